Source: an optimization exercise on an open RTL-to-GDS flow (aim: small area, a short achievable clock period and few clock cycles per item). Production flows keep margins and buffers that such runs may drop. RTL that was checked went through simulation tests only; none was proved equivalent to the original. Runs are listed by start time; runs that overlapped did not see each other's results, and the first one shown may already differ from the original design. The series may have gaps, and a smaller design here may also do less where the tests do not look. Function not checked in runs 3 to 12 and 25 to 30: the RTL went through the layout flow alone.

`design/flow/config.mk`:
```
export PLATFORM = sky130hd
export DESIGN_NAME = text_line_statistics_top
export DESIGN_NICKNAME = text_line_statistics_top
export VERILOG_FILES = /design/flow/design.v
export SDC_FILE = /design/flow/constraint.sdc
export NUM_CORES = 4
export LEC_CHECK = 0
export CAP_MARGIN = 20
export CORE_MARGIN = 2
export CORE_UTILIZATION = 40
export SLEW_MARGIN = 20
```
`design/flow/run.sh`:
```
#!/bin/bash
# synth_recipe.tcl (not shown) runs the flow's synth.tcl, then flattens the netlist and writes it again
# the make line also repeats each setting of config.mk as NAME=value (left out here)
make -C /OpenROAD-flow-scripts/flow DESIGN_CONFIG=/design/flow/config.mk WORK_HOME=/design/flow/orfs CLKGATE_MAP_FILE= SYNTH_SCRIPT=/design/flow/synth_recipe.tcl finish
```
`design/flow/constraint.sdc`:
```
create_clock -name core_clock -period 3.5 [get_ports {clock}]
set_input_delay 0.7000 -clock core_clock [delete_from_list [all_inputs] [get_ports {clock}]]
set_output_delay 0.7000 -clock core_clock [all_outputs]
set_load 0.01 [all_outputs]
```
`design/flow/design.v`:
```
`default_nettype none
package tls_pkg;
   localparam int COUNT_BITS_DEFAULT = 16;
   localparam int OUT_BITS           = 16;
   localparam int OUT_FIELDS         = 12;
   localparam int RSP_BITS           = OUT_BITS * OUT_FIELDS;
   localparam int BYTE_BITS          = 8;
   localparam logic [BYTE_BITS-1:0] NEWLINE_BYTE = 8'd10;
   typedef enum logic {
      KIND_DATA = 1'b0,
      KIND_EOF  = 1'b1
   } kind_type;
   typedef struct packed {
      kind_type             kind;
      logic [BYTE_BITS-1:0] data_byte;
   } beat_type;
   typedef struct packed {
      logic [OUT_BITS-1:0] most_file_lines;
      logic [OUT_BITS-1:0] fewest_file_lines;
      logic [OUT_BITS-1:0] largest_file_bytes;
      logic [OUT_BITS-1:0] smallest_file_bytes;
      logic [OUT_BITS-1:0] total_empty_lines;
      logic [OUT_BITS-1:0] total_lines;
      logic [OUT_BITS-1:0] total_bytes;
      logic [OUT_BITS-1:0] line_width_max;
      logic [OUT_BITS-1:0] line_width_min;
      logic [OUT_BITS-1:0] file_empty_lines;
      logic [OUT_BITS-1:0] file_lines;
      logic [OUT_BITS-1:0] file_bytes;
   } result_type;
endpackage
`default_nettype wire
`default_nettype none
module tls_in_stage (
   input  wire logic              clock,
   input  wire logic              reset,
   input  wire logic              in_valid,
   output logic                   in_ready,
   input  wire tls_pkg::beat_type in_beat,
   output logic                   out_valid,
   output tls_pkg::beat_type      out_beat,
   input  wire logic              advance
);
   logic     valid_ff, valid_in;
   tls_pkg::beat_type beat_ff;
   logic     in_fire;
   assign in_ready = !valid_ff || advance;
   assign in_fire  = in_valid && in_ready;
   always_comb begin
      if (in_fire) begin
         valid_in = 1'b1;
      end else if (advance) begin
         valid_in = 1'b0;
      end else begin
         valid_in = valid_ff;
      end
   end
   always_ff @(posedge clock) begin
      if (reset) begin
         valid_ff <= 1'b0;
      end else begin
         valid_ff <= valid_in;
      end
   end
   always_ff @(posedge clock) begin
      if (in_fire) begin
         beat_ff <= in_beat;
      end
   end
   assign out_valid = valid_ff;
   assign out_beat  = beat_ff;
endmodule
`default_nettype wire
`default_nettype none
module tls_file_stats #(
   parameter int COUNT_BITS = tls_pkg::COUNT_BITS_DEFAULT
) (
   input  wire logic                  clock,
   input  wire logic                  reset,
   input  wire logic                  step,
   input  wire tls_pkg::beat_type     beat,
   output logic [COUNT_BITS-1:0]      file_bytes,
   output logic [COUNT_BITS-1:0]      file_lines,
   output logic [COUNT_BITS-1:0]      file_empty,
   output logic [COUNT_BITS-1:0]      width_min,
   output logic [COUNT_BITS-1:0]      width_max
);
   localparam logic [COUNT_BITS-1:0] ALL_ONES = '1;
   function automatic logic [COUNT_BITS-1:0] sat_inc(input logic [COUNT_BITS-1:0] v);
      sat_inc = (v == ALL_ONES) ? v : v + 1'b1;
   endfunction
   logic [COUNT_BITS-1:0] bytes_ff, bytes_in;
   logic [COUNT_BITS-1:0] lines_ff, lines_in;
   logic [COUNT_BITS-1:0] empty_ff, empty_in;
   logic [COUNT_BITS-1:0] len_ff, len_in;
   logic [COUNT_BITS-1:0] wmin_ff, wmin_in;
   logic [COUNT_BITS-1:0] wmax_ff, wmax_in;
   logic                  line_fresh;
   logic                  is_newline;
   assign line_fresh = (len_ff == '0);
   assign is_newline = (beat.data_byte == tls_pkg::NEWLINE_BYTE);
   always_comb begin
      bytes_in = bytes_ff;
      lines_in = lines_ff;
      empty_in = empty_ff;
      len_in   = len_ff;
      wmin_in  = wmin_ff;
      wmax_in  = wmax_ff;
      if (step) begin
         if (beat.kind == tls_pkg::KIND_EOF) begin
            bytes_in = '0;
            lines_in = '0;
            empty_in = '0;
            len_in   = '0;
            wmin_in  = ALL_ONES;
            wmax_in  = '0;
         end else begin
            bytes_in = sat_inc(bytes_ff);
            if (line_fresh) begin
               lines_in = sat_inc(lines_ff);
            end
            if (is_newline) begin
               if (len_ff < wmin_ff) begin
                  wmin_in = len_ff;
               end
               if (len_ff > wmax_ff) begin
                  wmax_in = len_ff;
               end
               if (line_fresh) begin
                  empty_in = sat_inc(empty_ff);
               end
               len_in = '0;
            end else begin
               len_in = sat_inc(len_ff);
            end
         end
      end
   end
   always_ff @(posedge clock) begin
      if (reset) begin
         bytes_ff <= '0;
         lines_ff <= '0;
         empty_ff <= '0;
         len_ff   <= '0;
         wmin_ff  <= ALL_ONES;
         wmax_ff  <= '0;
      end else begin
         bytes_ff <= bytes_in;
         lines_ff <= lines_in;
         empty_ff <= empty_in;
         len_ff   <= len_in;
         wmin_ff  <= wmin_in;
         wmax_ff  <= wmax_in;
      end
   end
   assign file_bytes = bytes_ff;
   assign file_lines = lines_ff;
   assign file_empty = empty_ff;
   assign width_min  = wmin_ff;
   assign width_max  = wmax_ff;
endmodule
`default_nettype wire
`default_nettype none
module tls_totals #(
   parameter int COUNT_BITS = tls_pkg::COUNT_BITS_DEFAULT
) (
   input  wire logic                  clock,
   input  wire logic                  reset,
   input  wire logic                  close,
   input  wire logic [COUNT_BITS-1:0] file_bytes,
   input  wire logic [COUNT_BITS-1:0] file_lines,
   input  wire logic [COUNT_BITS-1:0] file_empty,
   output logic [COUNT_BITS-1:0]      next_sum_bytes,
   output logic [COUNT_BITS-1:0]      next_sum_lines,
   output logic [COUNT_BITS-1:0]      next_sum_empty,
   output logic [COUNT_BITS-1:0]      next_size_min,
   output logic [COUNT_BITS-1:0]      next_size_max,
   output logic [COUNT_BITS-1:0]      next_lines_min,
   output logic [COUNT_BITS-1:0]      next_lines_max
);
   localparam logic [COUNT_BITS-1:0] ALL_ONES = '1;
   function automatic logic [COUNT_BITS-1:0] sat_add(input logic [COUNT_BITS-1:0] a,
                                                     input logic [COUNT_BITS-1:0] b);
      logic [COUNT_BITS:0] s;
      s = {1'b0, a} + {1'b0, b};
      sat_add = s[COUNT_BITS] ? ALL_ONES : s[COUNT_BITS-1:0];
   endfunction
   logic [COUNT_BITS-1:0] sum_bytes_ff, sum_bytes_in;
   logic [COUNT_BITS-1:0] sum_lines_ff, sum_lines_in;
   logic [COUNT_BITS-1:0] sum_empty_ff, sum_empty_in;
   logic [COUNT_BITS-1:0] size_min_ff, size_min_in;
   logic [COUNT_BITS-1:0] size_max_ff, size_max_in;
   logic [COUNT_BITS-1:0] lines_min_ff, lines_min_in;
   logic [COUNT_BITS-1:0] lines_max_ff, lines_max_in;
   assign next_sum_bytes = sat_add(sum_bytes_ff, file_bytes);
   assign next_sum_lines = sat_add(sum_lines_ff, file_lines);
   assign next_sum_empty = sat_add(sum_empty_ff, file_empty);
   assign next_size_min  = (file_bytes < size_min_ff) ? file_bytes : size_min_ff;
   assign next_size_max  = (file_bytes > size_max_ff) ? file_bytes : size_max_ff;
   assign next_lines_min = (file_lines < lines_min_ff) ? file_lines : lines_min_ff;
   assign next_lines_max = (file_lines > lines_max_ff) ? file_lines : lines_max_ff;
   always_comb begin
      sum_bytes_in = sum_bytes_ff;
      sum_lines_in = sum_lines_ff;
      sum_empty_in = sum_empty_ff;
      size_min_in  = size_min_ff;
      size_max_in  = size_max_ff;
      lines_min_in = lines_min_ff;
      lines_max_in = lines_max_ff;
      if (close) begin
         sum_bytes_in = next_sum_bytes;
         sum_lines_in = next_sum_lines;
         sum_empty_in = next_sum_empty;
         size_min_in  = next_size_min;
         size_max_in  = next_size_max;
         lines_min_in = next_lines_min;
         lines_max_in = next_lines_max;
      end
   end
   always_ff @(posedge clock) begin
      if (reset) begin
         sum_bytes_ff <= '0;
         sum_lines_ff <= '0;
         sum_empty_ff <= '0;
         size_min_ff  <= ALL_ONES;
         size_max_ff  <= '0;
         lines_min_ff <= ALL_ONES;
         lines_max_ff <= '0;
      end else begin
         sum_bytes_ff <= sum_bytes_in;
         sum_lines_ff <= sum_lines_in;
         sum_empty_ff <= sum_empty_in;
         size_min_ff  <= size_min_in;
         size_max_ff  <= size_max_in;
         lines_min_ff <= lines_min_in;
         lines_max_ff <= lines_max_in;
      end
   end
endmodule
`default_nettype wire
`default_nettype none
module text_line_statistics_top #(
   parameter int COUNT_BITS = tls_pkg::COUNT_BITS_DEFAULT
) (
   input  wire logic                           clock,
   input  wire logic                           reset,
   input  wire logic                           req_tvalid,
   output logic                                req_tready,
   input  wire logic [tls_pkg::BYTE_BITS-1:0]  req_tdata,   
   input  wire logic                           req_tuser,   
   output logic                                rsp_tvalid,
   input  wire logic                           rsp_tready,
   output logic [tls_pkg::RSP_BITS-1:0]        rsp_tdata
);
   localparam int OB = tls_pkg::OUT_BITS;
   tls_pkg::beat_type              req_beat;
   tls_pkg::beat_type              s1_beat;
   logic                  s1_valid;
   logic                  step;
   logic                  close;
   logic                  rsp_free;
   logic [COUNT_BITS-1:0] file_bytes, file_lines, file_empty, width_min, width_max;
   logic [COUNT_BITS-1:0] sum_bytes, sum_lines, sum_empty;
   logic [COUNT_BITS-1:0] size_min, size_max, lines_min, lines_max;
   logic                  rsp_valid_ff, rsp_valid_in;
   tls_pkg::result_type            rsp_data_ff, rsp_data_in;
   assign req_beat.kind      = req_tuser ? tls_pkg::KIND_EOF : tls_pkg::KIND_DATA;
   assign req_beat.data_byte = req_tdata;
   assign rsp_free = !rsp_valid_ff || rsp_tready;
   assign close    = s1_valid && (s1_beat.kind == tls_pkg::KIND_EOF) && rsp_free;
   assign step     = (s1_valid && (s1_beat.kind == tls_pkg::KIND_DATA)) || close;
   tls_in_stage u_in_stage (
      .clock     (clock),
      .reset     (reset),
      .in_valid  (req_tvalid),
      .in_ready  (req_tready),
      .in_beat   (req_beat),
      .out_valid (s1_valid),
      .out_beat  (s1_beat),
      .advance   (step)
   );
   tls_file_stats #(
      .COUNT_BITS (COUNT_BITS)
   ) u_file_stats (
      .clock      (clock),
      .reset      (reset),
      .step       (step),
      .beat       (s1_beat),
      .file_bytes (file_bytes),
      .file_lines (file_lines),
      .file_empty (file_empty),
      .width_min  (width_min),
      .width_max  (width_max)
   );
   tls_totals #(
      .COUNT_BITS (COUNT_BITS)
   ) u_totals (
      .clock          (clock),
      .reset          (reset),
      .close          (close),
      .file_bytes     (file_bytes),
      .file_lines     (file_lines),
      .file_empty     (file_empty),
      .next_sum_bytes (sum_bytes),
      .next_sum_lines (sum_lines),
      .next_sum_empty (sum_empty),
      .next_size_min  (size_min),
      .next_size_max  (size_max),
      .next_lines_min (lines_min),
      .next_lines_max (lines_max)
   );
   always_comb begin
      rsp_data_in.file_bytes          = OB'(file_bytes);
      rsp_data_in.file_lines          = OB'(file_lines);
      rsp_data_in.file_empty_lines    = OB'(file_empty);
      rsp_data_in.line_width_min      = OB'(width_min);
      rsp_data_in.line_width_max      = OB'(width_max);
      rsp_data_in.total_bytes         = OB'(sum_bytes);
      rsp_data_in.total_lines         = OB'(sum_lines);
      rsp_data_in.total_empty_lines   = OB'(sum_empty);
      rsp_data_in.smallest_file_bytes = OB'(size_min);
      rsp_data_in.largest_file_bytes  = OB'(size_max);
      rsp_data_in.fewest_file_lines   = OB'(lines_min);
      rsp_data_in.most_file_lines     = OB'(lines_max);
   end
   always_comb begin
      if (close) begin
         rsp_valid_in = 1'b1;
      end else if (rsp_tready) begin
         rsp_valid_in = 1'b0;
      end else begin
         rsp_valid_in = rsp_valid_ff;
      end
   end
   always_ff @(posedge clock) begin
      if (reset) begin
         rsp_valid_ff <= 1'b0;
      end else begin
         rsp_valid_ff <= rsp_valid_in;
      end
   end
   always_ff @(posedge clock) begin
      if (close) begin
         rsp_data_ff <= rsp_data_in;
      end
   end
   assign rsp_tvalid = rsp_valid_ff;
   assign rsp_tdata  = rsp_data_ff;
endmodule
`default_nettype wire
```
==> results.txt, run 1 <==
# TYPE chip_impl_metric gauge
chip_impl_metric{name="grt-ovfl-total",unit=""} 0
chip_impl_metric{name="synthArstFlopShare",unit=""} 0
chip_impl_metric{name="clockBufferDepth",unit=""} 3
chip_impl_metric{name="area_growth_syn_to_layout",unit="%"} 21.8
chip_impl_metric{name="cts-htree-levels",unit=""} 2
chip_impl_metric{name="finalWorstSetupSlack",unit="ps"} 493
chip_impl_metric{name="cts-hold-fix-buffers",unit=""} 0
chip_impl_metric{name="synth-seq-cells",unit=""} 411
chip_impl_metric{name="port_buffers",unit=""} 206
chip_impl_metric{name="die_height",unit="um"} 230
chip_impl_metric{name="synth_simple_gate_area_share",unit=""} 0.157
chip_impl_info{name="worstSetupStartpointType",value="flop"} 1
chip_impl_info{name="worstSetupEndpointType",value="flop"} 1
chip_impl_metric{name="synth.cell_area",unit="sq um"} 20400
chip_impl_metric{name="finalSetupTns",unit="ps"} 0
chip_impl_metric{name="slew_viol_final",unit=""} 0
chip_impl_metric{name="library_cells_used_by_synthesis",unit=""} 76
chip_impl_metric{name="finalClockSkew",unit="ps"} 26.2
chip_impl_metric{name="worstPathArrival",unit="ps"} 3430
chip_impl_metric{name="number_of_global_route_vias_before_repair",unit=""} 15269
chip_impl_metric{name="finalSetupViolations",unit=""} 0
chip_impl_metric{name="critical_path_peak_fanout",unit=""} 25
chip_impl_metric{name="synthesis.instances",unit=""} 2016
chip_impl_metric{name="synth_compound_area_frac",unit=""} 0.127
chip_impl_metric{name="gp_congestion",unit=""} 0.879
chip_impl_metric{name="synth_adder_area_share",unit=""} 0.0924
chip_impl_metric{name="wl_per_cell",unit="um"} 17.2
chip_impl_info{name="cts.root.buffer_cell",value="sky130_fd_sc_hd__clkbuf_16"} 1
chip_impl_metric{name="rows",unit=""} 82
chip_impl_metric{name="synthXorXnorAreaFrac",unit=""} 0.0330
chip_impl_metric{name="cts_setup_buffers",unit=""} 0
chip_impl_metric{name="worstMarginPinSlew",unit="ps"} 973
chip_impl_info{name="worst_hold_path_type",value="flop to flop"} 1
chip_impl_metric{name="multiplexer_share_of_the_synthesized_area",unit=""} 0.0437
chip_impl_metric{name="fin_hold_viols",unit=""} 0
chip_impl_metric{name="drt-vias-per-instance",unit=""} 5.33
chip_impl_metric{name="worstPathRequired",unit="ps"} 3930
chip_impl_metric{name="number_of_sinks_handled_by_clock_tree_synthesis",unit=""} 411
chip_impl_info{name="synth_top_cell_by_area",value="sky130_fd_sc_hd__edfxtp_1"} 1
chip_impl_metric{name="design.core.area",unit="sq um"} 50300
chip_impl_metric{name="layout_cell_share_with_drive_strength_beyond_1",unit=""} 0.0920
chip_impl_metric{name="detailed_routing_iteration_count_for_the_pre_antenna_repair_pass",unit=""} 5
chip_impl_metric{name="timing.hold.ws",unit="ps"} 456
chip_impl_metric{name="timing.reg2reg.setup_slack",unit="ps"} 490
chip_impl_metric{name="synth.yosys.seq_area_share",unit=""} 0.502
chip_impl_metric{name="post_cts_resized",unit=""} 0
chip_impl_metric{name="antenna_violating_nets_post_route",unit=""} 0
chip_impl_metric{name="grt_antenna_before_repair",unit=""} 0
chip_impl_metric{name="drt-initial-drc-count",unit=""} 939
chip_impl_metric{name="max_cap_viol_count",unit=""} 0
chip_impl_metric{name="ys.warnings.count",unit=""} 4
chip_impl_info{name="synth.top_cells.by_area",value="sky130_fd_sc_hd__edfxtp_1 (30%), sky130_fd_sc_hd__dfxtp_1 (21%), sky130_fd_sc_hd__ha_1 (8.9%), sky130_fd_sc_hd__a21oi_1 (3.6%), sky130_fd_sc_hd__nor2_1 (3.5%)"} 1
chip_impl_metric{name="post_synth.cell_area_avg",unit="sq um"} 10.1
chip_impl_metric{name="slew-limit-headroom",unit=""} 0.346
chip_impl_info{name="grt_setup_unrepaired",value="no"} 1
chip_impl_metric{name="worst_skew_pair.late_latency",unit="ps"} 580
chip_impl_metric{name="finalWorstPathRequiredPeriod",unit="ps"} 3010
chip_impl_metric{name="min_period_over_period",unit=""} 0.859
chip_impl_info{name="outcome",value="timing/DRC/antenna clean"} 1
chip_impl_metric{name="netlist.area_leader.share",unit=""} 0.296
chip_impl_metric{name="final_core_area_utilization",unit=""} 0.495
chip_impl_info{name="synth_comb_area_leader",value="simple AND/OR/NAND/NOR gates"} 1
chip_impl_info{name="postSynth.topFlopCell",value="sky130_fd_sc_hd__dfxtp_1"} 1
chip_impl_metric{name="routed_wl",unit="um"} 50600
chip_impl_metric{name="drc",unit=""} 0
chip_impl_metric{name="grt_first_pass_wirelength",unit="um"} 81000
chip_impl_metric{name="boundaryPins",unit=""} 207
chip_impl_metric{name="grt_util_all_layers",unit=""} 0.189
chip_impl_metric{name="grt_max_degree",unit=""} 131
chip_impl_metric{name="floorplan.initialDensity",unit=""} 0.406
chip_impl_metric{name="cts.reportedPaths.clkPinSlew",unit="ps"} 60
chip_impl_metric{name="dp_worst_setup_slack",unit="ps"} 436
chip_impl_metric{name="finalNetCount",unit=""} 2385
chip_impl_metric{name="fp.dieW",unit="um"} 230
chip_impl_metric{name="max_freq",unit="GHz"} 0.333
chip_impl_metric{name="routed-via-count",unit=""} 15616
chip_impl_metric{name="place_hpwl",unit="um"} 35300
chip_impl_metric{name="edff_count_synth",unit=""} 201
chip_impl_metric{name="cts_buffers",unit=""} 46
chip_impl_metric{name="antenna-diode-count",unit=""} 0
chip_impl_info{name="worst_setup_path_category",value="flop to flop"} 1
chip_impl_info{name="cts_tree",value="built"} 1
chip_impl_metric{name="floorplan.die_area",unit="sq um"} 52900
chip_impl_metric{name="syn_nets",unit=""} 2178
==> area by class of cell <==
cell class	instances	area, sq um
fillers	4580	25400
flip-flops and latches	411	10200
multi-input cells	1373	9250
repair buffers	269	2590
clock buffers	61	1300
well taps	672	841
inverters	122	465
clock inverters	24	188
==> cell usage after synthesis, drive strengths merged, types with 6 or more instances <==
master    n
dfxtp   210
edfxtp  201
nor2    196
nand2   158
a21oi   146
ha      146
inv     121
o21ai    98
clkbuf   82
nor3     60
mux2i    52
nand2b   51
nand3    46
nand4    41
a21o     39
xor2     39
xnor2    38
mux2     33
buf      28
a311oi   23
a211oi   19
a211o    18
or2      18
nand4b   17
nor4     13
or3      13
a31oi    11
o21a     11
o211ai   10
and3      7
and2      6
and4      6
or4       6
==> metal layers <==
layer / routed length, um / vias up / global-route usage
met5: 0 / - / 0
met4: 1300 / 0 / 0.0569
met3: 2450 / 78 / 0.0363
met2: 23200 / 383 / 0.306
met1: 23600 / 7471 / 0.258
li1: - / 7684 / -
==> flip-flops by register name, summed over array words and instances (netlist names) <==
signal	flops
rsp_data_ff	192
rsp_valid_ff	1
u_totals.sum_empty_ff	16
u_totals.lines_min_ff	16
u_file_stats.wmax_ff	16
u_file_stats.wmin_ff	16
u_totals.sum_bytes_ff	16
u_file_stats.bytes_ff	16
u_in_stage.beat_ff	9
u_totals.lines_max_ff	16
u_file_stats.len_ff	16
u_in_stage.valid_ff	1
u_totals.size_min_ff	16
u_file_stats.lines_ff	16
u_totals.sum_lines_ff	16
u_totals.size_max_ff	16
u_file_stats.empty_ff	16
==> path summary, 6_finish.rpt <==
kind	startpoint	cells past startpoint	endpoint
worst min register to register	u_file_stats.wmax_ff[14]	0	rsp_data_ff[78]
worst min-delay path	u_file_stats.wmax_ff[14]	0	rsp_data_ff[78]
worst max-delay path	u_file_stats.lines_ff[0]	9	u_totals.sum_lines_ff[9]
worst max register to register	u_file_stats.lines_ff[0]	9	u_totals.sum_lines_ff[9]
==> through the flow <==
step                      cell area, sq um  std cells
final                                24900       2932
after global routing                 24900       2932
after CTS                            24900       2931
after detailed placement             23400       2846
after global placement               23400       2846
after floorplan                      20400       2016
==> placed cells by master, fill, tap and decap left out, drive strengths merged, types with 5 or more instances in the layout <==
| cell | synthesis | layout |
|---|---|---|
| o21ai | 98 | 98 |
| nor2 | 196 | 196 |
| clkinv | 1 | 15 |
| clkdlybuf4s50 | 0 | 205 |
| o211ai | 10 | 10 |
| nor4 | 13 | 13 |
| a21o | 39 | 39 |
| nand2b | 51 | 51 |
| edfxtp | 201 | 201 |
| nand2 | 158 | 158 |
| buf | 28 | 64 |
| ha | 146 | 146 |
| nand3 | 46 | 46 |
| mux2i | 52 | 52 |
| a31oi | 11 | 11 |
| a211o | 18 | 18 |
| or4 | 6 | 6 |
| nand4 | 41 | 41 |
| and4 | 6 | 6 |
| a311oi | 23 | 23 |
| and3 | 7 | 7 |
| and2 | 6 | 6 |
| or3 | 13 | 13 |
| o21a | 11 | 11 |
| or2 | 18 | 18 |
| nor2b | 5 | 5 |
| xnor2 | 38 | 38 |
| a21oi | 146 | 146 |
| mux2 | 33 | 33 |
| inv | 121 | 125 |
| xor2 | 39 | 39 |
| clkbuf | 82 | 61 |
| a211oi | 19 | 19 |
| dfxtp | 210 | 210 |
| nand4b | 17 | 17 |
| nor3 | 60 | 60 |
==> kinds of logic (layout without fill, tap and decap cells) <==
family                   Yosys count  count (layout)
adder cells (fa/ha/maj)          149             149
AO/OA/AOI/OAI                    412             412
XOR/XNOR                          77              77
AND/OR/NAND/NOR                  650             650
buffers and inverters            232             476
multiplexers                      85              85
flip-flops                       411             411
==> critical path: stages, from the launching register on <==
cell                       delay, ps
sky130_fd_sc_hd__dfxtp_1         320
sky130_fd_sc_hd__ha_1            240
sky130_fd_sc_hd__fa_1            420
sky130_fd_sc_hd__a211oi_1        330
sky130_fd_sc_hd__o211ai_1        160
sky130_fd_sc_hd__a41oi_1         450
sky130_fd_sc_hd__a31oi_1         140
sky130_fd_sc_hd__buf_4           220
sky130_fd_sc_hd__nor2_1          400
sky130_fd_sc_hd__a211oi_1        160
Testbench counts, summed over its fixed seeds: cycles 100,669, items 100,653.
Power of run 1 is not shown: the default activity estimate is doubtful for this run.
==> run 2: changes to the inputs <==
==> design/flow/design.v (replaced) <==
`default_nettype none
package tls_pkg;
   localparam int COUNT_BITS_DEFAULT = 16;
   localparam int OUT_BITS           = 16;
   localparam int OUT_FIELDS         = 12;
   localparam int RSP_BITS           = OUT_BITS * OUT_FIELDS;
   localparam int BYTE_BITS          = 8;
   localparam logic [BYTE_BITS-1:0] NEWLINE_BYTE = 8'd10;
endpackage
`default_nettype wire
`default_nettype none
module tls_in_stage (
   input  wire logic                         clock,
   input  wire logic                         reset,
   input  wire logic                         in_valid,
   output logic                              in_ready,
   input  wire logic [tls_pkg::BYTE_BITS-1:0] in_data,
   input  wire logic                         in_eof,
   input  wire logic                         resume,      
   output logic                              out_data,    
   output logic                              out_nl,      
   output logic                              out_eof      
);
   logic ready_ff, data_ff, eof_ff, nl_ff;
   logic fire;
   assign fire = in_valid && ready_ff;
   always_ff @(posedge clock) begin
      if (reset) begin
         ready_ff <= 1'b1;
         data_ff  <= 1'b0;
         eof_ff   <= 1'b0;
      end else begin
         ready_ff <= resume || (ready_ff && !(in_valid && in_eof));
         data_ff  <= fire && !in_eof;
         eof_ff   <= fire && in_eof;
      end
   end
   always_ff @(posedge clock) begin
      nl_ff <= (in_data == tls_pkg::NEWLINE_BYTE);
   end
   assign in_ready = ready_ff;
   assign out_data = data_ff;
   assign out_nl   = nl_ff;
   assign out_eof  = eof_ff;
endmodule
`default_nettype wire
`default_nettype none
module tls_file_stats #(
   parameter int COUNT_BITS = tls_pkg::COUNT_BITS_DEFAULT
) (
   input  wire logic                  clock,
   input  wire logic                  clear,
   input  wire logic                  data,      
   input  wire logic                  nl,        
   output logic [COUNT_BITS-1:0]      file_bytes,
   output logic [COUNT_BITS-1:0]      file_lines,
   output logic [COUNT_BITS-1:0]      file_empty,
   output logic [COUNT_BITS-1:0]      width_min,
   output logic [COUNT_BITS-1:0]      width_max
);
   localparam logic [COUNT_BITS-1:0] ALL_ONES = '1;
   function automatic logic [COUNT_BITS-1:0] sat_inc(input logic [COUNT_BITS-1:0] v);
      sat_inc = (v == ALL_ONES) ? v : v + 1'b1;
   endfunction
   logic [COUNT_BITS-1:0] bytes_ff, lines_ff, empty_ff, len_ff, wmin_ff, wmax_ff;
   logic                  fresh_ff;    
   logic                  le_min_ff;   
   logic                  gt_max_ff;   
   always_ff @(posedge clock) begin
      if (clear) begin
         bytes_ff  <= '0;
         lines_ff  <= '0;
         empty_ff  <= '0;
         len_ff    <= '0;
         wmin_ff   <= ALL_ONES;
         wmax_ff   <= '0;
         fresh_ff  <= 1'b1;
         le_min_ff <= 1'b1;
         gt_max_ff <= 1'b0;
      end else if (data) begin
         bytes_ff <= sat_inc(bytes_ff);
         if (fresh_ff) begin
            lines_ff <= sat_inc(lines_ff);
         end
         if (nl) begin
            if (fresh_ff) begin
               empty_ff <= sat_inc(empty_ff);
            end
            if (le_min_ff) begin
               wmin_ff <= len_ff;
            end
            if (gt_max_ff) begin
               wmax_ff <= len_ff;
            end
            len_ff    <= '0;
            fresh_ff  <= 1'b1;
            le_min_ff <= 1'b1;
            gt_max_ff <= 1'b0;
         end else begin
            fresh_ff <= 1'b0;
            if (len_ff != ALL_ONES) begin
               len_ff    <= len_ff + 1'b1;
               le_min_ff <= le_min_ff && (len_ff != wmin_ff);
               gt_max_ff <= gt_max_ff || (len_ff == wmax_ff);
            end
         end
      end
   end
   assign file_bytes = bytes_ff;
   assign file_lines = lines_ff;
   assign file_empty = empty_ff;
   assign width_min  = wmin_ff;
   assign width_max  = wmax_ff;
endmodule
`default_nettype wire
`default_nettype none
module tls_totals #(
   parameter int COUNT_BITS = tls_pkg::COUNT_BITS_DEFAULT
) (
   input  wire logic                    clock,
   input  wire logic                    reset,
   input  wire logic                    rot,         
   input  wire logic [2:0]              step,        
   input  wire logic [COUNT_BITS-1:0]   file_bytes,
   input  wire logic [COUNT_BITS-1:0]   file_lines,
   input  wire logic [COUNT_BITS-1:0]   file_empty,
   output logic [7*COUNT_BITS-1:0]      words
);
   localparam logic [COUNT_BITS-1:0] ALL_ONES = '1;
   logic [COUNT_BITS-1:0] w_ff [0:6];
   logic [COUNT_BITS-1:0] a, b, bx, r;
   logic [COUNT_BITS:0]   s;
   logic                  is_add, is_min, sub, take_b;
   assign a      = w_ff[0];
   assign is_add = (step <= 3'd2);
   assign is_min = (step == 3'd3) || (step == 3'd5);
   assign sub    = !is_add;
   always_comb begin
      case (step)
         3'd1, 3'd5, 3'd6: b = file_lines;
         3'd2:             b = file_empty;
         default:          b = file_bytes;
      endcase
   end
   assign bx     = sub ? ~b : b;
   assign s      = {1'b0, a} + {1'b0, bx} + {{COUNT_BITS{1'b0}}, sub};
   assign take_b = is_min ? s[COUNT_BITS] : !s[COUNT_BITS];
   always_comb begin
      if (is_add) begin
         r = s[COUNT_BITS] ? ALL_ONES : s[COUNT_BITS-1:0];
      end else begin
         r = take_b ? b : a;
      end
   end
   always_ff @(posedge clock) begin
      if (reset) begin
         w_ff[0] <= '0;
         w_ff[1] <= '0;
         w_ff[2] <= '0;
         w_ff[3] <= ALL_ONES;
         w_ff[4] <= '0;
         w_ff[5] <= ALL_ONES;
         w_ff[6] <= '0;
      end else if (rot) begin
         w_ff[0] <= w_ff[1];
         w_ff[1] <= w_ff[2];
         w_ff[2] <= w_ff[3];
         w_ff[3] <= w_ff[4];
         w_ff[4] <= w_ff[5];
         w_ff[5] <= w_ff[6];
         w_ff[6] <= r;
      end
   end
   assign words = {w_ff[6], w_ff[5], w_ff[4], w_ff[3], w_ff[2], w_ff[1], w_ff[0]};
endmodule
`default_nettype wire
`default_nettype none
module text_line_statistics_top #(
   parameter int COUNT_BITS = tls_pkg::COUNT_BITS_DEFAULT
) (
   input  wire logic                           clock,
   input  wire logic                           reset,
   input  wire logic                           req_tvalid,
   output logic                                req_tready,
   input  wire logic [tls_pkg::BYTE_BITS-1:0]  req_tdata,   
   input  wire logic                           req_tuser,   
   output logic                                rsp_tvalid,
   input  wire logic                           rsp_tready,
   output logic [tls_pkg::RSP_BITS-1:0]        rsp_tdata
);
   logic                    s1_data, s1_nl, s1_eof;
   logic                    busy_ff, rsp_valid_ff;
   logic [2:0]              step_ff;
   logic                    rot, last, take;
   logic [COUNT_BITS-1:0]   file_bytes, file_lines, file_empty, width_min, width_max;
   logic [7*COUNT_BITS-1:0] words;
   assign rot  = s1_eof || busy_ff;
   assign last = (step_ff == 3'd6);
   assign take = rsp_valid_ff && rsp_tready;
   tls_in_stage u_in_stage (
      .clock    (clock),
      .reset    (reset),
      .in_valid (req_tvalid),
      .in_ready (req_tready),
      .in_data  (req_tdata),
      .in_eof   (req_tuser),
      .resume   (take),
      .out_data (s1_data),
      .out_nl   (s1_nl),
      .out_eof  (s1_eof)
   );
   tls_file_stats #(
      .COUNT_BITS (COUNT_BITS)
   ) u_file_stats (
      .clock      (clock),
      .clear      (reset || take),
      .data       (s1_data),
      .nl         (s1_nl),
      .file_bytes (file_bytes),
      .file_lines (file_lines),
      .file_empty (file_empty),
      .width_min  (width_min),
      .width_max  (width_max)
   );
   tls_totals #(
      .COUNT_BITS (COUNT_BITS)
   ) u_totals (
      .clock      (clock),
      .reset      (reset),
      .rot        (rot),
      .step       (step_ff),
      .file_bytes (file_bytes),
      .file_lines (file_lines),
      .file_empty (file_empty),
      .words      (words)
   );
   always_ff @(posedge clock) begin
      if (reset) begin
         busy_ff      <= 1'b0;
         step_ff      <= 3'd0;
         rsp_valid_ff <= 1'b0;
      end else begin
         if (rot) begin
            busy_ff <= !last;
            step_ff <= last ? 3'd0 : step_ff + 3'd1;
         end
         rsp_valid_ff <= (rot && last) || (rsp_valid_ff && !rsp_tready);
      end
   end
   assign rsp_tvalid = rsp_valid_ff;
   assign rsp_tdata  = {words, width_max, width_min, file_empty, file_lines, file_bytes};
endmodule
`default_nettype wire
==> results.txt, run 2 <==
# TYPE chip_impl_metric gauge
chip_impl_info{name="outcome",value="timing/DRC/antenna clean"} 1
chip_impl_metric{name="floorplan.die_area",unit="sq um"} 27400
chip_impl_info{name="postSynth.topFlopCell",value="sky130_fd_sc_hd__dfxtp_1"} 1
chip_impl_metric{name="layout_cell_share_with_drive_strength_beyond_1",unit=""} 0.110
chip_impl_metric{name="synth.cell_area",unit="sq um"} 10400
chip_impl_metric{name="slew-limit-headroom",unit=""} 0.289
chip_impl_metric{name="edff_count_synth",unit=""} 0
chip_impl_info{name="yosysMostFrequentCell",value="sky130_fd_sc_hd__nand2_1"} 1
chip_impl_info{name="critPathTopFamily",value="compound AO/OA/AOI/OAI gates"} 1
chip_impl_info{name="layout_commonest_cell",value="sky130_fd_sc_hd__nand2_1"} 1
chip_impl_metric{name="ys.warnings.count",unit=""} 5
chip_impl_metric{name="worstPathRequired",unit="ps"} 3900
chip_impl_metric{name="die_height",unit="um"} 166
chip_impl_metric{name="boundaryPins",unit=""} 207
chip_impl_metric{name="finalSetupViolations",unit=""} 0
chip_impl_metric{name="antenna-diode-count",unit=""} 0
chip_impl_metric{name="antenna_violating_nets_post_route",unit=""} 0
chip_impl_metric{name="synthArstFlopShare",unit=""} 0
chip_impl_metric{name="drt-initial-drc-count",unit=""} 857
chip_impl_metric{name="port_buffers",unit=""} 206
chip_impl_metric{name="finalClockSkew",unit="ps"} 11.9
chip_impl_metric{name="critical_path_peak_fanout",unit=""} 5
chip_impl_metric{name="grt_util_all_layers",unit=""} 0.230
chip_impl_info{name="largest_register",value="u_totals.w_ff"} 1
chip_impl_metric{name="layout.cells.non_filler",unit=""} 1946
chip_impl_metric{name="synth-seq-cells",unit=""} 220
chip_impl_metric{name="max_freq",unit="GHz"} 0.292
chip_impl_info{name="cts.root.buffer_cell",value="sky130_fd_sc_hd__clkbuf_16"} 1
chip_impl_metric{name="largest_reg_flops",unit=""} 112
chip_impl_metric{name="cts_buffers",unit=""} 25
chip_impl_metric{name="post_synth.cell_area_avg",unit="sq um"} 7.72
chip_impl_metric{name="drt-vias-per-instance",unit=""} 5.28
chip_impl_info{name="cp_cell_sequence",value="buf_12 -> nor2b_4 -> or2_4 -> nand2_4 -> o22ai_4 -> or2_4 -> inv_2 -> fa_2 -> nor2b_4 -> o21bai_4 -> a21o_1 -> a21bo_1 -> o31ai_4 -> xnor2_2 -> or3_1 -> a32o_1"} 1
chip_impl_metric{name="critical_path.max_stage_delay",unit="ps"} 380
chip_impl_metric{name="grt_antenna_before_repair",unit=""} 0
chip_impl_info{name="synth.top_cells.by_area",value="sky130_fd_sc_hd__dfxtp_1 (42%), sky130_fd_sc_hd__nand2_1 (11%), sky130_fd_sc_hd__a21oi_1 (5.9%), sky130_fd_sc_hd__xnor2_1 (5.5%), sky130_fd_sc_hd__nand3_1 (3.7%)"} 1
chip_impl_info{name="synth_top_cell_by_area",value="sky130_fd_sc_hd__dfxtp_1"} 1
chip_impl_metric{name="grt_first_pass_wirelength",unit="um"} 51600
chip_impl_metric{name="synthesis.instances",unit=""} 1354
chip_impl_metric{name="cts-hold-fix-buffers",unit=""} 0
chip_impl_info{name="critPathSlowestCell",value="sky130_fd_sc_hd__fa_2"} 1
chip_impl_info{name="worst_setup_path_category",value="flop to flop"} 1
chip_impl_info{name="worst_hold_path_type",value="flop to flop"} 1
chip_impl_info{name="most_frequent_cells_in_the_layout",value="sky130_fd_sc_hd__nand2_1 (317), sky130_fd_sc_hd__dfxtp_1 (218), sky130_fd_sc_hd__clkdlybuf4s50_1 (205)"} 1
chip_impl_metric{name="cp_num_buf_inv",unit=""} 2
chip_impl_metric{name="max_cap_viol_count",unit=""} 0
chip_impl_metric{name="worstMarginPinSlew",unit="ps"} 1070
chip_impl_metric{name="cts-htree-levels",unit=""} 1
chip_impl_metric{name="worstPathArrival",unit="ps"} 3830
chip_impl_metric{name="fin_hold_viols",unit=""} 0
chip_impl_metric{name="finalNetCount",unit=""} 1627
chip_impl_metric{name="slew_viol_final",unit=""} 0
chip_impl_metric{name="netlist.area_leader.share",unit=""} 0.422
chip_impl_metric{name="grt_max_degree",unit=""} 102
chip_impl_metric{name="placed_cells_incl_taps",unit=""} 1896
chip_impl_metric{name="finalWorstPathRequiredPeriod",unit="ps"} 3430
chip_impl_info{name="cts_tree",value="built"} 1
chip_impl_metric{name="number_of_sinks_handled_by_clock_tree_synthesis",unit=""} 220
chip_impl_metric{name="drc",unit=""} 0
chip_impl_metric{name="number_of_global_route_vias_before_repair",unit=""} 9258
chip_impl_metric{name="routed_wl",unit="um"} 33300
chip_impl_info{name="synth_commonest_cells",value="sky130_fd_sc_hd__nand2_1 (319), sky130_fd_sc_hd__dfxtp_1 (220), sky130_fd_sc_hd__a21oi_1 (124)"} 1
chip_impl_metric{name="area_growth_syn_to_layout",unit="%"} 38.8
chip_impl_info{name="grt_setup_unrepaired",value="yes"} 1
chip_impl_metric{name="design.core.area",unit="sq um"} 25800
chip_impl_info{name="worstSetupStartpointType",value="flop"} 1
chip_impl_metric{name="library_cells_used_by_synthesis",unit=""} 55
chip_impl_metric{name="rows",unit=""} 59
chip_impl_metric{name="worst_skew_pair.late_latency",unit="ps"} 520
chip_impl_metric{name="wl_per_cell",unit="um"} 17.1
chip_impl_metric{name="synth.yosys.seq_area_share",unit=""} 0.422
chip_impl_metric{name="place_hpwl",unit="um"} 24500
chip_impl_metric{name="routed-via-count",unit=""} 10269
chip_impl_metric{name="grt-ovfl-total",unit=""} 0
chip_impl_metric{name="floorplan.initialDensity",unit=""} 0.404
chip_impl_metric{name="syn_nets",unit=""} 1387
chip_impl_metric{name="fp.dieW",unit="um"} 166
chip_impl_metric{name="gp_congestion",unit=""} 0.875
chip_impl_metric{name="cts.reportedPaths.clkPinSlew",unit="ps"} 60
chip_impl_metric{name="clockBufferDepth",unit=""} 3
chip_impl_metric{name="min_period_over_period",unit=""} 0.980
chip_impl_metric{name="detailed_routing_iteration_count_for_the_pre_antenna_repair_pass",unit=""} 7
chip_impl_info{name="worstSetupEndpointType",value="flop"} 1
==> run 2: cell count changes in the layout (fill, tap and decap cells not counted), sizes merged, moves of 31 or more <==
| cell | previous run | this run |
|---|---|---|
| nor2 | 196 | 94 |
| nand2 | 158 | 320 |
| mux2i | 52 | 10 |
| buf | 64 | 100 |
| nor3 | 60 | 22 |
| nand2b | 51 | 7 |
| a21o | 39 | 7 |
| o21ai | 98 | 63 |
| edfxtp | 201 | 0 |
| ha | 146 | 19 |
| inv | 125 | 35 |
| mux2 | 33 | 2 |
| nand3 | 46 | 77 |
==> run 2: through the flow <==
| stage | worst slack, ps | area, sq um | util | hold slack [ps] | TNS, ps |
|---|---|---|---|---|---|
| after floorplan | 11.3 | 10600 | - | 442 | 0 |
| final | 71.0 | 14500 | 0.561 | 459 | 0 |
| after CTS | 5.44 | 14300 | 0.554 | 459 | 0 |
| after detailed placement | -184 | 13400 | 0.519 | 450 | -1140 |
| after global routing | -66.1 | 14500 | 0.561 | 485 | -149 |
| after global placement | -50.5 | 13400 | 0.519 | 449 | -161 |
==> run 2: path summary, 6_finish.rpt <==
kind	start	to	slack, ps	cells past startpoint
setup / recovery	step_ff[0]	u_totals.w_ff[6][14]	70	16
hold / removal	u_in_stage.ready_ff	u_in_stage.ready_ff	460	2
setup reg to reg	step_ff[0]	u_totals.w_ff[6][14]	70	16
hold reg to reg	u_in_stage.ready_ff	u_in_stage.ready_ff	460	2
==> run 2: cell families (layout without fill, tap and decap cells) <==
kind of cell               after synthesis  in the layout  share of synthesized area
AOI/OAI and AO/OA                      273            273                      0.159
adders and majority gates               20             20                     0.0247
buffers and inverters                  127            383                     0.0461
muxes                                   12             12                     0.0117
xor gates and xnor gates               101            101                     0.0847
and+or+nand+nor                        601            602                      0.252
DFF                                    220            220                      0.422
==> run 2: area by class of cell <==
type,instances,area (sq um)
clock buffers,35,703
multi-input cells,1008,5750
repair buffers,305,2890
fillers,2495,11300
flip-flops and latches,220,4410
inverters,34,128
well taps,335,419
clock inverters,9,199
==> run 2: timing repair <==
item | 4_1_cts | 5_1_grt
pin swaps | 1 | 16
gates cloned | 0 | 1
gates resized for setup | 4 | 40
endpoints found under the hold margin | 0 | 0
endpoints found under the setup margin | 14 | 16
setup buffers | 0 | 5
==> run 2: layer usage <==
layer | part of all wire | vias up | GRT usage
met5 | 0 | - | 0
met4 | 0.021 | 0 | 0.0597
met3 | 0.052 | 36 | 0.0327
met2 | 0.45 | 312 | 0.364
met1 | 0.47 | 4841 | 0.330
li1 | - | 5080 | -
==> run 2: worst reg2reg max path, cell delays in order (launching register included) <==
cell and delay (ps):
sky130_fd_sc_hd__dfxtp_4 360, sky130_fd_sc_hd__buf_12 130, sky130_fd_sc_hd__nor2b_4 100, sky130_fd_sc_hd__or2_4 180
sky130_fd_sc_hd__nand2_4 90, sky130_fd_sc_hd__o22ai_4 150, sky130_fd_sc_hd__or2_4 140, sky130_fd_sc_hd__inv_2 40
sky130_fd_sc_hd__fa_2 380, sky130_fd_sc_hd__nor2b_4 160, sky130_fd_sc_hd__o21bai_4 70, sky130_fd_sc_hd__a21o_1 180
sky130_fd_sc_hd__a21bo_1 210, sky130_fd_sc_hd__o31ai_4 370, sky130_fd_sc_hd__xnor2_2 170, sky130_fd_sc_hd__or3_1 330
sky130_fd_sc_hd__a32o_1 250
Testbench counts for the RTL of run 2, summed over its fixed seeds: cycles 101,669, items 100,653.
Power of run 2 is not shown: the default activity estimate is doubtful for this run.
==> run 3: changes to the inputs <==
--- a/design/flow/design.v
+++ b/design/flow/design.v
@@ -121,4 +121,4 @@
    input  wire logic                    reset,
-   input  wire logic                    rot,         
-   input  wire logic [2:0]              step,        
+   input  wire logic                    start,       
+   output logic                         done,        
    input  wire logic [COUNT_BITS-1:0]   file_bytes,
@@ -130,18 +130,22 @@
    logic [COUNT_BITS-1:0] w_ff [0:6];
+   logic [6:1]            t_ff;        
+   logic                  stale_ff;
+   logic [6:0]            t;
    logic [COUNT_BITS-1:0] a, b, bx, r;
    logic [COUNT_BITS:0]   s;
-   logic                  is_add, is_min, sub, take_b;
-   assign a      = w_ff[0];
-   assign is_add = (step <= 3'd2);
-   assign is_min = (step == 3'd3) || (step == 3'd5);
-   assign sub    = !is_add;
+   logic                  rot, is_add, is_min, take_b;
+   assign t      = {t_ff, start};
+   assign rot    = |t;
+   assign done   = t[6];
+   assign is_add = t[0] | t[1] | t[2];
+   assign is_min = t[3] | t[5];
    always_comb begin
-      case (step)
-         3'd1, 3'd5, 3'd6: b = file_lines;
-         3'd2:             b = file_empty;
-         default:          b = file_bytes;
-      endcase
-   end
-   assign bx     = sub ? ~b : b;
-   assign s      = {1'b0, a} + {1'b0, bx} + {{COUNT_BITS{1'b0}}, sub};
+      b = '0;
+      if (t[0] | t[3] | t[4]) b = b | file_bytes;
+      if (t[1] | t[5] | t[6]) b = b | file_lines;
+      if (t[2])               b = b | file_empty;
+   end
+   assign a      = stale_ff ? {COUNT_BITS{is_min}} : w_ff[0];
+   assign bx     = is_add ? b : ~b;
+   assign s      = {1'b0, a} + {1'b0, bx} + {{COUNT_BITS{1'b0}}, !is_add};
    assign take_b = is_min ? s[COUNT_BITS] : !s[COUNT_BITS];
@@ -156,10 +160,13 @@
       if (reset) begin
-         w_ff[0] <= '0;
-         w_ff[1] <= '0;
-         w_ff[2] <= '0;
-         w_ff[3] <= ALL_ONES;
-         w_ff[4] <= '0;
-         w_ff[5] <= ALL_ONES;
-         w_ff[6] <= '0;
-      end else if (rot) begin
+         t_ff     <= '0;
+         stale_ff <= 1'b1;
+      end else begin
+         t_ff <= t[5:0];
+         if (t[6]) begin
+            stale_ff <= 1'b0;
+         end
+      end
+   end
+   always_ff @(posedge clock) begin
+      if (rot) begin
          w_ff[0] <= w_ff[1];
@@ -191,9 +198,6 @@
    logic                    s1_data, s1_nl, s1_eof;
-   logic                    busy_ff, rsp_valid_ff;
-   logic [2:0]              step_ff;
-   logic                    rot, last, take;
+   logic                    rsp_valid_ff;
+   logic                    last, take;
    logic [COUNT_BITS-1:0]   file_bytes, file_lines, file_empty, width_min, width_max;
    logic [7*COUNT_BITS-1:0] words;
-   assign rot  = s1_eof || busy_ff;
-   assign last = (step_ff == 3'd6);
    assign take = rsp_valid_ff && rsp_tready;
@@ -229,4 +233,4 @@
       .reset      (reset),
-      .rot        (rot),
-      .step       (step_ff),
+      .start      (s1_eof),
+      .done       (last),
       .file_bytes (file_bytes),
@@ -238,11 +242,5 @@
       if (reset) begin
-         busy_ff      <= 1'b0;
-         step_ff      <= 3'd0;
          rsp_valid_ff <= 1'b0;
       end else begin
-         if (rot) begin
-            busy_ff <= !last;
-            step_ff <= last ? 3'd0 : step_ff + 3'd1;
-         end
-         rsp_valid_ff <= (rot && last) || (rsp_valid_ff && !rsp_tready);
+         rsp_valid_ff <= last || (rsp_valid_ff && !rsp_tready);
       end
==> results.txt, run 3 <==
# TYPE chip_impl_metric gauge
chip_impl_metric{name="multiplexer_share_of_the_synthesized_area",unit=""} 0.0208
chip_impl_info{name="cts.root.buffer_cell",value="sky130_fd_sc_hd__clkbuf_16"} 1
chip_impl_metric{name="grt-ovfl-total",unit=""} 0
chip_impl_info{name="synth_commonest_cells",value="sky130_fd_sc_hd__nand2_1 (121), sky130_fd_sc_hd__edfxtp_1 (112), sky130_fd_sc_hd__dfxtp_1 (111)"} 1
chip_impl_metric{name="slew-limit-headroom",unit=""} 0.513
chip_impl_metric{name="ys.warnings.count",unit=""} 5
chip_impl_metric{name="synth_simple_gate_area_share",unit=""} 0.164
chip_impl_metric{name="netlist.area_leader.share",unit=""} 0.343
chip_impl_metric{name="placed_cells_incl_taps",unit=""} 1511
chip_impl_metric{name="place_hpwl",unit="um"} 19500
chip_impl_metric{name="drt-vias-per-instance",unit=""} 5.11
chip_impl_metric{name="worstMarginPinSlew",unit="ps"} 731
chip_impl_metric{name="routed_wl",unit="um"} 27600
chip_impl_metric{name="grt_max_degree",unit=""} 54
chip_impl_metric{name="layout.cells.non_filler",unit=""} 1585
chip_impl_metric{name="finalWorstSetupSlack",unit="ps"} -227
chip_impl_metric{name="synth-seq-cells",unit=""} 223
chip_impl_info{name="outcome",value="complete, but fails checks"} 1
chip_impl_metric{name="max_freq",unit="GHz"} 0.268
chip_impl_metric{name="clockBufferDepth",unit=""} 3
chip_impl_metric{name="synth_compound_area_frac",unit=""} 0.0936
chip_impl_metric{name="number_of_global_route_vias_before_repair",unit=""} 7926
chip_impl_metric{name="library_cells_used_by_synthesis",unit=""} 55
chip_impl_metric{name="finalWorstPathRequiredPeriod",unit="ps"} 3730
chip_impl_info{name="synth_top_cell_by_area",value="sky130_fd_sc_hd__edfxtp_1"} 1
chip_impl_info{name="worstSetupStartpointType",value="flop"} 1
chip_impl_metric{name="wl_per_cell",unit="um"} 17.4
chip_impl_metric{name="antenna-diode-count",unit=""} 0
chip_impl_metric{name="largest_reg_flops",unit=""} 112
chip_impl_metric{name="design.core.area",unit="sq um"} 24200
chip_impl_metric{name="critical_path_peak_fanout",unit=""} 7
chip_impl_info{name="worst_setup_path_category",value="flop to flop"} 1
chip_impl_info{name="cp_cell_sequence",value="or3_4 -> buf_6 -> buf_6 -> a22oi_2 -> nand2_1 -> buf_4 -> buf_4 -> buf_4 -> buf_4 -> buf_4 -> buf_4 -> buf_4 -> buf_4 -> buf_4 -> buf_4 -> buf_4 -> buf_4 -> buf_4 -> buf_4 -> buf_4 -> buf_4 -> mux2i_1 -> a22oi_1"} 1
chip_impl_metric{name="finalNetCount",unit=""} 1274
chip_impl_metric{name="finalSetupTns",unit="ps"} -3010
chip_impl_metric{name="drc",unit=""} 0
chip_impl_metric{name="min_period_over_period",unit=""} 1.06
chip_impl_info{name="worst_hold_path_type",value="flop to flop"} 1
chip_impl_metric{name="detailed_routing_iteration_count_for_the_pre_antenna_repair_pass",unit=""} 5
chip_impl_info{name="worstSetupEndpointType",value="flop"} 1
chip_impl_metric{name="timing.hold.ws",unit="ps"} 444
chip_impl_metric{name="finalSetupViolations",unit=""} 16
chip_impl_metric{name="cts-htree-levels",unit=""} 1
chip_impl_info{name="layout_commonest_cell",value="sky130_fd_sc_hd__clkdlybuf4s50_1"} 1
chip_impl_metric{name="critical_path.max_stage_delay",unit="ps"} 400
chip_impl_info{name="grt_setup_unrepaired",value="yes"} 1
chip_impl_metric{name="die_height",unit="um"} 161
chip_impl_info{name="largest_register",value="u_totals.w_ff"} 1
chip_impl_metric{name="antenna_violating_nets_post_route",unit=""} 0
chip_impl_info{name="timing.critical_path.mode_cell",value="sky130_fd_sc_hd__buf_4"} 1
chip_impl_metric{name="slew_viol_final",unit=""} 0
chip_impl_metric{name="port_buffers",unit=""} 206
chip_impl_metric{name="area_growth_syn_to_layout",unit="%"} 44.9
chip_impl_metric{name="grt_util_all_layers",unit=""} 0.210
chip_impl_metric{name="number_of_sinks_handled_by_clock_tree_synthesis",unit=""} 223
chip_impl_info{name="so.violations",value="setup timing"} 1
chip_impl_metric{name="max_cap_viol_count",unit=""} 0
chip_impl_info{name="critPathSlowestCell",value="sky130_fd_sc_hd__or3_4"} 1
chip_impl_metric{name="floorplan.initialDensity",unit=""} 0.406
chip_impl_metric{name="synthXorXnorAreaFrac",unit=""} 0.0964
chip_impl_metric{name="synth.cell_area",unit="sq um"} 9820
chip_impl_metric{name="synth_adder_area_share",unit=""} 0.0263
chip_impl_metric{name="routed-via-count",unit=""} 8105
chip_impl_metric{name="boundaryPins",unit=""} 207
chip_impl_metric{name="fin_hold_viols",unit=""} 0
chip_impl_metric{name="finalClockSkew",unit="ps"} 20.1
chip_impl_metric{name="final_core_area_utilization",unit=""} 0.588
chip_impl_metric{name="grt_antenna_before_repair",unit=""} 0
chip_impl_metric{name="syn_nets",unit=""} 966
chip_impl_metric{name="synthArstFlopShare",unit=""} 0
chip_impl_metric{name="worst_skew_pair.late_latency",unit="ps"} 530
chip_impl_metric{name="worstPathArrival",unit="ps"} 3980
chip_impl_metric{name="floorplan.die_area",unit="sq um"} 25800
chip_impl_metric{name="rows",unit=""} 57
chip_impl_metric{name="cts-hold-fix-buffers",unit=""} 0
chip_impl_metric{name="drt-initial-drc-count",unit=""} 611
chip_impl_metric{name="synth.yosys.seq_area_share",unit=""} 0.569
chip_impl_metric{name="edff_count_synth",unit=""} 112
chip_impl_info{name="most_frequent_cells_in_the_layout",value="sky130_fd_sc_hd__clkdlybuf4s50_1 (206), sky130_fd_sc_hd__nand2_1 (121), sky130_fd_sc_hd__buf_4 (117)"} 1
chip_impl_metric{name="cts.reportedPaths.clkPinSlew",unit="ps"} 60
chip_impl_info{name="synth_comb_area_leader",value="simple AND/OR/NAND/NOR gates"} 1
chip_impl_metric{name="layout_cell_share_with_drive_strength_beyond_1",unit=""} 0.173
chip_impl_metric{name="post_synth.cell_area_avg",unit="sq um"} 10.5
chip_impl_info{name="synth.top_cells.by_area",value="sky130_fd_sc_hd__edfxtp_1 (34%), sky130_fd_sc_hd__dfxtp_1 (23%), sky130_fd_sc_hd__xor2_1 (6.3%), sky130_fd_sc_hd__nand2_1 (4.6%), sky130_fd_sc_hd__xnor2_1 (3.3%)"} 1
chip_impl_metric{name="worstPathRequired",unit="ps"} 3760
chip_impl_info{name="cts_tree",value="built"} 1
chip_impl_metric{name="fp.dieW",unit="um"} 161
chip_impl_info{name="yosysMostFrequentCell",value="sky130_fd_sc_hd__nand2_1"} 1
chip_impl_metric{name="timing.reg2reg.setup_slack",unit="ps"} -230
chip_impl_info{name="postSynth.topFlopCell",value="sky130_fd_sc_hd__edfxtp_1"} 1
chip_impl_metric{name="cts_buffers",unit=""} 26
chip_impl_metric{name="synthesis.instances",unit=""} 933
chip_impl_metric{name="grt_first_pass_wirelength",unit="um"} 43400
chip_impl_metric{name="gp_congestion",unit=""} 0.908
## run 3: area by class of cell
cell class	count	area [sq um]
fillers	2062	9950
flip-flops and latches	223	5590
multi-input cells	634	4180
repair buffers	335	3120
clock buffers	35	736
well taps	324	405
clock inverters	13	116
inverters	21	78.8
## run 3: per-layer routing
layer  GRT usage  up-vias  routed length (um)  share of wire
li1            -     3932                   -              -
met1       0.289     3859               12500           0.45
met2       0.340      274               12800           0.46
met3      0.0434       40                1730          0.062
met4      0.0561        0                 604          0.022
met5           0        -                   0              0
## run 3: metrics by stage
stage | area (sq um) | setup WS, ps
2_1_floorplan | 9920 | -127
3_3_place_gp | 13000 | -188
3_5_place_dp | 13000 | -299
4_1_cts | 14100 | -155
5_1_grt | 14200 | -365
6_report | 14200 | -227
## run 3: path summary, 6_finish.rpt
path | startpoint | to | depth (start not counted)
setup / recovery | u_totals.t_ff[3] | u_totals.w_ff[6][3] | 23
hold / removal | u_totals.w_ff[2][5] | u_totals.w_ff[1][5] | 0
setup reg to reg | u_totals.t_ff[3] | u_totals.w_ff[6][3] | 23
hold reg to reg | u_totals.w_ff[2][5] | u_totals.w_ff[1][5] | 0
## run 3: timing repair
item	4_1_cts	5_1_grt
setup buffers	19	4
pin swaps	18	10
cloned	3	0
gates resized for setup	33	12
setup endpoints to repair	16	16
hold endpoints to repair	0	0
## run 3: critical path: cells and delay by family (launching register included)
| kind | cells | cell delay (ps) |
|---|---|---|
| flip-flops | 1 | 320 |
| AO/OA/AOI/OAI | 2 | 230 |
| buffers and inverters | 18 | 2240 |
| AND/OR/NAND/NOR | 2 | 520 |
| multiplexers | 1 | 140 |
## run 3: cell families after synthesis
kind of cell | Yosys count
AND/OR/NAND/NOR | 343
flip-flops | 223
AO/OA/AOI/OAI | 144
XOR/XNOR | 108
buffers and inverters | 76
adder cells (fa/ha/maj) | 20
multiplexers | 19
Power of run 3 is not shown: the default activity estimate is doubtful for this run.
==> run 4: changes to the inputs <==
--- a/design/flow/config.mk
+++ b/design/flow/config.mk
@@ -7,2 +7,3 @@
 export LEC_CHECK = 0
+export ABC_AREA = 1
 export CAP_MARGIN = 20
==> results.txt, run 4 <==
# TYPE chip_impl_metric gauge
chip_impl_info{name="synth.top_cells.by_area",value="sky130_fd_sc_hd__edfxtp_1 (33%), sky130_fd_sc_hd__dfxtp_1 (22%), sky130_fd_sc_hd__nand2_1 (7.8%), sky130_fd_sc_hd__a21oi_1 (5.1%), sky130_fd_sc_hd__inv_1 (4.4%)"} 1
chip_impl_metric{name="syn_nets",unit=""} 1171
chip_impl_metric{name="synthXorXnorAreaFrac",unit=""} 0.0510
chip_impl_info{name="worst_setup_path_category",value="flop to flop"} 1
chip_impl_info{name="worst_hold_path_type",value="flop to flop"} 1
chip_impl_metric{name="synth_simple_gate_area_share",unit=""} 0.190
chip_impl_metric{name="timing.hold.ws",unit="ps"} 441
chip_impl_metric{name="edff_count_synth",unit=""} 112
chip_impl_metric{name="floorplan.initialDensity",unit=""} 0.408
chip_impl_info{name="yosysMostFrequentCell",value="sky130_fd_sc_hd__nand2_1"} 1
chip_impl_metric{name="finalWorstPathRequiredPeriod",unit="ps"} 3260
chip_impl_metric{name="grt_first_pass_wirelength",unit="um"} 44300
chip_impl_metric{name="multi_input_area",unit="sq um"} 4060
chip_impl_metric{name="finalSetupViolations",unit=""} 0
chip_impl_metric{name="number_of_global_route_vias_before_repair",unit=""} 8262
chip_impl_metric{name="grt_util_all_layers",unit=""} 0.209
chip_impl_metric{name="slew_viol_final",unit=""} 0
chip_impl_metric{name="antenna_violating_nets_post_route",unit=""} 0
chip_impl_metric{name="detailed_routing_iteration_count_for_the_pre_antenna_repair_pass",unit=""} 5
chip_impl_metric{name="dp_worst_setup_slack",unit="ps"} 36.3
chip_impl_metric{name="rows",unit=""} 58
chip_impl_metric{name="gp_congestion",unit=""} 0.920
chip_impl_metric{name="min_period_over_period",unit=""} 0.932
chip_impl_metric{name="finalNetCount",unit=""} 1403
chip_impl_info{name="synth_comb_area_leader",value="simple AND/OR/NAND/NOR gates"} 1
chip_impl_metric{name="multiplexer_share_of_the_synthesized_area",unit=""} 0
chip_impl_metric{name="library_cells_used_by_synthesis",unit=""} 51
chip_impl_metric{name="port_buffers",unit=""} 206
chip_impl_metric{name="design_area",unit="sq um"} 13700
chip_impl_info{name="postSynth.topFlopCell",value="sky130_fd_sc_hd__edfxtp_1"} 1
chip_impl_metric{name="cts_buffers",unit=""} 25
chip_impl_metric{name="antenna-diode-count",unit=""} 0
chip_impl_metric{name="grt-ovfl-total",unit=""} 0
chip_impl_info{name="largest_register",value="u_totals.w_ff"} 1
chip_impl_metric{name="floorplan.die_area",unit="sq um"} 27100
chip_impl_metric{name="worstPathArrival",unit="ps"} 3550
chip_impl_metric{name="worstMarginPinSlew",unit="ps"} 730
chip_impl_info{name="worstSetupEndpointType",value="flop"} 1
chip_impl_metric{name="synthesis.instances",unit=""} 1138
chip_impl_info{name="synth_commonest_cells",value="sky130_fd_sc_hd__nand2_1 (214), sky130_fd_sc_hd__inv_1 (122), sky130_fd_sc_hd__edfxtp_1 (112)"} 1
chip_impl_metric{name="drc",unit=""} 0
chip_impl_metric{name="number_of_sinks_handled_by_clock_tree_synthesis",unit=""} 223
chip_impl_metric{name="die_height",unit="um"} 165
chip_impl_metric{name="boundaryPins",unit=""} 207
chip_impl_metric{name="design.core.area",unit="sq um"} 25300
chip_impl_metric{name="layout_cell_share_with_drive_strength_beyond_1",unit=""} 0.0951
chip_impl_metric{name="fin_hold_viols",unit=""} 0
chip_impl_metric{name="worst_skew_pair.late_latency",unit="ps"} 530
chip_impl_metric{name="cts.reportedPaths.clkPinSlew",unit="ps"} 70
chip_impl_metric{name="routed-via-count",unit=""} 8801
chip_impl_metric{name="critical_path_peak_fanout",unit=""} 6
chip_impl_metric{name="fill_cells",unit=""} 2330
chip_impl_info{name="synth_top_cell_by_area",value="sky130_fd_sc_hd__edfxtp_1"} 1
chip_impl_metric{name="fp.dieW",unit="um"} 165
chip_impl_metric{name="cts-htree-levels",unit=""} 1
chip_impl_metric{name="ys.warnings.count",unit=""} 5
chip_impl_metric{name="grt_max_degree",unit=""} 51
chip_impl_metric{name="place_hpwl",unit="um"} 21600
chip_impl_info{name="cts_tree",value="built"} 1
chip_impl_metric{name="synth_adder_area_share",unit=""} 0.0250
chip_impl_metric{name="synthArstFlopShare",unit=""} 0
chip_impl_metric{name="area_growth_syn_to_layout",unit="%"} 33.1
chip_impl_metric{name="cts-hold-fix-buffers",unit=""} 0
chip_impl_info{name="layout_commonest_cell",value="sky130_fd_sc_hd__nand2_1"} 1
chip_impl_metric{name="ff_latch_area",unit="sq um"} 5590
chip_impl_metric{name="worstPathRequired",unit="ps"} 3790
chip_impl_metric{name="synth.cell_area",unit="sq um"} 10300
chip_impl_info{name="cts.root.buffer_cell",value="sky130_fd_sc_hd__clkbuf_16"} 1
chip_impl_info{name="worstSetupStartpointType",value="flop"} 1
chip_impl_metric{name="largest_reg_flops",unit=""} 112
chip_impl_metric{name="routed_wl",unit="um"} 29300
chip_impl_metric{name="post_synth.cell_area_avg",unit="sq um"} 9.06
chip_impl_metric{name="placed_cell_areas",unit="sq um"} 12900
chip_impl_metric{name="grt_antenna_before_repair",unit=""} 0
chip_impl_metric{name="wl_per_cell",unit="um"} 17.0
chip_impl_metric{name="synth.yosys.seq_area_share",unit=""} 0.542
chip_impl_info{name="most_frequent_cells_in_the_layout",value="sky130_fd_sc_hd__nand2_1 (211), sky130_fd_sc_hd__clkdlybuf4s50_1 (206), sky130_fd_sc_hd__inv_1 (121)"} 1
chip_impl_metric{name="slew-limit-headroom",unit=""} 0.513
chip_impl_metric{name="clockBufferDepth",unit=""} 3
chip_impl_metric{name="finalSetupTns",unit="ps"} 0
chip_impl_metric{name="synth-seq-cells",unit=""} 223
chip_impl_metric{name="finalWorstSetupSlack",unit="ps"} 240
chip_impl_metric{name="synth_compound_area_frac",unit=""} 0.123
chip_impl_metric{name="drt-vias-per-instance",unit=""} 5.12
chip_impl_metric{name="max_cap_viol_count",unit=""} 0
chip_impl_metric{name="drt-initial-drc-count",unit=""} 652
chip_impl_metric{name="max_freq",unit="GHz"} 0.307
chip_impl_metric{name="netlist.area_leader.share",unit=""} 0.326
chip_impl_info{name="outcome",value="timing/DRC/antenna clean"} 1
chip_impl_metric{name="finalClockSkew",unit="ps"} 22.8
run 4: final cells by class:
class                           instances  share of cell area
Sequential cell                       223               0.407
Tap cell                              330              0.0301
Timing Repair inverter                  1            0.000365
Multi-Input combinational cell        740               0.296
Timing Repair Buffer                  243               0.172
Inverter                              136              0.0377
Clock buffer                           31              0.0479
Clock inverter                         14             0.00875
run 4: logic make-up after synthesis:
| family | after synthesis |
|---|---|
| compound gates | 225 |
| buf+inv | 175 |
| flops | 223 |
| xor+xnor | 60 |
| simple gates | 435 |
| fa+ha+maj | 20 |
run 4: final timing paths:
check / start / endpoint / slack, ps / cells past startpoint
setup reg to reg: u_totals.t_ff[1] / u_totals.w_ff[6][4] / 240 / 19
hold / removal: u_totals.t_ff[6] / u_totals.stale_ff / 440 / 1
hold reg to reg: u_totals.t_ff[6] / u_totals.stale_ff / 440 / 1
setup / recovery: u_totals.t_ff[1] / u_totals.w_ff[6][4] / 240 / 19
run 4: metrics by stage:
| step | std cells | util |
|---|---|---|
| final | 1718 | 0.544 |
| after global routing | 1718 | 0.544 |
| after global placement | 1671 | 0.510 |
| after CTS | 1716 | 0.541 |
| after floorplan | 1138 | - |
| after detailed placement | 1671 | 0.510 |
run 4: per-layer routing:
layer,global-route usage,part of all wire,vias up
met5,0,0,-
met3,0.0357,0.065,57
met4,0.0668,0.030,0
met1,0.291,0.46,4116
li1,-,-,4331
met2,0.332,0.44,297
run 4: critical path: stages, from the launching register on:
cell and delay (ps):
sky130_fd_sc_hd__dfxtp_1 330, sky130_fd_sc_hd__nor2_2 120, sky130_fd_sc_hd__nand2_2 120, sky130_fd_sc_hd__a22o_1 240
sky130_fd_sc_hd__a21oi_2 150, sky130_fd_sc_hd__xor2_1 200, sky130_fd_sc_hd__inv_1 90, sky130_fd_sc_hd__fa_1 460
sky130_fd_sc_hd__nand3b_1 180, sky130_fd_sc_hd__nand2_1 120, sky130_fd_sc_hd__a21oi_2 90, sky130_fd_sc_hd__o21ai_2 160
sky130_fd_sc_hd__nand2_2 100, sky130_fd_sc_hd__nand2_4 100, sky130_fd_sc_hd__nand2_1 60, sky130_fd_sc_hd__nand2_2 110
sky130_fd_sc_hd__buf_4 170, sky130_fd_sc_hd__nand2_1 60, sky130_fd_sc_hd__o211ai_1 80, sky130_fd_sc_hd__nand2_1 70
run 4: what timing repair did:
item	in CTS	in global routing
endpoints found under the setup margin	0	16
resized for setup	0	14
setup buffers	0	1
Power of run 4 is not shown: the default activity estimate is doubtful for this run.
==> run 5: changes to the inputs <==
--- a/design/flow/design.v
+++ b/design/flow/design.v
@@ -128,32 +128,45 @@
 );
-   localparam logic [COUNT_BITS-1:0] ALL_ONES = '1;
-   logic [COUNT_BITS-1:0] w_ff [0:6];
-   logic [6:1]            t_ff;        
+   localparam int H = COUNT_BITS / 2;
+   localparam int N = 14;
+   localparam logic [H-1:0] ALL_ONES = '1;
+   logic [H-1:0]          c_ff [0:N-1];
+   logic [N-1:1]          t_ff;        
    logic                  stale_ff;
-   logic [6:0]            t;
-   logic [COUNT_BITS-1:0] a, b, bx, r;
-   logic [COUNT_BITS:0]   s;
-   logic                  rot, is_add, is_min, take_b;
-   assign t      = {t_ff, start};
-   assign rot    = |t;
-   assign done   = t[6];
-   assign is_add = t[0] | t[1] | t[2];
-   assign is_min = t[3] | t[5];
+   logic                  cy_ff;
+   logic [N-1:0]          t;
+   logic [COUNT_BITS-1:0] b16;
+   logic [H-1:0]          a, b, bx, r, fix;
+   logic [H:0]            s;
+   logic                  rot, hi, is_add, is_min, sel_bytes, sel_lines, sel_empty;
+   logic                  cin, take_b, do_fix;
+   assign t         = {t_ff, start};
+   assign rot       = |t;
+   assign done      = t[N-1];
+   assign hi        = t[1] | t[3] | t[5] | t[7] | t[9] | t[11] | t[13];
+   assign is_add    = t[0] | t[1] | t[2] | t[3] | t[4] | t[5];
+   assign is_min    = t[6] | t[7] | t[10] | t[11];
+   assign sel_bytes = t[0] | t[1] | t[6] | t[7] | t[8] | t[9];
+   assign sel_lines = t[2] | t[3] | t[10] | t[11] | t[12] | t[13];
+   assign sel_empty = t[4] | t[5];
    always_comb begin
-      b = '0;
-      if (t[0] | t[3] | t[4]) b = b | file_bytes;
-      if (t[1] | t[5] | t[6]) b = b | file_lines;
-      if (t[2])               b = b | file_empty;
-   end
-   assign a      = stale_ff ? {COUNT_BITS{is_min}} : w_ff[0];
-   assign bx     = is_add ? b : ~b;
-   assign s      = {1'b0, a} + {1'b0, bx} + {{COUNT_BITS{1'b0}}, !is_add};
-   assign take_b = is_min ? s[COUNT_BITS] : !s[COUNT_BITS];
+      b16 = '0;
+      if (sel_bytes) b16 = b16 | file_bytes;
+      if (sel_lines) b16 = b16 | file_lines;
+      if (sel_empty) b16 = b16 | file_empty;
+   end
+   assign b   = hi ? b16[COUNT_BITS-1:H] : b16[H-1:0];
+   assign a   = stale_ff ? {H{is_min}} : c_ff[0];
+   assign bx  = is_add ? b : ~b;
+   assign cin = hi ? cy_ff : !is_add;
+   assign s   = {1'b0, a} + {1'b0, bx} + {{H{1'b0}}, cin};
+   assign take_b = is_min ? s[H] : !s[H];
    always_comb begin
       if (is_add) begin
-         r = s[COUNT_BITS] ? ALL_ONES : s[COUNT_BITS-1:0];
-      end else begin
-         r = take_b ? b : a;
-      end
-   end
+         r = (hi && s[H]) ? ALL_ONES : s[H-1:0];
+      end else begin
+         r = (hi && take_b) ? b : a;
+      end
+   end
+   assign do_fix = hi && (is_add ? s[H] : take_b);
+   assign fix    = do_fix ? (is_add ? ALL_ONES : b16[H-1:0]) : c_ff[N-1];
    always_ff @(posedge clock) begin
@@ -163,4 +176,4 @@
       end else begin
-         t_ff <= t[5:0];
-         if (t[6]) begin
+         t_ff <= t[N-2:0];
+         if (done) begin
             stale_ff <= 1'b0;
@@ -170,13 +183,18 @@
    always_ff @(posedge clock) begin
+      cy_ff <= s[H];
+   end
+   always_ff @(posedge clock) begin
       if (rot) begin
-         w_ff[0] <= w_ff[1];
-         w_ff[1] <= w_ff[2];
-         w_ff[2] <= w_ff[3];
-         w_ff[3] <= w_ff[4];
-         w_ff[4] <= w_ff[5];
-         w_ff[5] <= w_ff[6];
-         w_ff[6] <= r;
-      end
-   end
-   assign words = {w_ff[6], w_ff[5], w_ff[4], w_ff[3], w_ff[2], w_ff[1], w_ff[0]};
+         for (int i = 0; i < N - 2; i++) begin
+            c_ff[i] <= c_ff[i+1];
+         end
+         c_ff[N-2] <= fix;
+         c_ff[N-1] <= r;
+      end
+   end
+   always_comb begin
+      for (int i = 0; i < N; i++) begin
+         words[i*H +: H] = c_ff[i];
+      end
+   end
 endmodule
==> results.txt, run 5 <==
# TYPE chip_impl_metric gauge
chip_impl_metric{name="design.core.area",unit="sq um"} 26000
chip_impl_info{name="postSynth.topFlopCell",value="sky130_fd_sc_hd__dfxtp_1"} 1
chip_impl_metric{name="synthesis.instances",unit=""} 1232
chip_impl_metric{name="library_cells_used_by_synthesis",unit=""} 38
chip_impl_metric{name="worst_skew_pair.late_latency",unit="ps"} 530
chip_impl_metric{name="cts_buffers",unit=""} 26
chip_impl_metric{name="finalNetCount",unit=""} 1463
chip_impl_metric{name="slew_viol_final",unit=""} 0
chip_impl_metric{name="ff_latch_area",unit="sq um"} 5750
chip_impl_metric{name="drt-vias-per-instance",unit=""} 5.00
chip_impl_metric{name="ys.warnings.count",unit=""} 5
chip_impl_metric{name="antenna_violating_nets_post_route",unit=""} 0
chip_impl_metric{name="number_of_global_route_vias_before_repair",unit=""} 8374
chip_impl_metric{name="drc",unit=""} 0
chip_impl_metric{name="wl_per_cell",unit="um"} 16.1
chip_impl_info{name="layout_commonest_cell",value="sky130_fd_sc_hd__nand2_1"} 1
chip_impl_metric{name="post_synth.cell_area_avg",unit="sq um"} 8.56
chip_impl_info{name="worst_setup_path_category",value="flop to flop"} 1
chip_impl_metric{name="synth.yosys.seq_area_share",unit=""} 0.545
chip_impl_metric{name="multi_input_area",unit="sq um"} 4170
chip_impl_metric{name="grt_max_degree",unit=""} 57
chip_impl_metric{name="cts-htree-levels",unit=""} 1
chip_impl_info{name="worstSetupEndpointType",value="flop"} 1
chip_impl_metric{name="detailed_routing_iteration_count_for_the_pre_antenna_repair_pass",unit=""} 5
chip_impl_metric{name="gp_congestion",unit=""} 0.889
chip_impl_metric{name="grt-ovfl-total",unit=""} 0
chip_impl_metric{name="fp.dieW",unit="um"} 166
chip_impl_metric{name="antenna-diode-count",unit=""} 0
chip_impl_metric{name="critical_path_peak_fanout",unit=""} 14
chip_impl_metric{name="max_freq",unit="GHz"} 0.309
chip_impl_info{name="most_frequent_cells_in_the_layout",value="sky130_fd_sc_hd__nand2_1 (331), sky130_fd_sc_hd__clkdlybuf4s50_1 (206), sky130_fd_sc_hd__nor2_1 (126)"} 1
chip_impl_metric{name="number_of_sinks_handled_by_clock_tree_synthesis",unit=""} 231
chip_impl_metric{name="boundaryPins",unit=""} 207
chip_impl_metric{name="synthArstFlopShare",unit=""} 0
chip_impl_metric{name="synth-seq-cells",unit=""} 231
chip_impl_metric{name="clockBufferDepth",unit=""} 3
chip_impl_info{name="cts_tree",value="built"} 1
chip_impl_metric{name="rows",unit=""} 59
chip_impl_metric{name="finalSetupViolations",unit=""} 0
chip_impl_info{name="synth_commonest_cells",value="sky130_fd_sc_hd__nand2_1 (331), sky130_fd_sc_hd__nor2_1 (127), sky130_fd_sc_hd__dfxtp_1 (119)"} 1
chip_impl_metric{name="port_buffers",unit=""} 206
chip_impl_metric{name="fin_hold_viols",unit=""} 0
chip_impl_metric{name="worstHoldPathCells",unit=""} 2
chip_impl_metric{name="finalWorstPathRequiredPeriod",unit="ps"} 3240
chip_impl_metric{name="layout_cell_share_with_drive_strength_beyond_1",unit=""} 0.0748
chip_impl_metric{name="finalSetupTns",unit="ps"} 0
chip_impl_info{name="grt_setup_unrepaired",value="no"} 1
chip_impl_info{name="worst_hold_path_type",value="flop to flop"} 1
chip_impl_metric{name="grt_util_all_layers",unit=""} 0.202
chip_impl_metric{name="synth.cell_area",unit="sq um"} 10600
chip_impl_info{name="worstSetupStartpointType",value="flop"} 1
chip_impl_metric{name="place_hpwl",unit="um"} 20800
chip_impl_metric{name="worstPathArrival",unit="ps"} 3510
chip_impl_metric{name="routed_wl",unit="um"} 28800
chip_impl_metric{name="routed-via-count",unit=""} 8958
chip_impl_metric{name="min_period_over_period",unit=""} 0.925
chip_impl_metric{name="floorplan.die_area",unit="sq um"} 27700
chip_impl_metric{name="max_cap_viol_count",unit=""} 0
chip_impl_metric{name="floorplan.initialDensity",unit=""} 0.406
chip_impl_metric{name="largest_reg_flops",unit=""} 112
chip_impl_metric{name="grt_first_pass_wirelength",unit="um"} 45800
chip_impl_metric{name="worstMarginPinSlew",unit="ps"} 759
chip_impl_metric{name="slew-limit-headroom",unit=""} 0.494
chip_impl_metric{name="finalClockSkew",unit="ps"} 9.05
chip_impl_metric{name="grt_antenna_before_repair",unit=""} 0
chip_impl_metric{name="drt-initial-drc-count",unit=""} 670
chip_impl_metric{name="syn_nets",unit=""} 1258
chip_impl_metric{name="fill_cells",unit=""} 2434
chip_impl_metric{name="netlist.area_leader.share",unit=""} 0.319
chip_impl_metric{name="area_growth_syn_to_layout",unit="%"} 32.0
chip_impl_metric{name="die_height",unit="um"} 166
chip_impl_info{name="largest_register",value="u_totals.c_ff"} 1
chip_impl_metric{name="cts.reportedPaths.clkPinSlew",unit="ps"} 60
chip_impl_info{name="yosysMostFrequentCell",value="sky130_fd_sc_hd__nand2_1"} 1
chip_impl_info{name="synth_top_cell_by_area",value="sky130_fd_sc_hd__edfxtp_1"} 1
chip_impl_info{name="cts.root.buffer_cell",value="sky130_fd_sc_hd__clkbuf_16"} 1
chip_impl_metric{name="worstPathRequired",unit="ps"} 3770
chip_impl_info{name="outcome",value="timing/DRC/antenna clean"} 1
chip_impl_metric{name="edff_count_synth",unit=""} 112
chip_impl_metric{name="worstRegToRegCells",unit=""} 19
chip_impl_info{name="synth.top_cells.by_area",value="sky130_fd_sc_hd__edfxtp_1 (32%), sky130_fd_sc_hd__dfxtp_1 (23%), sky130_fd_sc_hd__nand2_1 (12%), sky130_fd_sc_hd__nor2_1 (4.5%), sky130_fd_sc_hd__nand3_1 (4.3%)"} 1
-- run 5: cell count changes in the layout (fill, tap and decap cells not counted), moves of 7 or more --
cell	previous run	this run
sky130_fd_sc_hd__nand2_1	211	331
sky130_fd_sc_hd__nor2_1	64	126
sky130_fd_sc_hd__o21ai_0	55	27
sky130_fd_sc_hd__a21oi_1	103	76
sky130_fd_sc_hd__nand4_1	12	34
sky130_fd_sc_hd__nand3_1	67	87
sky130_fd_sc_hd__inv_1	121	107
sky130_fd_sc_hd__buf_4	35	22
sky130_fd_sc_hd__o22ai_1	12	0
sky130_fd_sc_hd__nor4_1	13	4
sky130_fd_sc_hd__dfxtp_1	111	119
sky130_fd_sc_hd__ha_1	19	11
sky130_fd_sc_hd__nor3_1	25	17
sky130_fd_sc_hd__o21a_1	7	0
-- run 5: stage by stage --
stage / hold WS [ps] / utilization / setup slack (ps) / instance area (sq um) / instances
6_report: 424 / 0.536 / 262 / 13900 / 1792
5_1_grt: 441 / 0.536 / 6.82 / 13900 / 1792
4_1_cts: 426 / 0.534 / 50.6 / 13900 / 1791
3_5_place_dp: 412 / 0.498 / 59.4 / 12900 / 1743
3_3_place_gp: 410 / 0.498 / 182 / 12900 / 1743
2_1_floorplan: 403 / - / 252 / 10600 / 1232
-- run 5: cell type report --
| cell class | count | share of cell area |
|---|---|---|
| clock inverter | 18 | 0.0157 |
| inverter | 115 | 0.0310 |
| clock buffer | 30 | 0.0515 |
| timing repair buffer | 228 | 0.160 |
| multi-input combinational | 835 | 0.299 |
| sequential | 231 | 0.413 |
| tap | 335 | 0.0301 |
-- run 5: cells by family after synthesis --
group / after synthesis / synth area share
AND/OR/NAND/NOR: 630 / 0.256
AO/OA/AOI/OAI: 131 / 0.0668
buffers and inverters: 166 / 0.0649
adder cells (fa/ha/maj): 13 / 0.0168
flip-flops: 231 / 0.545
XOR/XNOR: 61 / 0.0506
-- run 5: worst max-delay path, stage by stage, from the launching register on --
cell                      delay (ps)
sky130_fd_sc_hd__dfxtp_1         320
sky130_fd_sc_hd__nor2_1          180
sky130_fd_sc_hd__nand3_1         160
sky130_fd_sc_hd__buf_4           220
sky130_fd_sc_hd__nand2_1          70
sky130_fd_sc_hd__nand3_1          80
sky130_fd_sc_hd__nor2_1          190
sky130_fd_sc_hd__nor2_1          110
sky130_fd_sc_hd__xor2_1          170
sky130_fd_sc_hd__ha_1            350
sky130_fd_sc_hd__nand2_1          90
sky130_fd_sc_hd__inv_1            50
sky130_fd_sc_hd__a21oi_2         220
sky130_fd_sc_hd__nand2_1         160
sky130_fd_sc_hd__nand2_2         120
sky130_fd_sc_hd__nand2_2          70
sky130_fd_sc_hd__nor2_4          190
sky130_fd_sc_hd__nand2_1          70
sky130_fd_sc_hd__nand3_1          80
sky130_fd_sc_hd__nand2_1          70
-- run 5: timing repair --
| item | 4_1_cts | 5_1_grt |
|---|---|---|
| gates resized for setup | 0 | 9 |
| endpoints found under the setup margin | 0 | 16 |
| hold buffers | 0 | 0 |
| setup buffers | 0 | 1 |
-- run 5: worst paths after layout --
check / from / to / slack [ps]
hold / removal: u_totals.t_ff[2] / u_totals.t_ff[3] / 420
setup / recovery: u_totals.t_ff[7] / u_totals.c_ff[13][1] / 260
hold reg to reg: u_totals.t_ff[2] / u_totals.t_ff[3] / 420
setup reg to reg: u_totals.t_ff[7] / u_totals.c_ff[13][1] / 260
-- run 5: layer usage --
metal | track usage | vias to the layer above | wire [um]
met5 | 0 | - | 0
met1 | 0.295 | 4179 | 13600
li1 | - | 4459 | -
met4 | 0.0499 | 0 | 529
met3 | 0.0368 | 38 | 1920
met2 | 0.313 | 282 | 12800
Power of run 5 is not shown: the default activity estimate is doubtful for this run.
==> run 6: changes to the inputs <==
==> design/flow/flow/run.sh (new file) <==
#!/bin/bash
# Standard layout, with plain buf_1 cells as the port buffers.
set -euo pipefail
export BUFFER_PORTS_ARGS="-buffer_cell sky130_fd_sc_hd__buf_1"
bash standard.sh > standard_flow.log 2>&1
==> design/flow/standard.sh (new file) <==
#!/bin/bash
# synth_recipe.tcl (not shown) runs the flow's synth.tcl, then flattens the netlist and writes it again
# the make line also repeats each setting of config.mk as NAME=value (left out here)
make -C /OpenROAD-flow-scripts/flow DESIGN_CONFIG=/design/flow/config.mk WORK_HOME=/design/flow/orfs CLKGATE_MAP_FILE= SYNTH_SCRIPT=/design/flow/synth_recipe.tcl "${@:-finish}"
removed: design/flow/run.sh
==> results.txt, run 6 <==
# TYPE chip_impl_metric gauge
chip_impl_info{name="outcome",value="timing/DRC/antenna clean"} 1
chip_impl_info{name="worst_setup_path_category",value="flop to flop"} 1
chip_impl_metric{name="worstPathArrival",unit="ps"} 3560
chip_impl_metric{name="detailed_routing_iteration_count_for_the_pre_antenna_repair_pass",unit=""} 5
chip_impl_metric{name="floorplan.initialDensity",unit=""} 0.406
chip_impl_metric{name="min_period_over_period",unit=""} 0.930
chip_impl_metric{name="ys.warnings.count",unit=""} 5
chip_impl_info{name="synth_commonest_cells",value="sky130_fd_sc_hd__nand2_1 (331), sky130_fd_sc_hd__nor2_1 (127), sky130_fd_sc_hd__dfxtp_1 (119)"} 1
chip_impl_metric{name="wl_per_cell",unit="um"} 15.7
chip_impl_metric{name="grt_antenna_before_repair",unit=""} 0
chip_impl_metric{name="worstMarginPinSlew",unit="ps"} 664
chip_impl_metric{name="grt-ovfl-total",unit=""} 0
chip_impl_metric{name="design.core.area",unit="sq um"} 26000
chip_impl_metric{name="clockBufferDepth",unit=""} 3
chip_impl_metric{name="worstRegToRegCells",unit=""} 19
chip_impl_metric{name="grt_max_degree",unit=""} 54
chip_impl_metric{name="drt-initial-drc-count",unit=""} 782
chip_impl_metric{name="library_cells_used_by_synthesis",unit=""} 38
chip_impl_info{name="synth.top_cells.by_area",value="sky130_fd_sc_hd__edfxtp_1 (32%), sky130_fd_sc_hd__dfxtp_1 (23%), sky130_fd_sc_hd__nand2_1 (12%), sky130_fd_sc_hd__nor2_1 (4.5%), sky130_fd_sc_hd__nand3_1 (4.3%)"} 1
chip_impl_info{name="grt_setup_unrepaired",value="yes"} 1
chip_impl_metric{name="drt-vias-per-instance",unit=""} 4.97
chip_impl_metric{name="cts-hold-fix-buffers",unit=""} 0
chip_impl_metric{name="critical_path_peak_fanout",unit=""} 16
chip_impl_metric{name="rows",unit=""} 59
chip_impl_metric{name="finalClockSkew",unit="ps"} 30.3
chip_impl_metric{name="cts_buffers",unit=""} 27
chip_impl_metric{name="antenna_violating_nets_post_route",unit=""} 0
chip_impl_metric{name="number_of_sinks_handled_by_clock_tree_synthesis",unit=""} 231
chip_impl_info{name="yosysMostFrequentCell",value="sky130_fd_sc_hd__nand2_1"} 1
chip_impl_metric{name="synth-seq-cells",unit=""} 231
chip_impl_metric{name="fin_hold_viols",unit=""} 0
chip_impl_info{name="worstSetupEndpointType",value="flop"} 1
chip_impl_metric{name="synthArstFlopShare",unit=""} 0
chip_impl_info{name="synth_top_cell_by_area",value="sky130_fd_sc_hd__edfxtp_1"} 1
chip_impl_metric{name="die_height",unit="um"} 166
chip_impl_metric{name="slew-limit-headroom",unit=""} 0.557
chip_impl_metric{name="number_of_global_route_vias_before_repair",unit=""} 8340
chip_impl_info{name="cts.root.buffer_cell",value="sky130_fd_sc_hd__clkbuf_16"} 1
chip_impl_metric{name="synthesis.instances",unit=""} 1232
chip_impl_metric{name="grt_first_pass_wirelength",unit="um"} 44400
chip_impl_info{name="worstSetupStartpointType",value="flop"} 1
chip_impl_metric{name="largest_reg_flops",unit=""} 112
chip_impl_metric{name="finalSetupViolations",unit=""} 0
chip_impl_metric{name="antenna-diode-count",unit=""} 0
chip_impl_metric{name="layout_cell_share_with_drive_strength_beyond_1",unit=""} 0.0686
chip_impl_metric{name="synth.yosys.seq_area_share",unit=""} 0.545
chip_impl_metric{name="syn_nets",unit=""} 1258
chip_impl_metric{name="port_buffers",unit=""} 206
chip_impl_metric{name="area_growth_syn_to_layout",unit="%"} 20.1
chip_impl_metric{name="worstPathRequired",unit="ps"} 3800
chip_impl_metric{name="drc",unit=""} 0
chip_impl_metric{name="worstHoldPathCells",unit=""} 2
chip_impl_metric{name="cts.reportedPaths.clkPinSlew",unit="ps"} 60
chip_impl_metric{name="grt_util_all_layers",unit=""} 0.196
chip_impl_metric{name="finalNetCount",unit=""} 1463
chip_impl_metric{name="edff_count_synth",unit=""} 112
chip_impl_metric{name="floorplan.die_area",unit="sq um"} 27700
chip_impl_info{name="largest_register",value="u_totals.c_ff"} 1
chip_impl_info{name="most_frequent_cells_in_the_layout",value="sky130_fd_sc_hd__nand2_1 (331), sky130_fd_sc_hd__buf_1 (206), sky130_fd_sc_hd__nor2_1 (126)"} 1
chip_impl_metric{name="routed-via-count",unit=""} 8920
chip_impl_metric{name="synth.cell_area",unit="sq um"} 10600
chip_impl_info{name="postSynth.topFlopCell",value="sky130_fd_sc_hd__dfxtp_1"} 1
chip_impl_metric{name="finalWorstPathRequiredPeriod",unit="ps"} 3260
chip_impl_metric{name="cts-htree-levels",unit=""} 1
chip_impl_metric{name="max_freq",unit="GHz"} 0.307
chip_impl_metric{name="fp.dieW",unit="um"} 166
chip_impl_info{name="cts_tree",value="built"} 1
chip_impl_metric{name="boundaryPins",unit=""} 207
chip_impl_metric{name="finalSetupTns",unit="ps"} 0
chip_impl_metric{name="netlist.area_leader.share",unit=""} 0.319
chip_impl_metric{name="gp_congestion",unit=""} 0.883
chip_impl_info{name="worst_hold_path_type",value="input port to flop"} 1
chip_impl_metric{name="post_synth.cell_area_avg",unit="sq um"} 8.56
chip_impl_metric{name="fill_cells",unit=""} 2529
chip_impl_metric{name="max_cap_viol_count",unit=""} 0
chip_impl_metric{name="place_hpwl",unit="um"} 20400
chip_impl_metric{name="routed_wl",unit="um"} 28100
chip_impl_metric{name="slew_viol_final",unit=""} 0
chip_impl_metric{name="worst_skew_pair.late_latency",unit="ps"} 560
chip_impl_info{name="layout_commonest_cell",value="sky130_fd_sc_hd__nand2_1"} 1
[run 6: cell types whose count changed in the layout (fill, tap and decap cells not counted), sizes merged]
| cell | change |
|---|---|
| clkdlybuf4s50 | -206 |
| bufinv | +3 |
| clkinv | -5 |
| buf | +205 |
| clkinvlp | -2 |
| clkbuf | +6 |
[run 6: worst max-delay path, stage by stage (launching register included)]
cell and delay, ps:
sky130_fd_sc_hd__dfxtp_1 330, sky130_fd_sc_hd__nor2_1 120, sky130_fd_sc_hd__nand2_1 70, sky130_fd_sc_hd__nor2_2 160, sky130_fd_sc_hd__inv_1 70, sky130_fd_sc_hd__nand4_1 70, sky130_fd_sc_hd__nand2_1 100, sky130_fd_sc_hd__xor2_1 170
sky130_fd_sc_hd__fa_1 460, sky130_fd_sc_hd__fa_1 390, sky130_fd_sc_hd__nand2_1 100, sky130_fd_sc_hd__nand2_1 80, sky130_fd_sc_hd__nand3_1 140, sky130_fd_sc_hd__nand2_1 140, sky130_fd_sc_hd__nand2_2 120, sky130_fd_sc_hd__nand2_2 70
sky130_fd_sc_hd__nand2_1 110, sky130_fd_sc_hd__nand2_4 130, sky130_fd_sc_hd__nand2_1 80, sky130_fd_sc_hd__o21ai_1 70
[run 6: final timing paths]
check,start,to,slack [ps]
setup / recovery,u_totals.t_ff[13],u_totals.c_ff[12][4],240
hold / removal,req_tdata[4],u_in_stage.nl_ff,330
setup reg to reg,u_totals.t_ff[13],u_totals.c_ff[12][4],240
hold reg to reg,u_totals.t_ff[12],u_totals.t_ff[13],420
[run 6: stage by stage]
step	hold slack [ps]	setup slack, ps	utilization	instance area (sq um)	std cells
floorplan	403	252	-	10600	1232
global placement	410	264	0.448	11700	1743
detailed placement	409	158	0.448	11700	1743
CTS	313	163	0.487	12700	1793
global route	343	-4.20	0.488	12700	1793
finish	330	244	0.488	12700	1793
[run 6: layout make-up]
type	instances	area, sq um	area share
tap	335	419	0.0331
clock buffer	36	739	0.0583
multi-input combinational	835	4140	0.327
clock inverter	14	265	0.0209
timing repair buffer	227	931	0.0734
sequential	231	5750	0.453
inverter	115	432	0.0341
[run 6: repair_timing]
action	in CTS	in global routing
setup buffers	0	0
setup endpoints to repair	0	15
gates resized for setup	0	4
hold endpoints to repair	0	0
[run 6: logic make-up (layout without fill, tap and decap cells)]
| family | after synthesis | in the layout | synth area share |
|---|---|---|---|
| flip-flops | 231 | 231 | 0.545 |
| buffers and inverters | 166 | 392 | 0.0649 |
| AO/OA/AOI/OAI | 131 | 131 | 0.0668 |
| AND/OR/NAND/NOR | 630 | 630 | 0.256 |
| adder cells (fa/ha/maj) | 13 | 13 | 0.0168 |
| XOR/XNOR | 61 | 61 | 0.0506 |
[run 6: layer usage]
metal | routed length, um | up-vias | track usage
met2 | 12600 | 281 | 0.314
met1 | 13100 | 4140 | 0.275
met5 | 0 | - | 0
li1 | - | 4461 | -
met4 | 554 | 0 | 0.0491
met3 | 1890 | 38 | 0.0383
Power of run 6 is not shown: the default activity estimate is doubtful for this run.
==> run 7: changes to the inputs <==
--- a/design/flow/design.v
+++ b/design/flow/design.v
@@ -132,47 +132,34 @@
    logic [H-1:0]          c_ff [0:N-1];
-   logic [N-1:1]          t_ff;        
-   logic                  stale_ff;
-   logic                  cy_ff;
-   logic [N-1:0]          t;
-   logic [COUNT_BITS-1:0] b16;
-   logic [H-1:0]          a, b, bx, r, fix;
+   logic                  run_ff, stale_ff, cy_ff;
+   logic [3:0]            st_ff;                   
+   logic                  hi_ff, add_ff, min_ff, sel_b_ff, sel_l_ff;
+   logic [H-1:0]          b_ff;                    
+   logic [3:0]            nst;
+   logic [2:0]            nk;
+   logic                  n_run, n_add, n_min, n_sel_b, n_sel_l;
+   logic [COUNT_BITS-1:0] nb16;
+   logic [H-1:0]          nb;
+   logic [H-1:0]          a, b_raw, b_lo, r, fix;
    logic [H:0]            s;
-   logic                  rot, hi, is_add, is_min, sel_bytes, sel_lines, sel_empty;
    logic                  cin, take_b, do_fix;
-   assign t         = {t_ff, start};
-   assign rot       = |t;
-   assign done      = t[N-1];
-   assign hi        = t[1] | t[3] | t[5] | t[7] | t[9] | t[11] | t[13];
-   assign is_add    = t[0] | t[1] | t[2] | t[3] | t[4] | t[5];
-   assign is_min    = t[6] | t[7] | t[10] | t[11];
-   assign sel_bytes = t[0] | t[1] | t[6] | t[7] | t[8] | t[9];
-   assign sel_lines = t[2] | t[3] | t[10] | t[11] | t[12] | t[13];
-   assign sel_empty = t[4] | t[5];
-   always_comb begin
-      b16 = '0;
-      if (sel_bytes) b16 = b16 | file_bytes;
-      if (sel_lines) b16 = b16 | file_lines;
-      if (sel_empty) b16 = b16 | file_empty;
-   end
-   assign b   = hi ? b16[COUNT_BITS-1:H] : b16[H-1:0];
-   assign a   = stale_ff ? {H{is_min}} : c_ff[0];
-   assign bx  = is_add ? b : ~b;
-   assign cin = hi ? cy_ff : !is_add;
-   assign s   = {1'b0, a} + {1'b0, bx} + {{H{1'b0}}, cin};
-   assign take_b = is_min ? s[H] : !s[H];
-   always_comb begin
-      if (is_add) begin
-         r = (hi && s[H]) ? ALL_ONES : s[H-1:0];
-      end else begin
-         r = (hi && take_b) ? b : a;
-      end
-   end
-   assign do_fix = hi && (is_add ? s[H] : take_b);
-   assign fix    = do_fix ? (is_add ? ALL_ONES : b16[H-1:0]) : c_ff[N-1];
+   assign done  = run_ff && (st_ff == 4'd13);
+   assign n_run = start || (run_ff && !done);
+   assign nst   = start ? 4'd0 : st_ff + 4'd1;
+   assign nk    = nst[3:1];
+   assign n_add   = (nk <= 3'd2);
+   assign n_min   = (nk == 3'd3) || (nk == 3'd5);
+   assign n_sel_b = (nk == 3'd0) || (nk == 3'd3) || (nk == 3'd4);
+   assign n_sel_l = (nk == 3'd1) || (nk == 3'd5) || (nk == 3'd6);
+   always_comb begin
+      if (n_sel_b)      nb16 = file_bytes;
+      else if (n_sel_l) nb16 = file_lines;
+      else              nb16 = file_empty;
+   end
+   assign nb = (nst[0] ? nb16[COUNT_BITS-1:H] : nb16[H-1:0]) ^ {H{!n_add}};
    always_ff @(posedge clock) begin
       if (reset) begin
-         t_ff     <= '0;
+         run_ff   <= 1'b0;
          stale_ff <= 1'b1;
       end else begin
-         t_ff <= t[N-2:0];
+         run_ff <= n_run;
          if (done) begin
@@ -183,6 +170,32 @@
    always_ff @(posedge clock) begin
-      cy_ff <= s[H];
-   end
-   always_ff @(posedge clock) begin
-      if (rot) begin
+      st_ff    <= nst;
+      hi_ff    <= nst[0];
+      add_ff   <= n_add;
+      min_ff   <= n_min;
+      sel_b_ff <= n_sel_b;
+      sel_l_ff <= n_sel_l;
+      b_ff     <= nb;
+      cy_ff    <= s[H];
+   end
+   assign a      = stale_ff ? {H{min_ff}} : c_ff[0];
+   assign cin    = hi_ff ? cy_ff : !add_ff;
+   assign s      = {1'b0, a} + {1'b0, b_ff} + {{H{1'b0}}, cin};
+   assign take_b = min_ff ? s[H] : !s[H];
+   assign b_raw  = add_ff ? b_ff : ~b_ff;
+   always_comb begin
+      if (add_ff) begin
+         r = (hi_ff && s[H]) ? ALL_ONES : s[H-1:0];
+      end else begin
+         r = (hi_ff && take_b) ? b_raw : a;
+      end
+   end
+   always_comb begin
+      if (sel_b_ff)      b_lo = file_bytes[H-1:0];
+      else if (sel_l_ff) b_lo = file_lines[H-1:0];
+      else               b_lo = file_empty[H-1:0];
+   end
+   assign do_fix = hi_ff && (add_ff ? s[H] : take_b);
+   assign fix    = do_fix ? (add_ff ? ALL_ONES : b_lo) : c_ff[N-1];
+   always_ff @(posedge clock) begin
+      if (run_ff) begin
          for (int i = 0; i < N - 2; i++) begin
==> results.txt, run 7 <==
# TYPE chip_impl_metric gauge
chip_impl_info{name="outcome",value="timing/DRC/antenna clean"} 1
chip_impl_metric{name="routed_wl",unit="um"} 33100
chip_impl_info{name="most_frequent_cells_in_the_layout",value="sky130_fd_sc_hd__nand2_1 (320), sky130_fd_sc_hd__buf_1 (206), sky130_fd_sc_hd__nand3_1 (153)"} 1
chip_impl_metric{name="layout_cell_share_with_drive_strength_beyond_1",unit=""} 0.0642
chip_impl_metric{name="finalWorstSetupSlack",unit="ps"} 599
chip_impl_info{name="synth.top_cells.by_area",value="sky130_fd_sc_hd__edfxtp_1 (30%), sky130_fd_sc_hd__dfxtp_1 (22%), sky130_fd_sc_hd__nand2_1 (11%), sky130_fd_sc_hd__nand3_1 (6.9%), sky130_fd_sc_hd__inv_1 (4.0%)"} 1
chip_impl_metric{name="worstPathRequired",unit="ps"} 3790
chip_impl_metric{name="synth-seq-cells",unit=""} 235
chip_impl_metric{name="worstHoldPathCells",unit=""} 2
chip_impl_info{name="layout_commonest_cell",value="sky130_fd_sc_hd__nand2_1"} 1
chip_impl_metric{name="edff_count_synth",unit=""} 112
chip_impl_metric{name="post_synth.cell_area_avg",unit="sq um"} 8.55
chip_impl_metric{name="worstPathArrival",unit="ps"} 3200
chip_impl_info{name="hp-start",value="req_tdata[7]"} 1
chip_impl_metric{name="min_period_over_period",unit=""} 0.829
chip_impl_metric{name="clockBufferDepth",unit=""} 3
chip_impl_metric{name="fp.dieW",unit="um"} 171
chip_impl_metric{name="number_of_global_route_vias_before_repair",unit=""} 8951
chip_impl_metric{name="antenna-diode-count",unit=""} 0
chip_impl_metric{name="detailed_routing_iteration_count_for_the_pre_antenna_repair_pass",unit=""} 5
chip_impl_metric{name="area_growth_syn_to_layout",unit="%"} 17.1
chip_impl_metric{name="die_height",unit="um"} 171
chip_impl_metric{name="cts_buffers",unit=""} 27
chip_impl_metric{name="grt_first_pass_wirelength",unit="um"} 50000
chip_impl_metric{name="max_cap_viol_count",unit=""} 0
chip_impl_metric{name="rows",unit=""} 61
chip_impl_metric{name="grt-ovfl-total",unit=""} 0
chip_impl_metric{name="syn_nets",unit=""} 1333
chip_impl_metric{name="dp_worst_setup_slack",unit="ps"} 628
chip_impl_metric{name="finalNetCount",unit=""} 1518
chip_impl_info{name="yosysMostFrequentCell",value="sky130_fd_sc_hd__nand2_1"} 1
chip_impl_metric{name="routed-via-count",unit=""} 9680
chip_impl_info{name="r2r-start",value="u_totals.min_ff"} 1
chip_impl_metric{name="boundaryPins",unit=""} 207
chip_impl_metric{name="synthesis.instances",unit=""} 1305
chip_impl_metric{name="antenna_violating_nets_post_route",unit=""} 0
chip_impl_metric{name="finalWorstPathRequiredPeriod",unit="ps"} 2900
chip_impl_metric{name="fin_hold_viols",unit=""} 0
chip_impl_metric{name="synthArstFlopShare",unit=""} 0
chip_impl_metric{name="number_of_sinks_handled_by_clock_tree_synthesis",unit=""} 235
chip_impl_metric{name="grt_util_all_layers",unit=""} 0.219
chip_impl_metric{name="drc",unit=""} 0
chip_impl_metric{name="cts.reportedPaths.clkPinSlew",unit="ps"} 60
chip_impl_info{name="worst_r2r_endpoint",value="u_totals.c_ff[13][1]"} 1
chip_impl_metric{name="worst_skew_pair.late_latency",unit="ps"} 550
chip_impl_info{name="worstSetupEndpointType",value="flop"} 1
chip_impl_info{name="worst_hold_path_type",value="input port to flop"} 1
chip_impl_metric{name="place_hpwl",unit="um"} 24100
chip_impl_info{name="postSynth.topFlopCell",value="sky130_fd_sc_hd__dfxtp_1"} 1
chip_impl_metric{name="design.core.area",unit="sq um"} 27600
chip_impl_info{name="cts.root.buffer_cell",value="sky130_fd_sc_hd__clkbuf_16"} 1
chip_impl_metric{name="library_cells_used_by_synthesis",unit=""} 45
chip_impl_metric{name="synth.cell_area",unit="sq um"} 11200
chip_impl_metric{name="critical_path_peak_fanout",unit=""} 9
chip_impl_metric{name="largest_reg_flops",unit=""} 112
chip_impl_metric{name="slew-limit-headroom",unit=""} 0.483
chip_impl_metric{name="finalSetupTns",unit="ps"} 0
chip_impl_metric{name="worstRegToRegCells",unit=""} 13
chip_impl_metric{name="slew_viol_final",unit=""} 0
chip_impl_info{name="min_to",value="u_in_stage.nl_ff"} 1
chip_impl_metric{name="ys.warnings.count",unit=""} 5
chip_impl_metric{name="port_buffers",unit=""} 206
chip_impl_info{name="grt_setup_unrepaired",value="no"} 1
chip_impl_metric{name="drt-initial-drc-count",unit=""} 627
chip_impl_metric{name="synth.yosys.seq_area_share",unit=""} 0.522
chip_impl_info{name="worstSetupStartpointType",value="flop"} 1
chip_impl_metric{name="grt_max_degree",unit=""} 60
chip_impl_info{name="worst_setup_path_category",value="flop to flop"} 1
chip_impl_metric{name="worstMarginPinSlew",unit="ps"} 775
chip_impl_info{name="synth_commonest_cells",value="sky130_fd_sc_hd__nand2_1 (320), sky130_fd_sc_hd__nand3_1 (153), sky130_fd_sc_hd__dfxtp_1 (123)"} 1
chip_impl_metric{name="drt-vias-per-instance",unit=""} 5.12
chip_impl_metric{name="cts-htree-levels",unit=""} 1
chip_impl_metric{name="post_cts_resized",unit=""} 0
chip_impl_metric{name="finalClockSkew",unit="ps"} 16.9
chip_impl_info{name="largest_register",value="u_totals.c_ff"} 1
chip_impl_metric{name="floorplan.die_area",unit="sq um"} 29200
chip_impl_info{name="cts_tree",value="built"} 1
chip_impl_metric{name="max_freq",unit="GHz"} 0.345
chip_impl_metric{name="cts_setup_buffers",unit=""} 0
chip_impl_metric{name="finalSetupViolations",unit=""} 0
chip_impl_metric{name="netlist.area_leader.share",unit=""} 0.302
chip_impl_metric{name="floorplan.initialDensity",unit=""} 0.404
chip_impl_metric{name="cts-hold-fix-buffers",unit=""} 0
chip_impl_metric{name="timing.reg2reg.setup_slack",unit="ps"} 600
chip_impl_info{name="synth_top_cell_by_area",value="sky130_fd_sc_hd__edfxtp_1"} 1
chip_impl_metric{name="grt_antenna_before_repair",unit=""} 0
chip_impl_metric{name="gp_congestion",unit=""} 0.913
chip_impl_metric{name="wl_per_cell",unit="um"} 17.5
run 7: cell types whose count changed after synthesis, moves of 6 or more:
cell                       delta
sky130_fd_sc_hd__a21oi_1      +7
sky130_fd_sc_hd__nand3_1     +63
sky130_fd_sc_hd__a211oi_1    +17
sky130_fd_sc_hd__xnor2_1      -6
sky130_fd_sc_hd__nor2_1      -76
sky130_fd_sc_hd__o21ai_0     +30
sky130_fd_sc_hd__nand2_1     -11
sky130_fd_sc_hd__xor2_1       -8
sky130_fd_sc_hd__nand4_1     -11
sky130_fd_sc_hd__inv_2        +6
sky130_fd_sc_hd__inv_1       +13
sky130_fd_sc_hd__nor3_1      +14
sky130_fd_sc_hd__a31oi_1      +6
run 7: critical path: stages (launching register included):
cell,delay (ps)
sky130_fd_sc_hd__dfxtp_1,370
sky130_fd_sc_hd__nand2_1,70
sky130_fd_sc_hd__inv_1,160
sky130_fd_sc_hd__a21oi_1,110
sky130_fd_sc_hd__fa_1,440
sky130_fd_sc_hd__fa_1,430
sky130_fd_sc_hd__o21ai_2,210
sky130_fd_sc_hd__nand4_1,150
sky130_fd_sc_hd__nand3_1,160
sky130_fd_sc_hd__nand2_2,170
sky130_fd_sc_hd__nand2_4,160
sky130_fd_sc_hd__nand2_1,70
sky130_fd_sc_hd__nand3_1,80
sky130_fd_sc_hd__nand2_1,60
run 7: through the flow:
step | area [sq um] | utilization | hold slack, ps | cells
6_report | 13100 | 0.473 | 331 | 1889
5_1_grt | 13100 | 0.473 | 338 | 1889
4_1_cts | 13100 | 0.473 | 309 | 1889
3_5_place_dp | 12200 | 0.440 | 429 | 1839
3_3_place_gp | 12200 | 0.440 | 427 | 1839
2_1_floorplan | 11200 | - | 419 | 1305
run 7: cell type report:
| class | count | area (sq um) |
|---|---|---|
| Fill cell | 2798 | 14600 |
| Sequential cell | 235 | 5830 |
| Multi-Input combinational cell | 876 | 4500 |
| Timing Repair Buffer | 214 | 846 |
| Clock buffer | 35 | 736 |
| Inverter | 136 | 515 |
| Tap cell | 378 | 473 |
| Clock inverter | 15 | 153 |
run 7: cells by family after synthesis:
family | Yosys count | synth area share
AOI/OAI and AO/OA | 193 | 0.0968
DFF | 235 | 0.522
buffers and inverters | 194 | 0.0748
adders and majority gates | 15 | 0.0182
and+or+nand+nor | 621 | 0.251
xor gates and xnor gates | 47 | 0.0369
run 7: how the worst max path moves through the flow:
stage | cells after the start | slack [ps] | start | to
after floorplan | 2 | 60 | u_totals.run_ff | u_totals.stale_ff
after global placement | 13 | 700 | u_totals.min_ff | u_totals.c_ff[13][1]
after detailed placement | 13 | 630 | u_totals.min_ff | u_totals.c_ff[13][5]
after CTS | 13 | 620 | u_totals.min_ff | u_totals.c_ff[13][5]
after global routing | 13 | 330 | u_totals.min_ff | u_totals.c_ff[13][5]
final | 13 | 600 | u_totals.min_ff | u_totals.c_ff[13][1]
run 7: per-layer routing:
metal,part of all wire,GRT usage,vias up
li1,-,-,4772
met2,0.46,0.356,332
met4,0.029,0.0707,0
met3,0.073,0.0412,58
met1,0.43,0.293,4518
met5,0,0,-
Power of run 7 is not shown: the default activity estimate is doubtful for this run.
==> run 8: changes to the inputs <==
--- a/design/flow/config.mk
+++ b/design/flow/config.mk
@@ -7,3 +7,3 @@
 export LEC_CHECK = 0
-export ABC_AREA = 1
+export ABC_CLOCK_PERIOD_IN_PS = 1700
 export CAP_MARGIN = 20
==> results.txt, run 8 <==
# TYPE chip_impl_metric gauge
chip_impl_metric{name="wl_per_cell",unit="um"} 16.6
chip_impl_metric{name="critical_path.max_stage_delay",unit="ps"} 490
chip_impl_metric{name="edff_count_synth",unit=""} 112
chip_impl_metric{name="number_of_global_route_vias_before_repair",unit=""} 6923
chip_impl_metric{name="cts_buffers",unit=""} 26
chip_impl_info{name="synth_top_cell_by_area",value="sky130_fd_sc_hd__edfxtp_1"} 1
chip_impl_metric{name="worstMarginPinSlew",unit="ps"} 895
chip_impl_metric{name="cts-hold-fix-buffers",unit=""} 0
chip_impl_metric{name="finalNetCount",unit=""} 1193
chip_impl_info{name="worst_setup_path_category",value="flop to flop"} 1
chip_impl_metric{name="antenna-diode-count",unit=""} 0
chip_impl_metric{name="grt_max_degree",unit=""} 68
chip_impl_metric{name="max_freq",unit="GHz"} 0.314
chip_impl_metric{name="grt_util_all_layers",unit=""} 0.178
chip_impl_metric{name="multiplexer_share_of_the_synthesized_area",unit=""} 0.0206
chip_impl_metric{name="slew_viol_final",unit=""} 0
chip_impl_metric{name="netlist.area_leader.share",unit=""} 0.329
chip_impl_metric{name="place_hpwl",unit="um"} 17900
chip_impl_metric{name="finalWorstPathRequiredPeriod",unit="ps"} 3190
chip_impl_metric{name="number_of_sinks_handled_by_clock_tree_synthesis",unit=""} 235
chip_impl_metric{name="design.core.area",unit="sq um"} 25100
chip_impl_metric{name="synth.yosys.seq_area_share",unit=""} 0.570
chip_impl_metric{name="synthesis.instances",unit=""} 974
chip_impl_metric{name="routed-via-count",unit=""} 7756
chip_impl_metric{name="max_cap_viol_count",unit=""} 0
chip_impl_info{name="cts_tree",value="built"} 1
chip_impl_info{name="largest_register",value="u_totals.c_ff"} 1
chip_impl_info{name="grt_setup_unrepaired",value="no"} 1
chip_impl_metric{name="cts.reportedPaths.clkPinSlew",unit="ps"} 60
chip_impl_metric{name="die_height",unit="um"} 164
chip_impl_metric{name="rows",unit=""} 58
chip_impl_metric{name="library_cells_used_by_synthesis",unit=""} 66
chip_impl_info{name="layout_commonest_cell",value="sky130_fd_sc_hd__buf_1"} 1
chip_impl_metric{name="gp_congestion",unit=""} 0.887
chip_impl_metric{name="synthXorXnorAreaFrac",unit=""} 0.0883
chip_impl_metric{name="floorplan.initialDensity",unit=""} 0.407
chip_impl_info{name="worstSetupStartpointType",value="flop"} 1
chip_impl_metric{name="syn_nets",unit=""} 1002
chip_impl_info{name="worst_hold_path_type",value="input port to flop"} 1
chip_impl_metric{name="clockBufferDepth",unit=""} 3
chip_impl_metric{name="worstPathArrival",unit="ps"} 3470
chip_impl_metric{name="detailed_routing_iteration_count_for_the_pre_antenna_repair_pass",unit=""} 6
chip_impl_metric{name="drt-vias-per-instance",unit=""} 5.12
chip_impl_info{name="outcome",value="timing/DRC/antenna clean"} 1
chip_impl_metric{name="cts-htree-levels",unit=""} 1
chip_impl_metric{name="boundaryPins",unit=""} 207
chip_impl_info{name="synth.top_cells.by_area",value="sky130_fd_sc_hd__edfxtp_1 (33%), sky130_fd_sc_hd__dfxtp_1 (24%), sky130_fd_sc_hd__xor2_1 (5.0%), sky130_fd_sc_hd__nand2_1 (4.9%), sky130_fd_sc_hd__xnor2_1 (3.9%)"} 1
chip_impl_metric{name="antenna_violating_nets_post_route",unit=""} 0
chip_impl_info{name="cts.root.buffer_cell",value="sky130_fd_sc_hd__clkbuf_16"} 1
chip_impl_metric{name="synth_simple_gate_area_share",unit=""} 0.175
chip_impl_metric{name="slew-limit-headroom",unit=""} 0.403
chip_impl_info{name="postSynth.topFlopCell",value="sky130_fd_sc_hd__dfxtp_1"} 1
chip_impl_metric{name="fin_hold_viols",unit=""} 0
chip_impl_metric{name="finalClockSkew",unit="ps"} 21.7
chip_impl_metric{name="synth_compound_area_frac",unit=""} 0.0875
chip_impl_metric{name="post_synth.cell_area_avg",unit="sq um"} 10.5
chip_impl_metric{name="floorplan.die_area",unit="sq um"} 26800
chip_impl_metric{name="worstPathRequired",unit="ps"} 3790
chip_impl_metric{name="drc",unit=""} 0
chip_impl_info{name="most_frequent_cells_in_the_layout",value="sky130_fd_sc_hd__buf_1 (206), sky130_fd_sc_hd__nand2_1 (133), sky130_fd_sc_hd__dfxtp_1 (122)"} 1
chip_impl_info{name="worstSetupEndpointType",value="flop"} 1
chip_impl_info{name="critPathSlowestCell",value="sky130_fd_sc_hd__dfxtp_1"} 1
chip_impl_metric{name="finalSetupTns",unit="ps"} 0
chip_impl_metric{name="critical_path_peak_fanout",unit=""} 10
chip_impl_metric{name="layout_cell_share_with_drive_strength_beyond_1",unit=""} 0.0616
chip_impl_metric{name="timing.hold.ws",unit="ps"} 399
chip_impl_metric{name="post_cts_resized",unit=""} 0
chip_impl_metric{name="cts_setup_buffers",unit=""} 0
chip_impl_metric{name="worst_skew_pair.late_latency",unit="ps"} 540
chip_impl_metric{name="synth-seq-cells",unit=""} 235
chip_impl_info{name="synth_comb_area_leader",value="simple AND/OR/NAND/NOR gates"} 1
chip_impl_info{name="timing.critical_path.mode_cell",value="sky130_fd_sc_hd__fa_1"} 1
chip_impl_info{name="synth_commonest_cells",value="sky130_fd_sc_hd__nand2_1 (133), sky130_fd_sc_hd__dfxtp_1 (123), sky130_fd_sc_hd__edfxtp_1 (112)"} 1
chip_impl_metric{name="ys.warnings.count",unit=""} 5
chip_impl_metric{name="fp.dieW",unit="um"} 164
chip_impl_metric{name="routed_wl",unit="um"} 25100
chip_impl_metric{name="synthArstFlopShare",unit=""} 0
chip_impl_metric{name="layout.cells.non_filler",unit=""} 1515
chip_impl_metric{name="grt-ovfl-total",unit=""} 0
chip_impl_metric{name="port_buffers",unit=""} 206
chip_impl_info{name="cp_cell_sequence",value="mux2i_1 -> fa_1 -> fa_1 -> nor2b_1 -> o2111ai_1 -> a21o_1 -> and3_1 -> o21ai_4 -> mux2_2"} 1
chip_impl_metric{name="area_growth_syn_to_layout",unit="%"} 18.2
chip_impl_metric{name="finalSetupViolations",unit=""} 0
chip_impl_metric{name="final_core_area_utilization",unit=""} 0.481
chip_impl_metric{name="min_period_over_period",unit=""} 0.911
chip_impl_metric{name="grt_first_pass_wirelength",unit="um"} 37900
chip_impl_metric{name="drt-initial-drc-count",unit=""} 602
chip_impl_info{name="yosysMostFrequentCell",value="sky130_fd_sc_hd__nand2_1"} 1
chip_impl_metric{name="grt_antenna_before_repair",unit=""} 0
chip_impl_metric{name="largest_reg_flops",unit=""} 112
chip_impl_metric{name="placed_cells_incl_taps",unit=""} 1467
chip_impl_metric{name="synth_adder_area_share",unit=""} 0.0198
chip_impl_metric{name="synth.cell_area",unit="sq um"} 10200
==> run 8: cell count changes in the layout (fill, tap and decap cells not counted), sizes merged, moves of 40 or more <==
cell   previous run  this run
nand2           333       134
nor2             55       102
nand3           156        45
a21oi            85        45
inv             136        39
o21ai            68        14
==> run 8: stage by stage <==
step	instance area, sq um	setup WS, ps
after global placement	11300	276
after detailed placement	11300	217
final	12100	313
after global routing	12100	91.9
after floorplan	10200	45.3
after CTS	12100	210
==> run 8: worst paths after layout <==
check	endpoint	cells after the start	startpoint	slack (ps)
setup reg to reg	u_totals.c_ff[12][3]	9	u_totals.stale_ff	310
hold reg to reg	u_totals.c_ff[9][6]	0	u_totals.c_ff[10][6]	440
setup / recovery	u_totals.c_ff[12][3]	9	u_totals.stale_ff	310
hold / removal	u_in_stage.nl_ff	3	req_tdata[6]	400
==> run 8: logic make-up after synthesis <==
| family | Yosys count |
|---|---|
| buffers and inverters | 94 |
| adder cells (fa/ha/maj) | 15 |
| XOR/XNOR | 103 |
| AO/OA/AOI/OAI | 125 |
| AND/OR/NAND/NOR | 382 |
| multiplexers | 20 |
| flip-flops | 235 |
==> run 8: layout make-up <==
type,instances,area (sq um)
fillers,2383,13000
flip-flops and latches,235,5830
clock buffers,39,728
well taps,330,413
multi-input cells,645,4000
repair buffers,217,868
inverters,40,150
clock inverters,9,85.1
==> run 8: routing by layer <==
metal | GRT usage | vias to the layer above | routed length, um
li1 | - | 3795 | -
met1 | 0.244 | 3668 | 11400
met2 | 0.284 | 253 | 11500
met3 | 0.0356 | 40 | 1670
met4 | 0.0550 | 0 | 586
met5 | 0 | - | 0
==> run 8: critical path: cells and delay by family (launching register included) <==
family,cells,cell delay (ps)
and+or+nand+nor,2,360
adders and majority gates,2,880
DFF,1,490
AOI/OAI and AO/OA,3,690
muxes,2,530
Power of run 8 is not shown: the default activity estimate is doubtful for this run.
==> run 9: changes to the inputs <==
--- a/design/flow/config.mk
+++ b/design/flow/config.mk
@@ -11,2 +11,4 @@
 export CORE_UTILIZATION = 40
+export CTS_CLUSTER_DIAMETER = 100
+export CTS_CLUSTER_SIZE = 30
 export SLEW_MARGIN = 20
==> results.txt, run 9 <==
# TYPE chip_impl_metric gauge
chip_impl_metric{name="synthArstFlopShare",unit=""} 0
chip_impl_metric{name="syn_nets",unit=""} 1002
chip_impl_metric{name="grt_max_degree",unit=""} 68
chip_impl_metric{name="finalNetCount",unit=""} 1179
chip_impl_metric{name="clockBufferDepth",unit=""} 3
chip_impl_metric{name="detailed_routing_iteration_count_for_the_pre_antenna_repair_pass",unit=""} 5
chip_impl_metric{name="cts-htree-levels",unit=""} 1
chip_impl_metric{name="worstMarginPinSlew",unit="ps"} 897
chip_impl_info{name="worst_hold_path_type",value="input port to flop"} 1
chip_impl_info{name="worst_setup_path_category",value="flop to flop"} 1
chip_impl_metric{name="cts-hold-fix-buffers",unit=""} 0
chip_impl_metric{name="routed-via-count",unit=""} 7678
chip_impl_metric{name="synth.cell_area",unit="sq um"} 10200
chip_impl_info{name="layout_commonest_cell",value="sky130_fd_sc_hd__buf_1"} 1
chip_impl_metric{name="floorplan.initialDensity",unit=""} 0.407
chip_impl_metric{name="grt-ovfl-total",unit=""} 0
chip_impl_info{name="synth_top_cell_by_area",value="sky130_fd_sc_hd__edfxtp_1"} 1
chip_impl_metric{name="worst_skew_pair.late_latency",unit="ps"} 500
chip_impl_metric{name="antenna-diode-count",unit=""} 0
chip_impl_metric{name="number_of_sinks_handled_by_clock_tree_synthesis",unit=""} 235
chip_impl_metric{name="netlist.area_leader.share",unit=""} 0.329
chip_impl_info{name="cp_cell_sequence",value="mux2i_1 -> fa_1 -> fa_1 -> nor2b_1 -> o2111ai_1 -> a21o_1 -> and3_1 -> o21ai_4 -> mux2_2"} 1
chip_impl_info{name="cts.root.buffer_cell",value="sky130_fd_sc_hd__clkbuf_16"} 1
chip_impl_metric{name="grt_first_pass_wirelength",unit="um"} 36900
chip_impl_metric{name="slew-limit-headroom",unit=""} 0.402
chip_impl_metric{name="layout.cells.non_filler",unit=""} 1487
chip_impl_metric{name="port_buffers",unit=""} 206
chip_impl_metric{name="largest_reg_flops",unit=""} 112
chip_impl_info{name="worstSetupStartpointType",value="flop"} 1
chip_impl_info{name="timing.critical_path.mode_cell",value="sky130_fd_sc_hd__fa_1"} 1
chip_impl_metric{name="grt_antenna_before_repair",unit=""} 0
chip_impl_metric{name="grt_util_all_layers",unit=""} 0.173
chip_impl_metric{name="worstPathRequired",unit="ps"} 3750
chip_impl_metric{name="routed_wl",unit="um"} 24500
chip_impl_metric{name="slew_viol_final",unit=""} 0
chip_impl_info{name="critPathTopFamily",value="adder cells"} 1
chip_impl_info{name="synth_commonest_cells",value="sky130_fd_sc_hd__nand2_1 (133), sky130_fd_sc_hd__dfxtp_1 (123), sky130_fd_sc_hd__edfxtp_1 (112)"} 1
chip_impl_metric{name="cts_buffers",unit=""} 12
chip_impl_metric{name="fin_hold_viols",unit=""} 0
chip_impl_metric{name="design.core.area",unit="sq um"} 25100
chip_impl_metric{name="drc",unit=""} 0
chip_impl_metric{name="max_cap_viol_count",unit=""} 0
chip_impl_metric{name="boundaryPins",unit=""} 207
chip_impl_metric{name="synthesis.instances",unit=""} 974
chip_impl_info{name="most_frequent_cells_in_the_layout",value="sky130_fd_sc_hd__buf_1 (206), sky130_fd_sc_hd__nand2_1 (133), sky130_fd_sc_hd__dfxtp_1 (122)"} 1
chip_impl_metric{name="edff_count_synth",unit=""} 112
chip_impl_metric{name="drt-vias-per-instance",unit=""} 5.16
chip_impl_metric{name="ys.warnings.count",unit=""} 5
chip_impl_info{name="cts_tree",value="built"} 1
chip_impl_metric{name="finalClockSkew",unit="ps"} 22.7
chip_impl_info{name="outcome",value="timing/DRC/antenna clean"} 1
chip_impl_metric{name="fp.dieW",unit="um"} 164
chip_impl_metric{name="synth-seq-cells",unit=""} 235
chip_impl_metric{name="library_cells_used_by_synthesis",unit=""} 66
chip_impl_info{name="synth.top_cells.by_area",value="sky130_fd_sc_hd__edfxtp_1 (33%), sky130_fd_sc_hd__dfxtp_1 (24%), sky130_fd_sc_hd__xor2_1 (5.0%), sky130_fd_sc_hd__nand2_1 (4.9%), sky130_fd_sc_hd__xnor2_1 (3.9%)"} 1
chip_impl_metric{name="max_freq",unit="GHz"} 0.312
chip_impl_metric{name="gp_congestion",unit=""} 0.887
chip_impl_metric{name="drt-initial-drc-count",unit=""} 644
chip_impl_info{name="grt_setup_unrepaired",value="no"} 1
chip_impl_metric{name="cts.reportedPaths.clkPinSlew",unit="ps"} 110
chip_impl_metric{name="wl_per_cell",unit="um"} 16.5
chip_impl_info{name="critPathSlowestCell",value="sky130_fd_sc_hd__dfxtp_1"} 1
chip_impl_metric{name="critical_path_peak_fanout",unit=""} 10
chip_impl_metric{name="synth.yosys.seq_area_share",unit=""} 0.570
chip_impl_metric{name="layout_cell_share_with_drive_strength_beyond_1",unit=""} 0.0449
chip_impl_metric{name="finalSetupTns",unit="ps"} 0
chip_impl_info{name="yosysMostFrequentCell",value="sky130_fd_sc_hd__nand2_1"} 1
chip_impl_metric{name="min_period_over_period",unit=""} 0.916
chip_impl_info{name="postSynth.topFlopCell",value="sky130_fd_sc_hd__dfxtp_1"} 1
chip_impl_metric{name="floorplan.die_area",unit="sq um"} 26800
chip_impl_metric{name="area_growth_syn_to_layout",unit="%"} 14.1
chip_impl_metric{name="rows",unit=""} 58
chip_impl_info{name="worstSetupEndpointType",value="flop"} 1
chip_impl_metric{name="finalWorstPathRequiredPeriod",unit="ps"} 3210
chip_impl_metric{name="post_synth.cell_area_avg",unit="sq um"} 10.5
chip_impl_metric{name="placed_cells_incl_taps",unit=""} 1467
chip_impl_info{name="largest_register",value="u_totals.c_ff"} 1
chip_impl_metric{name="place_hpwl",unit="um"} 17900
chip_impl_metric{name="critical_path.max_stage_delay",unit="ps"} 520
chip_impl_metric{name="cp_num_buf_inv",unit=""} 0
chip_impl_metric{name="worstPathArrival",unit="ps"} 3450
chip_impl_metric{name="finalSetupViolations",unit=""} 0
chip_impl_metric{name="antenna_violating_nets_post_route",unit=""} 0
chip_impl_metric{name="die_height",unit="um"} 164
chip_impl_metric{name="number_of_global_route_vias_before_repair",unit=""} 6722
==> run 9: cell counts after synthesis <==
Identical to the previous run, type by type.
==> run 9: worst min-delay path, cell delays in order <==
cell and delay, ps:
sky130_fd_sc_hd__buf_1 60, sky130_fd_sc_hd__or4_1 90, sky130_fd_sc_hd__nor2_1 40
==> run 9: area by class of cell <==
class	count	area, sq um
repair buffers	217	868
well taps	330	413
inverters	40	150
clock buffers	16	337
clock inverters	4	55.1
multi-input cells	645	4000
fillers	2434	13500
flip-flops and latches	235	5830
==> run 9: through the flow <==
stage	hold WS [ps]	setup WS, ps	cell area (sq um)	util
2_1_floorplan	449	45.3	10200	-
3_3_place_gp	427	276	11300	0.448
3_5_place_dp	432	217	11300	0.448
4_1_cts	415	206	11600	0.464
5_1_grt	440	86.3	11700	0.464
6_report	427	295	11700	0.464
==> run 9: logic make-up after synthesis <==
group,count (synthesis),synth area share
buffers and inverters,94,0.0388
adder cells (fa/ha/maj),15,0.0198
AND/OR/NAND/NOR,382,0.175
AO/OA/AOI/OAI,125,0.0875
multiplexers,20,0.0206
XOR/XNOR,103,0.0883
flip-flops,235,0.570
==> run 9: worst paths after layout <==
| path | start | to | slack [ps] | cells past startpoint |
|---|---|---|---|---|
| hold reg to reg | u_totals.c_ff[10][7] | u_totals.c_ff[9][7] | 450 | 0 |
| hold / removal | req_tdata[6] | u_in_stage.nl_ff | 430 | 3 |
| setup / recovery | u_totals.stale_ff | u_totals.c_ff[12][6] | 290 | 9 |
| setup reg to reg | u_totals.stale_ff | u_totals.c_ff[12][6] | 290 | 9 |
==> run 9: metal layers <==
| metal | wire length, um | global-route usage | vias to the layer above |
|---|---|---|---|
| met3 | 1470 | 0.0298 | 26 |
| met1 | 11200 | 0.241 | 3673 |
| met5 | 0 | 0 | - |
| li1 | - | - | 3746 |
| met2 | 11400 | 0.279 | 233 |
| met4 | 506 | 0.0459 | 0 |
==> run 9: repair_timing <==
action	CTS	global route
endpoints found under the setup margin	0	8
setup buffers	0	0
hold endpoints to repair	0	0
resized for setup	0	1
Power of run 9 is not shown: the default activity estimate is doubtful for this run.
==> run 10: changes to the inputs <==
--- a/design/flow/config.mk
+++ b/design/flow/config.mk
@@ -11,4 +11,3 @@
 export CORE_UTILIZATION = 40
-export CTS_CLUSTER_DIAMETER = 100
-export CTS_CLUSTER_SIZE = 30
+export SETUP_SLACK_MARGIN = 1.5
 export SLEW_MARGIN = 20
==> results.txt, run 10 <==
# TYPE chip_impl_metric gauge
chip_impl_info{name="outcome",value="timing/DRC/antenna clean"} 1
chip_impl_metric{name="grt_antenna_before_repair",unit=""} 0
chip_impl_metric{name="wl_per_cell",unit="um"} 17.1
chip_impl_metric{name="ys.warnings.count",unit=""} 5
chip_impl_metric{name="worstPathArrival",unit="ps"} 3190
chip_impl_metric{name="cts.reportedPaths.clkPinSlew",unit="ps"} 60
chip_impl_metric{name="fp.dieW",unit="um"} 164
chip_impl_info{name="worstSetupEndpointType",value="flop"} 1
chip_impl_metric{name="synthesis.instances",unit=""} 974
chip_impl_metric{name="post_synth.cell_area_avg",unit="sq um"} 10.5
chip_impl_info{name="worst_hold_path_type",value="input port to flop"} 1
chip_impl_metric{name="grt_first_pass_wirelength",unit="um"} 39800
chip_impl_metric{name="largest_reg_flops",unit=""} 112
chip_impl_metric{name="min_period_over_period",unit=""} 0.836
chip_impl_metric{name="synthArstFlopShare",unit=""} 0
chip_impl_metric{name="cts_buffers",unit=""} 27
chip_impl_metric{name="number_of_global_route_vias_before_repair",unit=""} 7231
chip_impl_metric{name="finalWorstPathRequiredPeriod",unit="ps"} 2920
chip_impl_metric{name="grt_util_all_layers",unit=""} 0.185
chip_impl_metric{name="floorplan.die_area",unit="sq um"} 26800
chip_impl_metric{name="cts-htree-levels",unit=""} 1
chip_impl_info{name="yosysMostFrequentCell",value="sky130_fd_sc_hd__nand2_1"} 1
chip_impl_info{name="postSynth.topFlopCell",value="sky130_fd_sc_hd__dfxtp_1"} 1
chip_impl_metric{name="drt-initial-drc-count",unit=""} 692
chip_impl_metric{name="design.core.area",unit="sq um"} 25100
chip_impl_info{name="synth_comb_area_leader",value="simple AND/OR/NAND/NOR gates"} 1
chip_impl_metric{name="worstPathRequired",unit="ps"} 3770
chip_impl_info{name="cts_tree",value="built"} 1
chip_impl_metric{name="drt-vias-per-instance",unit=""} 5.16
chip_impl_metric{name="gp_congestion",unit=""} 0.875
chip_impl_metric{name="worst_skew_pair.late_latency",unit="ps"} 520
chip_impl_metric{name="cts-hold-fix-buffers",unit=""} 0
chip_impl_metric{name="detailed_routing_iteration_count_for_the_pre_antenna_repair_pass",unit=""} 5
chip_impl_metric{name="layout_cell_share_with_drive_strength_beyond_1",unit=""} 0.147
chip_impl_metric{name="routed_wl",unit="um"} 26200
chip_impl_metric{name="synthXorXnorAreaFrac",unit=""} 0.0883
chip_impl_metric{name="drc",unit=""} 0
chip_impl_metric{name="antenna-diode-count",unit=""} 0
chip_impl_info{name="largest_register",value="u_totals.c_ff"} 1
chip_impl_metric{name="boundaryPins",unit=""} 207
chip_impl_metric{name="routed-via-count",unit=""} 7928
chip_impl_metric{name="syn_nets",unit=""} 1002
chip_impl_metric{name="finalSetupViolations",unit=""} 0
chip_impl_info{name="worstSetupStartpointType",value="flop"} 1
chip_impl_metric{name="synth.yosys.seq_area_share",unit=""} 0.570
chip_impl_info{name="synth_top_cell_by_area",value="sky130_fd_sc_hd__edfxtp_1"} 1
chip_impl_metric{name="synth_adder_area_share",unit=""} 0.0198
chip_impl_metric{name="max_cap_viol_count",unit=""} 0
chip_impl_metric{name="multiplexer_share_of_the_synthesized_area",unit=""} 0.0206
chip_impl_info{name="worst_setup_path_category",value="flop to flop"} 1
chip_impl_metric{name="fin_hold_viols",unit=""} 0
chip_impl_metric{name="synth_simple_gate_area_share",unit=""} 0.175
chip_impl_metric{name="slew_viol_final",unit=""} 0
chip_impl_metric{name="worstRegToRegCells",unit=""} 10
chip_impl_metric{name="grt-ovfl-total",unit=""} 0
chip_impl_metric{name="place_hpwl",unit="um"} 18100
chip_impl_metric{name="synth_compound_area_frac",unit=""} 0.0875
chip_impl_metric{name="rows",unit=""} 58
chip_impl_info{name="cts.root.buffer_cell",value="sky130_fd_sc_hd__clkbuf_16"} 1
chip_impl_metric{name="critical_path_peak_fanout",unit=""} 6
chip_impl_info{name="synth_commonest_cells",value="sky130_fd_sc_hd__nand2_1 (133), sky130_fd_sc_hd__dfxtp_1 (123), sky130_fd_sc_hd__edfxtp_1 (112)"} 1
chip_impl_metric{name="area_growth_syn_to_layout",unit="%"} 26.2
chip_impl_metric{name="clockBufferDepth",unit=""} 3
chip_impl_metric{name="edff_count_synth",unit=""} 112
chip_impl_metric{name="finalClockSkew",unit="ps"} 10.9
chip_impl_metric{name="number_of_sinks_handled_by_clock_tree_synthesis",unit=""} 235
chip_impl_metric{name="floorplan.initialDensity",unit=""} 0.407
chip_impl_metric{name="die_height",unit="um"} 164
chip_impl_info{name="grt_setup_unrepaired",value="yes"} 1
chip_impl_metric{name="synth.cell_area",unit="sq um"} 10200
chip_impl_metric{name="antenna_violating_nets_post_route",unit=""} 0
chip_impl_metric{name="finalSetupTns",unit="ps"} 0
chip_impl_metric{name="port_buffers",unit=""} 206
chip_impl_metric{name="finalNetCount",unit=""} 1215
chip_impl_info{name="synth.top_cells.by_area",value="sky130_fd_sc_hd__edfxtp_1 (33%), sky130_fd_sc_hd__dfxtp_1 (24%), sky130_fd_sc_hd__xor2_1 (5.0%), sky130_fd_sc_hd__nand2_1 (4.9%), sky130_fd_sc_hd__xnor2_1 (3.9%)"} 1
chip_impl_metric{name="netlist.area_leader.share",unit=""} 0.329
chip_impl_metric{name="fill_cells",unit=""} 2307
chip_impl_info{name="layout_commonest_cell",value="sky130_fd_sc_hd__buf_1"} 1
chip_impl_metric{name="worstHoldPathCells",unit=""} 3
chip_impl_info{name="most_frequent_cells_in_the_layout",value="sky130_fd_sc_hd__buf_1 (206), sky130_fd_sc_hd__nand2_1 (133), sky130_fd_sc_hd__edfxtp_1 (112)"} 1
chip_impl_metric{name="grt_max_degree",unit=""} 62
chip_impl_metric{name="max_freq",unit="GHz"} 0.342
chip_impl_metric{name="slew-limit-headroom",unit=""} 0.494
chip_impl_metric{name="synth-seq-cells",unit=""} 235
chip_impl_metric{name="worstMarginPinSlew",unit="ps"} 760
chip_impl_metric{name="library_cells_used_by_synthesis",unit=""} 66
## run 10: metrics by stage
| stage | instances | util | worst slack [ps] | hold slack [ps] | instance area (sq um) |
|---|---|---|---|---|---|
| after global routing | 1535 | 0.513 | 475 | 427 | 12900 |
| after floorplan | 974 | - | 613 | 449 | 10300 |
| final | 1535 | 0.513 | 575 | 407 | 12900 |
| after detailed placement | 1464 | 0.451 | 350 | 430 | 11300 |
| after CTS | 1523 | 0.498 | 626 | 392 | 12500 |
| after global placement | 1464 | 0.451 | 414 | 428 | 11300 |
## run 10: critical path, cell delays in order, from the launching register on
cell	delay (ps)
sky130_fd_sc_hd__dfxtp_4	360
sky130_fd_sc_hd__mux2i_2	180
sky130_fd_sc_hd__fa_2	440
sky130_fd_sc_hd__fa_2	390
sky130_fd_sc_hd__nor2b_2	140
sky130_fd_sc_hd__o2111ai_2	120
sky130_fd_sc_hd__a21o_1	260
sky130_fd_sc_hd__and3_4	180
sky130_fd_sc_hd__o21ai_4	140
sky130_fd_sc_hd__buf_6	140
sky130_fd_sc_hd__mux2_2	330
## run 10: layout make-up
| type | count | area, sq um | share of cell area |
|---|---|---|---|
| Sequential cell | 235 | 5870 | 0.455 |
| Multi-Input combinational cell | 645 | 4450 | 0.345 |
| Clock inverter | 12 | 163 | 0.0126 |
| Tap cell | 330 | 413 | 0.0320 |
| Timing Repair Buffer | 238 | 1100 | 0.0856 |
| Clock buffer | 35 | 736 | 0.0571 |
| Inverter | 40 | 153 | 0.0118 |
## run 10: cell families (layout without fill, tap and decap cells)
logic type,count (synthesis),in the layout
mux,20,20
xor+xnor,103,103
flops,235,235
simple gates,382,382
fa+ha+maj,15,15
compound gates,125,125
buf+inv,94,325
## run 10: final timing paths
path                        start              endpoint  slack, ps
max             u_totals.stale_ff  u_totals.c_ff[12][3]        580
min                  req_tdata[6]      u_in_stage.nl_ff        410
max reg2reg     u_totals.stale_ff  u_totals.c_ff[12][3]        580
min reg2reg  u_totals.c_ff[10][3]   u_totals.c_ff[9][3]        440
## run 10: what timing repair did
item,in CTS,in global routing
pin swaps,11,27
cloned,1,1
setup endpoints to repair,53,64
gates resized for setup,49,54
setup buffers,11,11
## run 10: layer usage
| metal | wire length, um | up-vias | track usage |
|---|---|---|---|
| met2 | 11900 | 273 | 0.283 |
| met1 | 11900 | 3785 | 0.266 |
| li1 | - | 3835 | - |
| met4 | 593 | 0 | 0.0590 |
| met3 | 1760 | 35 | 0.0341 |
| met5 | 0 | - | 0 |
Power of run 10 is not shown: the default activity estimate is doubtful for this run.
==> run 11: changes to the inputs <==
--- a/design/flow/design.v
+++ b/design/flow/design.v
@@ -61,4 +61,11 @@
    localparam logic [COUNT_BITS-1:0] ALL_ONES = '1;
+   function automatic logic [COUNT_BITS-1:0] inc(input logic [COUNT_BITS-1:0] v);
+      logic [COUNT_BITS-1:0] low;    
+      for (int i = 0; i < COUNT_BITS; i++) begin
+         low    = ({{COUNT_BITS{1'b0}}, 1'b1} << i) - 1'b1;
+         inc[i] = v[i] ^ (&(v | ~low));
+      end
+   endfunction
    function automatic logic [COUNT_BITS-1:0] sat_inc(input logic [COUNT_BITS-1:0] v);
-      sat_inc = (v == ALL_ONES) ? v : v + 1'b1;
+      sat_inc = (v == ALL_ONES) ? v : inc(v);
    endfunction
@@ -101,3 +108,3 @@
             if (len_ff != ALL_ONES) begin
-               len_ff    <= len_ff + 1'b1;
+               len_ff    <= inc(len_ff);
                le_min_ff <= le_min_ff && (len_ff != wmin_ff);
@@ -181,3 +188,27 @@
    assign cin    = hi_ff ? cy_ff : !add_ff;
-   assign s      = {1'b0, a} + {1'b0, b_ff} + {{H{1'b0}}, cin};
+   logic [H-1:0] g0, p0, x0;
+   logic [H:0]   cc;
+   always_comb begin
+      logic [H-1:0] g, p, gn, pn;
+      g0 = a & b_ff;
+      p0 = a | b_ff;
+      x0 = p0 & ~g0;
+      g  = g0;
+      p  = p0;
+      for (int d = 1; d < H; d = d * 2) begin
+         gn = g;
+         pn = p;
+         for (int i = d; i < H; i++) begin
+            gn[i] = g[i] | (p[i] & g[i-d]);
+            pn[i] = p[i] & p[i-d];
+         end
+         g = gn;
+         p = pn;
+      end
+      cc[0] = cin;
+      for (int i = 0; i < H; i++) begin
+         cc[i+1] = g[i] | (p[i] & cin);
+      end
+      s = {cc[H], x0 ^ cc[H-1:0]};
+   end
    assign take_b = min_ff ? s[H] : !s[H];
--- a/design/flow/config.mk
+++ b/design/flow/config.mk
@@ -7,3 +7,3 @@
 export LEC_CHECK = 0
-export ABC_CLOCK_PERIOD_IN_PS = 1700
+export ABC_CLOCK_PERIOD_IN_PS = 1000
 export CAP_MARGIN = 20
@@ -11,3 +11,2 @@
 export CORE_UTILIZATION = 40
-export SETUP_SLACK_MARGIN = 1.5
 export SLEW_MARGIN = 20
==> results.txt, run 11 <==
# TYPE chip_impl_metric gauge
chip_impl_metric{name="routed-via-count",unit=""} 7709
chip_impl_info{name="synth_commonest_cells",value="sky130_fd_sc_hd__dfxtp_1 (123), sky130_fd_sc_hd__nand2_1 (121), sky130_fd_sc_hd__edfxtp_1 (112)"} 1
chip_impl_metric{name="design_area",unit="sq um"} 12300
chip_impl_metric{name="finalSetupViolations",unit=""} 0
chip_impl_info{name="layout_commonest_cell",value="sky130_fd_sc_hd__buf_1"} 1
chip_impl_info{name="worst_hold_path_type",value="input port to flop"} 1
chip_impl_metric{name="antenna-diode-count",unit=""} 0
chip_impl_metric{name="syn_nets",unit=""} 998
chip_impl_metric{name="wl_per_cell",unit="um"} 17.9
chip_impl_metric{name="grt_first_pass_wirelength",unit="um"} 40700
chip_impl_metric{name="finalSetupTns",unit="ps"} 0
chip_impl_metric{name="synthArstFlopShare",unit=""} 0
chip_impl_info{name="timing.critical_path.mode_cell",value="sky130_fd_sc_hd__a21oi_1"} 1
chip_impl_metric{name="gp_congestion",unit=""} 0.836
chip_impl_metric{name="antenna_violating_nets_post_route",unit=""} 0
chip_impl_metric{name="max_freq",unit="GHz"} 0.310
chip_impl_metric{name="placed_cells_incl_taps",unit=""} 1448
chip_impl_metric{name="worst_skew_pair.late_latency",unit="ps"} 530
chip_impl_info{name="worstSetupStartpointType",value="flop"} 1
chip_impl_metric{name="largest_reg_flops",unit=""} 112
chip_impl_metric{name="cts-hold-fix-buffers",unit=""} 0
chip_impl_metric{name="library_cells_used_by_synthesis",unit=""} 63
chip_impl_metric{name="routed_wl",unit="um"} 26800
chip_impl_info{name="worst_setup_path_category",value="flop to flop"} 1
chip_impl_info{name="postSynth.topFlopCell",value="sky130_fd_sc_hd__dfxtp_1"} 1
chip_impl_metric{name="netlist.area_leader.share",unit=""} 0.326
chip_impl_metric{name="clockBufferDepth",unit=""} 3
chip_impl_info{name="grt_setup_unrepaired",value="no"} 1
chip_impl_info{name="timing.critical_path.from",value="u_totals.min_ff"} 1
chip_impl_metric{name="slew_viol_final",unit=""} 0
chip_impl_metric{name="cp_num_buf_inv",unit=""} 1
chip_impl_info{name="most_frequent_cells_in_the_layout",value="sky130_fd_sc_hd__buf_1 (206), sky130_fd_sc_hd__dfxtp_1 (122), sky130_fd_sc_hd__nand2_1 (121)"} 1
chip_impl_metric{name="layout.cells.non_filler",unit=""} 1496
chip_impl_metric{name="worstPathArrival",unit="ps"} 3560
chip_impl_metric{name="ys.warnings.count",unit=""} 5
chip_impl_metric{name="worstPathRequired",unit="ps"} 3830
chip_impl_metric{name="max_cap_viol_count",unit=""} 0
chip_impl_info{name="yosysMostFrequentCell",value="sky130_fd_sc_hd__dfxtp_1"} 1
chip_impl_metric{name="worstMarginPinSlew",unit="ps"} 694
chip_impl_metric{name="place_hpwl",unit="um"} 19300
chip_impl_metric{name="timing.reg2reg.setup_slack",unit="ps"} 270
chip_impl_metric{name="area_growth_syn_to_layout",unit="%"} 19.6
chip_impl_metric{name="edff_count_synth",unit=""} 112
chip_impl_metric{name="cts_buffers",unit=""} 26
chip_impl_info{name="worst_r2r_endpoint",value="u_totals.c_ff[12][4]"} 1
chip_impl_metric{name="post_synth.cell_area_avg",unit="sq um"} 10.8
chip_impl_info{name="critPathSlowestCell",value="sky130_fd_sc_hd__xor2_2"} 1
chip_impl_metric{name="drt-initial-drc-count",unit=""} 666
chip_impl_metric{name="finalWorstPathRequiredPeriod",unit="ps"} 3230
chip_impl_metric{name="die_height",unit="um"} 165
chip_impl_metric{name="finalNetCount",unit=""} 1194
chip_impl_metric{name="synth.yosys.seq_area_share",unit=""} 0.565
chip_impl_metric{name="grt_max_degree",unit=""} 67
chip_impl_metric{name="fin_hold_viols",unit=""} 0
chip_impl_metric{name="grt_util_all_layers",unit=""} 0.191
chip_impl_metric{name="design.core.area",unit="sq um"} 25300
chip_impl_metric{name="cts_setup_buffers",unit=""} 0
chip_impl_metric{name="detailed_routing_iteration_count_for_the_pre_antenna_repair_pass",unit=""} 5
chip_impl_info{name="cts.root.buffer_cell",value="sky130_fd_sc_hd__clkbuf_16"} 1
chip_impl_metric{name="layout_cell_share_with_drive_strength_beyond_1",unit=""} 0.0695
chip_impl_metric{name="slew-limit-headroom",unit=""} 0.536
chip_impl_metric{name="port_buffers",unit=""} 206
chip_impl_info{name="min_to",value="u_in_stage.nl_ff"} 1
chip_impl_metric{name="min_period_over_period",unit=""} 0.923
chip_impl_metric{name="worstHoldPathCells",unit=""} 3
chip_impl_info{name="critPathTopFamily",value="compound AO/OA/AOI/OAI gates"} 1
chip_impl_metric{name="cts.reportedPaths.clkPinSlew",unit="ps"} 60
chip_impl_metric{name="synth.cell_area",unit="sq um"} 10300
chip_impl_metric{name="synthesis.instances",unit=""} 950
chip_impl_metric{name="floorplan.initialDensity",unit=""} 0.408
chip_impl_metric{name="drc",unit=""} 0
chip_impl_info{name="cts_tree",value="built"} 1
chip_impl_metric{name="worstRegToRegCells",unit=""} 11
chip_impl_metric{name="floorplan.die_area",unit="sq um"} 27100
chip_impl_metric{name="drt-vias-per-instance",unit=""} 5.15
chip_impl_metric{name="rows",unit=""} 58
chip_impl_info{name="synth_top_cell_by_area",value="sky130_fd_sc_hd__edfxtp_1"} 1
chip_impl_metric{name="post_cts_resized",unit=""} 0
chip_impl_metric{name="grt-ovfl-total",unit=""} 0
chip_impl_metric{name="placed_cell_areas",unit="sq um"} 11400
chip_impl_info{name="outcome",value="timing/DRC/antenna clean"} 1
chip_impl_metric{name="cts-htree-levels",unit=""} 1
chip_impl_metric{name="synth-seq-cells",unit=""} 235
chip_impl_info{name="worstSetupEndpointType",value="flop"} 1
chip_impl_metric{name="number_of_sinks_handled_by_clock_tree_synthesis",unit=""} 235
chip_impl_info{name="cp_cell_sequence",value="and2_1 -> a21oi_1 -> inv_1 -> ha_1 -> nor2b_1 -> a311oi_4 -> o31ai_4 -> o22a_1 -> xor2_2 -> a21oi_1 -> a41oi_1"} 1
chip_impl_metric{name="critical_path_peak_fanout",unit=""} 16
chip_impl_metric{name="critical_path.max_stage_delay",unit="ps"} 620
chip_impl_metric{name="grt_antenna_before_repair",unit=""} 0
chip_impl_info{name="r2r-start",value="u_totals.min_ff"} 1
chip_impl_info{name="hp-start",value="req_tdata[6]"} 1
chip_impl_metric{name="fp.dieW",unit="um"} 165
chip_impl_info{name="synth.top_cells.by_area",value="sky130_fd_sc_hd__edfxtp_1 (33%), sky130_fd_sc_hd__dfxtp_1 (24%), sky130_fd_sc_hd__mux2i_1 (4.8%), sky130_fd_sc_hd__nand2_1 (4.4%), sky130_fd_sc_hd__xor2_1 (4.3%)"} 1
chip_impl_metric{name="boundaryPins",unit=""} 207
chip_impl_metric{name="number_of_global_route_vias_before_repair",unit=""} 7208
chip_impl_metric{name="finalClockSkew",unit="ps"} 17.8
chip_impl_info{name="largest_register",value="u_totals.c_ff"} 1
[run 11: cell count changes after synthesis, sizes merged, moves of 11 or more]
| cell | delta |
|---|---|
| nor2 | -22 |
| nand2 | -13 |
| mux2i | +38 |
| a21oi | +19 |
| or3 | -11 |
| o221ai | -14 |
| ha | +21 |
| xnor2 | -20 |
[run 11: how the worst max path moves through the flow]
stage,endpoint,slack [ps],cells after the start
3_3_place_gp,u_totals.c_ff[13][0],460,11
6_report,u_totals.c_ff[12][4],270,11
5_1_grt,u_totals.c_ff[12][4],60,12
3_5_place_dp,u_totals.c_ff[12][4],360,11
2_1_floorplan,u_totals.stale_ff,50,2
4_1_cts,u_totals.c_ff[12][4],290,11
[run 11: layout make-up]
type / instances / area [sq um]
fill: 2388 / 12900
sequential: 235 / 5830
multi-input combinational: 629 / 4140
timing repair buffer: 221 / 898
clock buffer: 29 / 683
tap: 330 / 413
clock inverter: 19 / 234
inverter: 33 / 124
[run 11: cell families (layout without fill, tap and decap cells)]
logic type,count (synthesis),after routing,synth area share
buf+inv,86,302,0.0334
compound gates,144,144,0.0917
simple gates,313,313,0.140
mux,60,60,0.0607
fa+ha+maj,35,35,0.0432
flops,235,235,0.565
xor+xnor,77,77,0.0662
[run 11: per-layer routing]
metal,part of all wire,vias to the layer above,track usage
met2,0.43,259,0.293
met1,0.48,3662,0.277
met3,0.073,36,0.0382
met4,0.017,0,0.0451
li1,-,3752,-
met5,0,-,0
[run 11: worst min-delay path, delay by kind of cell]
family	cells	cell delay [ps]
buf+inv	1	60
simple gates	2	130
[run 11: through the flow]
step | setup slack [ps] | util | hold WS [ps]
2_1_floorplan | 45.3 | - | 440
3_3_place_gp | 456 | 0.452 | 430
3_5_place_dp | 362 | 0.452 | 433
4_1_cts | 292 | 0.488 | 384
5_1_grt | 55.7 | 0.488 | 378
6_report | 270 | 0.488 | 413
Power of run 11 is not shown: the default activity estimate is doubtful for this run.
==> run 12: changes to the inputs <==
--- a/design/flow/config.mk
+++ b/design/flow/config.mk
@@ -7,3 +7,3 @@
 export LEC_CHECK = 0
-export ABC_CLOCK_PERIOD_IN_PS = 1000
+export ABC_CLOCK_PERIOD_IN_PS = 1700
 export CAP_MARGIN = 20
==> results.txt, run 12 <==
# TYPE chip_impl_metric gauge
chip_impl_metric{name="place_hpwl",unit="um"} 19300
chip_impl_metric{name="design_area",unit="sq um"} 12300
chip_impl_metric{name="floorplan.initialDensity",unit=""} 0.408
chip_impl_metric{name="antenna-diode-count",unit=""} 0
chip_impl_metric{name="number_of_sinks_handled_by_clock_tree_synthesis",unit=""} 235
chip_impl_metric{name="finalWorstPathRequiredPeriod",unit="ps"} 3230
chip_impl_metric{name="grt_util_all_layers",unit=""} 0.191
chip_impl_metric{name="worstPathArrival",unit="ps"} 3560
chip_impl_metric{name="drt-vias-per-instance",unit=""} 5.15
chip_impl_metric{name="detailed_routing_iteration_count_for_the_pre_antenna_repair_pass",unit=""} 5
chip_impl_metric{name="worst_skew_pair.late_latency",unit="ps"} 530
chip_impl_info{name="timing.critical_path.mode_cell",value="sky130_fd_sc_hd__a21oi_1"} 1
chip_impl_metric{name="fp.dieW",unit="um"} 165
chip_impl_metric{name="wl_per_cell",unit="um"} 17.9
chip_impl_metric{name="slew-limit-headroom",unit=""} 0.536
chip_impl_info{name="synth_top_cell_by_area",value="sky130_fd_sc_hd__edfxtp_1"} 1
chip_impl_metric{name="library_cells_used_by_synthesis",unit=""} 63
chip_impl_metric{name="ff_latch_area",unit="sq um"} 5830
chip_impl_metric{name="gp_congestion",unit=""} 0.836
chip_impl_info{name="largest_register",value="u_totals.c_ff"} 1
chip_impl_info{name="worst_setup_path_category",value="flop to flop"} 1
chip_impl_metric{name="cts_setup_buffers",unit=""} 0
chip_impl_metric{name="fin_hold_viols",unit=""} 0
chip_impl_info{name="cts_tree",value="built"} 1
chip_impl_metric{name="antenna_violating_nets_post_route",unit=""} 0
chip_impl_metric{name="synth-seq-cells",unit=""} 235
chip_impl_metric{name="grt_first_pass_wirelength",unit="um"} 40700
chip_impl_metric{name="edff_count_synth",unit=""} 112
chip_impl_info{name="hp-start",value="req_tdata[6]"} 1
chip_impl_metric{name="slew_viol_final",unit=""} 0
chip_impl_metric{name="synth.yosys.seq_area_share",unit=""} 0.565
chip_impl_info{name="timing.critical_path.from",value="u_totals.min_ff"} 1
chip_impl_metric{name="synthArstFlopShare",unit=""} 0
chip_impl_metric{name="finalNetCount",unit=""} 1194
chip_impl_metric{name="finalSetupViolations",unit=""} 0
chip_impl_info{name="synth_commonest_cells",value="sky130_fd_sc_hd__dfxtp_1 (123), sky130_fd_sc_hd__nand2_1 (121), sky130_fd_sc_hd__edfxtp_1 (112)"} 1
chip_impl_metric{name="worstPathRequired",unit="ps"} 3830
chip_impl_metric{name="grt_max_degree",unit=""} 67
chip_impl_metric{name="critical_path.max_stage_delay",unit="ps"} 620
chip_impl_info{name="most_frequent_cells_in_the_layout",value="sky130_fd_sc_hd__buf_1 (206), sky130_fd_sc_hd__dfxtp_1 (122), sky130_fd_sc_hd__nand2_1 (121)"} 1
chip_impl_metric{name="drt-initial-drc-count",unit=""} 666
chip_impl_metric{name="post_cts_resized",unit=""} 0
chip_impl_metric{name="cts_buffers",unit=""} 26
chip_impl_info{name="layout_commonest_cell",value="sky130_fd_sc_hd__buf_1"} 1
chip_impl_metric{name="routed-via-count",unit=""} 7709
chip_impl_metric{name="max_cap_viol_count",unit=""} 0
chip_impl_metric{name="area_growth_syn_to_layout",unit="%"} 19.6
chip_impl_info{name="grt_setup_unrepaired",value="no"} 1
chip_impl_info{name="r2r-start",value="u_totals.min_ff"} 1
chip_impl_metric{name="critical_path_peak_fanout",unit=""} 16
chip_impl_info{name="postSynth.topFlopCell",value="sky130_fd_sc_hd__dfxtp_1"} 1
chip_impl_info{name="synth.top_cells.by_area",value="sky130_fd_sc_hd__edfxtp_1 (33%), sky130_fd_sc_hd__dfxtp_1 (24%), sky130_fd_sc_hd__mux2i_1 (4.8%), sky130_fd_sc_hd__nand2_1 (4.4%), sky130_fd_sc_hd__xor2_1 (4.3%)"} 1
chip_impl_metric{name="cts-hold-fix-buffers",unit=""} 0
chip_impl_metric{name="cts.reportedPaths.clkPinSlew",unit="ps"} 60
chip_impl_metric{name="grt-ovfl-total",unit=""} 0
chip_impl_metric{name="layout_cell_share_with_drive_strength_beyond_1",unit=""} 0.0695
chip_impl_metric{name="clockBufferDepth",unit=""} 3
chip_impl_info{name="outcome",value="timing/DRC/antenna clean"} 1
chip_impl_info{name="worstSetupStartpointType",value="flop"} 1
chip_impl_metric{name="fill_cells",unit=""} 2388
chip_impl_info{name="cts.root.buffer_cell",value="sky130_fd_sc_hd__clkbuf_16"} 1
chip_impl_metric{name="finalSetupTns",unit="ps"} 0
chip_impl_metric{name="die_height",unit="um"} 165
chip_impl_metric{name="number_of_global_route_vias_before_repair",unit=""} 7208
chip_impl_info{name="cp_cell_sequence",value="and2_1 -> a21oi_1 -> inv_1 -> ha_1 -> nor2b_1 -> a311oi_4 -> o31ai_4 -> o22a_1 -> xor2_2 -> a21oi_1 -> a41oi_1"} 1
chip_impl_metric{name="multi_input_area",unit="sq um"} 4140
chip_impl_info{name="critPathSlowestCell",value="sky130_fd_sc_hd__xor2_2"} 1
chip_impl_metric{name="placed_cell_areas",unit="sq um"} 11400
chip_impl_metric{name="floorplan.die_area",unit="sq um"} 27100
chip_impl_metric{name="max_freq",unit="GHz"} 0.310
chip_impl_metric{name="rows",unit=""} 58
chip_impl_metric{name="largest_reg_flops",unit=""} 112
chip_impl_info{name="worstSetupEndpointType",value="flop"} 1
chip_impl_metric{name="routed_wl",unit="um"} 26800
chip_impl_metric{name="worstMarginPinSlew",unit="ps"} 694
chip_impl_metric{name="min_period_over_period",unit=""} 0.923
chip_impl_metric{name="boundaryPins",unit=""} 207
chip_impl_metric{name="syn_nets",unit=""} 998
chip_impl_metric{name="design.core.area",unit="sq um"} 25300
chip_impl_metric{name="finalClockSkew",unit="ps"} 17.8
chip_impl_metric{name="drc",unit=""} 0
chip_impl_metric{name="synth.cell_area",unit="sq um"} 10300
chip_impl_metric{name="port_buffers",unit=""} 206
chip_impl_metric{name="synthesis.instances",unit=""} 950
chip_impl_metric{name="post_synth.cell_area_avg",unit="sq um"} 10.8
chip_impl_info{name="yosysMostFrequentCell",value="sky130_fd_sc_hd__dfxtp_1"} 1
chip_impl_metric{name="ys.warnings.count",unit=""} 5
chip_impl_metric{name="grt_antenna_before_repair",unit=""} 0
chip_impl_metric{name="cts-htree-levels",unit=""} 1
chip_impl_metric{name="netlist.area_leader.share",unit=""} 0.326
chip_impl_info{name="worst_hold_path_type",value="input port to flop"} 1
-- run 12: cell counts after synthesis --
Identical to the previous run, type by type.
-- run 12: final cells by class --
type,instances,share of cell area
Inverter,33,0.0101
Tap cell,330,0.0335
Clock inverter,19,0.0190
Sequential cell,235,0.473
Clock buffer,29,0.0554
Timing Repair Buffer,221,0.0729
Multi-Input combinational cell,629,0.336
-- run 12: per-stage QoR --
stage | hold WS [ps] | util | worst slack (ps) | std cells
floorplan | 440 | - | 45.3 | 950
CTS | 384 | 0.488 | 292 | 1496
global placement | 430 | 0.452 | 456 | 1448
global route | 378 | 0.488 | 55.7 | 1496
finish | 413 | 0.488 | 270 | 1496
detailed placement | 433 | 0.452 | 362 | 1448
-- run 12: critical path, delay by kind of cell, from the launching register on --
family	cells	cell delay (ps)
AO/OA/AOI/OAI	6	1440
flip-flops	1	330
adder cells (fa/ha/maj)	1	210
AND/OR/NAND/NOR	2	330
buffers and inverters	1	100
XOR/XNOR	1	620
-- run 12: path summary, 6_finish.rpt --
kind | end | slack, ps | cells past startpoint
setup / recovery | u_totals.c_ff[12][4] | 270 | 11
hold / removal | u_in_stage.nl_ff | 410 | 3
setup reg to reg | u_totals.c_ff[12][4] | 270 | 11
hold reg to reg | u_totals.c_ff[3][4] | 440 | 0
-- run 12: metal layers --
| layer | track usage | share of wire | up-vias |
|---|---|---|---|
| met5 | 0 | 0 | - |
| met4 | 0.0451 | 0.017 | 0 |
| met3 | 0.0382 | 0.073 | 36 |
| met2 | 0.293 | 0.43 | 259 |
| met1 | 0.277 | 0.48 | 3662 |
| li1 | - | - | 3752 |
-- run 12: cell families (layout without fill, tap and decap cells) --
group	after synthesis	in the layout	share of synthesized area
AOI/OAI and AO/OA	144	144	0.0917
xor gates and xnor gates	77	77	0.0662
adders and majority gates	35	35	0.0432
buffers and inverters	86	302	0.0334
and+or+nand+nor	313	313	0.140
muxes	60	60	0.0607
DFF	235	235	0.565
Power of run 12 is not shown: the default activity estimate is doubtful for this run.
==> run 13: changes to the inputs <==
--- a/design/flow/design.v
+++ b/design/flow/design.v
@@ -139,5 +139,5 @@
    logic [H-1:0]          c_ff [0:N-1];
-   logic                  run_ff, stale_ff, cy_ff;
+   logic                  run_ff, stale_ff;
    logic [3:0]            st_ff;                   
-   logic                  hi_ff, add_ff, min_ff, sel_b_ff, sel_l_ff;
+   logic                  hi_ff, add_ff, max_ff, sel_b_ff, sel_l_ff, cin_ff;
    logic [H-1:0]          b_ff;                    
@@ -145,3 +145,3 @@
    logic [2:0]            nk;
-   logic                  n_run, n_add, n_min, n_sel_b, n_sel_l;
+   logic                  n_run, n_add, n_max, n_sel_b, n_sel_l;
    logic [COUNT_BITS-1:0] nb16;
@@ -150,3 +150,3 @@
    logic [H:0]            s;
-   logic                  cin, take_b, do_fix;
+   logic                  win, pick_b, pick_ones, do_fix;
    assign done  = run_ff && (st_ff == 4'd13);
@@ -156,3 +156,3 @@
    assign n_add   = (nk <= 3'd2);
-   assign n_min   = (nk == 3'd3) || (nk == 3'd5);
+   assign n_max   = (nk == 3'd4) || (nk == 3'd6);
    assign n_sel_b = (nk == 3'd0) || (nk == 3'd3) || (nk == 3'd4);
@@ -180,3 +180,3 @@
       add_ff   <= n_add;
-      min_ff   <= n_min;
+      max_ff   <= n_max;
       sel_b_ff <= n_sel_b;
@@ -184,15 +184,10 @@
       b_ff     <= nb;
-      cy_ff    <= s[H];
+      cin_ff   <= nst[0] ? s[H] : !n_add;
    end
-   assign a      = stale_ff ? {H{min_ff}} : c_ff[0];
-   assign cin    = hi_ff ? cy_ff : !add_ff;
-   logic [H-1:0] g0, p0, x0;
-   logic [H:0]   cc;
+   assign a = c_ff[0];
    always_comb begin
-      logic [H-1:0] g, p, gn, pn;
-      g0 = a & b_ff;
-      p0 = a | b_ff;
-      x0 = p0 & ~g0;
-      g  = g0;
-      p  = p0;
+      logic [H-1:0] g, p, gn, pn, x;
+      g = a & b_ff;
+      p = a | b_ff;
+      x = p & ~g;
       for (int d = 1; d < H; d = d * 2) begin
@@ -207,16 +202,17 @@
       end
-      cc[0] = cin;
-      for (int i = 0; i < H; i++) begin
-         cc[i+1] = g[i] | (p[i] & cin);
+      s[0] = x[0] ^ cin_ff;
+      for (int i = 1; i < H; i++) begin
+         s[i] = x[i] ^ (g[i-1] | (p[i-1] & cin_ff));
       end
-      s = {cc[H], x0 ^ cc[H-1:0]};
+      s[H] = g[H-1] | (p[H-1] & cin_ff);
    end
-   assign take_b = min_ff ? s[H] : !s[H];
-   assign b_raw  = add_ff ? b_ff : ~b_ff;
+   assign win       = s[H] ^ max_ff;
+   assign pick_b    = stale_ff || (hi_ff && !add_ff && win);
+   assign pick_ones = hi_ff && add_ff && s[H];
+   assign b_raw     = add_ff ? b_ff : ~b_ff;
    always_comb begin
-      if (add_ff) begin
-         r = (hi_ff && s[H]) ? ALL_ONES : s[H-1:0];
-      end else begin
-         r = (hi_ff && take_b) ? b_raw : a;
-      end
+      if (pick_b)         r = b_raw;
+      else if (pick_ones) r = ALL_ONES;
+      else if (add_ff)    r = s[H-1:0];
+      else                r = a;
    end
@@ -227,3 +223,3 @@
    end
-   assign do_fix = hi_ff && (add_ff ? s[H] : take_b);
+   assign do_fix = hi_ff && !stale_ff && win;
    assign fix    = do_fix ? (add_ff ? ALL_ONES : b_lo) : c_ff[N-1];
--- a/design/flow/config.mk
+++ b/design/flow/config.mk
@@ -7,3 +7,2 @@
 export LEC_CHECK = 0
-export ABC_CLOCK_PERIOD_IN_PS = 1700
 export CAP_MARGIN = 20
@@ -11,2 +10,3 @@
 export CORE_UTILIZATION = 40
+export SETUP_SLACK_MARGIN = 1.3
 export SLEW_MARGIN = 20
==> results.txt, run 13 <==
# TYPE chip_impl_metric gauge
chip_impl_info{name="outcome",value="timing/DRC/antenna clean"} 1
chip_impl_info{name="synth_commonest_cells",value="sky130_fd_sc_hd__dfxtp_1 (123), sky130_fd_sc_hd__nand2_1 (118), sky130_fd_sc_hd__edfxtp_1 (112)"} 1
chip_impl_metric{name="slew_viol_final",unit=""} 0
chip_impl_metric{name="finalSetupViolations",unit=""} 0
chip_impl_metric{name="gp_congestion",unit=""} 0.897
chip_impl_metric{name="finalWorstPathRequiredPeriod",unit="ps"} 2520
chip_impl_metric{name="design_area",unit="sq um"} 12900
chip_impl_metric{name="grt-ovfl-total",unit=""} 0
chip_impl_metric{name="layout_cell_share_with_drive_strength_beyond_1",unit=""} 0.133
chip_impl_metric{name="clockBufferDepth",unit=""} 3
chip_impl_metric{name="antenna-diode-count",unit=""} 0
chip_impl_info{name="layout_commonest_cell",value="sky130_fd_sc_hd__buf_1"} 1
chip_impl_metric{name="floorplan.initialDensity",unit=""} 0.409
chip_impl_info{name="largest_register",value="u_totals.c_ff"} 1
chip_impl_metric{name="routed-via-count",unit=""} 7884
chip_impl_metric{name="finalSetupTns",unit="ps"} 0
chip_impl_metric{name="floorplan.die_area",unit="sq um"} 27200
chip_impl_info{name="postSynth.topFlopCell",value="sky130_fd_sc_hd__dfxtp_1"} 1
chip_impl_metric{name="placed_cell_areas",unit="sq um"} 11500
chip_impl_metric{name="worstPathRequired",unit="ps"} 3770
chip_impl_metric{name="cts.reportedPaths.clkPinSlew",unit="ps"} 60
chip_impl_metric{name="area_growth_syn_to_layout",unit="%"} 24.4
chip_impl_info{name="cts.root.buffer_cell",value="sky130_fd_sc_hd__clkbuf_16"} 1
chip_impl_metric{name="max_cap_viol_count",unit=""} 0
chip_impl_metric{name="slew-limit-headroom",unit=""} 0.334
chip_impl_metric{name="library_cells_used_by_synthesis",unit=""} 68
chip_impl_metric{name="largest_reg_flops",unit=""} 112
chip_impl_metric{name="synth.yosys.seq_area_share",unit=""} 0.562
chip_impl_info{name="worst_setup_path_category",value="flop to flop"} 1
chip_impl_metric{name="boundaryPins",unit=""} 207
chip_impl_metric{name="detailed_routing_iteration_count_for_the_pre_antenna_repair_pass",unit=""} 5
chip_impl_metric{name="grt_util_all_layers",unit=""} 0.195
chip_impl_metric{name="grt_first_pass_wirelength",unit="um"} 41100
chip_impl_metric{name="wl_per_cell",unit="um"} 18.1
chip_impl_info{name="most_frequent_cells_in_the_layout",value="sky130_fd_sc_hd__buf_1 (206), sky130_fd_sc_hd__nand2_1 (117), sky130_fd_sc_hd__edfxtp_1 (112)"} 1
chip_impl_metric{name="worstMarginPinSlew",unit="ps"} 999
chip_impl_metric{name="grt_antenna_before_repair",unit=""} 0
chip_impl_metric{name="cts-hold-fix-buffers",unit=""} 0
chip_impl_metric{name="worst_skew_pair.late_latency",unit="ps"} 540
chip_impl_metric{name="design.core.area",unit="sq um"} 25300
chip_impl_metric{name="worstPathArrival",unit="ps"} 2790
chip_impl_info{name="synth_top_cell_by_area",value="sky130_fd_sc_hd__edfxtp_1"} 1
chip_impl_metric{name="number_of_global_route_vias_before_repair",unit=""} 7312
chip_impl_info{name="worstSetupEndpointType",value="flop"} 1
chip_impl_metric{name="antenna_violating_nets_post_route",unit=""} 0
chip_impl_metric{name="post_synth.cell_area_avg",unit="sq um"} 11.0
chip_impl_metric{name="max_freq",unit="GHz"} 0.397
chip_impl_metric{name="min_period_over_period",unit=""} 0.720
chip_impl_metric{name="syn_nets",unit=""} 993
chip_impl_info{name="yosysMostFrequentCell",value="sky130_fd_sc_hd__dfxtp_1"} 1
chip_impl_metric{name="rows",unit=""} 58
chip_impl_metric{name="drc",unit=""} 0
chip_impl_info{name="grt_setup_unrepaired",value="yes"} 1
chip_impl_metric{name="finalNetCount",unit=""} 1213
chip_impl_metric{name="drt-vias-per-instance",unit=""} 5.21
chip_impl_metric{name="synthesis.instances",unit=""} 944
chip_impl_metric{name="drt-initial-drc-count",unit=""} 586
chip_impl_metric{name="fin_hold_viols",unit=""} 0
chip_impl_info{name="synth.top_cells.by_area",value="sky130_fd_sc_hd__edfxtp_1 (32%), sky130_fd_sc_hd__dfxtp_1 (24%), sky130_fd_sc_hd__xnor2_1 (4.6%), sky130_fd_sc_hd__nand2_1 (4.3%), sky130_fd_sc_hd__ha_1 (4.2%)"} 1
chip_impl_metric{name="synth.cell_area",unit="sq um"} 10400
chip_impl_info{name="worst_hold_path_type",value="input port to flop"} 1
chip_impl_metric{name="routed_wl",unit="um"} 27400
chip_impl_metric{name="edff_count_synth",unit=""} 112
chip_impl_metric{name="cts-htree-levels",unit=""} 1
chip_impl_metric{name="fill_cells",unit=""} 2308
chip_impl_metric{name="finalClockSkew",unit="ps"} 12.4
chip_impl_metric{name="number_of_sinks_handled_by_clock_tree_synthesis",unit=""} 235
chip_impl_info{name="cts_tree",value="built"} 1
chip_impl_metric{name="port_buffers",unit=""} 206
chip_impl_metric{name="synth-seq-cells",unit=""} 235
chip_impl_metric{name="ys.warnings.count",unit=""} 5
chip_impl_metric{name="grt_max_degree",unit=""} 76
chip_impl_metric{name="synthArstFlopShare",unit=""} 0
chip_impl_metric{name="netlist.area_leader.share",unit=""} 0.325
chip_impl_metric{name="critical_path_peak_fanout",unit=""} 5
chip_impl_metric{name="die_height",unit="um"} 165
chip_impl_metric{name="fp.dieW",unit="um"} 165
chip_impl_metric{name="cts_buffers",unit=""} 26
chip_impl_metric{name="place_hpwl",unit="um"} 19300
chip_impl_info{name="worstSetupStartpointType",value="flop"} 1
[run 13: area by class of cell]
class / instances / area [sq um] / share of cell area
tap: 330 / 413 / 0.0320
clock inverter: 11 / 141 / 0.0110
clock buffer: 37 / 709 / 0.0550
inverter: 37 / 139 / 0.0108
sequential: 235 / 5850 / 0.454
timing repair buffer: 244 / 1090 / 0.0850
multi-input combinational: 620 / 4540 / 0.352
[run 13: cells by family after synthesis]
kind of cell    Yosys count  synth area share
compound gates          120            0.0829
fa+ha+maj                36            0.0442
mux                      52            0.0522
xor+xnor                 84            0.0710
buf+inv                  89            0.0338
flops                   235             0.562
simple gates            328             0.154
[run 13: what timing repair did]
item,CTS,global route
pin swaps,13,16
endpoints found under the setup margin,28,47
cloned,1,0
resized for setup,50,33
setup buffers,15,11
[run 13: worst paths after layout]
kind / slack [ps] / startpoint / to / cells past startpoint
max: 980 / u_totals.c_ff[0][6] / u_totals.c_ff[13][2] / 7
min: 390 / req_tuser / u_in_stage.data_ff / 2
max reg2reg: 980 / u_totals.c_ff[0][6] / u_totals.c_ff[13][2] / 7
min reg2reg: 440 / u_totals.c_ff[6][1] / u_totals.c_ff[5][1] / 0
[run 13: critical path, stage by stage (launching register included)]
cell                       delay, ps
sky130_fd_sc_hd__edfxtp_1        430
sky130_fd_sc_hd__buf_4           170
sky130_fd_sc_hd__ha_1            260
sky130_fd_sc_hd__a21oi_4         230
sky130_fd_sc_hd__o311ai_4        160
sky130_fd_sc_hd__or2_4           310
sky130_fd_sc_hd__and4_1          200
sky130_fd_sc_hd__or4b_1          500
[run 13: metal layers]
metal | up-vias | track usage | routed length [um]
li1 | 3783 | - | -
met1 | 3782 | 0.263 | 12100
met2 | 256 | 0.304 | 12500
met3 | 63 | 0.0502 | 1970
met4 | 0 | 0.0700 | 846
met5 | - | 0 | 0
[run 13: metrics by stage]
step / setup slack, ps / utilization / hold WS [ps] / std cells
finish: 979 / 0.509 / 392 / 1514
global route: 906 / 0.509 / 409 / 1514
CTS: 1020 / 0.500 / 374 / 1503
detailed placement: 741 / 0.453 / 431 / 1439
global placement: 785 / 0.453 / 427 / 1439
floorplan: 1040 / - / 442 / 944
Testbench counts for the RTL of run 13, summed over its fixed seeds: cycles 102,685, items 100,653.
Power of run 13 is not shown: the default activity estimate is doubtful for this run.
==> run 14: changes to the inputs <==
--- a/design/flow/design.v
+++ b/design/flow/design.v
@@ -139,55 +139,32 @@
    logic [H-1:0]          c_ff [0:N-1];
-   logic                  run_ff, stale_ff;
-   logic [3:0]            st_ff;                   
-   logic                  hi_ff, add_ff, max_ff, sel_b_ff, sel_l_ff, cin_ff;
-   logic [H-1:0]          b_ff;                    
-   logic [3:0]            nst;
-   logic [2:0]            nk;
-   logic                  n_run, n_add, n_max, n_sel_b, n_sel_l;
-   logic [COUNT_BITS-1:0] nb16;
-   logic [H-1:0]          nb;
-   logic [H-1:0]          a, b_raw, b_lo, r, fix;
-   logic [H:0]            s;
-   logic                  win, pick_b, pick_ones, do_fix;
-   assign done  = run_ff && (st_ff == 4'd13);
-   assign n_run = start || (run_ff && !done);
-   assign nst   = start ? 4'd0 : st_ff + 4'd1;
-   assign nk    = nst[3:1];
-   assign n_add   = (nk <= 3'd2);
-   assign n_max   = (nk == 3'd4) || (nk == 3'd6);
-   assign n_sel_b = (nk == 3'd0) || (nk == 3'd3) || (nk == 3'd4);
-   assign n_sel_l = (nk == 3'd1) || (nk == 3'd5) || (nk == 3'd6);
+   logic [6:0]            w_ff;        
+   logic                  stale_ff;
+   logic                  hi_ff, add_ff, max_ff, cin_ff;
+   logic                  pick_b_ff, pick_ones_ff, fix_ff;
+   logic [H-1:0]          b_ff;        
+   logic [H-1:0]          bh_ff;       
+   logic                  run, lo_step, next_word;
+   logic                  nw_add, nw_max, nw_b, nw_l;
+   logic [COUNT_BITS-1:0] nw16;
+   logic [H-1:0]          b_raw, b_lo, r, fix;
+   logic [H-1:0]          sum;
+   logic                  cy, c16, win;
+   assign run       = |w_ff;
+   assign lo_step   = run && !hi_ff;
+   assign next_word = start || (run && hi_ff);    
+   assign done      = w_ff[6] && hi_ff;
+   assign nw_add = start || w_ff[0] || w_ff[1];
+   assign nw_max = w_ff[3] || w_ff[5];
+   assign nw_b   = start || w_ff[2] || w_ff[3];
+   assign nw_l   = w_ff[0] || w_ff[4] || w_ff[5];
    always_comb begin
-      if (n_sel_b)      nb16 = file_bytes;
-      else if (n_sel_l) nb16 = file_lines;
-      else              nb16 = file_empty;
-   end
-   assign nb = (nst[0] ? nb16[COUNT_BITS-1:H] : nb16[H-1:0]) ^ {H{!n_add}};
-   always_ff @(posedge clock) begin
-      if (reset) begin
-         run_ff   <= 1'b0;
-         stale_ff <= 1'b1;
-      end else begin
-         run_ff <= n_run;
-         if (done) begin
-            stale_ff <= 1'b0;
-         end
-      end
-   end
-   always_ff @(posedge clock) begin
-      st_ff    <= nst;
-      hi_ff    <= nst[0];
-      add_ff   <= n_add;
-      max_ff   <= n_max;
-      sel_b_ff <= n_sel_b;
-      sel_l_ff <= n_sel_l;
-      b_ff     <= nb;
-      cin_ff   <= nst[0] ? s[H] : !n_add;
-   end
-   assign a = c_ff[0];
-   always_comb begin
-      logic [H-1:0] g, p, gn, pn, x;
-      g = a & b_ff;
-      p = a | b_ff;
-      x = p & ~g;
+      if (nw_b)      nw16 = file_bytes;
+      else if (nw_l) nw16 = file_lines;
+      else           nw16 = file_empty;
+      nw16 = nw16 ^ {COUNT_BITS{!nw_add}};
+   end
+   function automatic logic [2*H-1:0] prefix(input logic [H-1:0] x, input logic [H-1:0] y);
+      logic [H-1:0] g, p, gn, pn;
+      g = x & y;
+      p = x | y;
       for (int d = 1; d < H; d = d * 2) begin
@@ -202,27 +179,62 @@
       end
-      s[0] = x[0] ^ cin_ff;
+      prefix = {g, p};    
+   endfunction
+   logic [H-1:0] gl, pl, gh, ph, xl;
+   assign {gl, pl} = prefix(c_ff[0], b_ff);
+   assign {gh, ph} = prefix(c_ff[1], bh_ff);
+   assign xl       = (c_ff[0] | b_ff) & ~(c_ff[0] & b_ff);
+   always_comb begin
+      sum[0] = xl[0] ^ cin_ff;
       for (int i = 1; i < H; i++) begin
-         s[i] = x[i] ^ (g[i-1] | (p[i-1] & cin_ff));
+         sum[i] = xl[i] ^ (gl[i-1] | (pl[i-1] & cin_ff));
+      end
+   end
+   assign cy  = gl[H-1] | (pl[H-1] & cin_ff);
+   assign c16 = gh[H-1] | (ph[H-1] & cy);
+   assign win = c16 ^ max_ff;
+   always_ff @(posedge clock) begin
+      if (reset) begin
+         w_ff     <= '0;
+         stale_ff <= 1'b1;
+      end else begin
+         if (start) begin
+            w_ff <= 7'd1;
+         end else if (run && hi_ff) begin
+            w_ff <= {w_ff[5:0], 1'b0};
+         end
+         if (done) begin
+            stale_ff <= 1'b0;
+         end
+      end
+   end
+   always_ff @(posedge clock) begin
+      hi_ff <= lo_step;
+      if (next_word) begin
+         add_ff <= nw_add;
+         max_ff <= nw_max;
+         b_ff   <= nw16[H-1:0];
+         bh_ff  <= nw16[COUNT_BITS-1:H];
+      end else begin
+         b_ff   <= bh_ff;
       end
-      s[H] = g[H-1] | (p[H-1] & cin_ff);
+      cin_ff       <= next_word ? !nw_add : cy;
+      pick_b_ff    <= stale_ff || (lo_step && !add_ff && win);
+      pick_ones_ff <= lo_step && add_ff && c16;
+      fix_ff       <= lo_step && !stale_ff && win;
    end
-   assign win       = s[H] ^ max_ff;
-   assign pick_b    = stale_ff || (hi_ff && !add_ff && win);
-   assign pick_ones = hi_ff && add_ff && s[H];
-   assign b_raw     = add_ff ? b_ff : ~b_ff;
+   assign b_raw = add_ff ? b_ff : ~b_ff;
    always_comb begin
-      if (pick_b)         r = b_raw;
-      else if (pick_ones) r = ALL_ONES;
-      else if (add_ff)    r = s[H-1:0];
-      else                r = a;
+      if (pick_b_ff)         r = b_raw;
+      else if (pick_ones_ff) r = ALL_ONES;
+      else if (add_ff)       r = sum;
+      else                   r = c_ff[0];
    end
    always_comb begin
-      if (sel_b_ff)      b_lo = file_bytes[H-1:0];
-      else if (sel_l_ff) b_lo = file_lines[H-1:0];
-      else               b_lo = file_empty[H-1:0];
+      if (w_ff[0] || w_ff[3] || w_ff[4])      b_lo = file_bytes[H-1:0];
+      else if (w_ff[1] || w_ff[5] || w_ff[6]) b_lo = file_lines[H-1:0];
+      else                                    b_lo = file_empty[H-1:0];
    end
-   assign do_fix = hi_ff && !stale_ff && win;
-   assign fix    = do_fix ? (add_ff ? ALL_ONES : b_lo) : c_ff[N-1];
+   assign fix = fix_ff ? (add_ff ? ALL_ONES : b_lo) : c_ff[N-1];
    always_ff @(posedge clock) begin
-      if (run_ff) begin
+      if (run) begin
          for (int i = 0; i < N - 2; i++) begin
==> design/flow/flow/run.sh (replaced) <==
#!/bin/bash
# Standard layout, with plain buf_1 cells as the port buffers and timing repair free to
# pick cells of any footprint.
set -euo pipefail
export BUFFER_PORTS_ARGS="-buffer_cell sky130_fd_sc_hd__buf_1"
bash standard.sh MATCH_CELL_FOOTPRINT=0 finish > standard_flow.log 2>&1
==> results.txt, run 14 <==
# TYPE chip_impl_metric gauge
chip_impl_metric{name="wl_per_cell",unit="um"} 17.2
chip_impl_metric{name="cts.reportedPaths.clkPinSlew",unit="ps"} 60
chip_impl_metric{name="antenna_violating_nets_post_route",unit=""} 0
chip_impl_info{name="worstSetupEndpointType",value="flop"} 1
chip_impl_metric{name="grt_antenna_before_repair",unit=""} 0
chip_impl_metric{name="grt-ovfl-total",unit=""} 0
chip_impl_metric{name="grt_max_degree",unit=""} 73
chip_impl_metric{name="fin_hold_viols",unit=""} 0
chip_impl_info{name="worst_hold_path_type",value="input port to flop"} 1
chip_impl_info{name="worst_setup_path_category",value="flop to flop"} 1
chip_impl_metric{name="library_cells_used_by_synthesis",unit=""} 60
chip_impl_metric{name="max_freq",unit="GHz"} 0.456
chip_impl_metric{name="drt-vias-per-instance",unit=""} 5.07
chip_impl_metric{name="edff_count_synth",unit=""} 122
chip_impl_info{name="most_frequent_cells_in_the_layout",value="sky130_fd_sc_hd__buf_1 (206), sky130_fd_sc_hd__nand2_1 (134), sky130_fd_sc_hd__edfxtp_1 (122)"} 1
chip_impl_metric{name="cts-htree-levels",unit=""} 1
chip_impl_metric{name="syn_nets",unit=""} 1056
chip_impl_metric{name="synth.cell_area",unit="sq um"} 10600
chip_impl_metric{name="cts_buffers",unit=""} 28
chip_impl_metric{name="finalNetCount",unit=""} 1255
chip_impl_metric{name="number_of_sinks_handled_by_clock_tree_synthesis",unit=""} 247
chip_impl_metric{name="finalWorstPathRequiredPeriod",unit="ps"} 2190
chip_impl_metric{name="gp_congestion",unit=""} 0.827
chip_impl_metric{name="design.core.area",unit="sq um"} 26100
chip_impl_metric{name="place_hpwl",unit="um"} 19500
chip_impl_metric{name="routed-via-count",unit=""} 7942
chip_impl_metric{name="area_growth_syn_to_layout",unit="%"} 21.6
chip_impl_info{name="worstSetupStartpointType",value="flop"} 1
chip_impl_metric{name="multi_input_area",unit="sq um"} 4320
chip_impl_metric{name="number_of_global_route_vias_before_repair",unit=""} 7420
chip_impl_metric{name="boundaryPins",unit=""} 207
chip_impl_metric{name="ff_latch_area",unit="sq um"} 6190
chip_impl_metric{name="grt_first_pass_wirelength",unit="um"} 41600
chip_impl_info{name="min_to",value="u_in_stage.data_ff"} 1
chip_impl_metric{name="fp.dieW",unit="um"} 167
chip_impl_info{name="worst_r2r_endpoint",value="u_totals.pick_b_ff"} 1
chip_impl_info{name="synth.top_cells.by_area",value="sky130_fd_sc_hd__edfxtp_1 (34%), sky130_fd_sc_hd__dfxtp_1 (23%), sky130_fd_sc_hd__nand2_1 (4.8%), sky130_fd_sc_hd__xnor2_1 (4.2%), sky130_fd_sc_hd__nor2_1 (3.9%)"} 1
chip_impl_metric{name="floorplan.initialDensity",unit=""} 0.407
chip_impl_metric{name="drt-initial-drc-count",unit=""} 430
chip_impl_metric{name="synth-seq-cells",unit=""} 247
chip_impl_metric{name="worstHoldPathCells",unit=""} 2
chip_impl_metric{name="min_period_over_period",unit=""} 0.626
chip_impl_metric{name="clockBufferDepth",unit=""} 3
chip_impl_metric{name="timing.reg2reg.setup_slack",unit="ps"} 1310
chip_impl_info{name="grt_setup_unrepaired",value="yes"} 1
chip_impl_metric{name="synthesis.instances",unit=""} 1009
chip_impl_metric{name="worstMarginPinSlew",unit="ps"} 910
chip_impl_info{name="r2r-start",value="u_totals.c_ff[0][3]"} 1
chip_impl_metric{name="worstRegToRegCells",unit=""} 9
chip_impl_metric{name="post_synth.cell_area_avg",unit="sq um"} 10.6
chip_impl_metric{name="grt_util_all_layers",unit=""} 0.187
chip_impl_metric{name="worstPathRequired",unit="ps"} 3880
chip_impl_metric{name="die_height",unit="um"} 167
chip_impl_metric{name="largest_reg_flops",unit=""} 112
chip_impl_metric{name="fill_cells",unit=""} 2474
chip_impl_metric{name="finalSetupTns",unit="ps"} 0
chip_impl_info{name="layout_commonest_cell",value="sky130_fd_sc_hd__buf_1"} 1
chip_impl_metric{name="slew_viol_final",unit=""} 0
chip_impl_metric{name="finalClockSkew",unit="ps"} 11.5
chip_impl_info{name="postSynth.topFlopCell",value="sky130_fd_sc_hd__dfxtp_1"} 1
chip_impl_metric{name="drc",unit=""} 0
chip_impl_info{name="cts_tree",value="built"} 1
chip_impl_info{name="cts.root.buffer_cell",value="sky130_fd_sc_hd__clkbuf_16"} 1
chip_impl_info{name="synth_top_cell_by_area",value="sky130_fd_sc_hd__edfxtp_1"} 1
chip_impl_metric{name="synth.yosys.seq_area_share",unit=""} 0.579
chip_impl_metric{name="layout_cell_share_with_drive_strength_beyond_1",unit=""} 0.0911
chip_impl_metric{name="floorplan.die_area",unit="sq um"} 27900
chip_impl_metric{name="worst_skew_pair.late_latency",unit="ps"} 530
chip_impl_info{name="synth_commonest_cells",value="sky130_fd_sc_hd__nand2_1 (136), sky130_fd_sc_hd__dfxtp_1 (125), sky130_fd_sc_hd__edfxtp_1 (122)"} 1
chip_impl_metric{name="ys.warnings.count",unit=""} 5
chip_impl_metric{name="detailed_routing_iteration_count_for_the_pre_antenna_repair_pass",unit=""} 16
chip_impl_metric{name="worstPathArrival",unit="ps"} 2570
chip_impl_metric{name="routed_wl",unit="um"} 26900
chip_impl_info{name="outcome",value="timing/DRC/antenna clean"} 1
chip_impl_metric{name="max_cap_viol_count",unit=""} 0
chip_impl_metric{name="finalSetupViolations",unit=""} 0
chip_impl_metric{name="synthArstFlopShare",unit=""} 0
chip_impl_metric{name="critical_path_peak_fanout",unit=""} 4
chip_impl_info{name="yosysMostFrequentCell",value="sky130_fd_sc_hd__nand2_1"} 1
chip_impl_metric{name="port_buffers",unit=""} 206
chip_impl_info{name="hp-start",value="req_tuser"} 1
chip_impl_metric{name="slew-limit-headroom",unit=""} 0.393
chip_impl_metric{name="antenna-diode-count",unit=""} 0
chip_impl_info{name="largest_register",value="u_totals.c_ff"} 1
chip_impl_metric{name="rows",unit=""} 59
chip_impl_metric{name="netlist.area_leader.share",unit=""} 0.344
[run 14: cell count changes after synthesis, moves of 8 or more]
cell and delta:
sky130_fd_sc_hd__nor2_1 +40, sky130_fd_sc_hd__nand3b_1 -8, sky130_fd_sc_hd__and2_1 -8, sky130_fd_sc_hd__nand4_1 -15
sky130_fd_sc_hd__o22ai_1 +8, sky130_fd_sc_hd__mux2_2 -16, sky130_fd_sc_hd__nand2_1 +18, sky130_fd_sc_hd__a21oi_1 +38
sky130_fd_sc_hd__o21ai_0 +16, sky130_fd_sc_hd__edfxtp_1 +10
[run 14: worst max path at each step]
stage                              from                        end  cells past startpoint
floorplan              u_totals.w_ff[0]            u_totals.add_ff                      4
global placement    u_totals.c_ff[0][3]         u_totals.pick_b_ff                      9
detailed placement  u_totals.c_ff[0][3]         u_totals.pick_b_ff                      9
CTS                 u_totals.c_ff[0][3]         u_totals.pick_b_ff                      9
global route         u_in_stage.data_ff  u_file_stats.empty_ff[14]                      6
finish              u_totals.c_ff[0][3]         u_totals.pick_b_ff                      9
[run 14: area by class of cell]
type / count / area share
clock inverters: 11 / 0.0107
multi-input cells: 675 / 0.334
clock buffers: 41 / 0.0673
well taps: 335 / 0.0324
flip-flops and latches: 247 / 0.478
repair buffers: 220 / 0.0678
inverters: 36 / 0.0104
[run 14: through the flow]
stage                     area (sq um)  instances  hold WS (ps)  worst slack [ps]   util
after detailed placement         11800       1509           430              1180  0.450
after floorplan                  10700       1009           423              1300      -
after CTS                        12800       1561           352              1270  0.489
after global placement           11800       1509           425              1210  0.450
final                            12900       1565           368              1310  0.495
after global routing             12900       1565           385              1160  0.495
[run 14: per-layer routing]
metal / global-route usage / vias to the layer above / part of all wire
met5: 0 / - / 0
met4: 0.0556 / 0 / 0.025
met3: 0.0404 / 40 / 0.058
met2: 0.320 / 213 / 0.50
met1: 0.238 / 3770 / 0.42
li1: - / 3919 / -
[run 14: cells by family (layout without fill, tap and decap cells)]
| family | count (synthesis) | in the layout | synth area share |
|---|---|---|---|
| DFF | 247 | 247 | 0.579 |
| buffers and inverters | 87 | 308 | 0.0325 |
| and+or+nand+nor | 364 | 364 | 0.155 |
| adders and majority gates | 34 | 34 | 0.0407 |
| xor gates and xnor gates | 88 | 88 | 0.0724 |
| AOI/OAI and AO/OA | 153 | 153 | 0.0868 |
| muxes | 36 | 36 | 0.0338 |
[run 14: repair_timing]
item,4_1_cts,5_1_grt
endpoints found under the hold margin,0,0
endpoints found under the setup margin,6,62
setup buffers,0,4
hold buffers,0,0
gates resized for setup,2,42
pin swaps,0,11
[run 14: critical path: stages, from the launching register on]
cell and delay (ps):
sky130_fd_sc_hd__edfxtp_1 440, sky130_fd_sc_hd__inv_2 130, sky130_fd_sc_hd__ha_4 140, sky130_fd_sc_hd__nor2_2 40, sky130_fd_sc_hd__a221o_1 290, sky130_fd_sc_hd__a21o_1 190
sky130_fd_sc_hd__a211oi_2 260, sky130_fd_sc_hd__o211ai_1 160, sky130_fd_sc_hd__xnor2_1 270, sky130_fd_sc_hd__o31ai_1 110
Testbench counts for the RTL of run 14, summed over its fixed seeds: cycles 102,685, items 100,653.
Power of run 14 is not shown: the default activity estimate is doubtful for this run.
==> run 15: changes to the inputs <==
==> design/flow/flow/run.sh (replaced) <==
#!/bin/bash
# Standard layout, with plain buf_1 cells as the port buffers.
set -euo pipefail
export BUFFER_PORTS_ARGS="-buffer_cell sky130_fd_sc_hd__buf_1"
bash standard.sh > standard_flow.log 2>&1
==> results.txt, run 15 <==
# TYPE chip_impl_metric gauge
chip_impl_info{name="outcome",value="timing/DRC/antenna clean"} 1
chip_impl_metric{name="slew_viol_final",unit=""} 0
chip_impl_metric{name="area_growth_syn_to_layout",unit="%"} 21.6
chip_impl_metric{name="floorplan.die_area",unit="sq um"} 27900
chip_impl_info{name="worst_hold_path_type",value="input port to flop"} 1
chip_impl_metric{name="edff_count_synth",unit=""} 122
chip_impl_metric{name="grt_antenna_before_repair",unit=""} 0
chip_impl_info{name="most_frequent_cells_in_the_layout",value="sky130_fd_sc_hd__buf_1 (206), sky130_fd_sc_hd__nand2_1 (134), sky130_fd_sc_hd__edfxtp_1 (122)"} 1
chip_impl_metric{name="syn_nets",unit=""} 1056
chip_impl_info{name="largest_register",value="u_totals.c_ff"} 1
chip_impl_info{name="postSynth.topFlopCell",value="sky130_fd_sc_hd__dfxtp_1"} 1
chip_impl_metric{name="finalNetCount",unit=""} 1255
chip_impl_metric{name="worstMarginPinSlew",unit="ps"} 910
chip_impl_info{name="synth.top_cells.by_area",value="sky130_fd_sc_hd__edfxtp_1 (34%), sky130_fd_sc_hd__dfxtp_1 (23%), sky130_fd_sc_hd__nand2_1 (4.8%), sky130_fd_sc_hd__xnor2_1 (4.2%), sky130_fd_sc_hd__nor2_1 (3.9%)"} 1
chip_impl_metric{name="cts_buffers",unit=""} 28
chip_impl_metric{name="drc",unit=""} 0
chip_impl_metric{name="synth-seq-cells",unit=""} 247
chip_impl_metric{name="number_of_sinks_handled_by_clock_tree_synthesis",unit=""} 247
chip_impl_info{name="worst_setup_path_category",value="flop to flop"} 1
chip_impl_metric{name="finalSetupTns",unit="ps"} 0
chip_impl_info{name="synth_commonest_cells",value="sky130_fd_sc_hd__nand2_1 (136), sky130_fd_sc_hd__dfxtp_1 (125), sky130_fd_sc_hd__edfxtp_1 (122)"} 1
chip_impl_metric{name="grt_max_degree",unit=""} 73
chip_impl_metric{name="routed_wl",unit="um"} 26900
chip_impl_info{name="worstSetupEndpointType",value="flop"} 1
chip_impl_info{name="synth_top_cell_by_area",value="sky130_fd_sc_hd__edfxtp_1"} 1
chip_impl_metric{name="port_buffers",unit=""} 206
chip_impl_metric{name="timing.reg2reg.setup_slack",unit="ps"} 1310
chip_impl_metric{name="rows",unit=""} 59
chip_impl_metric{name="finalSetupViolations",unit=""} 0
chip_impl_metric{name="place_hpwl",unit="um"} 19500
chip_impl_info{name="critPathSlowestCell",value="sky130_fd_sc_hd__edfxtp_1"} 1
chip_impl_info{name="cts.root.buffer_cell",value="sky130_fd_sc_hd__clkbuf_16"} 1
chip_impl_metric{name="clockBufferDepth",unit=""} 3
chip_impl_metric{name="netlist.area_leader.share",unit=""} 0.344
chip_impl_metric{name="worst_skew_pair.late_latency",unit="ps"} 530
chip_impl_info{name="cts_tree",value="built"} 1
chip_impl_metric{name="cts-htree-levels",unit=""} 1
chip_impl_metric{name="drt-vias-per-instance",unit=""} 5.07
chip_impl_metric{name="cp_num_buf_inv",unit=""} 1
chip_impl_metric{name="placed_cells_incl_taps",unit=""} 1509
chip_impl_metric{name="die_height",unit="um"} 167
chip_impl_info{name="hp-start",value="req_tuser"} 1
chip_impl_metric{name="critical_path.max_stage_delay",unit="ps"} 440
chip_impl_metric{name="ys.warnings.count",unit=""} 5
chip_impl_metric{name="wl_per_cell",unit="um"} 17.2
chip_impl_metric{name="finalWorstPathRequiredPeriod",unit="ps"} 2190
chip_impl_metric{name="dp_worst_setup_slack",unit="ps"} 1180
chip_impl_metric{name="worstHoldPathCells",unit=""} 2
chip_impl_metric{name="fp.dieW",unit="um"} 167
chip_impl_metric{name="largest_reg_flops",unit=""} 112
chip_impl_metric{name="boundaryPins",unit=""} 207
chip_impl_metric{name="slew-limit-headroom",unit=""} 0.393
chip_impl_metric{name="cts-hold-fix-buffers",unit=""} 0
chip_impl_metric{name="critical_path_peak_fanout",unit=""} 4
chip_impl_info{name="grt_setup_unrepaired",value="yes"} 1
chip_impl_metric{name="grt_first_pass_wirelength",unit="um"} 41600
chip_impl_metric{name="gp_congestion",unit=""} 0.827
chip_impl_info{name="critPathTopFamily",value="compound AO/OA/AOI/OAI gates"} 1
chip_impl_metric{name="post_synth.cell_area_avg",unit="sq um"} 10.6
chip_impl_metric{name="antenna_violating_nets_post_route",unit=""} 0
chip_impl_metric{name="min_period_over_period",unit=""} 0.626
chip_impl_metric{name="finalWorstSetupSlack",unit="ps"} 1310
chip_impl_metric{name="finalClockSkew",unit="ps"} 11.5
chip_impl_metric{name="layout.cells.non_filler",unit=""} 1565
chip_impl_metric{name="synth.cell_area",unit="sq um"} 10600
chip_impl_metric{name="antenna-diode-count",unit=""} 0
chip_impl_metric{name="grt-ovfl-total",unit=""} 0
chip_impl_metric{name="worstPathRequired",unit="ps"} 3880
chip_impl_metric{name="synthArstFlopShare",unit=""} 0
chip_impl_info{name="yosysMostFrequentCell",value="sky130_fd_sc_hd__nand2_1"} 1
chip_impl_info{name="worstSetupStartpointType",value="flop"} 1
chip_impl_metric{name="number_of_global_route_vias_before_repair",unit=""} 7420
chip_impl_metric{name="routed-via-count",unit=""} 7942
chip_impl_metric{name="synth.yosys.seq_area_share",unit=""} 0.579
chip_impl_metric{name="worstRegToRegCells",unit=""} 9
chip_impl_metric{name="floorplan.initialDensity",unit=""} 0.407
chip_impl_metric{name="cts.reportedPaths.clkPinSlew",unit="ps"} 60
chip_impl_info{name="cp_cell_sequence",value="inv_2 -> ha_4 -> nor2_2 -> a221o_1 -> a21o_1 -> a211oi_2 -> o211ai_1 -> xnor2_1 -> o31ai_1"} 1
chip_impl_metric{name="fin_hold_viols",unit=""} 0
chip_impl_info{name="layout_commonest_cell",value="sky130_fd_sc_hd__buf_1"} 1
chip_impl_metric{name="drt-initial-drc-count",unit=""} 430
chip_impl_metric{name="grt_util_all_layers",unit=""} 0.187
chip_impl_info{name="worst_r2r_endpoint",value="u_totals.pick_b_ff"} 1
chip_impl_metric{name="max_freq",unit="GHz"} 0.456
chip_impl_metric{name="synthesis.instances",unit=""} 1009
chip_impl_metric{name="design.core.area",unit="sq um"} 26100
chip_impl_metric{name="detailed_routing_iteration_count_for_the_pre_antenna_repair_pass",unit=""} 16
chip_impl_metric{name="worstPathArrival",unit="ps"} 2570
chip_impl_metric{name="max_cap_viol_count",unit=""} 0
chip_impl_info{name="r2r-start",value="u_totals.c_ff[0][3]"} 1
chip_impl_metric{name="library_cells_used_by_synthesis",unit=""} 60
chip_impl_info{name="min_to",value="u_in_stage.data_ff"} 1
chip_impl_metric{name="layout_cell_share_with_drive_strength_beyond_1",unit=""} 0.0911
==> run 15: worst max path at each step <==
stage	startpoint	endpoint	slack [ps]	cells past startpoint
after floorplan	u_totals.w_ff[0]	u_totals.add_ff	1300	4
final	u_totals.c_ff[0][3]	u_totals.pick_b_ff	1310	9
after global placement	u_totals.c_ff[0][3]	u_totals.pick_b_ff	1210	9
after detailed placement	u_totals.c_ff[0][3]	u_totals.pick_b_ff	1180	9
after global routing	u_in_stage.data_ff	u_file_stats.empty_ff[14]	1160	6
after CTS	u_totals.c_ff[0][3]	u_totals.pick_b_ff	1270	9
==> run 15: stage by stage <==
step | utilization | area [sq um] | hold slack [ps]
6_report | 0.495 | 12900 | 368
5_1_grt | 0.495 | 12900 | 385
4_1_cts | 0.489 | 12800 | 352
3_5_place_dp | 0.450 | 11800 | 430
3_3_place_gp | 0.450 | 11800 | 425
2_1_floorplan | - | 10700 | 423
==> run 15: timing repair <==
action	CTS	global route
setup endpoints to repair	6	62
endpoints found under the hold margin	0	0
setup buffers	0	4
gates resized for setup	2	42
pin swaps	0	11
==> run 15: cell families after synthesis <==
| group | share of synthesized area |
|---|---|
| simple gates | 0.155 |
| fa+ha+maj | 0.0407 |
| compound gates | 0.0868 |
| flops | 0.579 |
| mux | 0.0338 |
| xor+xnor | 0.0724 |
| buf+inv | 0.0325 |
==> run 15: cell type report <==
cell class,count,area [sq um]
flip-flops and latches,247,6190
clock inverters,11,139
fillers,2474,13200
inverters,36,135
clock buffers,41,871
repair buffers,220,878
well taps,335,419
multi-input cells,675,4320
==> run 15: layer usage <==
metal | GRT usage | share of wire | wire length [um]
met5 | 0 | 0 | 0
met1 | 0.238 | 0.42 | 11400
met4 | 0.0556 | 0.025 | 669
met2 | 0.320 | 0.50 | 13300
met3 | 0.0404 | 0.058 | 1550
Power of run 15 is not shown: the default activity estimate is doubtful for this run.
==> run 16: changes to the inputs <==
--- a/design/flow/config.mk
+++ b/design/flow/config.mk
@@ -10,3 +10,5 @@
 export CORE_UTILIZATION = 40
-export SETUP_SLACK_MARGIN = 1.3
+export CTS_CLUSTER_DIAMETER = 60
+export CTS_CLUSTER_SIZE = 20
+export SETUP_SLACK_MARGIN = 1.6
 export SLEW_MARGIN = 20
==> results.txt, run 16 <==
# TYPE chip_impl_metric gauge
chip_impl_info{name="worst_setup_path_category",value="flop to flop"} 1
chip_impl_info{name="critPathSlowestCell",value="sky130_fd_sc_hd__edfxtp_1"} 1
chip_impl_metric{name="floorplan.die_area",unit="sq um"} 27900
chip_impl_metric{name="number_of_sinks_handled_by_clock_tree_synthesis",unit=""} 247
chip_impl_metric{name="largest_reg_flops",unit=""} 112
chip_impl_metric{name="finalClockSkew",unit="ps"} 21.3
chip_impl_metric{name="clockBufferDepth",unit=""} 3
chip_impl_metric{name="drt-initial-drc-count",unit=""} 516
chip_impl_metric{name="finalSetupTns",unit="ps"} 0
chip_impl_metric{name="multiplexer_share_of_the_synthesized_area",unit=""} 0.0338
chip_impl_info{name="synth_comb_area_leader",value="simple AND/OR/NAND/NOR gates"} 1
chip_impl_info{name="cp_cell_sequence",value="inv_2 -> ha_4 -> inv_2 -> a221o_1 -> a21o_1 -> buf_4 -> buf_6 -> xor2_1 -> o221ai_1 -> o21ai_1"} 1
chip_impl_metric{name="gp_congestion",unit=""} 0.799
chip_impl_metric{name="number_of_global_route_vias_before_repair",unit=""} 7864
chip_impl_metric{name="floorplan.initialDensity",unit=""} 0.407
chip_impl_metric{name="worstPathRequired",unit="ps"} 3730
chip_impl_metric{name="drt-vias-per-instance",unit=""} 5.15
chip_impl_metric{name="finalWorstPathRequiredPeriod",unit="ps"} 2210
chip_impl_metric{name="grt_util_met3",unit=""} 0.0350
chip_impl_metric{name="drc",unit=""} 0
chip_impl_metric{name="cts_buffers",unit=""} 24
chip_impl_metric{name="synth.cell_area",unit="sq um"} 10600
chip_impl_metric{name="boundaryPins",unit=""} 207
chip_impl_metric{name="place_hpwl",unit="um"} 19500
chip_impl_info{name="min_to",value="u_in_stage.data_ff"} 1
chip_impl_info{name="timing.critical_path.mode_cell",value="sky130_fd_sc_hd__inv_2"} 1
chip_impl_metric{name="edff_count_synth",unit=""} 122
chip_impl_metric{name="timing.reg2reg.setup_slack",unit="ps"} 1290
chip_impl_info{name="outcome",value="timing/DRC/antenna clean"} 1
chip_impl_info{name="postSynth.topFlopCell",value="sky130_fd_sc_hd__dfxtp_1"} 1
chip_impl_metric{name="ys.warnings.count",unit=""} 5
chip_impl_metric{name="worstRegToRegCells",unit=""} 10
chip_impl_info{name="globalRoute.busiestLayer",value="met2"} 1
chip_impl_info{name="worstSetupStartpointType",value="flop"} 1
chip_impl_metric{name="area_growth_syn_to_layout",unit="%"} 28.8
chip_impl_info{name="largest_register",value="u_totals.c_ff"} 1
chip_impl_metric{name="worstHoldPathCells",unit=""} 2
chip_impl_metric{name="layout_cell_share_with_drive_strength_beyond_1",unit=""} 0.208
chip_impl_metric{name="cp_num_buf_inv",unit=""} 4
chip_impl_metric{name="cts-htree-levels",unit=""} 1
chip_impl_metric{name="port_buffers",unit=""} 206
chip_impl_info{name="most_frequent_cells_in_the_layout",value="sky130_fd_sc_hd__buf_1 (182), sky130_fd_sc_hd__nand2_1 (133), sky130_fd_sc_hd__edfxtp_1 (122)"} 1
chip_impl_metric{name="worstMarginPinSlew",unit="ps"} 939
chip_impl_info{name="timing.critical_path.from",value="u_totals.c_ff[0][3]"} 1
chip_impl_metric{name="synth-seq-cells",unit=""} 247
chip_impl_info{name="worst_hold_path_type",value="input port to flop"} 1
chip_impl_metric{name="finalSetupViolations",unit=""} 0
chip_impl_metric{name="rows",unit=""} 59
chip_impl_info{name="synth_top_cell_by_area",value="sky130_fd_sc_hd__edfxtp_1"} 1
chip_impl_info{name="grt_setup_unrepaired",value="yes"} 1
chip_impl_metric{name="grt_max_degree",unit=""} 45
chip_impl_metric{name="max_freq",unit="GHz"} 0.452
chip_impl_metric{name="synth.yosys.seq_area_share",unit=""} 0.579
chip_impl_info{name="synth_commonest_cells",value="sky130_fd_sc_hd__nand2_1 (136), sky130_fd_sc_hd__dfxtp_1 (125), sky130_fd_sc_hd__edfxtp_1 (122)"} 1
chip_impl_info{name="yosysMostFrequentCell",value="sky130_fd_sc_hd__nand2_1"} 1
chip_impl_metric{name="antenna_violating_nets_post_route",unit=""} 0
chip_impl_metric{name="max_cap_viol_count",unit=""} 0
chip_impl_metric{name="synthXorXnorAreaFrac",unit=""} 0.0724
chip_impl_metric{name="detailed_routing_iteration_count_for_the_pre_antenna_repair_pass",unit=""} 16
chip_impl_metric{name="synthesis.instances",unit=""} 1009
chip_impl_metric{name="wl_per_cell",unit="um"} 17.9
chip_impl_info{name="critPathTopFamily",value="compound AO/OA/AOI/OAI gates"} 1
chip_impl_metric{name="synth_adder_area_share",unit=""} 0.0407
chip_impl_metric{name="synth_simple_gate_area_share",unit=""} 0.155
chip_impl_metric{name="critical_path.max_stage_delay",unit="ps"} 450
chip_impl_info{name="worst_r2r_endpoint",value="u_totals.c_ff[13][4]"} 1
chip_impl_metric{name="grt_util_all_layers",unit=""} 0.199
chip_impl_info{name="worstSetupEndpointType",value="flop"} 1
chip_impl_metric{name="worstPathArrival",unit="ps"} 2440
chip_impl_metric{name="syn_nets",unit=""} 1056
chip_impl_metric{name="global_route.usage.met1",unit=""} 0.253
chip_impl_metric{name="antenna-diode-count",unit=""} 0
chip_impl_metric{name="cts-hold-fix-buffers",unit=""} 0
chip_impl_info{name="synth.top_cells.by_area",value="sky130_fd_sc_hd__edfxtp_1 (34%), sky130_fd_sc_hd__dfxtp_1 (23%), sky130_fd_sc_hd__nand2_1 (4.8%), sky130_fd_sc_hd__xnor2_1 (4.2%), sky130_fd_sc_hd__nor2_1 (3.9%)"} 1
chip_impl_metric{name="routed_wl",unit="um"} 28700
chip_impl_metric{name="grt_first_pass_wirelength",unit="um"} 44000
chip_impl_metric{name="grt_antenna_before_repair",unit=""} 0
chip_impl_info{name="hp-start",value="req_tuser"} 1
chip_impl_metric{name="design.core.area",unit="sq um"} 26100
chip_impl_metric{name="worst_skew_pair.late_latency",unit="ps"} 540
chip_impl_metric{name="critical_path_peak_fanout",unit=""} 3
chip_impl_metric{name="crit_cells",unit=""} 10
chip_impl_metric{name="netlist.area_leader.share",unit=""} 0.344
chip_impl_metric{name="slew_viol_final",unit=""} 0
chip_impl_info{name="cts.root.buffer_cell",value="sky130_fd_sc_hd__clkbuf_16"} 1
chip_impl_metric{name="fp.dieW",unit="um"} 167
chip_impl_metric{name="synthArstFlopShare",unit=""} 0
chip_impl_metric{name="post_synth.cell_area_avg",unit="sq um"} 10.6
chip_impl_metric{name="library_cells_used_by_synthesis",unit=""} 60
chip_impl_metric{name="fin_hold_viols",unit=""} 0
chip_impl_info{name="r2r-start",value="u_totals.c_ff[0][3]"} 1
chip_impl_info{name="cts_tree",value="built"} 1
chip_impl_metric{name="routed-via-count",unit=""} 8253
chip_impl_metric{name="finalNetCount",unit=""} 1297
chip_impl_metric{name="grt-ovfl-total",unit=""} 0
chip_impl_metric{name="slew-limit-headroom",unit=""} 0.374
chip_impl_metric{name="use_met2",unit=""} 0.343
chip_impl_metric{name="min_period_over_period",unit=""} 0.632
chip_impl_metric{name="cts.reportedPaths.clkPinSlew",unit="ps"} 80
chip_impl_metric{name="synth_compound_area_frac",unit=""} 0.0868
chip_impl_metric{name="die_height",unit="um"} 167
chip_impl_info{name="layout_commonest_cell",value="sky130_fd_sc_hd__buf_1"} 1
[run 16: cell counts after synthesis]
Identical to the previous run, type by type.
[run 16: repair_timing]
action / CTS / global route
pin swaps: 13 / 25
cloned: 2 / 0
gates resized for setup: 109 / 78
setup endpoints to repair: 153 / 124
setup buffers: 29 / 22
[run 16: per-layer routing]
layer,vias up,share of wire
li1,4018,-
met1,3987,0.42
met3,52,0.052
met5,-,0
met2,196,0.50
met4,0,0.033
[run 16: kinds of logic (layout without fill, tap and decap cells)]
| kind of cell | after synthesis | count (layout) |
|---|---|---|
| and+or+nand+nor | 364 | 365 |
| buffers and inverters | 87 | 344 |
| AOI/OAI and AO/OA | 153 | 154 |
| adders and majority gates | 34 | 34 |
| muxes | 36 | 36 |
| DFF | 247 | 247 |
| xor gates and xnor gates | 88 | 88 |
[run 16: cell type report]
cell class	count	area, sq um
clock buffers	24	601
clock inverters	20	308
fillers	2422	12400
inverters	36	135
multi-input cells	677	4620
flip-flops and latches	247	6290
well taps	335	419
repair buffers	264	1340
[run 16: worst reg2reg max path, cell delays in order, from the launching register on]
cell and delay (ps):
sky130_fd_sc_hd__edfxtp_1 450, sky130_fd_sc_hd__inv_2 140, sky130_fd_sc_hd__ha_4 140, sky130_fd_sc_hd__inv_2 30, sky130_fd_sc_hd__a221o_1 330, sky130_fd_sc_hd__a21o_1 190, sky130_fd_sc_hd__buf_4 140, sky130_fd_sc_hd__buf_6 100
sky130_fd_sc_hd__xor2_1 130, sky130_fd_sc_hd__o221ai_1 140, sky130_fd_sc_hd__o21ai_1 140
[run 16: worst max-delay path by stage]
stage | end
after floorplan | u_totals.pick_b_ff
after global placement | u_file_stats.empty_ff[7]
after detailed placement | u_file_stats.empty_ff[9]
after CTS | u_totals.pick_b_ff
after global routing | u_totals.pick_b_ff
final | u_totals.c_ff[13][4]
[run 16: metrics by stage]
step	hold WS, ps	setup slack (ps)	cells	util	cell area (sq um)
2_1_floorplan	423	1550	1009	-	10800
3_3_place_gp	425	1290	1506	0.453	11800
3_5_place_dp	430	1270	1506	0.453	11800
4_1_cts	364	1370	1581	0.508	13300
5_1_grt	379	1190	1603	0.525	13700
6_report	378	1290	1603	0.525	13700
Power of run 16 is not shown: the default activity estimate is doubtful for this run.
==> run 17: changes to the inputs <==
--- a/design/flow/design.v
+++ b/design/flow/design.v
@@ -21,7 +21,12 @@
    output logic                              out_nl,      
+   output logic                              out_chr,     
+   output logic                              out_line,    
+   output logic                              out_empty,   
    output logic                              out_eof      
 );
-   logic ready_ff, data_ff, eof_ff, nl_ff;
-   logic fire;
-   assign fire = in_valid && ready_ff;
+   logic ready_ff, data_ff, nl_ff, chr_ff, line_ff, empty_ff, eof_ff, fresh_ff;
+   logic fire, take_data, is_nl;
+   assign fire      = in_valid && ready_ff;
+   assign take_data = fire && !in_eof;
+   assign is_nl     = (in_data == tls_pkg::NEWLINE_BYTE);
    always_ff @(posedge clock) begin
@@ -30,16 +35,30 @@
          data_ff  <= 1'b0;
+         nl_ff    <= 1'b0;
+         chr_ff   <= 1'b0;
+         line_ff  <= 1'b0;
+         empty_ff <= 1'b0;
          eof_ff   <= 1'b0;
+         fresh_ff <= 1'b1;
       end else begin
          ready_ff <= resume || (ready_ff && !(in_valid && in_eof));
-         data_ff  <= fire && !in_eof;
+         data_ff  <= take_data;
+         nl_ff    <= take_data && is_nl;
+         chr_ff   <= take_data && !is_nl;
+         line_ff  <= take_data && fresh_ff;
+         empty_ff <= take_data && fresh_ff && is_nl;
          eof_ff   <= fire && in_eof;
+         if (resume) begin
+            fresh_ff <= 1'b1;
+         end else if (take_data) begin
+            fresh_ff <= is_nl;
+         end
       end
    end
-   always_ff @(posedge clock) begin
-      nl_ff <= (in_data == tls_pkg::NEWLINE_BYTE);
-   end
-   assign in_ready = ready_ff;
-   assign out_data = data_ff;
-   assign out_nl   = nl_ff;
-   assign out_eof  = eof_ff;
+   assign in_ready  = ready_ff;
+   assign out_data  = data_ff;
+   assign out_nl    = nl_ff;
+   assign out_chr   = chr_ff;
+   assign out_line  = line_ff;
+   assign out_empty = empty_ff;
+   assign out_eof   = eof_ff;
 endmodule
@@ -54,2 +73,5 @@
    input  wire logic                  nl,        
+   input  wire logic                  chr,       
+   input  wire logic                  line,      
+   input  wire logic                  empty,     
    output logic [COUNT_BITS-1:0]      file_bytes,
@@ -60,3 +82,4 @@
 );
-   localparam logic [COUNT_BITS-1:0] ALL_ONES = '1;
+   localparam logic [COUNT_BITS-1:0] ALL_ONES  = '1;
+   localparam logic [COUNT_BITS-1:0] NEAR_ONES = ALL_ONES - 1'b1;
    function automatic logic [COUNT_BITS-1:0] inc(input logic [COUNT_BITS-1:0] v);
@@ -68,7 +91,4 @@
    endfunction
-   function automatic logic [COUNT_BITS-1:0] sat_inc(input logic [COUNT_BITS-1:0] v);
-      sat_inc = (v == ALL_ONES) ? v : inc(v);
-   endfunction
    logic [COUNT_BITS-1:0] bytes_ff, lines_ff, empty_ff, len_ff, wmin_ff, wmax_ff;
-   logic                  fresh_ff;    
+   logic                  bytes_sat_ff, lines_sat_ff, empty_sat_ff, len_sat_ff;
    logic                  le_min_ff;   
@@ -77,38 +97,51 @@
       if (clear) begin
-         bytes_ff  <= '0;
-         lines_ff  <= '0;
-         empty_ff  <= '0;
-         len_ff    <= '0;
-         wmin_ff   <= ALL_ONES;
-         wmax_ff   <= '0;
-         fresh_ff  <= 1'b1;
-         le_min_ff <= 1'b1;
-         gt_max_ff <= 1'b0;
-      end else if (data) begin
-         bytes_ff <= sat_inc(bytes_ff);
-         if (fresh_ff) begin
-            lines_ff <= sat_inc(lines_ff);
+         bytes_ff     <= '0;
+         bytes_sat_ff <= 1'b0;
+      end else if (data && !bytes_sat_ff) begin
+         bytes_ff     <= inc(bytes_ff);
+         bytes_sat_ff <= (bytes_ff == NEAR_ONES);
+      end
+   end
+   always_ff @(posedge clock) begin
+      if (clear) begin
+         lines_ff     <= '0;
+         lines_sat_ff <= 1'b0;
+      end else if (line && !lines_sat_ff) begin
+         lines_ff     <= inc(lines_ff);
+         lines_sat_ff <= (lines_ff == NEAR_ONES);
+      end
+   end
+   always_ff @(posedge clock) begin
+      if (clear) begin
+         empty_ff     <= '0;
+         empty_sat_ff <= 1'b0;
+      end else if (empty && !empty_sat_ff) begin
+         empty_ff     <= inc(empty_ff);
+         empty_sat_ff <= (empty_ff == NEAR_ONES);
+      end
+   end
+   always_ff @(posedge clock) begin
+      if (clear) begin
+         len_ff     <= '0;
+         len_sat_ff <= 1'b0;
+         wmin_ff    <= ALL_ONES;
+         wmax_ff    <= '0;
+         le_min_ff  <= 1'b1;
+         gt_max_ff  <= 1'b0;
+      end else if (nl) begin
+         if (le_min_ff) begin
+            wmin_ff <= len_ff;
          end
-         if (nl) begin
-            if (fresh_ff) begin
-               empty_ff <= sat_inc(empty_ff);
-            end
-            if (le_min_ff) begin
-               wmin_ff <= len_ff;
-            end
-            if (gt_max_ff) begin
-               wmax_ff <= len_ff;
-            end
-            len_ff    <= '0;
-            fresh_ff  <= 1'b1;
-            le_min_ff <= 1'b1;
-            gt_max_ff <= 1'b0;
-         end else begin
-            fresh_ff <= 1'b0;
-            if (len_ff != ALL_ONES) begin
-               len_ff    <= inc(len_ff);
-               le_min_ff <= le_min_ff && (len_ff != wmin_ff);
-               gt_max_ff <= gt_max_ff || (len_ff == wmax_ff);
-            end
+         if (gt_max_ff) begin
+            wmax_ff <= len_ff;
          end
+         len_ff     <= '0;
+         len_sat_ff <= 1'b0;
+         le_min_ff  <= 1'b1;
+         gt_max_ff  <= 1'b0;
+      end else if (chr && !len_sat_ff) begin
+         len_ff     <= inc(len_ff);
+         len_sat_ff <= (len_ff == NEAR_ONES);
+         le_min_ff  <= le_min_ff && (len_ff != wmin_ff);
+         gt_max_ff  <= gt_max_ff || (len_ff == wmax_ff);
       end
@@ -143,2 +176,3 @@
    logic                  pick_b_ff, pick_ones_ff, fix_ff;
+   logic                  add_lo_ff, min_lo_ff, max_lo_ff;    
    logic [H-1:0]          b_ff;        
@@ -150,3 +184,4 @@
    logic [H-1:0]          sum;
-   logic                  cy, c16, win;
+   logic                  cy, c16, use_sum;
+   logic [H-1:0]          r_other;
    assign run       = |w_ff;
@@ -192,4 +227,3 @@
    assign cy  = gl[H-1] | (pl[H-1] & cin_ff);
-   assign c16 = gh[H-1] | (ph[H-1] & cy);
-   assign win = c16 ^ max_ff;
+   assign c16 = (gh[H-1] | (ph[H-1] & gl[H-1])) | (ph[H-1] & pl[H-1] & cin_ff);
    always_ff @(posedge clock) begin
@@ -220,13 +254,17 @@
       cin_ff       <= next_word ? !nw_add : cy;
-      pick_b_ff    <= stale_ff || (lo_step && !add_ff && win);
-      pick_ones_ff <= lo_step && add_ff && c16;
-      fix_ff       <= lo_step && !stale_ff && win;
+      add_lo_ff    <= next_word && nw_add;
+      min_lo_ff    <= next_word && !nw_add && !nw_max;
+      max_lo_ff    <= next_word && nw_max;
+      pick_b_ff    <= stale_ff || (min_lo_ff && c16) || (max_lo_ff && !c16);
+      pick_ones_ff <= add_lo_ff && c16;
+      fix_ff       <= !stale_ff && (((add_lo_ff || min_lo_ff) && c16) || (max_lo_ff && !c16));
    end
    assign b_raw = add_ff ? b_ff : ~b_ff;
+   assign use_sum = add_ff && !pick_b_ff && !pick_ones_ff;
    always_comb begin
-      if (pick_b_ff)         r = b_raw;
-      else if (pick_ones_ff) r = ALL_ONES;
-      else if (add_ff)       r = sum;
-      else                   r = c_ff[0];
+      if (pick_b_ff)         r_other = b_raw;
+      else if (pick_ones_ff) r_other = ALL_ONES;
+      else                   r_other = c_ff[0];
    end
+   assign r = use_sum ? sum : r_other;
    always_comb begin
@@ -267,3 +305,3 @@
 );
-   logic                    s1_data, s1_nl, s1_eof;
+   logic                    s1_data, s1_nl, s1_chr, s1_line, s1_empty, s1_eof;
    logic                    rsp_valid_ff;
@@ -281,5 +319,8 @@
       .resume   (take),
-      .out_data (s1_data),
-      .out_nl   (s1_nl),
-      .out_eof  (s1_eof)
+      .out_data  (s1_data),
+      .out_nl    (s1_nl),
+      .out_chr   (s1_chr),
+      .out_line  (s1_line),
+      .out_empty (s1_empty),
+      .out_eof   (s1_eof)
    );
@@ -292,2 +333,5 @@
       .nl         (s1_nl),
+      .chr        (s1_chr),
+      .line       (s1_line),
+      .empty      (s1_empty),
       .file_bytes (file_bytes),
--- a/design/flow/config.mk
+++ b/design/flow/config.mk
@@ -10,5 +10,3 @@
 export CORE_UTILIZATION = 40
-export CTS_CLUSTER_DIAMETER = 60
-export CTS_CLUSTER_SIZE = 20
-export SETUP_SLACK_MARGIN = 1.6
+export SETUP_SLACK_MARGIN = 1.3
 export SLEW_MARGIN = 20
==> results.txt, run 17 <==
# TYPE chip_impl_metric gauge
chip_impl_metric{name="cts-hold-fix-buffers",unit=""} 0
chip_impl_metric{name="finalWorstPathRequiredPeriod",unit="ps"} 2050
chip_impl_metric{name="dp_worst_setup_slack",unit="ps"} 1170
chip_impl_info{name="synth_top_cell_by_area",value="sky130_fd_sc_hd__edfxtp_1"} 1
chip_impl_metric{name="timing.hold.ws",unit="ps"} 424
chip_impl_metric{name="layout.cells.non_filler",unit=""} 1588
chip_impl_metric{name="critical_path_peak_fanout",unit=""} 4
chip_impl_info{name="cts_tree",value="built"} 1
chip_impl_info{name="synth.top_cells.by_area",value="sky130_fd_sc_hd__edfxtp_1 (33%), sky130_fd_sc_hd__dfxtp_1 (25%), sky130_fd_sc_hd__nor2_1 (4.8%), sky130_fd_sc_hd__xnor2_1 (4.7%), sky130_fd_sc_hd__ha_1 (4.1%)"} 1
chip_impl_metric{name="worstPathRequired",unit="ps"} 3830
chip_impl_metric{name="number_of_global_route_vias_before_repair",unit=""} 7557
chip_impl_metric{name="library_cells_used_by_synthesis",unit=""} 57
chip_impl_metric{name="area_growth_syn_to_layout",unit="%"} 19.6
chip_impl_metric{name="grt_antenna_before_repair",unit=""} 0
chip_impl_metric{name="grt_max_degree",unit=""} 114
chip_impl_metric{name="netlist.area_leader.share",unit=""} 0.331
chip_impl_metric{name="worst_skew_pair.late_latency",unit="ps"} 540
chip_impl_metric{name="min_period_over_period",unit=""} 0.585
chip_impl_metric{name="max_freq",unit="GHz"} 0.488
chip_impl_metric{name="antenna-diode-count",unit=""} 0
chip_impl_metric{name="gp_congestion",unit=""} 0.837
chip_impl_metric{name="design.core.area",unit="sq um"} 27000
chip_impl_metric{name="worstRegToRegCells",unit=""} 8
chip_impl_info{name="worst_hold_path_type",value="input port to flop"} 1
chip_impl_info{name="synth_comb_area_leader",value="simple AND/OR/NAND/NOR gates"} 1
chip_impl_metric{name="synthXorXnorAreaFrac",unit=""} 0.0751
chip_impl_metric{name="cts.reportedPaths.clkPinSlew",unit="ps"} 60
chip_impl_metric{name="multiplexer_share_of_the_synthesized_area",unit=""} 0.0338
chip_impl_metric{name="synth_adder_area_share",unit=""} 0.0438
chip_impl_metric{name="finalWorstSetupSlack",unit="ps"} 1450
chip_impl_metric{name="slew-limit-headroom",unit=""} 0.468
chip_impl_metric{name="number_of_sinks_handled_by_clock_tree_synthesis",unit=""} 256
chip_impl_metric{name="wl_per_cell",unit="um"} 16.9
chip_impl_metric{name="synthArstFlopShare",unit=""} 0
chip_impl_metric{name="post_synth.cell_area_avg",unit="sq um"} 10.6
chip_impl_metric{name="ys.warnings.count",unit=""} 5
chip_impl_metric{name="detailed_routing_iteration_count_for_the_pre_antenna_repair_pass",unit=""} 5
chip_impl_metric{name="finalClockSkew",unit="ps"} 8.42
chip_impl_metric{name="drc",unit=""} 0
chip_impl_metric{name="worstMarginPinSlew",unit="ps"} 799
chip_impl_metric{name="fp.dieW",unit="um"} 170
chip_impl_metric{name="worstHoldPathCells",unit=""} 4
chip_impl_metric{name="port_buffers",unit=""} 206
chip_impl_metric{name="edff_count_synth",unit=""} 121
chip_impl_metric{name="die_height",unit="um"} 170
chip_impl_metric{name="synth.cell_area",unit="sq um"} 11000
chip_impl_metric{name="place_hpwl",unit="um"} 18800
chip_impl_info{name="worstSetupEndpointType",value="flop"} 1
chip_impl_metric{name="finalNetCount",unit=""} 1275
chip_impl_metric{name="synth.yosys.seq_area_share",unit=""} 0.578
chip_impl_metric{name="synth-seq-cells",unit=""} 256
chip_impl_metric{name="synthesis.instances",unit=""} 1033
chip_impl_metric{name="grt_first_pass_wirelength",unit="um"} 41200
chip_impl_info{name="largest_register",value="u_totals.c_ff"} 1
chip_impl_metric{name="cts-htree-levels",unit=""} 1
chip_impl_metric{name="cts_buffers",unit=""} 29
chip_impl_info{name="cts.root.buffer_cell",value="sky130_fd_sc_hd__clkbuf_16"} 1
chip_impl_info{name="outcome",value="timing/DRC/antenna clean"} 1
chip_impl_metric{name="synth_compound_area_frac",unit=""} 0.0809
chip_impl_info{name="most_frequent_cells_in_the_layout",value="sky130_fd_sc_hd__buf_1 (206), sky130_fd_sc_hd__nor2_1 (140), sky130_fd_sc_hd__dfxtp_1 (131)"} 1
chip_impl_metric{name="syn_nets",unit=""} 1083
chip_impl_info{name="layout_commonest_cell",value="sky130_fd_sc_hd__buf_1"} 1
chip_impl_metric{name="boundaryPins",unit=""} 207
chip_impl_metric{name="grt_util_all_layers",unit=""} 0.182
chip_impl_metric{name="routed-via-count",unit=""} 7970
chip_impl_metric{name="clockBufferDepth",unit=""} 3
chip_impl_info{name="worstSetupStartpointType",value="flop"} 1
chip_impl_metric{name="grt-ovfl-total",unit=""} 0
chip_impl_metric{name="layout_cell_share_with_drive_strength_beyond_1",unit=""} 0.0617
chip_impl_info{name="grt_setup_unrepaired",value="no"} 1
chip_impl_info{name="postSynth.topFlopCell",value="sky130_fd_sc_hd__dfxtp_1"} 1
chip_impl_metric{name="drt-vias-per-instance",unit=""} 5.02
chip_impl_metric{name="floorplan.die_area",unit="sq um"} 28700
chip_impl_metric{name="placed_cells_incl_taps",unit=""} 1533
chip_impl_info{name="synth_commonest_cells",value="sky130_fd_sc_hd__nor2_1 (140), sky130_fd_sc_hd__dfxtp_1 (135), sky130_fd_sc_hd__edfxtp_1 (121)"} 1
chip_impl_metric{name="max_cap_viol_count",unit=""} 0
chip_impl_metric{name="synth_simple_gate_area_share",unit=""} 0.157
chip_impl_info{name="yosysMostFrequentCell",value="sky130_fd_sc_hd__nor2_1"} 1
chip_impl_metric{name="antenna_violating_nets_post_route",unit=""} 0
chip_impl_metric{name="rows",unit=""} 60
chip_impl_metric{name="floorplan.initialDensity",unit=""} 0.407
chip_impl_metric{name="fin_hold_viols",unit=""} 0
chip_impl_info{name="worst_setup_path_category",value="flop to flop"} 1
chip_impl_metric{name="largest_reg_flops",unit=""} 112
chip_impl_metric{name="routed_wl",unit="um"} 26800
chip_impl_metric{name="drt-initial-drc-count",unit=""} 479
chip_impl_metric{name="slew_viol_final",unit=""} 0
chip_impl_metric{name="worstPathArrival",unit="ps"} 2370
chip_impl_metric{name="finalSetupViolations",unit=""} 0
[run 17: path summary, 6_finish.rpt]
check                             from  slack [ps]              endpoint
setup / recovery      u_totals.b_ff[2]        1450  u_totals.c_ff[13][6]
hold reg to reg   u_totals.c_ff[10][5]         440   u_totals.c_ff[9][5]
hold / removal              req_tvalid         420   u_in_stage.ready_ff
setup reg to reg      u_totals.b_ff[2]        1450  u_totals.c_ff[13][6]
[run 17: per-stage QoR]
| step | util | TNS [ps] | area, sq um |
|---|---|---|---|
| 6_report | 0.487 | 0 | 13100 |
| 5_1_grt | 0.487 | 0 | 13100 |
| 4_1_cts | 0.485 | 0 | 13100 |
| 3_5_place_dp | 0.447 | 0 | 12000 |
| 3_3_place_gp | 0.447 | 0 | 12000 |
| 2_1_floorplan | - | -141030 | 11000 |
[run 17: final cells by class]
class	count	area (sq um)
fillers	2514	13800
flip-flops and latches	256	6350
multi-input cells	690	4350
repair buffers	216	898
clock buffers	42	815
well taps	341	427
clock inverters	11	158
inverters	32	120
[run 17: routing by layer]
| layer | track usage | routed length [um] | vias up |
|---|---|---|---|
| li1 | - | - | 3974 |
| met4 | 0.0509 | 510 | 0 |
| met3 | 0.0326 | 1230 | 38 |
| met5 | 0 | 0 | - |
| met2 | 0.306 | 13000 | 177 |
| met1 | 0.241 | 12100 | 3781 |
[run 17: cells by family (layout without fill, tap and decap cells)]
group / count (synthesis) / count (layout)
multiplexers: 37 / 37
buffers and inverters: 87 / 301
AO/OA/AOI/OAI: 144 / 144
AND/OR/NAND/NOR: 377 / 377
XOR/XNOR: 94 / 94
adder cells (fa/ha/maj): 38 / 38
flip-flops: 256 / 256
[run 17: what timing repair did]
item,CTS,global route
resized for setup,1,12
setup buffers,2,0
pin swaps,1,0
endpoints found under the setup margin,7,25
[run 17: worst max-delay path, stage by stage, from the launching register on]
cell and delay (ps):
sky130_fd_sc_hd__dfxtp_1 380, sky130_fd_sc_hd__inv_1 80, sky130_fd_sc_hd__ha_1 220, sky130_fd_sc_hd__nor3_1 180, sky130_fd_sc_hd__o21ai_1 120, sky130_fd_sc_hd__a21oi_2 240, sky130_fd_sc_hd__a21boi_2 120, sky130_fd_sc_hd__nor3b_2 160
sky130_fd_sc_hd__o32ai_1 330
Testbench counts for the RTL of run 17, summed over its fixed seeds: cycles 102,685, items 100,653.
Power of run 17 is not shown: the default activity estimate is doubtful for this run.
==> run 18: changes to the inputs <==
==> design/flow/flow/run.sh (replaced) <==
#!/bin/bash
# Standard layout, with plain buf_1 cells as the port buffers and a clock tree of larger
# sink clusters without dummy loads.
set -euo pipefail
export BUFFER_PORTS_ARGS="-buffer_cell sky130_fd_sc_hd__buf_1"
export CTS_ARGS="-sink_clustering_enable -repair_clock_nets -dont_use_dummy_load -sink_clustering_size 24 -sink_clustering_max_diameter 80"
bash standard.sh > standard_flow.log 2>&1
--- a/design/flow/config.mk
+++ b/design/flow/config.mk
@@ -9,3 +9,3 @@
 export CORE_MARGIN = 2
-export CORE_UTILIZATION = 40
+export CORE_UTILIZATION = 65
 export SETUP_SLACK_MARGIN = 1.3
==> results.txt, run 18 <==
# TYPE chip_impl_metric gauge
chip_impl_info{name="outcome",value="timing/DRC/antenna clean"} 1
chip_impl_metric{name="number_of_sinks_handled_by_clock_tree_synthesis",unit=""} 256
chip_impl_info{name="cts.root.buffer_cell",value="sky130_fd_sc_hd__clkbuf_16"} 1
chip_impl_metric{name="synthArstFlopShare",unit=""} 0
chip_impl_metric{name="area_growth_syn_to_layout",unit="%"} 12.3
chip_impl_metric{name="post_synth.cell_area_avg",unit="sq um"} 10.6
chip_impl_metric{name="antenna_violating_nets_post_route",unit=""} 0
chip_impl_metric{name="synth.cell_area",unit="sq um"} 11000
chip_impl_metric{name="max_cap_viol_count",unit=""} 0
chip_impl_metric{name="synth-seq-cells",unit=""} 256
chip_impl_info{name="worst_setup_path_category",value="flop to flop"} 1
chip_impl_metric{name="drt-vias-per-instance",unit=""} 5.52
chip_impl_metric{name="antenna-diode-count",unit=""} 0
chip_impl_metric{name="routed_wl",unit="um"} 24500
chip_impl_metric{name="finalWorstPathRequiredPeriod",unit="ps"} 2110
chip_impl_metric{name="worstPathArrival",unit="ps"} 2300
chip_impl_metric{name="finalWorstSetupSlack",unit="ps"} 1390
chip_impl_metric{name="fp.dieW",unit="um"} 134
chip_impl_metric{name="wl_per_cell",unit="um"} 17.1
chip_impl_metric{name="rows",unit=""} 47
chip_impl_metric{name="boundaryPins",unit=""} 207
chip_impl_metric{name="final_core_area_utilization",unit=""} 0.745
chip_impl_metric{name="floorplan.die_area",unit="sq um"} 17900
chip_impl_metric{name="min_period_over_period",unit=""} 0.604
chip_impl_metric{name="finalClockSkew",unit="ps"} 14.3
chip_impl_metric{name="finalSetupViolations",unit=""} 0
chip_impl_metric{name="ff_latch_area",unit="sq um"} 6350
chip_impl_metric{name="syn_nets",unit=""} 1083
chip_impl_metric{name="grt_util_all_layers",unit=""} 0.266
chip_impl_metric{name="ys.warnings.count",unit=""} 5
chip_impl_metric{name="grt_antenna_before_repair",unit=""} 0
chip_impl_metric{name="drt-initial-drc-count",unit=""} 549
chip_impl_metric{name="cts_buffers",unit=""} 14
chip_impl_metric{name="detailed_routing_iteration_count_for_the_pre_antenna_repair_pass",unit=""} 5
chip_impl_metric{name="clockBufferDepth",unit=""} 3
chip_impl_metric{name="max_freq",unit="GHz"} 0.473
chip_impl_info{name="synth_top_cell_by_area",value="sky130_fd_sc_hd__edfxtp_1"} 1
chip_impl_metric{name="worstPathRequired",unit="ps"} 3690
chip_impl_metric{name="drc",unit=""} 0
chip_impl_metric{name="gp_congestion",unit=""} 0.870
chip_impl_info{name="grt_setup_unrepaired",value="no"} 1
chip_impl_info{name="yosysMostFrequentCell",value="sky130_fd_sc_hd__nor2_1"} 1
chip_impl_metric{name="number_of_global_route_vias_before_repair",unit=""} 7330
chip_impl_metric{name="finalNetCount",unit=""} 1263
chip_impl_metric{name="fin_hold_viols",unit=""} 0
chip_impl_metric{name="netlist.area_leader.share",unit=""} 0.331
chip_impl_info{name="layout_commonest_cell",value="sky130_fd_sc_hd__buf_1"} 1
chip_impl_metric{name="cts.reportedPaths.clkPinSlew",unit="ps"} 90
chip_impl_metric{name="layout_cell_share_with_drive_strength_beyond_1",unit=""} 0.0421
chip_impl_metric{name="grt_max_degree",unit=""} 114
chip_impl_metric{name="largest_reg_flops",unit=""} 112
chip_impl_metric{name="place_hpwl",unit="um"} 17800
chip_impl_metric{name="multi_input_area",unit="sq um"} 4310
chip_impl_metric{name="synthesis.instances",unit=""} 1033
chip_impl_metric{name="worst_skew_pair.late_latency",unit="ps"} 470
chip_impl_info{name="worstSetupStartpointType",value="flop"} 1
chip_impl_metric{name="routed-via-count",unit=""} 7902
chip_impl_metric{name="critical_path_peak_fanout",unit=""} 4
chip_impl_info{name="largest_register",value="u_totals.c_ff"} 1
chip_impl_metric{name="slew_viol_final",unit=""} 0
chip_impl_metric{name="die_height",unit="um"} 134
chip_impl_info{name="cts_tree",value="built"} 1
chip_impl_info{name="worst_hold_path_type",value="flop to flop"} 1
chip_impl_metric{name="worstMarginPinSlew",unit="ps"} 780
chip_impl_metric{name="port_buffers",unit=""} 206
chip_impl_metric{name="cts-hold-fix-buffers",unit=""} 0
chip_impl_metric{name="design.core.area",unit="sq um"} 16500
chip_impl_info{name="postSynth.topFlopCell",value="sky130_fd_sc_hd__dfxtp_1"} 1
chip_impl_metric{name="slew-limit-headroom",unit=""} 0.480
chip_impl_info{name="worstSetupEndpointType",value="flop"} 1
chip_impl_metric{name="floorplan.initialDensity",unit=""} 0.663
chip_impl_metric{name="grt-ovfl-total",unit=""} 0
chip_impl_metric{name="fill_cells",unit=""} 1268
chip_impl_metric{name="edff_count_synth",unit=""} 121
chip_impl_metric{name="library_cells_used_by_synthesis",unit=""} 57
chip_impl_metric{name="dp_worst_setup_slack",unit="ps"} 1190
chip_impl_metric{name="grt_first_pass_wirelength",unit="um"} 37900
chip_impl_metric{name="finalSetupTns",unit="ps"} 0
chip_impl_metric{name="layout.cells.non_filler",unit=""} 1431
chip_impl_metric{name="synth.yosys.seq_area_share",unit=""} 0.578
chip_impl_metric{name="placed_cells_incl_taps",unit=""} 1415
chip_impl_metric{name="cts-htree-levels",unit=""} 1
chip_impl_info{name="most_frequent_cells_in_the_layout",value="sky130_fd_sc_hd__buf_1 (206), sky130_fd_sc_hd__nor2_1 (140), sky130_fd_sc_hd__dfxtp_1 (129)"} 1
chip_impl_info{name="synth_commonest_cells",value="sky130_fd_sc_hd__nor2_1 (140), sky130_fd_sc_hd__dfxtp_1 (135), sky130_fd_sc_hd__edfxtp_1 (121)"} 1
chip_impl_info{name="synth.top_cells.by_area",value="sky130_fd_sc_hd__edfxtp_1 (33%), sky130_fd_sc_hd__dfxtp_1 (25%), sky130_fd_sc_hd__nor2_1 (4.8%), sky130_fd_sc_hd__xnor2_1 (4.7%), sky130_fd_sc_hd__ha_1 (4.1%)"} 1
run 18: cell count changes in the layout (fill, tap and decap cells not counted), moves of 2 or more:
| cell | delta |
|---|---|
| sky130_fd_sc_hd__clkbuf_16 | -15 |
| sky130_fd_sc_hd__buf_4 | +4 |
| sky130_fd_sc_hd__clkbuf_8 | -4 |
| sky130_fd_sc_hd__bufinv_16 | -4 |
| sky130_fd_sc_hd__clkbuf_1 | -9 |
| sky130_fd_sc_hd__nor3b_1 | +2 |
| sky130_fd_sc_hd__clkinv_4 | -2 |
| sky130_fd_sc_hd__clkinv_1 | -4 |
| sky130_fd_sc_hd__dfxtp_2 | +2 |
| sky130_fd_sc_hd__dfxtp_1 | -2 |
run 18: cell families after synthesis:
kind of cell,synth area share
AND/OR/NAND/NOR,0.157
flip-flops,0.578
AO/OA/AOI/OAI,0.0809
XOR/XNOR,0.0751
buffers and inverters,0.0318
adder cells (fa/ha/maj),0.0438
multiplexers,0.0338
run 18: routing by layer:
metal | global-route usage | part of all wire | vias to the layer above
met5 | 0 | 0 | -
met4 | 0.0798 | 0.030 | 0
met3 | 0.0367 | 0.054 | 40
met2 | 0.456 | 0.50 | 231
met1 | 0.356 | 0.42 | 3723
li1 | - | - | 3908
run 18: stage by stage:
stage	cell area [sq um]	hold WS [ps]
3_3_place_gp	11900	425
4_1_cts	12300	449
2_1_floorplan	11000	437
5_1_grt	12300	463
3_5_place_dp	11900	430
6_report	12300	446
run 18: cell type report:
cell class | count | share of cell area
tap | 220 | 0.0224
inverter | 32 | 0.00975
timing repair buffer | 219 | 0.0738
clock buffer | 14 | 0.0284
sequential | 256 | 0.516
multi-input combinational | 690 | 0.350
run 18: final timing paths:
path / start / end / slack (ps) / cells past startpoint
worst min register to register: u_totals.c_ff[3][3] / u_totals.c_ff[2][3] / 450 / 0
worst min-delay path: u_totals.c_ff[3][3] / u_totals.c_ff[2][3] / 450 / 0
worst max-delay path: u_totals.c_ff[0][1] / u_totals.c_ff[13][6] / 1390 / 7
worst max register to register: u_totals.c_ff[0][1] / u_totals.c_ff[13][6] / 1390 / 7
run 18: worst max-delay path, stage by stage (launching register included):
cell,delay [ps]
sky130_fd_sc_hd__edfxtp_1,440
sky130_fd_sc_hd__ha_1,240
sky130_fd_sc_hd__nor3b_1,140
sky130_fd_sc_hd__nor3_1,290
sky130_fd_sc_hd__a21oi_2,140
sky130_fd_sc_hd__a21boi_2,240
sky130_fd_sc_hd__nor3b_1,240
sky130_fd_sc_hd__o32ai_1,110
run 18: timing repair:
item                                    4_1_cts  5_1_grt
endpoints found under the setup margin        7       21
gates resized for setup                       0        7
pin swaps                                     1        1
setup buffers                                 2        0
Power of run 18 is not shown: the default activity estimate is doubtful for this run.
==> run 19: changes to the inputs <==
--- a/design/flow/config.mk
+++ b/design/flow/config.mk
@@ -9,3 +9,3 @@
 export CORE_MARGIN = 2
-export CORE_UTILIZATION = 65
+export CORE_UTILIZATION = 40
 export SETUP_SLACK_MARGIN = 1.3
==> results.txt, run 19 <==
# TYPE chip_impl_metric gauge
chip_impl_info{name="outcome",value="timing/DRC/antenna clean"} 1
chip_impl_info{name="synth_top_cell_by_area",value="sky130_fd_sc_hd__edfxtp_1"} 1
chip_impl_info{name="cp_cell_sequence",value="ha_1 -> nand3_1 -> nor4_4 -> and3_1 -> nand4_1 -> xor2_1 -> nor2_1"} 1
chip_impl_metric{name="detailed_routing_iteration_count_for_the_pre_antenna_repair_pass",unit=""} 4
chip_impl_metric{name="cts.reportedPaths.clkPinSlew",unit="ps"} 90
chip_impl_info{name="worstSetupEndpointType",value="flop"} 1
chip_impl_metric{name="post_synth.cell_area_avg",unit="sq um"} 10.6
chip_impl_metric{name="routed-wl-met3",unit="um"} 1150
chip_impl_info{name="cts_tree",value="built"} 1
chip_impl_metric{name="floorplan.die_area",unit="sq um"} 28700
chip_impl_metric{name="grt_max_degree",unit=""} 114
chip_impl_metric{name="cts-hold-fix-buffers",unit=""} 0
chip_impl_metric{name="place_hpwl",unit="um"} 18800
chip_impl_metric{name="drt-vias-per-instance",unit=""} 5.09
chip_impl_metric{name="synth.cell_area",unit="sq um"} 11000
chip_impl_metric{name="finalClockSkew",unit="ps"} 32.2
chip_impl_metric{name="grt_antenna_before_repair",unit=""} 0
chip_impl_metric{name="design.core.area",unit="sq um"} 27000
chip_impl_metric{name="antenna_violating_nets_post_route",unit=""} 0
chip_impl_metric{name="synth-seq-cells",unit=""} 256
chip_impl_metric{name="worstMarginPinSlew",unit="ps"} 804
chip_impl_metric{name="routed_wl",unit="um"} 26400
chip_impl_metric{name="fin_hold_viols",unit=""} 0
chip_impl_metric{name="design_area",unit="sq um"} 12500
chip_impl_metric{name="number_of_global_route_vias_before_repair",unit=""} 7441
chip_impl_metric{name="finalSetupViolations",unit=""} 0
chip_impl_metric{name="edff_count_synth",unit=""} 121
chip_impl_metric{name="critical_path.max_stage_delay",unit="ps"} 490
chip_impl_metric{name="cts_buffers",unit=""} 16
chip_impl_info{name="maxUsedRoutingLayer",value="met4"} 1
chip_impl_metric{name="finalWorstPathRequiredPeriod",unit="ps"} 2070
chip_impl_info{name="critPathTopFamily",value="simple AND/OR/NAND/NOR gates"} 1
chip_impl_metric{name="area_growth_syn_to_layout",unit="%"} 14.4
chip_impl_info{name="layout_commonest_cell",value="sky130_fd_sc_hd__buf_1"} 1
chip_impl_metric{name="worst_skew_pair.late_latency",unit="ps"} 500
chip_impl_metric{name="ys.warnings.count",unit=""} 5
chip_impl_metric{name="finalNetCount",unit=""} 1263
chip_impl_metric{name="antenna-diode-count",unit=""} 0
chip_impl_info{name="synth_commonest_cells",value="sky130_fd_sc_hd__nor2_1 (140), sky130_fd_sc_hd__dfxtp_1 (135), sky130_fd_sc_hd__edfxtp_1 (121)"} 1
chip_impl_metric{name="number_of_sinks_handled_by_clock_tree_synthesis",unit=""} 256
chip_impl_metric{name="die_height",unit="um"} 170
chip_impl_info{name="postSynth.topFlopCell",value="sky130_fd_sc_hd__dfxtp_1"} 1
chip_impl_metric{name="met2_wirelength",unit="um"} 13000
chip_impl_metric{name="cts-htree-levels",unit=""} 1
chip_impl_metric{name="gp_congestion",unit=""} 0.837
chip_impl_metric{name="timing.reg2reg.setup_slack",unit="ps"} 1430
chip_impl_info{name="grt_setup_unrepaired",value="no"} 1
chip_impl_metric{name="grt_util_all_layers",unit=""} 0.179
chip_impl_metric{name="largest_reg_flops",unit=""} 112
chip_impl_metric{name="slew_viol_final",unit=""} 0
chip_impl_metric{name="placed_cells_incl_taps",unit=""} 1533
chip_impl_info{name="synth.top_cells.by_area",value="sky130_fd_sc_hd__edfxtp_1 (33%), sky130_fd_sc_hd__dfxtp_1 (25%), sky130_fd_sc_hd__nor2_1 (4.8%), sky130_fd_sc_hd__xnor2_1 (4.7%), sky130_fd_sc_hd__ha_1 (4.1%)"} 1
chip_impl_metric{name="wl_per_cell",unit="um"} 17.0
chip_impl_info{name="worstSetupStartpointType",value="flop"} 1
chip_impl_metric{name="boundaryPins",unit=""} 207
chip_impl_info{name="cts.root.buffer_cell",value="sky130_fd_sc_hd__clkbuf_16"} 1
chip_impl_metric{name="routed-via-count",unit=""} 7894
chip_impl_metric{name="worstPathRequired",unit="ps"} 3870
chip_impl_metric{name="cp_num_buf_inv",unit=""} 0
chip_impl_metric{name="max_freq",unit="GHz"} 0.484
chip_impl_metric{name="final_core_area_utilization",unit=""} 0.465
chip_impl_metric{name="worstPathArrival",unit="ps"} 2440
chip_impl_metric{name="grt-ovfl-total",unit=""} 0
chip_impl_metric{name="syn_nets",unit=""} 1083
chip_impl_metric{name="netlist.area_leader.share",unit=""} 0.331
chip_impl_info{name="largest_register",value="u_totals.c_ff"} 1
chip_impl_info{name="worst_hold_path_type",value="flop to flop"} 1
chip_impl_metric{name="placed_cell_areas",unit="sq um"} 12000
chip_impl_metric{name="layout.cells.non_filler",unit=""} 1552
chip_impl_info{name="critPathSlowestCell",value="sky130_fd_sc_hd__dfxtp_1"} 1
chip_impl_metric{name="drt-initial-drc-count",unit=""} 487
chip_impl_metric{name="synth.yosys.seq_area_share",unit=""} 0.578
chip_impl_metric{name="min_period_over_period",unit=""} 0.591
chip_impl_metric{name="slew-limit-headroom",unit=""} 0.464
chip_impl_metric{name="drt-met1-wl",unit="um"} 11900
chip_impl_metric{name="critical_path_peak_fanout",unit=""} 6
chip_impl_metric{name="drc",unit=""} 0
chip_impl_metric{name="rows",unit=""} 60
chip_impl_info{name="yosysMostFrequentCell",value="sky130_fd_sc_hd__nor2_1"} 1
chip_impl_metric{name="finalSetupTns",unit="ps"} 0
chip_impl_metric{name="synthArstFlopShare",unit=""} 0
chip_impl_metric{name="max_cap_viol_count",unit=""} 0
chip_impl_metric{name="fp.dieW",unit="um"} 170
chip_impl_metric{name="layout_cell_share_with_drive_strength_beyond_1",unit=""} 0.0454
chip_impl_metric{name="floorplan.initialDensity",unit=""} 0.407
chip_impl_metric{name="grt_first_pass_wirelength",unit="um"} 40800
chip_impl_metric{name="port_buffers",unit=""} 206
chip_impl_metric{name="library_cells_used_by_synthesis",unit=""} 57
chip_impl_metric{name="clockBufferDepth",unit=""} 3
chip_impl_info{name="most_frequent_cells_in_the_layout",value="sky130_fd_sc_hd__buf_1 (206), sky130_fd_sc_hd__nor2_1 (140), sky130_fd_sc_hd__dfxtp_1 (130)"} 1
chip_impl_info{name="worst_setup_path_category",value="flop to flop"} 1
chip_impl_metric{name="synthesis.instances",unit=""} 1033
## run 19: cell counts after synthesis
Identical to the previous run, type by type.
## run 19: through the flow
stage	hold slack, ps	setup WS, ps
after floorplan	437	-1480
after global placement	426	1210
after detailed placement	430	1170
after CTS	452	1310
after global routing	462	1300
final	446	1430
## run 19: final cells by class
type / count / area [sq um]
fillers: 2567 / 14400
flip-flops and latches: 256 / 6350
multi-input cells: 690 / 4340
repair buffers: 217 / 906
well taps: 341 / 427
clock buffers: 16 / 400
inverters: 32 / 120
## run 19: kinds of logic (layout without fill, tap and decap cells)
| logic type | after synthesis | in the layout | share of synthesized area |
|---|---|---|---|
| AO/OA/AOI/OAI | 144 | 144 | 0.0809 |
| XOR/XNOR | 94 | 94 | 0.0751 |
| adder cells (fa/ha/maj) | 38 | 38 | 0.0438 |
| buffers and inverters | 87 | 265 | 0.0318 |
| flip-flops | 256 | 256 | 0.578 |
| multiplexers | 37 | 37 | 0.0338 |
| AND/OR/NAND/NOR | 377 | 377 | 0.157 |
## run 19: timing repair
item,CTS,global route
endpoints found under the setup margin,8,27
setup buffers,2,1
pin swaps,1,1
gates resized for setup,1,11
## run 19: worst paths after layout
path / to / cells past startpoint / start
setup / recovery: u_file_stats.empty_ff[15] / 7 / u_file_stats.empty_ff[0]
hold / removal: u_totals.c_ff[4][6] / 0 / u_totals.c_ff[5][6]
setup reg to reg: u_file_stats.empty_ff[15] / 7 / u_file_stats.empty_ff[0]
hold reg to reg: u_totals.c_ff[4][6] / 0 / u_totals.c_ff[5][6]
## run 19: routing by layer
metal  GRT usage  up-vias
li1            -     3922
met1       0.238     3778
met2       0.308      166
met3      0.0285       28
met4      0.0405        0
met5           0        -
Power of run 19 is not shown: the default activity estimate is doubtful for this run.
==> run 20: changes to the inputs <==
==> design/flow/flow/run.sh (replaced) <==
#!/bin/bash
# Standard layout, with plain buf_1 cells as the port buffers and a clock tree of larger
# sink clusters without dummy loads.
set -euo pipefail
export BUFFER_PORTS_ARGS="-buffer_cell sky130_fd_sc_hd__buf_1"
export CTS_ARGS="-sink_clustering_enable -repair_clock_nets -dont_use_dummy_load -sink_clustering_size 16 -sink_clustering_max_diameter 60 -root_buf sky130_fd_sc_hd__clkbuf_16 -buf_list sky130_fd_sc_hd__clkbuf_8"
bash standard.sh > standard_flow.log 2>&1
==> results.txt, run 20 <==
# TYPE chip_impl_metric gauge
chip_impl_metric{name="largest_reg_flops",unit=""} 112
chip_impl_info{name="worst_setup_path_category",value="flop to flop"} 1
chip_impl_metric{name="critical_path_peak_fanout",unit=""} 4
chip_impl_metric{name="gp_congestion",unit=""} 0.837
chip_impl_info{name="worst_hold_path_type",value="flop to flop"} 1
chip_impl_metric{name="grt_antenna_before_repair",unit=""} 0
chip_impl_metric{name="grt_util_all_layers",unit=""} 0.180
chip_impl_metric{name="drt-vias-per-instance",unit=""} 5.05
chip_impl_metric{name="grt-ovfl-total",unit=""} 0
chip_impl_metric{name="min_period_over_period",unit=""} 0.591
chip_impl_metric{name="slew-limit-headroom",unit=""} 0.472
chip_impl_metric{name="worstPathArrival",unit="ps"} 2350
chip_impl_info{name="largest_register",value="u_totals.c_ff"} 1
chip_impl_metric{name="multi_input_area",unit="sq um"} 4340
chip_impl_metric{name="ff_latch_area",unit="sq um"} 6350
chip_impl_info{name="worstSetupStartpointType",value="flop"} 1
chip_impl_info{name="cts_tree",value="built"} 1
chip_impl_metric{name="drc",unit=""} 0
chip_impl_info{name="layout_commonest_cell",value="sky130_fd_sc_hd__buf_1"} 1
chip_impl_info{name="yosysMostFrequentCell",value="sky130_fd_sc_hd__nor2_1"} 1
chip_impl_metric{name="synthesis.instances",unit=""} 1033
chip_impl_metric{name="layout_cell_share_with_drive_strength_beyond_1",unit=""} 0.0525
chip_impl_metric{name="timing.hold.ws",unit="ps"} 406
chip_impl_metric{name="ys.warnings.count",unit=""} 5
chip_impl_metric{name="antenna_violating_nets_post_route",unit=""} 0
chip_impl_metric{name="wl_per_cell",unit="um"} 17.0
chip_impl_metric{name="worstPathRequired",unit="ps"} 3780
chip_impl_metric{name="grt_max_degree",unit=""} 114
chip_impl_metric{name="synth.yosys.seq_area_share",unit=""} 0.578
chip_impl_metric{name="finalSetupViolations",unit=""} 0
chip_impl_metric{name="synthArstFlopShare",unit=""} 0
chip_impl_metric{name="finalWorstSetupSlack",unit="ps"} 1430
chip_impl_metric{name="post_synth.cell_area_avg",unit="sq um"} 10.6
chip_impl_metric{name="cts_buffers",unit=""} 25
chip_impl_metric{name="slew_viol_final",unit=""} 0
chip_impl_info{name="worstSetupEndpointType",value="flop"} 1
chip_impl_metric{name="finalNetCount",unit=""} 1272
chip_impl_metric{name="library_cells_used_by_synthesis",unit=""} 57
chip_impl_metric{name="floorplan.die_area",unit="sq um"} 28700
chip_impl_metric{name="worst_skew_pair.late_latency",unit="ps"} 500
chip_impl_metric{name="routed-via-count",unit=""} 7878
chip_impl_metric{name="boundaryPins",unit=""} 207
chip_impl_metric{name="netlist.area_leader.share",unit=""} 0.331
chip_impl_metric{name="die_height",unit="um"} 170
chip_impl_metric{name="routed_wl",unit="um"} 26500
chip_impl_info{name="cts.root.buffer_cell",value="sky130_fd_sc_hd__clkbuf_16"} 1
chip_impl_info{name="synth.top_cells.by_area",value="sky130_fd_sc_hd__edfxtp_1 (33%), sky130_fd_sc_hd__dfxtp_1 (25%), sky130_fd_sc_hd__nor2_1 (4.8%), sky130_fd_sc_hd__xnor2_1 (4.7%), sky130_fd_sc_hd__ha_1 (4.1%)"} 1
chip_impl_metric{name="syn_nets",unit=""} 1083
chip_impl_metric{name="synth.cell_area",unit="sq um"} 11000
chip_impl_metric{name="number_of_global_route_vias_before_repair",unit=""} 7447
chip_impl_metric{name="number_of_sinks_handled_by_clock_tree_synthesis",unit=""} 256
chip_impl_info{name="synth_top_cell_by_area",value="sky130_fd_sc_hd__edfxtp_1"} 1
chip_impl_metric{name="worstMarginPinSlew",unit="ps"} 791
chip_impl_metric{name="area_growth_syn_to_layout",unit="%"} 14.2
chip_impl_metric{name="finalWorstPathRequiredPeriod",unit="ps"} 2070
chip_impl_info{name="postSynth.topFlopCell",value="sky130_fd_sc_hd__dfxtp_1"} 1
chip_impl_metric{name="dp_worst_setup_slack",unit="ps"} 1170
chip_impl_info{name="most_frequent_cells_in_the_layout",value="sky130_fd_sc_hd__buf_1 (206), sky130_fd_sc_hd__nor2_1 (140), sky130_fd_sc_hd__dfxtp_1 (130)"} 1
chip_impl_metric{name="fill_cells",unit=""} 2586
chip_impl_metric{name="rows",unit=""} 60
chip_impl_metric{name="drt-initial-drc-count",unit=""} 555
chip_impl_metric{name="antenna-diode-count",unit=""} 0
chip_impl_metric{name="fp.dieW",unit="um"} 170
chip_impl_metric{name="max_freq",unit="GHz"} 0.483
chip_impl_metric{name="cts.reportedPaths.clkPinSlew",unit="ps"} 100
chip_impl_metric{name="design.core.area",unit="sq um"} 27000
chip_impl_metric{name="cts-htree-levels",unit=""} 1
chip_impl_metric{name="port_buffers",unit=""} 206
chip_impl_info{name="grt_setup_unrepaired",value="yes"} 1
chip_impl_metric{name="detailed_routing_iteration_count_for_the_pre_antenna_repair_pass",unit=""} 5
chip_impl_metric{name="finalClockSkew",unit="ps"} 65.3
chip_impl_metric{name="edff_count_synth",unit=""} 121
chip_impl_metric{name="synth-seq-cells",unit=""} 256
chip_impl_metric{name="fin_hold_viols",unit=""} 0
chip_impl_info{name="outcome",value="timing/DRC/antenna clean"} 1
chip_impl_metric{name="clockBufferDepth",unit=""} 3
chip_impl_metric{name="place_hpwl",unit="um"} 18800
chip_impl_metric{name="grt_first_pass_wirelength",unit="um"} 41000
chip_impl_metric{name="floorplan.initialDensity",unit=""} 0.407
chip_impl_info{name="synth_commonest_cells",value="sky130_fd_sc_hd__nor2_1 (140), sky130_fd_sc_hd__dfxtp_1 (135), sky130_fd_sc_hd__edfxtp_1 (121)"} 1
chip_impl_metric{name="max_cap_viol_count",unit=""} 0
[run 20: cell counts after synthesis]
Identical to the previous run, type by type.
[run 20: layout make-up]
class | count | area share
flip-flops and latches | 256 | 0.507
repair buffers | 217 | 0.0723
well taps | 341 | 0.0341
inverters | 32 | 0.00959
multi-input cells | 690 | 0.347
clock buffers | 25 | 0.0302
[run 20: worst paths after layout]
| kind | startpoint | to | slack [ps] | cells past startpoint |
|---|---|---|---|---|
| worst min-delay path | u_totals.c_ff[10][5] | u_totals.c_ff[9][5] | 410 | 0 |
| worst max register to register | u_totals.c_ff[0][2] | u_totals.c_ff[13][6] | 1430 | 8 |
| worst min register to register | u_totals.c_ff[10][5] | u_totals.c_ff[9][5] | 410 | 0 |
| worst max-delay path | u_totals.c_ff[0][2] | u_totals.c_ff[13][6] | 1430 | 8 |
[run 20: what timing repair did]
| action | in CTS | in global routing |
|---|---|---|
| pin swaps | 1 | 1 |
| setup buffers | 2 | 1 |
| setup endpoints to repair | 9 | 17 |
| hold buffers | 0 | 0 |
| gates resized for setup | 2 | 10 |
[run 20: critical path, cell delays in order, from the launching register on]
cell	delay, ps
sky130_fd_sc_hd__edfxtp_1	400
sky130_fd_sc_hd__inv_1	60
sky130_fd_sc_hd__ha_1	230
sky130_fd_sc_hd__nor3_1	180
sky130_fd_sc_hd__o21ai_1	120
sky130_fd_sc_hd__a21oi_2	240
sky130_fd_sc_hd__a21boi_2	120
sky130_fd_sc_hd__nor3b_2	170
sky130_fd_sc_hd__o32ai_1	340
[run 20: through the flow]
stage / cell area, sq um / utilization / setup TNS (ps) / instances
2_1_floorplan: 11000 / - / -141030 / 1033
3_3_place_gp: 12000 / 0.447 / 0 / 1533
3_5_place_dp: 12000 / 0.447 / 0 / 1533
4_1_cts: 12500 / 0.463 / 0 / 1560
5_1_grt: 12500 / 0.465 / 0 / 1561
6_report: 12500 / 0.465 / 0 / 1561
[run 20: logic make-up after synthesis]
kind of cell,Yosys count,synth area share
buf+inv,87,0.0318
mux,37,0.0338
xor+xnor,94,0.0751
simple gates,377,0.157
fa+ha+maj,38,0.0438
compound gates,144,0.0809
flops,256,0.578
[run 20: per-layer routing]
| metal | share of wire | vias up | global-route usage |
|---|---|---|---|
| met5 | 0 | - | 0 |
| li1 | - | 3930 | - |
| met4 | 0.020 | 0 | 0.0427 |
| met3 | 0.051 | 32 | 0.0345 |
| met2 | 0.48 | 191 | 0.307 |
| met1 | 0.45 | 3725 | 0.238 |
Power of run 20 is not shown: the default activity estimate is doubtful for this run.
==> run 21: changes to the inputs <==
--- a/design/flow/design.v
+++ b/design/flow/design.v
@@ -84,8 +84,17 @@
    localparam logic [COUNT_BITS-1:0] NEAR_ONES = ALL_ONES - 1'b1;
-   function automatic logic [COUNT_BITS-1:0] inc(input logic [COUNT_BITS-1:0] v);
+   localparam int L = COUNT_BITS / 2;
+   function automatic logic [COUNT_BITS-1:0] inc(input logic [COUNT_BITS-1:0] v,
+                                                 input logic lo_ones);
       logic [COUNT_BITS-1:0] low;    
-      for (int i = 0; i < COUNT_BITS; i++) begin
+      for (int i = 0; i < L; i++) begin
          low    = ({{COUNT_BITS{1'b0}}, 1'b1} << i) - 1'b1;
-         inc[i] = v[i] ^ (&(v | ~low));
+         inc[i] = v[i] ^ (&(v[L-1:0] | ~low[L-1:0]));
       end
+      for (int i = L; i < COUNT_BITS; i++) begin
+         low    = ({{COUNT_BITS{1'b0}}, 1'b1} << i) - ({{COUNT_BITS{1'b0}}, 1'b1} << L);
+         inc[i] = v[i] ^ (lo_ones & (&(v | ~low)));
+      end
+   endfunction
+   function automatic logic lo_next(input logic [COUNT_BITS-1:0] v);
+      lo_next = (v[L-1:0] == {{(L-1){1'b1}}, 1'b0});
    endfunction
@@ -93,2 +102,3 @@
    logic                  bytes_sat_ff, lines_sat_ff, empty_sat_ff, len_sat_ff;
+   logic                  bytes_lo_ff, lines_lo_ff, empty_lo_ff, len_lo_ff;
    logic                  le_min_ff;   
@@ -99,4 +109,6 @@
          bytes_sat_ff <= 1'b0;
+         bytes_lo_ff  <= 1'b0;
       end else if (data && !bytes_sat_ff) begin
-         bytes_ff     <= inc(bytes_ff);
+         bytes_ff     <= inc(bytes_ff, bytes_lo_ff);
+         bytes_lo_ff  <= lo_next(bytes_ff);
          bytes_sat_ff <= (bytes_ff == NEAR_ONES);
@@ -108,4 +120,6 @@
          lines_sat_ff <= 1'b0;
+         lines_lo_ff  <= 1'b0;
       end else if (line && !lines_sat_ff) begin
-         lines_ff     <= inc(lines_ff);
+         lines_ff     <= inc(lines_ff, lines_lo_ff);
+         lines_lo_ff  <= lo_next(lines_ff);
          lines_sat_ff <= (lines_ff == NEAR_ONES);
@@ -117,4 +131,6 @@
          empty_sat_ff <= 1'b0;
+         empty_lo_ff  <= 1'b0;
       end else if (empty && !empty_sat_ff) begin
-         empty_ff     <= inc(empty_ff);
+         empty_ff     <= inc(empty_ff, empty_lo_ff);
+         empty_lo_ff  <= lo_next(empty_ff);
          empty_sat_ff <= (empty_ff == NEAR_ONES);
@@ -126,2 +142,3 @@
          len_sat_ff <= 1'b0;
+         len_lo_ff  <= 1'b0;
          wmin_ff    <= ALL_ONES;
@@ -139,2 +156,3 @@
          len_sat_ff <= 1'b0;
+         len_lo_ff  <= 1'b0;
          le_min_ff  <= 1'b1;
@@ -142,3 +160,4 @@
       end else if (chr && !len_sat_ff) begin
-         len_ff     <= inc(len_ff);
+         len_ff     <= inc(len_ff, len_lo_ff);
+         len_lo_ff  <= lo_next(len_ff);
          len_sat_ff <= (len_ff == NEAR_ONES);
@@ -180,3 +199,3 @@
    logic                  run, lo_step, next_word;
-   logic                  nw_add, nw_max, nw_b, nw_l;
+   logic                  nw_add, nw_max;
    logic [COUNT_BITS-1:0] nw16;
@@ -192,9 +211,20 @@
    assign nw_max = w_ff[3] || w_ff[5];
-   assign nw_b   = start || w_ff[2] || w_ff[3];
-   assign nw_l   = w_ff[0] || w_ff[4] || w_ff[5];
+   logic ld_b_ff, ld_l_ff, ld_e_ff, ld_inv_ff;
+   always_ff @(posedge clock) begin
+      if (reset || (run && hi_ff && (w_ff[5] || w_ff[6]))) begin
+         {ld_b_ff, ld_l_ff, ld_e_ff, ld_inv_ff} <= 4'b1000;         
+      end else if (start) begin
+         {ld_b_ff, ld_l_ff, ld_e_ff, ld_inv_ff} <= 4'b0100;         
+      end else if (run && hi_ff) begin
+         ld_b_ff   <= w_ff[1] || w_ff[2];                            
+         ld_l_ff   <= w_ff[3] || w_ff[4];                            
+         ld_e_ff   <= w_ff[0];                                       
+         ld_inv_ff <= !w_ff[0];                                      
+      end
+   end
    always_comb begin
-      if (nw_b)      nw16 = file_bytes;
-      else if (nw_l) nw16 = file_lines;
-      else           nw16 = file_empty;
-      nw16 = nw16 ^ {COUNT_BITS{!nw_add}};
+      nw16 = ({COUNT_BITS{ld_b_ff}} & file_bytes) |
+             ({COUNT_BITS{ld_l_ff}} & file_lines) |
+             ({COUNT_BITS{ld_e_ff}} & file_empty);
+      nw16 = nw16 ^ {COUNT_BITS{ld_inv_ff}};
    end
==> design/flow/flow/run.sh (replaced) <==
#!/bin/bash
# Standard layout, with plain buf_1 cells as the port buffers and a clock tree of larger
# sink clusters without dummy loads.
set -euo pipefail
export BUFFER_PORTS_ARGS="-buffer_cell sky130_fd_sc_hd__buf_1"
export CTS_ARGS="-sink_clustering_enable -repair_clock_nets -dont_use_dummy_load -sink_clustering_size 24 -sink_clustering_max_diameter 80"
bash standard.sh > standard_flow.log 2>&1
--- a/design/flow/config.mk
+++ b/design/flow/config.mk
@@ -10,3 +10,3 @@
 export CORE_UTILIZATION = 40
-export SETUP_SLACK_MARGIN = 1.3
+export SETUP_SLACK_MARGIN = 1.45
 export SLEW_MARGIN = 20
==> results.txt, run 21 <==
# TYPE chip_impl_metric gauge
chip_impl_info{name="hp-start",value="u_in_stage.fresh_ff"} 1
chip_impl_metric{name="slew_viol_final",unit=""} 0
chip_impl_metric{name="slew-limit-headroom",unit=""} 0.399
chip_impl_info{name="cts.root.buffer_cell",value="sky130_fd_sc_hd__clkbuf_16"} 1
chip_impl_metric{name="gp_congestion",unit=""} 0.841
chip_impl_metric{name="edff_count_synth",unit=""} 121
chip_impl_metric{name="fin_hold_viols",unit=""} 0
chip_impl_metric{name="port_buffers",unit=""} 206
chip_impl_metric{name="synth-seq-cells",unit=""} 264
chip_impl_metric{name="synth.cell_area",unit="sq um"} 11000
chip_impl_metric{name="finalNetCount",unit=""} 1243
chip_impl_metric{name="layout_cell_share_with_drive_strength_beyond_1",unit=""} 0.0563
chip_impl_info{name="synth_commonest_cells",value="sky130_fd_sc_hd__dfxtp_1 (143), sky130_fd_sc_hd__nor2_1 (131), sky130_fd_sc_hd__edfxtp_1 (121)"} 1
chip_impl_metric{name="finalWorstPathRequiredPeriod",unit="ps"} 2060
chip_impl_metric{name="drt-vias-per-instance",unit=""} 5.14
chip_impl_metric{name="drc",unit=""} 0
chip_impl_metric{name="netlist.area_leader.share",unit=""} 0.332
chip_impl_metric{name="post_synth.cell_area_avg",unit="sq um"} 10.9
chip_impl_metric{name="cts-hold-fix-buffers",unit=""} 0
chip_impl_metric{name="area_growth_syn_to_layout",unit="%"} 15.3
chip_impl_metric{name="ys.warnings.count",unit=""} 5
chip_impl_metric{name="rows",unit=""} 60
chip_impl_info{name="cts_tree",value="built"} 1
chip_impl_metric{name="drt-initial-drc-count",unit=""} 677
chip_impl_info{name="worstSetupEndpointType",value="flop"} 1
chip_impl_metric{name="placed_cell_areas",unit="sq um"} 12100
chip_impl_metric{name="detailed_routing_iteration_count_for_the_pre_antenna_repair_pass",unit=""} 6
chip_impl_metric{name="routed-via-count",unit=""} 7869
chip_impl_metric{name="max_freq",unit="GHz"} 0.486
chip_impl_info{name="worst_hold_path_type",value="flop to flop"} 1
chip_impl_metric{name="number_of_global_route_vias_before_repair",unit=""} 7234
chip_impl_metric{name="max_cap_viol_count",unit=""} 0
chip_impl_info{name="postSynth.topFlopCell",value="sky130_fd_sc_hd__dfxtp_1"} 1
chip_impl_metric{name="finalClockSkew",unit="ps"} 26.6
chip_impl_metric{name="worstHoldPathCells",unit=""} 1
chip_impl_info{name="largest_register",value="u_totals.c_ff"} 1
chip_impl_metric{name="syn_nets",unit=""} 1053
chip_impl_info{name="yosysMostFrequentCell",value="sky130_fd_sc_hd__dfxtp_1"} 1
chip_impl_metric{name="floorplan.initialDensity",unit=""} 0.407
chip_impl_metric{name="critical_path_peak_fanout",unit=""} 4
chip_impl_metric{name="finalSetupViolations",unit=""} 0
chip_impl_info{name="synth_top_cell_by_area",value="sky130_fd_sc_hd__edfxtp_1"} 1
chip_impl_metric{name="cts-htree-levels",unit=""} 1
chip_impl_metric{name="grt-ovfl-total",unit=""} 0
chip_impl_metric{name="synth.yosys.seq_area_share",unit=""} 0.593
chip_impl_metric{name="grt_first_pass_wirelength",unit="um"} 41300
chip_impl_info{name="most_frequent_cells_in_the_layout",value="sky130_fd_sc_hd__buf_1 (206), sky130_fd_sc_hd__dfxtp_1 (138), sky130_fd_sc_hd__nor2_1 (131)"} 1
chip_impl_info{name="worstSetupStartpointType",value="flop"} 1
chip_impl_metric{name="design.core.area",unit="sq um"} 27000
chip_impl_metric{name="grt_antenna_before_repair",unit=""} 0
chip_impl_metric{name="library_cells_used_by_synthesis",unit=""} 55
chip_impl_metric{name="cts_buffers",unit=""} 15
chip_impl_metric{name="antenna-diode-count",unit=""} 0
chip_impl_metric{name="boundaryPins",unit=""} 207
chip_impl_info{name="min_to",value="u_in_stage.line_ff"} 1
chip_impl_info{name="grt_setup_unrepaired",value="yes"} 1
chip_impl_metric{name="antenna_violating_nets_post_route",unit=""} 0
chip_impl_metric{name="routed_wl",unit="um"} 27300
chip_impl_metric{name="floorplan.die_area",unit="sq um"} 28700
chip_impl_metric{name="grt_max_degree",unit=""} 58
chip_impl_info{name="outcome",value="timing/DRC/antenna clean"} 1
chip_impl_metric{name="worstPathArrival",unit="ps"} 2260
chip_impl_metric{name="number_of_sinks_handled_by_clock_tree_synthesis",unit=""} 264
chip_impl_metric{name="fp.dieW",unit="um"} 170
chip_impl_metric{name="synthesis.instances",unit=""} 1003
chip_impl_info{name="layout_commonest_cell",value="sky130_fd_sc_hd__buf_1"} 1
chip_impl_info{name="r2r-start",value="u_totals.c_ff[0][3]"} 1
chip_impl_metric{name="worstPathRequired",unit="ps"} 3700
chip_impl_info{name="synth.top_cells.by_area",value="sky130_fd_sc_hd__edfxtp_1 (33%), sky130_fd_sc_hd__dfxtp_1 (26%), sky130_fd_sc_hd__nor2_1 (4.5%), sky130_fd_sc_hd__xnor2_1 (4.4%), sky130_fd_sc_hd__xor2_1 (4.2%)"} 1
chip_impl_metric{name="clockBufferDepth",unit=""} 3
chip_impl_metric{name="place_hpwl",unit="um"} 19400
chip_impl_metric{name="timing.reg2reg.setup_slack",unit="ps"} 1440
chip_impl_metric{name="wl_per_cell",unit="um"} 17.8
chip_impl_metric{name="design_area",unit="sq um"} 12600
chip_impl_info{name="worst_r2r_endpoint",value="u_totals.c_ff[13][5]"} 1
chip_impl_metric{name="worst_skew_pair.late_latency",unit="ps"} 490
chip_impl_metric{name="grt_util_all_layers",unit=""} 0.183
chip_impl_metric{name="cts.reportedPaths.clkPinSlew",unit="ps"} 100
chip_impl_metric{name="worstMarginPinSlew",unit="ps"} 900
chip_impl_metric{name="die_height",unit="um"} 170
chip_impl_metric{name="min_period_over_period",unit=""} 0.588
chip_impl_metric{name="largest_reg_flops",unit=""} 112
chip_impl_metric{name="synthArstFlopShare",unit=""} 0
chip_impl_info{name="worst_setup_path_category",value="flop to flop"} 1
chip_impl_metric{name="worstRegToRegCells",unit=""} 7
## run 21: critical path: stages, from the launching register on
cell and delay, ps:
sky130_fd_sc_hd__edfxtp_1 420, sky130_fd_sc_hd__buf_4 170, sky130_fd_sc_hd__ha_1 230, sky130_fd_sc_hd__nor3_4 240, sky130_fd_sc_hd__a21oi_4 100, sky130_fd_sc_hd__or3_4 320, sky130_fd_sc_hd__and3_4 170, sky130_fd_sc_hd__a2bb2oi_1 130
## run 21: timing repair
item,in CTS,in global routing
setup buffers,9,4
pin swaps,2,4
endpoints found under the setup margin,22,25
resized for setup,4,10
cloned,1,1
## run 21: metal layers
layer / share of wire / global-route usage
met5: 0 / 0
met4: 0.021 / 0.0450
met3: 0.057 / 0.0294
met2: 0.47 / 0.300
met1: 0.45 / 0.255
## run 21: worst max-delay path by stage
stage | startpoint | to | slack [ps] | cells after the start
floorplan | u_totals.w_ff[4] | u_totals.add_ff | -1400 | 5
global placement | reset | u_file_stats.lines_ff[3] | 1300 | 4
detailed placement | reset | u_file_stats.lines_ff[1] | 1250 | 4
CTS | u_totals.w_ff[6] | u_totals.bh_ff[5] | 1420 | 5
global route | u_totals.c_ff[0][3] | u_totals.c_ff[13][5] | 1350 | 7
finish | u_totals.c_ff[0][3] | u_totals.c_ff[13][5] | 1440 | 7
## run 21: cell families (layout without fill, tap and decap cells)
logic type      count (synthesis)  after routing  synth area share
compound gates                125            125            0.0780
xor+xnor                      107            107            0.0855
fa+ha+maj                      38             38            0.0438
buf+inv                        91            279            0.0314
flops                         264            264             0.593
mux                            30             30            0.0274
simple gates                  348            348             0.141
## run 21: metrics by stage
step                setup slack [ps]  TNS [ps]  hold slack [ps]  utilization  cells
floorplan                      -1400   -140930              437            -   1003
global placement                1300         0              427        0.447   1501
detailed placement              1250         0              432        0.447   1501
CTS                             1420         0              449        0.466   1526
global route                    1350         0              455        0.469   1532
finish                          1440         0              445        0.469   1532
## run 21: cell type report
cell class / instances / area [sq um]
Multi-Input combinational cell: 648 / 4190
Sequential cell: 264 / 6500
Tap cell: 341 / 427
Clock buffer: 15 / 375
Timing Repair Buffer: 231 / 1030
Fill cell: 2510 / 14300
Inverter: 33 / 124
Testbench counts for the RTL of run 21, summed over its fixed seeds: cycles 102,685, items 100,653.
Power of run 21 is not shown: the default activity estimate is doubtful for this run.
==> run 22: changes to the inputs <==
--- a/design/flow/config.mk
+++ b/design/flow/config.mk
@@ -10,3 +10,3 @@
 export CORE_UTILIZATION = 40
-export SETUP_SLACK_MARGIN = 1.45
+export SETUP_SLACK_MARGIN = 1.3
 export SLEW_MARGIN = 20
==> results.txt, run 22 <==
# TYPE chip_impl_metric gauge
chip_impl_metric{name="grt_first_pass_wirelength",unit="um"} 41400
chip_impl_metric{name="grt_util_all_layers",unit=""} 0.182
chip_impl_info{name="layout_commonest_cell",value="sky130_fd_sc_hd__buf_1"} 1
chip_impl_metric{name="synth.yosys.seq_area_share",unit=""} 0.593
chip_impl_metric{name="detailed_routing_iteration_count_for_the_pre_antenna_repair_pass",unit=""} 5
chip_impl_metric{name="number_of_global_route_vias_before_repair",unit=""} 7303
chip_impl_metric{name="drt-vias-per-instance",unit=""} 5.16
chip_impl_info{name="worst_setup_path_category",value="flop to flop"} 1
chip_impl_info{name="worst_hold_path_type",value="flop to flop"} 1
chip_impl_metric{name="library_cells_used_by_synthesis",unit=""} 55
chip_impl_info{name="largest_register",value="u_totals.c_ff"} 1
chip_impl_metric{name="area_growth_syn_to_layout",unit="%"} 15.0
chip_impl_metric{name="place_hpwl",unit="um"} 19500
chip_impl_metric{name="gp_congestion",unit=""} 0.835
chip_impl_info{name="synth.top_cells.by_area",value="sky130_fd_sc_hd__edfxtp_1 (33%), sky130_fd_sc_hd__dfxtp_1 (26%), sky130_fd_sc_hd__nor2_1 (4.5%), sky130_fd_sc_hd__xnor2_1 (4.4%), sky130_fd_sc_hd__xor2_1 (4.2%)"} 1
chip_impl_metric{name="synthesis.instances",unit=""} 1003
chip_impl_metric{name="worst_skew_pair.late_latency",unit="ps"} 490
chip_impl_metric{name="worstPathArrival",unit="ps"} 2370
chip_impl_info{name="outcome",value="timing/DRC/antenna clean"} 1
chip_impl_metric{name="floorplan.initialDensity",unit=""} 0.407
chip_impl_metric{name="finalSetupViolations",unit=""} 0
chip_impl_metric{name="drt-initial-drc-count",unit=""} 764
chip_impl_info{name="cts_tree",value="built"} 1
chip_impl_metric{name="synthArstFlopShare",unit=""} 0
chip_impl_metric{name="finalClockSkew",unit="ps"} 24.9
chip_impl_metric{name="finalWorstSetupSlack",unit="ps"} 1330
chip_impl_metric{name="port_buffers",unit=""} 206
chip_impl_metric{name="cts_buffers",unit=""} 15
chip_impl_info{name="cts.root.buffer_cell",value="sky130_fd_sc_hd__clkbuf_16"} 1
chip_impl_metric{name="max_cap_viol_count",unit=""} 0
chip_impl_metric{name="antenna-diode-count",unit=""} 0
chip_impl_info{name="grt_setup_unrepaired",value="yes"} 1
chip_impl_metric{name="antenna_violating_nets_post_route",unit=""} 0
chip_impl_metric{name="edff_count_synth",unit=""} 121
chip_impl_metric{name="max_freq",unit="GHz"} 0.461
chip_impl_metric{name="clockBufferDepth",unit=""} 3
chip_impl_info{name="postSynth.topFlopCell",value="sky130_fd_sc_hd__dfxtp_1"} 1
chip_impl_metric{name="cts.reportedPaths.clkPinSlew",unit="ps"} 100
chip_impl_metric{name="drc",unit=""} 0
chip_impl_metric{name="min_period_over_period",unit=""} 0.619
chip_impl_metric{name="boundaryPins",unit=""} 207
chip_impl_metric{name="grt_max_degree",unit=""} 115
chip_impl_metric{name="worstHoldPathCells",unit=""} 0
chip_impl_metric{name="critical_path_peak_fanout",unit=""} 4
chip_impl_info{name="yosysMostFrequentCell",value="sky130_fd_sc_hd__dfxtp_1"} 1
chip_impl_metric{name="routed-via-count",unit=""} 7882
chip_impl_metric{name="rows",unit=""} 60
chip_impl_metric{name="wl_per_cell",unit="um"} 17.8
chip_impl_metric{name="fp.dieW",unit="um"} 170
chip_impl_metric{name="grt-ovfl-total",unit=""} 0
chip_impl_metric{name="worstMarginPinSlew",unit="ps"} 868
chip_impl_metric{name="final_core_area_utilization",unit=""} 0.468
chip_impl_metric{name="slew_viol_final",unit=""} 0
chip_impl_metric{name="die_height",unit="um"} 170
chip_impl_metric{name="slew-limit-headroom",unit=""} 0.421
chip_impl_metric{name="finalWorstPathRequiredPeriod",unit="ps"} 2170
chip_impl_info{name="worstSetupStartpointType",value="flop"} 1
chip_impl_metric{name="number_of_sinks_handled_by_clock_tree_synthesis",unit=""} 264
chip_impl_metric{name="floorplan.die_area",unit="sq um"} 28700
chip_impl_metric{name="post_synth.cell_area_avg",unit="sq um"} 10.9
chip_impl_metric{name="worstRegToRegCells",unit=""} 8
chip_impl_metric{name="design.core.area",unit="sq um"} 27000
chip_impl_info{name="worstSetupEndpointType",value="flop"} 1
chip_impl_info{name="synth_top_cell_by_area",value="sky130_fd_sc_hd__edfxtp_1"} 1
chip_impl_metric{name="dp_worst_setup_slack",unit="ps"} 1240
chip_impl_metric{name="grt_antenna_before_repair",unit=""} 0
chip_impl_metric{name="netlist.area_leader.share",unit=""} 0.332
chip_impl_metric{name="syn_nets",unit=""} 1053
chip_impl_metric{name="worstPathRequired",unit="ps"} 3710
chip_impl_metric{name="synth-seq-cells",unit=""} 264
chip_impl_info{name="synth_commonest_cells",value="sky130_fd_sc_hd__dfxtp_1 (143), sky130_fd_sc_hd__nor2_1 (131), sky130_fd_sc_hd__edfxtp_1 (121)"} 1
chip_impl_metric{name="synth.cell_area",unit="sq um"} 11000
chip_impl_metric{name="fin_hold_viols",unit=""} 0
chip_impl_metric{name="finalNetCount",unit=""} 1240
chip_impl_metric{name="largest_reg_flops",unit=""} 112
chip_impl_metric{name="cts-htree-levels",unit=""} 1
chip_impl_metric{name="routed_wl",unit="um"} 27300
chip_impl_metric{name="layout_cell_share_with_drive_strength_beyond_1",unit=""} 0.0530
chip_impl_info{name="most_frequent_cells_in_the_layout",value="sky130_fd_sc_hd__buf_1 (206), sky130_fd_sc_hd__dfxtp_1 (138), sky130_fd_sc_hd__nor2_1 (131)"} 1
chip_impl_metric{name="ys.warnings.count",unit=""} 5
==> run 22: cell counts after synthesis <==
No cell type changed its count.
==> run 22: stage by stage <==
stage	instances	instance area, sq um	setup TNS (ps)	hold WS, ps
floorplan	1003	11000	-140930	437
global placement	1502	12100	0	427
detailed placement	1502	12100	0	430
CTS	1518	12400	0	450
global route	1529	12600	0	461
finish	1529	12600	0	450
==> run 22: what timing repair did <==
| action | 4_1_cts | 5_1_grt |
|---|---|---|
| hold buffers | 0 | 0 |
| gates cloned | 0 | 1 |
| endpoints found under the setup margin | 5 | 18 |
| gates resized for setup | 1 | 14 |
| setup buffers | 1 | 9 |
| hold endpoints to repair | 0 | 0 |
| pin swaps | 1 | 9 |
==> run 22: worst paths after layout <==
kind	slack (ps)	endpoint	start
max reg2reg	1330	u_totals.c_ff[13][5]	u_totals.c_ff[0][2]
min	450	u_totals.c_ff[5][3]	u_totals.c_ff[6][3]
max	1330	u_totals.c_ff[13][5]	u_totals.c_ff[0][2]
min reg2reg	450	u_totals.c_ff[5][3]	u_totals.c_ff[6][3]
==> run 22: cell type report <==
cell class                 count  area [sq um]
tap                          341           427
clock buffer                  15           375
inverter                      33           124
multi-input combinational    648          4170
fill                        2551         14300
sequential                   264          6500
timing repair buffer         228          1000
==> run 22: cells by family (layout without fill, tap and decap cells) <==
| family | after synthesis | count (layout) | share of synthesized area |
|---|---|---|---|
| compound gates | 125 | 125 | 0.0780 |
| xor+xnor | 107 | 107 | 0.0855 |
| mux | 30 | 30 | 0.0274 |
| flops | 264 | 264 | 0.593 |
| fa+ha+maj | 38 | 38 | 0.0438 |
| simple gates | 348 | 348 | 0.141 |
| buf+inv | 91 | 276 | 0.0314 |
==> run 22: worst max-delay path: stages, from the launching register on <==
cell and delay (ps):
sky130_fd_sc_hd__edfxtp_1 450, sky130_fd_sc_hd__inv_1 90, sky130_fd_sc_hd__ha_2 170, sky130_fd_sc_hd__nor3b_1 60, sky130_fd_sc_hd__nor3_2 280, sky130_fd_sc_hd__a21oi_4 110
sky130_fd_sc_hd__or3_2 420, sky130_fd_sc_hd__and3_1 170, sky130_fd_sc_hd__a2bb2oi_1 130
==> run 22: per-layer routing <==
metal	routed length, um	track usage	vias up
met3	1760	0.0289	28
met1	12500	0.254	3745
li1	-	-	3838
met2	12500	0.302	271
met5	0	0	-
met4	474	0.0349	0
Power of run 22 is not shown: the default activity estimate is doubtful for this run.
==> run 23: changes to the inputs <==
--- a/design/flow/config.mk
+++ b/design/flow/config.mk
@@ -10,3 +10,3 @@
 export CORE_UTILIZATION = 40
-export SETUP_SLACK_MARGIN = 1.3
+export SETUP_SLACK_MARGIN = 1.6
 export SLEW_MARGIN = 20
==> results.txt, run 23 <==
# TYPE chip_impl_metric gauge
chip_impl_metric{name="boundaryPins",unit=""} 207
chip_impl_metric{name="cts-hold-fix-buffers",unit=""} 0
chip_impl_info{name="globalRoute.busiestLayer",value="met2"} 1
chip_impl_metric{name="routed-via-count",unit=""} 7939
chip_impl_metric{name="drc",unit=""} 0
chip_impl_metric{name="cts-htree-levels",unit=""} 1
chip_impl_info{name="largest_register",value="u_totals.c_ff"} 1
chip_impl_metric{name="slew-limit-headroom",unit=""} 0.412
chip_impl_metric{name="gp_congestion",unit=""} 0.843
chip_impl_metric{name="synth.cell_area",unit="sq um"} 11000
chip_impl_metric{name="place_hpwl",unit="um"} 19500
chip_impl_metric{name="grt_antenna_before_repair",unit=""} 0
chip_impl_info{name="postSynth.topFlopCell",value="sky130_fd_sc_hd__dfxtp_1"} 1
chip_impl_metric{name="die_height",unit="um"} 170
chip_impl_info{name="synth.top_cells.by_area",value="sky130_fd_sc_hd__edfxtp_1 (33%), sky130_fd_sc_hd__dfxtp_1 (26%), sky130_fd_sc_hd__nor2_1 (4.5%), sky130_fd_sc_hd__xnor2_1 (4.4%), sky130_fd_sc_hd__xor2_1 (4.2%)"} 1
chip_impl_metric{name="number_of_global_route_vias_before_repair",unit=""} 7365
chip_impl_metric{name="global_route.usage.met1",unit=""} 0.251
chip_impl_metric{name="port_buffers",unit=""} 206
chip_impl_metric{name="slew_viol_final",unit=""} 0
chip_impl_metric{name="number_of_sinks_handled_by_clock_tree_synthesis",unit=""} 264
chip_impl_metric{name="rows",unit=""} 60
chip_impl_info{name="cp_cell_sequence",value="inv_2 -> ha_4 -> nand2b_4 -> a2111o_1 -> a21oi_4 -> a21boi_2 -> xor2_1 -> a31oi_1"} 1
chip_impl_metric{name="worstPathArrival",unit="ps"} 2350
chip_impl_metric{name="critical_path.max_stage_delay",unit="ps"} 420
chip_impl_metric{name="wl_per_cell",unit="um"} 17.7
chip_impl_metric{name="layout.cells.non_filler",unit=""} 1542
chip_impl_metric{name="max_freq",unit="GHz"} 0.487
chip_impl_metric{name="grt_first_pass_wirelength",unit="um"} 41500
chip_impl_metric{name="finalSetupViolations",unit=""} 0
chip_impl_info{name="synth_commonest_cells",value="sky130_fd_sc_hd__dfxtp_1 (143), sky130_fd_sc_hd__nor2_1 (131), sky130_fd_sc_hd__edfxtp_1 (121)"} 1
chip_impl_metric{name="netlist.area_leader.share",unit=""} 0.332
chip_impl_metric{name="area_growth_syn_to_layout",unit="%"} 17.2
chip_impl_metric{name="post_synth.cell_area_avg",unit="sq um"} 10.9
chip_impl_metric{name="finalNetCount",unit=""} 1253
chip_impl_metric{name="floorplan.initialDensity",unit=""} 0.407
chip_impl_metric{name="worstMarginPinSlew",unit="ps"} 880
chip_impl_metric{name="finalWorstPathRequiredPeriod",unit="ps"} 2050
chip_impl_metric{name="synth.yosys.seq_area_share",unit=""} 0.593
chip_impl_info{name="most_frequent_cells_in_the_layout",value="sky130_fd_sc_hd__buf_1 (200), sky130_fd_sc_hd__nor2_1 (130), sky130_fd_sc_hd__edfxtp_1 (121)"} 1
chip_impl_metric{name="final_core_area_utilization",unit=""} 0.477
chip_impl_metric{name="drt-initial-drc-count",unit=""} 819
chip_impl_info{name="critPathTopFamily",value="compound AO/OA/AOI/OAI gates"} 1
chip_impl_metric{name="floorplan.die_area",unit="sq um"} 28700
chip_impl_info{name="yosysMostFrequentCell",value="sky130_fd_sc_hd__dfxtp_1"} 1
chip_impl_metric{name="syn_nets",unit=""} 1053
chip_impl_metric{name="cts_buffers",unit=""} 16
chip_impl_info{name="grt_setup_unrepaired",value="yes"} 1
chip_impl_metric{name="grt_util_met3",unit=""} 0.0392
chip_impl_metric{name="layout_cell_share_with_drive_strength_beyond_1",unit=""} 0.0933
chip_impl_metric{name="finalClockSkew",unit="ps"} 47.5
chip_impl_metric{name="clockBufferDepth",unit=""} 3
chip_impl_info{name="layout_commonest_cell",value="sky130_fd_sc_hd__buf_1"} 1
chip_impl_info{name="worst_setup_path_category",value="flop to flop"} 1
chip_impl_info{name="worstSetupEndpointType",value="flop"} 1
chip_impl_metric{name="fin_hold_viols",unit=""} 0
chip_impl_metric{name="grt_max_degree",unit=""} 71
chip_impl_metric{name="antenna-diode-count",unit=""} 0
chip_impl_metric{name="detailed_routing_iteration_count_for_the_pre_antenna_repair_pass",unit=""} 7
chip_impl_metric{name="critical_path_peak_fanout",unit=""} 4
chip_impl_metric{name="antenna_violating_nets_post_route",unit=""} 0
chip_impl_metric{name="library_cells_used_by_synthesis",unit=""} 55
chip_impl_metric{name="drt-vias-per-instance",unit=""} 5.15
chip_impl_metric{name="max_cap_viol_count",unit=""} 0
chip_impl_metric{name="edff_count_synth",unit=""} 121
chip_impl_info{name="cts_tree",value="built"} 1
chip_impl_metric{name="dp_worst_setup_slack",unit="ps"} 1040
chip_impl_metric{name="cp_num_buf_inv",unit=""} 1
chip_impl_info{name="cts.root.buffer_cell",value="sky130_fd_sc_hd__clkbuf_16"} 1
chip_impl_metric{name="timing.hold.ws",unit="ps"} 443
chip_impl_metric{name="synth-seq-cells",unit=""} 264
chip_impl_metric{name="worstPathRequired",unit="ps"} 3800
chip_impl_metric{name="design.core.area",unit="sq um"} 27000
chip_impl_metric{name="synthArstFlopShare",unit=""} 0
chip_impl_info{name="worst_hold_path_type",value="flop to flop"} 1
chip_impl_metric{name="grt-ovfl-total",unit=""} 0
chip_impl_metric{name="routed_wl",unit="um"} 27300
chip_impl_info{name="worstSetupStartpointType",value="flop"} 1
chip_impl_metric{name="synthesis.instances",unit=""} 1003
chip_impl_info{name="outcome",value="timing/DRC/antenna clean"} 1
chip_impl_metric{name="fp.dieW",unit="um"} 170
chip_impl_metric{name="use_met2",unit=""} 0.302
chip_impl_metric{name="placed_cells_incl_taps",unit=""} 1502
chip_impl_metric{name="cts.reportedPaths.clkPinSlew",unit="ps"} 80
chip_impl_metric{name="min_period_over_period",unit=""} 0.587
chip_impl_metric{name="worst_skew_pair.late_latency",unit="ps"} 500
chip_impl_metric{name="largest_reg_flops",unit=""} 112
chip_impl_info{name="critPathSlowestCell",value="sky130_fd_sc_hd__a2111o_1"} 1
chip_impl_metric{name="grt_util_all_layers",unit=""} 0.184
chip_impl_metric{name="finalWorstSetupSlack",unit="ps"} 1450
chip_impl_metric{name="ys.warnings.count",unit=""} 5
chip_impl_info{name="synth_top_cell_by_area",value="sky130_fd_sc_hd__edfxtp_1"} 1
-- run 23: changes by cell type in the layout (fill, tap and decap cells not counted), moves of 2 or more --
cell | previous run | this run
sky130_fd_sc_hd__buf_1 | 206 | 200
sky130_fd_sc_hd__buf_4 | 16 | 25
sky130_fd_sc_hd__buf_6 | 3 | 6
sky130_fd_sc_hd__clkbuf_2 | 0 | 4
sky130_fd_sc_hd__clkinvlp_4 | 0 | 2
sky130_fd_sc_hd__dfxtp_1 | 138 | 116
sky130_fd_sc_hd__dfxtp_2 | 5 | 27
sky130_fd_sc_hd__o21ai_0 | 11 | 9
-- run 23: final cells by class --
cell class,instances,area [sq um]
inverters,33,128
clock buffers,16,400
multi-input cells,648,4230
well taps,341,427
flip-flops and latches,264,6530
repair buffers,239,1120
fillers,2518,14100
repair inverters,1,7.51
-- run 23: worst paths after layout --
kind                                        endpoint           startpoint  slack [ps]  depth (start not counted)
worst max-delay path            u_totals.c_ff[13][6]  u_totals.c_ff[0][0]        1450                          8
worst max register to register  u_totals.c_ff[13][6]  u_totals.c_ff[0][0]        1450                          8
worst min register to register   u_totals.c_ff[6][7]  u_totals.c_ff[7][7]         440                          0
worst min-delay path             u_totals.c_ff[6][7]  u_totals.c_ff[7][7]         440                          0
-- run 23: kinds of logic (layout without fill, tap and decap cells) --
logic type / after synthesis / count (layout) / synth area share
AO/OA/AOI/OAI: 125 / 125 / 0.0780
XOR/XNOR: 107 / 107 / 0.0855
adder cells (fa/ha/maj): 38 / 38 / 0.0438
buffers and inverters: 91 / 289 / 0.0314
flip-flops: 264 / 264 / 0.593
multiplexers: 30 / 30 / 0.0274
AND/OR/NAND/NOR: 348 / 348 / 0.141
-- run 23: through the flow --
stage / instance area (sq um) / TNS (ps)
after floorplan: 11000 / -140930
after global placement: 12100 / 0
after detailed placement: 12100 / 0
after CTS: 12700 / 0
after global routing: 12800 / 0
final: 12800 / 0
-- run 23: timing repair --
item,in CTS,in global routing
pin swaps,4,6
gates cloned,2,0
gates resized for setup,40,26
endpoints found under the hold margin,0,0
setup endpoints to repair,110,95
setup buffers,12,9
-- run 23: layer usage --
layer | vias to the layer above | part of all wire
met4 | 0 | 0.020
met3 | 43 | 0.072
met2 | 260 | 0.46
met5 | - | 0
li1 | 3864 | -
met1 | 3772 | 0.45
Power of run 23 is not shown: the default activity estimate is doubtful for this run.
==> run 24: changes to the inputs <==
--- a/design/flow/config.mk
+++ b/design/flow/config.mk
@@ -9,4 +9,4 @@
 export CORE_MARGIN = 2
-export CORE_UTILIZATION = 40
-export SETUP_SLACK_MARGIN = 1.6
+export CORE_UTILIZATION = 55
+export SETUP_SLACK_MARGIN = 1.45
 export SLEW_MARGIN = 20
==> results.txt, run 24 <==
# TYPE chip_impl_metric gauge
chip_impl_info{name="outcome",value="timing/DRC/antenna clean"} 1
chip_impl_metric{name="gp_congestion",unit=""} 0.876
chip_impl_metric{name="synthArstFlopShare",unit=""} 0
chip_impl_info{name="worst_hold_path_type",value="flop to flop"} 1
chip_impl_metric{name="boundaryPins",unit=""} 207
chip_impl_metric{name="synth_simple_gate_area_share",unit=""} 0.141
chip_impl_info{name="layout_commonest_cell",value="sky130_fd_sc_hd__buf_1"} 1
chip_impl_metric{name="layout_cell_share_with_drive_strength_beyond_1",unit=""} 0.0565
chip_impl_metric{name="grt_first_pass_wirelength",unit="um"} 40000
chip_impl_metric{name="multiplexer_share_of_the_synthesized_area",unit=""} 0.0274
chip_impl_info{name="synth_commonest_cells",value="sky130_fd_sc_hd__dfxtp_1 (143), sky130_fd_sc_hd__nor2_1 (131), sky130_fd_sc_hd__edfxtp_1 (121)"} 1
chip_impl_metric{name="netlist.area_leader.share",unit=""} 0.332
chip_impl_metric{name="worstPathRequired",unit="ps"} 3860
chip_impl_metric{name="finalSetupTns",unit="ps"} 0
chip_impl_metric{name="routed-via-count",unit=""} 7864
chip_impl_metric{name="worst_skew_pair.late_latency",unit="ps"} 480
chip_impl_metric{name="rows",unit=""} 51
chip_impl_info{name="synth_top_cell_by_area",value="sky130_fd_sc_hd__edfxtp_1"} 1
chip_impl_metric{name="synthesis.instances",unit=""} 1003
chip_impl_metric{name="fin_hold_viols",unit=""} 0
chip_impl_metric{name="area_growth_syn_to_layout",unit="%"} 14.2
chip_impl_metric{name="cts.reportedPaths.clkPinSlew",unit="ps"} 80
chip_impl_metric{name="largest_reg_flops",unit=""} 112
chip_impl_metric{name="clockBufferDepth",unit=""} 3
chip_impl_metric{name="min_period_over_period",unit=""} 0.584
chip_impl_metric{name="finalWorstPathRequiredPeriod",unit="ps"} 2040
chip_impl_metric{name="cts_buffers",unit=""} 15
chip_impl_metric{name="synth_compound_area_frac",unit=""} 0.0780
chip_impl_metric{name="edff_count_synth",unit=""} 121
chip_impl_metric{name="synth.cell_area",unit="sq um"} 11000
chip_impl_metric{name="drt-initial-drc-count",unit=""} 603
chip_impl_info{name="worst_setup_path_category",value="flop to flop"} 1
chip_impl_metric{name="grt_antenna_before_repair",unit=""} 0
chip_impl_metric{name="finalNetCount",unit=""} 1238
chip_impl_info{name="yosysMostFrequentCell",value="sky130_fd_sc_hd__dfxtp_1"} 1
chip_impl_metric{name="grt_max_degree",unit=""} 115
chip_impl_metric{name="placed_cells_incl_taps",unit=""} 1426
chip_impl_metric{name="number_of_global_route_vias_before_repair",unit=""} 7218
chip_impl_metric{name="port_buffers",unit=""} 206
chip_impl_metric{name="syn_nets",unit=""} 1053
chip_impl_metric{name="grt-ovfl-total",unit=""} 0
chip_impl_info{name="postSynth.topFlopCell",value="sky130_fd_sc_hd__dfxtp_1"} 1
chip_impl_metric{name="fp.dieW",unit="um"} 145
chip_impl_metric{name="synthXorXnorAreaFrac",unit=""} 0.0855
chip_impl_metric{name="antenna-diode-count",unit=""} 0
chip_impl_info{name="cts.root.buffer_cell",value="sky130_fd_sc_hd__clkbuf_16"} 1
chip_impl_info{name="synth.top_cells.by_area",value="sky130_fd_sc_hd__edfxtp_1 (33%), sky130_fd_sc_hd__dfxtp_1 (26%), sky130_fd_sc_hd__nor2_1 (4.5%), sky130_fd_sc_hd__xnor2_1 (4.4%), sky130_fd_sc_hd__xor2_1 (4.2%)"} 1
chip_impl_info{name="cts_tree",value="built"} 1
chip_impl_metric{name="wl_per_cell",unit="um"} 17.6
chip_impl_metric{name="die_height",unit="um"} 145
chip_impl_metric{name="drc",unit=""} 0
chip_impl_metric{name="floorplan.initialDensity",unit=""} 0.561
chip_impl_metric{name="dp_worst_setup_slack",unit="ps"} 1200
chip_impl_info{name="worstSetupStartpointType",value="flop"} 1
chip_impl_metric{name="cts-htree-levels",unit=""} 1
chip_impl_metric{name="ys.warnings.count",unit=""} 5
chip_impl_metric{name="detailed_routing_iteration_count_for_the_pre_antenna_repair_pass",unit=""} 6
chip_impl_info{name="most_frequent_cells_in_the_layout",value="sky130_fd_sc_hd__buf_1 (206), sky130_fd_sc_hd__dfxtp_1 (138), sky130_fd_sc_hd__nor2_1 (131)"} 1
chip_impl_metric{name="place_hpwl",unit="um"} 18300
chip_impl_metric{name="synth_adder_area_share",unit=""} 0.0438
chip_impl_info{name="grt_setup_unrepaired",value="yes"} 1
chip_impl_info{name="largest_register",value="u_totals.c_ff"} 1
chip_impl_metric{name="max_freq",unit="GHz"} 0.489
chip_impl_metric{name="finalWorstSetupSlack",unit="ps"} 1460
chip_impl_metric{name="drt-vias-per-instance",unit=""} 5.42
chip_impl_metric{name="slew-limit-headroom",unit=""} 0.350
chip_impl_metric{name="synth.yosys.seq_area_share",unit=""} 0.593
chip_impl_metric{name="layout.cells.non_filler",unit=""} 1451
chip_impl_metric{name="finalClockSkew",unit="ps"} 22.4
chip_impl_metric{name="slew_viol_final",unit=""} 0
chip_impl_info{name="synth_comb_area_leader",value="simple AND/OR/NAND/NOR gates"} 1
chip_impl_metric{name="worstMarginPinSlew",unit="ps"} 976
chip_impl_metric{name="routed_wl",unit="um"} 25500
chip_impl_metric{name="max_cap_viol_count",unit=""} 0
chip_impl_metric{name="grt_util_all_layers",unit=""} 0.237
chip_impl_metric{name="finalSetupViolations",unit=""} 0
chip_impl_metric{name="timing.hold.ws",unit="ps"} 452
chip_impl_info{name="worstSetupEndpointType",value="flop"} 1
chip_impl_metric{name="floorplan.die_area",unit="sq um"} 21100
chip_impl_metric{name="critical_path_peak_fanout",unit=""} 4
chip_impl_metric{name="post_synth.cell_area_avg",unit="sq um"} 10.9
chip_impl_metric{name="number_of_sinks_handled_by_clock_tree_synthesis",unit=""} 264
chip_impl_metric{name="library_cells_used_by_synthesis",unit=""} 55
chip_impl_metric{name="synth-seq-cells",unit=""} 264
chip_impl_metric{name="worstPathArrival",unit="ps"} 2400
chip_impl_metric{name="antenna_violating_nets_post_route",unit=""} 0
chip_impl_metric{name="design.core.area",unit="sq um"} 19500
[run 24: logic make-up after synthesis]
kind of cell | after synthesis
buf+inv | 91
xor+xnor | 107
flops | 264
fa+ha+maj | 38
mux | 30
compound gates | 125
simple gates | 348
[run 24: worst max-delay path: stages, from the launching register on]
cell	delay [ps]
sky130_fd_sc_hd__edfxtp_1	390
sky130_fd_sc_hd__inv_2	70
sky130_fd_sc_hd__ha_4	150
sky130_fd_sc_hd__nand2b_4	130
sky130_fd_sc_hd__a2111o_1	410
sky130_fd_sc_hd__a21oi_4	210
sky130_fd_sc_hd__a21boi_4	90
sky130_fd_sc_hd__o311a_4	340
sky130_fd_sc_hd__mux2i_2	150
[run 24: path summary, 6_finish.rpt]
check	startpoint	to	slack, ps	cells past startpoint
min reg2reg	u_totals.c_ff[5][5]	u_totals.c_ff[4][5]	450	0
max reg2reg	u_totals.c_ff[0][0]	u_totals.fix_ff	1460	8
min	u_totals.c_ff[5][5]	u_totals.c_ff[4][5]	450	0
max	u_totals.c_ff[0][0]	u_totals.fix_ff	1460	8
[run 24: timing repair]
action                     in CTS  in global routing
hold buffers                    0                  0
gates cloned                    0                  1
setup buffers                   8                  1
resized for setup              12                 10
pin swaps                       6                  2
setup endpoints to repair      26                 10
[run 24: metal layers]
metal | part of all wire | vias up | track usage | wire length, um
met3 | 0.066 | 38 | 0.0412 | 1680
met1 | 0.44 | 3744 | 0.332 | 11300
met5 | 0 | - | 0 | 0
met4 | 0.021 | 0 | 0.0490 | 531
li1 | - | 3838 | - | -
met2 | 0.47 | 244 | 0.390 | 12000
[run 24: per-stage QoR]
stage | instance area [sq um] | util
final | 12500 | 0.641
after global routing | 12500 | 0.641
after CTS | 12400 | 0.637
after detailed placement | 12000 | 0.613
after global placement | 12000 | 0.613
after floorplan | 11000 | -
[run 24: layout make-up]
class,count,area [sq um]
fillers,1661,7010
flip-flops and latches,264,6500
multi-input cells,648,4230
repair buffers,226,948
clock buffers,15,375
well taps,265,332
inverters,33,124
Power of run 24 is not shown: the default activity estimate is doubtful for this run.
==> run 25: changes to the inputs <==
--- a/design/flow/design.v
+++ b/design/flow/design.v
@@ -193,3 +193,6 @@
    logic                  stale_ff;
-   logic                  hi_ff, add_ff, max_ff, cin_ff;
+   logic                  hi_ff, add_ff, max_ff;
+   logic [H-1:0]          sum_ff;      
+   logic                  cy_ff;       
+   logic                  c16_ff;      
    logic                  pick_b_ff, pick_ones_ff, fix_ff;
@@ -202,4 +205,3 @@
    logic [H-1:0]          b_raw, b_lo, r, fix;
-   logic [H-1:0]          sum;
-   logic                  cy, c16, use_sum;
+   logic                  use_sum;
    logic [H-1:0]          r_other;
@@ -246,14 +248,25 @@
    endfunction
+   logic [H-1:0] a_nx, ah_nx, b_nx, sum_nx;
+   logic         cin_nx, cy_nx, c16_nx;
    logic [H-1:0] gl, pl, gh, ph, xl;
-   assign {gl, pl} = prefix(c_ff[0], b_ff);
-   assign {gh, ph} = prefix(c_ff[1], bh_ff);
-   assign xl       = (c_ff[0] | b_ff) & ~(c_ff[0] & b_ff);
+   assign a_nx   = start ? c_ff[0] : c_ff[1];
+   assign ah_nx  = start ? c_ff[1] : c_ff[2];
+   assign b_nx   = next_word ? nw16[H-1:0] : bh_ff;
+   assign cin_nx = next_word ? !nw_add : cy_ff;
+   assign {gl, pl} = prefix(a_nx, b_nx);
+   assign {gh, ph} = prefix(ah_nx, nw16[COUNT_BITS-1:H]);
+   assign xl       = (a_nx | b_nx) & ~(a_nx & b_nx);
    always_comb begin
-      sum[0] = xl[0] ^ cin_ff;
+      sum_nx[0] = xl[0] ^ cin_nx;
       for (int i = 1; i < H; i++) begin
-         sum[i] = xl[i] ^ (gl[i-1] | (pl[i-1] & cin_ff));
+         sum_nx[i] = xl[i] ^ (gl[i-1] | (pl[i-1] & cin_nx));
       end
    end
-   assign cy  = gl[H-1] | (pl[H-1] & cin_ff);
-   assign c16 = (gh[H-1] | (ph[H-1] & gl[H-1])) | (ph[H-1] & pl[H-1] & cin_ff);
+   assign cy_nx  = gl[H-1] | (pl[H-1] & cin_nx);
+   assign c16_nx = (gh[H-1] | (ph[H-1] & gl[H-1])) | (ph[H-1] & pl[H-1] & cin_nx);
+   always_ff @(posedge clock) begin
+      sum_ff <= sum_nx;
+      cy_ff  <= cy_nx;
+      c16_ff <= c16_nx;
+   end
    always_ff @(posedge clock) begin
@@ -283,3 +296,2 @@
       end
-      cin_ff       <= next_word ? !nw_add : cy;
       add_lo_ff    <= next_word && nw_add;
@@ -287,5 +299,5 @@
       max_lo_ff    <= next_word && nw_max;
-      pick_b_ff    <= stale_ff || (min_lo_ff && c16) || (max_lo_ff && !c16);
-      pick_ones_ff <= add_lo_ff && c16;
-      fix_ff       <= !stale_ff && (((add_lo_ff || min_lo_ff) && c16) || (max_lo_ff && !c16));
+      pick_b_ff    <= stale_ff || (min_lo_ff && c16_ff) || (max_lo_ff && !c16_ff);
+      pick_ones_ff <= add_lo_ff && c16_ff;
+      fix_ff       <= !stale_ff && (((add_lo_ff || min_lo_ff) && c16_ff) || (max_lo_ff && !c16_ff));
    end
@@ -298,3 +310,3 @@
    end
-   assign r = use_sum ? sum : r_other;
+   assign r = use_sum ? sum_ff : r_other;
    always_comb begin
==> results.txt, run 25 <==
# TYPE chip_impl_metric gauge
chip_impl_info{name="layout_commonest_cell",value="sky130_fd_sc_hd__buf_1"} 1
chip_impl_metric{name="min_period_over_period",unit=""} 0.731
chip_impl_metric{name="cts-htree-levels",unit=""} 1
chip_impl_metric{name="worstPathRequired",unit="ps"} 3880
chip_impl_metric{name="die_height",unit="um"} 149
chip_impl_metric{name="ys.warnings.count",unit=""} 5
chip_impl_metric{name="worstHoldPathCells",unit=""} 0
chip_impl_metric{name="worst_skew_pair.late_latency",unit="ps"} 490
chip_impl_info{name="yosysMostFrequentCell",value="sky130_fd_sc_hd__dfxtp_1"} 1
chip_impl_metric{name="fp.dieW",unit="um"} 149
chip_impl_metric{name="design_area",unit="sq um"} 13400
chip_impl_metric{name="edff_count_synth",unit=""} 121
chip_impl_metric{name="routed_wl",unit="um"} 28800
chip_impl_info{name="cts.root.buffer_cell",value="sky130_fd_sc_hd__clkbuf_16"} 1
chip_impl_metric{name="area_growth_syn_to_layout",unit="%"} 16.2
chip_impl_metric{name="cts-hold-fix-buffers",unit=""} 0
chip_impl_metric{name="floorplan.initialDensity",unit=""} 0.565
chip_impl_info{name="r2r-start",value="u_totals.w_ff[3]"} 1
chip_impl_info{name="most_frequent_cells_in_the_layout",value="sky130_fd_sc_hd__buf_1 (206), sky130_fd_sc_hd__dfxtp_1 (144), sky130_fd_sc_hd__nand2_1 (136)"} 1
chip_impl_metric{name="clockBufferDepth",unit=""} 3
chip_impl_metric{name="finalNetCount",unit=""} 1325
chip_impl_metric{name="boundaryPins",unit=""} 207
chip_impl_metric{name="fin_hold_viols",unit=""} 0
chip_impl_metric{name="finalSetupTns",unit="ps"} 0
chip_impl_metric{name="worstPathArrival",unit="ps"} 2940
chip_impl_metric{name="synthesis.instances",unit=""} 1078
chip_impl_metric{name="drt-vias-per-instance",unit=""} 5.53
chip_impl_info{name="worstSetupStartpointType",value="flop"} 1
chip_impl_metric{name="grt_antenna_before_repair",unit=""} 0
chip_impl_info{name="worst_hold_path_type",value="flop to flop"} 1
chip_impl_metric{name="largest_reg_flops",unit=""} 112
chip_impl_metric{name="slew_viol_final",unit=""} 0
chip_impl_metric{name="port_buffers",unit=""} 206
chip_impl_metric{name="number_of_global_route_vias_before_repair",unit=""} 8032
chip_impl_metric{name="drt-initial-drc-count",unit=""} 625
chip_impl_info{name="grt_setup_unrepaired",value="yes"} 1
chip_impl_metric{name="cts.reportedPaths.clkPinSlew",unit="ps"} 90
chip_impl_metric{name="max_cap_viol_count",unit=""} 0
chip_impl_metric{name="max_freq",unit="GHz"} 0.391
chip_impl_metric{name="antenna_violating_nets_post_route",unit=""} 0
chip_impl_info{name="postSynth.topFlopCell",value="sky130_fd_sc_hd__dfxtp_1"} 1
chip_impl_metric{name="grt_util_all_layers",unit=""} 0.256
chip_impl_metric{name="finalSetupViolations",unit=""} 0
chip_impl_info{name="synth_commonest_cells",value="sky130_fd_sc_hd__dfxtp_1 (152), sky130_fd_sc_hd__nand2_1 (137), sky130_fd_sc_hd__edfxtp_1 (121)"} 1
chip_impl_metric{name="gp_congestion",unit=""} 0.888
chip_impl_metric{name="number_of_sinks_handled_by_clock_tree_synthesis",unit=""} 273
chip_impl_metric{name="grt-ovfl-total",unit=""} 0
chip_impl_metric{name="critical_path_peak_fanout",unit=""} 6
chip_impl_metric{name="worstRegToRegCells",unit=""} 13
chip_impl_metric{name="wl_per_cell",unit="um"} 18.7
chip_impl_metric{name="timing.reg2reg.setup_slack",unit="ps"} 940
chip_impl_metric{name="finalClockSkew",unit="ps"} 37.5
chip_impl_metric{name="routed-via-count",unit=""} 8538
chip_impl_info{name="largest_register",value="u_totals.c_ff"} 1
chip_impl_metric{name="grt_max_degree",unit=""} 47
chip_impl_info{name="worst_r2r_endpoint",value="u_totals.sum_ff[5]"} 1
chip_impl_metric{name="synth.cell_area",unit="sq um"} 11500
chip_impl_metric{name="grt_first_pass_wirelength",unit="um"} 44400
chip_impl_info{name="synth.top_cells.by_area",value="sky130_fd_sc_hd__edfxtp_1 (31%), sky130_fd_sc_hd__dfxtp_1 (26%), sky130_fd_sc_hd__xnor2_1 (4.9%), sky130_fd_sc_hd__nand2_1 (4.5%), sky130_fd_sc_hd__ha_1 (3.9%)"} 1
chip_impl_metric{name="slew-limit-headroom",unit=""} 0.351
chip_impl_metric{name="library_cells_used_by_synthesis",unit=""} 57
chip_impl_metric{name="drc",unit=""} 0
chip_impl_metric{name="cts_buffers",unit=""} 16
chip_impl_info{name="outcome",value="timing/DRC/antenna clean"} 1
chip_impl_metric{name="finalWorstPathRequiredPeriod",unit="ps"} 2560
chip_impl_metric{name="design.core.area",unit="sq um"} 20400
chip_impl_metric{name="fill_cells",unit=""} 1657
chip_impl_metric{name="synth.yosys.seq_area_share",unit=""} 0.578
chip_impl_metric{name="post_synth.cell_area_avg",unit="sq um"} 10.7
chip_impl_metric{name="placed_cell_areas",unit="sq um"} 12600
chip_impl_metric{name="antenna-diode-count",unit=""} 0
chip_impl_info{name="min_to",value="u_totals.c_ff[6][3]"} 1
chip_impl_info{name="cts_tree",value="built"} 1
chip_impl_metric{name="floorplan.die_area",unit="sq um"} 22200
chip_impl_metric{name="rows",unit=""} 52
chip_impl_metric{name="netlist.area_leader.share",unit=""} 0.315
chip_impl_info{name="hp-start",value="u_totals.c_ff[7][3]"} 1
chip_impl_metric{name="syn_nets",unit=""} 1128
chip_impl_info{name="worst_setup_path_category",value="flop to flop"} 1
chip_impl_info{name="synth_top_cell_by_area",value="sky130_fd_sc_hd__edfxtp_1"} 1
chip_impl_metric{name="synthArstFlopShare",unit=""} 0
chip_impl_metric{name="synth-seq-cells",unit=""} 273
chip_impl_metric{name="detailed_routing_iteration_count_for_the_pre_antenna_repair_pass",unit=""} 8
chip_impl_info{name="worstSetupEndpointType",value="flop"} 1
chip_impl_metric{name="place_hpwl",unit="um"} 20800
chip_impl_metric{name="layout_cell_share_with_drive_strength_beyond_1",unit=""} 0.0943
chip_impl_metric{name="worstMarginPinSlew",unit="ps"} 974
## run 25: cell count changes after synthesis, sizes merged, moves of 7 or more
cell,change
a211oi,+8
a21oi,+9
dfxtp,+9
inv,+9
mux2,+7
nand2,+30
nor2,-17
o21ai,+8
o221ai,+11
xnor2,+10
xor2,-16
## run 25: logic make-up after synthesis
logic type | synth area share
flip-flops | 0.578
buffers and inverters | 0.0347
XOR/XNOR | 0.0766
multiplexers | 0.0391
AND/OR/NAND/NOR | 0.139
adder cells (fa/ha/maj) | 0.0417
AO/OA/AOI/OAI | 0.0903
## run 25: how the worst max path moves through the flow
stage	depth (start not counted)	endpoint	start
2_1_floorplan	7	u_totals.sum_ff[0]	u_totals.w_ff[5]
3_3_place_gp	12	u_totals.c16_ff	u_totals.w_ff[3]
3_5_place_dp	12	u_totals.c16_ff	u_totals.w_ff[5]
4_1_cts	13	u_totals.sum_ff[5]	u_totals.w_ff[0]
5_1_grt	13	u_totals.sum_ff[5]	u_totals.w_ff[3]
6_report	13	u_totals.sum_ff[5]	u_totals.w_ff[3]
## run 25: timing repair
action                                  4_1_cts  5_1_grt
gates cloned                                  2        0
resized for setup                            50       22
setup buffers                                13        8
pin swaps                                    17       14
hold endpoints to repair                      0        0
endpoints found under the setup margin       18       22
## run 25: layer usage
metal / wire length [um] / GRT usage / vias to the layer above
li1: - / - / 4135
met1: 12400 / 0.353 / 4072
met2: 13700 / 0.417 / 285
met3: 1910 / 0.0486 / 46
met4: 796 / 0.0714 / 0
met5: 0 / 0 / -
## run 25: cell type report
type	instances	area, sq um	share of cell area
flip-flops and latches	273	6690	0.499
multi-input cells	703	4770	0.355
repair buffers	239	1060	0.0788
clock buffers	16	400	0.0299
well taps	270	338	0.0252
inverters	42	158	0.0118
## run 25: per-stage QoR
stage / setup slack [ps] / utilization / hold WS [ps] / cells
6_report: 941 / 0.656 / 450 / 1543
5_1_grt: 848 / 0.656 / 461 / 1543
2_1_floorplan: 923 / - / 411 / 1078
4_1_cts: 1010 / 0.649 / 451 / 1535
3_3_place_gp: 725 / 0.615 / 426 / 1504
3_5_place_dp: 669 / 0.615 / 431 / 1504
## run 25: worst max-delay path: stages (launching register included)
cell,delay [ps]
sky130_fd_sc_hd__dfxtp_4,370
sky130_fd_sc_hd__nor3_4,250
sky130_fd_sc_hd__a31oi_4,130
sky130_fd_sc_hd__nor2_4,160
sky130_fd_sc_hd__buf_12,170
sky130_fd_sc_hd__mux2i_4,300
sky130_fd_sc_hd__ha_4,190
sky130_fd_sc_hd__inv_2,40
sky130_fd_sc_hd__a21oi_2,150
sky130_fd_sc_hd__o211ai_1,100
sky130_fd_sc_hd__buf_4,170
sky130_fd_sc_hd__a21boi_4,170
sky130_fd_sc_hd__o21bai_1,100
sky130_fd_sc_hd__xor2_1,140
Power of run 25 is not shown: the default activity estimate is doubtful for this run.
==> run 26: changes to the inputs <==
--- a/design/flow/config.mk
+++ b/design/flow/config.mk
@@ -10,3 +10,3 @@
 export CORE_UTILIZATION = 55
-export SETUP_SLACK_MARGIN = 1.45
+export SETUP_SLACK_MARGIN = 1.6
 export SLEW_MARGIN = 20
==> results.txt, run 26 <==
# TYPE chip_impl_metric gauge
chip_impl_metric{name="synth.cell_area",unit="sq um"} 11500
chip_impl_metric{name="timing.reg2reg.setup_slack",unit="ps"} 950
chip_impl_info{name="synth.top_cells.by_area",value="sky130_fd_sc_hd__edfxtp_1 (31%), sky130_fd_sc_hd__dfxtp_1 (26%), sky130_fd_sc_hd__xnor2_1 (4.9%), sky130_fd_sc_hd__nand2_1 (4.5%), sky130_fd_sc_hd__ha_1 (3.9%)"} 1
chip_impl_info{name="worstSetupEndpointType",value="flop"} 1
chip_impl_metric{name="cts-hold-fix-buffers",unit=""} 0
chip_impl_metric{name="floorplan.initialDensity",unit=""} 0.565
chip_impl_metric{name="synth-seq-cells",unit=""} 273
chip_impl_info{name="cp_cell_sequence",value="nor3_4 -> a31oi_4 -> nor2_4 -> buf_12 -> mux2i_4 -> ha_4 -> inv_2 -> a21oi_2 -> o211ai_1 -> buf_4 -> a21boi_4 -> o21bai_1 -> xor2_1"} 1
chip_impl_metric{name="clockBufferDepth",unit=""} 3
chip_impl_metric{name="finalSetupViolations",unit=""} 0
chip_impl_metric{name="number_of_sinks_handled_by_clock_tree_synthesis",unit=""} 273
chip_impl_metric{name="post_synth.cell_area_avg",unit="sq um"} 10.7
chip_impl_info{name="layout_commonest_cell",value="sky130_fd_sc_hd__buf_1"} 1
chip_impl_metric{name="grt_antenna_before_repair",unit=""} 0
chip_impl_metric{name="port_buffers",unit=""} 206
chip_impl_metric{name="synth.yosys.seq_area_share",unit=""} 0.578
chip_impl_info{name="largest_register",value="u_totals.c_ff"} 1
chip_impl_metric{name="cts_buffers",unit=""} 16
chip_impl_metric{name="number_of_global_route_vias_before_repair",unit=""} 8099
chip_impl_metric{name="syn_nets",unit=""} 1128
chip_impl_info{name="cts.root.buffer_cell",value="sky130_fd_sc_hd__clkbuf_16"} 1
chip_impl_metric{name="drc",unit=""} 0
chip_impl_metric{name="min_period_over_period",unit=""} 0.728
chip_impl_metric{name="place_hpwl",unit="um"} 20800
chip_impl_metric{name="grt_first_pass_wirelength",unit="um"} 44700
chip_impl_metric{name="worstMarginPinSlew",unit="ps"} 971
chip_impl_metric{name="drt-initial-drc-count",unit=""} 571
chip_impl_info{name="most_frequent_cells_in_the_layout",value="sky130_fd_sc_hd__buf_1 (202), sky130_fd_sc_hd__nand2_1 (136), sky130_fd_sc_hd__dfxtp_1 (126)"} 1
chip_impl_metric{name="gp_congestion",unit=""} 0.888
chip_impl_info{name="hp-start",value="u_totals.c_ff[7][0]"} 1
chip_impl_metric{name="synthArstFlopShare",unit=""} 0
chip_impl_metric{name="slew-limit-headroom",unit=""} 0.353
chip_impl_metric{name="area_growth_syn_to_layout",unit="%"} 16.9
chip_impl_metric{name="final_core_area_utilization",unit=""} 0.661
chip_impl_metric{name="finalNetCount",unit=""} 1326
chip_impl_info{name="grt_setup_unrepaired",value="yes"} 1
chip_impl_info{name="critPathSlowestCell",value="sky130_fd_sc_hd__dfxtp_4"} 1
chip_impl_metric{name="antenna_violating_nets_post_route",unit=""} 0
chip_impl_metric{name="rows",unit=""} 52
chip_impl_metric{name="finalSetupTns",unit="ps"} 0
chip_impl_metric{name="slew_viol_final",unit=""} 0
chip_impl_metric{name="antenna-diode-count",unit=""} 0
chip_impl_metric{name="worstPathArrival",unit="ps"} 2930
chip_impl_metric{name="drt-vias-per-instance",unit=""} 5.54
chip_impl_metric{name="worstHoldPathCells",unit=""} 0
chip_impl_info{name="worst_setup_path_category",value="flop to flop"} 1
chip_impl_metric{name="synthesis.instances",unit=""} 1078
chip_impl_metric{name="grt_util_all_layers",unit=""} 0.257
chip_impl_info{name="worst_r2r_endpoint",value="u_totals.sum_ff[5]"} 1
chip_impl_metric{name="cp_num_buf_inv",unit=""} 3
chip_impl_metric{name="floorplan.die_area",unit="sq um"} 22200
chip_impl_info{name="yosysMostFrequentCell",value="sky130_fd_sc_hd__dfxtp_1"} 1
chip_impl_info{name="worstSetupStartpointType",value="flop"} 1
chip_impl_info{name="worst_hold_path_type",value="flop to flop"} 1
chip_impl_metric{name="worstPathRequired",unit="ps"} 3880
chip_impl_metric{name="grt-ovfl-total",unit=""} 0
chip_impl_metric{name="design.core.area",unit="sq um"} 20400
chip_impl_info{name="outcome",value="timing/DRC/antenna clean"} 1
chip_impl_info{name="cts_tree",value="built"} 1
chip_impl_metric{name="worstRegToRegCells",unit=""} 13
chip_impl_metric{name="die_height",unit="um"} 149
chip_impl_info{name="synth_commonest_cells",value="sky130_fd_sc_hd__dfxtp_1 (152), sky130_fd_sc_hd__nand2_1 (137), sky130_fd_sc_hd__edfxtp_1 (121)"} 1
chip_impl_metric{name="edff_count_synth",unit=""} 121
chip_impl_metric{name="ys.warnings.count",unit=""} 5
chip_impl_metric{name="worst_skew_pair.late_latency",unit="ps"} 480
chip_impl_info{name="synth_top_cell_by_area",value="sky130_fd_sc_hd__edfxtp_1"} 1
chip_impl_info{name="r2r-start",value="u_totals.w_ff[3]"} 1
chip_impl_metric{name="layout_cell_share_with_drive_strength_beyond_1",unit=""} 0.117
chip_impl_metric{name="boundaryPins",unit=""} 207
chip_impl_metric{name="fill_cells",unit=""} 1663
chip_impl_metric{name="cts-htree-levels",unit=""} 1
chip_impl_metric{name="cts.reportedPaths.clkPinSlew",unit="ps"} 90
chip_impl_metric{name="fp.dieW",unit="um"} 149
chip_impl_metric{name="library_cells_used_by_synthesis",unit=""} 57
chip_impl_metric{name="grt_max_degree",unit=""} 47
chip_impl_metric{name="critical_path.max_stage_delay",unit="ps"} 370
chip_impl_info{name="postSynth.topFlopCell",value="sky130_fd_sc_hd__dfxtp_1"} 1
chip_impl_metric{name="critical_path_peak_fanout",unit=""} 6
chip_impl_metric{name="fin_hold_viols",unit=""} 0
chip_impl_metric{name="finalWorstPathRequiredPeriod",unit="ps"} 2550
chip_impl_metric{name="max_freq",unit="GHz"} 0.392
chip_impl_metric{name="finalClockSkew",unit="ps"} 35.0
chip_impl_info{name="critPathTopFamily",value="compound AO/OA/AOI/OAI gates"} 1
chip_impl_info{name="min_to",value="u_totals.c_ff[6][0]"} 1
chip_impl_metric{name="largest_reg_flops",unit=""} 112
chip_impl_metric{name="routed-via-count",unit=""} 8552
chip_impl_metric{name="wl_per_cell",unit="um"} 18.8
chip_impl_metric{name="netlist.area_leader.share",unit=""} 0.315
chip_impl_metric{name="detailed_routing_iteration_count_for_the_pre_antenna_repair_pass",unit=""} 6
chip_impl_metric{name="max_cap_viol_count",unit=""} 0
chip_impl_metric{name="routed_wl",unit="um"} 29000
==> run 26: cell types whose count changed in the layout (fill, tap and decap cells not counted), moves of 2 or more <==
cell	before	now
sky130_fd_sc_hd__a211oi_1	14	9
sky130_fd_sc_hd__a211oi_2	0	5
sky130_fd_sc_hd__buf_1	206	202
sky130_fd_sc_hd__buf_2	0	4
sky130_fd_sc_hd__buf_4	28	26
sky130_fd_sc_hd__buf_6	3	5
sky130_fd_sc_hd__dfxtp_1	144	126
sky130_fd_sc_hd__dfxtp_2	6	24
==> run 26: cells by family after synthesis <==
| kind of cell | Yosys count | synth area share |
|---|---|---|
| buffers and inverters | 103 | 0.0347 |
| AOI/OAI and AO/OA | 157 | 0.0903 |
| muxes | 43 | 0.0391 |
| adders and majority gates | 38 | 0.0417 |
| and+or+nand+nor | 363 | 0.139 |
| xor gates and xnor gates | 101 | 0.0766 |
| DFF | 273 | 0.578 |
==> run 26: metal layers <==
layer | wire length, um | track usage | up-vias
met5 | 0 | 0 | -
met4 | 839 | 0.0743 | 0
met3 | 1680 | 0.0511 | 53
met2 | 13800 | 0.419 | 244
met1 | 12700 | 0.351 | 4117
li1 | - | - | 4138
==> run 26: worst max-delay path by stage <==
stage,startpoint,cells after the start,endpoint
detailed placement,u_totals.w_ff[5],12,u_totals.c16_ff
CTS,u_totals.w_ff[0],13,u_totals.sum_ff[5]
global placement,u_totals.w_ff[3],12,u_totals.c16_ff
floorplan,u_totals.w_ff[5],7,u_totals.sum_ff[0]
finish,u_totals.w_ff[3],13,u_totals.sum_ff[5]
global route,u_totals.w_ff[3],13,u_totals.sum_ff[5]
==> run 26: timing repair <==
item                       in CTS  in global routing
setup endpoints to repair      41                 78
setup buffers                  14                  8
gates resized for setup        61                 41
cloned                          2                  0
pin swaps                      18                 14
==> run 26: worst register-to-register path: stages (launching register included) <==
cell and delay (ps):
sky130_fd_sc_hd__dfxtp_4 370, sky130_fd_sc_hd__nor3_4 240, sky130_fd_sc_hd__a31oi_4 130, sky130_fd_sc_hd__nor2_4 160, sky130_fd_sc_hd__buf_12 170, sky130_fd_sc_hd__mux2i_4 310, sky130_fd_sc_hd__ha_4 190, sky130_fd_sc_hd__inv_2 40
sky130_fd_sc_hd__a21oi_2 150, sky130_fd_sc_hd__o211ai_1 100, sky130_fd_sc_hd__buf_4 170, sky130_fd_sc_hd__a21boi_4 170, sky130_fd_sc_hd__o21bai_1 110, sky130_fd_sc_hd__xor2_1 140
==> run 26: metrics by stage <==
step	std cells	hold slack (ps)	area (sq um)	worst slack, ps
finish	1544	450	13500	952
floorplan	1078	411	11600	923
global route	1544	461	13500	867
CTS	1536	451	13300	1010
detailed placement	1504	431	12600	669
global placement	1504	426	12600	725
==> run 26: layout make-up <==
class	instances	area, sq um	share of cell area
Clock buffer	16	400	0.0297
Timing Repair Buffer	240	1090	0.0807
Sequential cell	273	6710	0.497
Tap cell	270	338	0.0250
Multi-Input combinational cell	703	4800	0.355
Inverter	42	158	0.0117
Power of run 26 is not shown: the default activity estimate is doubtful for this run.
==> run 27: changes to the inputs <==
--- a/design/flow/design.v
+++ b/design/flow/design.v
@@ -209,3 +209,3 @@
    assign lo_step   = run && !hi_ff;
-   assign next_word = start || (run && hi_ff);    
+   assign next_word = start || hi_ff;             
    assign done      = w_ff[6] && hi_ff;
@@ -215,3 +215,3 @@
    always_ff @(posedge clock) begin
-      if (reset || (run && hi_ff && (w_ff[5] || w_ff[6]))) begin
+      if (reset || (hi_ff && (w_ff[5] || w_ff[6]))) begin
          {ld_b_ff, ld_l_ff, ld_e_ff, ld_inv_ff} <= 4'b1000;         
@@ -219,3 +219,3 @@
          {ld_b_ff, ld_l_ff, ld_e_ff, ld_inv_ff} <= 4'b0100;         
-      end else if (run && hi_ff) begin
+      end else if (hi_ff) begin
          ld_b_ff   <= w_ff[1] || w_ff[2];                            
@@ -274,7 +274,9 @@
          w_ff     <= '0;
+         hi_ff    <= 1'b0;
          stale_ff <= 1'b1;
       end else begin
+         hi_ff <= lo_step;
          if (start) begin
             w_ff <= 7'd1;
-         end else if (run && hi_ff) begin
+         end else if (hi_ff) begin
             w_ff <= {w_ff[5:0], 1'b0};
@@ -287,3 +289,2 @@
    always_ff @(posedge clock) begin
-      hi_ff <= lo_step;
       if (next_word) begin
==> results.txt, run 27 <==
# TYPE chip_impl_metric gauge
chip_impl_metric{name="ff_latch_area",unit="sq um"} 6710
chip_impl_metric{name="synth.yosys.seq_area_share",unit=""} 0.577
chip_impl_metric{name="critical_path_peak_fanout",unit=""} 6
chip_impl_metric{name="boundaryPins",unit=""} 207
chip_impl_metric{name="grt_max_degree",unit=""} 55
chip_impl_metric{name="netlist.area_leader.share",unit=""} 0.314
chip_impl_info{name="cp_cell_sequence",value="a222oi_1 -> xnor2_1 -> mux2i_1 -> inv_1 -> ha_1 -> or3_4 -> a2111oi_4 -> o31ai_2 -> nand2_1 -> nand4_1"} 1
chip_impl_metric{name="routed_wl",unit="um"} 28000
chip_impl_metric{name="gp_congestion",unit=""} 0.870
chip_impl_metric{name="fill_cells",unit=""} 1747
chip_impl_metric{name="cts.reportedPaths.clkPinSlew",unit="ps"} 100
chip_impl_metric{name="syn_nets",unit=""} 1132
chip_impl_metric{name="rows",unit=""} 53
chip_impl_metric{name="detailed_routing_iteration_count_for_the_pre_antenna_repair_pass",unit=""} 7
chip_impl_metric{name="finalWorstPathRequiredPeriod",unit="ps"} 2490
chip_impl_metric{name="edff_count_synth",unit=""} 121
chip_impl_info{name="yosysMostFrequentCell",value="sky130_fd_sc_hd__dfxtp_1"} 1
chip_impl_info{name="r2r-start",value="u_file_stats.bytes_ff[6]"} 1
chip_impl_metric{name="worstPathRequired",unit="ps"} 3830
chip_impl_info{name="worst_setup_path_category",value="flop to flop"} 1
chip_impl_metric{name="grt_antenna_before_repair",unit=""} 0
chip_impl_metric{name="area_growth_syn_to_layout",unit="%"} 15.8
chip_impl_info{name="grt_setup_unrepaired",value="yes"} 1
chip_impl_metric{name="design_area",unit="sq um"} 13400
chip_impl_metric{name="synthArstFlopShare",unit=""} 0
chip_impl_metric{name="layout.cells.non_filler",unit=""} 1559
chip_impl_metric{name="timing.reg2reg.setup_slack",unit="ps"} 1010
chip_impl_metric{name="finalSetupViolations",unit=""} 0
chip_impl_metric{name="synth-seq-cells",unit=""} 273
chip_impl_metric{name="min_period_over_period",unit=""} 0.712
chip_impl_metric{name="slew-limit-headroom",unit=""} 0.503
chip_impl_metric{name="wl_per_cell",unit="um"} 18.0
chip_impl_metric{name="design.core.area",unit="sq um"} 20800
chip_impl_metric{name="ys.warnings.count",unit=""} 5
chip_impl_metric{name="finalClockSkew",unit="ps"} 51.1
chip_impl_metric{name="finalNetCount",unit=""} 1336
chip_impl_info{name="synth_commonest_cells",value="sky130_fd_sc_hd__dfxtp_1 (152), sky130_fd_sc_hd__nand2_1 (128), sky130_fd_sc_hd__edfxtp_1 (121)"} 1
chip_impl_info{name="synth_top_cell_by_area",value="sky130_fd_sc_hd__edfxtp_1"} 1
chip_impl_metric{name="post_synth.cell_area_avg",unit="sq um"} 10.7
chip_impl_metric{name="die_height",unit="um"} 149
chip_impl_metric{name="library_cells_used_by_synthesis",unit=""} 58
chip_impl_metric{name="max_cap_viol_count",unit=""} 0
chip_impl_metric{name="placed_cells_incl_taps",unit=""} 1516
chip_impl_metric{name="worstHoldPathCells",unit=""} 0
chip_impl_metric{name="port_buffers",unit=""} 206
chip_impl_info{name="postSynth.topFlopCell",value="sky130_fd_sc_hd__dfxtp_1"} 1
chip_impl_metric{name="grt_util_all_layers",unit=""} 0.249
chip_impl_metric{name="number_of_global_route_vias_before_repair",unit=""} 7890
chip_impl_metric{name="drt-vias-per-instance",unit=""} 5.45
chip_impl_info{name="worstSetupStartpointType",value="flop"} 1
chip_impl_metric{name="multi_input_area",unit="sq um"} 4670
chip_impl_info{name="critPathTopFamily",value="compound AO/OA/AOI/OAI gates"} 1
chip_impl_metric{name="synthesis.instances",unit=""} 1082
chip_impl_metric{name="floorplan.initialDensity",unit=""} 0.556
chip_impl_info{name="worst_r2r_endpoint",value="u_totals.c16_ff"} 1
chip_impl_metric{name="cp_num_buf_inv",unit=""} 1
chip_impl_metric{name="final_core_area_utilization",unit=""} 0.644
chip_impl_metric{name="largest_reg_flops",unit=""} 112
chip_impl_metric{name="critical_path.max_stage_delay",unit="ps"} 390
chip_impl_metric{name="layout_cell_share_with_drive_strength_beyond_1",unit=""} 0.0997
chip_impl_info{name="synth.top_cells.by_area",value="sky130_fd_sc_hd__edfxtp_1 (31%), sky130_fd_sc_hd__dfxtp_1 (26%), sky130_fd_sc_hd__xnor2_1 (4.6%), sky130_fd_sc_hd__nand2_1 (4.2%), sky130_fd_sc_hd__ha_1 (3.9%)"} 1
chip_impl_metric{name="worst_skew_pair.late_latency",unit="ps"} 500
chip_impl_info{name="worstSetupEndpointType",value="flop"} 1
chip_impl_metric{name="clockBufferDepth",unit=""} 3
chip_impl_metric{name="slew_viol_final",unit=""} 0
chip_impl_metric{name="fin_hold_viols",unit=""} 0
chip_impl_info{name="cts.root.buffer_cell",value="sky130_fd_sc_hd__clkbuf_16"} 1
chip_impl_info{name="timing.critical_path.from",value="u_file_stats.bytes_ff[6]"} 1
chip_impl_metric{name="drt-initial-drc-count",unit=""} 570
chip_impl_metric{name="worstPathArrival",unit="ps"} 2820
chip_impl_metric{name="placed_cell_areas",unit="sq um"} 12700
chip_impl_metric{name="cts-htree-levels",unit=""} 1
chip_impl_metric{name="grt_first_pass_wirelength",unit="um"} 43400
chip_impl_metric{name="place_hpwl",unit="um"} 19900
chip_impl_metric{name="antenna_violating_nets_post_route",unit=""} 0
chip_impl_info{name="most_frequent_cells_in_the_layout",value="sky130_fd_sc_hd__buf_1 (203), sky130_fd_sc_hd__dfxtp_1 (130), sky130_fd_sc_hd__nand2_1 (128)"} 1
chip_impl_info{name="cts_tree",value="built"} 1
chip_impl_metric{name="finalSetupTns",unit="ps"} 0
chip_impl_metric{name="drc",unit=""} 0
chip_impl_metric{name="grt-ovfl-total",unit=""} 0
chip_impl_metric{name="worstRegToRegCells",unit=""} 10
chip_impl_info{name="outcome",value="timing/DRC/antenna clean"} 1
chip_impl_metric{name="synth.cell_area",unit="sq um"} 11600
chip_impl_info{name="layout_commonest_cell",value="sky130_fd_sc_hd__buf_1"} 1
chip_impl_info{name="min_to",value="u_totals.c_ff[5][6]"} 1
chip_impl_metric{name="floorplan.die_area",unit="sq um"} 22200
chip_impl_info{name="hp-start",value="u_totals.c_ff[6][6]"} 1
chip_impl_metric{name="antenna-diode-count",unit=""} 0
chip_impl_metric{name="fp.dieW",unit="um"} 149
chip_impl_info{name="critPathSlowestCell",value="sky130_fd_sc_hd__a222oi_1"} 1
chip_impl_metric{name="cts_buffers",unit=""} 15
chip_impl_info{name="worst_hold_path_type",value="flop to flop"} 1
chip_impl_metric{name="number_of_sinks_handled_by_clock_tree_synthesis",unit=""} 273
chip_impl_metric{name="max_freq",unit="GHz"} 0.401
chip_impl_info{name="largest_register",value="u_totals.c_ff"} 1
chip_impl_metric{name="routed-via-count",unit=""} 8495
chip_impl_metric{name="worstMarginPinSlew",unit="ps"} 746
## run 27: metrics by stage
| stage | hold slack, ps | setup slack [ps] |
|---|---|---|
| 2_1_floorplan | 411 | 998 |
| 3_3_place_gp | 426 | 829 |
| 3_5_place_dp | 432 | 750 |
| 4_1_cts | 452 | 971 |
| 5_1_grt | 457 | 801 |
| 6_report | 449 | 1010 |
## run 27: cells by family after synthesis
logic type / after synthesis / synth area share
and+or+nand+nor: 362 / 0.138
DFF: 273 / 0.577
AOI/OAI and AO/OA: 159 / 0.0900
buffers and inverters: 101 / 0.0342
xor gates and xnor gates: 100 / 0.0757
muxes: 50 / 0.0444
adders and majority gates: 37 / 0.0406
## run 27: repair_timing
item | 4_1_cts | 5_1_grt
setup buffers | 16 | 11
hold buffers | 0 | 0
cloned | 1 | 0
endpoints found under the setup margin | 111 | 50
resized for setup | 29 | 23
endpoints found under the hold margin | 0 | 0
pin swaps | 19 | 16
## run 27: cell type report
type	count	area share
clock buffers	15	0.0280
inverters	39	0.0113
multi-input cells	709	0.348
flip-flops and latches	273	0.501
well taps	275	0.0257
repair buffers	248	0.0859
## run 27: how the worst max path moves through the flow
stage	to	slack (ps)	cells after the start
after global placement	u_totals.c16_ff	830	10
after global routing	u_totals.c16_ff	800	10
final	u_totals.c16_ff	1010	10
after CTS	u_totals.c16_ff	970	11
after detailed placement	u_totals.c16_ff	750	10
after floorplan	u_totals.c16_ff	1000	12
## run 27: worst register-to-register path: stages (launching register included)
cell and delay, ps:
sky130_fd_sc_hd__dfxtp_2 370, sky130_fd_sc_hd__a222oi_1 390, sky130_fd_sc_hd__xnor2_1 100, sky130_fd_sc_hd__mux2i_1 200
sky130_fd_sc_hd__inv_1 90, sky130_fd_sc_hd__ha_1 220, sky130_fd_sc_hd__or3_4 390, sky130_fd_sc_hd__a2111oi_4 330
sky130_fd_sc_hd__o31ai_2 120, sky130_fd_sc_hd__nand2_1 60, sky130_fd_sc_hd__nand4_1 70
## run 27: layer usage
layer / share of wire / wire, um / vias up / global-route usage
li1: - / - / 4176 / -
met1: 0.45 / 12700 / 4062 / 0.349
met2: 0.48 / 13400 / 216 / 0.409
met3: 0.046 / 1290 / 41 / 0.0382
met4: 0.022 / 629 / 0 / 0.0600
met5: 0 / 0 / - / 0
Power of run 27 is not shown: the default activity estimate is doubtful for this run.
==> run 28: changes to the inputs <==
--- a/design/flow/config.mk
+++ b/design/flow/config.mk
@@ -10,3 +10,3 @@
 export CORE_UTILIZATION = 55
-export SETUP_SLACK_MARGIN = 1.6
+export SETUP_SLACK_MARGIN = 1.45
 export SLEW_MARGIN = 20
==> results.txt, run 28 <==
# TYPE chip_impl_metric gauge
chip_impl_metric{name="cts_buffers",unit=""} 16
chip_impl_metric{name="critical_path.max_stage_delay",unit="ps"} 420
chip_impl_metric{name="fill_cells",unit=""} 1793
chip_impl_metric{name="detailed_routing_iteration_count_for_the_pre_antenna_repair_pass",unit=""} 6
chip_impl_metric{name="worstMarginPinSlew",unit="ps"} 927
chip_impl_metric{name="boundaryPins",unit=""} 207
chip_impl_metric{name="syn_nets",unit=""} 1132
chip_impl_metric{name="design.core.area",unit="sq um"} 20800
chip_impl_metric{name="final_core_area_utilization",unit=""} 0.635
chip_impl_metric{name="die_height",unit="um"} 149
chip_impl_info{name="layout_commonest_cell",value="sky130_fd_sc_hd__buf_1"} 1
chip_impl_metric{name="largest_reg_flops",unit=""} 112
chip_impl_info{name="cp_cell_sequence",value="a222oi_1 -> xnor2_1 -> mux2i_1 -> inv_1 -> ha_2 -> a21o_1 -> a2111oi_4 -> o31ai_2 -> nand2_1 -> nand4_1"} 1
chip_impl_metric{name="cts.reportedPaths.clkPinSlew",unit="ps"} 90
chip_impl_metric{name="finalSetupTns",unit="ps"} 0
chip_impl_metric{name="edff_count_synth",unit=""} 121
chip_impl_metric{name="finalSetupViolations",unit=""} 0
chip_impl_info{name="most_frequent_cells_in_the_layout",value="sky130_fd_sc_hd__buf_1 (206), sky130_fd_sc_hd__dfxtp_1 (146), sky130_fd_sc_hd__nand2_1 (128)"} 1
chip_impl_metric{name="port_buffers",unit=""} 206
chip_impl_metric{name="antenna-diode-count",unit=""} 0
chip_impl_metric{name="area_growth_syn_to_layout",unit="%"} 14.1
chip_impl_metric{name="min_period_over_period",unit=""} 0.709
chip_impl_metric{name="synth.yosys.seq_area_share",unit=""} 0.577
chip_impl_info{name="worst_hold_path_type",value="flop to flop"} 1
chip_impl_metric{name="drt-initial-drc-count",unit=""} 535
chip_impl_metric{name="wl_per_cell",unit="um"} 17.7
chip_impl_info{name="worstSetupStartpointType",value="flop"} 1
chip_impl_metric{name="finalWorstPathRequiredPeriod",unit="ps"} 2480
chip_impl_metric{name="place_hpwl",unit="um"} 19600
chip_impl_info{name="cts.root.buffer_cell",value="sky130_fd_sc_hd__clkbuf_16"} 1
chip_impl_info{name="largest_register",value="u_totals.c_ff"} 1
chip_impl_metric{name="synth-seq-cells",unit=""} 273
chip_impl_info{name="outcome",value="timing/DRC/antenna clean"} 1
chip_impl_metric{name="finalNetCount",unit=""} 1319
chip_impl_metric{name="library_cells_used_by_synthesis",unit=""} 58
chip_impl_metric{name="finalWorstSetupSlack",unit="ps"} 1020
chip_impl_metric{name="rows",unit=""} 53
chip_impl_metric{name="layout_cell_share_with_drive_strength_beyond_1",unit=""} 0.0687
chip_impl_info{name="grt_setup_unrepaired",value="yes"} 1
chip_impl_metric{name="synthesis.instances",unit=""} 1082
chip_impl_metric{name="finalClockSkew",unit="ps"} 64.1
chip_impl_metric{name="slew-limit-headroom",unit=""} 0.382
chip_impl_metric{name="worst_skew_pair.late_latency",unit="ps"} 510
chip_impl_metric{name="synthArstFlopShare",unit=""} 0
chip_impl_metric{name="worstPathRequired",unit="ps"} 3860
chip_impl_info{name="synth_top_cell_by_area",value="sky130_fd_sc_hd__edfxtp_1"} 1
chip_impl_metric{name="worstPathArrival",unit="ps"} 2840
chip_impl_info{name="synth_commonest_cells",value="sky130_fd_sc_hd__dfxtp_1 (152), sky130_fd_sc_hd__nand2_1 (128), sky130_fd_sc_hd__edfxtp_1 (121)"} 1
chip_impl_metric{name="number_of_sinks_handled_by_clock_tree_synthesis",unit=""} 273
chip_impl_metric{name="synth.cell_area",unit="sq um"} 11600
chip_impl_info{name="yosysMostFrequentCell",value="sky130_fd_sc_hd__dfxtp_1"} 1
chip_impl_metric{name="cts-hold-fix-buffers",unit=""} 0
chip_impl_metric{name="netlist.area_leader.share",unit=""} 0.314
chip_impl_metric{name="grt_util_all_layers",unit=""} 0.239
chip_impl_metric{name="floorplan.initialDensity",unit=""} 0.556
chip_impl_info{name="r2r-start",value="u_totals.ld_l_ff"} 1
chip_impl_metric{name="dp_worst_setup_slack",unit="ps"} 763
chip_impl_metric{name="drc",unit=""} 0
chip_impl_metric{name="drt-vias-per-instance",unit=""} 5.45
chip_impl_info{name="cts_tree",value="built"} 1
chip_impl_metric{name="grt-ovfl-total",unit=""} 0
chip_impl_info{name="synth.top_cells.by_area",value="sky130_fd_sc_hd__edfxtp_1 (31%), sky130_fd_sc_hd__dfxtp_1 (26%), sky130_fd_sc_hd__xnor2_1 (4.6%), sky130_fd_sc_hd__nand2_1 (4.2%), sky130_fd_sc_hd__ha_1 (3.9%)"} 1
chip_impl_metric{name="fin_hold_viols",unit=""} 0
chip_impl_metric{name="gp_congestion",unit=""} 0.890
chip_impl_metric{name="critical_path_peak_fanout",unit=""} 10
chip_impl_metric{name="fp.dieW",unit="um"} 149
chip_impl_metric{name="clockBufferDepth",unit=""} 3
chip_impl_metric{name="post_synth.cell_area_avg",unit="sq um"} 10.7
chip_impl_info{name="postSynth.topFlopCell",value="sky130_fd_sc_hd__dfxtp_1"} 1
chip_impl_info{name="timing.critical_path.from",value="u_totals.ld_l_ff"} 1
chip_impl_metric{name="cts-htree-levels",unit=""} 1
chip_impl_metric{name="floorplan.die_area",unit="sq um"} 22200
chip_impl_metric{name="slew_viol_final",unit=""} 0
chip_impl_info{name="critPathSlowestCell",value="sky130_fd_sc_hd__a222oi_1"} 1
chip_impl_metric{name="number_of_global_route_vias_before_repair",unit=""} 7640
chip_impl_metric{name="routed_wl",unit="um"} 27300
chip_impl_metric{name="max_freq",unit="GHz"} 0.403
chip_impl_metric{name="grt_antenna_before_repair",unit=""} 0
chip_impl_info{name="worst_setup_path_category",value="flop to flop"} 1
chip_impl_info{name="worstSetupEndpointType",value="flop"} 1
chip_impl_metric{name="grt_first_pass_wirelength",unit="um"} 41700
chip_impl_metric{name="grt_max_degree",unit=""} 78
chip_impl_metric{name="routed-via-count",unit=""} 8401
chip_impl_metric{name="max_cap_viol_count",unit=""} 0
chip_impl_info{name="hp-start",value="u_totals.c_ff[8][6]"} 1
chip_impl_metric{name="ys.warnings.count",unit=""} 5
chip_impl_metric{name="antenna_violating_nets_post_route",unit=""} 0
## run 28: cell types whose count changed in the layout (fill, tap and decap cells not counted), sizes merged
| cell | change |
|---|---|
| buf | -15 |
| clkbuf | -1 |
| nand3 | -1 |
## run 28: repair_timing
item | 4_1_cts | 5_1_grt
setup endpoints to repair | 48 | 54
setup buffers | 6 | 6
resized for setup | 13 | 15
pin swaps | 7 | 11
## run 28: critical path: cells and delay by family (launching register included)
kind                     cells  cell delay [ps]
AO/OA/AOI/OAI                4             1180
flip-flops                   1              390
multiplexers                 1              220
adder cells (fa/ha/maj)      1              200
XOR/XNOR                     1              130
AND/OR/NAND/NOR              2              130
buffers and inverters        1              100
## run 28: final timing paths
kind	endpoint	slack [ps]	cells after the start
worst max register to register	u_totals.c16_ff	1020	10
worst max-delay path	u_totals.c16_ff	1020	10
worst min register to register	u_totals.c_ff[7][6]	440	0
worst min-delay path	u_totals.c_ff[7][6]	440	0
## run 28: layout make-up
type	count	area, sq um	area share
repair buffers	231	1010	0.0761
flip-flops and latches	273	6690	0.506
well taps	275	344	0.0260
inverters	39	151	0.0115
multi-input cells	708	4620	0.350
clock buffers	16	400	0.0303
## run 28: kinds of logic (layout without fill, tap and decap cells)
group	Yosys count	after routing	share of synthesized area
and+or+nand+nor	362	362	0.138
muxes	50	50	0.0444
adders and majority gates	37	37	0.0406
DFF	273	273	0.577
buffers and inverters	101	286	0.0342
xor gates and xnor gates	100	100	0.0757
AOI/OAI and AO/OA	159	159	0.0900
## run 28: per-stage QoR
stage,instance area [sq um],cells,hold slack (ps)
3_5_place_dp,12600,1514,432
4_1_cts,13100,1536,438
2_1_floorplan,11700,1082,411
5_1_grt,13200,1542,456
3_3_place_gp,12600,1514,425
6_report,13200,1542,444
## run 28: per-layer routing
metal	GRT usage	up-vias	wire length (um)
met4	0.0533	0	575
li1	-	4146	-
met1	0.336	3985	12400
met5	0	-	0
met3	0.0385	39	1450
met2	0.392	231	12900
Power of run 28 is not shown: the default activity estimate is doubtful for this run.
==> run 29: changes to the inputs <==
--- a/design/flow/design.v
+++ b/design/flow/design.v
@@ -200,3 +200,3 @@
    logic [H-1:0]          b_ff;        
-   logic [H-1:0]          bh_ff;       
+   logic [H-1:0]          bnl_ff, bnh_ff;
    logic                  run, lo_step, next_word;
@@ -248,3 +248,3 @@
    endfunction
-   logic [H-1:0] a_nx, ah_nx, b_nx, sum_nx;
+   logic [H-1:0] a_nx, ah_nx, b_nx, bh_nx, sum_nx;
    logic         cin_nx, cy_nx, c16_nx;
@@ -253,6 +253,7 @@
    assign ah_nx  = start ? c_ff[1] : c_ff[2];
-   assign b_nx   = next_word ? nw16[H-1:0] : bh_ff;
+   assign b_nx   = start ? file_bytes[H-1:0] : (hi_ff ? bnl_ff : bnh_ff);
+   assign bh_nx  = start ? file_bytes[COUNT_BITS-1:H] : bnh_ff;
    assign cin_nx = next_word ? !nw_add : cy_ff;
    assign {gl, pl} = prefix(a_nx, b_nx);
-   assign {gh, ph} = prefix(ah_nx, nw16[COUNT_BITS-1:H]);
+   assign {gh, ph} = prefix(ah_nx, bh_nx);
    assign xl       = (a_nx | b_nx) & ~(a_nx & b_nx);
@@ -292,6 +293,9 @@
          max_ff <= nw_max;
-         b_ff   <= nw16[H-1:0];
-         bh_ff  <= nw16[COUNT_BITS-1:H];
-      end else begin
-         b_ff   <= bh_ff;
+      end
+      b_ff <= b_nx;
+      if (start || lo_step) begin
+         bnh_ff <= nw16[COUNT_BITS-1:H];
+      end
+      if (lo_step) begin
+         bnl_ff <= nw16[H-1:0];
       end
==> results.txt, run 29 <==
# TYPE chip_impl_metric gauge
chip_impl_metric{name="clockBufferDepth",unit=""} 3
chip_impl_metric{name="finalWorstPathRequiredPeriod",unit="ps"} 2030
chip_impl_metric{name="number_of_sinks_handled_by_clock_tree_synthesis",unit=""} 281
chip_impl_metric{name="finalClockSkew",unit="ps"} 26.7
chip_impl_info{name="synth_commonest_cells",value="sky130_fd_sc_hd__dfxtp_1 (152), sky130_fd_sc_hd__nand2_1 (137), sky130_fd_sc_hd__edfxtp_1 (129)"} 1
chip_impl_metric{name="synthArstFlopShare",unit=""} 0
chip_impl_info{name="layout_commonest_cell",value="sky130_fd_sc_hd__buf_1"} 1
chip_impl_metric{name="floorplan.initialDensity",unit=""} 0.561
chip_impl_metric{name="wl_per_cell",unit="um"} 18.6
chip_impl_info{name="largest_register",value="u_totals.c_ff"} 1
chip_impl_metric{name="drt-vias-per-instance",unit=""} 5.57
chip_impl_info{name="synth_top_cell_by_area",value="sky130_fd_sc_hd__edfxtp_1"} 1
chip_impl_metric{name="finalWorstSetupSlack",unit="ps"} 1470
chip_impl_metric{name="edff_count_synth",unit=""} 129
chip_impl_info{name="hp-start",value="u_totals.c_ff[4][7]"} 1
chip_impl_metric{name="critical_path_peak_fanout",unit=""} 18
chip_impl_metric{name="finalSetupViolations",unit=""} 0
chip_impl_metric{name="place_hpwl",unit="um"} 20700
chip_impl_metric{name="grt_antenna_before_repair",unit=""} 0
chip_impl_info{name="worstSetupEndpointType",value="flop"} 1
chip_impl_metric{name="routed-via-count",unit=""} 8698
chip_impl_metric{name="drt-initial-drc-count",unit=""} 676
chip_impl_info{name="postSynth.topFlopCell",value="sky130_fd_sc_hd__dfxtp_1"} 1
chip_impl_metric{name="ys.warnings.count",unit=""} 5
chip_impl_metric{name="boundaryPins",unit=""} 207
chip_impl_metric{name="grt_max_degree",unit=""} 63
chip_impl_info{name="worst_r2r_endpoint",value="u_totals.sum_ff[7]"} 1
chip_impl_metric{name="finalSetupTns",unit="ps"} 0
chip_impl_info{name="cts.root.buffer_cell",value="sky130_fd_sc_hd__clkbuf_16"} 1
chip_impl_metric{name="timing.reg2reg.setup_slack",unit="ps"} 1470
chip_impl_metric{name="number_of_global_route_vias_before_repair",unit=""} 7960
chip_impl_metric{name="design_area",unit="sq um"} 13500
chip_impl_metric{name="grt_util_all_layers",unit=""} 0.249
chip_impl_metric{name="library_cells_used_by_synthesis",unit=""} 59
chip_impl_metric{name="worstPathArrival",unit="ps"} 2460
chip_impl_info{name="grt_setup_unrepaired",value="yes"} 1
chip_impl_info{name="cts_tree",value="built"} 1
chip_impl_info{name="worst_hold_path_type",value="flop to flop"} 1
chip_impl_metric{name="antenna-diode-count",unit=""} 0
chip_impl_metric{name="grt-ovfl-total",unit=""} 0
chip_impl_metric{name="cts-htree-levels",unit=""} 1
chip_impl_metric{name="grt_first_pass_wirelength",unit="um"} 43900
chip_impl_info{name="worstSetupStartpointType",value="flop"} 1
chip_impl_metric{name="synthesis.instances",unit=""} 1099
chip_impl_metric{name="placed_cell_areas",unit="sq um"} 12800
chip_impl_metric{name="drc",unit=""} 0
chip_impl_metric{name="syn_nets",unit=""} 1149
chip_impl_metric{name="design.core.area",unit="sq um"} 21100
chip_impl_metric{name="rows",unit=""} 53
chip_impl_metric{name="max_freq",unit="GHz"} 0.492
chip_impl_metric{name="fp.dieW",unit="um"} 151
chip_impl_metric{name="cts-hold-fix-buffers",unit=""} 0
chip_impl_metric{name="worstRegToRegCells",unit=""} 9
chip_impl_info{name="worst_setup_path_category",value="flop to flop"} 1
chip_impl_info{name="most_frequent_cells_in_the_layout",value="sky130_fd_sc_hd__buf_1 (206), sky130_fd_sc_hd__dfxtp_1 (147), sky130_fd_sc_hd__nand2_1 (137)"} 1
chip_impl_metric{name="slew-limit-headroom",unit=""} 0.401
chip_impl_info{name="synth.top_cells.by_area",value="sky130_fd_sc_hd__edfxtp_1 (33%), sky130_fd_sc_hd__dfxtp_1 (26%), sky130_fd_sc_hd__xnor2_1 (4.7%), sky130_fd_sc_hd__nand2_1 (4.3%), sky130_fd_sc_hd__nor2_1 (4.0%)"} 1
chip_impl_metric{name="synth-seq-cells",unit=""} 281
chip_impl_metric{name="routed_wl",unit="um"} 29100
chip_impl_metric{name="worstHoldPathCells",unit=""} 0
chip_impl_info{name="outcome",value="timing/DRC/antenna clean"} 1
chip_impl_metric{name="netlist.area_leader.share",unit=""} 0.327
chip_impl_metric{name="die_height",unit="um"} 151
chip_impl_metric{name="synth.yosys.seq_area_share",unit=""} 0.585
chip_impl_metric{name="worstPathRequired",unit="ps"} 3930
chip_impl_metric{name="worstMarginPinSlew",unit="ps"} 898
chip_impl_info{name="min_to",value="u_totals.c_ff[3][7]"} 1
chip_impl_metric{name="cts.reportedPaths.clkPinSlew",unit="ps"} 100
chip_impl_metric{name="slew_viol_final",unit=""} 0
chip_impl_metric{name="max_cap_viol_count",unit=""} 0
chip_impl_metric{name="antenna_violating_nets_post_route",unit=""} 0
chip_impl_metric{name="layout_cell_share_with_drive_strength_beyond_1",unit=""} 0.0708
chip_impl_metric{name="largest_reg_flops",unit=""} 112
chip_impl_metric{name="port_buffers",unit=""} 206
chip_impl_metric{name="dp_worst_setup_slack",unit="ps"} 1020
chip_impl_metric{name="gp_congestion",unit=""} 0.840
chip_impl_metric{name="post_synth.cell_area_avg",unit="sq um"} 10.8
chip_impl_metric{name="timing.hold.ws",unit="ps"} 450
chip_impl_metric{name="min_period_over_period",unit=""} 0.580
chip_impl_info{name="yosysMostFrequentCell",value="sky130_fd_sc_hd__dfxtp_1"} 1
chip_impl_metric{name="detailed_routing_iteration_count_for_the_pre_antenna_repair_pass",unit=""} 6
chip_impl_metric{name="area_growth_syn_to_layout",unit="%"} 14.1
chip_impl_info{name="r2r-start",value="u_in_stage.eof_ff"} 1
chip_impl_metric{name="worst_skew_pair.late_latency",unit="ps"} 500
chip_impl_metric{name="floorplan.die_area",unit="sq um"} 22700
chip_impl_metric{name="synth.cell_area",unit="sq um"} 11800
chip_impl_metric{name="fin_hold_viols",unit=""} 0
chip_impl_metric{name="cts_buffers",unit=""} 15
chip_impl_metric{name="finalNetCount",unit=""} 1338
[run 29: cell types whose count changed in the layout (fill, tap and decap cells not counted), moves of 8 or more]
cell	delta
sky130_fd_sc_hd__edfxtp_1	+8
sky130_fd_sc_hd__mux2i_1	-10
sky130_fd_sc_hd__nand2_1	+9
sky130_fd_sc_hd__o21a_1	+8
[run 29: cell type report]
type                            count  area (sq um)
Sequential cell                   281          6930
Inverter                           36           135
Multi-Input combinational cell    719          4680
Timing Repair Buffer              235          1030
Fill cell                        1776          7590
Clock buffer                       15           375
Tap cell                          275           344
[run 29: how the worst max path moves through the flow]
stage	startpoint	endpoint
floorplan	u_totals.w_ff[0]	u_totals.c_ff[0][0]
global placement	u_in_stage.eof_ff	u_totals.c16_ff
detailed placement	u_totals.w_ff[0]	u_totals.c_ff[10][2]
CTS	u_in_stage.eof_ff	u_totals.c16_ff
global route	u_totals.hi_ff	u_totals.c16_ff
finish	u_in_stage.eof_ff	u_totals.sum_ff[7]
[run 29: kinds of logic (layout without fill, tap and decap cells)]
family / after synthesis / in the layout / share of synthesized area
multiplexers: 34 / 34 / 0.0293
adder cells (fa/ha/maj): 37 / 37 / 0.0398
flip-flops: 281 / 281 / 0.585
XOR/XNOR: 97 / 97 / 0.0718
AO/OA/AOI/OAI: 164 / 164 / 0.0925
buffers and inverters: 100 / 286 / 0.0339
AND/OR/NAND/NOR: 386 / 387 / 0.148
[run 29: timing repair]
item	CTS	global route
gates cloned	1	0
endpoints found under the hold margin	0	0
endpoints found under the setup margin	123	8
gates resized for setup	12	30
pin swaps	3	13
setup buffers	6	12
[run 29: layer usage]
| layer | vias to the layer above | GRT usage | part of all wire |
|---|---|---|---|
| li1 | 4198 | - | - |
| met1 | 4167 | 0.341 | 0.43 |
| met2 | 289 | 0.413 | 0.48 |
| met3 | 44 | 0.0433 | 0.060 |
| met4 | 0 | 0.0654 | 0.024 |
| met5 | - | 0 | 0 |
[run 29: metrics by stage]
stage               cells  utilization
finish               1561        0.640
global route         1561        0.640
CTS                  1549        0.630
detailed placement   1527        0.607
global placement     1527        0.607
floorplan            1099            -
[run 29: worst max-delay path: stages (launching register included)]
cell and delay, ps:
sky130_fd_sc_hd__dfxtp_4 390, sky130_fd_sc_hd__buf_8 170, sky130_fd_sc_hd__mux2_2 360, sky130_fd_sc_hd__inv_1 60
sky130_fd_sc_hd__ha_2 220, sky130_fd_sc_hd__nor2b_4 60, sky130_fd_sc_hd__o21ai_4 200, sky130_fd_sc_hd__a31oi_4 150
sky130_fd_sc_hd__o21ai_0 170, sky130_fd_sc_hd__nor3b_2 180
Power of run 29 is not shown: the default activity estimate is doubtful for this run.
==> run 30: changes to the inputs <==
--- a/design/flow/config.mk
+++ b/design/flow/config.mk
@@ -10,3 +10,3 @@
 export CORE_UTILIZATION = 55
-export SETUP_SLACK_MARGIN = 1.45
+export SETUP_SLACK_MARGIN = 1.6
 export SLEW_MARGIN = 20
==> results.txt, run 30 <==
# TYPE chip_impl_metric gauge
chip_impl_info{name="outcome",value="timing/DRC/antenna clean"} 1
chip_impl_metric{name="boundaryPins",unit=""} 207
chip_impl_metric{name="rows",unit=""} 53
chip_impl_metric{name="place_hpwl",unit="um"} 20800
chip_impl_metric{name="cts-hold-fix-buffers",unit=""} 0
chip_impl_info{name="postSynth.topFlopCell",value="sky130_fd_sc_hd__dfxtp_1"} 1
chip_impl_metric{name="largest_reg_flops",unit=""} 112
chip_impl_metric{name="port_buffers",unit=""} 206
chip_impl_metric{name="fill_cells",unit=""} 1738
chip_impl_metric{name="cts.reportedPaths.clkPinSlew",unit="ps"} 90
chip_impl_metric{name="synth_adder_area_share",unit=""} 0.0398
chip_impl_metric{name="syn_nets",unit=""} 1149
chip_impl_metric{name="placed_cells_incl_taps",unit=""} 1525
chip_impl_metric{name="multi_input_area",unit="sq um"} 4730
chip_impl_metric{name="design.core.area",unit="sq um"} 21100
chip_impl_info{name="most_frequent_cells_in_the_layout",value="sky130_fd_sc_hd__buf_1 (203), sky130_fd_sc_hd__nand2_1 (135), sky130_fd_sc_hd__edfxtp_1 (129)"} 1
chip_impl_metric{name="worstHoldPathCells",unit=""} 0
chip_impl_metric{name="multiplexer_share_of_the_synthesized_area",unit=""} 0.0293
chip_impl_metric{name="floorplan.die_area",unit="sq um"} 22700
chip_impl_metric{name="wl_per_cell",unit="um"} 18.9
chip_impl_metric{name="worstPathRequired",unit="ps"} 3890
chip_impl_metric{name="synth_simple_gate_area_share",unit=""} 0.148
chip_impl_metric{name="synthXorXnorAreaFrac",unit=""} 0.0718
chip_impl_info{name="critPathTopFamily",value="compound AO/OA/AOI/OAI gates"} 1
chip_impl_metric{name="drt-initial-drc-count",unit=""} 624
chip_impl_metric{name="layout.cells.non_filler",unit=""} 1570
chip_impl_metric{name="grt-ovfl-total",unit=""} 0
chip_impl_metric{name="crit_cells",unit=""} 8
chip_impl_metric{name="detailed_routing_iteration_count_for_the_pre_antenna_repair_pass",unit=""} 10
chip_impl_metric{name="finalNetCount",unit=""} 1347
chip_impl_metric{name="grt_antenna_before_repair",unit=""} 0
chip_impl_metric{name="ys.warnings.count",unit=""} 5
chip_impl_metric{name="worstPathArrival",unit="ps"} 2420
chip_impl_metric{name="synthArstFlopShare",unit=""} 0
chip_impl_metric{name="cts-htree-levels",unit=""} 1
chip_impl_info{name="worstSetupStartpointType",value="flop"} 1
chip_impl_info{name="critPathSlowestCell",value="sky130_fd_sc_hd__dfxtp_4"} 1
chip_impl_info{name="synth.top_cells.by_area",value="sky130_fd_sc_hd__edfxtp_1 (33%), sky130_fd_sc_hd__dfxtp_1 (26%), sky130_fd_sc_hd__xnor2_1 (4.7%), sky130_fd_sc_hd__nand2_1 (4.3%), sky130_fd_sc_hd__nor2_1 (4.0%)"} 1
chip_impl_metric{name="finalWorstPathRequiredPeriod",unit="ps"} 2030
chip_impl_metric{name="fin_hold_viols",unit=""} 0
chip_impl_metric{name="max_freq",unit="GHz"} 0.493
chip_impl_info{name="worst_setup_path_category",value="flop to flop"} 1
chip_impl_metric{name="area_growth_syn_to_layout",unit="%"} 16.6
chip_impl_info{name="synth_commonest_cells",value="sky130_fd_sc_hd__dfxtp_1 (152), sky130_fd_sc_hd__nand2_1 (137), sky130_fd_sc_hd__edfxtp_1 (129)"} 1
chip_impl_metric{name="number_of_sinks_handled_by_clock_tree_synthesis",unit=""} 281
chip_impl_info{name="worstSetupEndpointType",value="flop"} 1
chip_impl_metric{name="synthesis.instances",unit=""} 1099
chip_impl_metric{name="worstRegToRegCells",unit=""} 8
chip_impl_metric{name="gp_congestion",unit=""} 0.884
chip_impl_metric{name="drt-vias-per-instance",unit=""} 5.51
chip_impl_metric{name="library_cells_used_by_synthesis",unit=""} 59
chip_impl_metric{name="number_of_global_route_vias_before_repair",unit=""} 7936
chip_impl_metric{name="synth.cell_area",unit="sq um"} 11800
chip_impl_metric{name="die_height",unit="um"} 151
chip_impl_metric{name="antenna-diode-count",unit=""} 0
chip_impl_info{name="synth_top_cell_by_area",value="sky130_fd_sc_hd__edfxtp_1"} 1
chip_impl_metric{name="synth.yosys.seq_area_share",unit=""} 0.585
chip_impl_metric{name="critical_path.max_stage_delay",unit="ps"} 400
chip_impl_info{name="yosysMostFrequentCell",value="sky130_fd_sc_hd__dfxtp_1"} 1
chip_impl_metric{name="floorplan.initialDensity",unit=""} 0.561
chip_impl_info{name="grt_setup_unrepaired",value="yes"} 1
chip_impl_metric{name="cp_num_buf_inv",unit=""} 1
chip_impl_metric{name="finalSetupViolations",unit=""} 0
chip_impl_metric{name="grt_util_all_layers",unit=""} 0.252
chip_impl_metric{name="max_cap_viol_count",unit=""} 0
chip_impl_metric{name="critical_path_peak_fanout",unit=""} 11
chip_impl_metric{name="routed_wl",unit="um"} 29700
chip_impl_metric{name="slew_viol_final",unit=""} 0
chip_impl_info{name="cts.root.buffer_cell",value="sky130_fd_sc_hd__clkbuf_16"} 1
chip_impl_info{name="largest_register",value="u_totals.c_ff"} 1
chip_impl_metric{name="slew-limit-headroom",unit=""} 0.439
chip_impl_metric{name="finalSetupTns",unit="ps"} 0
chip_impl_metric{name="fp.dieW",unit="um"} 151
chip_impl_metric{name="synth_compound_area_frac",unit=""} 0.0925
chip_impl_metric{name="cts_buffers",unit=""} 16
chip_impl_metric{name="edff_count_synth",unit=""} 129
chip_impl_info{name="worst_hold_path_type",value="flop to flop"} 1
chip_impl_metric{name="ff_latch_area",unit="sq um"} 6980
chip_impl_metric{name="worst_skew_pair.late_latency",unit="ps"} 490
chip_impl_metric{name="synth-seq-cells",unit=""} 281
chip_impl_metric{name="post_synth.cell_area_avg",unit="sq um"} 10.8
chip_impl_metric{name="antenna_violating_nets_post_route",unit=""} 0
chip_impl_metric{name="finalWorstSetupSlack",unit="ps"} 1470
chip_impl_info{name="synth_comb_area_leader",value="simple AND/OR/NAND/NOR gates"} 1
chip_impl_info{name="layout_commonest_cell",value="sky130_fd_sc_hd__buf_1"} 1
chip_impl_info{name="cp_cell_sequence",value="buf_16 -> o21a_2 -> ha_4 -> nor2_4 -> o2111ai_4 -> a31oi_4 -> o21ai_2 -> o311ai_2"} 1
chip_impl_metric{name="routed-via-count",unit=""} 8644
chip_impl_metric{name="worstMarginPinSlew",unit="ps"} 840
chip_impl_metric{name="grt_first_pass_wirelength",unit="um"} 44300
chip_impl_metric{name="finalClockSkew",unit="ps"} 23.8
chip_impl_info{name="cts_tree",value="built"} 1
chip_impl_metric{name="min_period_over_period",unit=""} 0.579
chip_impl_metric{name="layout_cell_share_with_drive_strength_beyond_1",unit=""} 0.114
chip_impl_metric{name="dp_worst_setup_slack",unit="ps"} 1060
chip_impl_metric{name="grt_max_degree",unit=""} 78
chip_impl_metric{name="drc",unit=""} 0
chip_impl_metric{name="netlist.area_leader.share",unit=""} 0.327
chip_impl_metric{name="clockBufferDepth",unit=""} 3
run 30: cell counts after synthesis:
Identical to the previous run, type by type.
run 30: final cells by class:
class                   instances  area share
flip-flops and latches        281       0.506
repair buffers                244      0.0880
well taps                     275      0.0249
inverters                      36     0.00979
clock buffers                  16      0.0290
multi-input cells             718       0.343
run 30: final timing paths:
path / startpoint / slack, ps / endpoint
max: u_in_stage.eof_ff / 1470 / u_totals.c16_ff
min: u_totals.c_ff[7][1] / 450 / u_totals.c_ff[6][1]
max reg2reg: u_in_stage.eof_ff / 1470 / u_totals.c16_ff
min reg2reg: u_totals.c_ff[7][1] / 450 / u_totals.c_ff[6][1]
run 30: repair_timing:
action                     4_1_cts  5_1_grt
gates resized for setup         46       49
cloned                           2        2
setup endpoints to repair      155       68
setup buffers                   15       10
pin swaps                        9       17
run 30: metal layers:
| metal | track usage | vias to the layer above | share of wire | wire [um] |
|---|---|---|---|---|
| met5 | 0 | - | 0 | 0 |
| met4 | 0.0664 | 0 | 0.023 | 676 |
| met3 | 0.0430 | 47 | 0.060 | 1770 |
| met2 | 0.403 | 259 | 0.47 | 13900 |
| met1 | 0.356 | 4123 | 0.45 | 13300 |
| li1 | - | 4215 | - | - |
run 30: cells by family after synthesis:
group | Yosys count
buf+inv | 100
compound gates | 164
simple gates | 386
mux | 34
xor+xnor | 97
fa+ha+maj | 37
flops | 281
run 30: metrics by stage:
step,util,cell area [sq um],hold slack (ps)
floorplan,-,12000,411
global placement,0.609,12800,425
detailed placement,0.609,12800,430
CTS,0.640,13500,444
global route,0.655,13800,457
finish,0.655,13800,448
Power of run 30 is not shown: the default activity estimate is doubtful for this run.
==> run 31: changes to the inputs <==
==> design/flow/design.v: back to that of run 21 <==
--- a/design/flow/config.mk
+++ b/design/flow/config.mk
@@ -9,4 +9,4 @@
 export CORE_MARGIN = 2
-export CORE_UTILIZATION = 55
-export SETUP_SLACK_MARGIN = 1.6
+export CORE_UTILIZATION = 65
+export SETUP_SLACK_MARGIN = 1.45
 export SLEW_MARGIN = 20
==> results.txt, run 31 <==
# TYPE chip_impl_metric gauge
chip_impl_info{name="r2r-start",value="u_totals.c_ff[0][1]"} 1
chip_impl_info{name="timing.critical_path.from",value="u_totals.c_ff[0][1]"} 1
chip_impl_metric{name="drt-initial-drc-count",unit=""} 594
chip_impl_metric{name="die_height",unit="um"} 134
chip_impl_metric{name="floorplan.initialDensity",unit=""} 0.663
chip_impl_metric{name="worstPathArrival",unit="ps"} 2310
chip_impl_info{name="synth_commonest_cells",value="sky130_fd_sc_hd__dfxtp_1 (143), sky130_fd_sc_hd__nor2_1 (131), sky130_fd_sc_hd__edfxtp_1 (121)"} 1
chip_impl_metric{name="cts-hold-fix-buffers",unit=""} 0
chip_impl_info{name="worst_r2r_endpoint",value="u_totals.c_ff[13][5]"} 1
chip_impl_metric{name="layout.cells.non_filler",unit=""} 1409
chip_impl_metric{name="detailed_routing_iteration_count_for_the_pre_antenna_repair_pass",unit=""} 5
chip_impl_metric{name="grt-ovfl-total",unit=""} 0
chip_impl_metric{name="grt_max_degree",unit=""} 58
chip_impl_metric{name="worstPathRequired",unit="ps"} 3710
chip_impl_metric{name="grt_antenna_before_repair",unit=""} 1
chip_impl_info{name="yosysMostFrequentCell",value="sky130_fd_sc_hd__dfxtp_1"} 1
chip_impl_metric{name="critical_path_peak_fanout",unit=""} 4
chip_impl_metric{name="grt_util_all_layers",unit=""} 0.277
chip_impl_metric{name="fin_hold_viols",unit=""} 0
chip_impl_metric{name="synthArstFlopShare",unit=""} 0
chip_impl_info{name="hp-start",value="u_totals.c_ff[9][5]"} 1
chip_impl_metric{name="placed_cells_incl_taps",unit=""} 1380
chip_impl_info{name="most_frequent_cells_in_the_layout",value="sky130_fd_sc_hd__buf_1 (206), sky130_fd_sc_hd__dfxtp_1 (138), sky130_fd_sc_hd__nor2_1 (131)"} 1
chip_impl_metric{name="area_growth_syn_to_layout",unit="%"} 13.8
chip_impl_metric{name="floorplan.die_area",unit="sq um"} 17900
chip_impl_metric{name="slew_viol_final",unit=""} 0
chip_impl_metric{name="routed_wl",unit="um"} 25300
chip_impl_metric{name="cp_num_buf_inv",unit=""} 1
chip_impl_info{name="worstSetupEndpointType",value="flop"} 1
chip_impl_metric{name="multi_input_area",unit="sq um"} 4180
chip_impl_info{name="worstSetupStartpointType",value="flop"} 1
chip_impl_metric{name="synth.cell_area",unit="sq um"} 11000
chip_impl_metric{name="finalClockSkew",unit="ps"} 29.7
chip_impl_info{name="critPathSlowestCell",value="sky130_fd_sc_hd__edfxtp_1"} 1
chip_impl_metric{name="netlist.area_leader.share",unit=""} 0.332
chip_impl_metric{name="finalSetupViolations",unit=""} 0
chip_impl_metric{name="fp.dieW",unit="um"} 134
chip_impl_metric{name="drc",unit=""} 0
chip_impl_metric{name="finalWorstPathRequiredPeriod",unit="ps"} 2100
chip_impl_metric{name="fill_cells",unit=""} 1188
chip_impl_info{name="worst_hold_path_type",value="flop to flop"} 1
chip_impl_metric{name="layout_cell_share_with_drive_strength_beyond_1",unit=""} 0.0539
chip_impl_metric{name="clockBufferDepth",unit=""} 3
chip_impl_metric{name="synth.yosys.seq_area_share",unit=""} 0.593
chip_impl_metric{name="cts.reportedPaths.clkPinSlew",unit="ps"} 90
chip_impl_metric{name="post_synth.cell_area_avg",unit="sq um"} 10.9
chip_impl_info{name="grt_setup_unrepaired",value="yes"} 1
chip_impl_metric{name="gp_congestion",unit=""} 0.935
chip_impl_metric{name="wl_per_cell",unit="um"} 17.9
chip_impl_metric{name="number_of_global_route_vias_before_repair",unit=""} 7311
chip_impl_metric{name="worstHoldPathCells",unit=""} 0
chip_impl_metric{name="worstMarginPinSlew",unit="ps"} 857
chip_impl_metric{name="library_cells_used_by_synthesis",unit=""} 55
chip_impl_info{name="critPathTopFamily",value="simple AND/OR/NAND/NOR gates"} 1
chip_impl_metric{name="edff_count_synth",unit=""} 121
chip_impl_metric{name="grt_first_pass_wirelength",unit="um"} 39000
chip_impl_metric{name="syn_nets",unit=""} 1053
chip_impl_metric{name="routed-via-count",unit=""} 8026
chip_impl_metric{name="port_buffers",unit=""} 206
chip_impl_metric{name="cts_buffers",unit=""} 15
chip_impl_metric{name="timing.hold.ws",unit="ps"} 454
chip_impl_metric{name="number_of_sinks_handled_by_clock_tree_synthesis",unit=""} 264
chip_impl_metric{name="ff_latch_area",unit="sq um"} 6500
chip_impl_metric{name="slew-limit-headroom",unit=""} 0.428
chip_impl_info{name="cp_cell_sequence",value="ha_2 -> nor3b_2 -> nor3_2 -> buf_4 -> a21oi_4 -> or3_4 -> and3_4 -> a2bb2oi_1"} 1
chip_impl_metric{name="synthesis.instances",unit=""} 1003
chip_impl_metric{name="drt-vias-per-instance",unit=""} 5.70
chip_impl_metric{name="min_period_over_period",unit=""} 0.600
chip_impl_metric{name="place_hpwl",unit="um"} 18100
chip_impl_metric{name="rows",unit=""} 47
chip_impl_info{name="min_to",value="u_totals.c_ff[8][5]"} 1
chip_impl_info{name="outcome",value="timing/DRC/antenna clean"} 1
chip_impl_metric{name="synth-seq-cells",unit=""} 264
chip_impl_metric{name="max_cap_viol_count",unit=""} 0
chip_impl_metric{name="critical_path.max_stage_delay",unit="ps"} 460
chip_impl_info{name="cts.root.buffer_cell",value="sky130_fd_sc_hd__clkbuf_16"} 1
chip_impl_info{name="layout_commonest_cell",value="sky130_fd_sc_hd__buf_1"} 1
chip_impl_metric{name="antenna_violating_nets_post_route",unit=""} 0
chip_impl_metric{name="cts-htree-levels",unit=""} 1
chip_impl_info{name="synth_top_cell_by_area",value="sky130_fd_sc_hd__edfxtp_1"} 1
chip_impl_metric{name="boundaryPins",unit=""} 207
chip_impl_metric{name="largest_reg_flops",unit=""} 112
chip_impl_metric{name="timing.reg2reg.setup_slack",unit="ps"} 1400
chip_impl_info{name="postSynth.topFlopCell",value="sky130_fd_sc_hd__dfxtp_1"} 1
chip_impl_metric{name="ys.warnings.count",unit=""} 5
chip_impl_info{name="largest_register",value="u_totals.c_ff"} 1
chip_impl_info{name="cts_tree",value="built"} 1
chip_impl_metric{name="design.core.area",unit="sq um"} 16500
chip_impl_info{name="worst_setup_path_category",value="flop to flop"} 1
chip_impl_metric{name="worstRegToRegCells",unit=""} 8
chip_impl_metric{name="finalNetCount",unit=""} 1240
chip_impl_metric{name="worst_skew_pair.late_latency",unit="ps"} 470
chip_impl_info{name="synth.top_cells.by_area",value="sky130_fd_sc_hd__edfxtp_1 (33%), sky130_fd_sc_hd__dfxtp_1 (26%), sky130_fd_sc_hd__nor2_1 (4.5%), sky130_fd_sc_hd__xnor2_1 (4.4%), sky130_fd_sc_hd__xor2_1 (4.2%)"} 1
chip_impl_metric{name="max_freq",unit="GHz"} 0.476
## run 31: cell count changes in the layout (fill, tap and decap cells not counted), sizes merged, moves of 7 or more
cell    before  now
buf        240  226
nand2      137  107
o21ai       26   19
xnor2       64   55
o221ai       9    0
xor2        33   52
o21a         8    0
edfxtp     129  121
a21oi       64   46
dfxtp      152  143
## run 31: through the flow
| step | cell area (sq um) | TNS [ps] | worst slack [ps] | util |
|---|---|---|---|---|
| finish | 12500 | 0 | 1400 | 0.755 |
| global route | 12500 | 0 | 1360 | 0.755 |
| CTS | 12400 | 0 | 1410 | 0.748 |
| global placement | 11900 | 0 | 1330 | 0.720 |
| floorplan | 11000 | -140930 | -1400 | - |
| detailed placement | 11900 | 0 | 1280 | 0.720 |
## run 31: worst max path at each step
| stage | to | depth (start not counted) | slack (ps) |
|---|---|---|---|
| 6_report | u_totals.c_ff[13][5] | 8 | 1400 |
| 5_1_grt | u_totals.c_ff[13][5] | 8 | 1360 |
| 3_3_place_gp | u_file_stats.le_min_ff | 5 | 1330 |
| 2_1_floorplan | u_totals.add_ff | 5 | -1400 |
| 4_1_cts | u_totals.c_ff[13][5] | 7 | 1410 |
| 3_5_place_dp | u_file_stats.empty_ff[2] | 4 | 1280 |
## run 31: cell families (layout without fill, tap and decap cells)
logic type	count (synthesis)	in the layout	share of synthesized area
flip-flops	264	264	0.593
XOR/XNOR	107	107	0.0855
adder cells (fa/ha/maj)	38	38	0.0438
multiplexers	30	30	0.0274
AO/OA/AOI/OAI	125	125	0.0780
other	0	1	0
buffers and inverters	91	276	0.0314
AND/OR/NAND/NOR	348	348	0.141
## run 31: repair_timing
item | in CTS | in global routing
setup buffers | 4 | 6
pin swaps | 4 | 7
gates cloned | 1 | 1
endpoints found under the setup margin | 19 | 19
resized for setup | 7 | 5
## run 31: worst register-to-register path, delay by kind of cell, from the launching register on
kind            cells  cell delay [ps]
simple gates        4              800
flops               1              460
fa+ha+maj           1              220
compound gates      2              210
buf+inv             1              150
## run 31: metal layers
metal | share of wire | GRT usage | vias up
met4 | 0.027 | 0.0762 | 0
met2 | 0.49 | 0.470 | 282
met1 | 0.42 | 0.375 | 3865
met5 | 0 | 0 | -
met3 | 0.067 | 0.0416 | 44
li1 | - | - | 3835
## run 31: area by class of cell
class,instances,share of cell area
sequential,264,0.522
multi-input combinational,648,0.335
timing repair buffer,228,0.0809
clock buffer,15,0.0301
tap,220,0.0221
inverter,33,0.00993
antenna,1,0.000201
Testbench counts for the RTL of run 31, summed over its fixed seeds: cycles 102,685, items 100,653.
Power of run 31 is not shown: the default activity estimate is doubtful for this run.

afterwards: timing with drivers on the ports:
No port has a modelled driver above. Below, the same layouts with a new extraction and two added sets of constraints. Step 1 sets driving cells, clkbuf_16 on the clock port and buf_2 on the other inputs (assumed; they add their load-dependent delay and slew). Step 2 times the ports against the registers' clock, not the clock port: input delays grow and output delays shrink by t, the midpoint of the rising clock arrivals with the driver on. a / b / c = ideal ports / drivers / drivers and shift; a / b = the first two.
run	t, ns	slack for setup (ns)	worst hold slack (ns)	latest minus earliest clock arrival (ns)	worst data-port slew with drivers (ns)
run 1	0.621	0.493 / 0.493 / 0.449	0.456 / 0.456 / 0.456	0.028 / 0.028	0.04
run 2	0.567	0.071 / 0.071 / 0.071	0.459 / 0.459 / 0.459	0.012 / 0.012	0.06
run 3	0.569	-0.227 / -0.227 / -0.227	0.444 / 0.444 / 0.444	0.020 / 0.020	0.07
run 4	0.571	0.240 / 0.240 / 0.240	0.441 / 0.441 / 0.441	0.022 / 0.023	0.03
run 5	0.573	0.262 / 0.262 / 0.262	0.424 / 0.424 / 0.424	0.013 / 0.013	0.06
run 6	0.593	0.244 / 0.244 / 0.244	0.330 / 0.305 / 0.419	0.033 / 0.033	0.06
run 7	0.585	0.599 / 0.599 / 0.599	0.331 / 0.305 / 0.436	0.019 / 0.019	0.05
run 8	0.582	0.313 / 0.313 / 0.313	0.399 / 0.371 / 0.444	0.024 / 0.024	0.03
run 9	0.534	0.295 / 0.295 / 0.295	0.427 / 0.397 / 0.455	0.027 / 0.027	0.03
run 10	0.560	0.575 / 0.575 / 0.575	0.407 / 0.386 / 0.442	0.015 / 0.015	0.03
run 11	0.568	0.270 / 0.270 / 0.270	0.413 / 0.385 / 0.443	0.020 / 0.020	0.03
run 12	0.568	0.270 / 0.270 / 0.270	0.413 / 0.385 / 0.443	0.020 / 0.020	0.03
run 13	0.581	0.979 / 0.979 / 0.979	0.392 / 0.366 / 0.444	0.013 / 0.013	0.03
run 14	0.575	1.308 / 1.308 / 1.308	0.368 / 0.347 / 0.442	0.013 / 0.012	0.03
run 15	0.575	1.308 / 1.308 / 1.308	0.368 / 0.347 / 0.442	0.013 / 0.012	0.03
run 16	0.579	1.290 / 1.290 / 1.290	0.378 / 0.366 / 0.445	0.022 / 0.022	0.04
run 17	0.583	1.451 / 1.419 / 1.429	0.424 / 0.410 / 0.444	0.009 / 0.009	0.05
run 18	0.510	1.387 / 1.387 / 1.387	0.446 / 0.446 / 0.446	0.014 / 0.014	0.03
run 19	0.532	1.432 / 1.432 / 1.432	0.446 / 0.446 / 0.446	0.034 / 0.034	0.05
run 20	0.524	1.431 / 1.431 / 1.415	0.406 / 0.406 / 0.406	0.072 / 0.071	0.05
run 21	0.526	1.444 / 1.434 / 1.268	0.445 / 0.445 / 0.445	0.027 / 0.027	0.03
run 22	0.520	1.332 / 1.332 / 1.272	0.450 / 0.442 / 0.450	0.025 / 0.025	0.05
run 23	0.520	1.447 / 1.447 / 1.298	0.443 / 0.443 / 0.443	0.051 / 0.051	0.03
run 24	0.513	1.456 / 1.456 / 1.204	0.452 / 0.452 / 0.452	0.024 / 0.024	0.04
run 25	0.512	0.941 / 0.941 / 0.941	0.450 / 0.450 / 0.450	0.039 / 0.039	0.05
run 26	0.516	0.952 / 0.952 / 0.952	0.450 / 0.450 / 0.450	0.039 / 0.039	0.05
run 27	0.520	1.007 / 1.007 / 1.007	0.449 / 0.449 / 0.449	0.052 / 0.052	0.09
run 28	0.521	1.020 / 1.020 / 1.020	0.444 / 0.430 / 0.444	0.064 / 0.064	0.09
run 29	0.526	1.469 / 1.460 / 1.180	0.450 / 0.440 / 0.450	0.028 / 0.028	0.06
run 30	0.528	1.473 / 1.473 / 1.424	0.448 / 0.440 / 0.448	0.024 / 0.024	0.06
run 31	0.508	1.399 / 1.399 / 1.171	0.454 / 0.454 / 0.454	0.036 / 0.035	0.07
For run 29, which loses most, drivers alone change the setup slack by -0.009 ns; drivers and shift together by -0.289 ns.
